This design comes from an exercise in tuning for small area, a short achievable clock period and few clock cycles per item on the open sky130 flow, not from production work. In this exercise RTL edits were held to simulation tests only and were not proved equivalent to the original. Order is by start time. A run may have started before the one above it ended, and the first run may already hold edits. Not every run is shown, and edits may drop behaviour that the tests do not exercise.

File: run.sh
#!/bin/bash
# synth_recipe.tcl (not shown) runs the flow's synth.tcl, then flattens the netlist and writes it again
# the make line also repeats each setting of config.mk as NAME=value (left out here)
make -C /OpenROAD-flow-scripts/flow DESIGN_CONFIG=/design/flow/config.mk WORK_HOME=/design/flow/orfs CLKGATE_MAP_FILE= SYNTH_SCRIPT=/design/flow/synth_recipe.tcl finish
File: config.mk
export PLATFORM = sky130hd
export DESIGN_NAME = gregorian_date_difference
export DESIGN_NICKNAME = gregorian_date_difference
export VERILOG_FILES = /design/flow/design.v
export SDC_FILE = /design/flow/constraint.sdc
export NUM_CORES = 4
export LEC_CHECK = 0
export CAP_MARGIN = 20
export CORE_MARGIN = 2
export CORE_UTILIZATION = 40
export SLEW_MARGIN = 20
File: constraint.sdc
create_clock -name core_clock -period 7.0 [get_ports {clk_i}]
set_input_delay 1.4000 -clock core_clock [delete_from_list [all_inputs] [get_ports {clk_i}]]
set_output_delay 1.4000 -clock core_clock [all_outputs]
set_load 0.01 [all_outputs]
File: design.v
`timescale 1ns / 1ps
package gdd_pkg;
  localparam int DayW   = 5;
  localparam int MonthW = 4;
  localparam int YearW  = 14;
  localparam int CountW = 22;
  localparam int OrdW   = 23;   
  localparam int Q100W  = 8;    
  localparam int DbmW   = 9;    
  localparam logic [CountW-1:0] CountMax = {CountW{1'b1}};
  localparam int Recip100W     = 13;
  localparam int Recip100Shift = 19;
  localparam logic [Recip100W-1:0] Recip100 = 13'd5243;
  localparam logic [8:0]           DaysPerYear = 9'd365;
  localparam logic [6:0]           YearsPerCentury = 7'd100;
  typedef struct packed {
    logic capture;    
    logic mul;        
    logic ord;        
    logic load_out;   
  } gdd_cmd_t;
endpackage
`timescale 1ns / 1ps
import gdd_pkg::*;
module gdd_ctrl (
  input  logic              clk_i,
  input  logic              rst_ni,
  input  logic              in_valid_i,
  output logic              in_ready_o,
  input  logic              out_ready_i,
  output logic              out_valid_o,
  output gdd_pkg::gdd_cmd_t cmd_o
);
  localparam logic [1:0] StIdle = 2'd0;
  localparam logic [1:0] StMul  = 2'd1;
  localparam logic [1:0] StOrd  = 2'd2;
  localparam logic [1:0] StDiff = 2'd3;
  logic [1:0] state_q, state_d;
  logic       out_valid_q, out_valid_d;
  logic       out_free;
  assign out_free    = !out_valid_q || out_ready_i;
  assign in_ready_o  = (state_q == StIdle);
  assign out_valid_o = out_valid_q;
  always_comb begin
    state_d     = state_q;
    out_valid_d = out_valid_q;
    cmd_o       = '0;
    if (out_valid_q && out_ready_i) begin
      out_valid_d = 1'b0;
    end
    case (state_q)
      StIdle: begin
        if (in_valid_i) begin
          cmd_o.capture = 1'b1;
          state_d       = StMul;
        end
      end
      StMul: begin
        cmd_o.mul = 1'b1;
        state_d   = StOrd;
      end
      StOrd: begin
        cmd_o.ord = 1'b1;
        state_d   = StDiff;
      end
      StDiff: begin
        if (out_free) begin
          cmd_o.load_out = 1'b1;
          out_valid_d    = 1'b1;
          state_d        = StIdle;
        end
      end
      default: begin
        state_d = StIdle;
      end
    endcase
  end
  always_ff @(posedge clk_i or negedge rst_ni) begin
    if (!rst_ni) begin
      state_q     <= StIdle;
      out_valid_q <= 1'b0;
    end else begin
      state_q     <= state_d;
      out_valid_q <= out_valid_d;
    end
  end
endmodule
`timescale 1ns / 1ps
import gdd_pkg::*;
module gdd_dp (
  input  logic                           clk_i,
  input  gdd_pkg::gdd_cmd_t              cmd_i,
  input  logic [gdd_pkg::DayW-1:0]       start_day_i,
  input  logic [gdd_pkg::MonthW-1:0]     start_month_i,
  input  logic [gdd_pkg::YearW-1:0]      start_year_i,
  input  logic [gdd_pkg::DayW-1:0]       end_day_i,
  input  logic [gdd_pkg::MonthW-1:0]     end_month_i,
  input  logic [gdd_pkg::YearW-1:0]      end_year_i,
  output logic [gdd_pkg::CountW-1:0]     day_count_o,
  output logic                           end_before_start_o
);
  localparam int ProdW = YearW + Recip100W;
  logic [DayW-1:0]   day_q   [2];
  logic [MonthW-1:0] month_q [2];
  logic [YearW-1:0]  year_q  [2];
  logic [Q100W-1:0]  q100_q  [2];
  logic [OrdW-1:0]   y365_q  [2];
  logic [OrdW-1:0]   ord_q   [2];
  logic [Q100W-1:0]  q100_d  [2];
  logic [OrdW-1:0]   y365_d  [2];
  logic [OrdW-1:0]   ord_d   [2];
  logic [CountW-1:0] day_count_q, day_count_d;
  logic              ebs_q, ebs_d;
  for (genvar l = 0; l < 2; l++) begin : g_lane
    logic [ProdW-1:0] prod;
    logic [YearW:0]   cent;
    logic [YearW:0]   rem_full;
    logic [6:0]       r100;
    logic             leap;
    logic [Q100W-1:0] c100;
    logic [Q100W-3:0] c400;
    logic [YearW-2:0] c4;
    logic [DbmW-1:0]  dbm;
    always_comb begin
      prod      = ProdW'(year_q[l]) * ProdW'(Recip100);
      q100_d[l] = Q100W'(prod >> Recip100Shift);
      y365_d[l] = OrdW'(year_q[l]) * OrdW'(DaysPerYear);
    end
    always_comb begin
      cent     = (YearW+1)'(q100_q[l]) * (YearW+1)'(YearsPerCentury);
      rem_full = (YearW+1)'(year_q[l]) - cent;
      r100     = rem_full[6:0];
      leap     = (year_q[l][1:0] == 2'b00) && ((r100 != 7'd0) || (q100_q[l][1:0] == 2'b00));
      c100     = q100_q[l] + Q100W'(r100 != 7'd0);
      c400     = (Q100W-2)'((9'(c100) + 9'd3) >> 2);
      c4       = (YearW-1)'(((YearW+1)'(year_q[l]) + (YearW+1)'(3)) >> 2);
      case (month_q[l])
        4'd0, 4'd1: dbm = 9'd0;
        4'd2:       dbm = 9'd31;
        4'd3:       dbm = 9'd59;
        4'd4:       dbm = 9'd90;
        4'd5:       dbm = 9'd120;
        4'd6:       dbm = 9'd151;
        4'd7:       dbm = 9'd181;
        4'd8:       dbm = 9'd212;
        4'd9:       dbm = 9'd243;
        4'd10:      dbm = 9'd273;
        4'd11:      dbm = 9'd304;
        4'd12:      dbm = 9'd334;
        default:    dbm = 9'd365;
      endcase
      dbm      = dbm + DbmW'(leap && (month_q[l] >= 4'd3));
      ord_d[l] = y365_q[l] + OrdW'(c4) - OrdW'(c100) + OrdW'(c400)
               + OrdW'(dbm) + OrdW'(day_q[l]);
    end
  end
  always_comb begin
    logic [OrdW-1:0] diff;
    diff        = ord_q[1] - ord_q[0];
    day_count_d = '0;
    ebs_d       = 1'b0;
    if (ord_q[1] < ord_q[0]) begin
      ebs_d = 1'b1;
    end else if (diff > OrdW'(CountMax)) begin
      day_count_d = CountMax;
    end else begin
      day_count_d = diff[CountW-1:0];
    end
  end
  always_ff @(posedge clk_i) begin
    if (cmd_i.capture) begin
      day_q[0]   <= start_day_i;
      month_q[0] <= start_month_i;
      year_q[0]  <= start_year_i;
      day_q[1]   <= end_day_i;
      month_q[1] <= end_month_i;
      year_q[1]  <= end_year_i;
    end
    if (cmd_i.mul) begin
      for (int l = 0; l < 2; l++) begin
        q100_q[l] <= q100_d[l];
        y365_q[l] <= y365_d[l];
      end
    end
    if (cmd_i.ord) begin
      for (int l = 0; l < 2; l++) begin
        ord_q[l] <= ord_d[l];
      end
    end
    if (cmd_i.load_out) begin
      day_count_q <= day_count_d;
      ebs_q       <= ebs_d;
    end
  end
  assign day_count_o        = day_count_q;
  assign end_before_start_o = ebs_q;
endmodule
`timescale 1ns / 1ps
import gdd_pkg::*;
module gregorian_date_difference (
  input  logic        clk_i,
  input  logic        rst_ni,
  input  logic        in_valid_i,
  output logic        in_ready_o,
  input  logic [4:0]  start_day_i,
  input  logic [3:0]  start_month_i,
  input  logic [13:0] start_year_i,
  input  logic [4:0]  end_day_i,
  input  logic [3:0]  end_month_i,
  input  logic [13:0] end_year_i,
  output logic        out_valid_o,
  input  logic        out_ready_i,
  output logic [21:0] day_count_o,
  output logic        end_before_start_o
);
  gdd_pkg::gdd_cmd_t cmd;
  gdd_ctrl u_ctrl (
    .clk_i       (clk_i),
    .rst_ni      (rst_ni),
    .in_valid_i  (in_valid_i),
    .in_ready_o  (in_ready_o),
    .out_ready_i (out_ready_i),
    .out_valid_o (out_valid_o),
    .cmd_o       (cmd)
  );
  gdd_dp u_dp (
    .clk_i              (clk_i),
    .cmd_i              (cmd),
    .start_day_i        (start_day_i),
    .start_month_i      (start_month_i),
    .start_year_i       (start_year_i),
    .end_day_i          (end_day_i),
    .end_month_i        (end_month_i),
    .end_year_i         (end_year_i),
    .day_count_o        (day_count_o),
    .end_before_start_o (end_before_start_o)
  );
endmodule
==> out/results.ini, run 1 <==
[timing]
tightest_slew_ns=1.046
clock_skew_ns=0.01995
hold_viol_final=0
setup_violations=0
max_freq_mhz=148.0
fin_crit_sh_pct=96.55
relSlewSlack_pct=28.25
finalCriticalPeriod_ns=6.759
fin_setup_tns_ns=0
fin_ws_ns=0.2413
slew_viol_final=0

[synth]
async_reset_ff_share_pct=1.515
synth_most_common_cell=inv_1
synth_area_leaders=ha_1, fa_1, edfxtp_1
synth_edf_count=177
yosysTopAreaCell=ha_1
synth_fp_nets=3097
synth_common_cells=inv_1, ha_1, fa_1
syn-cell-area_um2=24310
synth-seq-area-share_pct=23.66
synth_cell_type_count=73
yosysTopAreaCellShare_pct=23.63
syn_avg_cell_area_um2=10.47
synth_seq_cells=198
ys_warn_count=11
syn_inst=2321
synthFlopType=edfxtp_1

[global_route]
overflow=0
grt_max_degree=63
grt_pass1_wl_um=85600
grt_pass1_vias=16270
grt_usage_pct=17.41
antenna_found_initial=0

[clock_tree]
clkSinkCount=198
clk_pin_slew_ns=0.08
clock_path_buffers=2
htree_levels=4
clkLatencyLatePin_ns=0.50
hold_buffers=0
tritoncts=built
cts-root-buf=clkbuf_16
cts_buffers=17

[route]
num_vias=15800
drcViolationCount=0
final_antenna_net_count=0
wl_per_cell_um=16.07
post_drt_via_cell_ratio=4.898
first_pass_iters=7
drt-initial-drc-count=777
finalWirelength_um=51830

[floorplan]
ios=75
die_area_um2=62760
die_w_um=250.5
die_h_um=250.5
row_count=90
core_um2=60250
start_util_pct=40.35

[final_layout]
drive_gt1_share_pct=4.503
finalNetCount=3206
final_area_um2=26970
areaGrowthSynthToFinish_pct=10.95
stdcell_count=3225
antennaDiodeCount=0

[placement]
dpl.hpwl_um=44230
dpl_cell_area_um2=26140
gp_congestion=0.8883
placedCellCount=3188
post-place-ws_ns=0.05145
portBuffers=74

[hold_path]
hp-class=flop to flop
whs_path_depth=2
min_from=u_ctrl.out_valid_q

[critical_path]
worstSetupEndpointType=flop
crit_type=flop to flop
cp.arrival_ns=7.00
cp-start-kind=flop
critPathLaunch=u_dp.q100_q[0][0]
r2r_start=u_dp.q100_q[0][0]
path_max_fanout=5
r2r_setup_slack_ns=0.24
worstPathRequired_ns=7.24
r2r_cells=27

[status]
status=finished clean

[job]
drv_cap=0

==> metal layers <==
layer | vias to the layer above | wire length (µm) | global-route usage (%)
met4 | 0 | 459 | 2.926
met1 | 7685 | 26970 | 25.98
li1 | 7842 | - | -
met2 | 244 | 22220 | 26.38
met3 | 26 | 2179 | 3.471
met5 | - | 0 | 0
==> kinds of logic after synthesis <==
kind of cell             synth area share [%]
XOR/XNOR                                6.126
AO/OA/AOI/OAI                           8.179
AND/OR/NAND/NOR                         6.815
adder cells (fa/ha/maj)                 45.62
buffers and inverters                   8.936
flip-flops                              23.66
multiplexers                           0.6691
==> layout make-up <==
class                   instances  area, µm²
multi-input cells            1549      16550
flip-flops and latches        198       5751
repair buffers                100      943.4
well taps                     782      978.4
inverters                     564       2118
clock inverters                15      198.9
clock buffers                  17      425.4
fillers                      5655      33280
==> flip-flops by register name, indices dropped and copies added, names as in the netlist, 2 cells and up, named ones only <==
register          cells
u_dp.year_q          28
u_dp.ord_q           46
u_dp.day_count_q     22
u_dp.month_q          8
u_dp.q100_q          16
u_dp.day_q           10
u_dp.y365_q          46
u_ctrl.state_q        2
==> metrics by stage <==
step / hold WS, ns / utilization [%]
2_1_floorplan: 0.5279 / -
3_3_place_gp: 0.5333 / 43.39
3_5_place_dp: 0.5208 / 43.39
4_1_cts: 0.5489 / 44.44
5_1_grt: 0.6145 / 44.76
6_report: 0.5388 / 44.76
==> what timing repair did <==
item                                    4_1_cts  5_1_grt
gates cloned                                  0        0
setup buffers                                 0        4
pin swaps                                     0       16
hold endpoints to repair                      0        0
gates resized for setup                       1       33
endpoints found under the setup margin        1       18
==> path summary, 6_finish.rpt <==
kind | endpoint
worst max register to register | u_dp.ord_q[0][21]
worst min register to register | u_ctrl.out_valid_q
worst min-delay path | u_ctrl.out_valid_q
max in group asynchronous | u_ctrl.state_q[0]
worst max-delay path | u_dp.ord_q[0][21]
min in group asynchronous | u_ctrl.out_valid_q
==> critical path, cell delays in order (launching register included) <==
cell,delay [ns]
edfxtp_1,0.46
inv_2,0.11
ha_4,0.21
xor2_1,0.15
xnor2_1,0.22
xnor2_1,0.11
nor3_1,0.21
o21ai_1,0.11
ha_1,0.22
ha_1,0.22
nand3_1,0.15
nor2_1,0.08
xnor2_1,0.40
o21a_1,0.20
nor2_1,0.05
fa_1,0.50
fa_1,0.44
fa_1,0.55
ha_2,0.31
o21ai_0,0.21
nor2_2,0.08
o41a_1,0.45
a221oi_2,0.29
buf_4,0.16
o211ai_1,0.12
a31oi_1,0.21
o21ai_1,0.11
xor2_1,0.14
==> placed cells by master (no fill, tap or decap), drive strengths merged, types with 7 or more instances in the layout <==
master / synthesis / routed
fa: 267 / 267
xor2: 53 / 53
nand2b: 12 / 12
clkdlybuf4s50: 0 / 74
nor3: 38 / 38
edfxtp: 177 / 177
and3: 15 / 15
o21bai: 11 / 11
nand4: 11 / 11
a211o: 8 / 8
ha: 459 / 459
a211oi: 7 / 7
a21o: 32 / 32
o211ai: 14 / 14
nand2: 82 / 82
a31oi: 11 / 11
dfxtp: 18 / 18
clkbuf: 6 / 17
a2111oi: 7 / 7
mux2i: 14 / 14
or3: 12 / 12
xnor2: 117 / 117
a21oi: 99 / 99
o21a: 14 / 14
nor2b: 18 / 18
o21ai: 53 / 53
nor2: 88 / 88
inv: 564 / 574
buf: 4 / 26
nand3: 42 / 42
Testbench counts, summed over its fixed seeds: cycles 19,208, items 4,800.
Power of run 1 is left out: the tool's default activity adds up to more than one toggle a clock period on the data nets, which glitch-free logic cannot reach.
==> run 2: changes to the inputs <==
==> design.v (replaced) <==
`timescale 1ns / 1ps
package gdd_pkg;
  localparam int DayW   = 5;
  localparam int MonthW = 4;
  localparam int YearW  = 14;
  localparam int CountW = 22;
  localparam int OrdW   = 23;   
endpackage
`timescale 1ns / 1ps
module gdd_ctrl (
  input  logic clk_i,
  input  logic rst_ni,
  input  logic in_valid_i,
  output logic in_ready_o,
  input  logic out_ready_i,
  output logic out_valid_o,
  output logic adv_o
);
  logic [1:0] mid_valid_q;
  logic       out_valid_q, adv;
  assign adv         = !out_valid_q || out_ready_i;
  assign in_ready_o  = adv;
  assign adv_o       = adv;
  assign out_valid_o = out_valid_q;
  always_ff @(posedge clk_i or negedge rst_ni) begin
    if (!rst_ni) begin
      mid_valid_q <= '0;
      out_valid_q <= 1'b0;
    end else if (adv) begin
      mid_valid_q <= {mid_valid_q[0], in_valid_i};
      out_valid_q <= mid_valid_q[1];
    end
  end
endmodule
`timescale 1ns / 1ps
import gdd_pkg::*;
module gdd_cent (
  input  logic [YearW-1:0] year_i,
  output logic [7:0]       c_o,
  output logic             y100_o
);
  logic [11:0] x;
  logic [22:0] p;       
  always_comb begin
    x      = year_i[13:2];
    p      = {x, 10'd0} + {3'd0, x, 8'd0} + {6'd0, x, 5'd0} - {11'd0, x};
    c_o    = p[22:15];
    y100_o = (year_i[1:0] == 2'b00) && (p[14:0] < 15'd1280);
  end
endmodule
module gdd_doy (
  input  logic [MonthW-1:0] month_i,
  input  logic [1:0]        y0_i,      
  input  logic [7:0]        c_i,
  input  logic              y100_i,
  output logic              k_o,
  output logic [10:0]       t_o        
);
  logic [8:0]  dbm;
  logic [10:0] y365;
  always_comb begin
    k_o = (y0_i != 2'b00) || (month_i >= 4'd3) || (y100_i && (c_i[1:0] != 2'b00));
    case (month_i)
      4'd0, 4'd1: dbm = 9'd0;
      4'd2:       dbm = 9'd31;
      4'd3:       dbm = 9'd59;
      4'd4:       dbm = 9'd90;
      4'd5:       dbm = 9'd120;
      4'd6:       dbm = 9'd151;
      4'd7:       dbm = 9'd181;
      4'd8:       dbm = 9'd212;
      4'd9:       dbm = 9'd243;
      4'd10:      dbm = 9'd273;
      4'd11:      dbm = 9'd304;
      4'd12:      dbm = 9'd334;
      default:    dbm = 9'd365;
    endcase
    case (y0_i)
      2'd0:    y365 = 11'd0;
      2'd1:    y365 = 11'd365;
      2'd2:    y365 = 11'd730;
      default: y365 = 11'd1095;
    endcase
    t_o = y365 + 11'(dbm);
  end
endmodule
module gdd_dp (
  input  logic                clk_i,
  input  logic                adv_i,
  input  logic [DayW-1:0]     start_day_i,
  input  logic [MonthW-1:0]   start_month_i,
  input  logic [YearW-1:0]    start_year_i,
  input  logic [DayW-1:0]     end_day_i,
  input  logic [MonthW-1:0]   end_month_i,
  input  logic [YearW-1:0]    end_year_i,
  output logic [CountW-1:0]   day_count_o,
  output logic                end_before_start_o
);
  logic [7:0]        c_d    [2];
  logic              y100_d [2];
  logic [7:0]        c_q    [2];
  logic              y100_q [2];
  logic [1:0]        y0_q   [2];
  logic [MonthW-1:0] m_q    [2];
  logic [DayW-1:0]   d_q    [2];
  logic [12:0]       dx1_d, dx1_q;    
  logic              k      [2];
  logic [10:0]       t      [2];
  logic [12:0]       dx_q;            
  logic [12:0]       dv_d, dv_q;      
  logic [15:0]       u;
  logic [23:0]       diff;
  logic [CountW-1:0] day_count_d, day_count_q;
  logic              ebs_d, ebs_q;
  gdd_cent u_cent_a (.year_i(start_year_i), .c_o(c_d[0]), .y100_o(y100_d[0]));
  gdd_cent u_cent_b (.year_i(end_year_i),   .c_o(c_d[1]), .y100_o(y100_d[1]));
  assign dx1_d = {1'b0, end_year_i[13:2]} - {1'b0, start_year_i[13:2]};
  for (genvar l = 0; l < 2; l++) begin : g_doy
    gdd_doy u_doy (.month_i(m_q[l]), .y0_i(y0_q[l]), .c_i(c_q[l]), .y100_i(y100_q[l]),
                   .k_o(k[l]), .t_o(t[l]));
  end
  assign dv_d = 13'(t[1]) + 13'(d_q[1]) + 13'(k[1]) + 13'(c_q[0]) + 13'(c_q[1][7:2])
              - 13'(t[0]) - 13'(d_q[0]) - 13'(k[0]) - 13'(c_q[1]) - 13'(c_q[0][7:2]);
  always_comb begin
    u     = {{3{dx_q[12]}}, dx_q} + {dx_q[12], dx_q, 2'b00};
    diff  = {u, 8'd0} + {{3{u[15]}}, u, 5'd0} + {{6{u[15]}}, u, 2'd0}
          + {{11{dx_q[12]}}, dx_q} + {{11{dv_q[12]}}, dv_q};
    ebs_d = diff[23];
    if (diff[23]) begin
      day_count_d = '0;
    end else if (diff[22]) begin
      day_count_d = '1;
    end else begin
      day_count_d = diff[CountW-1:0];
    end
  end
  always_ff @(posedge clk_i) begin
    if (adv_i) begin
      c_q[0]      <= c_d[0];
      c_q[1]      <= c_d[1];
      y100_q[0]   <= y100_d[0];
      y100_q[1]   <= y100_d[1];
      y0_q[0]     <= start_year_i[1:0];
      y0_q[1]     <= end_year_i[1:0];
      m_q[0]      <= start_month_i;
      m_q[1]      <= end_month_i;
      d_q[0]      <= start_day_i;
      d_q[1]      <= end_day_i;
      dx1_q       <= dx1_d;
      dx_q        <= dx1_q;
      dv_q        <= dv_d;
      day_count_q <= day_count_d;
      ebs_q       <= ebs_d;
    end
  end
  assign day_count_o        = day_count_q;
  assign end_before_start_o = ebs_q;
endmodule
`timescale 1ns / 1ps
import gdd_pkg::*;
module gregorian_date_difference (
  input  logic        clk_i,
  input  logic        rst_ni,
  input  logic        in_valid_i,
  output logic        in_ready_o,
  input  logic [4:0]  start_day_i,
  input  logic [3:0]  start_month_i,
  input  logic [13:0] start_year_i,
  input  logic [4:0]  end_day_i,
  input  logic [3:0]  end_month_i,
  input  logic [13:0] end_year_i,
  output logic        out_valid_o,
  input  logic        out_ready_i,
  output logic [21:0] day_count_o,
  output logic        end_before_start_o
);
  logic adv;
  gdd_ctrl u_ctrl (
    .clk_i       (clk_i),
    .rst_ni      (rst_ni),
    .in_valid_i  (in_valid_i),
    .in_ready_o  (in_ready_o),
    .out_ready_i (out_ready_i),
    .out_valid_o (out_valid_o),
    .adv_o       (adv)
  );
  gdd_dp u_dp (
    .clk_i              (clk_i),
    .adv_i              (adv),
    .start_day_i        (start_day_i),
    .start_month_i      (start_month_i),
    .start_year_i       (start_year_i),
    .end_day_i          (end_day_i),
    .end_month_i        (end_month_i),
    .end_year_i         (end_year_i),
    .day_count_o        (day_count_o),
    .end_before_start_o (end_before_start_o)
  );
endmodule
==> out/results.ini, run 2 <==
[synth]
synthFlopType=edfxtp_1
synth-seq-area-share_pct=26.85
syn_inst=1253
synth_edf_count=102
syn-cell-area_um2=13030
ys_warn_count=18
synth_fp_nets=1632
yosysTopAreaCellShare_pct=23.50
synth_common_cells=inv_1, ha_1, fa_1
synth_most_common_cell=inv_1
async_reset_ff_share_pct=2.439
synth_cell_type_count=73
yosysTopAreaCell=edfxtp_1
synth_seq_cells=123
synth_area_leaders=edfxtp_1, ha_1, fa_1
syn_avg_cell_area_um2=10.40

[final_layout]
drive_gt1_share_pct=4.874
regMostFlops=u_dp.day_count_q
finalNetCount=1721
final_common_cell=inv_1
largest_reg_flops=22
antennaDiodeCount=0
areaGrowthSynthToFinish_pct=14.60
layout_common_cells=inv_1, ha_1, fa_1

[floorplan]
core_um2=32290
die_h_um=184.5
die_w_um=184.5
start_util_pct=40.36
die_area_um2=34040
ios=75
row_count=66

[clock_tree]
hold_buffers=0
clkLatencyLatePin_ns=0.42
clock_path_buffers=2
htree_levels=4
cts-root-buf=clkbuf_16
cts_buffers=17
tritoncts=built
clkSinkCount=123
clk_pin_slew_ns=0.06
cts_setup_buffers=0

[placement]
portBuffers=74
dpl.hpwl_um=21590
gp_congestion=0.8455

[route]
drcViolationCount=0
post_drt_via_cell_ratio=4.839
num_vias=8691
wl_per_cell_um=14.23
first_pass_iters=4
final_antenna_net_count=0
finalWirelength_um=25550
drt-initial-drc-count=300

[timing]
slew_viol_final=0
max_freq_mhz=151.7
relSlewSlack_pct=36.47
clock_skew_ns=0.01116
fin_setup_tns_ns=0
fin_crit_sh_pct=94.15
finalCriticalPeriod_ns=6.590
tightest_slew_ns=0.9264
setup_violations=0
hold_viol_final=0

[critical_path]
worstSetupEndpointType=flop
r2r_setup_slack_ns=0.41
r2r_start=u_dp.dx_q[0]
worstPathRequired_ns=7.17
rr_endpoint=u_dp.day_count_q[6]
crit_type=flop to flop
r2r_cells=26
cp.arrival_ns=6.76
path_max_fanout=23
cp-start-kind=flop

[global_route]
antenna_found_initial=1
grt_pass1_wl_um=42970
grt_usage_pct=16.08
grt_pass1_vias=8996
overflow=0
grt_max_degree=53

[hold_path]
hp-class=flop to flop
min_from=u_dp.dx1_q[1]
whs_path_depth=0
hold_end=u_dp.dx_q[1]

[job]
drv_cap=0

[status]
status=finished clean

-- run 2: changes by cell type after synthesis, sizes merged, moves of 10 or more --
cell / delta
nand2: -41
o21a: +18
xor2: -18
ha: -245
fa: -152
inv: -306
nor2: -25
nor2b: -10
a21oi: -36
nor3: -21
xnor2: -67
nand3: -35
edfxtp: -75
-- run 2: kinds of logic (layout without fill, tap and decap cells) --
group	after synthesis	after routing	synth area share [%]
mux	20	20	1.584
simple gates	183	183	6.798
fa+ha+maj	329	329	38.21
xor+xnor	85	85	5.713
compound gates	246	246	13.03
buf+inv	267	368	7.816
flops	123	123	26.85
-- run 2: worst max-delay path: stages (launching register included) --
cell and delay, ns:
edfxtp_1 0.50, ha_1 0.27, inv_1 0.07, fa_1 0.19
inv_1 0.05, a21oi_1 0.14, o21bai_1 0.11, a21o_1 0.19
a21o_1 0.21, a311oi_2 0.34, o211ai_1 0.23, xor2_2 0.23
fa_1 0.56, inv_1 0.05, fa_1 0.48, fa_1 0.53
inv_1 0.05, ha_1 0.38, a21oi_1 0.19, o22ai_1 0.13
o311ai_2 0.33, a31oi_4 0.14, o311a_2 0.37, mux2i_1 0.18
nor2_2 0.06, buf_4 0.21, o21a_1 0.13
-- run 2: metrics by stage --
step	hold WS, ns	util [%]	cell area (µm²)	worst slack [ns]	instances
3_5_place_dp	0.4054	44.35	14320	0.3000	1765
2_1_floorplan	0.4003	-	13030	0.3135	1253
3_3_place_gp	0.4029	44.35	14320	0.4895	1765
6_report	0.4127	46.25	14930	0.4098	1796
5_1_grt	0.4197	46.25	14930	-0.008772	1796
4_1_cts	0.4137	46.20	14920	0.2699	1796
-- run 2: area by class of cell --
cell class | instances | area, µm²
Fill cell | 3034 | 17350
Multi-Input combinational cell | 863 | 8539
Sequential cell | 123 | 3498
Inverter | 258 | 968.4
Timing Repair Buffer | 79 | 778.2
Tap cell | 442 | 553.0
Clock buffer | 17 | 425.4
Clock inverter | 14 | 171.4
-- run 2: worst max-delay path by stage --
stage / start / end / slack (ns) / cells past startpoint
2_1_floorplan: out_ready_i / u_dp.g_doy[0].u_doy.dbm[5] / 0.31 / 8
6_report: u_dp.dx_q[0] / u_dp.day_count_q[6] / 0.41 / 26
3_3_place_gp: u_dp.dx_q[0] / u_dp.day_count_q[15] / 0.49 / 26
4_1_cts: u_dp.dx_q[0] / u_dp.day_count_q[6] / 0.27 / 26
5_1_grt: u_dp.dx_q[0] / u_dp.day_count_q[15] / -0.009 / 26
3_5_place_dp: u_dp.dx_q[0] / u_dp.day_count_q[6] / 0.30 / 26
-- run 2: per-layer routing --
metal / GRT usage, % / share of wire [%] / vias to the layer above
met5: 0 / 0 / -
met4: 4.608 / 2.0 / 0
met3: 2.588 / 2.3 / 23
met2: 27.98 / 49 / 116
met1: 20.58 / 47 / 4111
li1: - / - / 4441
-- run 2: what timing repair did --
action | CTS | global route
resized for setup | 0 | 2
hold endpoints to repair | 0 | 0
setup endpoints to repair | 0 | 23
Testbench counts for the RTL of run 2, summed over its fixed seeds: cycles 4,824, items 4,800.
Power of run 2 is left out for the same reason.
==> run 3: changes to the inputs <==
==> design.v (replaced) <==
`timescale 1ns / 1ps
package gdd_pkg;
  localparam int DayW   = 5;
  localparam int MonthW = 4;
  localparam int YearW  = 14;
  localparam int CountW = 22;
  localparam int OrdW   = 23;   
endpackage
`timescale 1ns / 1ps
module gdd_ctrl (
  input  logic clk_i,
  input  logic rst_ni,
  input  logic in_valid_i,
  output logic in_ready_o,
  input  logic out_ready_i,
  output logic out_valid_o,
  output logic adv_o
);
  logic [1:0] mid_valid_q;
  logic       out_valid_q, adv;
  assign adv         = !out_valid_q || out_ready_i;
  assign in_ready_o  = adv;
  assign adv_o       = adv;
  assign out_valid_o = out_valid_q;
  always_ff @(posedge clk_i or negedge rst_ni) begin
    if (!rst_ni) begin
      mid_valid_q <= '0;
      out_valid_q <= 1'b0;
    end else if (adv) begin
      mid_valid_q <= {mid_valid_q[0], in_valid_i};
      out_valid_q <= mid_valid_q[1];
    end
  end
endmodule
`timescale 1ns / 1ps
import gdd_pkg::*;
module gdd_date (
  input  logic [DayW-1:0]   day_i,
  input  logic [MonthW-1:0] month_i,
  input  logic [YearW-1:0]  year_i,
  output logic [7:0]        c_o,      
  output logic              k_o,
  output logic [10:0]       t_o       
);
  logic [22:0] p;       
  logic        y4, y100;
  logic [8:0]  dbm;
  logic [10:0] t;
  gdd_sum_p u_p (.x_i(year_i[13:2]), .s_o(p));
  always_comb begin
    c_o  = p[22:15];
    y4   = (year_i[1:0] == 2'b00);
    y100 = y4 && (p[14:11] == 4'd0) && !(p[10] && (p[9] || p[8]));
    k_o  = !y4 || (month_i >= 4'd3) || (y100 && (c_o[1:0] != 2'b00));
    case (month_i)
      4'd0, 4'd1: dbm = 9'd0;
      4'd2:       dbm = 9'd31;
      4'd3:       dbm = 9'd59;
      4'd4:       dbm = 9'd90;
      4'd5:       dbm = 9'd120;
      4'd6:       dbm = 9'd151;
      4'd7:       dbm = 9'd181;
      4'd8:       dbm = 9'd212;
      4'd9:       dbm = 9'd243;
      4'd10:      dbm = 9'd273;
      4'd11:      dbm = 9'd304;
      4'd12:      dbm = 9'd334;
      default:    dbm = 9'd365;
    endcase
    case (year_i[1:0])
      2'd0:    t = 11'(dbm);
      2'd1:    t = 11'(dbm) + 11'd365;
      2'd2:    t = 11'(dbm) + 11'd730;
      default: t = 11'(dbm) + 11'd1095;
    endcase
  end
  gdd_sum_t u_t (.t_i(t), .d_i(day_i), .s_o(t_o));
endmodule
module gdd_dp (
  input  logic                clk_i,
  input  logic                adv_i,
  input  logic [DayW-1:0]     start_day_i,
  input  logic [MonthW-1:0]   start_month_i,
  input  logic [YearW-1:0]    start_year_i,
  input  logic [DayW-1:0]     end_day_i,
  input  logic [MonthW-1:0]   end_month_i,
  input  logic [YearW-1:0]    end_year_i,
  output logic [CountW-1:0]   day_count_o,
  output logic                end_before_start_o
);
  logic [7:0]        c_d [2];
  logic              k_d [2];
  logic [10:0]       t_d [2];
  logic [14:0]       w_d;
  logic [7:0]        c_q [2];
  logic              k_q [2];
  logic [10:0]       t_q [2];
  logic [14:0]       w_q;      
  logic [11:0]       dv_d, dv_q;    
  logic [14:0]       w2_q;
  logic [23:0]       diff;
  logic [CountW-1:0] day_count_d, day_count_q;
  logic              ebs_d, ebs_q;
  gdd_date u_date_a (.day_i(start_day_i), .month_i(start_month_i), .year_i(start_year_i),
                     .c_o(c_d[0]), .k_o(k_d[0]), .t_o(t_d[0]));
  gdd_date u_date_b (.day_i(end_day_i),   .month_i(end_month_i),   .year_i(end_year_i),
                     .c_o(c_d[1]), .k_o(k_d[1]), .t_o(t_d[1]));
  gdd_sum_w u_w (.xb_i(end_year_i[13:2]), .xa_i(start_year_i[13:2]), .s_o(w_d));
  gdd_sum_v u_v (.tb_i(t_q[1]), .ta_i(t_q[0]), .cb_i(c_q[1]), .ca_i(c_q[0]),
                 .kb_i(k_q[1]), .ka_i(k_q[0]), .s_o(dv_d));
  gdd_sum_d u_d (.w_i(w2_q), .dv_i(dv_q), .s_o(diff));
  always_comb begin
    ebs_d = diff[23];
    if (diff[23]) begin
      day_count_d = '0;
    end else if (diff[22]) begin
      day_count_d = '1;
    end else begin
      day_count_d = diff[CountW-1:0];
    end
  end
  always_ff @(posedge clk_i) begin
    if (adv_i) begin
      for (int l = 0; l < 2; l++) begin
        c_q[l] <= c_d[l];
        k_q[l] <= k_d[l];
        t_q[l] <= t_d[l];
      end
      w_q         <= w_d;
      dv_q        <= dv_d;
      w2_q        <= w_q;
      day_count_q <= day_count_d;
      ebs_q       <= ebs_d;
    end
  end
  assign day_count_o        = day_count_q;
  assign end_before_start_o = ebs_q;
endmodule
module gdd_add #(
  parameter int W   = 8,
  parameter int Top = 4     
) (
  input  logic [W-1:0] a_i,
  input  logic [W-1:0] b_i,
  output logic [W-1:0] s_o
);
  logic [W-1:0] p0, g;
  always_comb begin
    logic [W-1:0] p;
    p0 = a_i ^ b_i;
    g  = a_i & b_i;
    p  = p0;
    for (int l = 1; l < W; l = l * 2) begin
      for (int i = 2 * l - 1; i < W; i = i + 2 * l) begin
        g[i] = g[i] | (p[i] & g[i-l]);
        p[i] = p[i] & p[i-l];
      end
    end
    for (int l = Top; l >= 1; l = l / 2) begin
      for (int i = 3 * l - 1; i < W; i = i + 2 * l) begin
        g[i] = g[i] | (p[i] & g[i-l]);
        p[i] = p[i] & p[i-l];
      end
    end
  end
  assign s_o = p0 ^ {g[W-2:0], 1'b0};
endmodule
module gdd_sum_p (
  input  logic [11:0] x_i,
  output logic [22:0] s_o
);
  logic gdd_sum_p_n1;
  logic gdd_sum_p_n2;
  logic gdd_sum_p_n3;
  logic gdd_sum_p_n4;
  logic gdd_sum_p_n5;
  logic gdd_sum_p_n6;
  logic gdd_sum_p_n7;
  logic gdd_sum_p_n8;
  logic gdd_sum_p_n9;
  logic gdd_sum_p_n10;
  logic gdd_sum_p_n11;
  logic gdd_sum_p_n12;
  logic gdd_sum_p_n13;
  logic gdd_sum_p_n14;
  logic gdd_sum_p_n15;
  logic gdd_sum_p_n16;
  logic gdd_sum_p_n17;
  logic gdd_sum_p_n18;
  logic gdd_sum_p_n19;
  logic gdd_sum_p_n20;
  logic gdd_sum_p_n21;
  logic gdd_sum_p_n22;
  logic gdd_sum_p_n23;
  logic gdd_sum_p_n24;
  logic gdd_sum_p_n25;
  logic gdd_sum_p_n26;
  logic gdd_sum_p_n27;
  logic gdd_sum_p_n28;
  logic gdd_sum_p_n29;
  logic gdd_sum_p_n30;
  logic gdd_sum_p_n31;
  logic gdd_sum_p_n32;
  logic gdd_sum_p_n33;
  logic gdd_sum_p_n34;
  logic gdd_sum_p_n35;
  logic gdd_sum_p_n36;
  logic gdd_sum_p_n37;
  logic gdd_sum_p_n38;
  logic gdd_sum_p_n39;
  logic gdd_sum_p_n40;
  logic gdd_sum_p_n41;
  logic gdd_sum_p_n42;
  logic gdd_sum_p_n43;
  logic gdd_sum_p_n44;
  logic gdd_sum_p_n45;
  logic gdd_sum_p_n46;
  logic gdd_sum_p_n47;
  logic gdd_sum_p_n48;
  logic [22:0] ra, rb;
  assign gdd_sum_p_n1 = x_i[0] ^ x_i[2];
  assign gdd_sum_p_n2 = x_i[0] & x_i[2];
  assign gdd_sum_p_n3 = x_i[1] ^ x_i[3] ^ x_i[6];
  assign gdd_sum_p_n4 = (x_i[1] & x_i[3]) | (x_i[1] & x_i[6]) | (x_i[3] & x_i[6]);
  assign gdd_sum_p_n5 = 1'b1 ^ x_i[2] ^ x_i[4];
  assign gdd_sum_p_n6 = (1'b1 & x_i[2]) | (1'b1 & x_i[4]) | (x_i[2] & x_i[4]);
  assign gdd_sum_p_n7 = 1'b1 ^ x_i[3] ^ x_i[5];
  assign gdd_sum_p_n8 = (1'b1 & x_i[3]) | (1'b1 & x_i[5]) | (x_i[3] & x_i[5]);
  assign gdd_sum_p_n9 = 1'b1 ^ x_i[4] ^ x_i[6];
  assign gdd_sum_p_n10 = (1'b1 & x_i[4]) | (1'b1 & x_i[6]) | (x_i[4] & x_i[6]);
  assign gdd_sum_p_n11 = 1'b1 ^ x_i[5] ^ x_i[7];
  assign gdd_sum_p_n12 = (1'b1 & x_i[5]) | (1'b1 & x_i[7]) | (x_i[5] & x_i[7]);
  assign gdd_sum_p_n13 = 1'b1 ^ x_i[6] ^ x_i[8];
  assign gdd_sum_p_n14 = (1'b1 & x_i[6]) | (1'b1 & x_i[8]) | (x_i[6] & x_i[8]);
  assign gdd_sum_p_n15 = 1'b1 ^ x_i[7];
  assign gdd_sum_p_n16 = 1'b1 & x_i[7];
  assign gdd_sum_p_n17 = 1'b1 ^ x_i[8];
  assign gdd_sum_p_n18 = 1'b1 & x_i[8];
  assign gdd_sum_p_n19 = 1'b1 ^ x_i[9];
  assign gdd_sum_p_n20 = 1'b1 & x_i[9];
  assign gdd_sum_p_n21 = x_i[0] ^ x_i[3];
  assign gdd_sum_p_n22 = x_i[0] & x_i[3];
  assign gdd_sum_p_n23 = x_i[1] ^ x_i[4] ^ ~x_i[9];
  assign gdd_sum_p_n24 = (x_i[1] & x_i[4]) | (x_i[1] & ~x_i[9]) | (x_i[4] & ~x_i[9]);
  assign gdd_sum_p_n25 = x_i[5] ^ ~x_i[10] ^ gdd_sum_p_n1;
  assign gdd_sum_p_n26 = (x_i[5] & ~x_i[10]) | (x_i[5] & gdd_sum_p_n1) | (~x_i[10] & gdd_sum_p_n1);
  assign gdd_sum_p_n27 = ~x_i[11] ^ gdd_sum_p_n2 ^ gdd_sum_p_n3;
  assign gdd_sum_p_n28 = (~x_i[11] & gdd_sum_p_n2) | (~x_i[11] & gdd_sum_p_n3) | (gdd_sum_p_n2 & gdd_sum_p_n3);
  assign gdd_sum_p_n29 = x_i[7] ^ gdd_sum_p_n4 ^ gdd_sum_p_n5;
  assign gdd_sum_p_n30 = (x_i[7] & gdd_sum_p_n4) | (x_i[7] & gdd_sum_p_n5) | (gdd_sum_p_n4 & gdd_sum_p_n5);
  assign gdd_sum_p_n31 = x_i[8] ^ gdd_sum_p_n6 ^ gdd_sum_p_n7;
  assign gdd_sum_p_n32 = (x_i[8] & gdd_sum_p_n6) | (x_i[8] & gdd_sum_p_n7) | (gdd_sum_p_n6 & gdd_sum_p_n7);
  assign gdd_sum_p_n33 = x_i[9] ^ gdd_sum_p_n8 ^ gdd_sum_p_n9;
  assign gdd_sum_p_n34 = (x_i[9] & gdd_sum_p_n8) | (x_i[9] & gdd_sum_p_n9) | (gdd_sum_p_n8 & gdd_sum_p_n9);
  assign gdd_sum_p_n35 = x_i[10] ^ gdd_sum_p_n10 ^ gdd_sum_p_n11;
  assign gdd_sum_p_n36 = (x_i[10] & gdd_sum_p_n10) | (x_i[10] & gdd_sum_p_n11) | (gdd_sum_p_n10 & gdd_sum_p_n11);
  assign gdd_sum_p_n37 = x_i[11] ^ gdd_sum_p_n12 ^ gdd_sum_p_n13;
  assign gdd_sum_p_n38 = (x_i[11] & gdd_sum_p_n12) | (x_i[11] & gdd_sum_p_n13) | (gdd_sum_p_n12 & gdd_sum_p_n13);
  assign gdd_sum_p_n39 = x_i[9] ^ gdd_sum_p_n15 ^ gdd_sum_p_n14;
  assign gdd_sum_p_n40 = (x_i[9] & gdd_sum_p_n15) | (x_i[9] & gdd_sum_p_n14) | (gdd_sum_p_n15 & gdd_sum_p_n14);
  assign gdd_sum_p_n41 = x_i[10] ^ gdd_sum_p_n16 ^ gdd_sum_p_n17;
  assign gdd_sum_p_n42 = (x_i[10] & gdd_sum_p_n16) | (x_i[10] & gdd_sum_p_n17) | (gdd_sum_p_n16 & gdd_sum_p_n17);
  assign gdd_sum_p_n43 = x_i[11] ^ gdd_sum_p_n18 ^ gdd_sum_p_n19;
  assign gdd_sum_p_n44 = (x_i[11] & gdd_sum_p_n18) | (x_i[11] & gdd_sum_p_n19) | (gdd_sum_p_n18 & gdd_sum_p_n19);
  assign gdd_sum_p_n45 = 1'b1 ^ x_i[10] ^ gdd_sum_p_n20;
  assign gdd_sum_p_n46 = (1'b1 & x_i[10]) | (1'b1 & gdd_sum_p_n20) | (x_i[10] & gdd_sum_p_n20);
  assign gdd_sum_p_n47 = 1'b1 ^ x_i[11];
  assign gdd_sum_p_n48 = 1'b1 & x_i[11];
  assign ra = {gdd_sum_p_n48, gdd_sum_p_n46, gdd_sum_p_n44, gdd_sum_p_n42, gdd_sum_p_n40, gdd_sum_p_n38, gdd_sum_p_n36, gdd_sum_p_n34, gdd_sum_p_n32, gdd_sum_p_n30, gdd_sum_p_n28, gdd_sum_p_n26, gdd_sum_p_n24, gdd_sum_p_n22, gdd_sum_p_n21, x_i[2], x_i[1], x_i[0], ~x_i[4], ~x_i[3], ~x_i[2], ~x_i[1], 1'b1};
  assign rb = {1'b1, gdd_sum_p_n47, gdd_sum_p_n45, gdd_sum_p_n43, gdd_sum_p_n41, gdd_sum_p_n39, gdd_sum_p_n37, gdd_sum_p_n35, gdd_sum_p_n33, gdd_sum_p_n31, gdd_sum_p_n29, gdd_sum_p_n27, gdd_sum_p_n25, gdd_sum_p_n23, ~x_i[8], ~x_i[7], ~x_i[6], ~x_i[5], 1'b0, 1'b0, 1'b0, 1'b0, ~x_i[0]};
  gdd_add #(.W(23), .Top(16)) u_add (.a_i(ra), .b_i(rb), .s_o(s_o));
endmodule
module gdd_sum_w (
  input  logic [11:0] xb_i,
  input  logic [11:0] xa_i,
  output logic [14:0] s_o
);
  logic gdd_sum_w_n1;
  logic gdd_sum_w_n2;
  logic gdd_sum_w_n3;
  logic gdd_sum_w_n4;
  logic gdd_sum_w_n5;
  logic gdd_sum_w_n6;
  logic gdd_sum_w_n7;
  logic gdd_sum_w_n8;
  logic gdd_sum_w_n9;
  logic gdd_sum_w_n10;
  logic gdd_sum_w_n11;
  logic gdd_sum_w_n12;
  logic gdd_sum_w_n13;
  logic gdd_sum_w_n14;
  logic gdd_sum_w_n15;
  logic gdd_sum_w_n16;
  logic gdd_sum_w_n17;
  logic gdd_sum_w_n18;
  logic gdd_sum_w_n19;
  logic gdd_sum_w_n20;
  logic gdd_sum_w_n21;
  logic gdd_sum_w_n22;
  logic gdd_sum_w_n23;
  logic gdd_sum_w_n24;
  logic gdd_sum_w_n25;
  logic gdd_sum_w_n26;
  logic gdd_sum_w_n27;
  logic gdd_sum_w_n28;
  logic gdd_sum_w_n29;
  logic gdd_sum_w_n30;
  logic gdd_sum_w_n31;
  logic gdd_sum_w_n32;
  logic gdd_sum_w_n33;
  logic gdd_sum_w_n34;
  logic gdd_sum_w_n35;
  logic gdd_sum_w_n36;
  logic gdd_sum_w_n37;
  logic gdd_sum_w_n38;
  logic gdd_sum_w_n39;
  logic gdd_sum_w_n40;
  logic gdd_sum_w_n41;
  logic gdd_sum_w_n42;
  logic gdd_sum_w_n43;
  logic gdd_sum_w_n44;
  logic gdd_sum_w_n45;
  logic gdd_sum_w_n46;
  logic gdd_sum_w_n47;
  logic gdd_sum_w_n48;
  logic gdd_sum_w_n49;
  logic gdd_sum_w_n50;
  logic gdd_sum_w_n51;
  logic gdd_sum_w_n52;
  logic gdd_sum_w_n53;
  logic gdd_sum_w_n54;
  logic gdd_sum_w_n55;
  logic gdd_sum_w_n56;
  logic gdd_sum_w_n57;
  logic gdd_sum_w_n58;
  logic gdd_sum_w_n59;
  logic gdd_sum_w_n60;
  logic gdd_sum_w_n61;
  logic gdd_sum_w_n62;
  logic gdd_sum_w_n63;
  logic gdd_sum_w_n64;
  logic gdd_sum_w_n65;
  logic gdd_sum_w_n66;
  logic gdd_sum_w_n67;
  logic gdd_sum_w_n68;
  logic gdd_sum_w_n69;
  logic gdd_sum_w_n70;
  logic gdd_sum_w_n71;
  logic gdd_sum_w_n72;
  logic [14:0] ra, rb;
  assign gdd_sum_w_n1 = 1'b1 ^ xb_i[0];
  assign gdd_sum_w_n2 = 1'b1 & xb_i[0];
  assign gdd_sum_w_n3 = xb_i[1] ^ xb_i[2];
  assign gdd_sum_w_n4 = xb_i[1] & xb_i[2];
  assign gdd_sum_w_n5 = xb_i[2] ^ xb_i[3];
  assign gdd_sum_w_n6 = xb_i[2] & xb_i[3];
  assign gdd_sum_w_n7 = xb_i[3] ^ xb_i[4];
  assign gdd_sum_w_n8 = xb_i[3] & xb_i[4];
  assign gdd_sum_w_n9 = xb_i[4] ^ xb_i[5];
  assign gdd_sum_w_n10 = xb_i[4] & xb_i[5];
  assign gdd_sum_w_n11 = xb_i[5] ^ xb_i[6];
  assign gdd_sum_w_n12 = xb_i[5] & xb_i[6];
  assign gdd_sum_w_n13 = xb_i[6] ^ xb_i[7];
  assign gdd_sum_w_n14 = xb_i[6] & xb_i[7];
  assign gdd_sum_w_n15 = xb_i[7] ^ xb_i[8];
  assign gdd_sum_w_n16 = xb_i[7] & xb_i[8];
  assign gdd_sum_w_n17 = xb_i[8] ^ xb_i[9];
  assign gdd_sum_w_n18 = xb_i[8] & xb_i[9];
  assign gdd_sum_w_n19 = xb_i[9] ^ xb_i[10];
  assign gdd_sum_w_n20 = xb_i[9] & xb_i[10];
  assign gdd_sum_w_n21 = xb_i[10] ^ xb_i[11];
  assign gdd_sum_w_n22 = xb_i[10] & xb_i[11];
  assign gdd_sum_w_n23 = xb_i[1] ^ ~xa_i[0];
  assign gdd_sum_w_n24 = xb_i[1] & ~xa_i[0];
  assign gdd_sum_w_n25 = ~xa_i[1] ^ ~xa_i[2] ^ gdd_sum_w_n2;
  assign gdd_sum_w_n26 = (~xa_i[1] & ~xa_i[2]) | (~xa_i[1] & gdd_sum_w_n2) | (~xa_i[2] & gdd_sum_w_n2);
  assign gdd_sum_w_n27 = ~xa_i[2] ^ ~xa_i[3] ^ gdd_sum_w_n4;
  assign gdd_sum_w_n28 = (~xa_i[2] & ~xa_i[3]) | (~xa_i[2] & gdd_sum_w_n4) | (~xa_i[3] & gdd_sum_w_n4);
  assign gdd_sum_w_n29 = ~xa_i[3] ^ ~xa_i[4] ^ gdd_sum_w_n6;
  assign gdd_sum_w_n30 = (~xa_i[3] & ~xa_i[4]) | (~xa_i[3] & gdd_sum_w_n6) | (~xa_i[4] & gdd_sum_w_n6);
  assign gdd_sum_w_n31 = ~xa_i[4] ^ ~xa_i[5] ^ gdd_sum_w_n8;
  assign gdd_sum_w_n32 = (~xa_i[4] & ~xa_i[5]) | (~xa_i[4] & gdd_sum_w_n8) | (~xa_i[5] & gdd_sum_w_n8);
  assign gdd_sum_w_n33 = ~xa_i[5] ^ ~xa_i[6] ^ gdd_sum_w_n10;
  assign gdd_sum_w_n34 = (~xa_i[5] & ~xa_i[6]) | (~xa_i[5] & gdd_sum_w_n10) | (~xa_i[6] & gdd_sum_w_n10);
  assign gdd_sum_w_n35 = ~xa_i[6] ^ ~xa_i[7] ^ gdd_sum_w_n12;
  assign gdd_sum_w_n36 = (~xa_i[6] & ~xa_i[7]) | (~xa_i[6] & gdd_sum_w_n12) | (~xa_i[7] & gdd_sum_w_n12);
  assign gdd_sum_w_n37 = ~xa_i[7] ^ ~xa_i[8] ^ gdd_sum_w_n14;
  assign gdd_sum_w_n38 = (~xa_i[7] & ~xa_i[8]) | (~xa_i[7] & gdd_sum_w_n14) | (~xa_i[8] & gdd_sum_w_n14);
  assign gdd_sum_w_n39 = ~xa_i[8] ^ ~xa_i[9] ^ gdd_sum_w_n16;
  assign gdd_sum_w_n40 = (~xa_i[8] & ~xa_i[9]) | (~xa_i[8] & gdd_sum_w_n16) | (~xa_i[9] & gdd_sum_w_n16);
  assign gdd_sum_w_n41 = ~xa_i[9] ^ ~xa_i[10] ^ gdd_sum_w_n18;
  assign gdd_sum_w_n42 = (~xa_i[9] & ~xa_i[10]) | (~xa_i[9] & gdd_sum_w_n18) | (~xa_i[10] & gdd_sum_w_n18);
  assign gdd_sum_w_n43 = ~xa_i[10] ^ ~xa_i[11] ^ gdd_sum_w_n20;
  assign gdd_sum_w_n44 = (~xa_i[10] & ~xa_i[11]) | (~xa_i[10] & gdd_sum_w_n20) | (~xa_i[11] & gdd_sum_w_n20);
  assign gdd_sum_w_n45 = 1'b1 ^ xb_i[11] ^ ~xa_i[11];
  assign gdd_sum_w_n46 = (1'b1 & xb_i[11]) | (1'b1 & ~xa_i[11]) | (xb_i[11] & ~xa_i[11]);
  assign gdd_sum_w_n47 = 1'b1 ^ xb_i[0];
  assign gdd_sum_w_n48 = 1'b1 & xb_i[0];
  assign gdd_sum_w_n49 = ~xa_i[1] ^ gdd_sum_w_n23 ^ gdd_sum_w_n1;
  assign gdd_sum_w_n50 = (~xa_i[1] & gdd_sum_w_n23) | (~xa_i[1] & gdd_sum_w_n1) | (gdd_sum_w_n23 & gdd_sum_w_n1);
  assign gdd_sum_w_n51 = gdd_sum_w_n24 ^ gdd_sum_w_n3 ^ gdd_sum_w_n25;
  assign gdd_sum_w_n52 = (gdd_sum_w_n24 & gdd_sum_w_n3) | (gdd_sum_w_n24 & gdd_sum_w_n25) | (gdd_sum_w_n3 & gdd_sum_w_n25);
  assign gdd_sum_w_n53 = gdd_sum_w_n5 ^ gdd_sum_w_n26 ^ gdd_sum_w_n27;
  assign gdd_sum_w_n54 = (gdd_sum_w_n5 & gdd_sum_w_n26) | (gdd_sum_w_n5 & gdd_sum_w_n27) | (gdd_sum_w_n26 & gdd_sum_w_n27);
  assign gdd_sum_w_n55 = gdd_sum_w_n7 ^ gdd_sum_w_n28 ^ gdd_sum_w_n29;
  assign gdd_sum_w_n56 = (gdd_sum_w_n7 & gdd_sum_w_n28) | (gdd_sum_w_n7 & gdd_sum_w_n29) | (gdd_sum_w_n28 & gdd_sum_w_n29);
  assign gdd_sum_w_n57 = gdd_sum_w_n9 ^ gdd_sum_w_n30 ^ gdd_sum_w_n31;
  assign gdd_sum_w_n58 = (gdd_sum_w_n9 & gdd_sum_w_n30) | (gdd_sum_w_n9 & gdd_sum_w_n31) | (gdd_sum_w_n30 & gdd_sum_w_n31);
  assign gdd_sum_w_n59 = gdd_sum_w_n11 ^ gdd_sum_w_n32 ^ gdd_sum_w_n33;
  assign gdd_sum_w_n60 = (gdd_sum_w_n11 & gdd_sum_w_n32) | (gdd_sum_w_n11 & gdd_sum_w_n33) | (gdd_sum_w_n32 & gdd_sum_w_n33);
  assign gdd_sum_w_n61 = gdd_sum_w_n13 ^ gdd_sum_w_n34 ^ gdd_sum_w_n35;
  assign gdd_sum_w_n62 = (gdd_sum_w_n13 & gdd_sum_w_n34) | (gdd_sum_w_n13 & gdd_sum_w_n35) | (gdd_sum_w_n34 & gdd_sum_w_n35);
  assign gdd_sum_w_n63 = gdd_sum_w_n15 ^ gdd_sum_w_n36 ^ gdd_sum_w_n37;
  assign gdd_sum_w_n64 = (gdd_sum_w_n15 & gdd_sum_w_n36) | (gdd_sum_w_n15 & gdd_sum_w_n37) | (gdd_sum_w_n36 & gdd_sum_w_n37);
  assign gdd_sum_w_n65 = gdd_sum_w_n17 ^ gdd_sum_w_n38 ^ gdd_sum_w_n39;
  assign gdd_sum_w_n66 = (gdd_sum_w_n17 & gdd_sum_w_n38) | (gdd_sum_w_n17 & gdd_sum_w_n39) | (gdd_sum_w_n38 & gdd_sum_w_n39);
  assign gdd_sum_w_n67 = gdd_sum_w_n19 ^ gdd_sum_w_n40 ^ gdd_sum_w_n41;
  assign gdd_sum_w_n68 = (gdd_sum_w_n19 & gdd_sum_w_n40) | (gdd_sum_w_n19 & gdd_sum_w_n41) | (gdd_sum_w_n40 & gdd_sum_w_n41);
  assign gdd_sum_w_n69 = gdd_sum_w_n21 ^ gdd_sum_w_n42 ^ gdd_sum_w_n43;
  assign gdd_sum_w_n70 = (gdd_sum_w_n21 & gdd_sum_w_n42) | (gdd_sum_w_n21 & gdd_sum_w_n43) | (gdd_sum_w_n42 & gdd_sum_w_n43);
  assign gdd_sum_w_n71 = gdd_sum_w_n22 ^ gdd_sum_w_n45 ^ gdd_sum_w_n44;
  assign gdd_sum_w_n72 = (gdd_sum_w_n22 & gdd_sum_w_n45) | (gdd_sum_w_n22 & gdd_sum_w_n44) | (gdd_sum_w_n45 & gdd_sum_w_n44);
  assign ra = {1'b1, gdd_sum_w_n72, gdd_sum_w_n70, gdd_sum_w_n68, gdd_sum_w_n66, gdd_sum_w_n64, gdd_sum_w_n62, gdd_sum_w_n60, gdd_sum_w_n58, gdd_sum_w_n56, gdd_sum_w_n54, gdd_sum_w_n52, gdd_sum_w_n50, gdd_sum_w_n48, gdd_sum_w_n47};
  assign rb = {1'b0, gdd_sum_w_n46, gdd_sum_w_n71, gdd_sum_w_n69, gdd_sum_w_n67, gdd_sum_w_n65, gdd_sum_w_n63, gdd_sum_w_n61, gdd_sum_w_n59, gdd_sum_w_n57, gdd_sum_w_n55, gdd_sum_w_n53, gdd_sum_w_n51, gdd_sum_w_n49, ~xa_i[0]};
  gdd_add #(.W(15), .Top(8)) u_add (.a_i(ra), .b_i(rb), .s_o(s_o));
endmodule
module gdd_sum_t (
  input  logic [10:0] t_i,
  input  logic [4:0] d_i,
  output logic [10:0] s_o
);
  logic [10:0] ra, rb;
  assign ra = {t_i[10], t_i[9], t_i[8], t_i[7], t_i[6], t_i[5], t_i[4], t_i[3], t_i[2], t_i[1], t_i[0]};
  assign rb = {1'b0, 1'b0, 1'b0, 1'b0, 1'b0, 1'b0, d_i[4], d_i[3], d_i[2], d_i[1], d_i[0]};
  gdd_add #(.W(11), .Top(8)) u_add (.a_i(ra), .b_i(rb), .s_o(s_o));
endmodule
module gdd_sum_v (
  input  logic [10:0] tb_i,
  input  logic [10:0] ta_i,
  input  logic [7:0] cb_i,
  input  logic [7:0] ca_i,
  input  logic [0:0] kb_i,
  input  logic [0:0] ka_i,
  output logic [11:0] s_o
);
  logic gdd_sum_v_n1;
  logic gdd_sum_v_n2;
  logic gdd_sum_v_n3;
  logic gdd_sum_v_n4;
  logic gdd_sum_v_n5;
  logic gdd_sum_v_n6;
  logic gdd_sum_v_n7;
  logic gdd_sum_v_n8;
  logic gdd_sum_v_n9;
  logic gdd_sum_v_n10;
  logic gdd_sum_v_n11;
  logic gdd_sum_v_n12;
  logic gdd_sum_v_n13;
  logic gdd_sum_v_n14;
  logic gdd_sum_v_n15;
  logic gdd_sum_v_n16;
  logic gdd_sum_v_n17;
  logic gdd_sum_v_n18;
  logic gdd_sum_v_n19;
  logic gdd_sum_v_n20;
  logic gdd_sum_v_n21;
  logic gdd_sum_v_n22;
  logic gdd_sum_v_n23;
  logic gdd_sum_v_n24;
  logic gdd_sum_v_n25;
  logic gdd_sum_v_n26;
  logic gdd_sum_v_n27;
  logic gdd_sum_v_n28;
  logic gdd_sum_v_n29;
  logic gdd_sum_v_n30;
  logic gdd_sum_v_n31;
  logic gdd_sum_v_n32;
  logic gdd_sum_v_n33;
  logic gdd_sum_v_n34;
  logic gdd_sum_v_n35;
  logic gdd_sum_v_n36;
  logic gdd_sum_v_n37;
  logic gdd_sum_v_n38;
  logic gdd_sum_v_n39;
  logic gdd_sum_v_n40;
  logic gdd_sum_v_n41;
  logic gdd_sum_v_n42;
  logic gdd_sum_v_n43;
  logic gdd_sum_v_n44;
  logic gdd_sum_v_n45;
  logic gdd_sum_v_n46;
  logic gdd_sum_v_n47;
  logic gdd_sum_v_n48;
  logic gdd_sum_v_n49;
  logic gdd_sum_v_n50;
  logic gdd_sum_v_n51;
  logic gdd_sum_v_n52;
  logic gdd_sum_v_n53;
  logic gdd_sum_v_n54;
  logic gdd_sum_v_n55;
  logic gdd_sum_v_n56;
  logic gdd_sum_v_n57;
  logic gdd_sum_v_n58;
  logic gdd_sum_v_n59;
  logic gdd_sum_v_n60;
  logic gdd_sum_v_n61;
  logic gdd_sum_v_n62;
  logic gdd_sum_v_n63;
  logic gdd_sum_v_n64;
  logic gdd_sum_v_n65;
  logic gdd_sum_v_n66;
  logic gdd_sum_v_n67;
  logic gdd_sum_v_n68;
  logic gdd_sum_v_n69;
  logic gdd_sum_v_n70;
  logic gdd_sum_v_n71;
  logic gdd_sum_v_n72;
  logic gdd_sum_v_n73;
  logic gdd_sum_v_n74;
  logic gdd_sum_v_n75;
  logic gdd_sum_v_n76;
  logic gdd_sum_v_n77;
  logic gdd_sum_v_n78;
  logic gdd_sum_v_n79;
  logic gdd_sum_v_n80;
  logic gdd_sum_v_n81;
  logic gdd_sum_v_n82;
  logic gdd_sum_v_n83;
  logic gdd_sum_v_n84;
  logic gdd_sum_v_n85;
  logic gdd_sum_v_n86;
  logic [11:0] ra, rb;
  assign gdd_sum_v_n1 = tb_i[0] ^ ~ta_i[0] ^ ca_i[0];
  assign gdd_sum_v_n2 = (tb_i[0] & ~ta_i[0]) | (tb_i[0] & ca_i[0]) | (~ta_i[0] & ca_i[0]);
  assign gdd_sum_v_n3 = 1'b1 ^ tb_i[1] ^ ~ta_i[1];
  assign gdd_sum_v_n4 = (1'b1 & tb_i[1]) | (1'b1 & ~ta_i[1]) | (tb_i[1] & ~ta_i[1]);
  assign gdd_sum_v_n5 = tb_i[2] ^ ~ta_i[2];
  assign gdd_sum_v_n6 = tb_i[2] & ~ta_i[2];
  assign gdd_sum_v_n7 = tb_i[3] ^ ~ta_i[3];
  assign gdd_sum_v_n8 = tb_i[3] & ~ta_i[3];
  assign gdd_sum_v_n9 = tb_i[4] ^ ~ta_i[4];
  assign gdd_sum_v_n10 = tb_i[4] & ~ta_i[4];
  assign gdd_sum_v_n11 = tb_i[5] ^ ~ta_i[5];
  assign gdd_sum_v_n12 = tb_i[5] & ~ta_i[5];
  assign gdd_sum_v_n13 = ~cb_i[0] ^ cb_i[2] ^ ~ca_i[2];
  assign gdd_sum_v_n14 = (~cb_i[0] & cb_i[2]) | (~cb_i[0] & ~ca_i[2]) | (cb_i[2] & ~ca_i[2]);
  assign gdd_sum_v_n15 = ca_i[1] ^ ~cb_i[1] ^ cb_i[3];
  assign gdd_sum_v_n16 = (ca_i[1] & ~cb_i[1]) | (ca_i[1] & cb_i[3]) | (~cb_i[1] & cb_i[3]);
  assign gdd_sum_v_n17 = ~ca_i[3] ^ gdd_sum_v_n2;
  assign gdd_sum_v_n18 = ~ca_i[3] & gdd_sum_v_n2;
  assign gdd_sum_v_n19 = ca_i[2] ^ ~cb_i[2] ^ cb_i[4];
  assign gdd_sum_v_n20 = (ca_i[2] & ~cb_i[2]) | (ca_i[2] & cb_i[4]) | (~cb_i[2] & cb_i[4]);
  assign gdd_sum_v_n21 = ~ca_i[4] ^ gdd_sum_v_n5 ^ gdd_sum_v_n4;
  assign gdd_sum_v_n22 = (~ca_i[4] & gdd_sum_v_n5) | (~ca_i[4] & gdd_sum_v_n4) | (gdd_sum_v_n5 & gdd_sum_v_n4);
  assign gdd_sum_v_n23 = ca_i[3] ^ ~cb_i[3] ^ cb_i[5];
  assign gdd_sum_v_n24 = (ca_i[3] & ~cb_i[3]) | (ca_i[3] & cb_i[5]) | (~cb_i[3] & cb_i[5]);
  assign gdd_sum_v_n25 = ~ca_i[5] ^ gdd_sum_v_n6 ^ gdd_sum_v_n7;
  assign gdd_sum_v_n26 = (~ca_i[5] & gdd_sum_v_n6) | (~ca_i[5] & gdd_sum_v_n7) | (gdd_sum_v_n6 & gdd_sum_v_n7);
  assign gdd_sum_v_n27 = ca_i[4] ^ ~cb_i[4] ^ cb_i[6];
  assign gdd_sum_v_n28 = (ca_i[4] & ~cb_i[4]) | (ca_i[4] & cb_i[6]) | (~cb_i[4] & cb_i[6]);
  assign gdd_sum_v_n29 = ~ca_i[6] ^ gdd_sum_v_n8 ^ gdd_sum_v_n9;
  assign gdd_sum_v_n30 = (~ca_i[6] & gdd_sum_v_n8) | (~ca_i[6] & gdd_sum_v_n9) | (gdd_sum_v_n8 & gdd_sum_v_n9);
  assign gdd_sum_v_n31 = ca_i[5] ^ ~cb_i[5] ^ cb_i[7];
  assign gdd_sum_v_n32 = (ca_i[5] & ~cb_i[5]) | (ca_i[5] & cb_i[7]) | (~cb_i[5] & cb_i[7]);
  assign gdd_sum_v_n33 = ~ca_i[7] ^ gdd_sum_v_n10 ^ gdd_sum_v_n11;
  assign gdd_sum_v_n34 = (~ca_i[7] & gdd_sum_v_n10) | (~ca_i[7] & gdd_sum_v_n11) | (gdd_sum_v_n10 & gdd_sum_v_n11);
  assign gdd_sum_v_n35 = 1'b1 ^ tb_i[6] ^ ~ta_i[6];
  assign gdd_sum_v_n36 = (1'b1 & tb_i[6]) | (1'b1 & ~ta_i[6]) | (tb_i[6] & ~ta_i[6]);
  assign gdd_sum_v_n37 = ca_i[6] ^ ~cb_i[6] ^ gdd_sum_v_n12;
  assign gdd_sum_v_n38 = (ca_i[6] & ~cb_i[6]) | (ca_i[6] & gdd_sum_v_n12) | (~cb_i[6] & gdd_sum_v_n12);
  assign gdd_sum_v_n39 = 1'b1 ^ tb_i[7] ^ ~ta_i[7];
  assign gdd_sum_v_n40 = (1'b1 & tb_i[7]) | (1'b1 & ~ta_i[7]) | (tb_i[7] & ~ta_i[7]);
  assign gdd_sum_v_n41 = ca_i[7] ^ ~cb_i[7];
  assign gdd_sum_v_n42 = ca_i[7] & ~cb_i[7];
  assign gdd_sum_v_n43 = kb_i[0] ^ ~ka_i[0];
  assign gdd_sum_v_n44 = kb_i[0] & ~ka_i[0];
  assign gdd_sum_v_n45 = gdd_sum_v_n14 ^ gdd_sum_v_n15 ^ gdd_sum_v_n3;
  assign gdd_sum_v_n46 = (gdd_sum_v_n14 & gdd_sum_v_n15) | (gdd_sum_v_n14 & gdd_sum_v_n3) | (gdd_sum_v_n15 & gdd_sum_v_n3);
  assign gdd_sum_v_n47 = gdd_sum_v_n16 ^ gdd_sum_v_n19 ^ gdd_sum_v_n18;
  assign gdd_sum_v_n48 = (gdd_sum_v_n16 & gdd_sum_v_n19) | (gdd_sum_v_n16 & gdd_sum_v_n18) | (gdd_sum_v_n19 & gdd_sum_v_n18);
  assign gdd_sum_v_n49 = gdd_sum_v_n20 ^ gdd_sum_v_n23 ^ gdd_sum_v_n25;
  assign gdd_sum_v_n50 = (gdd_sum_v_n20 & gdd_sum_v_n23) | (gdd_sum_v_n20 & gdd_sum_v_n25) | (gdd_sum_v_n23 & gdd_sum_v_n25);
  assign gdd_sum_v_n51 = gdd_sum_v_n24 ^ gdd_sum_v_n27 ^ gdd_sum_v_n26;
  assign gdd_sum_v_n52 = (gdd_sum_v_n24 & gdd_sum_v_n27) | (gdd_sum_v_n24 & gdd_sum_v_n26) | (gdd_sum_v_n27 & gdd_sum_v_n26);
  assign gdd_sum_v_n53 = gdd_sum_v_n28 ^ gdd_sum_v_n31 ^ gdd_sum_v_n30;
  assign gdd_sum_v_n54 = (gdd_sum_v_n28 & gdd_sum_v_n31) | (gdd_sum_v_n28 & gdd_sum_v_n30) | (gdd_sum_v_n31 & gdd_sum_v_n30);
  assign gdd_sum_v_n55 = gdd_sum_v_n32 ^ gdd_sum_v_n35 ^ gdd_sum_v_n34;
  assign gdd_sum_v_n56 = (gdd_sum_v_n32 & gdd_sum_v_n35) | (gdd_sum_v_n32 & gdd_sum_v_n34) | (gdd_sum_v_n35 & gdd_sum_v_n34);
  assign gdd_sum_v_n57 = gdd_sum_v_n41 ^ gdd_sum_v_n36 ^ gdd_sum_v_n39;
  assign gdd_sum_v_n58 = (gdd_sum_v_n41 & gdd_sum_v_n36) | (gdd_sum_v_n41 & gdd_sum_v_n39) | (gdd_sum_v_n36 & gdd_sum_v_n39);
  assign gdd_sum_v_n59 = tb_i[8] ^ ~ta_i[8] ^ gdd_sum_v_n42;
  assign gdd_sum_v_n60 = (tb_i[8] & ~ta_i[8]) | (tb_i[8] & gdd_sum_v_n42) | (~ta_i[8] & gdd_sum_v_n42);
  assign gdd_sum_v_n61 = 1'b1 ^ tb_i[9];
  assign gdd_sum_v_n62 = 1'b1 & tb_i[9];
  assign gdd_sum_v_n63 = 1'b1 ^ tb_i[10];
  assign gdd_sum_v_n64 = 1'b1 & tb_i[10];
  assign gdd_sum_v_n65 = gdd_sum_v_n43 ^ gdd_sum_v_n13;
  assign gdd_sum_v_n66 = gdd_sum_v_n43 & gdd_sum_v_n13;
  assign gdd_sum_v_n67 = gdd_sum_v_n44 ^ gdd_sum_v_n17 ^ gdd_sum_v_n45;
  assign gdd_sum_v_n68 = (gdd_sum_v_n44 & gdd_sum_v_n17) | (gdd_sum_v_n44 & gdd_sum_v_n45) | (gdd_sum_v_n17 & gdd_sum_v_n45);
  assign gdd_sum_v_n69 = gdd_sum_v_n46 ^ gdd_sum_v_n21 ^ gdd_sum_v_n47;
  assign gdd_sum_v_n70 = (gdd_sum_v_n46 & gdd_sum_v_n21) | (gdd_sum_v_n46 & gdd_sum_v_n47) | (gdd_sum_v_n21 & gdd_sum_v_n47);
  assign gdd_sum_v_n71 = gdd_sum_v_n22 ^ gdd_sum_v_n48 ^ gdd_sum_v_n49;
  assign gdd_sum_v_n72 = (gdd_sum_v_n22 & gdd_sum_v_n48) | (gdd_sum_v_n22 & gdd_sum_v_n49) | (gdd_sum_v_n48 & gdd_sum_v_n49);
  assign gdd_sum_v_n73 = gdd_sum_v_n29 ^ gdd_sum_v_n50 ^ gdd_sum_v_n51;
  assign gdd_sum_v_n74 = (gdd_sum_v_n29 & gdd_sum_v_n50) | (gdd_sum_v_n29 & gdd_sum_v_n51) | (gdd_sum_v_n50 & gdd_sum_v_n51);
  assign gdd_sum_v_n75 = gdd_sum_v_n33 ^ gdd_sum_v_n52 ^ gdd_sum_v_n53;
  assign gdd_sum_v_n76 = (gdd_sum_v_n33 & gdd_sum_v_n52) | (gdd_sum_v_n33 & gdd_sum_v_n53) | (gdd_sum_v_n52 & gdd_sum_v_n53);
  assign gdd_sum_v_n77 = gdd_sum_v_n37 ^ gdd_sum_v_n54 ^ gdd_sum_v_n55;
  assign gdd_sum_v_n78 = (gdd_sum_v_n37 & gdd_sum_v_n54) | (gdd_sum_v_n37 & gdd_sum_v_n55) | (gdd_sum_v_n54 & gdd_sum_v_n55);
  assign gdd_sum_v_n79 = gdd_sum_v_n38 ^ gdd_sum_v_n57 ^ gdd_sum_v_n56;
  assign gdd_sum_v_n80 = (gdd_sum_v_n38 & gdd_sum_v_n57) | (gdd_sum_v_n38 & gdd_sum_v_n56) | (gdd_sum_v_n57 & gdd_sum_v_n56);
  assign gdd_sum_v_n81 = gdd_sum_v_n40 ^ gdd_sum_v_n59 ^ gdd_sum_v_n58;
  assign gdd_sum_v_n82 = (gdd_sum_v_n40 & gdd_sum_v_n59) | (gdd_sum_v_n40 & gdd_sum_v_n58) | (gdd_sum_v_n59 & gdd_sum_v_n58);
  assign gdd_sum_v_n83 = ~ta_i[9] ^ gdd_sum_v_n61 ^ gdd_sum_v_n60;
  assign gdd_sum_v_n84 = (~ta_i[9] & gdd_sum_v_n61) | (~ta_i[9] & gdd_sum_v_n60) | (gdd_sum_v_n61 & gdd_sum_v_n60);
  assign gdd_sum_v_n85 = ~ta_i[10] ^ gdd_sum_v_n62 ^ gdd_sum_v_n63;
  assign gdd_sum_v_n86 = (~ta_i[10] & gdd_sum_v_n62) | (~ta_i[10] & gdd_sum_v_n63) | (gdd_sum_v_n62 & gdd_sum_v_n63);
  assign ra = {gdd_sum_v_n86, gdd_sum_v_n84, gdd_sum_v_n82, gdd_sum_v_n80, gdd_sum_v_n78, gdd_sum_v_n76, gdd_sum_v_n74, gdd_sum_v_n72, gdd_sum_v_n70, gdd_sum_v_n68, gdd_sum_v_n66, gdd_sum_v_n65};
  assign rb = {gdd_sum_v_n64, gdd_sum_v_n85, gdd_sum_v_n83, gdd_sum_v_n81, gdd_sum_v_n79, gdd_sum_v_n77, gdd_sum_v_n75, gdd_sum_v_n73, gdd_sum_v_n71, gdd_sum_v_n69, gdd_sum_v_n67, gdd_sum_v_n1};
  gdd_add #(.W(12), .Top(8)) u_add (.a_i(ra), .b_i(rb), .s_o(s_o));
endmodule
module gdd_sum_d (
  input  logic [14:0] w_i,
  input  logic [11:0] dv_i,
  output logic [23:0] s_o
);
  logic gdd_sum_d_n1;
  logic gdd_sum_d_n2;
  logic gdd_sum_d_n3;
  logic gdd_sum_d_n4;
  logic gdd_sum_d_n5;
  logic gdd_sum_d_n6;
  logic gdd_sum_d_n7;
  logic gdd_sum_d_n8;
  logic gdd_sum_d_n9;
  logic gdd_sum_d_n10;
  logic gdd_sum_d_n11;
  logic gdd_sum_d_n12;
  logic gdd_sum_d_n13;
  logic gdd_sum_d_n14;
  logic gdd_sum_d_n15;
  logic gdd_sum_d_n16;
  logic gdd_sum_d_n17;
  logic gdd_sum_d_n18;
  logic gdd_sum_d_n19;
  logic gdd_sum_d_n20;
  logic gdd_sum_d_n21;
  logic gdd_sum_d_n22;
  logic gdd_sum_d_n23;
  logic gdd_sum_d_n24;
  logic gdd_sum_d_n25;
  logic gdd_sum_d_n26;
  logic gdd_sum_d_n27;
  logic gdd_sum_d_n28;
  logic gdd_sum_d_n29;
  logic gdd_sum_d_n30;
  logic gdd_sum_d_n31;
  logic gdd_sum_d_n32;
  logic gdd_sum_d_n33;
  logic gdd_sum_d_n34;
  logic gdd_sum_d_n35;
  logic gdd_sum_d_n36;
  logic gdd_sum_d_n37;
  logic gdd_sum_d_n38;
  logic gdd_sum_d_n39;
  logic gdd_sum_d_n40;
  logic gdd_sum_d_n41;
  logic gdd_sum_d_n42;
  logic gdd_sum_d_n43;
  logic gdd_sum_d_n44;
  logic gdd_sum_d_n45;
  logic gdd_sum_d_n46;
  logic gdd_sum_d_n47;
  logic gdd_sum_d_n48;
  logic gdd_sum_d_n49;
  logic gdd_sum_d_n50;
  logic gdd_sum_d_n51;
  logic gdd_sum_d_n52;
  logic gdd_sum_d_n53;
  logic gdd_sum_d_n54;
  logic gdd_sum_d_n55;
  logic gdd_sum_d_n56;
  logic gdd_sum_d_n57;
  logic gdd_sum_d_n58;
  logic gdd_sum_d_n59;
  logic gdd_sum_d_n60;
  logic gdd_sum_d_n61;
  logic gdd_sum_d_n62;
  logic gdd_sum_d_n63;
  logic gdd_sum_d_n64;
  logic gdd_sum_d_n65;
  logic gdd_sum_d_n66;
  logic gdd_sum_d_n67;
  logic gdd_sum_d_n68;
  logic gdd_sum_d_n69;
  logic gdd_sum_d_n70;
  logic gdd_sum_d_n71;
  logic gdd_sum_d_n72;
  logic gdd_sum_d_n73;
  logic gdd_sum_d_n74;
  logic gdd_sum_d_n75;
  logic gdd_sum_d_n76;
  logic gdd_sum_d_n77;
  logic gdd_sum_d_n78;
  logic gdd_sum_d_n79;
  logic gdd_sum_d_n80;
  logic gdd_sum_d_n81;
  logic gdd_sum_d_n82;
  logic gdd_sum_d_n83;
  logic gdd_sum_d_n84;
  logic gdd_sum_d_n85;
  logic gdd_sum_d_n86;
  logic gdd_sum_d_n87;
  logic gdd_sum_d_n88;
  logic gdd_sum_d_n89;
  logic gdd_sum_d_n90;
  logic gdd_sum_d_n91;
  logic gdd_sum_d_n92;
  logic gdd_sum_d_n93;
  logic gdd_sum_d_n94;
  logic gdd_sum_d_n95;
  logic gdd_sum_d_n96;
  logic gdd_sum_d_n97;
  logic gdd_sum_d_n98;
  logic gdd_sum_d_n99;
  logic gdd_sum_d_n100;
  logic gdd_sum_d_n101;
  logic gdd_sum_d_n102;
  logic gdd_sum_d_n103;
  logic gdd_sum_d_n104;
  logic gdd_sum_d_n105;
  logic gdd_sum_d_n106;
  logic gdd_sum_d_n107;
  logic gdd_sum_d_n108;
  logic [23:0] ra, rb;
  assign gdd_sum_d_n1 = 1'b1 ^ ~w_i[0];
  assign gdd_sum_d_n2 = 1'b1 & ~w_i[0];
  assign gdd_sum_d_n3 = ~w_i[1] ^ ~w_i[2];
  assign gdd_sum_d_n4 = ~w_i[1] & ~w_i[2];
  assign gdd_sum_d_n5 = ~w_i[2] ^ ~w_i[3];
  assign gdd_sum_d_n6 = ~w_i[2] & ~w_i[3];
  assign gdd_sum_d_n7 = ~w_i[3] ^ ~w_i[4];
  assign gdd_sum_d_n8 = ~w_i[3] & ~w_i[4];
  assign gdd_sum_d_n9 = ~w_i[4] ^ ~w_i[5];
  assign gdd_sum_d_n10 = ~w_i[4] & ~w_i[5];
  assign gdd_sum_d_n11 = w_i[0] ^ ~w_i[5] ^ ~w_i[6];
  assign gdd_sum_d_n12 = (w_i[0] & ~w_i[5]) | (w_i[0] & ~w_i[6]) | (~w_i[5] & ~w_i[6]);
  assign gdd_sum_d_n13 = w_i[1] ^ ~w_i[6] ^ ~w_i[7];
  assign gdd_sum_d_n14 = (w_i[1] & ~w_i[6]) | (w_i[1] & ~w_i[7]) | (~w_i[6] & ~w_i[7]);
  assign gdd_sum_d_n15 = 1'b1 ^ w_i[2] ^ ~w_i[7];
  assign gdd_sum_d_n16 = (1'b1 & w_i[2]) | (1'b1 & ~w_i[7]) | (w_i[2] & ~w_i[7]);
  assign gdd_sum_d_n17 = ~w_i[8] ^ ~w_i[11];
  assign gdd_sum_d_n18 = ~w_i[8] & ~w_i[11];
  assign gdd_sum_d_n19 = 1'b1 ^ w_i[3] ^ ~w_i[8];
  assign gdd_sum_d_n20 = (1'b1 & w_i[3]) | (1'b1 & ~w_i[8]) | (w_i[3] & ~w_i[8]);
  assign gdd_sum_d_n21 = ~w_i[9] ^ ~w_i[12];
  assign gdd_sum_d_n22 = ~w_i[9] & ~w_i[12];
  assign gdd_sum_d_n23 = 1'b1 ^ w_i[4] ^ ~w_i[9];
  assign gdd_sum_d_n24 = (1'b1 & w_i[4]) | (1'b1 & ~w_i[9]) | (w_i[4] & ~w_i[9]);
  assign gdd_sum_d_n25 = ~w_i[10] ^ ~w_i[13];
  assign gdd_sum_d_n26 = ~w_i[10] & ~w_i[13];
  assign gdd_sum_d_n27 = w_i[5] ^ ~w_i[10] ^ ~w_i[11];
  assign gdd_sum_d_n28 = (w_i[5] & ~w_i[10]) | (w_i[5] & ~w_i[11]) | (~w_i[10] & ~w_i[11]);
  assign gdd_sum_d_n29 = 1'b1 ^ w_i[6];
  assign gdd_sum_d_n30 = 1'b1 & w_i[6];
  assign gdd_sum_d_n31 = 1'b1 ^ w_i[7];
  assign gdd_sum_d_n32 = 1'b1 & w_i[7];
  assign gdd_sum_d_n33 = 1'b1 ^ ~w_i[0];
  assign gdd_sum_d_n34 = 1'b1 & ~w_i[0];
  assign gdd_sum_d_n35 = ~w_i[1] ^ ~w_i[4] ^ dv_i[4];
  assign gdd_sum_d_n36 = (~w_i[1] & ~w_i[4]) | (~w_i[1] & dv_i[4]) | (~w_i[4] & dv_i[4]);
  assign gdd_sum_d_n37 = ~w_i[5] ^ dv_i[5] ^ gdd_sum_d_n2;
  assign gdd_sum_d_n38 = (~w_i[5] & dv_i[5]) | (~w_i[5] & gdd_sum_d_n2) | (dv_i[5] & gdd_sum_d_n2);
  assign gdd_sum_d_n39 = ~w_i[6] ^ dv_i[6] ^ gdd_sum_d_n4;
  assign gdd_sum_d_n40 = (~w_i[6] & dv_i[6]) | (~w_i[6] & gdd_sum_d_n4) | (dv_i[6] & gdd_sum_d_n4);
  assign gdd_sum_d_n41 = ~w_i[7] ^ dv_i[7] ^ gdd_sum_d_n6;
  assign gdd_sum_d_n42 = (~w_i[7] & dv_i[7]) | (~w_i[7] & gdd_sum_d_n6) | (dv_i[7] & gdd_sum_d_n6);
  assign gdd_sum_d_n43 = ~w_i[8] ^ dv_i[8] ^ gdd_sum_d_n8;
  assign gdd_sum_d_n44 = (~w_i[8] & dv_i[8]) | (~w_i[8] & gdd_sum_d_n8) | (dv_i[8] & gdd_sum_d_n8);
  assign gdd_sum_d_n45 = ~w_i[9] ^ dv_i[9] ^ gdd_sum_d_n10;
  assign gdd_sum_d_n46 = (~w_i[9] & dv_i[9]) | (~w_i[9] & gdd_sum_d_n10) | (dv_i[9] & gdd_sum_d_n10);
  assign gdd_sum_d_n47 = ~w_i[10] ^ dv_i[10] ^ gdd_sum_d_n12;
  assign gdd_sum_d_n48 = (~w_i[10] & dv_i[10]) | (~w_i[10] & gdd_sum_d_n12) | (dv_i[10] & gdd_sum_d_n12);
  assign gdd_sum_d_n49 = ~dv_i[11] ^ gdd_sum_d_n17 ^ gdd_sum_d_n14;
  assign gdd_sum_d_n50 = (~dv_i[11] & gdd_sum_d_n17) | (~dv_i[11] & gdd_sum_d_n14) | (gdd_sum_d_n17 & gdd_sum_d_n14);
  assign gdd_sum_d_n51 = gdd_sum_d_n18 ^ gdd_sum_d_n21 ^ gdd_sum_d_n16;
  assign gdd_sum_d_n52 = (gdd_sum_d_n18 & gdd_sum_d_n21) | (gdd_sum_d_n18 & gdd_sum_d_n16) | (gdd_sum_d_n21 & gdd_sum_d_n16);
  assign gdd_sum_d_n53 = gdd_sum_d_n22 ^ gdd_sum_d_n25 ^ gdd_sum_d_n20;
  assign gdd_sum_d_n54 = (gdd_sum_d_n22 & gdd_sum_d_n25) | (gdd_sum_d_n22 & gdd_sum_d_n20) | (gdd_sum_d_n25 & gdd_sum_d_n20);
  assign gdd_sum_d_n55 = w_i[14] ^ gdd_sum_d_n26 ^ gdd_sum_d_n24;
  assign gdd_sum_d_n56 = (w_i[14] & gdd_sum_d_n26) | (w_i[14] & gdd_sum_d_n24) | (gdd_sum_d_n26 & gdd_sum_d_n24);
  assign gdd_sum_d_n57 = ~w_i[11] ^ ~w_i[12] ^ gdd_sum_d_n29;
  assign gdd_sum_d_n58 = (~w_i[11] & ~w_i[12]) | (~w_i[11] & gdd_sum_d_n29) | (~w_i[12] & gdd_sum_d_n29);
  assign gdd_sum_d_n59 = ~w_i[12] ^ ~w_i[13] ^ gdd_sum_d_n30;
  assign gdd_sum_d_n60 = (~w_i[12] & ~w_i[13]) | (~w_i[12] & gdd_sum_d_n30) | (~w_i[13] & gdd_sum_d_n30);
  assign gdd_sum_d_n61 = w_i[8] ^ ~w_i[13] ^ w_i[14];
  assign gdd_sum_d_n62 = (w_i[8] & ~w_i[13]) | (w_i[8] & w_i[14]) | (~w_i[13] & w_i[14]);
  assign gdd_sum_d_n63 = 1'b1 ^ ~w_i[0];
  assign gdd_sum_d_n64 = 1'b1 & ~w_i[0];
  assign gdd_sum_d_n65 = ~w_i[1] ^ dv_i[1];
  assign gdd_sum_d_n66 = ~w_i[1] & dv_i[1];
  assign gdd_sum_d_n67 = ~w_i[2] ^ dv_i[2];
  assign gdd_sum_d_n68 = ~w_i[2] & dv_i[2];
  assign gdd_sum_d_n69 = ~w_i[3] ^ dv_i[3] ^ gdd_sum_d_n33;
  assign gdd_sum_d_n70 = (~w_i[3] & dv_i[3]) | (~w_i[3] & gdd_sum_d_n33) | (dv_i[3] & gdd_sum_d_n33);
  assign gdd_sum_d_n71 = gdd_sum_d_n34 ^ gdd_sum_d_n1 ^ gdd_sum_d_n35;
  assign gdd_sum_d_n72 = (gdd_sum_d_n34 & gdd_sum_d_n1) | (gdd_sum_d_n34 & gdd_sum_d_n35) | (gdd_sum_d_n1 & gdd_sum_d_n35);
  assign gdd_sum_d_n73 = gdd_sum_d_n3 ^ gdd_sum_d_n36 ^ gdd_sum_d_n37;
  assign gdd_sum_d_n74 = (gdd_sum_d_n3 & gdd_sum_d_n36) | (gdd_sum_d_n3 & gdd_sum_d_n37) | (gdd_sum_d_n36 & gdd_sum_d_n37);
  assign gdd_sum_d_n75 = gdd_sum_d_n5 ^ gdd_sum_d_n38 ^ gdd_sum_d_n39;
  assign gdd_sum_d_n76 = (gdd_sum_d_n5 & gdd_sum_d_n38) | (gdd_sum_d_n5 & gdd_sum_d_n39) | (gdd_sum_d_n38 & gdd_sum_d_n39);
  assign gdd_sum_d_n77 = gdd_sum_d_n7 ^ gdd_sum_d_n40 ^ gdd_sum_d_n41;
  assign gdd_sum_d_n78 = (gdd_sum_d_n7 & gdd_sum_d_n40) | (gdd_sum_d_n7 & gdd_sum_d_n41) | (gdd_sum_d_n40 & gdd_sum_d_n41);
  assign gdd_sum_d_n79 = gdd_sum_d_n9 ^ gdd_sum_d_n42 ^ gdd_sum_d_n43;
  assign gdd_sum_d_n80 = (gdd_sum_d_n9 & gdd_sum_d_n42) | (gdd_sum_d_n9 & gdd_sum_d_n43) | (gdd_sum_d_n42 & gdd_sum_d_n43);
  assign gdd_sum_d_n81 = gdd_sum_d_n11 ^ gdd_sum_d_n44 ^ gdd_sum_d_n45;
  assign gdd_sum_d_n82 = (gdd_sum_d_n11 & gdd_sum_d_n44) | (gdd_sum_d_n11 & gdd_sum_d_n45) | (gdd_sum_d_n44 & gdd_sum_d_n45);
  assign gdd_sum_d_n83 = gdd_sum_d_n13 ^ gdd_sum_d_n46 ^ gdd_sum_d_n47;
  assign gdd_sum_d_n84 = (gdd_sum_d_n13 & gdd_sum_d_n46) | (gdd_sum_d_n13 & gdd_sum_d_n47) | (gdd_sum_d_n46 & gdd_sum_d_n47);
  assign gdd_sum_d_n85 = gdd_sum_d_n15 ^ gdd_sum_d_n48 ^ gdd_sum_d_n49;
  assign gdd_sum_d_n86 = (gdd_sum_d_n15 & gdd_sum_d_n48) | (gdd_sum_d_n15 & gdd_sum_d_n49) | (gdd_sum_d_n48 & gdd_sum_d_n49);
  assign gdd_sum_d_n87 = gdd_sum_d_n19 ^ gdd_sum_d_n50 ^ gdd_sum_d_n51;
  assign gdd_sum_d_n88 = (gdd_sum_d_n19 & gdd_sum_d_n50) | (gdd_sum_d_n19 & gdd_sum_d_n51) | (gdd_sum_d_n50 & gdd_sum_d_n51);
  assign gdd_sum_d_n89 = gdd_sum_d_n23 ^ gdd_sum_d_n52 ^ gdd_sum_d_n53;
  assign gdd_sum_d_n90 = (gdd_sum_d_n23 & gdd_sum_d_n52) | (gdd_sum_d_n23 & gdd_sum_d_n53) | (gdd_sum_d_n52 & gdd_sum_d_n53);
  assign gdd_sum_d_n91 = gdd_sum_d_n27 ^ gdd_sum_d_n54 ^ gdd_sum_d_n55;
  assign gdd_sum_d_n92 = (gdd_sum_d_n27 & gdd_sum_d_n54) | (gdd_sum_d_n27 & gdd_sum_d_n55) | (gdd_sum_d_n54 & gdd_sum_d_n55);
  assign gdd_sum_d_n93 = gdd_sum_d_n28 ^ gdd_sum_d_n57 ^ gdd_sum_d_n56;
  assign gdd_sum_d_n94 = (gdd_sum_d_n28 & gdd_sum_d_n57) | (gdd_sum_d_n28 & gdd_sum_d_n56) | (gdd_sum_d_n57 & gdd_sum_d_n56);
  assign gdd_sum_d_n95 = gdd_sum_d_n31 ^ gdd_sum_d_n58 ^ gdd_sum_d_n59;
  assign gdd_sum_d_n96 = (gdd_sum_d_n31 & gdd_sum_d_n58) | (gdd_sum_d_n31 & gdd_sum_d_n59) | (gdd_sum_d_n58 & gdd_sum_d_n59);
  assign gdd_sum_d_n97 = gdd_sum_d_n32 ^ gdd_sum_d_n61 ^ gdd_sum_d_n60;
  assign gdd_sum_d_n98 = (gdd_sum_d_n32 & gdd_sum_d_n61) | (gdd_sum_d_n32 & gdd_sum_d_n60) | (gdd_sum_d_n61 & gdd_sum_d_n60);
  assign gdd_sum_d_n99 = w_i[9] ^ w_i[14] ^ gdd_sum_d_n62;
  assign gdd_sum_d_n100 = (w_i[9] & w_i[14]) | (w_i[9] & gdd_sum_d_n62) | (w_i[14] & gdd_sum_d_n62);
  assign gdd_sum_d_n101 = 1'b1 ^ w_i[10];
  assign gdd_sum_d_n102 = 1'b1 & w_i[10];
  assign gdd_sum_d_n103 = 1'b1 ^ w_i[11];
  assign gdd_sum_d_n104 = 1'b1 & w_i[11];
  assign gdd_sum_d_n105 = 1'b1 ^ w_i[12];
  assign gdd_sum_d_n106 = 1'b1 & w_i[12];
  assign gdd_sum_d_n107 = 1'b1 ^ w_i[13];
  assign gdd_sum_d_n108 = 1'b1 & w_i[13];
  assign ra = {gdd_sum_d_n108, gdd_sum_d_n106, gdd_sum_d_n104, gdd_sum_d_n102, gdd_sum_d_n100, gdd_sum_d_n98, gdd_sum_d_n96, gdd_sum_d_n94, gdd_sum_d_n92, gdd_sum_d_n90, gdd_sum_d_n88, gdd_sum_d_n86, gdd_sum_d_n84, gdd_sum_d_n82, gdd_sum_d_n80, gdd_sum_d_n78, gdd_sum_d_n76, gdd_sum_d_n74, gdd_sum_d_n72, gdd_sum_d_n70, gdd_sum_d_n68, gdd_sum_d_n66, gdd_sum_d_n64, gdd_sum_d_n63};
  assign rb = {~w_i[14], gdd_sum_d_n107, gdd_sum_d_n105, gdd_sum_d_n103, gdd_sum_d_n101, gdd_sum_d_n99, gdd_sum_d_n97, gdd_sum_d_n95, gdd_sum_d_n93, gdd_sum_d_n91, gdd_sum_d_n89, gdd_sum_d_n87, gdd_sum_d_n85, gdd_sum_d_n83, gdd_sum_d_n81, gdd_sum_d_n79, gdd_sum_d_n77, gdd_sum_d_n75, gdd_sum_d_n73, gdd_sum_d_n71, gdd_sum_d_n69, gdd_sum_d_n67, gdd_sum_d_n65, dv_i[0]};
  gdd_add #(.W(24), .Top(16)) u_add (.a_i(ra), .b_i(rb), .s_o(s_o));
endmodule
`timescale 1ns / 1ps
import gdd_pkg::*;
module gregorian_date_difference (
  input  logic        clk_i,
  input  logic        rst_ni,
  input  logic        in_valid_i,
  output logic        in_ready_o,
  input  logic [4:0]  start_day_i,
  input  logic [3:0]  start_month_i,
  input  logic [13:0] start_year_i,
  input  logic [4:0]  end_day_i,
  input  logic [3:0]  end_month_i,
  input  logic [13:0] end_year_i,
  output logic        out_valid_o,
  input  logic        out_ready_i,
  output logic [21:0] day_count_o,
  output logic        end_before_start_o
);
  logic adv;
  gdd_ctrl u_ctrl (
    .clk_i       (clk_i),
    .rst_ni      (rst_ni),
    .in_valid_i  (in_valid_i),
    .in_ready_o  (in_ready_o),
    .out_ready_i (out_ready_i),
    .out_valid_o (out_valid_o),
    .adv_o       (adv)
  );
  gdd_dp u_dp (
    .clk_i              (clk_i),
    .adv_i              (adv),
    .start_day_i        (start_day_i),
    .start_month_i      (start_month_i),
    .start_year_i       (start_year_i),
    .end_day_i          (end_day_i),
    .end_month_i        (end_month_i),
    .end_year_i         (end_year_i),
    .day_count_o        (day_count_o),
    .end_before_start_o (end_before_start_o)
  );
endmodule
--- a/config.mk
+++ b/config.mk
@@ -10,2 +10,3 @@
 export CORE_UTILIZATION = 40
+export SETUP_SLACK_MARGIN = 3
 export SLEW_MARGIN = 20
==> out/results.ini, run 3 <==
[status]
status=finished clean

[critical_path]
worstSetupEndpointType=flop
cp-start-kind=primary input
max_stage_delay_ns=0.56
worstPathCellList=buf_12 -> buf_6 -> inv_6 -> fa_1 -> fa_1 -> ha_1 -> a21o_1 -> a21o_4 -> a2111oi_4 -> nor3_2 -> a41oi_2 -> nand2b_1 -> fa_2 -> xor2_1
critPathLaunch=start_year_i[3]
worst-path-buf-inv=3
rr_endpoint=u_dp.day_count_q[2]
worstPathRequired_ns=7.10
cpLargestDelayFamily=adder cells
r2r_cells=14
r2r_setup_slack_ns=2.61
path_max_fanout=4
cp_slowest_cell=fa_1
crit_type=primary input to flop
cp.arrival_ns=4.50
r2r_start=u_dp.w2_q[1]
crit_top_cell=fa_1

[synth]
synth_comb_area_leader=adder cells
synth_fa_ha_area_share_pct=41.84
synth_simple_gate_area_share_pct=7.295
synth_fp_nets=1536
synth_seq_cells=108
yosysTopAreaCellShare_pct=25.15
synth_most_common_cell=inv_1
syn_inst=1158
async_reset_ff_share_pct=2.778
synthFlopType=edfxtp_1
synth_xor_area_share_pct=4.471
synth_common_cells=inv_1, ha_1, fa_1
syn-cell-area_um2=12540
synth_area_leaders=edfxtp_1, fa_1, ha_1
synth_compound_area_share_pct=11.51
synth_edf_count=105
synth_cell_type_count=85
syn_avg_cell_area_um2=10.83
yosysTopAreaCell=edfxtp_1
ys_warn_count=17
synth-seq-area-share_pct=25.75
synth_mux_area_share_pct=1.028

[route]
wl_met2_um=13460
dr_wl_met3_um=881
finalWirelength_um=27590
wl_per_cell_um=15.98
drcViolationCount=0
num_vias=8656
post_drt_via_cell_ratio=5.015
highest_layer=met4
drt-initial-drc-count=367
final_antenna_net_count=0
first_pass_iters=5
wl_met1_um=12920

[floorplan]
start_util_pct=40.77
core_um2=30750
die_area_um2=32780
row_count=64
ios=75
die_h_um=181.0
die_w_um=181.0

[final_layout]
layout_common_cells=inv_1, ha_1, fa_1
drive_gt1_share_pct=28.35
antennaDiodeCount=0
areaGrowthSynthToFinish_pct=27.42
finalNetCount=1704
final_common_cell=inv_1

[global_route]
grt_pass1_vias=8805
grt_pass1_wl_um=45310
grt_max_degree=83
antenna_found_initial=0
overflow=0
grt_usage_pct=17.30

[timing]
relSlewSlack_pct=31.00
max_freq_mhz=227.5
slew_viol_final=0
tightest_slew_ns=1.035
clock_skew_ns=0.01037
fin_crit_sh_pct=62.78
setup_violations=0
fin_setup_tns_ns=0
rsz0062_at_grt=true
hold_slack_ns=0.4130
hold_viol_final=0
finalCriticalPeriod_ns=4.395

[placement]
gp_congestion=0.9318
portBuffers=74
dpl.hpwl_um=21420

[clock_tree]
clock_path_buffers=2
htree_levels=3
clk_pin_slew_ns=0.07
clkSinkCount=108
hold_buffers=0
tritoncts=built
cts_buffers=9
clkLatencyLatePin_ns=0.36
cts-root-buf=clkbuf_16

[hold_path]
min_from=u_dp.w_q[8]
whs_path_depth=0
hp-class=flop to flop
hold_end=u_dp.w2_q[8]

[job]
drv_cap=0

## run 3: cell count changes in the layout (fill, tap and decap cells not counted), moves of 23 or more
cell and change:
nor2_1 -32, fa_2 +26, o21a_1 -27, ha_1 -76, a21oi_1 -28, inv_1 -60
clkdlybuf4s50_1 -37, xnor2_1 -24, inv_2 +23, buf_4 +83, a21oi_2 +34, ha_4 +28
## run 3: cells by family after synthesis
family                   after synthesis
AO/OA/AOI/OAI                        213
multiplexers                          10
XOR/XNOR                              64
adder cells (fa/ha/maj)              328
AND/OR/NAND/NOR                      175
buffers and inverters                260
flip-flops                           108
## run 3: area by class of cell
type | count | area (µm²)
Fill cell | 2723 | 14780
Multi-Input combinational cell | 791 | 9328
Clock inverter | 6 | 72.57
Inverter | 239 | 973.4
Timing Repair Buffer | 177 | 1652
Tap cell | 396 | 495.5
Clock buffer | 9 | 225.2
Sequential cell | 108 | 3228
## run 3: worst max-delay path by stage
stage                     slack [ns]  depth (start not counted)                  end
after floorplan                 2.48                         12         u_dp.w_q[13]
after global placement          1.43                         18       u_dp.t_q[0][9]
after detailed placement        1.33                         18       u_dp.t_q[0][9]
after CTS                       2.54                         13         u_dp.w_q[11]
after global routing            2.35                         17  u_dp.day_count_q[2]
final                           2.61                         14         u_dp.w_q[11]
## run 3: worst register-to-register path: cells and delay by family, from the launching register on
kind / cells / cell delay (ns)
AOI/OAI and AO/OA: 7 / 1.63
buffers and inverters: 2 / 0.24
DFF: 1 / 0.38
adders and majority gates: 5 / 2.00
## run 3: routing by layer
layer,up-vias,GRT usage (%)
li1,4241,-
met1,4219,23.99
met2,174,29.40
met3,22,1.734
met4,0,4.000
met5,-,0
## run 3: stage by stage
step | setup WS, ns | cell area [µm²] | util [%] | instances
floorplan | 2.478 | 13050 | - | 1158
global placement | 1.430 | 14130 | 45.94 | 1610
detailed placement | 1.332 | 14130 | 45.94 | 1610
CTS | 2.542 | 15460 | 50.27 | 1701
global route | 2.352 | 15970 | 51.95 | 1726
finish | 2.605 | 15970 | 51.95 | 1726
## run 3: timing repair
item	4_1_cts	5_1_grt
pin swaps	69	61
setup buffers	75	25
gates resized for setup	240	87
setup endpoints to repair	77	71
cloned	1	0
Testbench counts for the RTL of run 3, summed over its fixed seeds: cycles 4,824, items 4,800.
Power of run 3 is not shown: the default activity estimate is doubtful for this run.
## Run 4: large edit since run 3, in outline
design.v: 889 -> 1013 lines; modules unchanged: 1
  gdd_ctrl: edited, 25 -> 24 lines
  gdd_doy: new, 75 lines
  gdd_cent: new, 15 lines
  gdd_dp: edited, 60 -> 48 lines
  gdd_add_bk: new, 29 lines
  gdd_add_sk: new, 24 lines
  gdd_sum_p: edited, 105 -> 105 lines
  gdd_sum_w: edited, 154 -> 154 lines
  gdd_sum_dd: new, 30 lines
  gdd_sum_dt: new, 99 lines
  gdd_sum_d: edited, 226 -> 358 lines, shown in part
  removed: gdd_date, gdd_add, gdd_sum_t, gdd_sum_v
==> module gdd_ctrl as of run 4 <==
module gdd_ctrl (
  input  logic clk_i,
  input  logic rst_ni,
  input  logic in_valid_i,
  output logic in_ready_o,
  input  logic out_ready_i,
  output logic out_valid_o,
  output logic adv_o
);
  logic mid_valid_q, out_valid_q, adv;
  assign adv         = !out_valid_q || out_ready_i;
  assign in_ready_o  = adv;
  assign adv_o       = adv;
  assign out_valid_o = out_valid_q;
  always_ff @(posedge clk_i or negedge rst_ni) begin
    if (!rst_ni) begin
      mid_valid_q <= 1'b0;
      out_valid_q <= 1'b0;
    end else if (adv) begin
      mid_valid_q <= in_valid_i;
      out_valid_q <= mid_valid_q;
    end
  end
endmodule
==> module gdd_doy as of run 4 <==
module gdd_doy (
  input  logic [MonthW-1:0] month_i,
  input  logic [1:0]        y0_i,
  output logic [10:0]       t_o
);
  always_comb begin
    case ({y0_i, month_i})
      6'd0: t_o = 11'd0;
      6'd1: t_o = 11'd0;
      6'd2: t_o = 11'd31;
      6'd3: t_o = 11'd60;
      6'd4: t_o = 11'd91;
      6'd5: t_o = 11'd121;
      6'd6: t_o = 11'd152;
      6'd7: t_o = 11'd182;
      6'd8: t_o = 11'd213;
      6'd9: t_o = 11'd244;
      6'd10: t_o = 11'd274;
      6'd11: t_o = 11'd305;
      6'd12: t_o = 11'd335;
      6'd13: t_o = 11'd366;
      6'd14: t_o = 11'd366;
      6'd15: t_o = 11'd366;
      6'd16: t_o = 11'd366;
      6'd17: t_o = 11'd366;
      6'd18: t_o = 11'd397;
      6'd19: t_o = 11'd425;
      6'd20: t_o = 11'd456;
      6'd21: t_o = 11'd486;
      6'd22: t_o = 11'd517;
      6'd23: t_o = 11'd547;
      6'd24: t_o = 11'd578;
      6'd25: t_o = 11'd609;
      6'd26: t_o = 11'd639;
      6'd27: t_o = 11'd670;
      6'd28: t_o = 11'd700;
      6'd29: t_o = 11'd731;
      6'd30: t_o = 11'd731;
      6'd31: t_o = 11'd731;
      6'd32: t_o = 11'd731;
      6'd33: t_o = 11'd731;
      6'd34: t_o = 11'd762;
      6'd35: t_o = 11'd790;
      6'd36: t_o = 11'd821;
      6'd37: t_o = 11'd851;
      6'd38: t_o = 11'd882;
      6'd39: t_o = 11'd912;
      6'd40: t_o = 11'd943;
      6'd41: t_o = 11'd974;
      6'd42: t_o = 11'd1004;
      6'd43: t_o = 11'd1035;
      6'd44: t_o = 11'd1065;
      6'd45: t_o = 11'd1096;
      6'd46: t_o = 11'd1096;
      6'd47: t_o = 11'd1096;
      6'd48: t_o = 11'd1096;
      6'd49: t_o = 11'd1096;
      6'd50: t_o = 11'd1127;
      6'd51: t_o = 11'd1155;
      6'd52: t_o = 11'd1186;
      6'd53: t_o = 11'd1216;
      6'd54: t_o = 11'd1247;
      6'd55: t_o = 11'd1277;
      6'd56: t_o = 11'd1308;
      6'd57: t_o = 11'd1339;
      6'd58: t_o = 11'd1369;
      6'd59: t_o = 11'd1400;
      6'd60: t_o = 11'd1430;
      6'd61: t_o = 11'd1461;
      6'd62: t_o = 11'd1461;
      6'd63: t_o = 11'd1461;
      default: t_o = 11'd0;
    endcase
  end
endmodule
==> module gdd_cent as of run 4 <==
module gdd_cent (
  input  logic              mlt3_i,   
  input  logic [YearW-1:0]  year_i,
  output logic [7:0]        c_o,      
  output logic              k_o       
);
  logic [22:0] p;       
  logic        y100;
  gdd_sum_p u_p (.x_i(year_i[13:2]), .s_o(p));
  always_comb begin
    c_o  = p[22:15];
    y100 = (year_i[1:0] == 2'b00) && (p[14:11] == 4'd0) && !(p[10] && (p[9] || p[8]));
    k_o  = y100 && (c_o[1:0] != 2'b00) && mlt3_i;
  end
endmodule
==> module gdd_dp as of run 4 <==
module gdd_dp (
  input  logic                clk_i,
  input  logic                adv_i,
  input  logic [DayW-1:0]     start_day_i,
  input  logic [MonthW-1:0]   start_month_i,
  input  logic [YearW-1:0]    start_year_i,
  input  logic [DayW-1:0]     end_day_i,
  input  logic [MonthW-1:0]   end_month_i,
  input  logic [YearW-1:0]    end_year_i,
  output logic [CountW-1:0]   day_count_o,
  output logic                end_before_start_o
);
  logic [10:0] t_a, t_b;
  logic [5:0]  dd;       
  logic [7:0]  c_d [2];
  logic        k_d [2];
  logic [11:0] dt_d;
  logic [14:0] w_d;
  logic [7:0]  c_q [2];
  logic        k_q [2];
  logic [11:0] dt_q;     
  logic [14:0] w_q;      
  logic [23:0] diff_d, diff_q;
  gdd_doy u_doy_a (.month_i(start_month_i), .y0_i(start_year_i[1:0]), .t_o(t_a));
  gdd_doy u_doy_b (.month_i(end_month_i),   .y0_i(end_year_i[1:0]),   .t_o(t_b));
  gdd_cent u_cent_a (.mlt3_i(start_month_i < 4'd3), .year_i(start_year_i),
                     .c_o(c_d[0]), .k_o(k_d[0]));
  gdd_cent u_cent_b (.mlt3_i(end_month_i < 4'd3),   .year_i(end_year_i),
                     .c_o(c_d[1]), .k_o(k_d[1]));
  gdd_sum_dd u_dd (.db_i(end_day_i), .da_i(start_day_i), .s_o(dd));
  gdd_sum_dt u_dt (.tb_i(t_b), .ta_i(t_a), .dd_i(dd), .s_o(dt_d));
  gdd_sum_w  u_w  (.xb_i(end_year_i[13:2]), .xa_i(start_year_i[13:2]), .s_o(w_d));
  gdd_sum_d  u_d  (.w_i(w_q), .dt_i(dt_q), .cb_i(c_q[1]), .ca_i(c_q[0]),
                   .kb_i(k_q[1]), .ka_i(k_q[0]), .s_o(diff_d));
  always_ff @(posedge clk_i) begin
    if (adv_i) begin
      for (int l = 0; l < 2; l++) begin
        c_q[l] <= c_d[l];
        k_q[l] <= k_d[l];
      end
      dt_q   <= dt_d;
      w_q    <= w_d;
      diff_q <= diff_d;
    end
  end
  assign end_before_start_o = diff_q[23];
  assign day_count_o        = diff_q[23] ? '0 : diff_q[22] ? '1 : diff_q[CountW-1:0];
endmodule
==> module gdd_add_bk as of run 4 <==
module gdd_add_bk #(
  parameter int W   = 8,
  parameter int Top = 4     
) (
  input  logic [W-1:0] a_i,
  input  logic [W-1:0] b_i,
  output logic [W-1:0] s_o
);
  logic [W-1:0] p0, g;
  always_comb begin
    logic [W-1:0] p;
    p0 = a_i ^ b_i;
    g  = a_i & b_i;
    p  = p0;
    for (int l = 1; l < W; l = l * 2) begin
      for (int i = 2 * l - 1; i < W; i = i + 2 * l) begin
        g[i] = g[i] | (p[i] & g[i-l]);
        p[i] = p[i] & p[i-l];
      end
    end
    for (int l = Top; l >= 1; l = l / 2) begin
      for (int i = 3 * l - 1; i < W; i = i + 2 * l) begin
        g[i] = g[i] | (p[i] & g[i-l]);
        p[i] = p[i] & p[i-l];
      end
    end
  end
  assign s_o = p0 ^ {g[W-2:0], 1'b0};
endmodule
==> module gdd_add_sk as of run 4 <==
module gdd_add_sk #(
  parameter int W = 8
) (
  input  logic [W-1:0] a_i,
  input  logic [W-1:0] b_i,
  output logic [W-1:0] s_o
);
  logic [W-1:0] p0, g;
  always_comb begin
    logic [W-1:0] p;
    p0 = a_i ^ b_i;
    g  = a_i & b_i;
    p  = p0;
    for (int k = 0; (1 << k) < W; k++) begin
      for (int j = 0; j < W; j++) begin
        if (((j >> k) & 1) == 1) begin
          g[j] = g[j] | (p[j] & g[((j >> k) << k) - 1]);
          p[j] = p[j] & p[((j >> k) << k) - 1];
        end
      end
    end
  end
  assign s_o = p0 ^ {g[W-2:0], 1'b0};
endmodule
==> module gdd_sum_p, changes in run 4 <==
@@ -103,3 +103,3 @@
   assign rb = {1'b1, gdd_sum_p_n47, gdd_sum_p_n45, gdd_sum_p_n43, gdd_sum_p_n41, gdd_sum_p_n39, gdd_sum_p_n37, gdd_sum_p_n35, gdd_sum_p_n33, gdd_sum_p_n31, gdd_sum_p_n29, gdd_sum_p_n27, gdd_sum_p_n25, gdd_sum_p_n23, ~x_i[8], ~x_i[7], ~x_i[6], ~x_i[5], 1'b0, 1'b0, 1'b0, 1'b0, ~x_i[0]};
-  gdd_add #(.W(23), .Top(16)) u_add (.a_i(ra), .b_i(rb), .s_o(s_o));
+  gdd_add_sk #(.W(23)) u_add (.a_i(ra), .b_i(rb), .s_o(s_o));
 endmodule
==> module gdd_sum_w, changes in run 4 <==
@@ -152,3 +152,3 @@
   assign rb = {1'b0, gdd_sum_w_n46, gdd_sum_w_n71, gdd_sum_w_n69, gdd_sum_w_n67, gdd_sum_w_n65, gdd_sum_w_n63, gdd_sum_w_n61, gdd_sum_w_n59, gdd_sum_w_n57, gdd_sum_w_n55, gdd_sum_w_n53, gdd_sum_w_n51, gdd_sum_w_n49, ~xa_i[0]};
-  gdd_add #(.W(15), .Top(8)) u_add (.a_i(ra), .b_i(rb), .s_o(s_o));
+  gdd_add_bk #(.W(15), .Top(8)) u_add (.a_i(ra), .b_i(rb), .s_o(s_o));
 endmodule
==> module gdd_sum_dd as of run 4 <==
module gdd_sum_dd (
  input  logic [4:0] db_i,
  input  logic [4:0] da_i,
  output logic [5:0] s_o
);
  logic gdd_sum_dd_n1;
  logic gdd_sum_dd_n2;
  logic gdd_sum_dd_n3;
  logic gdd_sum_dd_n4;
  logic gdd_sum_dd_n5;
  logic gdd_sum_dd_n6;
  logic gdd_sum_dd_n7;
  logic gdd_sum_dd_n8;
  logic gdd_sum_dd_n9;
  logic gdd_sum_dd_n10;
  logic [5:0] ra, rb;
  assign gdd_sum_dd_n1 = 1'b1 ^ db_i[0];
  assign gdd_sum_dd_n2 = 1'b1 & db_i[0];
  assign gdd_sum_dd_n3 = db_i[1] ^ ~da_i[1];
  assign gdd_sum_dd_n4 = db_i[1] & ~da_i[1];
  assign gdd_sum_dd_n5 = db_i[2] ^ ~da_i[2];
  assign gdd_sum_dd_n6 = db_i[2] & ~da_i[2];
  assign gdd_sum_dd_n7 = db_i[3] ^ ~da_i[3];
  assign gdd_sum_dd_n8 = db_i[3] & ~da_i[3];
  assign gdd_sum_dd_n9 = db_i[4] ^ ~da_i[4];
  assign gdd_sum_dd_n10 = db_i[4] & ~da_i[4];
  assign ra = {gdd_sum_dd_n10, gdd_sum_dd_n8, gdd_sum_dd_n6, gdd_sum_dd_n4, gdd_sum_dd_n2, gdd_sum_dd_n1};
  assign rb = {1'b1, gdd_sum_dd_n9, gdd_sum_dd_n7, gdd_sum_dd_n5, gdd_sum_dd_n3, ~da_i[0]};
  gdd_add_sk #(.W(6)) u_add (.a_i(ra), .b_i(rb), .s_o(s_o));
endmodule
==> module gdd_sum_dt as of run 4 <==
module gdd_sum_dt (
  input  logic [10:0] tb_i,
  input  logic [10:0] ta_i,
  input  logic [5:0] dd_i,
  output logic [11:0] s_o
);
  logic gdd_sum_dt_n1;
  logic gdd_sum_dt_n2;
  logic gdd_sum_dt_n3;
  logic gdd_sum_dt_n4;
  logic gdd_sum_dt_n5;
  logic gdd_sum_dt_n6;
  logic gdd_sum_dt_n7;
  logic gdd_sum_dt_n8;
  logic gdd_sum_dt_n9;
  logic gdd_sum_dt_n10;
  logic gdd_sum_dt_n11;
  logic gdd_sum_dt_n12;
  logic gdd_sum_dt_n13;
  logic gdd_sum_dt_n14;
  logic gdd_sum_dt_n15;
  logic gdd_sum_dt_n16;
  logic gdd_sum_dt_n17;
  logic gdd_sum_dt_n18;
  logic gdd_sum_dt_n19;
  logic gdd_sum_dt_n20;
  logic gdd_sum_dt_n21;
  logic gdd_sum_dt_n22;
  logic gdd_sum_dt_n23;
  logic gdd_sum_dt_n24;
  logic gdd_sum_dt_n25;
  logic gdd_sum_dt_n26;
  logic gdd_sum_dt_n27;
  logic gdd_sum_dt_n28;
  logic gdd_sum_dt_n29;
  logic gdd_sum_dt_n30;
  logic gdd_sum_dt_n31;
  logic gdd_sum_dt_n32;
  logic gdd_sum_dt_n33;
  logic gdd_sum_dt_n34;
  logic gdd_sum_dt_n35;
  logic gdd_sum_dt_n36;
  logic gdd_sum_dt_n37;
  logic gdd_sum_dt_n38;
  logic gdd_sum_dt_n39;
  logic gdd_sum_dt_n40;
  logic gdd_sum_dt_n41;
  logic gdd_sum_dt_n42;
  logic gdd_sum_dt_n43;
  logic gdd_sum_dt_n44;
  logic [11:0] ra, rb;
  assign gdd_sum_dt_n1 = 1'b1 ^ tb_i[0];
  assign gdd_sum_dt_n2 = 1'b1 & tb_i[0];
  assign gdd_sum_dt_n3 = tb_i[1] ^ ~ta_i[1];
  assign gdd_sum_dt_n4 = tb_i[1] & ~ta_i[1];
  assign gdd_sum_dt_n5 = tb_i[2] ^ ~ta_i[2];
  assign gdd_sum_dt_n6 = tb_i[2] & ~ta_i[2];
  assign gdd_sum_dt_n7 = tb_i[3] ^ ~ta_i[3];
  assign gdd_sum_dt_n8 = tb_i[3] & ~ta_i[3];
  assign gdd_sum_dt_n9 = tb_i[4] ^ ~ta_i[4];
  assign gdd_sum_dt_n10 = tb_i[4] & ~ta_i[4];
  assign gdd_sum_dt_n11 = 1'b1 ^ tb_i[5] ^ ~ta_i[5];
  assign gdd_sum_dt_n12 = (1'b1 & tb_i[5]) | (1'b1 & ~ta_i[5]) | (tb_i[5] & ~ta_i[5]);
  assign gdd_sum_dt_n13 = 1'b1 ^ tb_i[6];
  assign gdd_sum_dt_n14 = 1'b1 & tb_i[6];
  assign gdd_sum_dt_n15 = 1'b1 ^ tb_i[7];
  assign gdd_sum_dt_n16 = 1'b1 & tb_i[7];
  assign gdd_sum_dt_n17 = 1'b1 ^ tb_i[8];
  assign gdd_sum_dt_n18 = 1'b1 & tb_i[8];
  assign gdd_sum_dt_n19 = 1'b1 ^ tb_i[9];
  assign gdd_sum_dt_n20 = 1'b1 & tb_i[9];
  assign gdd_sum_dt_n21 = 1'b1 ^ tb_i[10];
  assign gdd_sum_dt_n22 = 1'b1 & tb_i[10];
  assign gdd_sum_dt_n23 = ~ta_i[0] ^ dd_i[0];
  assign gdd_sum_dt_n24 = ~ta_i[0] & dd_i[0];
  assign gdd_sum_dt_n25 = dd_i[1] ^ gdd_sum_dt_n2 ^ gdd_sum_dt_n3;
  assign gdd_sum_dt_n26 = (dd_i[1] & gdd_sum_dt_n2) | (dd_i[1] & gdd_sum_dt_n3) | (gdd_sum_dt_n2 & gdd_sum_dt_n3);
  assign gdd_sum_dt_n27 = dd_i[2] ^ gdd_sum_dt_n4 ^ gdd_sum_dt_n5;
  assign gdd_sum_dt_n28 = (dd_i[2] & gdd_sum_dt_n4) | (dd_i[2] & gdd_sum_dt_n5) | (gdd_sum_dt_n4 & gdd_sum_dt_n5);
  assign gdd_sum_dt_n29 = dd_i[3] ^ gdd_sum_dt_n6 ^ gdd_sum_dt_n7;
  assign gdd_sum_dt_n30 = (dd_i[3] & gdd_sum_dt_n6) | (dd_i[3] & gdd_sum_dt_n7) | (gdd_sum_dt_n6 & gdd_sum_dt_n7);
  assign gdd_sum_dt_n31 = dd_i[4] ^ gdd_sum_dt_n8 ^ gdd_sum_dt_n9;
  assign gdd_sum_dt_n32 = (dd_i[4] & gdd_sum_dt_n8) | (dd_i[4] & gdd_sum_dt_n9) | (gdd_sum_dt_n8 & gdd_sum_dt_n9);
  assign gdd_sum_dt_n33 = ~dd_i[5] ^ gdd_sum_dt_n10 ^ gdd_sum_dt_n11;
  assign gdd_sum_dt_n34 = (~dd_i[5] & gdd_sum_dt_n10) | (~dd_i[5] & gdd_sum_dt_n11) | (gdd_sum_dt_n10 & gdd_sum_dt_n11);
  assign gdd_sum_dt_n35 = ~ta_i[6] ^ gdd_sum_dt_n13 ^ gdd_sum_dt_n12;
  assign gdd_sum_dt_n36 = (~ta_i[6] & gdd_sum_dt_n13) | (~ta_i[6] & gdd_sum_dt_n12) | (gdd_sum_dt_n13 & gdd_sum_dt_n12);
  assign gdd_sum_dt_n37 = ~ta_i[7] ^ gdd_sum_dt_n14 ^ gdd_sum_dt_n15;
  assign gdd_sum_dt_n38 = (~ta_i[7] & gdd_sum_dt_n14) | (~ta_i[7] & gdd_sum_dt_n15) | (gdd_sum_dt_n14 & gdd_sum_dt_n15);
  assign gdd_sum_dt_n39 = ~ta_i[8] ^ gdd_sum_dt_n16 ^ gdd_sum_dt_n17;
  assign gdd_sum_dt_n40 = (~ta_i[8] & gdd_sum_dt_n16) | (~ta_i[8] & gdd_sum_dt_n17) | (gdd_sum_dt_n16 & gdd_sum_dt_n17);
  assign gdd_sum_dt_n41 = ~ta_i[9] ^ gdd_sum_dt_n18 ^ gdd_sum_dt_n19;
  assign gdd_sum_dt_n42 = (~ta_i[9] & gdd_sum_dt_n18) | (~ta_i[9] & gdd_sum_dt_n19) | (gdd_sum_dt_n18 & gdd_sum_dt_n19);
  assign gdd_sum_dt_n43 = ~ta_i[10] ^ gdd_sum_dt_n20 ^ gdd_sum_dt_n21;
  assign gdd_sum_dt_n44 = (~ta_i[10] & gdd_sum_dt_n20) | (~ta_i[10] & gdd_sum_dt_n21) | (gdd_sum_dt_n20 & gdd_sum_dt_n21);
  assign ra = {gdd_sum_dt_n44, gdd_sum_dt_n42, gdd_sum_dt_n40, gdd_sum_dt_n38, gdd_sum_dt_n36, gdd_sum_dt_n34, gdd_sum_dt_n32, gdd_sum_dt_n30, gdd_sum_dt_n28, gdd_sum_dt_n26, gdd_sum_dt_n24, gdd_sum_dt_n23};
  assign rb = {gdd_sum_dt_n22, gdd_sum_dt_n43, gdd_sum_dt_n41, gdd_sum_dt_n39, gdd_sum_dt_n37, gdd_sum_dt_n35, gdd_sum_dt_n33, gdd_sum_dt_n31, gdd_sum_dt_n29, gdd_sum_dt_n27, gdd_sum_dt_n25, gdd_sum_dt_n1};
  gdd_add_sk #(.W(12)) u_add (.a_i(ra), .b_i(rb), .s_o(s_o));
endmodule
==> module gdd_sum_d, changes in run 4, first 71 of 363 lines <==
@@ -2,3 +2,7 @@
   input  logic [14:0] w_i,
-  input  logic [11:0] dv_i,
+  input  logic [11:0] dt_i,
+  input  logic [7:0] cb_i,
+  input  logic [7:0] ca_i,
+  input  logic [0:0] kb_i,
+  input  logic [0:0] ka_i,
   output logic [23:0] s_o
@@ -113,114 +117,242 @@
   logic gdd_sum_d_n108;
+  logic gdd_sum_d_n109;
+  logic gdd_sum_d_n110;
+  logic gdd_sum_d_n111;
+  logic gdd_sum_d_n112;
+  logic gdd_sum_d_n113;
+  logic gdd_sum_d_n114;
+  logic gdd_sum_d_n115;
+  logic gdd_sum_d_n116;
+  logic gdd_sum_d_n117;
+  logic gdd_sum_d_n118;
+  logic gdd_sum_d_n119;
+  logic gdd_sum_d_n120;
+  logic gdd_sum_d_n121;
+  logic gdd_sum_d_n122;
+  logic gdd_sum_d_n123;
+  logic gdd_sum_d_n124;
+  logic gdd_sum_d_n125;
+  logic gdd_sum_d_n126;
+  logic gdd_sum_d_n127;
+  logic gdd_sum_d_n128;
+  logic gdd_sum_d_n129;
+  logic gdd_sum_d_n130;
+  logic gdd_sum_d_n131;
+  logic gdd_sum_d_n132;
+  logic gdd_sum_d_n133;
+  logic gdd_sum_d_n134;
+  logic gdd_sum_d_n135;
+  logic gdd_sum_d_n136;
+  logic gdd_sum_d_n137;
+  logic gdd_sum_d_n138;
+  logic gdd_sum_d_n139;
+  logic gdd_sum_d_n140;
+  logic gdd_sum_d_n141;
+  logic gdd_sum_d_n142;
+  logic gdd_sum_d_n143;
+  logic gdd_sum_d_n144;
+  logic gdd_sum_d_n145;
+  logic gdd_sum_d_n146;
+  logic gdd_sum_d_n147;
+  logic gdd_sum_d_n148;
+  logic gdd_sum_d_n149;
+  logic gdd_sum_d_n150;
+  logic gdd_sum_d_n151;
+  logic gdd_sum_d_n152;
+  logic gdd_sum_d_n153;
+  logic gdd_sum_d_n154;
+  logic gdd_sum_d_n155;
+  logic gdd_sum_d_n156;
+  logic gdd_sum_d_n157;
+  logic gdd_sum_d_n158;
+  logic gdd_sum_d_n159;
+  logic gdd_sum_d_n160;
+  logic gdd_sum_d_n161;
+  logic gdd_sum_d_n162;
+  logic gdd_sum_d_n163;
+  logic gdd_sum_d_n164;
+  logic gdd_sum_d_n165;
+  logic gdd_sum_d_n166;
+  logic gdd_sum_d_n167;
+  logic gdd_sum_d_n168;
--- a/config.mk
+++ b/config.mk
@@ -10,3 +10,3 @@
 export CORE_UTILIZATION = 40
-export SETUP_SLACK_MARGIN = 3
+export SETUP_SLACK_MARGIN = 2.5
 export SLEW_MARGIN = 20
==> out/results.ini, run 4 <==
[status]
status=finished clean

[synth]
synth_area_leaders=fa_1, ha_1, edfxtp_1
synth_xor_area_share_pct=3.915
synth_mux_area_share_pct=0.4451
synth_edf_count=69
synth_cell_type_count=72
syn_avg_cell_area_um2=9.642
ys_warn_count=15
synthFlopType=edfxtp_1
synth_fa_ha_area_share_pct=44.46
yosysTopAreaCellShare_pct=25.20
syn_inst=1137
synth_seq_cells=71
synth_most_common_cell=inv_1
yosysTopAreaCell=fa_1
synth_simple_gate_area_share_pct=10.52
syn-cell-area_um2=10960
synth_compound_area_share_pct=12.33
synth_common_cells=inv_1, ha_1, fa_1
async_reset_ff_share_pct=2.817
synth_fp_nets=1493
synth-seq-area-share_pct=19.36
synth_comb_area_leader=adder cells

[timing]
hold_viol_final=0
tightest_slew_ns=0.8696
fin_crit_sh_pct=69.60
rsz0062_at_grt=true
setup_violations=0
max_freq_mhz=205.3
hold_slack_ns=0.4593
finalCriticalPeriod_ns=4.872
slew_viol_final=0
clock_skew_ns=0.007224
fin_setup_tns_ns=0
relSlewSlack_pct=42.02

[placement]
gp_congestion=0.8758
portBuffers=74
dpl.hpwl_um=20180

[hold_path]
whs_path_depth=1
hp-class=flop to flop
hold_end=u_ctrl.out_valid_q
min_from=u_ctrl.mid_valid_q

[route]
wl_per_cell_um=15.53
post_drt_via_cell_ratio=5.055
first_pass_iters=5
final_antenna_net_count=0
num_vias=8118
finalWirelength_um=24950
drt-initial-drc-count=377
drcViolationCount=0

[global_route]
grt_usage_pct=18.35
grt_pass1_vias=8303
grtUsageMet2_pct=31.46
met3_usage_pct=1.469
grt_max_degree=72
busiest_layer=met2
gr-usage-met1_pct=25.33
overflow=0
grt_pass1_wl_um=41600
antenna_found_initial=0

[clock_tree]
clk_pin_slew_ns=0.06
clkLatencyLatePin_ns=0.34
htree_levels=3
tritoncts=built
cts_buffers=9
hold_buffers=0
clock_path_buffers=2
clkSinkCount=71
cts-root-buf=clkbuf_16

[critical_path]
cp_slowest_cell=fa_1
path_max_fanout=4
worst-path-buf-inv=9
crit_type=primary input to flop
max_stage_delay_ns=0.52
cp-start-kind=primary input
worstPathCellList=buf_12 -> clkinvlp_4 -> ha_4 -> nand2b_4 -> a21oi_2 -> a311o_1 -> nand3_1 -> o21ai_1 -> ha_1 -> inv_2 -> fa_1 -> inv_1 -> ha_1 -> nor2b_4 -> o21ai_2 -> buf_4 -> buf_6 -> buf_6 -> buf_6 -> buf_6 -> nand2_4 -> fa_2 -> xor2_1
cp.arrival_ns=4.96
worstSetupEndpointType=flop
rr_endpoint=u_dp.diff_q[17]
crit_top_cell=buf_6
r2r_setup_slack_ns=2.61
r2r_cells=13
worstPathRequired_ns=7.09
r2r_start=u_dp.w_q[2]
cpLargestDelayFamily=adder cells

[floorplan]
start_util_pct=40.68
row_count=60
die_w_um=169.6
ios=75
die_h_um=169.6
core_um2=26950
die_area_um2=28750

[final_layout]
areaGrowthSynthToFinish_pct=23.14
final_common_cell=inv_1
drive_gt1_share_pct=18.81
largest_reg_flops=24
regMostFlops=u_dp.diff_q
finalNetCount=1616
antennaDiodeCount=0
layout_common_cells=inv_1, ha_1, fa_1

[job]
drv_cap=0

## run 4: cell count changes after synthesis, sizes merged, moves of 7 or more
| cell | change |
|---|---|
| nor2 | +50 |
| edfxtp | -36 |
| a21oi | -33 |
| o21ai | +22 |
| nand2 | +21 |
| fa | -14 |
| xor2 | -12 |
| ha | -8 |
| nor3 | +8 |
| a21o | -7 |
| clkbuf | +7 |
## run 4: worst max path at each step
| stage | start | to | cells after the start |
|---|---|---|---|
| after floorplan | start_month_i[1] | u_dp.dt_q[9] | 21 |
| after global placement | start_month_i[1] | u_dp.dt_q[9] | 22 |
| after detailed placement | start_month_i[1] | u_dp.dt_q[9] | 22 |
| after CTS | start_month_i[1] | u_dp.dt_q[9] | 22 |
| after global routing | start_month_i[1] | u_dp.dt_q[5] | 23 |
| final | start_month_i[1] | u_dp.dt_q[5] | 23 |
## run 4: routing by layer
layer / part of all wire, % / vias up
li1: - / 4035
met1: 48 / 3919
met2: 48 / 144
met3: 2.7 / 20
met4: 1.4 / 0
met5: 0 / -
## run 4: timing repair
item,CTS,global route
gates resized for setup,223,80
endpoints found under the setup margin,37,21
pin swaps,46,28
gates cloned,1,0
setup buffers,41,14
## run 4: layout make-up
cell class                      instances  area [µm²]
Sequential cell                        71        2122
Fill cell                            2446       13450
Clock inverter                          7       97.59
Multi-Input combinational cell        804        8437
Tap cell                              341       426.7
Inverter                              235       925.9
Clock buffer                            9       225.2
Timing Repair Buffer                  139        1266
## run 4: metrics by stage
step | setup slack [ns] | utilization [%] | cells | area, µm²
floorplan | 1.894 | - | 1137 | 11010
global placement | 0.8524 | 45.07 | 1534 | 12150
detailed placement | 0.8343 | 45.07 | 1534 | 12150
CTS | 2.229 | 48.83 | 1592 | 13160
global route | 1.993 | 50.09 | 1606 | 13500
finish | 2.128 | 50.09 | 1606 | 13500
## run 4: cell families (layout without fill, tap and decap cells)
group / Yosys count / in the layout
xor gates and xnor gates: 49 / 49
and+or+nand+nor: 243 / 243
muxes: 4 / 4
adders and majority gates: 307 / 307
DFF: 71 / 71
buffers and inverters: 262 / 390
AOI/OAI and AO/OA: 201 / 201
## run 4: worst register-to-register path: cells and delay by family (launching register included)
kind            cells  cell delay [ns]
xor+xnor            1             0.17
fa+ha+maj           6             2.44
buf+inv             1             0.14
compound gates      5             0.96
flops               1             0.43
Testbench counts for the RTL of run 4, summed over its fixed seeds: cycles 4,816, items 4,800.
Power of run 4 is not shown: default switching activity piles up to over one toggle a cycle in this logic, so the estimate is an artifact.
==> run 5: changes to the inputs <==
==> design.v (replaced) <==
`timescale 1ns / 1ps
package gdd_pkg;
  localparam int DayW   = 5;
  localparam int MonthW = 4;
  localparam int YearW  = 14;
  localparam int CountW = 22;
  localparam int OrdW   = 23;   
endpackage
`timescale 1ns / 1ps
module gdd_ctrl (
  input  logic clk_i,
  input  logic rst_ni,
  input  logic in_valid_i,
  output logic in_ready_o,
  input  logic out_ready_i,
  output logic out_valid_o,
  output logic adv_o
);
  logic mid_valid_q, out_valid_q, adv;
  assign adv         = !out_valid_q || out_ready_i;
  assign in_ready_o  = adv;
  assign adv_o       = adv;
  assign out_valid_o = out_valid_q;
  always_ff @(posedge clk_i or negedge rst_ni) begin
    if (!rst_ni) begin
      mid_valid_q <= 1'b0;
      out_valid_q <= 1'b0;
    end else if (adv) begin
      mid_valid_q <= in_valid_i;
      out_valid_q <= mid_valid_q;
    end
  end
endmodule
`timescale 1ns / 1ps
import gdd_pkg::*;
module gdd_doy #(
  parameter logic [13:0] Offset = 14'd0    
) (
  input  logic [MonthW-1:0] month_i,
  input  logic [1:0]        y0_i,
  output logic [13:0]       t_o
);
  always_comb begin
    case ({y0_i, month_i})
      6'd0: t_o = 14'd0 + Offset;
      6'd1: t_o = 14'd0 + Offset;
      6'd2: t_o = 14'd31 + Offset;
      6'd3: t_o = 14'd60 + Offset;
      6'd4: t_o = 14'd91 + Offset;
      6'd5: t_o = 14'd121 + Offset;
      6'd6: t_o = 14'd152 + Offset;
      6'd7: t_o = 14'd182 + Offset;
      6'd8: t_o = 14'd213 + Offset;
      6'd9: t_o = 14'd244 + Offset;
      6'd10: t_o = 14'd274 + Offset;
      6'd11: t_o = 14'd305 + Offset;
      6'd12: t_o = 14'd335 + Offset;
      6'd13: t_o = 14'd366 + Offset;
      6'd14: t_o = 14'd366 + Offset;
      6'd15: t_o = 14'd366 + Offset;
      6'd16: t_o = 14'd366 + Offset;
      6'd17: t_o = 14'd366 + Offset;
      6'd18: t_o = 14'd397 + Offset;
      6'd19: t_o = 14'd425 + Offset;
      6'd20: t_o = 14'd456 + Offset;
      6'd21: t_o = 14'd486 + Offset;
      6'd22: t_o = 14'd517 + Offset;
      6'd23: t_o = 14'd547 + Offset;
      6'd24: t_o = 14'd578 + Offset;
      6'd25: t_o = 14'd609 + Offset;
      6'd26: t_o = 14'd639 + Offset;
      6'd27: t_o = 14'd670 + Offset;
      6'd28: t_o = 14'd700 + Offset;
      6'd29: t_o = 14'd731 + Offset;
      6'd30: t_o = 14'd731 + Offset;
      6'd31: t_o = 14'd731 + Offset;
      6'd32: t_o = 14'd731 + Offset;
      6'd33: t_o = 14'd731 + Offset;
      6'd34: t_o = 14'd762 + Offset;
      6'd35: t_o = 14'd790 + Offset;
      6'd36: t_o = 14'd821 + Offset;
      6'd37: t_o = 14'd851 + Offset;
      6'd38: t_o = 14'd882 + Offset;
      6'd39: t_o = 14'd912 + Offset;
      6'd40: t_o = 14'd943 + Offset;
      6'd41: t_o = 14'd974 + Offset;
      6'd42: t_o = 14'd1004 + Offset;
      6'd43: t_o = 14'd1035 + Offset;
      6'd44: t_o = 14'd1065 + Offset;
      6'd45: t_o = 14'd1096 + Offset;
      6'd46: t_o = 14'd1096 + Offset;
      6'd47: t_o = 14'd1096 + Offset;
      6'd48: t_o = 14'd1096 + Offset;
      6'd49: t_o = 14'd1096 + Offset;
      6'd50: t_o = 14'd1127 + Offset;
      6'd51: t_o = 14'd1155 + Offset;
      6'd52: t_o = 14'd1186 + Offset;
      6'd53: t_o = 14'd1216 + Offset;
      6'd54: t_o = 14'd1247 + Offset;
      6'd55: t_o = 14'd1277 + Offset;
      6'd56: t_o = 14'd1308 + Offset;
      6'd57: t_o = 14'd1339 + Offset;
      6'd58: t_o = 14'd1369 + Offset;
      6'd59: t_o = 14'd1400 + Offset;
      6'd60: t_o = 14'd1430 + Offset;
      6'd61: t_o = 14'd1461 + Offset;
      6'd62: t_o = 14'd1461 + Offset;
      6'd63: t_o = 14'd1461 + Offset;
      default: t_o = Offset;
    endcase
  end
endmodule
module gdd_cent (
  input  logic              mlt3_i,   
  input  logic [YearW-1:0]  year_i,
  output logic [7:0]        c_o,      
  output logic              k_o       
);
  logic [22:0] p;       
  logic        y100;
  gdd_sum_p u_p (.x_i(year_i[13:2]), .s_o(p));
  always_comb begin
    c_o  = p[22:15];
    y100 = (year_i[1:0] == 2'b00) && (p[14:11] == 4'd0) && !(p[10] && (p[9] || p[8]));
    k_o  = y100 && (c_o[1:0] != 2'b00) && mlt3_i;
  end
endmodule
module gdd_dp (
  input  logic                clk_i,
  input  logic                adv_i,
  input  logic [DayW-1:0]     start_day_i,
  input  logic [MonthW-1:0]   start_month_i,
  input  logic [YearW-1:0]    start_year_i,
  input  logic [DayW-1:0]     end_day_i,
  input  logic [MonthW-1:0]   end_month_i,
  input  logic [YearW-1:0]    end_year_i,
  output logic [CountW-1:0]   day_count_o,
  output logic                end_before_start_o
);
  logic [13:0] t_a, t_b;
  logic [5:0]  dd;       
  logic [7:0]  c_d [2];
  logic        k_d [2];
  logic [13:0] dt_d;
  logic [14:0] w_d;
  logic [7:0]  c_q [2];
  logic        k_q [2];
  logic [13:0] dt_q;     
  logic [5:0]  dd_q;     
  logic [14:0] w_q;      
  logic [23:0] diff_d, diff_q;
  gdd_doy u_doy_a (.month_i(start_month_i), .y0_i(start_year_i[1:0]), .t_o(t_a));
  gdd_doy #(.Offset(14'd1722)) u_doy_b (.month_i(end_month_i),   .y0_i(end_year_i[1:0]),   .t_o(t_b));
  gdd_cent u_cent_a (.mlt3_i(start_month_i < 4'd3), .year_i(start_year_i),
                     .c_o(c_d[0]), .k_o(k_d[0]));
  gdd_cent u_cent_b (.mlt3_i(end_month_i < 4'd3),   .year_i(end_year_i),
                     .c_o(c_d[1]), .k_o(k_d[1]));
  gdd_sum_dd u_dd (.db_i(end_day_i), .da_i(start_day_i), .s_o(dd));
  gdd_sum_dt u_dt (.tb_i(t_b), .ta_i(t_a[10:0]), .s_o(dt_d));
  gdd_sum_w  u_w  (.xb_i(end_year_i[13:2]), .xa_i(start_year_i[13:2]), .s_o(w_d));
  gdd_sum_d  u_d  (.w_i(w_q), .e_i(dt_q), .dd_i(dd_q), .cb_i(c_q[1]), .ca_i(c_q[0]),
                   .kb_i(k_q[1]), .ka_i(k_q[0]), .s_o(diff_d));
  always_ff @(posedge clk_i) begin
    if (adv_i) begin
      for (int l = 0; l < 2; l++) begin
        c_q[l] <= c_d[l];
        k_q[l] <= k_d[l];
      end
      dt_q   <= dt_d;
      dd_q   <= dd;
      w_q    <= w_d;
      diff_q <= diff_d;
    end
  end
  assign end_before_start_o = diff_q[23];
  assign day_count_o        = diff_q[23] ? '0 : diff_q[22] ? '1 : diff_q[CountW-1:0];
endmodule
module gdd_add_bk #(
  parameter int W   = 8,
  parameter int Top = 4     
) (
  input  logic [W-1:0] a_i,
  input  logic [W-1:0] b_i,
  input  logic         c_i,     
  output logic [W-1:0] s_o
);
  logic [W-1:0] p0, g;
  always_comb begin
    logic [W-1:0] p;
    p0 = a_i ^ b_i;
    g  = a_i & b_i;
    g[0] = g[0] | (p0[0] & c_i);
    p  = p0;
    for (int l = 1; l < W; l = l * 2) begin
      for (int i = 2 * l - 1; i < W; i = i + 2 * l) begin
        g[i] = g[i] | (p[i] & g[i-l]);
        p[i] = p[i] & p[i-l];
      end
    end
    for (int l = Top; l >= 1; l = l / 2) begin
      for (int i = 3 * l - 1; i < W; i = i + 2 * l) begin
        g[i] = g[i] | (p[i] & g[i-l]);
        p[i] = p[i] & p[i-l];
      end
    end
  end
  assign s_o = p0 ^ {g[W-2:0], c_i};
endmodule
module gdd_add_sk #(
  parameter int W = 8
) (
  input  logic [W-1:0] a_i,
  input  logic [W-1:0] b_i,
  input  logic         c_i,     
  output logic [W-1:0] s_o
);
  logic [W-1:0] p0, g;
  always_comb begin
    logic [W-1:0] p;
    p0 = a_i ^ b_i;
    g  = a_i & b_i;
    g[0] = g[0] | (p0[0] & c_i);
    p  = p0;
    for (int k = 0; (1 << k) < W; k++) begin
      for (int j = 0; j < W; j++) begin
        if (((j >> k) & 1) == 1) begin
          g[j] = g[j] | (p[j] & g[((j >> k) << k) - 1]);
          p[j] = p[j] & p[((j >> k) << k) - 1];
        end
      end
    end
  end
  assign s_o = p0 ^ {g[W-2:0], c_i};
endmodule
module gdd_sum_p (
  input  logic [11:0] x_i,
  output logic [22:0] s_o
);
  logic gdd_sum_p_n1;
  logic gdd_sum_p_n2;
  logic gdd_sum_p_n3;
  logic gdd_sum_p_n4;
  logic gdd_sum_p_n5;
  logic gdd_sum_p_n6;
  logic gdd_sum_p_n7;
  logic gdd_sum_p_n8;
  logic gdd_sum_p_n9;
  logic gdd_sum_p_n10;
  logic gdd_sum_p_n11;
  logic gdd_sum_p_n12;
  logic gdd_sum_p_n13;
  logic gdd_sum_p_n14;
  logic gdd_sum_p_n15;
  logic gdd_sum_p_n16;
  logic gdd_sum_p_n17;
  logic gdd_sum_p_n18;
  logic gdd_sum_p_n19;
  logic gdd_sum_p_n20;
  logic gdd_sum_p_n21;
  logic gdd_sum_p_n22;
  logic gdd_sum_p_n23;
  logic gdd_sum_p_n24;
  logic gdd_sum_p_n25;
  logic gdd_sum_p_n26;
  logic gdd_sum_p_n27;
  logic gdd_sum_p_n28;
  logic gdd_sum_p_n29;
  logic gdd_sum_p_n30;
  logic gdd_sum_p_n31;
  logic gdd_sum_p_n32;
  logic gdd_sum_p_n33;
  logic gdd_sum_p_n34;
  logic gdd_sum_p_n35;
  logic gdd_sum_p_n36;
  logic gdd_sum_p_n37;
  logic gdd_sum_p_n38;
  logic gdd_sum_p_n39;
  logic gdd_sum_p_n40;
  logic gdd_sum_p_n41;
  logic gdd_sum_p_n42;
  logic gdd_sum_p_n43;
  logic gdd_sum_p_n44;
  logic gdd_sum_p_n45;
  logic gdd_sum_p_n46;
  logic gdd_sum_p_n47;
  logic gdd_sum_p_n48;
  logic [22:0] ra, rb;
  assign gdd_sum_p_n1 = x_i[0] ^ x_i[2];
  assign gdd_sum_p_n2 = x_i[0] & x_i[2];
  assign gdd_sum_p_n3 = x_i[1] ^ x_i[3] ^ x_i[6];
  assign gdd_sum_p_n4 = (x_i[1] & x_i[3]) | (x_i[1] & x_i[6]) | (x_i[3] & x_i[6]);
  assign gdd_sum_p_n5 = 1'b1 ^ x_i[2] ^ x_i[4];
  assign gdd_sum_p_n6 = (1'b1 & x_i[2]) | (1'b1 & x_i[4]) | (x_i[2] & x_i[4]);
  assign gdd_sum_p_n7 = 1'b1 ^ x_i[3] ^ x_i[5];
  assign gdd_sum_p_n8 = (1'b1 & x_i[3]) | (1'b1 & x_i[5]) | (x_i[3] & x_i[5]);
  assign gdd_sum_p_n9 = 1'b1 ^ x_i[4] ^ x_i[6];
  assign gdd_sum_p_n10 = (1'b1 & x_i[4]) | (1'b1 & x_i[6]) | (x_i[4] & x_i[6]);
  assign gdd_sum_p_n11 = 1'b1 ^ x_i[5] ^ x_i[7];
  assign gdd_sum_p_n12 = (1'b1 & x_i[5]) | (1'b1 & x_i[7]) | (x_i[5] & x_i[7]);
  assign gdd_sum_p_n13 = 1'b1 ^ x_i[6] ^ x_i[8];
  assign gdd_sum_p_n14 = (1'b1 & x_i[6]) | (1'b1 & x_i[8]) | (x_i[6] & x_i[8]);
  assign gdd_sum_p_n15 = 1'b1 ^ x_i[7];
  assign gdd_sum_p_n16 = 1'b1 & x_i[7];
  assign gdd_sum_p_n17 = 1'b1 ^ x_i[8];
  assign gdd_sum_p_n18 = 1'b1 & x_i[8];
  assign gdd_sum_p_n19 = 1'b1 ^ x_i[9];
  assign gdd_sum_p_n20 = 1'b1 & x_i[9];
  assign gdd_sum_p_n21 = x_i[0] ^ x_i[3];
  assign gdd_sum_p_n22 = x_i[0] & x_i[3];
  assign gdd_sum_p_n23 = x_i[1] ^ x_i[4] ^ ~x_i[9];
  assign gdd_sum_p_n24 = (x_i[1] & x_i[4]) | (x_i[1] & ~x_i[9]) | (x_i[4] & ~x_i[9]);
  assign gdd_sum_p_n25 = x_i[5] ^ ~x_i[10] ^ gdd_sum_p_n1;
  assign gdd_sum_p_n26 = (x_i[5] & ~x_i[10]) | (x_i[5] & gdd_sum_p_n1) | (~x_i[10] & gdd_sum_p_n1);
  assign gdd_sum_p_n27 = ~x_i[11] ^ gdd_sum_p_n2 ^ gdd_sum_p_n3;
  assign gdd_sum_p_n28 = (~x_i[11] & gdd_sum_p_n2) | (~x_i[11] & gdd_sum_p_n3) | (gdd_sum_p_n2 & gdd_sum_p_n3);
  assign gdd_sum_p_n29 = x_i[7] ^ gdd_sum_p_n4 ^ gdd_sum_p_n5;
  assign gdd_sum_p_n30 = (x_i[7] & gdd_sum_p_n4) | (x_i[7] & gdd_sum_p_n5) | (gdd_sum_p_n4 & gdd_sum_p_n5);
  assign gdd_sum_p_n31 = x_i[8] ^ gdd_sum_p_n6 ^ gdd_sum_p_n7;
  assign gdd_sum_p_n32 = (x_i[8] & gdd_sum_p_n6) | (x_i[8] & gdd_sum_p_n7) | (gdd_sum_p_n6 & gdd_sum_p_n7);
  assign gdd_sum_p_n33 = x_i[9] ^ gdd_sum_p_n8 ^ gdd_sum_p_n9;
  assign gdd_sum_p_n34 = (x_i[9] & gdd_sum_p_n8) | (x_i[9] & gdd_sum_p_n9) | (gdd_sum_p_n8 & gdd_sum_p_n9);
  assign gdd_sum_p_n35 = x_i[10] ^ gdd_sum_p_n10 ^ gdd_sum_p_n11;
  assign gdd_sum_p_n36 = (x_i[10] & gdd_sum_p_n10) | (x_i[10] & gdd_sum_p_n11) | (gdd_sum_p_n10 & gdd_sum_p_n11);
  assign gdd_sum_p_n37 = x_i[11] ^ gdd_sum_p_n12 ^ gdd_sum_p_n13;
  assign gdd_sum_p_n38 = (x_i[11] & gdd_sum_p_n12) | (x_i[11] & gdd_sum_p_n13) | (gdd_sum_p_n12 & gdd_sum_p_n13);
  assign gdd_sum_p_n39 = x_i[9] ^ gdd_sum_p_n15 ^ gdd_sum_p_n14;
  assign gdd_sum_p_n40 = (x_i[9] & gdd_sum_p_n15) | (x_i[9] & gdd_sum_p_n14) | (gdd_sum_p_n15 & gdd_sum_p_n14);
  assign gdd_sum_p_n41 = x_i[10] ^ gdd_sum_p_n16 ^ gdd_sum_p_n17;
  assign gdd_sum_p_n42 = (x_i[10] & gdd_sum_p_n16) | (x_i[10] & gdd_sum_p_n17) | (gdd_sum_p_n16 & gdd_sum_p_n17);
  assign gdd_sum_p_n43 = x_i[11] ^ gdd_sum_p_n18 ^ gdd_sum_p_n19;
  assign gdd_sum_p_n44 = (x_i[11] & gdd_sum_p_n18) | (x_i[11] & gdd_sum_p_n19) | (gdd_sum_p_n18 & gdd_sum_p_n19);
  assign gdd_sum_p_n45 = 1'b1 ^ x_i[10] ^ gdd_sum_p_n20;
  assign gdd_sum_p_n46 = (1'b1 & x_i[10]) | (1'b1 & gdd_sum_p_n20) | (x_i[10] & gdd_sum_p_n20);
  assign gdd_sum_p_n47 = 1'b1 ^ x_i[11];
  assign gdd_sum_p_n48 = 1'b1 & x_i[11];
  assign ra = {gdd_sum_p_n48, gdd_sum_p_n46, gdd_sum_p_n44, gdd_sum_p_n42, gdd_sum_p_n40, gdd_sum_p_n38, gdd_sum_p_n36, gdd_sum_p_n34, gdd_sum_p_n32, gdd_sum_p_n30, gdd_sum_p_n28, gdd_sum_p_n26, gdd_sum_p_n24, gdd_sum_p_n22, gdd_sum_p_n21, x_i[2], x_i[1], x_i[0], ~x_i[4], ~x_i[3], ~x_i[2], ~x_i[1], 1'b1};
  assign rb = {1'b1, gdd_sum_p_n47, gdd_sum_p_n45, gdd_sum_p_n43, gdd_sum_p_n41, gdd_sum_p_n39, gdd_sum_p_n37, gdd_sum_p_n35, gdd_sum_p_n33, gdd_sum_p_n31, gdd_sum_p_n29, gdd_sum_p_n27, gdd_sum_p_n25, gdd_sum_p_n23, ~x_i[8], ~x_i[7], ~x_i[6], ~x_i[5], 1'b0, 1'b0, 1'b0, 1'b0, 1'b0};
  gdd_add_sk #(.W(23)) u_add (.a_i(ra), .b_i(rb), .c_i(~x_i[0]), .s_o(s_o));
endmodule
module gdd_sum_w (
  input  logic [11:0] xb_i,
  input  logic [11:0] xa_i,
  output logic [14:0] s_o
);
  logic gdd_sum_w_n1;
  logic gdd_sum_w_n2;
  logic gdd_sum_w_n3;
  logic gdd_sum_w_n4;
  logic gdd_sum_w_n5;
  logic gdd_sum_w_n6;
  logic gdd_sum_w_n7;
  logic gdd_sum_w_n8;
  logic gdd_sum_w_n9;
  logic gdd_sum_w_n10;
  logic gdd_sum_w_n11;
  logic gdd_sum_w_n12;
  logic gdd_sum_w_n13;
  logic gdd_sum_w_n14;
  logic gdd_sum_w_n15;
  logic gdd_sum_w_n16;
  logic gdd_sum_w_n17;
  logic gdd_sum_w_n18;
  logic gdd_sum_w_n19;
  logic gdd_sum_w_n20;
  logic gdd_sum_w_n21;
  logic gdd_sum_w_n22;
  logic gdd_sum_w_n23;
  logic gdd_sum_w_n24;
  logic gdd_sum_w_n25;
  logic gdd_sum_w_n26;
  logic gdd_sum_w_n27;
  logic gdd_sum_w_n28;
  logic gdd_sum_w_n29;
  logic gdd_sum_w_n30;
  logic gdd_sum_w_n31;
  logic gdd_sum_w_n32;
  logic gdd_sum_w_n33;
  logic gdd_sum_w_n34;
  logic gdd_sum_w_n35;
  logic gdd_sum_w_n36;
  logic gdd_sum_w_n37;
  logic gdd_sum_w_n38;
  logic gdd_sum_w_n39;
  logic gdd_sum_w_n40;
  logic gdd_sum_w_n41;
  logic gdd_sum_w_n42;
  logic gdd_sum_w_n43;
  logic gdd_sum_w_n44;
  logic gdd_sum_w_n45;
  logic gdd_sum_w_n46;
  logic gdd_sum_w_n47;
  logic gdd_sum_w_n48;
  logic gdd_sum_w_n49;
  logic gdd_sum_w_n50;
  logic gdd_sum_w_n51;
  logic gdd_sum_w_n52;
  logic gdd_sum_w_n53;
  logic gdd_sum_w_n54;
  logic gdd_sum_w_n55;
  logic gdd_sum_w_n56;
  logic gdd_sum_w_n57;
  logic gdd_sum_w_n58;
  logic gdd_sum_w_n59;
  logic gdd_sum_w_n60;
  logic gdd_sum_w_n61;
  logic gdd_sum_w_n62;
  logic gdd_sum_w_n63;
  logic gdd_sum_w_n64;
  logic gdd_sum_w_n65;
  logic gdd_sum_w_n66;
  logic gdd_sum_w_n67;
  logic gdd_sum_w_n68;
  logic gdd_sum_w_n69;
  logic gdd_sum_w_n70;
  logic [14:0] ra, rb;
  assign gdd_sum_w_n1 = 1'b1 ^ xb_i[0];
  assign gdd_sum_w_n2 = 1'b1 & xb_i[0];
  assign gdd_sum_w_n3 = xb_i[1] ^ xb_i[2];
  assign gdd_sum_w_n4 = xb_i[1] & xb_i[2];
  assign gdd_sum_w_n5 = xb_i[2] ^ xb_i[3];
  assign gdd_sum_w_n6 = xb_i[2] & xb_i[3];
  assign gdd_sum_w_n7 = xb_i[3] ^ xb_i[4];
  assign gdd_sum_w_n8 = xb_i[3] & xb_i[4];
  assign gdd_sum_w_n9 = xb_i[4] ^ xb_i[5];
  assign gdd_sum_w_n10 = xb_i[4] & xb_i[5];
  assign gdd_sum_w_n11 = xb_i[5] ^ xb_i[6];
  assign gdd_sum_w_n12 = xb_i[5] & xb_i[6];
  assign gdd_sum_w_n13 = xb_i[6] ^ xb_i[7];
  assign gdd_sum_w_n14 = xb_i[6] & xb_i[7];
  assign gdd_sum_w_n15 = xb_i[7] ^ xb_i[8];
  assign gdd_sum_w_n16 = xb_i[7] & xb_i[8];
  assign gdd_sum_w_n17 = xb_i[8] ^ xb_i[9];
  assign gdd_sum_w_n18 = xb_i[8] & xb_i[9];
  assign gdd_sum_w_n19 = xb_i[9] ^ xb_i[10];
  assign gdd_sum_w_n20 = xb_i[9] & xb_i[10];
  assign gdd_sum_w_n21 = xb_i[10] ^ xb_i[11];
  assign gdd_sum_w_n22 = xb_i[10] & xb_i[11];
  assign gdd_sum_w_n23 = xb_i[1] ^ ~xa_i[0];
  assign gdd_sum_w_n24 = xb_i[1] & ~xa_i[0];
  assign gdd_sum_w_n25 = ~xa_i[1] ^ ~xa_i[2] ^ gdd_sum_w_n2;
  assign gdd_sum_w_n26 = (~xa_i[1] & ~xa_i[2]) | (~xa_i[1] & gdd_sum_w_n2) | (~xa_i[2] & gdd_sum_w_n2);
  assign gdd_sum_w_n27 = ~xa_i[2] ^ ~xa_i[3] ^ gdd_sum_w_n4;
  assign gdd_sum_w_n28 = (~xa_i[2] & ~xa_i[3]) | (~xa_i[2] & gdd_sum_w_n4) | (~xa_i[3] & gdd_sum_w_n4);
  assign gdd_sum_w_n29 = ~xa_i[3] ^ ~xa_i[4] ^ gdd_sum_w_n6;
  assign gdd_sum_w_n30 = (~xa_i[3] & ~xa_i[4]) | (~xa_i[3] & gdd_sum_w_n6) | (~xa_i[4] & gdd_sum_w_n6);
  assign gdd_sum_w_n31 = ~xa_i[4] ^ ~xa_i[5] ^ gdd_sum_w_n8;
  assign gdd_sum_w_n32 = (~xa_i[4] & ~xa_i[5]) | (~xa_i[4] & gdd_sum_w_n8) | (~xa_i[5] & gdd_sum_w_n8);
  assign gdd_sum_w_n33 = ~xa_i[5] ^ ~xa_i[6] ^ gdd_sum_w_n10;
  assign gdd_sum_w_n34 = (~xa_i[5] & ~xa_i[6]) | (~xa_i[5] & gdd_sum_w_n10) | (~xa_i[6] & gdd_sum_w_n10);
  assign gdd_sum_w_n35 = ~xa_i[6] ^ ~xa_i[7] ^ gdd_sum_w_n12;
  assign gdd_sum_w_n36 = (~xa_i[6] & ~xa_i[7]) | (~xa_i[6] & gdd_sum_w_n12) | (~xa_i[7] & gdd_sum_w_n12);
  assign gdd_sum_w_n37 = ~xa_i[7] ^ ~xa_i[8] ^ gdd_sum_w_n14;
  assign gdd_sum_w_n38 = (~xa_i[7] & ~xa_i[8]) | (~xa_i[7] & gdd_sum_w_n14) | (~xa_i[8] & gdd_sum_w_n14);
  assign gdd_sum_w_n39 = ~xa_i[8] ^ ~xa_i[9] ^ gdd_sum_w_n16;
  assign gdd_sum_w_n40 = (~xa_i[8] & ~xa_i[9]) | (~xa_i[8] & gdd_sum_w_n16) | (~xa_i[9] & gdd_sum_w_n16);
  assign gdd_sum_w_n41 = ~xa_i[9] ^ ~xa_i[10] ^ gdd_sum_w_n18;
  assign gdd_sum_w_n42 = (~xa_i[9] & ~xa_i[10]) | (~xa_i[9] & gdd_sum_w_n18) | (~xa_i[10] & gdd_sum_w_n18);
  assign gdd_sum_w_n43 = ~xa_i[10] ^ ~xa_i[11] ^ gdd_sum_w_n20;
  assign gdd_sum_w_n44 = (~xa_i[10] & ~xa_i[11]) | (~xa_i[10] & gdd_sum_w_n20) | (~xa_i[11] & gdd_sum_w_n20);
  assign gdd_sum_w_n45 = 1'b1 ^ xb_i[11] ^ ~xa_i[11];
  assign gdd_sum_w_n46 = (1'b1 & xb_i[11]) | (1'b1 & ~xa_i[11]) | (xb_i[11] & ~xa_i[11]);
  assign gdd_sum_w_n47 = ~xa_i[1] ^ gdd_sum_w_n23;
  assign gdd_sum_w_n48 = ~xa_i[1] & gdd_sum_w_n23;
  assign gdd_sum_w_n49 = gdd_sum_w_n24 ^ gdd_sum_w_n3 ^ gdd_sum_w_n25;
  assign gdd_sum_w_n50 = (gdd_sum_w_n24 & gdd_sum_w_n3) | (gdd_sum_w_n24 & gdd_sum_w_n25) | (gdd_sum_w_n3 & gdd_sum_w_n25);
  assign gdd_sum_w_n51 = gdd_sum_w_n5 ^ gdd_sum_w_n26 ^ gdd_sum_w_n27;
  assign gdd_sum_w_n52 = (gdd_sum_w_n5 & gdd_sum_w_n26) | (gdd_sum_w_n5 & gdd_sum_w_n27) | (gdd_sum_w_n26 & gdd_sum_w_n27);
  assign gdd_sum_w_n53 = gdd_sum_w_n7 ^ gdd_sum_w_n28 ^ gdd_sum_w_n29;
  assign gdd_sum_w_n54 = (gdd_sum_w_n7 & gdd_sum_w_n28) | (gdd_sum_w_n7 & gdd_sum_w_n29) | (gdd_sum_w_n28 & gdd_sum_w_n29);
  assign gdd_sum_w_n55 = gdd_sum_w_n9 ^ gdd_sum_w_n30 ^ gdd_sum_w_n31;
  assign gdd_sum_w_n56 = (gdd_sum_w_n9 & gdd_sum_w_n30) | (gdd_sum_w_n9 & gdd_sum_w_n31) | (gdd_sum_w_n30 & gdd_sum_w_n31);
  assign gdd_sum_w_n57 = gdd_sum_w_n11 ^ gdd_sum_w_n32 ^ gdd_sum_w_n33;
  assign gdd_sum_w_n58 = (gdd_sum_w_n11 & gdd_sum_w_n32) | (gdd_sum_w_n11 & gdd_sum_w_n33) | (gdd_sum_w_n32 & gdd_sum_w_n33);
  assign gdd_sum_w_n59 = gdd_sum_w_n13 ^ gdd_sum_w_n34 ^ gdd_sum_w_n35;
  assign gdd_sum_w_n60 = (gdd_sum_w_n13 & gdd_sum_w_n34) | (gdd_sum_w_n13 & gdd_sum_w_n35) | (gdd_sum_w_n34 & gdd_sum_w_n35);
  assign gdd_sum_w_n61 = gdd_sum_w_n15 ^ gdd_sum_w_n36 ^ gdd_sum_w_n37;
  assign gdd_sum_w_n62 = (gdd_sum_w_n15 & gdd_sum_w_n36) | (gdd_sum_w_n15 & gdd_sum_w_n37) | (gdd_sum_w_n36 & gdd_sum_w_n37);
  assign gdd_sum_w_n63 = gdd_sum_w_n17 ^ gdd_sum_w_n38 ^ gdd_sum_w_n39;
  assign gdd_sum_w_n64 = (gdd_sum_w_n17 & gdd_sum_w_n38) | (gdd_sum_w_n17 & gdd_sum_w_n39) | (gdd_sum_w_n38 & gdd_sum_w_n39);
  assign gdd_sum_w_n65 = gdd_sum_w_n19 ^ gdd_sum_w_n40 ^ gdd_sum_w_n41;
  assign gdd_sum_w_n66 = (gdd_sum_w_n19 & gdd_sum_w_n40) | (gdd_sum_w_n19 & gdd_sum_w_n41) | (gdd_sum_w_n40 & gdd_sum_w_n41);
  assign gdd_sum_w_n67 = gdd_sum_w_n21 ^ gdd_sum_w_n42 ^ gdd_sum_w_n43;
  assign gdd_sum_w_n68 = (gdd_sum_w_n21 & gdd_sum_w_n42) | (gdd_sum_w_n21 & gdd_sum_w_n43) | (gdd_sum_w_n42 & gdd_sum_w_n43);
  assign gdd_sum_w_n69 = gdd_sum_w_n22 ^ gdd_sum_w_n45 ^ gdd_sum_w_n44;
  assign gdd_sum_w_n70 = (gdd_sum_w_n22 & gdd_sum_w_n45) | (gdd_sum_w_n22 & gdd_sum_w_n44) | (gdd_sum_w_n45 & gdd_sum_w_n44);
  assign ra = {1'b1, gdd_sum_w_n70, gdd_sum_w_n68, gdd_sum_w_n66, gdd_sum_w_n64, gdd_sum_w_n62, gdd_sum_w_n60, gdd_sum_w_n58, gdd_sum_w_n56, gdd_sum_w_n54, gdd_sum_w_n52, gdd_sum_w_n50, gdd_sum_w_n48, gdd_sum_w_n47, 1'b1};
  assign rb = {1'b0, gdd_sum_w_n46, gdd_sum_w_n69, gdd_sum_w_n67, gdd_sum_w_n65, gdd_sum_w_n63, gdd_sum_w_n61, gdd_sum_w_n59, gdd_sum_w_n57, gdd_sum_w_n55, gdd_sum_w_n53, gdd_sum_w_n51, gdd_sum_w_n49, gdd_sum_w_n1, xb_i[0]};
  gdd_add_sk #(.W(15)) u_add (.a_i(ra), .b_i(rb), .c_i(~xa_i[0]), .s_o(s_o));
endmodule
module gdd_sum_dd (
  input  logic [4:0] db_i,
  input  logic [4:0] da_i,
  output logic [5:0] s_o
);
  logic [5:0] ra, rb;
  assign ra = {1'b1, db_i[4], db_i[3], db_i[2], db_i[1], db_i[0]};
  assign rb = {1'b0, ~da_i[4], ~da_i[3], ~da_i[2], ~da_i[1], 1'b1};
  gdd_add_sk #(.W(6)) u_add (.a_i(ra), .b_i(rb), .c_i(~da_i[0]), .s_o(s_o));
endmodule
module gdd_sum_dt (
  input  logic [13:0] tb_i,
  input  logic [10:0] ta_i,
  output logic [13:0] s_o
);
  logic [13:0] ra, rb;
  assign ra = {tb_i[13], tb_i[12], tb_i[11], tb_i[10], tb_i[9], tb_i[8], tb_i[7], tb_i[6], tb_i[5], tb_i[4], tb_i[3], tb_i[2], tb_i[1], tb_i[0]};
  assign rb = {1'b0, 1'b0, 1'b0, ~ta_i[10], ~ta_i[9], ~ta_i[8], ~ta_i[7], ~ta_i[6], ~ta_i[5], ~ta_i[4], ~ta_i[3], ~ta_i[2], ~ta_i[1], 1'b1};
  gdd_add_sk #(.W(14)) u_add (.a_i(ra), .b_i(rb), .c_i(~ta_i[0]), .s_o(s_o));
endmodule
module gdd_sum_d (
  input  logic [14:0] w_i,
  input  logic [13:0] e_i,
  input  logic [5:0] dd_i,
  input  logic [7:0] cb_i,
  input  logic [7:0] ca_i,
  input  logic [0:0] kb_i,
  input  logic [0:0] ka_i,
  output logic [23:0] s_o
);
  logic gdd_sum_d_n1;
  logic gdd_sum_d_n2;
  logic gdd_sum_d_n3;
  logic gdd_sum_d_n4;
  logic gdd_sum_d_n5;
  logic gdd_sum_d_n6;
  logic gdd_sum_d_n7;
  logic gdd_sum_d_n8;
  logic gdd_sum_d_n9;
  logic gdd_sum_d_n10;
  logic gdd_sum_d_n11;
  logic gdd_sum_d_n12;
  logic gdd_sum_d_n13;
  logic gdd_sum_d_n14;
  logic gdd_sum_d_n15;
  logic gdd_sum_d_n16;
  logic gdd_sum_d_n17;
  logic gdd_sum_d_n18;
  logic gdd_sum_d_n19;
  logic gdd_sum_d_n20;
  logic gdd_sum_d_n21;
  logic gdd_sum_d_n22;
  logic gdd_sum_d_n23;
  logic gdd_sum_d_n24;
  logic gdd_sum_d_n25;
  logic gdd_sum_d_n26;
  logic gdd_sum_d_n27;
  logic gdd_sum_d_n28;
  logic gdd_sum_d_n29;
  logic gdd_sum_d_n30;
  logic gdd_sum_d_n31;
  logic gdd_sum_d_n32;
  logic gdd_sum_d_n33;
  logic gdd_sum_d_n34;
  logic gdd_sum_d_n35;
  logic gdd_sum_d_n36;
  logic gdd_sum_d_n37;
  logic gdd_sum_d_n38;
  logic gdd_sum_d_n39;
  logic gdd_sum_d_n40;
  logic gdd_sum_d_n41;
  logic gdd_sum_d_n42;
  logic gdd_sum_d_n43;
  logic gdd_sum_d_n44;
  logic gdd_sum_d_n45;
  logic gdd_sum_d_n46;
  logic gdd_sum_d_n47;
  logic gdd_sum_d_n48;
  logic gdd_sum_d_n49;
  logic gdd_sum_d_n50;
  logic gdd_sum_d_n51;
  logic gdd_sum_d_n52;
  logic gdd_sum_d_n53;
  logic gdd_sum_d_n54;
  logic gdd_sum_d_n55;
  logic gdd_sum_d_n56;
  logic gdd_sum_d_n57;
  logic gdd_sum_d_n58;
  logic gdd_sum_d_n59;
  logic gdd_sum_d_n60;
  logic gdd_sum_d_n61;
  logic gdd_sum_d_n62;
  logic gdd_sum_d_n63;
  logic gdd_sum_d_n64;
  logic gdd_sum_d_n65;
  logic gdd_sum_d_n66;
  logic gdd_sum_d_n67;
  logic gdd_sum_d_n68;
  logic gdd_sum_d_n69;
  logic gdd_sum_d_n70;
  logic gdd_sum_d_n71;
  logic gdd_sum_d_n72;
  logic gdd_sum_d_n73;
  logic gdd_sum_d_n74;
  logic gdd_sum_d_n75;
  logic gdd_sum_d_n76;
  logic gdd_sum_d_n77;
  logic gdd_sum_d_n78;
  logic gdd_sum_d_n79;
  logic gdd_sum_d_n80;
  logic gdd_sum_d_n81;
  logic gdd_sum_d_n82;
  logic gdd_sum_d_n83;
  logic gdd_sum_d_n84;
  logic gdd_sum_d_n85;
  logic gdd_sum_d_n86;
  logic gdd_sum_d_n87;
  logic gdd_sum_d_n88;
  logic gdd_sum_d_n89;
  logic gdd_sum_d_n90;
  logic gdd_sum_d_n91;
  logic gdd_sum_d_n92;
  logic gdd_sum_d_n93;
  logic gdd_sum_d_n94;
  logic gdd_sum_d_n95;
  logic gdd_sum_d_n96;
  logic gdd_sum_d_n97;
  logic gdd_sum_d_n98;
  logic gdd_sum_d_n99;
  logic gdd_sum_d_n100;
  logic gdd_sum_d_n101;
  logic gdd_sum_d_n102;
  logic gdd_sum_d_n103;
  logic gdd_sum_d_n104;
  logic gdd_sum_d_n105;
  logic gdd_sum_d_n106;
  logic gdd_sum_d_n107;
  logic gdd_sum_d_n108;
  logic gdd_sum_d_n109;
  logic gdd_sum_d_n110;
  logic gdd_sum_d_n111;
  logic gdd_sum_d_n112;
  logic gdd_sum_d_n113;
  logic gdd_sum_d_n114;
  logic gdd_sum_d_n115;
  logic gdd_sum_d_n116;
  logic gdd_sum_d_n117;
  logic gdd_sum_d_n118;
  logic gdd_sum_d_n119;
  logic gdd_sum_d_n120;
  logic gdd_sum_d_n121;
  logic gdd_sum_d_n122;
  logic gdd_sum_d_n123;
  logic gdd_sum_d_n124;
  logic gdd_sum_d_n125;
  logic gdd_sum_d_n126;
  logic gdd_sum_d_n127;
  logic gdd_sum_d_n128;
  logic gdd_sum_d_n129;
  logic gdd_sum_d_n130;
  logic gdd_sum_d_n131;
  logic gdd_sum_d_n132;
  logic gdd_sum_d_n133;
  logic gdd_sum_d_n134;
  logic gdd_sum_d_n135;
  logic gdd_sum_d_n136;
  logic gdd_sum_d_n137;
  logic gdd_sum_d_n138;
  logic gdd_sum_d_n139;
  logic gdd_sum_d_n140;
  logic gdd_sum_d_n141;
  logic gdd_sum_d_n142;
  logic gdd_sum_d_n143;
  logic gdd_sum_d_n144;
  logic gdd_sum_d_n145;
  logic gdd_sum_d_n146;
  logic gdd_sum_d_n147;
  logic gdd_sum_d_n148;
  logic gdd_sum_d_n149;
  logic gdd_sum_d_n150;
  logic gdd_sum_d_n151;
  logic gdd_sum_d_n152;
  logic gdd_sum_d_n153;
  logic gdd_sum_d_n154;
  logic gdd_sum_d_n155;
  logic gdd_sum_d_n156;
  logic gdd_sum_d_n157;
  logic gdd_sum_d_n158;
  logic gdd_sum_d_n159;
  logic gdd_sum_d_n160;
  logic gdd_sum_d_n161;
  logic gdd_sum_d_n162;
  logic gdd_sum_d_n163;
  logic gdd_sum_d_n164;
  logic gdd_sum_d_n165;
  logic gdd_sum_d_n166;
  logic gdd_sum_d_n167;
  logic gdd_sum_d_n168;
  logic gdd_sum_d_n169;
  logic gdd_sum_d_n170;
  logic [23:0] ra, rb;
  assign gdd_sum_d_n1 = ~w_i[0] ^ e_i[0] ^ dd_i[0];
  assign gdd_sum_d_n2 = (~w_i[0] & e_i[0]) | (~w_i[0] & dd_i[0]) | (e_i[0] & dd_i[0]);
  assign gdd_sum_d_n3 = ~w_i[1] ^ e_i[1] ^ dd_i[1];
  assign gdd_sum_d_n4 = (~w_i[1] & e_i[1]) | (~w_i[1] & dd_i[1]) | (e_i[1] & dd_i[1]);
  assign gdd_sum_d_n5 = ~w_i[2] ^ e_i[2] ^ dd_i[2];
  assign gdd_sum_d_n6 = (~w_i[2] & e_i[2]) | (~w_i[2] & dd_i[2]) | (e_i[2] & dd_i[2]);
  assign gdd_sum_d_n7 = ~w_i[0] ^ ~w_i[3] ^ e_i[3];
  assign gdd_sum_d_n8 = (~w_i[0] & ~w_i[3]) | (~w_i[0] & e_i[3]) | (~w_i[3] & e_i[3]);
  assign gdd_sum_d_n9 = dd_i[3] ^ ca_i[3];
  assign gdd_sum_d_n10 = dd_i[3] & ca_i[3];
  assign gdd_sum_d_n11 = ~w_i[0] ^ ~w_i[1] ^ ~w_i[4];
  assign gdd_sum_d_n12 = (~w_i[0] & ~w_i[1]) | (~w_i[0] & ~w_i[4]) | (~w_i[1] & ~w_i[4]);
  assign gdd_sum_d_n13 = e_i[4] ^ dd_i[4] ^ ca_i[4];
  assign gdd_sum_d_n14 = (e_i[4] & dd_i[4]) | (e_i[4] & ca_i[4]) | (dd_i[4] & ca_i[4]);
  assign gdd_sum_d_n15 = ~cb_i[4] ^ cb_i[6];
  assign gdd_sum_d_n16 = ~cb_i[4] & cb_i[6];
  assign gdd_sum_d_n17 = ~w_i[1] ^ ~w_i[2] ^ ~w_i[5];
  assign gdd_sum_d_n18 = (~w_i[1] & ~w_i[2]) | (~w_i[1] & ~w_i[5]) | (~w_i[2] & ~w_i[5]);
  assign gdd_sum_d_n19 = e_i[5] ^ ~dd_i[5] ^ ca_i[5];
  assign gdd_sum_d_n20 = (e_i[5] & ~dd_i[5]) | (e_i[5] & ca_i[5]) | (~dd_i[5] & ca_i[5]);
  assign gdd_sum_d_n21 = ~cb_i[5] ^ cb_i[7] ^ ~ca_i[7];
  assign gdd_sum_d_n22 = (~cb_i[5] & cb_i[7]) | (~cb_i[5] & ~ca_i[7]) | (cb_i[7] & ~ca_i[7]);
  assign gdd_sum_d_n23 = ~w_i[2] ^ ~w_i[3] ^ ~w_i[6];
  assign gdd_sum_d_n24 = (~w_i[2] & ~w_i[3]) | (~w_i[2] & ~w_i[6]) | (~w_i[3] & ~w_i[6]);
  assign gdd_sum_d_n25 = e_i[6] ^ ca_i[6];
  assign gdd_sum_d_n26 = e_i[6] & ca_i[6];
  assign gdd_sum_d_n27 = ~w_i[3] ^ ~w_i[4] ^ ~w_i[7];
  assign gdd_sum_d_n28 = (~w_i[3] & ~w_i[4]) | (~w_i[3] & ~w_i[7]) | (~w_i[4] & ~w_i[7]);
  assign gdd_sum_d_n29 = ca_i[0] ^ ~cb_i[0] ^ cb_i[2];
  assign gdd_sum_d_n30 = (ca_i[0] & ~cb_i[0]) | (ca_i[0] & cb_i[2]) | (~cb_i[0] & cb_i[2]);
  assign gdd_sum_d_n31 = ca_i[1] ^ ~cb_i[1] ^ cb_i[3];
  assign gdd_sum_d_n32 = (ca_i[1] & ~cb_i[1]) | (ca_i[1] & cb_i[3]) | (~cb_i[1] & cb_i[3]);
  assign gdd_sum_d_n33 = ~ca_i[3] ^ gdd_sum_d_n2;
  assign gdd_sum_d_n34 = ~ca_i[3] & gdd_sum_d_n2;
  assign gdd_sum_d_n35 = ca_i[2] ^ ~cb_i[2] ^ cb_i[4];
  assign gdd_sum_d_n36 = (ca_i[2] & ~cb_i[2]) | (ca_i[2] & cb_i[4]) | (~cb_i[2] & cb_i[4]);
  assign gdd_sum_d_n37 = ~ca_i[4] ^ gdd_sum_d_n4 ^ gdd_sum_d_n5;
  assign gdd_sum_d_n38 = (~ca_i[4] & gdd_sum_d_n4) | (~ca_i[4] & gdd_sum_d_n5) | (gdd_sum_d_n4 & gdd_sum_d_n5);
  assign gdd_sum_d_n39 = ~cb_i[3] ^ cb_i[5] ^ ~ca_i[5];
  assign gdd_sum_d_n40 = (~cb_i[3] & cb_i[5]) | (~cb_i[3] & ~ca_i[5]) | (cb_i[5] & ~ca_i[5]);
  assign gdd_sum_d_n41 = gdd_sum_d_n9 ^ gdd_sum_d_n6 ^ gdd_sum_d_n7;
  assign gdd_sum_d_n42 = (gdd_sum_d_n9 & gdd_sum_d_n6) | (gdd_sum_d_n9 & gdd_sum_d_n7) | (gdd_sum_d_n6 & gdd_sum_d_n7);
  assign gdd_sum_d_n43 = ~ca_i[6] ^ gdd_sum_d_n10 ^ gdd_sum_d_n15;
  assign gdd_sum_d_n44 = (~ca_i[6] & gdd_sum_d_n10) | (~ca_i[6] & gdd_sum_d_n15) | (gdd_sum_d_n10 & gdd_sum_d_n15);
  assign gdd_sum_d_n45 = gdd_sum_d_n8 ^ gdd_sum_d_n11 ^ gdd_sum_d_n13;
  assign gdd_sum_d_n46 = (gdd_sum_d_n8 & gdd_sum_d_n11) | (gdd_sum_d_n8 & gdd_sum_d_n13) | (gdd_sum_d_n11 & gdd_sum_d_n13);
  assign gdd_sum_d_n47 = gdd_sum_d_n16 ^ gdd_sum_d_n12 ^ gdd_sum_d_n14;
  assign gdd_sum_d_n48 = (gdd_sum_d_n16 & gdd_sum_d_n12) | (gdd_sum_d_n16 & gdd_sum_d_n14) | (gdd_sum_d_n12 & gdd_sum_d_n14);
  assign gdd_sum_d_n49 = gdd_sum_d_n17 ^ gdd_sum_d_n19 ^ gdd_sum_d_n21;
  assign gdd_sum_d_n50 = (gdd_sum_d_n17 & gdd_sum_d_n19) | (gdd_sum_d_n17 & gdd_sum_d_n21) | (gdd_sum_d_n19 & gdd_sum_d_n21);
  assign gdd_sum_d_n51 = ~cb_i[6] ^ gdd_sum_d_n25 ^ gdd_sum_d_n18;
  assign gdd_sum_d_n52 = (~cb_i[6] & gdd_sum_d_n25) | (~cb_i[6] & gdd_sum_d_n18) | (gdd_sum_d_n25 & gdd_sum_d_n18);
  assign gdd_sum_d_n53 = gdd_sum_d_n20 ^ gdd_sum_d_n22 ^ gdd_sum_d_n23;
  assign gdd_sum_d_n54 = (gdd_sum_d_n20 & gdd_sum_d_n22) | (gdd_sum_d_n20 & gdd_sum_d_n23) | (gdd_sum_d_n22 & gdd_sum_d_n23);
  assign gdd_sum_d_n55 = e_i[7] ^ ca_i[7] ^ ~cb_i[7];
  assign gdd_sum_d_n56 = (e_i[7] & ca_i[7]) | (e_i[7] & ~cb_i[7]) | (ca_i[7] & ~cb_i[7]);
  assign gdd_sum_d_n57 = gdd_sum_d_n26 ^ gdd_sum_d_n24 ^ gdd_sum_d_n27;
  assign gdd_sum_d_n58 = (gdd_sum_d_n26 & gdd_sum_d_n24) | (gdd_sum_d_n26 & gdd_sum_d_n27) | (gdd_sum_d_n24 & gdd_sum_d_n27);
  assign gdd_sum_d_n59 = ~w_i[4] ^ ~w_i[5] ^ ~w_i[8];
  assign gdd_sum_d_n60 = (~w_i[4] & ~w_i[5]) | (~w_i[4] & ~w_i[8]) | (~w_i[5] & ~w_i[8]);
  assign gdd_sum_d_n61 = e_i[8] ^ gdd_sum_d_n28;
  assign gdd_sum_d_n62 = e_i[8] & gdd_sum_d_n28;
  assign gdd_sum_d_n63 = w_i[0] ^ ~w_i[5] ^ ~w_i[6];
  assign gdd_sum_d_n64 = (w_i[0] & ~w_i[5]) | (w_i[0] & ~w_i[6]) | (~w_i[5] & ~w_i[6]);
  assign gdd_sum_d_n65 = ~w_i[9] ^ e_i[9];
  assign gdd_sum_d_n66 = ~w_i[9] & e_i[9];
  assign gdd_sum_d_n67 = w_i[1] ^ ~w_i[6] ^ ~w_i[7];
  assign gdd_sum_d_n68 = (w_i[1] & ~w_i[6]) | (w_i[1] & ~w_i[7]) | (~w_i[6] & ~w_i[7]);
  assign gdd_sum_d_n69 = ~w_i[10] ^ e_i[10];
  assign gdd_sum_d_n70 = ~w_i[10] & e_i[10];
  assign gdd_sum_d_n71 = w_i[2] ^ ~w_i[7] ^ ~w_i[8];
  assign gdd_sum_d_n72 = (w_i[2] & ~w_i[7]) | (w_i[2] & ~w_i[8]) | (~w_i[7] & ~w_i[8]);
  assign gdd_sum_d_n73 = ~w_i[11] ^ e_i[11];
  assign gdd_sum_d_n74 = ~w_i[11] & e_i[11];
  assign gdd_sum_d_n75 = 1'b1 ^ w_i[3] ^ ~w_i[8];
  assign gdd_sum_d_n76 = (1'b1 & w_i[3]) | (1'b1 & ~w_i[8]) | (w_i[3] & ~w_i[8]);
  assign gdd_sum_d_n77 = ~w_i[9] ^ ~w_i[12] ^ e_i[12];
  assign gdd_sum_d_n78 = (~w_i[9] & ~w_i[12]) | (~w_i[9] & e_i[12]) | (~w_i[12] & e_i[12]);
  assign gdd_sum_d_n79 = w_i[4] ^ ~w_i[9] ^ ~w_i[10];
  assign gdd_sum_d_n80 = (w_i[4] & ~w_i[9]) | (w_i[4] & ~w_i[10]) | (~w_i[9] & ~w_i[10]);
  assign gdd_sum_d_n81 = ~w_i[13] ^ ~e_i[13];
  assign gdd_sum_d_n82 = ~w_i[13] & ~e_i[13];
  assign gdd_sum_d_n83 = w_i[5] ^ ~w_i[10] ^ ~w_i[11];
  assign gdd_sum_d_n84 = (w_i[5] & ~w_i[10]) | (w_i[5] & ~w_i[11]) | (~w_i[10] & ~w_i[11]);
  assign gdd_sum_d_n85 = 1'b1 ^ w_i[6];
  assign gdd_sum_d_n86 = 1'b1 & w_i[6];
  assign gdd_sum_d_n87 = 1'b1 ^ w_i[7];
  assign gdd_sum_d_n88 = 1'b1 & w_i[7];
  assign gdd_sum_d_n89 = ~ca_i[2] ^ kb_i[0];
  assign gdd_sum_d_n90 = ~ca_i[2] & kb_i[0];
  assign gdd_sum_d_n91 = gdd_sum_d_n30 ^ gdd_sum_d_n31 ^ gdd_sum_d_n3;
  assign gdd_sum_d_n92 = (gdd_sum_d_n30 & gdd_sum_d_n31) | (gdd_sum_d_n30 & gdd_sum_d_n3) | (gdd_sum_d_n31 & gdd_sum_d_n3);
  assign gdd_sum_d_n93 = gdd_sum_d_n32 ^ gdd_sum_d_n35 ^ gdd_sum_d_n34;
  assign gdd_sum_d_n94 = (gdd_sum_d_n32 & gdd_sum_d_n35) | (gdd_sum_d_n32 & gdd_sum_d_n34) | (gdd_sum_d_n35 & gdd_sum_d_n34);
  assign gdd_sum_d_n95 = gdd_sum_d_n36 ^ gdd_sum_d_n39 ^ gdd_sum_d_n38;
  assign gdd_sum_d_n96 = (gdd_sum_d_n36 & gdd_sum_d_n39) | (gdd_sum_d_n36 & gdd_sum_d_n38) | (gdd_sum_d_n39 & gdd_sum_d_n38);
  assign gdd_sum_d_n97 = gdd_sum_d_n40 ^ gdd_sum_d_n43 ^ gdd_sum_d_n42;
  assign gdd_sum_d_n98 = (gdd_sum_d_n40 & gdd_sum_d_n43) | (gdd_sum_d_n40 & gdd_sum_d_n42) | (gdd_sum_d_n43 & gdd_sum_d_n42);
  assign gdd_sum_d_n99 = gdd_sum_d_n44 ^ gdd_sum_d_n46 ^ gdd_sum_d_n47;
  assign gdd_sum_d_n100 = (gdd_sum_d_n44 & gdd_sum_d_n46) | (gdd_sum_d_n44 & gdd_sum_d_n47) | (gdd_sum_d_n46 & gdd_sum_d_n47);
  assign gdd_sum_d_n101 = gdd_sum_d_n48 ^ gdd_sum_d_n50 ^ gdd_sum_d_n51;
  assign gdd_sum_d_n102 = (gdd_sum_d_n48 & gdd_sum_d_n50) | (gdd_sum_d_n48 & gdd_sum_d_n51) | (gdd_sum_d_n50 & gdd_sum_d_n51);
  assign gdd_sum_d_n103 = gdd_sum_d_n55 ^ gdd_sum_d_n52 ^ gdd_sum_d_n54;
  assign gdd_sum_d_n104 = (gdd_sum_d_n55 & gdd_sum_d_n52) | (gdd_sum_d_n55 & gdd_sum_d_n54) | (gdd_sum_d_n52 & gdd_sum_d_n54);
  assign gdd_sum_d_n105 = gdd_sum_d_n56 ^ gdd_sum_d_n59 ^ gdd_sum_d_n61;
  assign gdd_sum_d_n106 = (gdd_sum_d_n56 & gdd_sum_d_n59) | (gdd_sum_d_n56 & gdd_sum_d_n61) | (gdd_sum_d_n59 & gdd_sum_d_n61);
  assign gdd_sum_d_n107 = gdd_sum_d_n65 ^ gdd_sum_d_n60 ^ gdd_sum_d_n63;
  assign gdd_sum_d_n108 = (gdd_sum_d_n65 & gdd_sum_d_n60) | (gdd_sum_d_n65 & gdd_sum_d_n63) | (gdd_sum_d_n60 & gdd_sum_d_n63);
  assign gdd_sum_d_n109 = gdd_sum_d_n66 ^ gdd_sum_d_n69 ^ gdd_sum_d_n64;
  assign gdd_sum_d_n110 = (gdd_sum_d_n66 & gdd_sum_d_n69) | (gdd_sum_d_n66 & gdd_sum_d_n64) | (gdd_sum_d_n69 & gdd_sum_d_n64);
  assign gdd_sum_d_n111 = gdd_sum_d_n70 ^ gdd_sum_d_n73 ^ gdd_sum_d_n68;
  assign gdd_sum_d_n112 = (gdd_sum_d_n70 & gdd_sum_d_n73) | (gdd_sum_d_n70 & gdd_sum_d_n68) | (gdd_sum_d_n73 & gdd_sum_d_n68);
  assign gdd_sum_d_n113 = gdd_sum_d_n74 ^ gdd_sum_d_n72 ^ gdd_sum_d_n75;
  assign gdd_sum_d_n114 = (gdd_sum_d_n74 & gdd_sum_d_n72) | (gdd_sum_d_n74 & gdd_sum_d_n75) | (gdd_sum_d_n72 & gdd_sum_d_n75);
  assign gdd_sum_d_n115 = gdd_sum_d_n81 ^ gdd_sum_d_n76 ^ gdd_sum_d_n78;
  assign gdd_sum_d_n116 = (gdd_sum_d_n81 & gdd_sum_d_n76) | (gdd_sum_d_n81 & gdd_sum_d_n78) | (gdd_sum_d_n76 & gdd_sum_d_n78);
  assign gdd_sum_d_n117 = w_i[14] ^ gdd_sum_d_n82 ^ gdd_sum_d_n80;
  assign gdd_sum_d_n118 = (w_i[14] & gdd_sum_d_n82) | (w_i[14] & gdd_sum_d_n80) | (gdd_sum_d_n82 & gdd_sum_d_n80);
  assign gdd_sum_d_n119 = ~w_i[11] ^ ~w_i[12] ^ gdd_sum_d_n85;
  assign gdd_sum_d_n120 = (~w_i[11] & ~w_i[12]) | (~w_i[11] & gdd_sum_d_n85) | (~w_i[12] & gdd_sum_d_n85);
  assign gdd_sum_d_n121 = ~w_i[12] ^ ~w_i[13] ^ gdd_sum_d_n86;
  assign gdd_sum_d_n122 = (~w_i[12] & ~w_i[13]) | (~w_i[12] & gdd_sum_d_n86) | (~w_i[13] & gdd_sum_d_n86);
  assign gdd_sum_d_n123 = w_i[8] ^ ~w_i[13] ^ w_i[14];
  assign gdd_sum_d_n124 = (w_i[8] & ~w_i[13]) | (w_i[8] & w_i[14]) | (~w_i[13] & w_i[14]);
  assign gdd_sum_d_n125 = gdd_sum_d_n89 ^ gdd_sum_d_n29;
  assign gdd_sum_d_n126 = gdd_sum_d_n89 & gdd_sum_d_n29;
  assign gdd_sum_d_n127 = gdd_sum_d_n90 ^ gdd_sum_d_n33 ^ gdd_sum_d_n91;
  assign gdd_sum_d_n128 = (gdd_sum_d_n90 & gdd_sum_d_n33) | (gdd_sum_d_n90 & gdd_sum_d_n91) | (gdd_sum_d_n33 & gdd_sum_d_n91);
  assign gdd_sum_d_n129 = gdd_sum_d_n92 ^ gdd_sum_d_n37 ^ gdd_sum_d_n93;
  assign gdd_sum_d_n130 = (gdd_sum_d_n92 & gdd_sum_d_n37) | (gdd_sum_d_n92 & gdd_sum_d_n93) | (gdd_sum_d_n37 & gdd_sum_d_n93);
  assign gdd_sum_d_n131 = gdd_sum_d_n41 ^ gdd_sum_d_n94 ^ gdd_sum_d_n95;
  assign gdd_sum_d_n132 = (gdd_sum_d_n41 & gdd_sum_d_n94) | (gdd_sum_d_n41 & gdd_sum_d_n95) | (gdd_sum_d_n94 & gdd_sum_d_n95);
  assign gdd_sum_d_n133 = gdd_sum_d_n45 ^ gdd_sum_d_n96 ^ gdd_sum_d_n97;
  assign gdd_sum_d_n134 = (gdd_sum_d_n45 & gdd_sum_d_n96) | (gdd_sum_d_n45 & gdd_sum_d_n97) | (gdd_sum_d_n96 & gdd_sum_d_n97);
  assign gdd_sum_d_n135 = gdd_sum_d_n49 ^ gdd_sum_d_n98 ^ gdd_sum_d_n99;
  assign gdd_sum_d_n136 = (gdd_sum_d_n49 & gdd_sum_d_n98) | (gdd_sum_d_n49 & gdd_sum_d_n99) | (gdd_sum_d_n98 & gdd_sum_d_n99);
  assign gdd_sum_d_n137 = gdd_sum_d_n53 ^ gdd_sum_d_n100 ^ gdd_sum_d_n101;
  assign gdd_sum_d_n138 = (gdd_sum_d_n53 & gdd_sum_d_n100) | (gdd_sum_d_n53 & gdd_sum_d_n101) | (gdd_sum_d_n100 & gdd_sum_d_n101);
  assign gdd_sum_d_n139 = gdd_sum_d_n57 ^ gdd_sum_d_n102 ^ gdd_sum_d_n103;
  assign gdd_sum_d_n140 = (gdd_sum_d_n57 & gdd_sum_d_n102) | (gdd_sum_d_n57 & gdd_sum_d_n103) | (gdd_sum_d_n102 & gdd_sum_d_n103);
  assign gdd_sum_d_n141 = gdd_sum_d_n58 ^ gdd_sum_d_n105 ^ gdd_sum_d_n104;
  assign gdd_sum_d_n142 = (gdd_sum_d_n58 & gdd_sum_d_n105) | (gdd_sum_d_n58 & gdd_sum_d_n104) | (gdd_sum_d_n105 & gdd_sum_d_n104);
  assign gdd_sum_d_n143 = gdd_sum_d_n62 ^ gdd_sum_d_n107 ^ gdd_sum_d_n106;
  assign gdd_sum_d_n144 = (gdd_sum_d_n62 & gdd_sum_d_n107) | (gdd_sum_d_n62 & gdd_sum_d_n106) | (gdd_sum_d_n107 & gdd_sum_d_n106);
  assign gdd_sum_d_n145 = gdd_sum_d_n67 ^ gdd_sum_d_n108 ^ gdd_sum_d_n109;
  assign gdd_sum_d_n146 = (gdd_sum_d_n67 & gdd_sum_d_n108) | (gdd_sum_d_n67 & gdd_sum_d_n109) | (gdd_sum_d_n108 & gdd_sum_d_n109);
  assign gdd_sum_d_n147 = gdd_sum_d_n71 ^ gdd_sum_d_n110 ^ gdd_sum_d_n111;
  assign gdd_sum_d_n148 = (gdd_sum_d_n71 & gdd_sum_d_n110) | (gdd_sum_d_n71 & gdd_sum_d_n111) | (gdd_sum_d_n110 & gdd_sum_d_n111);
  assign gdd_sum_d_n149 = gdd_sum_d_n77 ^ gdd_sum_d_n112 ^ gdd_sum_d_n113;
  assign gdd_sum_d_n150 = (gdd_sum_d_n77 & gdd_sum_d_n112) | (gdd_sum_d_n77 & gdd_sum_d_n113) | (gdd_sum_d_n112 & gdd_sum_d_n113);
  assign gdd_sum_d_n151 = gdd_sum_d_n79 ^ gdd_sum_d_n114 ^ gdd_sum_d_n115;
  assign gdd_sum_d_n152 = (gdd_sum_d_n79 & gdd_sum_d_n114) | (gdd_sum_d_n79 & gdd_sum_d_n115) | (gdd_sum_d_n114 & gdd_sum_d_n115);
  assign gdd_sum_d_n153 = gdd_sum_d_n83 ^ gdd_sum_d_n116 ^ gdd_sum_d_n117;
  assign gdd_sum_d_n154 = (gdd_sum_d_n83 & gdd_sum_d_n116) | (gdd_sum_d_n83 & gdd_sum_d_n117) | (gdd_sum_d_n116 & gdd_sum_d_n117);
  assign gdd_sum_d_n155 = gdd_sum_d_n84 ^ gdd_sum_d_n119 ^ gdd_sum_d_n118;
  assign gdd_sum_d_n156 = (gdd_sum_d_n84 & gdd_sum_d_n119) | (gdd_sum_d_n84 & gdd_sum_d_n118) | (gdd_sum_d_n119 & gdd_sum_d_n118);
  assign gdd_sum_d_n157 = gdd_sum_d_n87 ^ gdd_sum_d_n120 ^ gdd_sum_d_n121;
  assign gdd_sum_d_n158 = (gdd_sum_d_n87 & gdd_sum_d_n120) | (gdd_sum_d_n87 & gdd_sum_d_n121) | (gdd_sum_d_n120 & gdd_sum_d_n121);
  assign gdd_sum_d_n159 = gdd_sum_d_n88 ^ gdd_sum_d_n123 ^ gdd_sum_d_n122;
  assign gdd_sum_d_n160 = (gdd_sum_d_n88 & gdd_sum_d_n123) | (gdd_sum_d_n88 & gdd_sum_d_n122) | (gdd_sum_d_n123 & gdd_sum_d_n122);
  assign gdd_sum_d_n161 = w_i[9] ^ w_i[14] ^ gdd_sum_d_n124;
  assign gdd_sum_d_n162 = (w_i[9] & w_i[14]) | (w_i[9] & gdd_sum_d_n124) | (w_i[14] & gdd_sum_d_n124);
  assign gdd_sum_d_n163 = 1'b1 ^ w_i[10];
  assign gdd_sum_d_n164 = 1'b1 & w_i[10];
  assign gdd_sum_d_n165 = 1'b1 ^ w_i[11];
  assign gdd_sum_d_n166 = 1'b1 & w_i[11];
  assign gdd_sum_d_n167 = 1'b1 ^ w_i[12];
  assign gdd_sum_d_n168 = 1'b1 & w_i[12];
  assign gdd_sum_d_n169 = 1'b1 ^ w_i[13];
  assign gdd_sum_d_n170 = 1'b1 & w_i[13];
  assign ra = {gdd_sum_d_n170, gdd_sum_d_n168, gdd_sum_d_n166, gdd_sum_d_n164, gdd_sum_d_n162, gdd_sum_d_n160, gdd_sum_d_n158, gdd_sum_d_n156, gdd_sum_d_n154, gdd_sum_d_n152, gdd_sum_d_n150, gdd_sum_d_n148, gdd_sum_d_n146, gdd_sum_d_n144, gdd_sum_d_n142, gdd_sum_d_n140, gdd_sum_d_n138, gdd_sum_d_n136, gdd_sum_d_n134, gdd_sum_d_n132, gdd_sum_d_n130, gdd_sum_d_n128, gdd_sum_d_n126, gdd_sum_d_n125};
  assign rb = {~w_i[14], gdd_sum_d_n169, gdd_sum_d_n167, gdd_sum_d_n165, gdd_sum_d_n163, gdd_sum_d_n161, gdd_sum_d_n159, gdd_sum_d_n157, gdd_sum_d_n155, gdd_sum_d_n153, gdd_sum_d_n151, gdd_sum_d_n149, gdd_sum_d_n147, gdd_sum_d_n145, gdd_sum_d_n143, gdd_sum_d_n141, gdd_sum_d_n139, gdd_sum_d_n137, gdd_sum_d_n135, gdd_sum_d_n133, gdd_sum_d_n131, gdd_sum_d_n129, gdd_sum_d_n127, gdd_sum_d_n1};
  gdd_add_sk #(.W(24)) u_add (.a_i(ra), .b_i(rb), .c_i(~ka_i[0]), .s_o(s_o));
endmodule
`timescale 1ns / 1ps
import gdd_pkg::*;
module gregorian_date_difference (
  input  logic        clk_i,
  input  logic        rst_ni,
  input  logic        in_valid_i,
  output logic        in_ready_o,
  input  logic [4:0]  start_day_i,
  input  logic [3:0]  start_month_i,
  input  logic [13:0] start_year_i,
  input  logic [4:0]  end_day_i,
  input  logic [3:0]  end_month_i,
  input  logic [13:0] end_year_i,
  output logic        out_valid_o,
  input  logic        out_ready_i,
  output logic [21:0] day_count_o,
  output logic        end_before_start_o
);
  logic adv;
  gdd_ctrl u_ctrl (
    .clk_i       (clk_i),
    .rst_ni      (rst_ni),
    .in_valid_i  (in_valid_i),
    .in_ready_o  (in_ready_o),
    .out_ready_i (out_ready_i),
    .out_valid_o (out_valid_o),
    .adv_o       (adv)
  );
  gdd_dp u_dp (
    .clk_i              (clk_i),
    .adv_i              (adv),
    .start_day_i        (start_day_i),
    .start_month_i      (start_month_i),
    .start_year_i       (start_year_i),
    .end_day_i          (end_day_i),
    .end_month_i        (end_month_i),
    .end_year_i         (end_year_i),
    .day_count_o        (day_count_o),
    .end_before_start_o (end_before_start_o)
  );
endmodule
==> out/results.ini, run 5 <==
[synth]
yosysTopAreaCellShare_pct=24.45
synth_seq_cells=78
synthFlopType=edfxtp_1
syn_inst=1120
synth_cell_type_count=71
ys_warn_count=16
synth-seq-area-share_pct=21.42
synth_edf_count=76
syn_avg_cell_area_um2=9.722
async_reset_ff_share_pct=2.564
synth_most_common_cell=inv_1
syn-cell-area_um2=10890
synth_fp_nets=1453
synth_area_leaders=fa_1, edfxtp_1, ha_1
synth_common_cells=inv_1, ha_1, fa_1
yosysTopAreaCell=fa_1

[floorplan]
start_util_pct=40.52
row_count=60
die_h_um=169.0
die_area_um2=28560
core_um2=26880
ios=75
die_w_um=169.0

[clock_tree]
tritoncts=built
cts-root-buf=clkbuf_16
clkSinkCount=78
cts_buffers=9
htree_levels=3
hold_buffers=0
clk_pin_slew_ns=0.06
clkLatencyLatePin_ns=0.34
clock_path_buffers=2

[placement]
gp_congestion=0.8466
placedCellCount=1509
dpl.hpwl_um=18410
dpl_cell_area_um2=11990
post-place-ws_ns=1.403
portBuffers=74

[timing]
fin_ws_ns=2.642
fin_setup_tns_ns=0
tightest_slew_ns=0.9183
finalCriticalPeriod_ns=4.358
rsz0062_at_grt=true
clock_skew_ns=0.009939
max_freq_mhz=229.4
slew_viol_final=0
relSlewSlack_pct=38.78
fin_crit_sh_pct=62.26
setup_violations=0
hold_viol_final=0

[global_route]
grt_pass1_vias=7636
overflow=0
grt_usage_pct=16.32
grt_max_degree=79
antenna_found_initial=0
grt_pass1_wl_um=37720

[critical_path]
path_max_fanout=14
crit_type=primary input to flop
cp-start-kind=primary input
cp.arrival_ns=4.44
worstPathRequired_ns=7.08
worstSetupEndpointType=flop

[hold_path]
hp-class=flop to flop

[final_layout]
layout_common_cells=inv_1, ha_1, fa_1
nFillCells=2559
regMostFlops=u_dp.diff_q
final_area_um2=12770
finalNetCount=1537
stdcell_count=1550
areaGrowthSynthToFinish_pct=17.26
drive_gt1_share_pct=11.33
final_common_cell=inv_1
antennaDiodeCount=0
largest_reg_flops=24

[route]
first_pass_iters=5
final_antenna_net_count=0
drcViolationCount=0
finalWirelength_um=22430
num_vias=7677
post_drt_via_cell_ratio=4.953
drt-initial-drc-count=301
wl_per_cell_um=14.47

[job]
drv_cap=0

[status]
status=finished clean

run 5: cell types whose count changed after synthesis, sizes merged, moves of 7 or more:
cell	before	now
nand2	60	53
o21ai	59	49
inv	235	217
nor2	88	109
a21oi	38	64
nor3	19	10
ha	168	150
mux2i	0	7
edfxtp	69	76
run 5: timing repair:
item                       4_1_cts  5_1_grt
gates cloned                     1        0
resized for setup               89       80
setup endpoints to repair       35       23
setup buffers                    6       18
pin swaps                        4       18
run 5: cell families (layout without fill, tap and decap cells):
| group | after synthesis | in the layout | share of synthesized area [%] |
|---|---|---|---|
| fa+ha+maj | 284 | 284 | 41.78 |
| buf+inv | 249 | 338 | 8.606 |
| simple gates | 225 | 225 | 9.376 |
| compound gates | 217 | 217 | 13.18 |
| flops | 78 | 78 | 21.42 |
| xor+xnor | 57 | 57 | 4.585 |
| mux | 10 | 10 | 1.057 |
run 5: final cells by class:
class	count	area (µm²)	area share, %
clock buffer	10	229.0	1.793
clock inverter	6	62.56	0.4900
inverter	218	845.8	6.624
multi-input combinational	793	7906	61.92
sequential	78	2332	18.27
tap	341	426.7	3.341
timing repair buffer	104	965.9	7.565
run 5: path summary, 6_finish.rpt:
check / startpoint / endpoint / slack [ns] / cells after the start
max: end_month_i[2] / u_dp.dt_q[9] / 2.64 / 20
max in group asynchronous: rst_ni / u_ctrl.mid_valid_q / 5.66 / 1
min reg2reg: u_ctrl.mid_valid_q / u_ctrl.out_valid_q / 0.47 / 1
max reg2reg: u_dp.w_q[0] / u_dp.diff_q[17] / 2.68 / 12
min: u_ctrl.mid_valid_q / u_ctrl.out_valid_q / 0.47 / 1
min in group asynchronous: rst_ni / u_ctrl.out_valid_q / 1.22 / 1
run 5: per-layer routing:
metal | up-vias | track usage [%] | share of wire (%)
li1 | 3878 | - | -
met1 | 3660 | 23.32 | 50
met2 | 120 | 27.05 | 46
met3 | 19 | 1.496 | 2.4
met4 | 0 | 3.716 | 1.2
met5 | - | 0 | 0
run 5: per-stage QoR:
stage | hold slack, ns | util (%)
after floorplan | 0.4305 | -
after global placement | 0.4396 | 44.60
after detailed placement | 0.4517 | 44.60
after CTS | 0.4684 | 46.46
after global routing | 0.5025 | 47.51
final | 0.4714 | 47.51
run 5: critical path, cell delays in order:
cell and delay, ns:
dlygate4sd2_1 0.28, buf_12 0.17, clkinv_8 0.08, ha_4 0.13, nor2_1 0.04, a21oi_1 0.16, o21ai_0 0.11, nor2_1 0.17
a21oi_2 0.05, ha_2 0.19, fa_2 0.35, nor2b_1 0.12, o21a_1 0.16, o21a_1 0.12, o21a_1 0.17, nand2_1 0.08
nand2_2 0.08, a21oi_2 0.06, fa_1 0.38, xnor2_1 0.14
Testbench counts for the RTL of run 5, summed over its fixed seeds: cycles 4,816, items 4,800.
Power of run 5 is left out for the same reason.
==> run 6: changes to the inputs <==
--- a/config.mk
+++ b/config.mk
@@ -10,3 +10,3 @@
 export CORE_UTILIZATION = 40
-export SETUP_SLACK_MARGIN = 2.5
+export SETUP_SLACK_MARGIN = 3
 export SLEW_MARGIN = 20
==> out/results.ini, run 6 <==
[final_layout]
regMostFlops=u_dp.diff_q
post-route-util_pct=51.44
nFillCells=2447
areaGrowthSynthToFinish_pct=26.97
finalNetCount=1604
layout_common_cells=inv_1, ha_1, fa_1
seqCellArea_um2=2332
final_common_cell=inv_1
drive_gt1_share_pct=23.28
antennaDiodeCount=0
multi_input_area_um2=8328
largest_reg_flops=24

[floorplan]
core_um2=26880
die_h_um=169.0
start_util_pct=40.52
ios=75
row_count=60
die_area_um2=28560
die_w_um=169.0

[critical_path]
cp-start-kind=primary input
worstSetupEndpointType=flop
crit_type=primary input to flop
cp.arrival_ns=4.33
worstPathRequired_ns=7.08
path_max_fanout=3

[global_route]
grt_pass1_vias=8169
grt_pass1_wl_um=40120
overflow=0
grt_max_degree=79
antenna_found_initial=0
grt_usage_pct=17.39

[synth]
syn-cell-area_um2=10890
synth_most_common_cell=inv_1
synth_fp_nets=1453
synth_edf_count=76
synth_cell_type_count=71
synth_common_cells=inv_1, ha_1, fa_1
synth-seq-area-share_pct=21.42
syn_avg_cell_area_um2=9.722
syn_inst=1120
yosysTopAreaCellShare_pct=24.45
async_reset_ff_share_pct=2.564
synthFlopType=edfxtp_1
synth_seq_cells=78
ys_warn_count=16
synth_area_leaders=fa_1, edfxtp_1, ha_1
yosysTopAreaCell=fa_1

[route]
drcViolationCount=0
finalWirelength_um=24150
wl_per_cell_um=14.93
post_drt_via_cell_ratio=4.938
num_vias=7984
first_pass_iters=5
final_antenna_net_count=0
drt-initial-drc-count=318

[placement]
dpl.hpwl_um=18770
post-place-ws_ns=1.473
portBuffers=74
gp_congestion=0.8456

[clock_tree]
clk_pin_slew_ns=0.06
clock_path_buffers=2
tritoncts=built
cts-root-buf=clkbuf_16
cts_buffers=9
clkLatencyLatePin_ns=0.33
htree_levels=3
clkSinkCount=78
hold_buffers=0

[timing]
clock_skew_ns=0.009689
hold_slack_ns=0.4603
fin_ws_ns=2.751
max_freq_mhz=235.3
rsz0062_at_grt=true
finalCriticalPeriod_ns=4.249
fin_crit_sh_pct=60.71
slew_viol_final=0
setup_violations=0
hold_viol_final=0
relSlewSlack_pct=38.08
fin_setup_tns_ns=0
tightest_slew_ns=0.9289

[status]
status=finished clean

[job]
drv_cap=0

[hold_path]
hp-class=flop to flop

==> run 6: critical path: stages <==
cell	delay, ns
buf_8	0.08
clkinvlp_4	0.09
fa_1	0.51
fa_1	0.44
ha_1	0.31
a21o_1	0.19
a21o_1	0.22
a2111oi_4	0.33
nor2_1	0.07
nor2_1	0.12
inv_1	0.07
fa_2	0.33
xor2_1	0.16
==> run 6: cell type report <==
type,count,share of cell area [%]
Timing Repair Buffer,171,11.42
Tap cell,341,3.086
Clock buffer,11,1.683
Multi-Input combinational cell,793,60.24
Inverter,218,6.299
Sequential cell,78,16.87
Clock inverter,5,0.4072
==> run 6: path summary, 6_finish.rpt <==
kind                                          from            endpoint  slack, ns  cells after the start
worst max-delay path               start_year_i[4]         u_dp.w_q[9]       2.75                     13
min in group asynchronous                   rst_ni  u_ctrl.mid_valid_q       1.23                      1
max in group asynchronous                   rst_ni  u_ctrl.mid_valid_q       5.66                      1
worst max register to register         u_dp.w_q[0]     u_dp.diff_q[15]       2.78                     14
worst min-delay path            u_ctrl.mid_valid_q  u_ctrl.out_valid_q       0.46                      1
worst min register to register  u_ctrl.mid_valid_q  u_ctrl.out_valid_q       0.46                      1
==> run 6: per-stage QoR <==
| step | cell area, µm² | instances |
|---|---|---|
| 2_1_floorplan | 11110 | 1120 |
| 3_3_place_gp | 12180 | 1509 |
| 3_5_place_dp | 12180 | 1509 |
| 4_1_cts | 13460 | 1597 |
| 5_1_grt | 13830 | 1617 |
| 6_report | 13830 | 1617 |
==> run 6: metal layers <==
metal | vias up | GRT usage [%] | share of wire [%]
met4 | 0 | 3.790 | 0.91
met1 | 3846 | 24.18 | 48
met5 | - | 0 | 0
li1 | 4011 | - | -
met2 | 115 | 29.79 | 49
met3 | 12 | 1.496 | 2.1
==> run 6: repair_timing <==
item                                    4_1_cts  5_1_grt
setup buffers                                71       20
endpoints found under the setup margin       56       46
pin swaps                                    70       55
gates cloned                                  1        0
gates resized for setup                     234       73
==> run 6: cells by family after synthesis <==
group / after synthesis / share of synthesized area (%)
fa+ha+maj: 284 / 41.78
buf+inv: 249 / 8.606
compound gates: 217 / 13.18
simple gates: 225 / 9.376
xor+xnor: 57 / 4.585
flops: 78 / 21.42
mux: 10 / 1.057
Power of run 6 is left out for the same reason.
==> run 7: changes to the inputs <==
--- a/design.v
+++ b/design.v
@@ -152,3 +152,3 @@
   gdd_doy u_doy_a (.month_i(start_month_i), .y0_i(start_year_i[1:0]), .t_o(t_a));
-  gdd_doy #(.Offset(14'd1722)) u_doy_b (.month_i(end_month_i),   .y0_i(end_year_i[1:0]),   .t_o(t_b));
+  gdd_doy #(.Offset(14'd14497)) u_doy_b (.month_i(end_month_i),   .y0_i(end_year_i[1:0]),   .t_o(t_b));
   gdd_cent u_cent_a (.mlt3_i(start_month_i < 4'd3), .year_i(start_year_i),
@@ -415,50 +415,50 @@
   logic [14:0] ra, rb;
-  assign gdd_sum_w_n1 = 1'b1 ^ xb_i[0];
-  assign gdd_sum_w_n2 = 1'b1 & xb_i[0];
-  assign gdd_sum_w_n3 = xb_i[1] ^ xb_i[2];
-  assign gdd_sum_w_n4 = xb_i[1] & xb_i[2];
-  assign gdd_sum_w_n5 = xb_i[2] ^ xb_i[3];
-  assign gdd_sum_w_n6 = xb_i[2] & xb_i[3];
-  assign gdd_sum_w_n7 = xb_i[3] ^ xb_i[4];
-  assign gdd_sum_w_n8 = xb_i[3] & xb_i[4];
-  assign gdd_sum_w_n9 = xb_i[4] ^ xb_i[5];
-  assign gdd_sum_w_n10 = xb_i[4] & xb_i[5];
-  assign gdd_sum_w_n11 = xb_i[5] ^ xb_i[6];
-  assign gdd_sum_w_n12 = xb_i[5] & xb_i[6];
-  assign gdd_sum_w_n13 = xb_i[6] ^ xb_i[7];
-  assign gdd_sum_w_n14 = xb_i[6] & xb_i[7];
-  assign gdd_sum_w_n15 = xb_i[7] ^ xb_i[8];
-  assign gdd_sum_w_n16 = xb_i[7] & xb_i[8];
-  assign gdd_sum_w_n17 = xb_i[8] ^ xb_i[9];
-  assign gdd_sum_w_n18 = xb_i[8] & xb_i[9];
-  assign gdd_sum_w_n19 = xb_i[9] ^ xb_i[10];
-  assign gdd_sum_w_n20 = xb_i[9] & xb_i[10];
-  assign gdd_sum_w_n21 = xb_i[10] ^ xb_i[11];
-  assign gdd_sum_w_n22 = xb_i[10] & xb_i[11];
-  assign gdd_sum_w_n23 = xb_i[1] ^ ~xa_i[0];
-  assign gdd_sum_w_n24 = xb_i[1] & ~xa_i[0];
-  assign gdd_sum_w_n25 = ~xa_i[1] ^ ~xa_i[2] ^ gdd_sum_w_n2;
-  assign gdd_sum_w_n26 = (~xa_i[1] & ~xa_i[2]) | (~xa_i[1] & gdd_sum_w_n2) | (~xa_i[2] & gdd_sum_w_n2);
-  assign gdd_sum_w_n27 = ~xa_i[2] ^ ~xa_i[3] ^ gdd_sum_w_n4;
-  assign gdd_sum_w_n28 = (~xa_i[2] & ~xa_i[3]) | (~xa_i[2] & gdd_sum_w_n4) | (~xa_i[3] & gdd_sum_w_n4);
-  assign gdd_sum_w_n29 = ~xa_i[3] ^ ~xa_i[4] ^ gdd_sum_w_n6;
-  assign gdd_sum_w_n30 = (~xa_i[3] & ~xa_i[4]) | (~xa_i[3] & gdd_sum_w_n6) | (~xa_i[4] & gdd_sum_w_n6);
-  assign gdd_sum_w_n31 = ~xa_i[4] ^ ~xa_i[5] ^ gdd_sum_w_n8;
-  assign gdd_sum_w_n32 = (~xa_i[4] & ~xa_i[5]) | (~xa_i[4] & gdd_sum_w_n8) | (~xa_i[5] & gdd_sum_w_n8);
-  assign gdd_sum_w_n33 = ~xa_i[5] ^ ~xa_i[6] ^ gdd_sum_w_n10;
-  assign gdd_sum_w_n34 = (~xa_i[5] & ~xa_i[6]) | (~xa_i[5] & gdd_sum_w_n10) | (~xa_i[6] & gdd_sum_w_n10);
-  assign gdd_sum_w_n35 = ~xa_i[6] ^ ~xa_i[7] ^ gdd_sum_w_n12;
-  assign gdd_sum_w_n36 = (~xa_i[6] & ~xa_i[7]) | (~xa_i[6] & gdd_sum_w_n12) | (~xa_i[7] & gdd_sum_w_n12);
-  assign gdd_sum_w_n37 = ~xa_i[7] ^ ~xa_i[8] ^ gdd_sum_w_n14;
-  assign gdd_sum_w_n38 = (~xa_i[7] & ~xa_i[8]) | (~xa_i[7] & gdd_sum_w_n14) | (~xa_i[8] & gdd_sum_w_n14);
-  assign gdd_sum_w_n39 = ~xa_i[8] ^ ~xa_i[9] ^ gdd_sum_w_n16;
-  assign gdd_sum_w_n40 = (~xa_i[8] & ~xa_i[9]) | (~xa_i[8] & gdd_sum_w_n16) | (~xa_i[9] & gdd_sum_w_n16);
-  assign gdd_sum_w_n41 = ~xa_i[9] ^ ~xa_i[10] ^ gdd_sum_w_n18;
-  assign gdd_sum_w_n42 = (~xa_i[9] & ~xa_i[10]) | (~xa_i[9] & gdd_sum_w_n18) | (~xa_i[10] & gdd_sum_w_n18);
-  assign gdd_sum_w_n43 = ~xa_i[10] ^ ~xa_i[11] ^ gdd_sum_w_n20;
-  assign gdd_sum_w_n44 = (~xa_i[10] & ~xa_i[11]) | (~xa_i[10] & gdd_sum_w_n20) | (~xa_i[11] & gdd_sum_w_n20);
-  assign gdd_sum_w_n45 = 1'b1 ^ xb_i[11] ^ ~xa_i[11];
-  assign gdd_sum_w_n46 = (1'b1 & xb_i[11]) | (1'b1 & ~xa_i[11]) | (xb_i[11] & ~xa_i[11]);
-  assign gdd_sum_w_n47 = ~xa_i[1] ^ gdd_sum_w_n23;
-  assign gdd_sum_w_n48 = ~xa_i[1] & gdd_sum_w_n23;
+  assign gdd_sum_w_n1 = 1'b1 ^ xa_i[0];
+  assign gdd_sum_w_n2 = 1'b1 & xa_i[0];
+  assign gdd_sum_w_n3 = xa_i[1] ^ xa_i[2];
+  assign gdd_sum_w_n4 = xa_i[1] & xa_i[2];
+  assign gdd_sum_w_n5 = xa_i[2] ^ xa_i[3];
+  assign gdd_sum_w_n6 = xa_i[2] & xa_i[3];
+  assign gdd_sum_w_n7 = xa_i[3] ^ xa_i[4];
+  assign gdd_sum_w_n8 = xa_i[3] & xa_i[4];
+  assign gdd_sum_w_n9 = xa_i[4] ^ xa_i[5];
+  assign gdd_sum_w_n10 = xa_i[4] & xa_i[5];
+  assign gdd_sum_w_n11 = xa_i[5] ^ xa_i[6];
+  assign gdd_sum_w_n12 = xa_i[5] & xa_i[6];
+  assign gdd_sum_w_n13 = xa_i[6] ^ xa_i[7];
+  assign gdd_sum_w_n14 = xa_i[6] & xa_i[7];
+  assign gdd_sum_w_n15 = xa_i[7] ^ xa_i[8];
+  assign gdd_sum_w_n16 = xa_i[7] & xa_i[8];
+  assign gdd_sum_w_n17 = xa_i[8] ^ xa_i[9];
+  assign gdd_sum_w_n18 = xa_i[8] & xa_i[9];
+  assign gdd_sum_w_n19 = xa_i[9] ^ xa_i[10];
+  assign gdd_sum_w_n20 = xa_i[9] & xa_i[10];
+  assign gdd_sum_w_n21 = xa_i[10] ^ xa_i[11];
+  assign gdd_sum_w_n22 = xa_i[10] & xa_i[11];
+  assign gdd_sum_w_n23 = xa_i[1] ^ ~xb_i[0];
+  assign gdd_sum_w_n24 = xa_i[1] & ~xb_i[0];
+  assign gdd_sum_w_n25 = ~xb_i[1] ^ ~xb_i[2] ^ gdd_sum_w_n2;
+  assign gdd_sum_w_n26 = (~xb_i[1] & ~xb_i[2]) | (~xb_i[1] & gdd_sum_w_n2) | (~xb_i[2] & gdd_sum_w_n2);
+  assign gdd_sum_w_n27 = ~xb_i[2] ^ ~xb_i[3] ^ gdd_sum_w_n4;
+  assign gdd_sum_w_n28 = (~xb_i[2] & ~xb_i[3]) | (~xb_i[2] & gdd_sum_w_n4) | (~xb_i[3] & gdd_sum_w_n4);
+  assign gdd_sum_w_n29 = ~xb_i[3] ^ ~xb_i[4] ^ gdd_sum_w_n6;
+  assign gdd_sum_w_n30 = (~xb_i[3] & ~xb_i[4]) | (~xb_i[3] & gdd_sum_w_n6) | (~xb_i[4] & gdd_sum_w_n6);
+  assign gdd_sum_w_n31 = ~xb_i[4] ^ ~xb_i[5] ^ gdd_sum_w_n8;
+  assign gdd_sum_w_n32 = (~xb_i[4] & ~xb_i[5]) | (~xb_i[4] & gdd_sum_w_n8) | (~xb_i[5] & gdd_sum_w_n8);
+  assign gdd_sum_w_n33 = ~xb_i[5] ^ ~xb_i[6] ^ gdd_sum_w_n10;
+  assign gdd_sum_w_n34 = (~xb_i[5] & ~xb_i[6]) | (~xb_i[5] & gdd_sum_w_n10) | (~xb_i[6] & gdd_sum_w_n10);
+  assign gdd_sum_w_n35 = ~xb_i[6] ^ ~xb_i[7] ^ gdd_sum_w_n12;
+  assign gdd_sum_w_n36 = (~xb_i[6] & ~xb_i[7]) | (~xb_i[6] & gdd_sum_w_n12) | (~xb_i[7] & gdd_sum_w_n12);
+  assign gdd_sum_w_n37 = ~xb_i[7] ^ ~xb_i[8] ^ gdd_sum_w_n14;
+  assign gdd_sum_w_n38 = (~xb_i[7] & ~xb_i[8]) | (~xb_i[7] & gdd_sum_w_n14) | (~xb_i[8] & gdd_sum_w_n14);
+  assign gdd_sum_w_n39 = ~xb_i[8] ^ ~xb_i[9] ^ gdd_sum_w_n16;
+  assign gdd_sum_w_n40 = (~xb_i[8] & ~xb_i[9]) | (~xb_i[8] & gdd_sum_w_n16) | (~xb_i[9] & gdd_sum_w_n16);
+  assign gdd_sum_w_n41 = ~xb_i[9] ^ ~xb_i[10] ^ gdd_sum_w_n18;
+  assign gdd_sum_w_n42 = (~xb_i[9] & ~xb_i[10]) | (~xb_i[9] & gdd_sum_w_n18) | (~xb_i[10] & gdd_sum_w_n18);
+  assign gdd_sum_w_n43 = ~xb_i[10] ^ ~xb_i[11] ^ gdd_sum_w_n20;
+  assign gdd_sum_w_n44 = (~xb_i[10] & ~xb_i[11]) | (~xb_i[10] & gdd_sum_w_n20) | (~xb_i[11] & gdd_sum_w_n20);
+  assign gdd_sum_w_n45 = 1'b1 ^ xa_i[11] ^ ~xb_i[11];
+  assign gdd_sum_w_n46 = (1'b1 & xa_i[11]) | (1'b1 & ~xb_i[11]) | (xa_i[11] & ~xb_i[11]);
+  assign gdd_sum_w_n47 = ~xb_i[1] ^ gdd_sum_w_n23;
+  assign gdd_sum_w_n48 = ~xb_i[1] & gdd_sum_w_n23;
   assign gdd_sum_w_n49 = gdd_sum_w_n24 ^ gdd_sum_w_n3 ^ gdd_sum_w_n25;
@@ -486,4 +486,4 @@
   assign ra = {1'b1, gdd_sum_w_n70, gdd_sum_w_n68, gdd_sum_w_n66, gdd_sum_w_n64, gdd_sum_w_n62, gdd_sum_w_n60, gdd_sum_w_n58, gdd_sum_w_n56, gdd_sum_w_n54, gdd_sum_w_n52, gdd_sum_w_n50, gdd_sum_w_n48, gdd_sum_w_n47, 1'b1};
-  assign rb = {1'b0, gdd_sum_w_n46, gdd_sum_w_n69, gdd_sum_w_n67, gdd_sum_w_n65, gdd_sum_w_n63, gdd_sum_w_n61, gdd_sum_w_n59, gdd_sum_w_n57, gdd_sum_w_n55, gdd_sum_w_n53, gdd_sum_w_n51, gdd_sum_w_n49, gdd_sum_w_n1, xb_i[0]};
-  gdd_add_sk #(.W(15)) u_add (.a_i(ra), .b_i(rb), .c_i(~xa_i[0]), .s_o(s_o));
+  assign rb = {1'b0, gdd_sum_w_n46, gdd_sum_w_n69, gdd_sum_w_n67, gdd_sum_w_n65, gdd_sum_w_n63, gdd_sum_w_n61, gdd_sum_w_n59, gdd_sum_w_n57, gdd_sum_w_n55, gdd_sum_w_n53, gdd_sum_w_n51, gdd_sum_w_n49, gdd_sum_w_n1, xa_i[0]};
+  gdd_add_sk #(.W(15)) u_add (.a_i(ra), .b_i(rb), .c_i(~xb_i[0]), .s_o(s_o));
 endmodule
@@ -690,14 +690,14 @@
   logic [23:0] ra, rb;
-  assign gdd_sum_d_n1 = ~w_i[0] ^ e_i[0] ^ dd_i[0];
-  assign gdd_sum_d_n2 = (~w_i[0] & e_i[0]) | (~w_i[0] & dd_i[0]) | (e_i[0] & dd_i[0]);
-  assign gdd_sum_d_n3 = ~w_i[1] ^ e_i[1] ^ dd_i[1];
-  assign gdd_sum_d_n4 = (~w_i[1] & e_i[1]) | (~w_i[1] & dd_i[1]) | (e_i[1] & dd_i[1]);
-  assign gdd_sum_d_n5 = ~w_i[2] ^ e_i[2] ^ dd_i[2];
-  assign gdd_sum_d_n6 = (~w_i[2] & e_i[2]) | (~w_i[2] & dd_i[2]) | (e_i[2] & dd_i[2]);
-  assign gdd_sum_d_n7 = ~w_i[0] ^ ~w_i[3] ^ e_i[3];
-  assign gdd_sum_d_n8 = (~w_i[0] & ~w_i[3]) | (~w_i[0] & e_i[3]) | (~w_i[3] & e_i[3]);
+  assign gdd_sum_d_n1 = w_i[0] ^ e_i[0] ^ dd_i[0];
+  assign gdd_sum_d_n2 = (w_i[0] & e_i[0]) | (w_i[0] & dd_i[0]) | (e_i[0] & dd_i[0]);
+  assign gdd_sum_d_n3 = w_i[1] ^ e_i[1] ^ dd_i[1];
+  assign gdd_sum_d_n4 = (w_i[1] & e_i[1]) | (w_i[1] & dd_i[1]) | (e_i[1] & dd_i[1]);
+  assign gdd_sum_d_n5 = w_i[2] ^ e_i[2] ^ dd_i[2];
+  assign gdd_sum_d_n6 = (w_i[2] & e_i[2]) | (w_i[2] & dd_i[2]) | (e_i[2] & dd_i[2]);
+  assign gdd_sum_d_n7 = w_i[0] ^ w_i[3] ^ e_i[3];
+  assign gdd_sum_d_n8 = (w_i[0] & w_i[3]) | (w_i[0] & e_i[3]) | (w_i[3] & e_i[3]);
   assign gdd_sum_d_n9 = dd_i[3] ^ ca_i[3];
   assign gdd_sum_d_n10 = dd_i[3] & ca_i[3];
-  assign gdd_sum_d_n11 = ~w_i[0] ^ ~w_i[1] ^ ~w_i[4];
-  assign gdd_sum_d_n12 = (~w_i[0] & ~w_i[1]) | (~w_i[0] & ~w_i[4]) | (~w_i[1] & ~w_i[4]);
+  assign gdd_sum_d_n11 = w_i[0] ^ w_i[1] ^ w_i[4];
+  assign gdd_sum_d_n12 = (w_i[0] & w_i[1]) | (w_i[0] & w_i[4]) | (w_i[1] & w_i[4]);
   assign gdd_sum_d_n13 = e_i[4] ^ dd_i[4] ^ ca_i[4];
@@ -706,4 +706,4 @@
   assign gdd_sum_d_n16 = ~cb_i[4] & cb_i[6];
-  assign gdd_sum_d_n17 = ~w_i[1] ^ ~w_i[2] ^ ~w_i[5];
-  assign gdd_sum_d_n18 = (~w_i[1] & ~w_i[2]) | (~w_i[1] & ~w_i[5]) | (~w_i[2] & ~w_i[5]);
+  assign gdd_sum_d_n17 = w_i[1] ^ w_i[2] ^ w_i[5];
+  assign gdd_sum_d_n18 = (w_i[1] & w_i[2]) | (w_i[1] & w_i[5]) | (w_i[2] & w_i[5]);
   assign gdd_sum_d_n19 = e_i[5] ^ ~dd_i[5] ^ ca_i[5];
@@ -712,8 +712,8 @@
   assign gdd_sum_d_n22 = (~cb_i[5] & cb_i[7]) | (~cb_i[5] & ~ca_i[7]) | (cb_i[7] & ~ca_i[7]);
-  assign gdd_sum_d_n23 = ~w_i[2] ^ ~w_i[3] ^ ~w_i[6];
-  assign gdd_sum_d_n24 = (~w_i[2] & ~w_i[3]) | (~w_i[2] & ~w_i[6]) | (~w_i[3] & ~w_i[6]);
+  assign gdd_sum_d_n23 = w_i[2] ^ w_i[3] ^ w_i[6];
+  assign gdd_sum_d_n24 = (w_i[2] & w_i[3]) | (w_i[2] & w_i[6]) | (w_i[3] & w_i[6]);
   assign gdd_sum_d_n25 = e_i[6] ^ ca_i[6];
   assign gdd_sum_d_n26 = e_i[6] & ca_i[6];
-  assign gdd_sum_d_n27 = ~w_i[3] ^ ~w_i[4] ^ ~w_i[7];
-  assign gdd_sum_d_n28 = (~w_i[3] & ~w_i[4]) | (~w_i[3] & ~w_i[7]) | (~w_i[4] & ~w_i[7]);
+  assign gdd_sum_d_n27 = w_i[3] ^ w_i[4] ^ w_i[7];
+  assign gdd_sum_d_n28 = (w_i[3] & w_i[4]) | (w_i[3] & w_i[7]) | (w_i[4] & w_i[7]);
   assign gdd_sum_d_n29 = ca_i[0] ^ ~cb_i[0] ^ cb_i[2];
@@ -748,32 +748,32 @@
   assign gdd_sum_d_n58 = (gdd_sum_d_n26 & gdd_sum_d_n24) | (gdd_sum_d_n26 & gdd_sum_d_n27) | (gdd_sum_d_n24 & gdd_sum_d_n27);
-  assign gdd_sum_d_n59 = ~w_i[4] ^ ~w_i[5] ^ ~w_i[8];
-  assign gdd_sum_d_n60 = (~w_i[4] & ~w_i[5]) | (~w_i[4] & ~w_i[8]) | (~w_i[5] & ~w_i[8]);
+  assign gdd_sum_d_n59 = w_i[4] ^ w_i[5] ^ w_i[8];
+  assign gdd_sum_d_n60 = (w_i[4] & w_i[5]) | (w_i[4] & w_i[8]) | (w_i[5] & w_i[8]);
   assign gdd_sum_d_n61 = e_i[8] ^ gdd_sum_d_n28;
   assign gdd_sum_d_n62 = e_i[8] & gdd_sum_d_n28;
-  assign gdd_sum_d_n63 = w_i[0] ^ ~w_i[5] ^ ~w_i[6];
-  assign gdd_sum_d_n64 = (w_i[0] & ~w_i[5]) | (w_i[0] & ~w_i[6]) | (~w_i[5] & ~w_i[6]);
-  assign gdd_sum_d_n65 = ~w_i[9] ^ e_i[9];
-  assign gdd_sum_d_n66 = ~w_i[9] & e_i[9];
-  assign gdd_sum_d_n67 = w_i[1] ^ ~w_i[6] ^ ~w_i[7];
-  assign gdd_sum_d_n68 = (w_i[1] & ~w_i[6]) | (w_i[1] & ~w_i[7]) | (~w_i[6] & ~w_i[7]);
-  assign gdd_sum_d_n69 = ~w_i[10] ^ e_i[10];
-  assign gdd_sum_d_n70 = ~w_i[10] & e_i[10];
-  assign gdd_sum_d_n71 = w_i[2] ^ ~w_i[7] ^ ~w_i[8];
-  assign gdd_sum_d_n72 = (w_i[2] & ~w_i[7]) | (w_i[2] & ~w_i[8]) | (~w_i[7] & ~w_i[8]);
-  assign gdd_sum_d_n73 = ~w_i[11] ^ e_i[11];
-  assign gdd_sum_d_n74 = ~w_i[11] & e_i[11];
-  assign gdd_sum_d_n75 = 1'b1 ^ w_i[3] ^ ~w_i[8];
-  assign gdd_sum_d_n76 = (1'b1 & w_i[3]) | (1'b1 & ~w_i[8]) | (w_i[3] & ~w_i[8]);
-  assign gdd_sum_d_n77 = ~w_i[9] ^ ~w_i[12] ^ e_i[12];
-  assign gdd_sum_d_n78 = (~w_i[9] & ~w_i[12]) | (~w_i[9] & e_i[12]) | (~w_i[12] & e_i[12]);
-  assign gdd_sum_d_n79 = w_i[4] ^ ~w_i[9] ^ ~w_i[10];
-  assign gdd_sum_d_n80 = (w_i[4] & ~w_i[9]) | (w_i[4] & ~w_i[10]) | (~w_i[9] & ~w_i[10]);
-  assign gdd_sum_d_n81 = ~w_i[13] ^ ~e_i[13];
-  assign gdd_sum_d_n82 = ~w_i[13] & ~e_i[13];
-  assign gdd_sum_d_n83 = w_i[5] ^ ~w_i[10] ^ ~w_i[11];
-  assign gdd_sum_d_n84 = (w_i[5] & ~w_i[10]) | (w_i[5] & ~w_i[11]) | (~w_i[10] & ~w_i[11]);
-  assign gdd_sum_d_n85 = 1'b1 ^ w_i[6];
-  assign gdd_sum_d_n86 = 1'b1 & w_i[6];
-  assign gdd_sum_d_n87 = 1'b1 ^ w_i[7];
-  assign gdd_sum_d_n88 = 1'b1 & w_i[7];
+  assign gdd_sum_d_n63 = ~w_i[0] ^ w_i[5] ^ w_i[6];
+  assign gdd_sum_d_n64 = (~w_i[0] & w_i[5]) | (~w_i[0] & w_i[6]) | (w_i[5] & w_i[6]);
+  assign gdd_sum_d_n65 = w_i[9] ^ e_i[9];
+  assign gdd_sum_d_n66 = w_i[9] & e_i[9];
+  assign gdd_sum_d_n67 = ~w_i[1] ^ w_i[6] ^ w_i[7];
+  assign gdd_sum_d_n68 = (~w_i[1] & w_i[6]) | (~w_i[1] & w_i[7]) | (w_i[6] & w_i[7]);
+  assign gdd_sum_d_n69 = w_i[10] ^ e_i[10];
+  assign gdd_sum_d_n70 = w_i[10] & e_i[10];
+  assign gdd_sum_d_n71 = ~w_i[2] ^ w_i[7] ^ w_i[8];
+  assign gdd_sum_d_n72 = (~w_i[2] & w_i[7]) | (~w_i[2] & w_i[8]) | (w_i[7] & w_i[8]);
+  assign gdd_sum_d_n73 = w_i[11] ^ e_i[11];
+  assign gdd_sum_d_n74 = w_i[11] & e_i[11];
+  assign gdd_sum_d_n75 = ~w_i[3] ^ w_i[8] ^ w_i[9];
+  assign gdd_sum_d_n76 = (~w_i[3] & w_i[8]) | (~w_i[3] & w_i[9]) | (w_i[8] & w_i[9]);
+  assign gdd_sum_d_n77 = w_i[12] ^ e_i[12];
+  assign gdd_sum_d_n78 = w_i[12] & e_i[12];
+  assign gdd_sum_d_n79 = 1'b1 ^ ~w_i[4] ^ w_i[9];
+  assign gdd_sum_d_n80 = (1'b1 & ~w_i[4]) | (1'b1 & w_i[9]) | (~w_i[4] & w_i[9]);
+  assign gdd_sum_d_n81 = w_i[10] ^ w_i[13] ^ ~e_i[13];
+  assign gdd_sum_d_n82 = (w_i[10] & w_i[13]) | (w_i[10] & ~e_i[13]) | (w_i[13] & ~e_i[13]);
+  assign gdd_sum_d_n83 = ~w_i[5] ^ w_i[10] ^ w_i[11];
+  assign gdd_sum_d_n84 = (~w_i[5] & w_i[10]) | (~w_i[5] & w_i[11]) | (w_i[10] & w_i[11]);
+  assign gdd_sum_d_n85 = 1'b1 ^ ~w_i[6];
+  assign gdd_sum_d_n86 = 1'b1 & ~w_i[6];
+  assign gdd_sum_d_n87 = 1'b1 ^ ~w_i[7];
+  assign gdd_sum_d_n88 = 1'b1 & ~w_i[7];
   assign gdd_sum_d_n89 = ~ca_i[2] ^ kb_i[0];
@@ -802,14 +802,14 @@
   assign gdd_sum_d_n112 = (gdd_sum_d_n70 & gdd_sum_d_n73) | (gdd_sum_d_n70 & gdd_sum_d_n68) | (gdd_sum_d_n73 & gdd_sum_d_n68);
-  assign gdd_sum_d_n113 = gdd_sum_d_n74 ^ gdd_sum_d_n72 ^ gdd_sum_d_n75;
-  assign gdd_sum_d_n114 = (gdd_sum_d_n74 & gdd_sum_d_n72) | (gdd_sum_d_n74 & gdd_sum_d_n75) | (gdd_sum_d_n72 & gdd_sum_d_n75);
-  assign gdd_sum_d_n115 = gdd_sum_d_n81 ^ gdd_sum_d_n76 ^ gdd_sum_d_n78;
-  assign gdd_sum_d_n116 = (gdd_sum_d_n81 & gdd_sum_d_n76) | (gdd_sum_d_n81 & gdd_sum_d_n78) | (gdd_sum_d_n76 & gdd_sum_d_n78);
-  assign gdd_sum_d_n117 = w_i[14] ^ gdd_sum_d_n82 ^ gdd_sum_d_n80;
-  assign gdd_sum_d_n118 = (w_i[14] & gdd_sum_d_n82) | (w_i[14] & gdd_sum_d_n80) | (gdd_sum_d_n82 & gdd_sum_d_n80);
-  assign gdd_sum_d_n119 = ~w_i[11] ^ ~w_i[12] ^ gdd_sum_d_n85;
-  assign gdd_sum_d_n120 = (~w_i[11] & ~w_i[12]) | (~w_i[11] & gdd_sum_d_n85) | (~w_i[12] & gdd_sum_d_n85);
-  assign gdd_sum_d_n121 = ~w_i[12] ^ ~w_i[13] ^ gdd_sum_d_n86;
-  assign gdd_sum_d_n122 = (~w_i[12] & ~w_i[13]) | (~w_i[12] & gdd_sum_d_n86) | (~w_i[13] & gdd_sum_d_n86);
-  assign gdd_sum_d_n123 = w_i[8] ^ ~w_i[13] ^ w_i[14];
-  assign gdd_sum_d_n124 = (w_i[8] & ~w_i[13]) | (w_i[8] & w_i[14]) | (~w_i[13] & w_i[14]);
+  assign gdd_sum_d_n113 = gdd_sum_d_n74 ^ gdd_sum_d_n77 ^ gdd_sum_d_n72;
+  assign gdd_sum_d_n114 = (gdd_sum_d_n74 & gdd_sum_d_n77) | (gdd_sum_d_n74 & gdd_sum_d_n72) | (gdd_sum_d_n77 & gdd_sum_d_n72);
+  assign gdd_sum_d_n115 = gdd_sum_d_n78 ^ gdd_sum_d_n76 ^ gdd_sum_d_n79;
+  assign gdd_sum_d_n116 = (gdd_sum_d_n78 & gdd_sum_d_n76) | (gdd_sum_d_n78 & gdd_sum_d_n79) | (gdd_sum_d_n76 & gdd_sum_d_n79);
+  assign gdd_sum_d_n117 = ~w_i[14] ^ gdd_sum_d_n80 ^ gdd_sum_d_n82;
+  assign gdd_sum_d_n118 = (~w_i[14] & gdd_sum_d_n80) | (~w_i[14] & gdd_sum_d_n82) | (gdd_sum_d_n80 & gdd_sum_d_n82);
+  assign gdd_sum_d_n119 = w_i[11] ^ w_i[12] ^ gdd_sum_d_n85;
+  assign gdd_sum_d_n120 = (w_i[11] & w_i[12]) | (w_i[11] & gdd_sum_d_n85) | (w_i[12] & gdd_sum_d_n85);
+  assign gdd_sum_d_n121 = w_i[12] ^ w_i[13] ^ gdd_sum_d_n86;
+  assign gdd_sum_d_n122 = (w_i[12] & w_i[13]) | (w_i[12] & gdd_sum_d_n86) | (w_i[13] & gdd_sum_d_n86);
+  assign gdd_sum_d_n123 = ~w_i[8] ^ w_i[13] ^ ~w_i[14];
+  assign gdd_sum_d_n124 = (~w_i[8] & w_i[13]) | (~w_i[8] & ~w_i[14]) | (w_i[13] & ~w_i[14]);
   assign gdd_sum_d_n125 = gdd_sum_d_n89 ^ gdd_sum_d_n29;
@@ -838,6 +838,6 @@
   assign gdd_sum_d_n148 = (gdd_sum_d_n71 & gdd_sum_d_n110) | (gdd_sum_d_n71 & gdd_sum_d_n111) | (gdd_sum_d_n110 & gdd_sum_d_n111);
-  assign gdd_sum_d_n149 = gdd_sum_d_n77 ^ gdd_sum_d_n112 ^ gdd_sum_d_n113;
-  assign gdd_sum_d_n150 = (gdd_sum_d_n77 & gdd_sum_d_n112) | (gdd_sum_d_n77 & gdd_sum_d_n113) | (gdd_sum_d_n112 & gdd_sum_d_n113);
-  assign gdd_sum_d_n151 = gdd_sum_d_n79 ^ gdd_sum_d_n114 ^ gdd_sum_d_n115;
-  assign gdd_sum_d_n152 = (gdd_sum_d_n79 & gdd_sum_d_n114) | (gdd_sum_d_n79 & gdd_sum_d_n115) | (gdd_sum_d_n114 & gdd_sum_d_n115);
+  assign gdd_sum_d_n149 = gdd_sum_d_n75 ^ gdd_sum_d_n112 ^ gdd_sum_d_n113;
+  assign gdd_sum_d_n150 = (gdd_sum_d_n75 & gdd_sum_d_n112) | (gdd_sum_d_n75 & gdd_sum_d_n113) | (gdd_sum_d_n112 & gdd_sum_d_n113);
+  assign gdd_sum_d_n151 = gdd_sum_d_n81 ^ gdd_sum_d_n114 ^ gdd_sum_d_n115;
+  assign gdd_sum_d_n152 = (gdd_sum_d_n81 & gdd_sum_d_n114) | (gdd_sum_d_n81 & gdd_sum_d_n115) | (gdd_sum_d_n114 & gdd_sum_d_n115);
   assign gdd_sum_d_n153 = gdd_sum_d_n83 ^ gdd_sum_d_n116 ^ gdd_sum_d_n117;
@@ -850,14 +850,14 @@
   assign gdd_sum_d_n160 = (gdd_sum_d_n88 & gdd_sum_d_n123) | (gdd_sum_d_n88 & gdd_sum_d_n122) | (gdd_sum_d_n123 & gdd_sum_d_n122);
-  assign gdd_sum_d_n161 = w_i[9] ^ w_i[14] ^ gdd_sum_d_n124;
-  assign gdd_sum_d_n162 = (w_i[9] & w_i[14]) | (w_i[9] & gdd_sum_d_n124) | (w_i[14] & gdd_sum_d_n124);
-  assign gdd_sum_d_n163 = 1'b1 ^ w_i[10];
-  assign gdd_sum_d_n164 = 1'b1 & w_i[10];
-  assign gdd_sum_d_n165 = 1'b1 ^ w_i[11];
-  assign gdd_sum_d_n166 = 1'b1 & w_i[11];
-  assign gdd_sum_d_n167 = 1'b1 ^ w_i[12];
-  assign gdd_sum_d_n168 = 1'b1 & w_i[12];
-  assign gdd_sum_d_n169 = 1'b1 ^ w_i[13];
-  assign gdd_sum_d_n170 = 1'b1 & w_i[13];
+  assign gdd_sum_d_n161 = ~w_i[9] ^ ~w_i[14] ^ gdd_sum_d_n124;
+  assign gdd_sum_d_n162 = (~w_i[9] & ~w_i[14]) | (~w_i[9] & gdd_sum_d_n124) | (~w_i[14] & gdd_sum_d_n124);
+  assign gdd_sum_d_n163 = 1'b1 ^ ~w_i[10];
+  assign gdd_sum_d_n164 = 1'b1 & ~w_i[10];
+  assign gdd_sum_d_n165 = 1'b1 ^ ~w_i[11];
+  assign gdd_sum_d_n166 = 1'b1 & ~w_i[11];
+  assign gdd_sum_d_n167 = 1'b1 ^ ~w_i[12];
+  assign gdd_sum_d_n168 = 1'b1 & ~w_i[12];
+  assign gdd_sum_d_n169 = 1'b1 ^ ~w_i[13];
+  assign gdd_sum_d_n170 = 1'b1 & ~w_i[13];
   assign ra = {gdd_sum_d_n170, gdd_sum_d_n168, gdd_sum_d_n166, gdd_sum_d_n164, gdd_sum_d_n162, gdd_sum_d_n160, gdd_sum_d_n158, gdd_sum_d_n156, gdd_sum_d_n154, gdd_sum_d_n152, gdd_sum_d_n150, gdd_sum_d_n148, gdd_sum_d_n146, gdd_sum_d_n144, gdd_sum_d_n142, gdd_sum_d_n140, gdd_sum_d_n138, gdd_sum_d_n136, gdd_sum_d_n134, gdd_sum_d_n132, gdd_sum_d_n130, gdd_sum_d_n128, gdd_sum_d_n126, gdd_sum_d_n125};
-  assign rb = {~w_i[14], gdd_sum_d_n169, gdd_sum_d_n167, gdd_sum_d_n165, gdd_sum_d_n163, gdd_sum_d_n161, gdd_sum_d_n159, gdd_sum_d_n157, gdd_sum_d_n155, gdd_sum_d_n153, gdd_sum_d_n151, gdd_sum_d_n149, gdd_sum_d_n147, gdd_sum_d_n145, gdd_sum_d_n143, gdd_sum_d_n141, gdd_sum_d_n139, gdd_sum_d_n137, gdd_sum_d_n135, gdd_sum_d_n133, gdd_sum_d_n131, gdd_sum_d_n129, gdd_sum_d_n127, gdd_sum_d_n1};
+  assign rb = {w_i[14], gdd_sum_d_n169, gdd_sum_d_n167, gdd_sum_d_n165, gdd_sum_d_n163, gdd_sum_d_n161, gdd_sum_d_n159, gdd_sum_d_n157, gdd_sum_d_n155, gdd_sum_d_n153, gdd_sum_d_n151, gdd_sum_d_n149, gdd_sum_d_n147, gdd_sum_d_n145, gdd_sum_d_n143, gdd_sum_d_n141, gdd_sum_d_n139, gdd_sum_d_n137, gdd_sum_d_n135, gdd_sum_d_n133, gdd_sum_d_n131, gdd_sum_d_n129, gdd_sum_d_n127, gdd_sum_d_n1};
   gdd_add_sk #(.W(24)) u_add (.a_i(ra), .b_i(rb), .c_i(~ka_i[0]), .s_o(s_o));
--- a/config.mk
+++ b/config.mk
@@ -9,4 +9,4 @@
 export CORE_MARGIN = 2
-export CORE_UTILIZATION = 40
-export SETUP_SLACK_MARGIN = 3
+export CORE_UTILIZATION = 60
+export SETUP_SLACK_MARGIN = 2.5
 export SLEW_MARGIN = 20
==> out/results.ini, run 7 <==
[status]
status=finished clean

[critical_path]
critPathLaunch=u_dp.w_q[2]
rr_endpoint=u_dp.diff_q[17]
r2r_cells=15
worstSetupEndpointType=flop
r2r_setup_slack_ns=2.33
r2r_start=u_dp.w_q[2]
crit_type=flop to flop
cp-start-kind=flop
cp-endpoint=u_dp.diff_q[17]
cp.arrival_ns=4.74
path_max_fanout=4
worstPathRequired_ns=7.07

[synth]
syn-cell-area_um2=10700
synthFlopType=edfxtp_1
synth_seq_cells=77
yosysTopAreaCellShare_pct=24.88
ys_warn_count=16
synth_common_cells=inv_1, ha_1, fa_1
syn_avg_cell_area_um2=9.748
synth_most_common_cell=inv_1
synth_edf_count=75
synth_area_leaders=fa_1, edfxtp_1, ha_1
syn_inst=1098
synth-seq-area-share_pct=21.51
yosysTopAreaCell=fa_1
async_reset_ff_share_pct=2.597
synth_cell_type_count=67
synth_fp_nets=1427

[floorplan]
ios=75
row_count=48
die_area_um2=18920
die_w_um=137.6
die_h_um=137.6
start_util_pct=61.66
core_um2=17360

[global_route]
grt_max_degree=40
grt_pass1_wl_um=37690
grt_pass1_vias=7590
overflow=0
antenna_found_initial=0
grt_usage_pct=26.09

[route]
first_pass_iters=5
post_drt_via_cell_ratio=5.465
wl_met1_um=10710
final_antenna_net_count=0
wl_per_cell_um=16.45
highest_layer=met4
finalWirelength_um=23390
drcViolationCount=0
wl_met2_um=11400
num_vias=7771
drt-initial-drc-count=397
dr_wl_met3_um=964

[clock_tree]
hold_buffers=0
clock_path_buffers=2
clkSinkCount=77
htree_levels=3
cts-root-buf=clkbuf_16
cts_buffers=9
tritoncts=built
clkLatencyLatePin_ns=0.34
clk_pin_slew_ns=0.06

[timing]
finalCriticalPeriod_ns=4.670
fin_ws_ns=2.330
relSlewSlack_pct=36.94
slew_viol_final=0
rsz0062_at_grt=true
fin_setup_tns_ns=0
clock_skew_ns=0.006041
hold_viol_final=0
max_freq_mhz=214.1
fin_crit_sh_pct=66.71
tightest_slew_ns=0.9460
setup_violations=0

[final_layout]
final_common_cell=inv_1
post-route-util_pct=71.96
finalNetCount=1521
layout_common_cells=inv_1, ha_1, fa_1
largest_reg_flops=24
areaGrowthSynthToFinish_pct=16.69
final_area_um2=12490
regMostFlops=u_dp.diff_q
drive_gt1_share_pct=13.03
antennaDiodeCount=0

[job]
drv_cap=0

[placement]
portBuffers=74
post-place-ws_ns=1.404
gp_congestion=0.8715
dpl.hpwl_um=18010
dpl_cell_area_um2=11650

[hold_path]
hp-class=flop to flop

==> run 7: cell types whose count changed after synthesis, moves of 6 or more <==
cell      previous run  this run
o21bai_1             8         2
nand2_1             53        44
a21oi_1             64        53
nor3_1               9        20
o21ai_1             11         1
o21ai_0             36        51
==> run 7: per-stage QoR <==
stage	instances	hold WS, ns
after detailed placement	1371	0.4902
after global placement	1371	0.4531
final	1422	0.5047
after CTS	1411	0.5071
after floorplan	1098	0.4305
after global routing	1422	0.5133
==> run 7: cells by family after synthesis <==
| family | Yosys count | synth area share (%) |
|---|---|---|
| xor gates and xnor gates | 56 | 4.583 |
| muxes | 8 | 1.005 |
| buffers and inverters | 246 | 8.628 |
| AOI/OAI and AO/OA | 201 | 12.53 |
| and+or+nand+nor | 230 | 9.703 |
| adders and majority gates | 280 | 42.04 |
| DFF | 77 | 21.51 |
==> run 7: worst min path at each step <==
stage / from / endpoint / slack, ns / depth (start not counted)
3_5_place_dp: u_ctrl.mid_valid_q / u_ctrl.out_valid_q / 0.49 / 1
5_1_grt: u_ctrl.mid_valid_q / u_ctrl.out_valid_q / 0.51 / 1
4_1_cts: u_ctrl.mid_valid_q / u_ctrl.out_valid_q / 0.51 / 1
6_report: u_ctrl.mid_valid_q / u_ctrl.out_valid_q / 0.50 / 1
3_3_place_gp: u_ctrl.mid_valid_q / u_ctrl.out_valid_q / 0.45 / 1
2_1_floorplan: u_ctrl.mid_valid_q / u_ctrl.out_valid_q / 0.43 / 1
==> run 7: repair_timing <==
action | in CTS | in global routing
resized for setup | 107 | 76
cloned | 3 | 1
setup buffers | 21 | 10
pin swaps | 23 | 20
setup endpoints to repair | 32 | 25
==> run 7: layout make-up <==
cell class / instances / area (µm²)
fill: 1345 / 4867
clock inverter: 5 / 77.57
timing repair buffer: 110 / 973.4
sequential: 77 / 2302
tap: 225 / 281.5
timing repair inverter: 1 / 5.005
clock buffer: 11 / 232.7
inverter: 216 / 828.3
multi-input combinational: 777 / 7789
==> run 7: worst max-delay path: stages (launching register included) <==
cell      delay (ns)
edfxtp_1        0.51
fa_1            0.54
inv_2           0.05
fa_2            0.35
inv_2           0.07
fa_1            0.43
fa_1            0.55
ha_4            0.22
o211ai_4        0.18
a21oi_4         0.06
o311ai_4        0.35
a31oi_4         0.17
a311oi_4        0.33
inv_2           0.09
fa_2            0.34
xor2_1          0.18
==> run 7: routing by layer <==
layer  vias up  track usage, %
met2       185           43.67
li1       3831               -
met5         -               0
met4         0           5.842
met1      3733           36.70
met3        22           3.091
Testbench counts for the RTL of run 7, summed over its fixed seeds: cycles 4,816, items 4,800.
Power of run 7 is left out for the same reason.
==> run 8: changes to the inputs <==
==> design.v: back to that of run 5 <==
==> out/results.ini, run 8 <==
[synth]
syn_inst=1120
ys_warn_count=16
yosysTopAreaCell=fa_1
syn_avg_cell_area_um2=9.722
yosysTopAreaCellShare_pct=24.45
synth_area_leaders=fa_1, edfxtp_1, ha_1
synth_edf_count=76
synth_fp_nets=1453
synth_cell_type_count=71
synth-seq-area-share_pct=21.42
syn-cell-area_um2=10890
synth_most_common_cell=inv_1
synthFlopType=edfxtp_1
synth_common_cells=inv_1, ha_1, fa_1
synth_seq_cells=78
async_reset_ff_share_pct=2.564

[final_layout]
post-route-util_pct=70.25
final_area_um2=12580
finalNetCount=1535
largest_reg_flops=24
regMostFlops=u_dp.diff_q
final_common_cell=inv_1
nFillCells=1421
multi_input_area_um2=7883
antennaDiodeCount=0
drive_gt1_share_pct=10.94
seqCellArea_um2=2332
areaGrowthSynthToFinish_pct=15.50
layout_common_cells=inv_1, ha_1, fa_1

[timing]
max_freq_mhz=229.1
fin_setup_tns_ns=0
rsz0062_at_grt=true
tightest_slew_ns=0.9240
hold_viol_final=0
relSlewSlack_pct=38.40
finalCriticalPeriod_ns=4.365
slew_viol_final=0
clock_skew_ns=0.01021
fin_crit_sh_pct=62.36
setup_violations=0

[route]
drt-initial-drc-count=400
finalWirelength_um=22390
num_vias=7851
final_antenna_net_count=0
wl_per_cell_um=15.59
drcViolationCount=0
post_drt_via_cell_ratio=5.467
first_pass_iters=5

[critical_path]
path_max_fanout=5
worstPathRequired_ns=7.08
worstPathCellList=clkdlybuf4s50_1 -> inv_2 -> fa_1 -> fa_1 -> ha_1 -> o21a_1 -> o21ai_1 -> nor2_1 -> nor2_1 -> inv_1 -> fa_1 -> xor2_1
cp-start-kind=primary input
cp_slowest_cell=clkdlybuf4s50_1
worstSetupEndpointType=flop
r2r_start=u_dp.w_q[1]
cpLargestDelayFamily=adder cells
r2r_setup_slack_ns=2.65
rr_endpoint=u_dp.diff_q[17]
r2r_cells=12
crit_type=primary input to flop
worst-path-buf-inv=3
max_stage_delay_ns=0.53
cp.arrival_ns=4.45
crit_top_cell=fa_1

[floorplan]
row_count=49
die_h_um=138.7
core_um2=17900
start_util_pct=60.83
ios=75
die_w_um=138.7
die_area_um2=19240

[clock_tree]
clock_path_buffers=2
clkSinkCount=78
clk_pin_slew_ns=0.06
clkLatencyLatePin_ns=0.33
cts-root-buf=clkbuf_16
tritoncts=built
cts_buffers=9
htree_levels=3

[placement]
dpl_cell_area_um2=11850
dpl.hpwl_um=18070
portBuffers=74
gp_congestion=0.8973

[global_route]
antenna_found_initial=0
grt_pass1_vias=7829
grt_usage_pct=24.15
overflow=0
grt_max_degree=79
grt_pass1_wl_um=37960

[hold_path]
hold_end=u_ctrl.out_valid_q
hp-class=flop to flop
min_from=u_ctrl.mid_valid_q
whs_path_depth=1

[job]
drv_cap=0

[status]
status=finished clean

run 8: cell count changes after synthesis, sizes merged, moves of 5 or more:
cell    previous run  this run
nor3b              0         5
a21oi             55        64
o21bai             2         8
nor3              20        10
nand2             44        53
run 8: what timing repair did:
item,in CTS,in global routing
gates cloned,1,1
hold buffers,0,0
pin swaps,9,12
endpoints found under the setup margin,39,24
hold endpoints to repair,0,0
resized for setup,72,84
setup buffers,9,12
run 8: area by class of cell:
cell class | count | area share (%)
multi-input cells | 793 | 62.67
flip-flops and latches | 78 | 18.54
repair buffers | 101 | 7.501
inverters | 218 | 6.606
well taps | 229 | 2.278
clock buffers | 10 | 1.821
clock inverters | 6 | 0.5372
repair inverters | 1 | 0.03979
run 8: stage by stage:
step / hold WS [ns] / instances / setup slack [ns]
after floorplan: 0.4305 / 1120 / 2.537
after global placement: 0.4457 / 1397 / 1.463
after detailed placement: 0.4560 / 1397 / 1.383
after CTS: 0.4729 / 1423 / 2.503
after global routing: 0.5240 / 1436 / 2.476
final: 0.4737 / 1436 / 2.635
run 8: cells by family after synthesis:
kind of cell	count (synthesis)	synth area share, %
fa+ha+maj	284	41.78
buf+inv	249	8.606
simple gates	225	9.376
compound gates	217	13.18
flops	78	21.42
xor+xnor	57	4.585
mux	10	1.057
run 8: how the worst max path moves through the flow:
stage	to	from	slack, ns	cells past startpoint
final	u_dp.w_q[9]	start_year_i[7]	2.63	12
after global routing	u_dp.dt_q[9]	start_month_i[1]	2.48	19
after CTS	u_dp.k_q[0]	start_year_i[6]	2.50	14
after detailed placement	u_dp.dt_q[9]	start_month_i[2]	1.38	18
after global placement	u_dp.dt_q[8]	start_month_i[2]	1.46	18
after floorplan	u_dp.w_q[9]	start_year_i[3]	2.54	12
run 8: metal layers:
layer  track usage [%]  wire (µm)
met2             41.61      10940
met3             2.244        758
met5                 0          0
met4             5.742        399
met1             33.49      10290
Testbench counts for the RTL of run 8, summed over its fixed seeds: cycles 4,816, items 4,800.
Power of run 8 is left out for the same reason.
==> run 9: changes to the inputs <==
--- a/config.mk
+++ b/config.mk
@@ -10,3 +10,3 @@
 export CORE_UTILIZATION = 60
-export SETUP_SLACK_MARGIN = 2.5
+export SETUP_SLACK_MARGIN = 2.25
 export SLEW_MARGIN = 20
==> out/results.ini, run 9 <==
[synth]
yosysTopAreaCell=fa_1
yosysTopAreaCellShare_pct=24.45
syn-cell-area_um2=10890
syn_inst=1120
synth_area_leaders=fa_1, edfxtp_1, ha_1
ys_warn_count=16
async_reset_ff_share_pct=2.564
synth_seq_cells=78
synth-seq-area-share_pct=21.42
synth_cell_type_count=71
syn_avg_cell_area_um2=9.722
synth_most_common_cell=inv_1
synth_fp_nets=1453
synth_common_cells=inv_1, ha_1, fa_1
synthFlopType=edfxtp_1
synth_edf_count=76

[placement]
dpl_cell_area_um2=11840
gp_congestion=0.9129
dpl.hpwl_um=17930
portBuffers=74

[timing]
clock_skew_ns=0.01022
relSlewSlack_pct=38.37
finalCriticalPeriod_ns=4.639
tightest_slew_ns=0.9244
fin_crit_sh_pct=66.28
setup_violations=0
max_freq_mhz=215.6
rsz0062_at_grt=true
hold_viol_final=0
slew_viol_final=0
fin_setup_tns_ns=0

[floorplan]
die_w_um=138.7
die_area_um2=19240
core_um2=17900
row_count=49
die_h_um=138.7
start_util_pct=60.83
ios=75

[hold_path]
hp-class=flop to flop

[job]
drv_cap=0

[critical_path]
cp.arrival_ns=4.73
cp-start-kind=primary input
max_stage_delay_ns=0.50
worstSetupEndpointType=flop
crit_type=primary input to flop
worstPathRequired_ns=7.09
worst-path-buf-inv=2
cpLargestDelayFamily=adder cells
critPathLaunch=end_year_i[3]
crit_top_cell=fa_1
cp-endpoint=u_dp.w_q[9]
r2r_cells=12
rr_endpoint=u_dp.diff_q[23]
path_max_fanout=6
cp.depth=12
r2r_setup_slack_ns=2.42
worstPathCellList=dlygate4sd2_1 -> ha_1 -> fa_1 -> fa_1 -> ha_1 -> a21o_4 -> a2111oi_4 -> nor2_1 -> nor2_1 -> inv_1 -> fa_1 -> xor2_1
cp_slowest_cell=fa_1
r2r_start=u_dp.w_q[4]

[final_layout]
antennaDiodeCount=0
regMostFlops=u_dp.diff_q
final_area_um2=12400
layout_common_cells=inv_1, ha_1, fa_1
areaGrowthSynthToFinish_pct=13.90
finalNetCount=1523
final_common_cell=inv_1
largest_reg_flops=24
drive_gt1_share_pct=6.946

[clock_tree]
clkLatencyLatePin_ns=0.34
htree_levels=3
tritoncts=built
hold_buffers=0
cts_buffers=9
clk_pin_slew_ns=0.07
clock_path_buffers=2
cts-root-buf=clkbuf_16
clkSinkCount=78

[global_route]
gr-usage-met1_pct=32.58
grt_max_degree=79
met3_usage_pct=2.210
grt_usage_pct=23.55
antenna_found_initial=0
grtUsageMet2_pct=40.26
overflow=0
grt_pass1_vias=7761
grt_pass1_wl_um=36940
busiest_layer=met2

[status]
status=finished clean

[route]
post_drt_via_cell_ratio=5.506
wl_per_cell_um=15.43
drt-initial-drc-count=401
finalWirelength_um=21970
first_pass_iters=5
num_vias=7841
drcViolationCount=0
final_antenna_net_count=0

[run 9: cell count changes in the layout (fill, tap and decap cells not counted), sizes merged]
cell           previous run  this run
clkinvlp                  4         2
clkdlybuf4s50            43        51
buf                      27        16
clkbuf                   25        13
bufbuf                    1         0
dlymetal6s2s              9        15
clkdlybuf4s15             1         0
dlygate4sd2               5         4
inv                     218       220
[run 9: logic make-up (layout without fill, tap and decap cells)]
group           after synthesis  count (layout)  share of synthesized area, %
fa+ha+maj                   284             284                         41.78
buf+inv                     249             324                         8.606
flops                        78              78                         21.42
xor+xnor                     57              57                         4.585
compound gates              217             217                         13.18
simple gates                225             225                         9.376
mux                          10              10                         1.057
[run 9: worst min path at each step]
stage,endpoint,cells past startpoint,from
2_1_floorplan,u_ctrl.out_valid_q,1,u_ctrl.mid_valid_q
3_3_place_gp,u_ctrl.out_valid_q,1,u_ctrl.mid_valid_q
3_5_place_dp,u_ctrl.out_valid_q,1,u_ctrl.mid_valid_q
4_1_cts,u_ctrl.out_valid_q,1,u_ctrl.mid_valid_q
5_1_grt,u_ctrl.out_valid_q,1,u_ctrl.mid_valid_q
6_report,u_ctrl.out_valid_q,1,u_ctrl.mid_valid_q
[run 9: worst register-to-register path, delay by kind of cell, from the launching register on]
family / cells / cell delay (ns)
buffers and inverters: 1 / 0.21
XOR/XNOR: 1 / 0.16
AO/OA/AOI/OAI: 5 / 1.24
flip-flops: 1 / 0.48
adder cells (fa/ha/maj): 5 / 2.21
[run 9: layer usage]
layer / wire [µm] / vias to the layer above / part of all wire, %
met2: 10600 / 183 / 48
met4: 486 / 0 / 2.2
met3: 753 / 30 / 3.4
met5: 0 / - / 0
met1: 10130 / 3761 / 46
li1: - / 3867 / -
[run 9: stage by stage]
step | instances | hold WS [ns] | utilization (%) | setup slack, ns
CTS | 1413 | 0.5116 | 68.11 | 2.225
detailed placement | 1397 | 0.4957 | 66.15 | 1.464
global placement | 1397 | 0.4534 | 66.15 | 1.470
floorplan | 1120 | 0.4305 | - | 2.477
finish | 1424 | 0.5074 | 69.28 | 2.361
global route | 1424 | 0.5397 | 69.28 | 2.221
[run 9: final cells by class]
cell class,count,area (µm²)
clock inverters,7,86.33
flip-flops and latches,78,2332
well taps,229,286.5
inverters,218,827.0
clock buffers,9,225.2
repair buffers,90,910.9
fillers,1427,5499
multi-input cells,793,7735
[run 9: timing repair]
action / in CTS / in global routing
setup buffers: 0 / 10
resized for setup: 27 / 48
gates cloned: 0 / 1
endpoints found under the setup margin: 15 / 21
pin swaps: 1 / 3
Power of run 9 is left out for the same reason.
==> run 10: changes to the inputs <==
--- a/config.mk
+++ b/config.mk
@@ -10,3 +10,3 @@
 export CORE_UTILIZATION = 60
-export SETUP_SLACK_MARGIN = 2.25
+export SETUP_SLACK_MARGIN = 2.75
 export SLEW_MARGIN = 20
==> out/results.ini, run 10 <==
[status]
status=finished clean

[timing]
hold_viol_final=0
finalCriticalPeriod_ns=4.391
clock_skew_ns=0.01229
hold_slack_ns=0.4626
max_freq_mhz=227.7
relSlewSlack_pct=37.51
fin_crit_sh_pct=62.73
fin_setup_tns_ns=0
rsz0062_at_grt=true
slew_viol_final=0
tightest_slew_ns=0.9374
setup_violations=0

[final_layout]
antennaDiodeCount=0
drive_gt1_share_pct=16.69
largest_reg_flops=24
post-route-util_pct=73.69
finalNetCount=1562
regMostFlops=u_dp.diff_q
areaGrowthSynthToFinish_pct=21.15
layout_common_cells=inv_1, ha_1, fa_1
final_common_cell=inv_1

[route]
drcViolationCount=0
final_antenna_net_count=0
num_vias=8088
drt-initial-drc-count=365
finalWirelength_um=23590
first_pass_iters=5
post_drt_via_cell_ratio=5.528
wl_per_cell_um=16.13

[global_route]
grt_pass1_wl_um=39680
antenna_found_initial=0
busiest_layer=met2
grt_pass1_vias=7988
overflow=0
grtUsageMet2_pct=44.27
met3_usage_pct=2.348
grt_usage_pct=25.43
grt_max_degree=79
gr-usage-met1_pct=35.33

[synth]
synth_simple_gate_area_share_pct=9.376
synth_fp_nets=1453
synth_most_common_cell=inv_1
synth_mux_area_share_pct=1.057
yosysTopAreaCellShare_pct=24.45
async_reset_ff_share_pct=2.564
synth_compound_area_share_pct=13.18
synth_fa_ha_area_share_pct=41.78
ys_warn_count=16
synth_cell_type_count=71
synth_xor_area_share_pct=4.585
synth-seq-area-share_pct=21.42
synth_edf_count=76
synth_seq_cells=78
syn_inst=1120
syn-cell-area_um2=10890
syn_avg_cell_area_um2=9.722
synth_area_leaders=fa_1, edfxtp_1, ha_1
synth_comb_area_leader=adder cells
synthFlopType=edfxtp_1
synth_common_cells=inv_1, ha_1, fa_1
yosysTopAreaCell=fa_1

[clock_tree]
clkLatencyLatePin_ns=0.34
clkSinkCount=78
cts_buffers=9
tritoncts=built
htree_levels=3
cts-root-buf=clkbuf_16
clock_path_buffers=2
clk_pin_slew_ns=0.07

[hold_path]
hp-class=flop to flop
min_from=u_ctrl.mid_valid_q

[placement]
gp_congestion=0.8722
dpl.hpwl_um=17940
portBuffers=74

[critical_path]
crit_type=flop to flop
path_max_fanout=5
cp-start-kind=flop
cp-endpoint=u_dp.diff_q[23]
rr_endpoint=u_dp.diff_q[23]
r2r_start=u_dp.w_q[0]
r2r_setup_slack_ns=2.61
critPathLaunch=u_dp.w_q[0]
worstSetupEndpointType=flop
worstPathRequired_ns=7.08
r2r_cells=14
cp.arrival_ns=4.47

[floorplan]
start_util_pct=60.83
die_h_um=138.7
core_um2=17900
ios=75
die_area_um2=19240
row_count=49
die_w_um=138.7

[job]
drv_cap=0

==> run 10: cell counts after synthesis <==
No cell type changed its count.
==> run 10: how the worst min path moves through the flow <==
stage               cells after the start                  to
CTS                                     1  u_ctrl.out_valid_q
finish                                  1  u_ctrl.out_valid_q
detailed placement                      1  u_ctrl.out_valid_q
global placement                        1  u_ctrl.out_valid_q
global route                            1  u_ctrl.out_valid_q
floorplan                               1  u_ctrl.out_valid_q
==> run 10: cell families (layout without fill, tap and decap cells) <==
| family | after synthesis | in the layout |
|---|---|---|
| adder cells (fa/ha/maj) | 284 | 284 |
| buffers and inverters | 249 | 363 |
| AND/OR/NAND/NOR | 225 | 225 |
| AO/OA/AOI/OAI | 217 | 217 |
| flip-flops | 78 | 78 |
| XOR/XNOR | 57 | 57 |
| multiplexers | 10 | 10 |
==> run 10: critical path, cell delays in order (launching register included) <==
cell	delay, ns
edfxtp_1	0.44
buf_6	0.15
buf_6	0.11
inv_4	0.04
fa_2	0.44
fa_2	0.38
fa_1	0.49
fa_1	0.59
ha_4	0.22
a2111o_1	0.40
o21ai_4	0.24
o211ai_1	0.14
a21oi_2	0.23
o31ai_2	0.10
xor2_1	0.17
==> run 10: cell type report <==
| type | count | area, µm² |
|---|---|---|
| multi-input combinational | 793 | 8145 |
| fill | 1306 | 4710 |
| sequential | 78 | 2332 |
| timing repair buffer | 129 | 1261 |
| inverter | 218 | 869.6 |
| tap | 229 | 286.5 |
| clock buffer | 10 | 229.0 |
| clock inverter | 6 | 68.82 |
==> run 10: per-stage QoR <==
stage	instances	area [µm²]	setup slack [ns]
final	1463	13190	2.609
after global routing	1463	13190	2.464
after CTS	1441	12800	2.706
after detailed placement	1397	11930	1.537
after global placement	1397	11930	1.612
after floorplan	1120	11000	2.638
==> run 10: timing repair <==
item                       in CTS  in global routing
hold endpoints to repair        0                  0
gates cloned                    3                  0
resized for setup             174                 69
hold buffers                    0                  0
setup endpoints to repair      49                 29
pin swaps                      37                 42
setup buffers                  25                 22
==> run 10: per-layer routing <==
| metal | up-vias | wire (µm) |
|---|---|---|
| met5 | - | 0 |
| met4 | 0 | 318 |
| met3 | 28 | 794 |
| met2 | 187 | 11780 |
| met1 | 3939 | 10700 |
| li1 | 3934 | - |
Power of run 10 is left out for the same reason.
==> run 11: changes to the inputs <==
--- a/design.v
+++ b/design.v
@@ -36,3 +36,3 @@
 module gdd_doy #(
-  parameter logic [13:0] Offset = 14'd0    
+  parameter logic [11:0] Offset = 12'd0    
 ) (
@@ -40,3 +40,3 @@
   input  logic [1:0]        y0_i,
-  output logic [13:0]       t_o
+  output logic [11:0]       t_o
 );
@@ -44,66 +44,66 @@
     case ({y0_i, month_i})
-      6'd0: t_o = 14'd0 + Offset;
-      6'd1: t_o = 14'd0 + Offset;
-      6'd2: t_o = 14'd31 + Offset;
-      6'd3: t_o = 14'd60 + Offset;
-      6'd4: t_o = 14'd91 + Offset;
-      6'd5: t_o = 14'd121 + Offset;
-      6'd6: t_o = 14'd152 + Offset;
-      6'd7: t_o = 14'd182 + Offset;
-      6'd8: t_o = 14'd213 + Offset;
-      6'd9: t_o = 14'd244 + Offset;
-      6'd10: t_o = 14'd274 + Offset;
-      6'd11: t_o = 14'd305 + Offset;
-      6'd12: t_o = 14'd335 + Offset;
-      6'd13: t_o = 14'd366 + Offset;
-      6'd14: t_o = 14'd366 + Offset;
-      6'd15: t_o = 14'd366 + Offset;
-      6'd16: t_o = 14'd366 + Offset;
-      6'd17: t_o = 14'd366 + Offset;
-      6'd18: t_o = 14'd397 + Offset;
-      6'd19: t_o = 14'd425 + Offset;
-      6'd20: t_o = 14'd456 + Offset;
-      6'd21: t_o = 14'd486 + Offset;
-      6'd22: t_o = 14'd517 + Offset;
-      6'd23: t_o = 14'd547 + Offset;
-      6'd24: t_o = 14'd578 + Offset;
-      6'd25: t_o = 14'd609 + Offset;
-      6'd26: t_o = 14'd639 + Offset;
-      6'd27: t_o = 14'd670 + Offset;
-      6'd28: t_o = 14'd700 + Offset;
-      6'd29: t_o = 14'd731 + Offset;
-      6'd30: t_o = 14'd731 + Offset;
-      6'd31: t_o = 14'd731 + Offset;
-      6'd32: t_o = 14'd731 + Offset;
-      6'd33: t_o = 14'd731 + Offset;
-      6'd34: t_o = 14'd762 + Offset;
-      6'd35: t_o = 14'd790 + Offset;
-      6'd36: t_o = 14'd821 + Offset;
-      6'd37: t_o = 14'd851 + Offset;
-      6'd38: t_o = 14'd882 + Offset;
-      6'd39: t_o = 14'd912 + Offset;
-      6'd40: t_o = 14'd943 + Offset;
-      6'd41: t_o = 14'd974 + Offset;
-      6'd42: t_o = 14'd1004 + Offset;
-      6'd43: t_o = 14'd1035 + Offset;
-      6'd44: t_o = 14'd1065 + Offset;
-      6'd45: t_o = 14'd1096 + Offset;
-      6'd46: t_o = 14'd1096 + Offset;
-      6'd47: t_o = 14'd1096 + Offset;
-      6'd48: t_o = 14'd1096 + Offset;
-      6'd49: t_o = 14'd1096 + Offset;
-      6'd50: t_o = 14'd1127 + Offset;
-      6'd51: t_o = 14'd1155 + Offset;
-      6'd52: t_o = 14'd1186 + Offset;
-      6'd53: t_o = 14'd1216 + Offset;
-      6'd54: t_o = 14'd1247 + Offset;
-      6'd55: t_o = 14'd1277 + Offset;
-      6'd56: t_o = 14'd1308 + Offset;
-      6'd57: t_o = 14'd1339 + Offset;
-      6'd58: t_o = 14'd1369 + Offset;
-      6'd59: t_o = 14'd1400 + Offset;
-      6'd60: t_o = 14'd1430 + Offset;
-      6'd61: t_o = 14'd1461 + Offset;
-      6'd62: t_o = 14'd1461 + Offset;
-      6'd63: t_o = 14'd1461 + Offset;
+      6'd0: t_o = 12'd0 + Offset;
+      6'd1: t_o = 12'd0 + Offset;
+      6'd2: t_o = 12'd31 + Offset;
+      6'd3: t_o = 12'd60 + Offset;
+      6'd4: t_o = 12'd91 + Offset;
+      6'd5: t_o = 12'd121 + Offset;
+      6'd6: t_o = 12'd152 + Offset;
+      6'd7: t_o = 12'd182 + Offset;
+      6'd8: t_o = 12'd213 + Offset;
+      6'd9: t_o = 12'd244 + Offset;
+      6'd10: t_o = 12'd274 + Offset;
+      6'd11: t_o = 12'd305 + Offset;
+      6'd12: t_o = 12'd335 + Offset;
+      6'd13: t_o = 12'd366 + Offset;
+      6'd14: t_o = 12'd366 + Offset;
+      6'd15: t_o = 12'd366 + Offset;
+      6'd16: t_o = 12'd366 + Offset;
+      6'd17: t_o = 12'd366 + Offset;
+      6'd18: t_o = 12'd397 + Offset;
+      6'd19: t_o = 12'd425 + Offset;
+      6'd20: t_o = 12'd456 + Offset;
+      6'd21: t_o = 12'd486 + Offset;
+      6'd22: t_o = 12'd517 + Offset;
+      6'd23: t_o = 12'd547 + Offset;
+      6'd24: t_o = 12'd578 + Offset;
+      6'd25: t_o = 12'd609 + Offset;
+      6'd26: t_o = 12'd639 + Offset;
+      6'd27: t_o = 12'd670 + Offset;
+      6'd28: t_o = 12'd700 + Offset;
+      6'd29: t_o = 12'd731 + Offset;
+      6'd30: t_o = 12'd731 + Offset;
+      6'd31: t_o = 12'd731 + Offset;
+      6'd32: t_o = 12'd731 + Offset;
+      6'd33: t_o = 12'd731 + Offset;
+      6'd34: t_o = 12'd762 + Offset;
+      6'd35: t_o = 12'd790 + Offset;
+      6'd36: t_o = 12'd821 + Offset;
+      6'd37: t_o = 12'd851 + Offset;
+      6'd38: t_o = 12'd882 + Offset;
+      6'd39: t_o = 12'd912 + Offset;
+      6'd40: t_o = 12'd943 + Offset;
+      6'd41: t_o = 12'd974 + Offset;
+      6'd42: t_o = 12'd1004 + Offset;
+      6'd43: t_o = 12'd1035 + Offset;
+      6'd44: t_o = 12'd1065 + Offset;
+      6'd45: t_o = 12'd1096 + Offset;
+      6'd46: t_o = 12'd1096 + Offset;
+      6'd47: t_o = 12'd1096 + Offset;
+      6'd48: t_o = 12'd1096 + Offset;
+      6'd49: t_o = 12'd1096 + Offset;
+      6'd50: t_o = 12'd1127 + Offset;
+      6'd51: t_o = 12'd1155 + Offset;
+      6'd52: t_o = 12'd1186 + Offset;
+      6'd53: t_o = 12'd1216 + Offset;
+      6'd54: t_o = 12'd1247 + Offset;
+      6'd55: t_o = 12'd1277 + Offset;
+      6'd56: t_o = 12'd1308 + Offset;
+      6'd57: t_o = 12'd1339 + Offset;
+      6'd58: t_o = 12'd1369 + Offset;
+      6'd59: t_o = 12'd1400 + Offset;
+      6'd60: t_o = 12'd1430 + Offset;
+      6'd61: t_o = 12'd1461 + Offset;
+      6'd62: t_o = 12'd1461 + Offset;
+      6'd63: t_o = 12'd1461 + Offset;
       default: t_o = Offset;
@@ -139,3 +139,3 @@
 );
-  logic [13:0] t_a, t_b;
+  logic [11:0] t_a, t_b;
   logic [5:0]  dd;       
@@ -143,3 +143,3 @@
   logic        k_d [2];
-  logic [13:0] dt_d;
+  logic [11:0] dt_d;
   logic [14:0] w_d;
@@ -147,3 +147,3 @@
   logic        k_q [2];
-  logic [13:0] dt_q;     
+  logic [11:0] dt_q;     
   logic [5:0]  dd_q;     
@@ -152,3 +152,3 @@
   gdd_doy u_doy_a (.month_i(start_month_i), .y0_i(start_year_i[1:0]), .t_o(t_a));
-  gdd_doy #(.Offset(14'd1722)) u_doy_b (.month_i(end_month_i),   .y0_i(end_year_i[1:0]),   .t_o(t_b));
+  gdd_doy #(.Offset(12'd2106)) u_doy_b (.month_i(end_month_i),   .y0_i(end_year_i[1:0]),   .t_o(t_b));
   gdd_cent u_cent_a (.mlt3_i(start_month_i < 4'd3), .year_i(start_year_i),
@@ -500,10 +500,10 @@
 module gdd_sum_dt (
-  input  logic [13:0] tb_i,
+  input  logic [11:0] tb_i,
   input  logic [10:0] ta_i,
-  output logic [13:0] s_o
+  output logic [11:0] s_o
 );
-  logic [13:0] ra, rb;
-  assign ra = {tb_i[13], tb_i[12], tb_i[11], tb_i[10], tb_i[9], tb_i[8], tb_i[7], tb_i[6], tb_i[5], tb_i[4], tb_i[3], tb_i[2], tb_i[1], tb_i[0]};
-  assign rb = {1'b0, 1'b0, 1'b0, ~ta_i[10], ~ta_i[9], ~ta_i[8], ~ta_i[7], ~ta_i[6], ~ta_i[5], ~ta_i[4], ~ta_i[3], ~ta_i[2], ~ta_i[1], 1'b1};
-  gdd_add_sk #(.W(14)) u_add (.a_i(ra), .b_i(rb), .c_i(~ta_i[0]), .s_o(s_o));
+  logic [11:0] ra, rb;
+  assign ra = {tb_i[11], tb_i[10], tb_i[9], tb_i[8], tb_i[7], tb_i[6], tb_i[5], tb_i[4], tb_i[3], tb_i[2], tb_i[1], tb_i[0]};
+  assign rb = {1'b0, ~ta_i[10], ~ta_i[9], ~ta_i[8], ~ta_i[7], ~ta_i[6], ~ta_i[5], ~ta_i[4], ~ta_i[3], ~ta_i[2], ~ta_i[1], 1'b1};
+  gdd_add_sk #(.W(12)) u_add (.a_i(ra), .b_i(rb), .c_i(~ta_i[0]), .s_o(s_o));
 endmodule
@@ -511,3 +511,3 @@
   input  logic [14:0] w_i,
-  input  logic [13:0] e_i,
+  input  logic [11:0] e_i,
   input  logic [5:0] dd_i,
@@ -689,2 +689,4 @@
   logic gdd_sum_d_n170;
+  logic gdd_sum_d_n171;
+  logic gdd_sum_d_n172;
   logic [23:0] ra, rb;
@@ -716,148 +718,150 @@
   assign gdd_sum_d_n26 = e_i[6] & ca_i[6];
-  assign gdd_sum_d_n27 = ~w_i[3] ^ ~w_i[4] ^ ~w_i[7];
-  assign gdd_sum_d_n28 = (~w_i[3] & ~w_i[4]) | (~w_i[3] & ~w_i[7]) | (~w_i[4] & ~w_i[7]);
-  assign gdd_sum_d_n29 = ca_i[0] ^ ~cb_i[0] ^ cb_i[2];
-  assign gdd_sum_d_n30 = (ca_i[0] & ~cb_i[0]) | (ca_i[0] & cb_i[2]) | (~cb_i[0] & cb_i[2]);
-  assign gdd_sum_d_n31 = ca_i[1] ^ ~cb_i[1] ^ cb_i[3];
-  assign gdd_sum_d_n32 = (ca_i[1] & ~cb_i[1]) | (ca_i[1] & cb_i[3]) | (~cb_i[1] & cb_i[3]);
-  assign gdd_sum_d_n33 = ~ca_i[3] ^ gdd_sum_d_n2;
-  assign gdd_sum_d_n34 = ~ca_i[3] & gdd_sum_d_n2;
-  assign gdd_sum_d_n35 = ca_i[2] ^ ~cb_i[2] ^ cb_i[4];
-  assign gdd_sum_d_n36 = (ca_i[2] & ~cb_i[2]) | (ca_i[2] & cb_i[4]) | (~cb_i[2] & cb_i[4]);
-  assign gdd_sum_d_n37 = ~ca_i[4] ^ gdd_sum_d_n4 ^ gdd_sum_d_n5;
-  assign gdd_sum_d_n38 = (~ca_i[4] & gdd_sum_d_n4) | (~ca_i[4] & gdd_sum_d_n5) | (gdd_sum_d_n4 & gdd_sum_d_n5);
-  assign gdd_sum_d_n39 = ~cb_i[3] ^ cb_i[5] ^ ~ca_i[5];
-  assign gdd_sum_d_n40 = (~cb_i[3] & cb_i[5]) | (~cb_i[3] & ~ca_i[5]) | (cb_i[5] & ~ca_i[5]);
-  assign gdd_sum_d_n41 = gdd_sum_d_n9 ^ gdd_sum_d_n6 ^ gdd_sum_d_n7;
-  assign gdd_sum_d_n42 = (gdd_sum_d_n9 & gdd_sum_d_n6) | (gdd_sum_d_n9 & gdd_sum_d_n7) | (gdd_sum_d_n6 & gdd_sum_d_n7);
-  assign gdd_sum_d_n43 = ~ca_i[6] ^ gdd_sum_d_n10 ^ gdd_sum_d_n15;
-  assign gdd_sum_d_n44 = (~ca_i[6] & gdd_sum_d_n10) | (~ca_i[6] & gdd_sum_d_n15) | (gdd_sum_d_n10 & gdd_sum_d_n15);
-  assign gdd_sum_d_n45 = gdd_sum_d_n8 ^ gdd_sum_d_n11 ^ gdd_sum_d_n13;
-  assign gdd_sum_d_n46 = (gdd_sum_d_n8 & gdd_sum_d_n11) | (gdd_sum_d_n8 & gdd_sum_d_n13) | (gdd_sum_d_n11 & gdd_sum_d_n13);
-  assign gdd_sum_d_n47 = gdd_sum_d_n16 ^ gdd_sum_d_n12 ^ gdd_sum_d_n14;
-  assign gdd_sum_d_n48 = (gdd_sum_d_n16 & gdd_sum_d_n12) | (gdd_sum_d_n16 & gdd_sum_d_n14) | (gdd_sum_d_n12 & gdd_sum_d_n14);
-  assign gdd_sum_d_n49 = gdd_sum_d_n17 ^ gdd_sum_d_n19 ^ gdd_sum_d_n21;
-  assign gdd_sum_d_n50 = (gdd_sum_d_n17 & gdd_sum_d_n19) | (gdd_sum_d_n17 & gdd_sum_d_n21) | (gdd_sum_d_n19 & gdd_sum_d_n21);
-  assign gdd_sum_d_n51 = ~cb_i[6] ^ gdd_sum_d_n25 ^ gdd_sum_d_n18;
-  assign gdd_sum_d_n52 = (~cb_i[6] & gdd_sum_d_n25) | (~cb_i[6] & gdd_sum_d_n18) | (gdd_sum_d_n25 & gdd_sum_d_n18);
-  assign gdd_sum_d_n53 = gdd_sum_d_n20 ^ gdd_sum_d_n22 ^ gdd_sum_d_n23;
-  assign gdd_sum_d_n54 = (gdd_sum_d_n20 & gdd_sum_d_n22) | (gdd_sum_d_n20 & gdd_sum_d_n23) | (gdd_sum_d_n22 & gdd_sum_d_n23);
-  assign gdd_sum_d_n55 = e_i[7] ^ ca_i[7] ^ ~cb_i[7];
-  assign gdd_sum_d_n56 = (e_i[7] & ca_i[7]) | (e_i[7] & ~cb_i[7]) | (ca_i[7] & ~cb_i[7]);
-  assign gdd_sum_d_n57 = gdd_sum_d_n26 ^ gdd_sum_d_n24 ^ gdd_sum_d_n27;
-  assign gdd_sum_d_n58 = (gdd_sum_d_n26 & gdd_sum_d_n24) | (gdd_sum_d_n26 & gdd_sum_d_n27) | (gdd_sum_d_n24 & gdd_sum_d_n27);
-  assign gdd_sum_d_n59 = ~w_i[4] ^ ~w_i[5] ^ ~w_i[8];
-  assign gdd_sum_d_n60 = (~w_i[4] & ~w_i[5]) | (~w_i[4] & ~w_i[8]) | (~w_i[5] & ~w_i[8]);
-  assign gdd_sum_d_n61 = e_i[8] ^ gdd_sum_d_n28;
-  assign gdd_sum_d_n62 = e_i[8] & gdd_sum_d_n28;
-  assign gdd_sum_d_n63 = w_i[0] ^ ~w_i[5] ^ ~w_i[6];
-  assign gdd_sum_d_n64 = (w_i[0] & ~w_i[5]) | (w_i[0] & ~w_i[6]) | (~w_i[5] & ~w_i[6]);
-  assign gdd_sum_d_n65 = ~w_i[9] ^ e_i[9];
-  assign gdd_sum_d_n66 = ~w_i[9] & e_i[9];
-  assign gdd_sum_d_n67 = w_i[1] ^ ~w_i[6] ^ ~w_i[7];
-  assign gdd_sum_d_n68 = (w_i[1] & ~w_i[6]) | (w_i[1] & ~w_i[7]) | (~w_i[6] & ~w_i[7]);
-  assign gdd_sum_d_n69 = ~w_i[10] ^ e_i[10];
-  assign gdd_sum_d_n70 = ~w_i[10] & e_i[10];
-  assign gdd_sum_d_n71 = w_i[2] ^ ~w_i[7] ^ ~w_i[8];
-  assign gdd_sum_d_n72 = (w_i[2] & ~w_i[7]) | (w_i[2] & ~w_i[8]) | (~w_i[7] & ~w_i[8]);
-  assign gdd_sum_d_n73 = ~w_i[11] ^ e_i[11];
-  assign gdd_sum_d_n74 = ~w_i[11] & e_i[11];
-  assign gdd_sum_d_n75 = 1'b1 ^ w_i[3] ^ ~w_i[8];
-  assign gdd_sum_d_n76 = (1'b1 & w_i[3]) | (1'b1 & ~w_i[8]) | (w_i[3] & ~w_i[8]);
-  assign gdd_sum_d_n77 = ~w_i[9] ^ ~w_i[12] ^ e_i[12];
-  assign gdd_sum_d_n78 = (~w_i[9] & ~w_i[12]) | (~w_i[9] & e_i[12]) | (~w_i[12] & e_i[12]);
-  assign gdd_sum_d_n79 = w_i[4] ^ ~w_i[9] ^ ~w_i[10];
-  assign gdd_sum_d_n80 = (w_i[4] & ~w_i[9]) | (w_i[4] & ~w_i[10]) | (~w_i[9] & ~w_i[10]);
-  assign gdd_sum_d_n81 = ~w_i[13] ^ ~e_i[13];
-  assign gdd_sum_d_n82 = ~w_i[13] & ~e_i[13];
-  assign gdd_sum_d_n83 = w_i[5] ^ ~w_i[10] ^ ~w_i[11];
-  assign gdd_sum_d_n84 = (w_i[5] & ~w_i[10]) | (w_i[5] & ~w_i[11]) | (~w_i[10] & ~w_i[11]);
-  assign gdd_sum_d_n85 = 1'b1 ^ w_i[6];
-  assign gdd_sum_d_n86 = 1'b1 & w_i[6];
-  assign gdd_sum_d_n87 = 1'b1 ^ w_i[7];
-  assign gdd_sum_d_n88 = 1'b1 & w_i[7];
-  assign gdd_sum_d_n89 = ~ca_i[2] ^ kb_i[0];
-  assign gdd_sum_d_n90 = ~ca_i[2] & kb_i[0];
-  assign gdd_sum_d_n91 = gdd_sum_d_n30 ^ gdd_sum_d_n31 ^ gdd_sum_d_n3;
-  assign gdd_sum_d_n92 = (gdd_sum_d_n30 & gdd_sum_d_n31) | (gdd_sum_d_n30 & gdd_sum_d_n3) | (gdd_sum_d_n31 & gdd_sum_d_n3);
-  assign gdd_sum_d_n93 = gdd_sum_d_n32 ^ gdd_sum_d_n35 ^ gdd_sum_d_n34;
-  assign gdd_sum_d_n94 = (gdd_sum_d_n32 & gdd_sum_d_n35) | (gdd_sum_d_n32 & gdd_sum_d_n34) | (gdd_sum_d_n35 & gdd_sum_d_n34);
-  assign gdd_sum_d_n95 = gdd_sum_d_n36 ^ gdd_sum_d_n39 ^ gdd_sum_d_n38;
-  assign gdd_sum_d_n96 = (gdd_sum_d_n36 & gdd_sum_d_n39) | (gdd_sum_d_n36 & gdd_sum_d_n38) | (gdd_sum_d_n39 & gdd_sum_d_n38);
-  assign gdd_sum_d_n97 = gdd_sum_d_n40 ^ gdd_sum_d_n43 ^ gdd_sum_d_n42;
-  assign gdd_sum_d_n98 = (gdd_sum_d_n40 & gdd_sum_d_n43) | (gdd_sum_d_n40 & gdd_sum_d_n42) | (gdd_sum_d_n43 & gdd_sum_d_n42);
-  assign gdd_sum_d_n99 = gdd_sum_d_n44 ^ gdd_sum_d_n46 ^ gdd_sum_d_n47;
-  assign gdd_sum_d_n100 = (gdd_sum_d_n44 & gdd_sum_d_n46) | (gdd_sum_d_n44 & gdd_sum_d_n47) | (gdd_sum_d_n46 & gdd_sum_d_n47);
-  assign gdd_sum_d_n101 = gdd_sum_d_n48 ^ gdd_sum_d_n50 ^ gdd_sum_d_n51;
-  assign gdd_sum_d_n102 = (gdd_sum_d_n48 & gdd_sum_d_n50) | (gdd_sum_d_n48 & gdd_sum_d_n51) | (gdd_sum_d_n50 & gdd_sum_d_n51);
-  assign gdd_sum_d_n103 = gdd_sum_d_n55 ^ gdd_sum_d_n52 ^ gdd_sum_d_n54;
-  assign gdd_sum_d_n104 = (gdd_sum_d_n55 & gdd_sum_d_n52) | (gdd_sum_d_n55 & gdd_sum_d_n54) | (gdd_sum_d_n52 & gdd_sum_d_n54);
-  assign gdd_sum_d_n105 = gdd_sum_d_n56 ^ gdd_sum_d_n59 ^ gdd_sum_d_n61;
-  assign gdd_sum_d_n106 = (gdd_sum_d_n56 & gdd_sum_d_n59) | (gdd_sum_d_n56 & gdd_sum_d_n61) | (gdd_sum_d_n59 & gdd_sum_d_n61);
-  assign gdd_sum_d_n107 = gdd_sum_d_n65 ^ gdd_sum_d_n60 ^ gdd_sum_d_n63;
-  assign gdd_sum_d_n108 = (gdd_sum_d_n65 & gdd_sum_d_n60) | (gdd_sum_d_n65 & gdd_sum_d_n63) | (gdd_sum_d_n60 & gdd_sum_d_n63);
-  assign gdd_sum_d_n109 = gdd_sum_d_n66 ^ gdd_sum_d_n69 ^ gdd_sum_d_n64;
-  assign gdd_sum_d_n110 = (gdd_sum_d_n66 & gdd_sum_d_n69) | (gdd_sum_d_n66 & gdd_sum_d_n64) | (gdd_sum_d_n69 & gdd_sum_d_n64);
-  assign gdd_sum_d_n111 = gdd_sum_d_n70 ^ gdd_sum_d_n73 ^ gdd_sum_d_n68;
-  assign gdd_sum_d_n112 = (gdd_sum_d_n70 & gdd_sum_d_n73) | (gdd_sum_d_n70 & gdd_sum_d_n68) | (gdd_sum_d_n73 & gdd_sum_d_n68);
-  assign gdd_sum_d_n113 = gdd_sum_d_n74 ^ gdd_sum_d_n72 ^ gdd_sum_d_n75;
-  assign gdd_sum_d_n114 = (gdd_sum_d_n74 & gdd_sum_d_n72) | (gdd_sum_d_n74 & gdd_sum_d_n75) | (gdd_sum_d_n72 & gdd_sum_d_n75);
-  assign gdd_sum_d_n115 = gdd_sum_d_n81 ^ gdd_sum_d_n76 ^ gdd_sum_d_n78;
-  assign gdd_sum_d_n116 = (gdd_sum_d_n81 & gdd_sum_d_n76) | (gdd_sum_d_n81 & gdd_sum_d_n78) | (gdd_sum_d_n76 & gdd_sum_d_n78);
-  assign gdd_sum_d_n117 = w_i[14] ^ gdd_sum_d_n82 ^ gdd_sum_d_n80;
-  assign gdd_sum_d_n118 = (w_i[14] & gdd_sum_d_n82) | (w_i[14] & gdd_sum_d_n80) | (gdd_sum_d_n82 & gdd_sum_d_n80);
-  assign gdd_sum_d_n119 = ~w_i[11] ^ ~w_i[12] ^ gdd_sum_d_n85;
-  assign gdd_sum_d_n120 = (~w_i[11] & ~w_i[12]) | (~w_i[11] & gdd_sum_d_n85) | (~w_i[12] & gdd_sum_d_n85);
-  assign gdd_sum_d_n121 = ~w_i[12] ^ ~w_i[13] ^ gdd_sum_d_n86;
-  assign gdd_sum_d_n122 = (~w_i[12] & ~w_i[13]) | (~w_i[12] & gdd_sum_d_n86) | (~w_i[13] & gdd_sum_d_n86);
-  assign gdd_sum_d_n123 = w_i[8] ^ ~w_i[13] ^ w_i[14];
-  assign gdd_sum_d_n124 = (w_i[8] & ~w_i[13]) | (w_i[8] & w_i[14]) | (~w_i[13] & w_i[14]);
-  assign gdd_sum_d_n125 = gdd_sum_d_n89 ^ gdd_sum_d_n29;
-  assign gdd_sum_d_n126 = gdd_sum_d_n89 & gdd_sum_d_n29;
-  assign gdd_sum_d_n127 = gdd_sum_d_n90 ^ gdd_sum_d_n33 ^ gdd_sum_d_n91;
-  assign gdd_sum_d_n128 = (gdd_sum_d_n90 & gdd_sum_d_n33) | (gdd_sum_d_n90 & gdd_sum_d_n91) | (gdd_sum_d_n33 & gdd_sum_d_n91);
-  assign gdd_sum_d_n129 = gdd_sum_d_n92 ^ gdd_sum_d_n37 ^ gdd_sum_d_n93;
-  assign gdd_sum_d_n130 = (gdd_sum_d_n92 & gdd_sum_d_n37) | (gdd_sum_d_n92 & gdd_sum_d_n93) | (gdd_sum_d_n37 & gdd_sum_d_n93);
-  assign gdd_sum_d_n131 = gdd_sum_d_n41 ^ gdd_sum_d_n94 ^ gdd_sum_d_n95;
-  assign gdd_sum_d_n132 = (gdd_sum_d_n41 & gdd_sum_d_n94) | (gdd_sum_d_n41 & gdd_sum_d_n95) | (gdd_sum_d_n94 & gdd_sum_d_n95);
-  assign gdd_sum_d_n133 = gdd_sum_d_n45 ^ gdd_sum_d_n96 ^ gdd_sum_d_n97;
-  assign gdd_sum_d_n134 = (gdd_sum_d_n45 & gdd_sum_d_n96) | (gdd_sum_d_n45 & gdd_sum_d_n97) | (gdd_sum_d_n96 & gdd_sum_d_n97);
-  assign gdd_sum_d_n135 = gdd_sum_d_n49 ^ gdd_sum_d_n98 ^ gdd_sum_d_n99;
-  assign gdd_sum_d_n136 = (gdd_sum_d_n49 & gdd_sum_d_n98) | (gdd_sum_d_n49 & gdd_sum_d_n99) | (gdd_sum_d_n98 & gdd_sum_d_n99);
-  assign gdd_sum_d_n137 = gdd_sum_d_n53 ^ gdd_sum_d_n100 ^ gdd_sum_d_n101;
-  assign gdd_sum_d_n138 = (gdd_sum_d_n53 & gdd_sum_d_n100) | (gdd_sum_d_n53 & gdd_sum_d_n101) | (gdd_sum_d_n100 & gdd_sum_d_n101);
-  assign gdd_sum_d_n139 = gdd_sum_d_n57 ^ gdd_sum_d_n102 ^ gdd_sum_d_n103;
-  assign gdd_sum_d_n140 = (gdd_sum_d_n57 & gdd_sum_d_n102) | (gdd_sum_d_n57 & gdd_sum_d_n103) | (gdd_sum_d_n102 & gdd_sum_d_n103);
-  assign gdd_sum_d_n141 = gdd_sum_d_n58 ^ gdd_sum_d_n105 ^ gdd_sum_d_n104;
-  assign gdd_sum_d_n142 = (gdd_sum_d_n58 & gdd_sum_d_n105) | (gdd_sum_d_n58 & gdd_sum_d_n104) | (gdd_sum_d_n105 & gdd_sum_d_n104);
-  assign gdd_sum_d_n143 = gdd_sum_d_n62 ^ gdd_sum_d_n107 ^ gdd_sum_d_n106;
-  assign gdd_sum_d_n144 = (gdd_sum_d_n62 & gdd_sum_d_n107) | (gdd_sum_d_n62 & gdd_sum_d_n106) | (gdd_sum_d_n107 & gdd_sum_d_n106);
-  assign gdd_sum_d_n145 = gdd_sum_d_n67 ^ gdd_sum_d_n108 ^ gdd_sum_d_n109;
-  assign gdd_sum_d_n146 = (gdd_sum_d_n67 & gdd_sum_d_n108) | (gdd_sum_d_n67 & gdd_sum_d_n109) | (gdd_sum_d_n108 & gdd_sum_d_n109);
+  assign gdd_sum_d_n27 = 1'b1 ^ ~w_i[3] ^ ~w_i[4];
+  assign gdd_sum_d_n28 = (1'b1 & ~w_i[3]) | (1'b1 & ~w_i[4]) | (~w_i[3] & ~w_i[4]);
+  assign gdd_sum_d_n29 = ~w_i[7] ^ e_i[7];
+  assign gdd_sum_d_n30 = ~w_i[7] & e_i[7];
+  assign gdd_sum_d_n31 = ca_i[0] ^ ~cb_i[0] ^ cb_i[2];
+  assign gdd_sum_d_n32 = (ca_i[0] & ~cb_i[0]) | (ca_i[0] & cb_i[2]) | (~cb_i[0] & cb_i[2]);
+  assign gdd_sum_d_n33 = ca_i[1] ^ ~cb_i[1] ^ cb_i[3];
+  assign gdd_sum_d_n34 = (ca_i[1] & ~cb_i[1]) | (ca_i[1] & cb_i[3]) | (~cb_i[1] & cb_i[3]);
+  assign gdd_sum_d_n35 = ~ca_i[3] ^ gdd_sum_d_n2;
+  assign gdd_sum_d_n36 = ~ca_i[3] & gdd_sum_d_n2;
+  assign gdd_sum_d_n37 = ca_i[2] ^ ~cb_i[2] ^ cb_i[4];
+  assign gdd_sum_d_n38 = (ca_i[2] & ~cb_i[2]) | (ca_i[2] & cb_i[4]) | (~cb_i[2] & cb_i[4]);
+  assign gdd_sum_d_n39 = ~ca_i[4] ^ gdd_sum_d_n4 ^ gdd_sum_d_n5;
+  assign gdd_sum_d_n40 = (~ca_i[4] & gdd_sum_d_n4) | (~ca_i[4] & gdd_sum_d_n5) | (gdd_sum_d_n4 & gdd_sum_d_n5);
+  assign gdd_sum_d_n41 = ~cb_i[3] ^ cb_i[5] ^ ~ca_i[5];
+  assign gdd_sum_d_n42 = (~cb_i[3] & cb_i[5]) | (~cb_i[3] & ~ca_i[5]) | (cb_i[5] & ~ca_i[5]);
+  assign gdd_sum_d_n43 = gdd_sum_d_n9 ^ gdd_sum_d_n6 ^ gdd_sum_d_n7;
+  assign gdd_sum_d_n44 = (gdd_sum_d_n9 & gdd_sum_d_n6) | (gdd_sum_d_n9 & gdd_sum_d_n7) | (gdd_sum_d_n6 & gdd_sum_d_n7);
+  assign gdd_sum_d_n45 = ~ca_i[6] ^ gdd_sum_d_n10 ^ gdd_sum_d_n15;
+  assign gdd_sum_d_n46 = (~ca_i[6] & gdd_sum_d_n10) | (~ca_i[6] & gdd_sum_d_n15) | (gdd_sum_d_n10 & gdd_sum_d_n15);
+  assign gdd_sum_d_n47 = gdd_sum_d_n8 ^ gdd_sum_d_n11 ^ gdd_sum_d_n13;
+  assign gdd_sum_d_n48 = (gdd_sum_d_n8 & gdd_sum_d_n11) | (gdd_sum_d_n8 & gdd_sum_d_n13) | (gdd_sum_d_n11 & gdd_sum_d_n13);
+  assign gdd_sum_d_n49 = gdd_sum_d_n16 ^ gdd_sum_d_n12 ^ gdd_sum_d_n14;
+  assign gdd_sum_d_n50 = (gdd_sum_d_n16 & gdd_sum_d_n12) | (gdd_sum_d_n16 & gdd_sum_d_n14) | (gdd_sum_d_n12 & gdd_sum_d_n14);
+  assign gdd_sum_d_n51 = gdd_sum_d_n17 ^ gdd_sum_d_n19 ^ gdd_sum_d_n21;
+  assign gdd_sum_d_n52 = (gdd_sum_d_n17 & gdd_sum_d_n19) | (gdd_sum_d_n17 & gdd_sum_d_n21) | (gdd_sum_d_n19 & gdd_sum_d_n21);
+  assign gdd_sum_d_n53 = ~cb_i[6] ^ gdd_sum_d_n25 ^ gdd_sum_d_n18;
+  assign gdd_sum_d_n54 = (~cb_i[6] & gdd_sum_d_n25) | (~cb_i[6] & gdd_sum_d_n18) | (gdd_sum_d_n25 & gdd_sum_d_n18);
+  assign gdd_sum_d_n55 = gdd_sum_d_n20 ^ gdd_sum_d_n22 ^ gdd_sum_d_n23;
+  assign gdd_sum_d_n56 = (gdd_sum_d_n20 & gdd_sum_d_n22) | (gdd_sum_d_n20 & gdd_sum_d_n23) | (gdd_sum_d_n22 & gdd_sum_d_n23);
+  assign gdd_sum_d_n57 = ca_i[7] ^ ~cb_i[7] ^ gdd_sum_d_n26;
+  assign gdd_sum_d_n58 = (ca_i[7] & ~cb_i[7]) | (ca_i[7] & gdd_sum_d_n26) | (~cb_i[7] & gdd_sum_d_n26);
+  assign gdd_sum_d_n59 = gdd_sum_d_n29 ^ gdd_sum_d_n24 ^ gdd_sum_d_n27;
+  assign gdd_sum_d_n60 = (gdd_sum_d_n29 & gdd_sum_d_n24) | (gdd_sum_d_n29 & gdd_sum_d_n27) | (gdd_sum_d_n24 & gdd_sum_d_n27);
+  assign gdd_sum_d_n61 = ~w_i[4] ^ ~w_i[5] ^ ~w_i[8];
+  assign gdd_sum_d_n62 = (~w_i[4] & ~w_i[5]) | (~w_i[4] & ~w_i[8]) | (~w_i[5] & ~w_i[8]);
+  assign gdd_sum_d_n63 = e_i[8] ^ gdd_sum_d_n30 ^ gdd_sum_d_n28;
+  assign gdd_sum_d_n64 = (e_i[8] & gdd_sum_d_n30) | (e_i[8] & gdd_sum_d_n28) | (gdd_sum_d_n30 & gdd_sum_d_n28);
+  assign gdd_sum_d_n65 = 1'b1 ^ w_i[0] ^ ~w_i[5];
+  assign gdd_sum_d_n66 = (1'b1 & w_i[0]) | (1'b1 & ~w_i[5]) | (w_i[0] & ~w_i[5]);
+  assign gdd_sum_d_n67 = ~w_i[6] ^ ~w_i[9] ^ e_i[9];
+  assign gdd_sum_d_n68 = (~w_i[6] & ~w_i[9]) | (~w_i[6] & e_i[9]) | (~w_i[9] & e_i[9]);
+  assign gdd_sum_d_n69 = 1'b1 ^ w_i[1] ^ ~w_i[6];
+  assign gdd_sum_d_n70 = (1'b1 & w_i[1]) | (1'b1 & ~w_i[6]) | (w_i[1] & ~w_i[6]);
+  assign gdd_sum_d_n71 = ~w_i[7] ^ ~w_i[10] ^ e_i[10];
+  assign gdd_sum_d_n72 = (~w_i[7] & ~w_i[10]) | (~w_i[7] & e_i[10]) | (~w_i[10] & e_i[10]);
+  assign gdd_sum_d_n73 = w_i[2] ^ ~w_i[7] ^ ~w_i[8];
+  assign gdd_sum_d_n74 = (w_i[2] & ~w_i[7]) | (w_i[2] & ~w_i[8]) | (~w_i[7] & ~w_i[8]);
+  assign gdd_sum_d_n75 = ~w_i[11] ^ ~e_i[11];
+  assign gdd_sum_d_n76 = ~w_i[11] & ~e_i[11];
+  assign gdd_sum_d_n77 = 1'b1 ^ w_i[3] ^ ~w_i[8];
+  assign gdd_sum_d_n78 = (1'b1 & w_i[3]) | (1'b1 & ~w_i[8]) | (w_i[3] & ~w_i[8]);
+  assign gdd_sum_d_n79 = ~w_i[9] ^ ~w_i[12];
+  assign gdd_sum_d_n80 = ~w_i[9] & ~w_i[12];
+  assign gdd_sum_d_n81 = 1'b1 ^ w_i[4] ^ ~w_i[9];
+  assign gdd_sum_d_n82 = (1'b1 & w_i[4]) | (1'b1 & ~w_i[9]) | (w_i[4] & ~w_i[9]);
+  assign gdd_sum_d_n83 = ~w_i[10] ^ ~w_i[13];
+  assign gdd_sum_d_n84 = ~w_i[10] & ~w_i[13];
+  assign gdd_sum_d_n85 = w_i[5] ^ ~w_i[10] ^ ~w_i[11];
+  assign gdd_sum_d_n86 = (w_i[5] & ~w_i[10]) | (w_i[5] & ~w_i[11]) | (~w_i[10] & ~w_i[11]);
+  assign gdd_sum_d_n87 = 1'b1 ^ w_i[6];
+  assign gdd_sum_d_n88 = 1'b1 & w_i[6];
+  assign gdd_sum_d_n89 = 1'b1 ^ w_i[7];
+  assign gdd_sum_d_n90 = 1'b1 & w_i[7];
+  assign gdd_sum_d_n91 = ~ca_i[2] ^ kb_i[0];
+  assign gdd_sum_d_n92 = ~ca_i[2] & kb_i[0];
+  assign gdd_sum_d_n93 = gdd_sum_d_n32 ^ gdd_sum_d_n33 ^ gdd_sum_d_n3;
+  assign gdd_sum_d_n94 = (gdd_sum_d_n32 & gdd_sum_d_n33) | (gdd_sum_d_n32 & gdd_sum_d_n3) | (gdd_sum_d_n33 & gdd_sum_d_n3);
+  assign gdd_sum_d_n95 = gdd_sum_d_n34 ^ gdd_sum_d_n37 ^ gdd_sum_d_n36;
+  assign gdd_sum_d_n96 = (gdd_sum_d_n34 & gdd_sum_d_n37) | (gdd_sum_d_n34 & gdd_sum_d_n36) | (gdd_sum_d_n37 & gdd_sum_d_n36);
+  assign gdd_sum_d_n97 = gdd_sum_d_n38 ^ gdd_sum_d_n41 ^ gdd_sum_d_n40;
+  assign gdd_sum_d_n98 = (gdd_sum_d_n38 & gdd_sum_d_n41) | (gdd_sum_d_n38 & gdd_sum_d_n40) | (gdd_sum_d_n41 & gdd_sum_d_n40);
+  assign gdd_sum_d_n99 = gdd_sum_d_n42 ^ gdd_sum_d_n45 ^ gdd_sum_d_n44;
+  assign gdd_sum_d_n100 = (gdd_sum_d_n42 & gdd_sum_d_n45) | (gdd_sum_d_n42 & gdd_sum_d_n44) | (gdd_sum_d_n45 & gdd_sum_d_n44);
+  assign gdd_sum_d_n101 = gdd_sum_d_n46 ^ gdd_sum_d_n48 ^ gdd_sum_d_n49;
+  assign gdd_sum_d_n102 = (gdd_sum_d_n46 & gdd_sum_d_n48) | (gdd_sum_d_n46 & gdd_sum_d_n49) | (gdd_sum_d_n48 & gdd_sum_d_n49);
+  assign gdd_sum_d_n103 = gdd_sum_d_n50 ^ gdd_sum_d_n52 ^ gdd_sum_d_n53;
+  assign gdd_sum_d_n104 = (gdd_sum_d_n50 & gdd_sum_d_n52) | (gdd_sum_d_n50 & gdd_sum_d_n53) | (gdd_sum_d_n52 & gdd_sum_d_n53);
+  assign gdd_sum_d_n105 = gdd_sum_d_n57 ^ gdd_sum_d_n54 ^ gdd_sum_d_n56;
+  assign gdd_sum_d_n106 = (gdd_sum_d_n57 & gdd_sum_d_n54) | (gdd_sum_d_n57 & gdd_sum_d_n56) | (gdd_sum_d_n54 & gdd_sum_d_n56);
+  assign gdd_sum_d_n107 = gdd_sum_d_n61 ^ gdd_sum_d_n58 ^ gdd_sum_d_n60;
+  assign gdd_sum_d_n108 = (gdd_sum_d_n61 & gdd_sum_d_n58) | (gdd_sum_d_n61 & gdd_sum_d_n60) | (gdd_sum_d_n58 & gdd_sum_d_n60);
+  assign gdd_sum_d_n109 = gdd_sum_d_n62 ^ gdd_sum_d_n65 ^ gdd_sum_d_n67;
+  assign gdd_sum_d_n110 = (gdd_sum_d_n62 & gdd_sum_d_n65) | (gdd_sum_d_n62 & gdd_sum_d_n67) | (gdd_sum_d_n65 & gdd_sum_d_n67);
+  assign gdd_sum_d_n111 = gdd_sum_d_n66 ^ gdd_sum_d_n68 ^ gdd_sum_d_n69;
+  assign gdd_sum_d_n112 = (gdd_sum_d_n66 & gdd_sum_d_n68) | (gdd_sum_d_n66 & gdd_sum_d_n69) | (gdd_sum_d_n68 & gdd_sum_d_n69);
+  assign gdd_sum_d_n113 = gdd_sum_d_n75 ^ gdd_sum_d_n70 ^ gdd_sum_d_n72;
+  assign gdd_sum_d_n114 = (gdd_sum_d_n75 & gdd_sum_d_n70) | (gdd_sum_d_n75 & gdd_sum_d_n72) | (gdd_sum_d_n70 & gdd_sum_d_n72);
+  assign gdd_sum_d_n115 = gdd_sum_d_n76 ^ gdd_sum_d_n79 ^ gdd_sum_d_n74;
+  assign gdd_sum_d_n116 = (gdd_sum_d_n76 & gdd_sum_d_n79) | (gdd_sum_d_n76 & gdd_sum_d_n74) | (gdd_sum_d_n79 & gdd_sum_d_n74);
+  assign gdd_sum_d_n117 = gdd_sum_d_n80 ^ gdd_sum_d_n83 ^ gdd_sum_d_n78;
+  assign gdd_sum_d_n118 = (gdd_sum_d_n80 & gdd_sum_d_n83) | (gdd_sum_d_n80 & gdd_sum_d_n78) | (gdd_sum_d_n83 & gdd_sum_d_n78);
+  assign gdd_sum_d_n119 = w_i[14] ^ gdd_sum_d_n84 ^ gdd_sum_d_n82;
+  assign gdd_sum_d_n120 = (w_i[14] & gdd_sum_d_n84) | (w_i[14] & gdd_sum_d_n82) | (gdd_sum_d_n84 & gdd_sum_d_n82);
+  assign gdd_sum_d_n121 = ~w_i[11] ^ ~w_i[12] ^ gdd_sum_d_n87;
+  assign gdd_sum_d_n122 = (~w_i[11] & ~w_i[12]) | (~w_i[11] & gdd_sum_d_n87) | (~w_i[12] & gdd_sum_d_n87);
+  assign gdd_sum_d_n123 = ~w_i[12] ^ ~w_i[13] ^ gdd_sum_d_n88;
+  assign gdd_sum_d_n124 = (~w_i[12] & ~w_i[13]) | (~w_i[12] & gdd_sum_d_n88) | (~w_i[13] & gdd_sum_d_n88);
+  assign gdd_sum_d_n125 = w_i[8] ^ ~w_i[13] ^ w_i[14];
+  assign gdd_sum_d_n126 = (w_i[8] & ~w_i[13]) | (w_i[8] & w_i[14]) | (~w_i[13] & w_i[14]);
+  assign gdd_sum_d_n127 = gdd_sum_d_n91 ^ gdd_sum_d_n31;
+  assign gdd_sum_d_n128 = gdd_sum_d_n91 & gdd_sum_d_n31;
+  assign gdd_sum_d_n129 = gdd_sum_d_n92 ^ gdd_sum_d_n35 ^ gdd_sum_d_n93;
+  assign gdd_sum_d_n130 = (gdd_sum_d_n92 & gdd_sum_d_n35) | (gdd_sum_d_n92 & gdd_sum_d_n93) | (gdd_sum_d_n35 & gdd_sum_d_n93);
+  assign gdd_sum_d_n131 = gdd_sum_d_n94 ^ gdd_sum_d_n39 ^ gdd_sum_d_n95;
+  assign gdd_sum_d_n132 = (gdd_sum_d_n94 & gdd_sum_d_n39) | (gdd_sum_d_n94 & gdd_sum_d_n95) | (gdd_sum_d_n39 & gdd_sum_d_n95);
+  assign gdd_sum_d_n133 = gdd_sum_d_n43 ^ gdd_sum_d_n96 ^ gdd_sum_d_n97;
+  assign gdd_sum_d_n134 = (gdd_sum_d_n43 & gdd_sum_d_n96) | (gdd_sum_d_n43 & gdd_sum_d_n97) | (gdd_sum_d_n96 & gdd_sum_d_n97);
+  assign gdd_sum_d_n135 = gdd_sum_d_n47 ^ gdd_sum_d_n98 ^ gdd_sum_d_n99;
+  assign gdd_sum_d_n136 = (gdd_sum_d_n47 & gdd_sum_d_n98) | (gdd_sum_d_n47 & gdd_sum_d_n99) | (gdd_sum_d_n98 & gdd_sum_d_n99);
+  assign gdd_sum_d_n137 = gdd_sum_d_n51 ^ gdd_sum_d_n100 ^ gdd_sum_d_n101;
+  assign gdd_sum_d_n138 = (gdd_sum_d_n51 & gdd_sum_d_n100) | (gdd_sum_d_n51 & gdd_sum_d_n101) | (gdd_sum_d_n100 & gdd_sum_d_n101);
+  assign gdd_sum_d_n139 = gdd_sum_d_n55 ^ gdd_sum_d_n102 ^ gdd_sum_d_n103;
+  assign gdd_sum_d_n140 = (gdd_sum_d_n55 & gdd_sum_d_n102) | (gdd_sum_d_n55 & gdd_sum_d_n103) | (gdd_sum_d_n102 & gdd_sum_d_n103);
+  assign gdd_sum_d_n141 = gdd_sum_d_n59 ^ gdd_sum_d_n104 ^ gdd_sum_d_n105;
+  assign gdd_sum_d_n142 = (gdd_sum_d_n59 & gdd_sum_d_n104) | (gdd_sum_d_n59 & gdd_sum_d_n105) | (gdd_sum_d_n104 & gdd_sum_d_n105);
+  assign gdd_sum_d_n143 = gdd_sum_d_n63 ^ gdd_sum_d_n106 ^ gdd_sum_d_n107;
+  assign gdd_sum_d_n144 = (gdd_sum_d_n63 & gdd_sum_d_n106) | (gdd_sum_d_n63 & gdd_sum_d_n107) | (gdd_sum_d_n106 & gdd_sum_d_n107);
+  assign gdd_sum_d_n145 = gdd_sum_d_n109 ^ gdd_sum_d_n64 ^ gdd_sum_d_n108;
+  assign gdd_sum_d_n146 = (gdd_sum_d_n109 & gdd_sum_d_n64) | (gdd_sum_d_n109 & gdd_sum_d_n108) | (gdd_sum_d_n64 & gdd_sum_d_n108);
   assign gdd_sum_d_n147 = gdd_sum_d_n71 ^ gdd_sum_d_n110 ^ gdd_sum_d_n111;
   assign gdd_sum_d_n148 = (gdd_sum_d_n71 & gdd_sum_d_n110) | (gdd_sum_d_n71 & gdd_sum_d_n111) | (gdd_sum_d_n110 & gdd_sum_d_n111);
-  assign gdd_sum_d_n149 = gdd_sum_d_n77 ^ gdd_sum_d_n112 ^ gdd_sum_d_n113;
-  assign gdd_sum_d_n150 = (gdd_sum_d_n77 & gdd_sum_d_n112) | (gdd_sum_d_n77 & gdd_sum_d_n113) | (gdd_sum_d_n112 & gdd_sum_d_n113);
-  assign gdd_sum_d_n151 = gdd_sum_d_n79 ^ gdd_sum_d_n114 ^ gdd_sum_d_n115;
-  assign gdd_sum_d_n152 = (gdd_sum_d_n79 & gdd_sum_d_n114) | (gdd_sum_d_n79 & gdd_sum_d_n115) | (gdd_sum_d_n114 & gdd_sum_d_n115);
-  assign gdd_sum_d_n153 = gdd_sum_d_n83 ^ gdd_sum_d_n116 ^ gdd_sum_d_n117;
-  assign gdd_sum_d_n154 = (gdd_sum_d_n83 & gdd_sum_d_n116) | (gdd_sum_d_n83 & gdd_sum_d_n117) | (gdd_sum_d_n116 & gdd_sum_d_n117);
-  assign gdd_sum_d_n155 = gdd_sum_d_n84 ^ gdd_sum_d_n119 ^ gdd_sum_d_n118;
-  assign gdd_sum_d_n156 = (gdd_sum_d_n84 & gdd_sum_d_n119) | (gdd_sum_d_n84 & gdd_sum_d_n118) | (gdd_sum_d_n119 & gdd_sum_d_n118);
-  assign gdd_sum_d_n157 = gdd_sum_d_n87 ^ gdd_sum_d_n120 ^ gdd_sum_d_n121;
-  assign gdd_sum_d_n158 = (gdd_sum_d_n87 & gdd_sum_d_n120) | (gdd_sum_d_n87 & gdd_sum_d_n121) | (gdd_sum_d_n120 & gdd_sum_d_n121);
-  assign gdd_sum_d_n159 = gdd_sum_d_n88 ^ gdd_sum_d_n123 ^ gdd_sum_d_n122;
-  assign gdd_sum_d_n160 = (gdd_sum_d_n88 & gdd_sum_d_n123) | (gdd_sum_d_n88 & gdd_sum_d_n122) | (gdd_sum_d_n123 & gdd_sum_d_n122);
-  assign gdd_sum_d_n161 = w_i[9] ^ w_i[14] ^ gdd_sum_d_n124;
-  assign gdd_sum_d_n162 = (w_i[9] & w_i[14]) | (w_i[9] & gdd_sum_d_n124) | (w_i[14] & gdd_sum_d_n124);
-  assign gdd_sum_d_n163 = 1'b1 ^ w_i[10];
-  assign gdd_sum_d_n164 = 1'b1 & w_i[10];
-  assign gdd_sum_d_n165 = 1'b1 ^ w_i[11];
-  assign gdd_sum_d_n166 = 1'b1 & w_i[11];
-  assign gdd_sum_d_n167 = 1'b1 ^ w_i[12];
-  assign gdd_sum_d_n168 = 1'b1 & w_i[12];
-  assign gdd_sum_d_n169 = 1'b1 ^ w_i[13];
-  assign gdd_sum_d_n170 = 1'b1 & w_i[13];
-  assign ra = {gdd_sum_d_n170, gdd_sum_d_n168, gdd_sum_d_n166, gdd_sum_d_n164, gdd_sum_d_n162, gdd_sum_d_n160, gdd_sum_d_n158, gdd_sum_d_n156, gdd_sum_d_n154, gdd_sum_d_n152, gdd_sum_d_n150, gdd_sum_d_n148, gdd_sum_d_n146, gdd_sum_d_n144, gdd_sum_d_n142, gdd_sum_d_n140, gdd_sum_d_n138, gdd_sum_d_n136, gdd_sum_d_n134, gdd_sum_d_n132, gdd_sum_d_n130, gdd_sum_d_n128, gdd_sum_d_n126, gdd_sum_d_n125};
-  assign rb = {~w_i[14], gdd_sum_d_n169, gdd_sum_d_n167, gdd_sum_d_n165, gdd_sum_d_n163, gdd_sum_d_n161, gdd_sum_d_n159, gdd_sum_d_n157, gdd_sum_d_n155, gdd_sum_d_n153, gdd_sum_d_n151, gdd_sum_d_n149, gdd_sum_d_n147, gdd_sum_d_n145, gdd_sum_d_n143, gdd_sum_d_n141, gdd_sum_d_n139, gdd_sum_d_n137, gdd_sum_d_n135, gdd_sum_d_n133, gdd_sum_d_n131, gdd_sum_d_n129, gdd_sum_d_n127, gdd_sum_d_n1};
+  assign gdd_sum_d_n149 = gdd_sum_d_n73 ^ gdd_sum_d_n112 ^ gdd_sum_d_n113;
+  assign gdd_sum_d_n150 = (gdd_sum_d_n73 & gdd_sum_d_n112) | (gdd_sum_d_n73 & gdd_sum_d_n113) | (gdd_sum_d_n112 & gdd_sum_d_n113);
+  assign gdd_sum_d_n151 = gdd_sum_d_n77 ^ gdd_sum_d_n114 ^ gdd_sum_d_n115;
+  assign gdd_sum_d_n152 = (gdd_sum_d_n77 & gdd_sum_d_n114) | (gdd_sum_d_n77 & gdd_sum_d_n115) | (gdd_sum_d_n114 & gdd_sum_d_n115);
+  assign gdd_sum_d_n153 = gdd_sum_d_n81 ^ gdd_sum_d_n116 ^ gdd_sum_d_n117;
+  assign gdd_sum_d_n154 = (gdd_sum_d_n81 & gdd_sum_d_n116) | (gdd_sum_d_n81 & gdd_sum_d_n117) | (gdd_sum_d_n116 & gdd_sum_d_n117);
+  assign gdd_sum_d_n155 = gdd_sum_d_n85 ^ gdd_sum_d_n118 ^ gdd_sum_d_n119;
+  assign gdd_sum_d_n156 = (gdd_sum_d_n85 & gdd_sum_d_n118) | (gdd_sum_d_n85 & gdd_sum_d_n119) | (gdd_sum_d_n118 & gdd_sum_d_n119);
+  assign gdd_sum_d_n157 = gdd_sum_d_n86 ^ gdd_sum_d_n121 ^ gdd_sum_d_n120;
+  assign gdd_sum_d_n158 = (gdd_sum_d_n86 & gdd_sum_d_n121) | (gdd_sum_d_n86 & gdd_sum_d_n120) | (gdd_sum_d_n121 & gdd_sum_d_n120);
+  assign gdd_sum_d_n159 = gdd_sum_d_n89 ^ gdd_sum_d_n122 ^ gdd_sum_d_n123;
+  assign gdd_sum_d_n160 = (gdd_sum_d_n89 & gdd_sum_d_n122) | (gdd_sum_d_n89 & gdd_sum_d_n123) | (gdd_sum_d_n122 & gdd_sum_d_n123);
+  assign gdd_sum_d_n161 = gdd_sum_d_n90 ^ gdd_sum_d_n125 ^ gdd_sum_d_n124;
+  assign gdd_sum_d_n162 = (gdd_sum_d_n90 & gdd_sum_d_n125) | (gdd_sum_d_n90 & gdd_sum_d_n124) | (gdd_sum_d_n125 & gdd_sum_d_n124);
+  assign gdd_sum_d_n163 = w_i[9] ^ w_i[14] ^ gdd_sum_d_n126;
+  assign gdd_sum_d_n164 = (w_i[9] & w_i[14]) | (w_i[9] & gdd_sum_d_n126) | (w_i[14] & gdd_sum_d_n126);
+  assign gdd_sum_d_n165 = 1'b1 ^ w_i[10];
+  assign gdd_sum_d_n166 = 1'b1 & w_i[10];
+  assign gdd_sum_d_n167 = 1'b1 ^ w_i[11];
+  assign gdd_sum_d_n168 = 1'b1 & w_i[11];
+  assign gdd_sum_d_n169 = 1'b1 ^ w_i[12];
+  assign gdd_sum_d_n170 = 1'b1 & w_i[12];
+  assign gdd_sum_d_n171 = 1'b1 ^ w_i[13];
+  assign gdd_sum_d_n172 = 1'b1 & w_i[13];
+  assign ra = {gdd_sum_d_n172, gdd_sum_d_n170, gdd_sum_d_n168, gdd_sum_d_n166, gdd_sum_d_n164, gdd_sum_d_n162, gdd_sum_d_n160, gdd_sum_d_n158, gdd_sum_d_n156, gdd_sum_d_n154, gdd_sum_d_n152, gdd_sum_d_n150, gdd_sum_d_n148, gdd_sum_d_n146, gdd_sum_d_n144, gdd_sum_d_n142, gdd_sum_d_n140, gdd_sum_d_n138, gdd_sum_d_n136, gdd_sum_d_n134, gdd_sum_d_n132, gdd_sum_d_n130, gdd_sum_d_n128, gdd_sum_d_n127};
+  assign rb = {~w_i[14], gdd_sum_d_n171, gdd_sum_d_n169, gdd_sum_d_n167, gdd_sum_d_n165, gdd_sum_d_n163, gdd_sum_d_n161, gdd_sum_d_n159, gdd_sum_d_n157, gdd_sum_d_n155, gdd_sum_d_n153, gdd_sum_d_n151, gdd_sum_d_n149, gdd_sum_d_n147, gdd_sum_d_n145, gdd_sum_d_n143, gdd_sum_d_n141, gdd_sum_d_n139, gdd_sum_d_n137, gdd_sum_d_n135, gdd_sum_d_n133, gdd_sum_d_n131, gdd_sum_d_n129, gdd_sum_d_n1};
   gdd_add_sk #(.W(24)) u_add (.a_i(ra), .b_i(rb), .c_i(~ka_i[0]), .s_o(s_o));
--- a/config.mk
+++ b/config.mk
@@ -10,3 +10,3 @@
 export CORE_UTILIZATION = 60
-export SETUP_SLACK_MARGIN = 2.75
+export SETUP_SLACK_MARGIN = 2.5
 export SLEW_MARGIN = 20
==> out/results.ini, run 11 <==
[critical_path]
worstPathCellList=inv_2 -> fa_2 -> inv_2 -> fa_1 -> inv_2 -> fa_1 -> fa_1 -> ha_2 -> or4_4 -> o211ai_4 -> a21oi_4 -> a21oi_2 -> o221ai_2 -> fa_2 -> xor2_1
cpLargestDelayFamily=adder cells
cp_slowest_cell=fa_1
cp-start-kind=flop
worst-path-buf-inv=3
worstPathRequired_ns=7.09
worstSetupEndpointType=flop
path_max_fanout=3
crit_type=flop to flop
cp.arrival_ns=4.60
max_stage_delay_ns=0.53

[synth]
synth-seq-area-share_pct=21.35
synth_edf_count=75
synth_most_common_cell=inv_1
synth_fa_ha_area_share_pct=42.06
synth_mux_area_share_pct=1.230
synthFlopType=edfxtp_1
synth_area_leaders=fa_1, edfxtp_1, ha_1
synth_fp_nets=1441
async_reset_ff_share_pct=2.597
syn_avg_cell_area_um2=9.743
synth_seq_cells=77
synth_common_cells=inv_1, ha_1, fa_1
yosysTopAreaCellShare_pct=24.32
syn_inst=1107
synth_cell_type_count=68
synth_simple_gate_area_share_pct=9.432
synth_xor_area_share_pct=4.629
ys_warn_count=16
synth_compound_area_share_pct=12.32
yosysTopAreaCell=fa_1
synth_comb_area_leader=adder cells
syn-cell-area_um2=10790

[timing]
clock_skew_ns=0.01254
setup_violations=0
hold_slack_ns=0.4606
tightest_slew_ns=0.9298
fin_setup_tns_ns=0
finalCriticalPeriod_ns=4.512
fin_crit_sh_pct=64.46
relSlewSlack_pct=38.01
slew_viol_final=0
rsz0062_at_grt=true
hold_viol_final=0
max_freq_mhz=221.6

[final_layout]
antennaDiodeCount=0
drive_gt1_share_pct=14.93
final_common_cell=inv_1
stdcell_count=1441
regMostFlops=u_dp.diff_q
final_area_um2=12620
largest_reg_flops=24
nFillCells=1395
layout_common_cells=inv_1, ha_1, fa_1
areaGrowthSynthToFinish_pct=17.04
finalNetCount=1541

[floorplan]
die_w_um=138.1
die_h_um=138.1
ios=75
row_count=49
die_area_um2=19060
start_util_pct=60.66
core_um2=17780

[route]
final_antenna_net_count=0
finalWirelength_um=23170
num_vias=7780
drcViolationCount=0
post_drt_via_cell_ratio=5.399
drt-initial-drc-count=385
wl_per_cell_um=16.08
first_pass_iters=5

[placement]
portBuffers=74
gp_congestion=0.8565
dpl.hpwl_um=18490
placedCellCount=1389
dpl_cell_area_um2=11770

[clock_tree]
clock_path_buffers=2
cts-root-buf=clkbuf_16
cts_buffers=9
hold_buffers=0
clkSinkCount=77
htree_levels=3
clk_pin_slew_ns=0.07
clkLatencyLatePin_ns=0.35
tritoncts=built

[global_route]
grt_pass1_wl_um=38580
grt_usage_pct=24.91
antenna_found_initial=0
grt_max_degree=78
grt_pass1_vias=7849
overflow=0

[status]
status=finished clean

[hold_path]
hp-class=flop to flop

[job]
drv_cap=0

## run 11: cell types whose count changed in the layout (fill, tap and decap cells not counted), moves of 9 or more
cell and change:
inv_2 +10, inv_1 +9, clkbuf_2 +9, o21ai_0 +12, nor2_1 -11, buf_4 -10
## run 11: worst reg2reg max path: cells and delay by family, from the launching register on
kind	cells	cell delay, ns
AND/OR/NAND/NOR	1	0.50
buffers and inverters	3	0.25
XOR/XNOR	1	0.16
flip-flops	1	0.45
AO/OA/AOI/OAI	4	0.65
adder cells (fa/ha/maj)	6	2.26
## run 11: repair_timing
action | 4_1_cts | 5_1_grt
setup buffers | 21 | 14
cloned | 1 | 0
resized for setup | 103 | 78
setup endpoints to repair | 32 | 22
endpoints found under the hold margin | 0 | 0
pin swaps | 17 | 27
## run 11: layout make-up
| cell class | instances | area [µm²] | area share, % |
|---|---|---|---|
| timing repair buffer | 115 | 1022 | 8.098 |
| clock inverter | 7 | 53.80 | 0.4262 |
| multi-input combinational | 772 | 7844 | 62.14 |
| clock buffer | 9 | 225.2 | 1.784 |
| tap | 229 | 286.5 | 2.270 |
| sequential | 77 | 2302 | 18.24 |
| inverter | 232 | 889.6 | 7.047 |
## run 11: worst paths after layout
path                                          from                  to  slack, ns  cells after the start
worst max-delay path                   u_dp.w_q[1]     u_dp.diff_q[17]       2.49                     15
worst min-delay path            u_ctrl.mid_valid_q  u_ctrl.out_valid_q       0.46                      1
worst max register to register         u_dp.w_q[1]     u_dp.diff_q[17]       2.49                     15
worst min register to register  u_ctrl.mid_valid_q  u_ctrl.out_valid_q       0.46                      1
max in group asynchronous                   rst_ni  u_ctrl.out_valid_q       5.68                      1
min in group asynchronous                   rst_ni  u_ctrl.mid_valid_q       1.21                      1
## run 11: through the flow
step,setup WS [ns],utilization [%]
4_1_cts,2.486,69.84
5_1_grt,2.356,71.00
2_1_floorplan,2.506,-
3_3_place_gp,1.260,66.17
6_report,2.488,71.00
3_5_place_dp,1.146,66.17
## run 11: kinds of logic after synthesis
logic type	Yosys count
AOI/OAI and AO/OA	200
xor gates and xnor gates	57
adders and majority gates	284
buffers and inverters	258
DFF	77
muxes	9
and+or+nand+nor	222
## run 11: layer usage
metal / vias to the layer above / track usage, % / routed length, µm
met4: 0 / 6.284 / 442
met1: 3722 / 34.77 / 10550
met2: 166 / 42.63 / 11510
met3: 32 / 2.113 / 674
li1: 3860 / - / -
met5: - / 0 / 0
Testbench counts for the RTL of run 11, summed over its fixed seeds: cycles 4,816, items 4,800.
Power of run 11 is left out for the same reason.
==> run 12: too many edits to list; what changed since run 11 <==
design.v: 909 -> 924 lines; modules unchanged: 7
  gdd_doy: edited, 77 -> 45 lines
  gdd_dp: edited, 50 -> 58 lines
  gdd_sum_u: new, 174 lines
  gdd_sum_d: edited, 359 -> 384 lines, shown in part
  removed: gdd_sum_w, gdd_sum_dt
==> module gdd_doy as of run 12 <==
module gdd_doy #(
  parameter logic [9:0] Offset = 10'd0    
) (
  input  logic [MonthW-1:0] month_i,
  input  logic              z_i,
  output logic [9:0]        t_o
);
  always_comb begin
    case ({z_i, month_i})
      5'd0: t_o = 10'd1 + Offset;
      5'd1: t_o = 10'd1 + Offset;
      5'd2: t_o = 10'd32 + Offset;
      5'd3: t_o = 10'd60 + Offset;
      5'd4: t_o = 10'd91 + Offset;
      5'd5: t_o = 10'd121 + Offset;
      5'd6: t_o = 10'd152 + Offset;
      5'd7: t_o = 10'd182 + Offset;
      5'd8: t_o = 10'd213 + Offset;
      5'd9: t_o = 10'd244 + Offset;
      5'd10: t_o = 10'd274 + Offset;
      5'd11: t_o = 10'd305 + Offset;
      5'd12: t_o = 10'd335 + Offset;
      5'd13: t_o = 10'd366 + Offset;
      5'd14: t_o = 10'd366 + Offset;
      5'd15: t_o = 10'd366 + Offset;
      5'd16: t_o = 10'd0 + Offset;
      5'd17: t_o = 10'd0 + Offset;
      5'd18: t_o = 10'd31 + Offset;
      5'd19: t_o = 10'd60 + Offset;
      5'd20: t_o = 10'd91 + Offset;
      5'd21: t_o = 10'd121 + Offset;
      5'd22: t_o = 10'd152 + Offset;
      5'd23: t_o = 10'd182 + Offset;
      5'd24: t_o = 10'd213 + Offset;
      5'd25: t_o = 10'd244 + Offset;
      5'd26: t_o = 10'd274 + Offset;
      5'd27: t_o = 10'd305 + Offset;
      5'd28: t_o = 10'd335 + Offset;
      5'd29: t_o = 10'd366 + Offset;
      5'd30: t_o = 10'd366 + Offset;
      5'd31: t_o = 10'd366 + Offset;
      default: t_o = Offset;
    endcase
  end
endmodule
==> module gdd_dp as of run 12 <==
module gdd_dp (
  input  logic                clk_i,
  input  logic                adv_i,
  input  logic [DayW-1:0]     start_day_i,
  input  logic [MonthW-1:0]   start_month_i,
  input  logic [YearW-1:0]    start_year_i,
  input  logic [DayW-1:0]     end_day_i,
  input  logic [MonthW-1:0]   end_month_i,
  input  logic [YearW-1:0]    end_year_i,
  output logic [CountW-1:0]   day_count_o,
  output logic                end_before_start_o
);
  logic [9:0]  t_a, t_b;
  logic [5:0]  dd;       
  logic [1:0]  v;        
  logic        ge;       
  logic [7:0]  c_d [2];
  logic        k_d [2];
  logic [9:0]  dt_d;
  logic [16:0] u_d;
  logic [7:0]  c_q [2];
  logic        k_q [2];
  logic [9:0]  dt_q;     
  logic [5:0]  dd_q;     
  logic [1:0]  v_q;
  logic [16:0] u_q;      
  logic [25:0] diff4;    
  logic [23:0] diff_q;
  gdd_doy u_doy_a (.month_i(start_month_i), .z_i(start_year_i[1:0] == 2'b00), .t_o(t_a));
  gdd_doy #(.Offset(10'd39)) u_doy_b (.month_i(end_month_i),
                                            .z_i(end_year_i[1:0] == 2'b00), .t_o(t_b));
  gdd_cent u_cent_a (.mlt3_i(start_month_i < 4'd3), .year_i(start_year_i),
                     .c_o(c_d[0]), .k_o(k_d[0]));
  gdd_cent u_cent_b (.mlt3_i(end_month_i < 4'd3),   .year_i(end_year_i),
                     .c_o(c_d[1]), .k_o(k_d[1]));
  gdd_sum_dd u_dd (.db_i(end_day_i), .da_i(start_day_i), .s_o(dd));
  assign v  = start_year_i[1:0] - end_year_i[1:0];
  assign ge = (start_year_i[1:0] >= end_year_i[1:0]);
  gdd_add_sk #(.W(10)) u_dt (.a_i(t_b), .b_i({1'b1, ~t_a[8:0]}), .c_i(ge), .s_o(dt_d));
  gdd_sum_u  u_u  (.yb_i(end_year_i), .ya_i(start_year_i), .s_o(u_d));
  gdd_sum_d  u_diff (.u_i(u_q), .v_i(v_q), .e_i(dt_q), .dd_i(dd_q), .cb_i(c_q[1]),
                     .ca_i(c_q[0]), .kb_i(k_q[1]), .ka_i(k_q[0]), .s_o(diff4));
  always_ff @(posedge clk_i) begin
    if (adv_i) begin
      for (int l = 0; l < 2; l++) begin
        c_q[l] <= c_d[l];
        k_q[l] <= k_d[l];
      end
      dt_q   <= dt_d;
      dd_q   <= dd;
      v_q    <= v;
      u_q    <= u_d;
      diff_q <= diff4[25:2];
    end
  end
  assign end_before_start_o = diff_q[23];
  assign day_count_o        = diff_q[23] ? '0 : diff_q[22] ? '1 : diff_q[CountW-1:0];
endmodule
==> module gdd_sum_u as of run 12 <==
module gdd_sum_u (
  input  logic [13:0] yb_i,
  input  logic [13:0] ya_i,
  output logic [16:0] s_o
);
  logic gdd_sum_u_n1;
  logic gdd_sum_u_n2;
  logic gdd_sum_u_n3;
  logic gdd_sum_u_n4;
  logic gdd_sum_u_n5;
  logic gdd_sum_u_n6;
  logic gdd_sum_u_n7;
  logic gdd_sum_u_n8;
  logic gdd_sum_u_n9;
  logic gdd_sum_u_n10;
  logic gdd_sum_u_n11;
  logic gdd_sum_u_n12;
  logic gdd_sum_u_n13;
  logic gdd_sum_u_n14;
  logic gdd_sum_u_n15;
  logic gdd_sum_u_n16;
  logic gdd_sum_u_n17;
  logic gdd_sum_u_n18;
  logic gdd_sum_u_n19;
  logic gdd_sum_u_n20;
  logic gdd_sum_u_n21;
  logic gdd_sum_u_n22;
  logic gdd_sum_u_n23;
  logic gdd_sum_u_n24;
  logic gdd_sum_u_n25;
  logic gdd_sum_u_n26;
  logic gdd_sum_u_n27;
  logic gdd_sum_u_n28;
  logic gdd_sum_u_n29;
  logic gdd_sum_u_n30;
  logic gdd_sum_u_n31;
  logic gdd_sum_u_n32;
  logic gdd_sum_u_n33;
  logic gdd_sum_u_n34;
  logic gdd_sum_u_n35;
  logic gdd_sum_u_n36;
  logic gdd_sum_u_n37;
  logic gdd_sum_u_n38;
  logic gdd_sum_u_n39;
  logic gdd_sum_u_n40;
  logic gdd_sum_u_n41;
  logic gdd_sum_u_n42;
  logic gdd_sum_u_n43;
  logic gdd_sum_u_n44;
  logic gdd_sum_u_n45;
  logic gdd_sum_u_n46;
  logic gdd_sum_u_n47;
  logic gdd_sum_u_n48;
  logic gdd_sum_u_n49;
  logic gdd_sum_u_n50;
  logic gdd_sum_u_n51;
  logic gdd_sum_u_n52;
  logic gdd_sum_u_n53;
  logic gdd_sum_u_n54;
  logic gdd_sum_u_n55;
  logic gdd_sum_u_n56;
  logic gdd_sum_u_n57;
  logic gdd_sum_u_n58;
  logic gdd_sum_u_n59;
  logic gdd_sum_u_n60;
  logic gdd_sum_u_n61;
  logic gdd_sum_u_n62;
  logic gdd_sum_u_n63;
  logic gdd_sum_u_n64;
  logic gdd_sum_u_n65;
  logic gdd_sum_u_n66;
  logic gdd_sum_u_n67;
  logic gdd_sum_u_n68;
  logic gdd_sum_u_n69;
  logic gdd_sum_u_n70;
  logic gdd_sum_u_n71;
  logic gdd_sum_u_n72;
  logic gdd_sum_u_n73;
  logic gdd_sum_u_n74;
  logic gdd_sum_u_n75;
  logic gdd_sum_u_n76;
  logic gdd_sum_u_n77;
  logic gdd_sum_u_n78;
  logic gdd_sum_u_n79;
  logic gdd_sum_u_n80;
  logic gdd_sum_u_n81;
  logic gdd_sum_u_n82;
  logic [16:0] ra, rb;
  assign gdd_sum_u_n1 = 1'b1 ^ yb_i[0];
  assign gdd_sum_u_n2 = 1'b1 & yb_i[0];
  assign gdd_sum_u_n3 = yb_i[1] ^ yb_i[2];
  assign gdd_sum_u_n4 = yb_i[1] & yb_i[2];
  assign gdd_sum_u_n5 = yb_i[2] ^ yb_i[3];
  assign gdd_sum_u_n6 = yb_i[2] & yb_i[3];
  assign gdd_sum_u_n7 = yb_i[3] ^ yb_i[4];
  assign gdd_sum_u_n8 = yb_i[3] & yb_i[4];
  assign gdd_sum_u_n9 = yb_i[4] ^ yb_i[5];
  assign gdd_sum_u_n10 = yb_i[4] & yb_i[5];
  assign gdd_sum_u_n11 = yb_i[5] ^ yb_i[6];
  assign gdd_sum_u_n12 = yb_i[5] & yb_i[6];
  assign gdd_sum_u_n13 = yb_i[6] ^ yb_i[7];
  assign gdd_sum_u_n14 = yb_i[6] & yb_i[7];
  assign gdd_sum_u_n15 = yb_i[7] ^ yb_i[8];
  assign gdd_sum_u_n16 = yb_i[7] & yb_i[8];
  assign gdd_sum_u_n17 = yb_i[8] ^ yb_i[9];
  assign gdd_sum_u_n18 = yb_i[8] & yb_i[9];
  assign gdd_sum_u_n19 = yb_i[9] ^ yb_i[10];
  assign gdd_sum_u_n20 = yb_i[9] & yb_i[10];
  assign gdd_sum_u_n21 = yb_i[10] ^ yb_i[11];
  assign gdd_sum_u_n22 = yb_i[10] & yb_i[11];
  assign gdd_sum_u_n23 = yb_i[11] ^ yb_i[12];
  assign gdd_sum_u_n24 = yb_i[11] & yb_i[12];
  assign gdd_sum_u_n25 = yb_i[12] ^ yb_i[13];
  assign gdd_sum_u_n26 = yb_i[12] & yb_i[13];
  assign gdd_sum_u_n27 = yb_i[1] ^ ~ya_i[0];
  assign gdd_sum_u_n28 = yb_i[1] & ~ya_i[0];
  assign gdd_sum_u_n29 = ~ya_i[1] ^ ~ya_i[2] ^ gdd_sum_u_n2;
  assign gdd_sum_u_n30 = (~ya_i[1] & ~ya_i[2]) | (~ya_i[1] & gdd_sum_u_n2) | (~ya_i[2] & gdd_sum_u_n2);
  assign gdd_sum_u_n31 = ~ya_i[2] ^ ~ya_i[3] ^ gdd_sum_u_n4;
  assign gdd_sum_u_n32 = (~ya_i[2] & ~ya_i[3]) | (~ya_i[2] & gdd_sum_u_n4) | (~ya_i[3] & gdd_sum_u_n4);
  assign gdd_sum_u_n33 = ~ya_i[3] ^ ~ya_i[4] ^ gdd_sum_u_n6;
  assign gdd_sum_u_n34 = (~ya_i[3] & ~ya_i[4]) | (~ya_i[3] & gdd_sum_u_n6) | (~ya_i[4] & gdd_sum_u_n6);
  assign gdd_sum_u_n35 = ~ya_i[4] ^ ~ya_i[5] ^ gdd_sum_u_n8;
  assign gdd_sum_u_n36 = (~ya_i[4] & ~ya_i[5]) | (~ya_i[4] & gdd_sum_u_n8) | (~ya_i[5] & gdd_sum_u_n8);
  assign gdd_sum_u_n37 = ~ya_i[5] ^ ~ya_i[6] ^ gdd_sum_u_n10;
  assign gdd_sum_u_n38 = (~ya_i[5] & ~ya_i[6]) | (~ya_i[5] & gdd_sum_u_n10) | (~ya_i[6] & gdd_sum_u_n10);
  assign gdd_sum_u_n39 = ~ya_i[6] ^ ~ya_i[7] ^ gdd_sum_u_n12;
  assign gdd_sum_u_n40 = (~ya_i[6] & ~ya_i[7]) | (~ya_i[6] & gdd_sum_u_n12) | (~ya_i[7] & gdd_sum_u_n12);
  assign gdd_sum_u_n41 = ~ya_i[7] ^ ~ya_i[8] ^ gdd_sum_u_n14;
  assign gdd_sum_u_n42 = (~ya_i[7] & ~ya_i[8]) | (~ya_i[7] & gdd_sum_u_n14) | (~ya_i[8] & gdd_sum_u_n14);
  assign gdd_sum_u_n43 = ~ya_i[8] ^ ~ya_i[9] ^ gdd_sum_u_n16;
  assign gdd_sum_u_n44 = (~ya_i[8] & ~ya_i[9]) | (~ya_i[8] & gdd_sum_u_n16) | (~ya_i[9] & gdd_sum_u_n16);
  assign gdd_sum_u_n45 = ~ya_i[9] ^ ~ya_i[10] ^ gdd_sum_u_n18;
  assign gdd_sum_u_n46 = (~ya_i[9] & ~ya_i[10]) | (~ya_i[9] & gdd_sum_u_n18) | (~ya_i[10] & gdd_sum_u_n18);
  assign gdd_sum_u_n47 = ~ya_i[10] ^ ~ya_i[11] ^ gdd_sum_u_n20;
  assign gdd_sum_u_n48 = (~ya_i[10] & ~ya_i[11]) | (~ya_i[10] & gdd_sum_u_n20) | (~ya_i[11] & gdd_sum_u_n20);
  assign gdd_sum_u_n49 = ~ya_i[11] ^ ~ya_i[12] ^ gdd_sum_u_n22;
  assign gdd_sum_u_n50 = (~ya_i[11] & ~ya_i[12]) | (~ya_i[11] & gdd_sum_u_n22) | (~ya_i[12] & gdd_sum_u_n22);
  assign gdd_sum_u_n51 = ~ya_i[12] ^ ~ya_i[13] ^ gdd_sum_u_n24;
  assign gdd_sum_u_n52 = (~ya_i[12] & ~ya_i[13]) | (~ya_i[12] & gdd_sum_u_n24) | (~ya_i[13] & gdd_sum_u_n24);
  assign gdd_sum_u_n53 = 1'b1 ^ yb_i[13] ^ ~ya_i[13];
  assign gdd_sum_u_n54 = (1'b1 & yb_i[13]) | (1'b1 & ~ya_i[13]) | (yb_i[13] & ~ya_i[13]);
  assign gdd_sum_u_n55 = ~ya_i[1] ^ gdd_sum_u_n27;
  assign gdd_sum_u_n56 = ~ya_i[1] & gdd_sum_u_n27;
  assign gdd_sum_u_n57 = gdd_sum_u_n28 ^ gdd_sum_u_n3 ^ gdd_sum_u_n29;
  assign gdd_sum_u_n58 = (gdd_sum_u_n28 & gdd_sum_u_n3) | (gdd_sum_u_n28 & gdd_sum_u_n29) | (gdd_sum_u_n3 & gdd_sum_u_n29);
  assign gdd_sum_u_n59 = gdd_sum_u_n5 ^ gdd_sum_u_n30 ^ gdd_sum_u_n31;
  assign gdd_sum_u_n60 = (gdd_sum_u_n5 & gdd_sum_u_n30) | (gdd_sum_u_n5 & gdd_sum_u_n31) | (gdd_sum_u_n30 & gdd_sum_u_n31);
  assign gdd_sum_u_n61 = gdd_sum_u_n7 ^ gdd_sum_u_n32 ^ gdd_sum_u_n33;
  assign gdd_sum_u_n62 = (gdd_sum_u_n7 & gdd_sum_u_n32) | (gdd_sum_u_n7 & gdd_sum_u_n33) | (gdd_sum_u_n32 & gdd_sum_u_n33);
  assign gdd_sum_u_n63 = gdd_sum_u_n9 ^ gdd_sum_u_n34 ^ gdd_sum_u_n35;
  assign gdd_sum_u_n64 = (gdd_sum_u_n9 & gdd_sum_u_n34) | (gdd_sum_u_n9 & gdd_sum_u_n35) | (gdd_sum_u_n34 & gdd_sum_u_n35);
  assign gdd_sum_u_n65 = gdd_sum_u_n11 ^ gdd_sum_u_n36 ^ gdd_sum_u_n37;
  assign gdd_sum_u_n66 = (gdd_sum_u_n11 & gdd_sum_u_n36) | (gdd_sum_u_n11 & gdd_sum_u_n37) | (gdd_sum_u_n36 & gdd_sum_u_n37);
  assign gdd_sum_u_n67 = gdd_sum_u_n13 ^ gdd_sum_u_n38 ^ gdd_sum_u_n39;
  assign gdd_sum_u_n68 = (gdd_sum_u_n13 & gdd_sum_u_n38) | (gdd_sum_u_n13 & gdd_sum_u_n39) | (gdd_sum_u_n38 & gdd_sum_u_n39);
  assign gdd_sum_u_n69 = gdd_sum_u_n15 ^ gdd_sum_u_n40 ^ gdd_sum_u_n41;
  assign gdd_sum_u_n70 = (gdd_sum_u_n15 & gdd_sum_u_n40) | (gdd_sum_u_n15 & gdd_sum_u_n41) | (gdd_sum_u_n40 & gdd_sum_u_n41);
  assign gdd_sum_u_n71 = gdd_sum_u_n17 ^ gdd_sum_u_n42 ^ gdd_sum_u_n43;
  assign gdd_sum_u_n72 = (gdd_sum_u_n17 & gdd_sum_u_n42) | (gdd_sum_u_n17 & gdd_sum_u_n43) | (gdd_sum_u_n42 & gdd_sum_u_n43);
  assign gdd_sum_u_n73 = gdd_sum_u_n19 ^ gdd_sum_u_n44 ^ gdd_sum_u_n45;
  assign gdd_sum_u_n74 = (gdd_sum_u_n19 & gdd_sum_u_n44) | (gdd_sum_u_n19 & gdd_sum_u_n45) | (gdd_sum_u_n44 & gdd_sum_u_n45);
  assign gdd_sum_u_n75 = gdd_sum_u_n21 ^ gdd_sum_u_n46 ^ gdd_sum_u_n47;
  assign gdd_sum_u_n76 = (gdd_sum_u_n21 & gdd_sum_u_n46) | (gdd_sum_u_n21 & gdd_sum_u_n47) | (gdd_sum_u_n46 & gdd_sum_u_n47);
  assign gdd_sum_u_n77 = gdd_sum_u_n23 ^ gdd_sum_u_n48 ^ gdd_sum_u_n49;
  assign gdd_sum_u_n78 = (gdd_sum_u_n23 & gdd_sum_u_n48) | (gdd_sum_u_n23 & gdd_sum_u_n49) | (gdd_sum_u_n48 & gdd_sum_u_n49);
  assign gdd_sum_u_n79 = gdd_sum_u_n25 ^ gdd_sum_u_n50 ^ gdd_sum_u_n51;
  assign gdd_sum_u_n80 = (gdd_sum_u_n25 & gdd_sum_u_n50) | (gdd_sum_u_n25 & gdd_sum_u_n51) | (gdd_sum_u_n50 & gdd_sum_u_n51);
  assign gdd_sum_u_n81 = gdd_sum_u_n26 ^ gdd_sum_u_n53 ^ gdd_sum_u_n52;
  assign gdd_sum_u_n82 = (gdd_sum_u_n26 & gdd_sum_u_n53) | (gdd_sum_u_n26 & gdd_sum_u_n52) | (gdd_sum_u_n53 & gdd_sum_u_n52);
  assign ra = {1'b1, gdd_sum_u_n82, gdd_sum_u_n80, gdd_sum_u_n78, gdd_sum_u_n76, gdd_sum_u_n74, gdd_sum_u_n72, gdd_sum_u_n70, gdd_sum_u_n68, gdd_sum_u_n66, gdd_sum_u_n64, gdd_sum_u_n62, gdd_sum_u_n60, gdd_sum_u_n58, gdd_sum_u_n56, gdd_sum_u_n55, 1'b1};
  assign rb = {1'b0, gdd_sum_u_n54, gdd_sum_u_n81, gdd_sum_u_n79, gdd_sum_u_n77, gdd_sum_u_n75, gdd_sum_u_n73, gdd_sum_u_n71, gdd_sum_u_n69, gdd_sum_u_n67, gdd_sum_u_n65, gdd_sum_u_n63, gdd_sum_u_n61, gdd_sum_u_n59, gdd_sum_u_n57, gdd_sum_u_n1, yb_i[0]};
  gdd_add_sk #(.W(17)) u_add (.a_i(ra), .b_i(rb), .c_i(~ya_i[0]), .s_o(s_o));
endmodule
==> module gdd_sum_d, changes in run 12, first 37 of 392 lines <==
@@ -1,4 +1,5 @@
 module gdd_sum_d (
-  input  logic [14:0] w_i,
-  input  logic [11:0] e_i,
+  input  logic [16:0] u_i,
+  input  logic [1:0] v_i,
+  input  logic [9:0] e_i,
   input  logic [5:0] dd_i,
@@ -8,3 +9,3 @@
   input  logic [0:0] ka_i,
-  output logic [23:0] s_o
+  output logic [25:0] s_o
 );
@@ -182,178 +183,202 @@
   logic gdd_sum_d_n172;
-  logic [23:0] ra, rb;
-  assign gdd_sum_d_n1 = ~w_i[0] ^ e_i[0] ^ dd_i[0];
-  assign gdd_sum_d_n2 = (~w_i[0] & e_i[0]) | (~w_i[0] & dd_i[0]) | (e_i[0] & dd_i[0]);
-  assign gdd_sum_d_n3 = ~w_i[1] ^ e_i[1] ^ dd_i[1];
-  assign gdd_sum_d_n4 = (~w_i[1] & e_i[1]) | (~w_i[1] & dd_i[1]) | (e_i[1] & dd_i[1]);
-  assign gdd_sum_d_n5 = ~w_i[2] ^ e_i[2] ^ dd_i[2];
-  assign gdd_sum_d_n6 = (~w_i[2] & e_i[2]) | (~w_i[2] & dd_i[2]) | (e_i[2] & dd_i[2]);
-  assign gdd_sum_d_n7 = ~w_i[0] ^ ~w_i[3] ^ e_i[3];
-  assign gdd_sum_d_n8 = (~w_i[0] & ~w_i[3]) | (~w_i[0] & e_i[3]) | (~w_i[3] & e_i[3]);
-  assign gdd_sum_d_n9 = dd_i[3] ^ ca_i[3];
-  assign gdd_sum_d_n10 = dd_i[3] & ca_i[3];
-  assign gdd_sum_d_n11 = ~w_i[0] ^ ~w_i[1] ^ ~w_i[4];
-  assign gdd_sum_d_n12 = (~w_i[0] & ~w_i[1]) | (~w_i[0] & ~w_i[4]) | (~w_i[1] & ~w_i[4]);
-  assign gdd_sum_d_n13 = e_i[4] ^ dd_i[4] ^ ca_i[4];
-  assign gdd_sum_d_n14 = (e_i[4] & dd_i[4]) | (e_i[4] & ca_i[4]) | (dd_i[4] & ca_i[4]);
-  assign gdd_sum_d_n15 = ~cb_i[4] ^ cb_i[6];
-  assign gdd_sum_d_n16 = ~cb_i[4] & cb_i[6];
-  assign gdd_sum_d_n17 = ~w_i[1] ^ ~w_i[2] ^ ~w_i[5];
-  assign gdd_sum_d_n18 = (~w_i[1] & ~w_i[2]) | (~w_i[1] & ~w_i[5]) | (~w_i[2] & ~w_i[5]);
-  assign gdd_sum_d_n19 = e_i[5] ^ ~dd_i[5] ^ ca_i[5];
-  assign gdd_sum_d_n20 = (e_i[5] & ~dd_i[5]) | (e_i[5] & ca_i[5]) | (~dd_i[5] & ca_i[5]);
-  assign gdd_sum_d_n21 = ~cb_i[5] ^ cb_i[7] ^ ~ca_i[7];
==> out/results.ini, run 12 <==
[final_layout]
drive_gt1_share_pct=10.68
final_common_cell=inv_1
nFillCells=1222
areaGrowthSynthToFinish_pct=17.02
multi_input_area_um2=7291
post-route-util_pct=71.90
largest_reg_flops=24
layout_common_cells=inv_1, ha_1, fa_1
finalNetCount=1421
regMostFlops=u_dp.diff_q
antennaDiodeCount=0
seqCellArea_um2=2332

[synth]
synth_cell_type_count=63
async_reset_ff_share_pct=2.564
synth_fp_nets=1322
synth_most_common_cell=inv_1
ys_warn_count=16
synth_seq_cells=78
syn_avg_cell_area_um2=10.41
syn_inst=982
synthFlopType=edfxtp_1
synth_common_cells=inv_1, ha_1, fa_1
yosysTopAreaCellShare_pct=27.21
yosysTopAreaCell=fa_1
syn-cell-area_um2=10230
synth_edf_count=76
synth_area_leaders=fa_1, edfxtp_1, ha_1
synth-seq-area-share_pct=22.81

[status]
status=finished clean

[global_route]
grt_pass1_wl_um=33340
grt_pass1_vias=6811
overflow=0
grt_max_degree=79
grt_usage_pct=23.82
antenna_found_initial=0

[floorplan]
row_count=47
die_h_um=134.6
ios=75
die_area_um2=18100
die_w_um=134.6
start_util_pct=61.45
core_um2=16640

[route]
drcViolationCount=0
num_vias=6830
wl_per_cell_um=15.86
drt-initial-drc-count=270
final_antenna_net_count=0
finalWirelength_um=20710
post_drt_via_cell_ratio=5.230
first_pass_iters=5

[clock_tree]
clkSinkCount=78
htree_levels=3
clock_path_buffers=2
clkLatencyLatePin_ns=0.34
hold_buffers=0
cts-root-buf=clkbuf_16
clk_pin_slew_ns=0.06
tritoncts=built
cts_buffers=9

[timing]
tightest_slew_ns=0.9252
rsz0062_at_grt=true
clock_skew_ns=0.006991
hold_viol_final=0
finalCriticalPeriod_ns=4.438
fin_setup_tns_ns=0
fin_ws_ns=2.562
slew_viol_final=0
fin_crit_sh_pct=63.39
max_freq_mhz=225.4
hold_slack_ns=0.4595
setup_violations=0
relSlewSlack_pct=38.32

[critical_path]
crit_type=flop to flop
worstSetupEndpointType=flop
cp-start-kind=flop
path_max_fanout=4
worstPathRequired_ns=7.14
cp.arrival_ns=4.58

[placement]
portBuffers=74
gp_congestion=0.9117
post-place-ws_ns=1.580
dpl.hpwl_um=17060

[job]
drv_cap=0

[hold_path]
hp-class=flop to flop

[run 12: cell count changes after synthesis, sizes merged, moves of 7 or more]
cell and delta:
fa +8, clkbuf -14, o211ai -8, xnor2 -7
nor2 -11, o21ai -21, inv -12, nand2 -25
a211oi -8
[run 12: worst max-delay path, cell delays in order (launching register included)]
cell      delay [ns]
edfxtp_1        0.51
fa_1            0.59
inv_1           0.06
fa_1            0.44
fa_1            0.42
fa_1            0.49
ha_1            0.31
and4_1          0.19
o21ai_0         0.10
a211o_1         0.32
a21oi_2         0.17
o22a_1          0.23
mux2i_1         0.10
a211oi_2        0.29
[run 12: layout make-up]
type                       instances  share of cell area, %
clock buffer                      13                  2.175
clock inverter                     3                 0.5646
inverter                         217                  6.901
multi-input combinational        677                  60.93
sequential                        78                  19.49
tap                              220                  2.300
timing repair buffer              98                  7.643
[run 12: metal layers]
metal / vias to the layer above / wire length (µm) / GRT usage (%) / share of wire (%)
met5: - / 0 / 0 / 0
met2: 121 / 10210 / 40.67 / 49
met4: 0 / 408 / 6.784 / 2.0
met3: 24 / 786 / 3.716 / 3.8
li1: 3415 / - / - / -
met1: 3270 / 9309 / 31.85 / 45
[run 12: stage by stage]
stage                     std cells  instance area (µm²)
after floorplan                 982                10230
after global placement         1267                11220
after detailed placement       1267                11220
after CTS                      1290                11650
after global routing           1306                11970
final                          1306                11970
[run 12: final timing paths]
kind / start / end / slack (ns) / depth (start not counted)
worst max register to register: u_dp.u_q[2] / u_dp.diff_q[23] / 2.56 / 13
min in group asynchronous: rst_ni / u_ctrl.out_valid_q / 1.22 / 1
worst min-delay path: u_ctrl.mid_valid_q / u_ctrl.out_valid_q / 0.46 / 1
worst max-delay path: u_dp.u_q[2] / u_dp.diff_q[23] / 2.56 / 13
max in group asynchronous: rst_ni / u_ctrl.mid_valid_q / 5.66 / 1
worst min register to register: u_ctrl.mid_valid_q / u_ctrl.out_valid_q / 0.46 / 1
[run 12: kinds of logic (layout without fill, tap and decap cells)]
family	count (synthesis)	in the layout	share of synthesized area, %
DFF	78	78	22.81
AOI/OAI and AO/OA	154	154	10.13
and+or+nand+nor	178	178	8.075
buffers and inverters	227	331	8.332
xor gates and xnor gates	46	46	3.940
muxes	8	8	0.9299
adders and majority gates	291	291	45.78
[run 12: repair_timing]
action	4_1_cts	5_1_grt
pin swaps	2	23
resized for setup	56	64
setup buffers	7	16
setup endpoints to repair	27	24
endpoints found under the hold margin	0	0
Testbench counts for the RTL of run 12, summed over its fixed seeds: cycles 4,816, items 4,800.
Power of run 12 is left out for the same reason.
==> run 13: changes to the inputs <==
--- a/config.mk
+++ b/config.mk
@@ -10,3 +10,3 @@
 export CORE_UTILIZATION = 60
-export SETUP_SLACK_MARGIN = 2.5
+export SETUP_SLACK_MARGIN = 2.75
 export SLEW_MARGIN = 20
==> out/results.ini, run 13 <==
[floorplan]
die_h_um=134.6
die_w_um=134.6
die_area_um2=18100
start_util_pct=61.45
row_count=47
ios=75
core_um2=16640

[route]
drcViolationCount=0
drt-initial-drc-count=271
final_antenna_net_count=0
finalWirelength_um=21100
first_pass_iters=4
post_drt_via_cell_ratio=5.263
num_vias=7031
wl_per_cell_um=15.80

[placement]
placedCellCount=1267
gp_congestion=0.9084
portBuffers=74
dpl.hpwl_um=17020
dpl_cell_area_um2=11250

[global_route]
overflow=0
grt_pass1_wl_um=34420
grt_pass1_vias=6969
grt_max_degree=79
grt_usage_pct=24.40
met3_usage_pct=2.553
antenna_found_initial=0
gr-usage-met1_pct=33.36
grtUsageMet2_pct=42.01
busiest_layer=met2

[synth]
synth_seq_cells=78
syn_inst=982
async_reset_ff_share_pct=2.564
syn_avg_cell_area_um2=10.41
synth_area_leaders=fa_1, edfxtp_1, ha_1
synth_edf_count=76
synth_cell_type_count=63
yosysTopAreaCellShare_pct=27.21
synth_common_cells=inv_1, ha_1, fa_1
ys_warn_count=16
synth_most_common_cell=inv_1
synth_fp_nets=1322
yosysTopAreaCell=fa_1
synthFlopType=edfxtp_1
syn-cell-area_um2=10230
synth-seq-area-share_pct=22.81

[hold_path]
whs_path_depth=1
hp-class=flop to flop

[critical_path]
cp.arrival_ns=4.52
worstSetupEndpointType=flop
r2r_cells=14
worstPathRequired_ns=7.08
cp-start-kind=flop
crit_type=flop to flop
path_max_fanout=3

[clock_tree]
clkLatencyLatePin_ns=0.34
cts-root-buf=clkbuf_16
htree_levels=3
tritoncts=built
clkSinkCount=78
clock_path_buffers=2
clk_pin_slew_ns=0.06
cts_buffers=9

[final_layout]
drive_gt1_share_pct=17.92
largest_reg_flops=24
nFillCells=1228
final_common_cell=inv_1
post-route-util_pct=74.39
final_area_um2=12380
finalNetCount=1451
layout_common_cells=inv_1, ha_1, fa_1
stdcell_count=1336
regMostFlops=u_dp.diff_q
antennaDiodeCount=0
areaGrowthSynthToFinish_pct=21.07

[timing]
rsz0062_at_grt=true
fin_crit_sh_pct=63.56
finalCriticalPeriod_ns=4.449
tightest_slew_ns=0.9371
hold_viol_final=0
clock_skew_ns=0.006736
setup_violations=0
slew_viol_final=0
fin_setup_tns_ns=0
max_freq_mhz=224.8
relSlewSlack_pct=37.53

[status]
status=finished clean

[job]
drv_cap=0

## run 13: logic make-up after synthesis
kind of cell	Yosys count	share of synthesized area [%]
buffers and inverters	227	8.332
AO/OA/AOI/OAI	154	10.13
multiplexers	8	0.9299
AND/OR/NAND/NOR	178	8.075
flip-flops	78	22.81
adder cells (fa/ha/maj)	291	45.78
XOR/XNOR	46	3.940
## run 13: final timing paths
| check | start | endpoint | slack, ns |
|---|---|---|---|
| max | u_dp.u_q[1] | u_dp.diff_q[23] | 2.55 |
| min | u_ctrl.mid_valid_q | u_ctrl.out_valid_q | 0.46 |
| max reg2reg | u_dp.u_q[1] | u_dp.diff_q[23] | 2.55 |
| min reg2reg | u_ctrl.mid_valid_q | u_ctrl.out_valid_q | 0.46 |
| max in group asynchronous | rst_ni | u_ctrl.mid_valid_q | 5.66 |
| min in group asynchronous | rst_ni | u_ctrl.out_valid_q | 1.22 |
## run 13: final cells by class
class / count / area (µm²) / share of cell area, %
clock buffers: 10 / 239.0 / 1.930
clock inverters: 6 / 92.59 / 0.7479
inverters: 217 / 829.5 / 6.700
multi-input cells: 677 / 7478 / 60.40
flip-flops and latches: 78 / 2332 / 18.84
well taps: 220 / 275.3 / 2.223
repair buffers: 128 / 1134 / 9.156
## run 13: layer usage
| layer | wire [µm] | part of all wire, % | vias up |
|---|---|---|---|
| li1 | - | - | 3487 |
| met2 | 10360 | 49 | 111 |
| met5 | 0 | 0 | - |
| met1 | 9735 | 46 | 3408 |
| met3 | 560 | 2.7 | 25 |
| met4 | 443 | 2.1 | 0 |
## run 13: critical path, stage by stage (launching register included)
cell,delay [ns]
edfxtp_1,0.46
buf_6,0.16
fa_2,0.53
inv_2,0.04
fa_2,0.35
fa_1,0.48
fa_1,0.54
ha_4,0.31
nand3_2,0.05
a21o_1,0.20
a211o_1,0.31
a21oi_2,0.16
o22a_2,0.23
mux2i_2,0.27
a211oi_2,0.08
## run 13: repair_timing
action / in CTS / in global routing
hold buffers: 0 / 0
setup buffers: 34 / 19
endpoints found under the setup margin: 42 / 25
gates cloned: 0 / 0
pin swaps: 36 / 44
gates resized for setup: 131 / 88
## run 13: through the flow
stage / hold slack [ns] / setup slack, ns
floorplan: 0.4305 / 2.694
global placement: 0.4415 / 1.797
detailed placement: 0.4584 / 1.746
CTS: 0.4722 / 2.656
global route: 0.4916 / 2.485
finish: 0.4641 / 2.551
Power of run 13 is left out for the same reason.
==> run 14: changes to the inputs <==
--- a/config.mk
+++ b/config.mk
@@ -9,4 +9,4 @@
 export CORE_MARGIN = 2
-export CORE_UTILIZATION = 60
-export SETUP_SLACK_MARGIN = 2.75
+export CORE_UTILIZATION = 70
+export SETUP_SLACK_MARGIN = 2.5
 export SLEW_MARGIN = 20
==> out/results.ini, run 14 <==
[status]
status=finished clean

[critical_path]
worstSetupEndpointType=flop
worstPathRequired_ns=7.07
path_max_fanout=4
cp.arrival_ns=4.58
cp-start-kind=flop
crit_type=flop to flop

[route]
drt-initial-drc-count=432
post_drt_via_cell_ratio=5.651
drcViolationCount=0
final_antenna_net_count=0
num_vias=7177
first_pass_iters=4
finalWirelength_um=22220
wl_per_cell_um=17.50

[hold_path]
hp-class=flop to flop

[placement]
dpl.hpwl_um=17140
dpl_cell_area_um2=11170
portBuffers=74
gp_congestion=0.8956

[clock_tree]
cts-root-buf=clkbuf_16
hold_buffers=0
tritoncts=built
htree_levels=3
cts_buffers=9
clkSinkCount=78
clk_pin_slew_ns=0.06
clkLatencyLatePin_ns=0.34
clock_path_buffers=2

[timing]
fin_crit_sh_pct=64.42
slew_viol_final=0
fin_setup_tns_ns=0
hold_viol_final=0
finalCriticalPeriod_ns=4.510
clock_skew_ns=0.005215
rsz0062_at_grt=true
tightest_slew_ns=0.9347
setup_violations=0
relSlewSlack_pct=37.68
max_freq_mhz=221.8

[synth]
synth_common_cells=inv_1, ha_1, fa_1
synth_cell_type_count=63
synth_fp_nets=1322
yosysTopAreaCell=fa_1
synth_edf_count=76
synth_area_leaders=fa_1, edfxtp_1, ha_1
syn_avg_cell_area_um2=10.41
ys_warn_count=16
syn-cell-area_um2=10230
synth_most_common_cell=inv_1
synth-seq-area-share_pct=22.81
async_reset_ff_share_pct=2.564
synthFlopType=edfxtp_1
syn_inst=982
yosysTopAreaCellShare_pct=27.21
synth_seq_cells=78

[final_layout]
areaGrowthSynthToFinish_pct=16.53
regMostFlops=u_dp.diff_q
final_common_cell=inv_1
antennaDiodeCount=0
drive_gt1_share_pct=10.68
post-route-util_pct=82.62
layout_common_cells=inv_1, ha_1, fa_1
final_area_um2=11920
largest_reg_flops=24
finalNetCount=1421

[global_route]
grtUsageMet2_pct=50.43
grt_pass1_wl_um=35390
overflow=0
busiest_layer=met2
antenna_found_initial=0
grt_usage_pct=28.63
gr-usage-met1_pct=37.21
grt_pass1_vias=7344
met3_usage_pct=3.694
grt_max_degree=79

[floorplan]
die_h_um=124.9
start_util_pct=70.90
ios=75
row_count=44
die_w_um=124.9
core_um2=14420
die_area_um2=15590

[job]
drv_cap=0

[run 14: stage by stage]
stage	worst slack (ns)	cells	hold slack, ns
finish	2.490	1270	0.4713
global route	2.351	1270	0.4983
CTS	2.474	1253	0.4786
detailed placement	1.481	1231	0.4612
global placement	1.651	1231	0.4578
floorplan	2.511	982	0.4305
[run 14: cells by family (layout without fill, tap and decap cells)]
| logic type | Yosys count | count (layout) | share of synthesized area, % |
|---|---|---|---|
| mux | 8 | 8 | 0.9299 |
| simple gates | 178 | 178 | 8.075 |
| buf+inv | 227 | 331 | 8.332 |
| compound gates | 154 | 154 | 10.13 |
| fa+ha+maj | 291 | 291 | 45.78 |
| xor+xnor | 46 | 46 | 3.940 |
| flops | 78 | 78 | 22.81 |
[run 14: worst paths after layout]
check / start / endpoint / slack, ns / cells after the start
worst min register to register: u_ctrl.mid_valid_q / u_ctrl.out_valid_q / 0.47 / 1
worst min-delay path: u_ctrl.mid_valid_q / u_ctrl.out_valid_q / 0.47 / 1
max in group asynchronous: rst_ni / u_ctrl.out_valid_q / 5.65 / 1
min in group asynchronous: rst_ni / u_ctrl.mid_valid_q / 1.23 / 1
worst max register to register: u_dp.u_q[5] / u_dp.diff_q[23] / 2.49 / 15
worst max-delay path: u_dp.u_q[5] / u_dp.diff_q[23] / 2.49 / 15
[run 14: critical path, cell delays in order (launching register included)]
cell	delay [ns]
edfxtp_1	0.45
inv_1	0.13
fa_1	0.55
inv_1	0.07
fa_1	0.36
inv_1	0.08
fa_1	0.44
fa_1	0.42
ha_1	0.37
and4_1	0.20
o21ai_0	0.12
a211o_1	0.36
a21oi_2	0.17
o22a_1	0.23
mux2i_1	0.24
a211oi_2	0.07
[run 14: layer usage]
metal / vias to the layer above / share of wire, %
li1: 3427 / -
met1: 3485 / 42
met2: 235 / 52
met3: 30 / 4.4
met4: 0 / 2.1
met5: - / 0
[run 14: final cells by class]
type	instances	area, µm²
timing repair buffer	98	898.4
clock buffer	11	232.7
sequential	78	2332
inverter	217	827.0
tap	184	230.2
fill	872	2507
clock inverter	5	50.05
multi-input combinational	677	7346
[run 14: what timing repair did]
item,in CTS,in global routing
pin swaps,6,28
endpoints found under the setup margin,29,22
resized for setup,52,80
setup buffers,6,17
endpoints found under the hold margin,0,0
Power of run 14 is left out for the same reason.

==> afterwards: timing with drivers on the ports <==
The results above use ideal ports. As a check the final layouts listed here were re-extracted and re-timed, cells and wires unchanged.
Step 1: set_driving_cell puts a clkbuf_16 on clk_i and a buf_2 on each other input, an assumption about the parent block.
Step 2 adds t to the input delays and takes it off the output delays; t is the mean of the earliest and latest rising clock arrival at the registers after step 1. Input paths then give back, and output paths get back, about the clock's delay inside the block.
Slacks: ideal ports / drivers / drivers and shift; pairs: ideal ports / drivers.
run	t, ns	setup WS [ns]	worst hold slack (ns)	worst setup path after step 2	worst slew at a driven data input, ns
run 1	0.548	0.241 / 0.241 / 0.241	0.539 / 0.539 / 0.539	register to register	0.04
run 2	0.467	0.410 / 0.410 / 0.410	0.413 / 0.413 / 0.413	register to register	0.04
run 3	0.397	2.605 / 2.552 / 2.155	0.413 / 0.413 / 0.413	input to register	0.09
run 4	0.383	2.128 / 2.104 / 1.721	0.459 / 0.459 / 0.459	input to register	0.06
run 5	0.371	2.642 / 2.664 / 2.293	0.471 / 0.471 / 0.471	input to register	0.04
run 6	0.365	2.751 / 2.728 / 2.363	0.460 / 0.460 / 0.460	input to register	0.06
run 7	0.372	2.330 / 2.330 / 2.233	0.505 / 0.505 / 0.505	input to register	0.03
run 8	0.365	2.635 / 2.645 / 2.283	0.474 / 0.474 / 0.474	input to register	0.04
run 9	0.373	2.361 / 2.377 / 2.004	0.507 / 0.507 / 0.507	input to register	0.03
run 10	0.373	2.609 / 2.609 / 2.402	0.463 / 0.463 / 0.463	input to register	0.05
run 11	0.379	2.488 / 2.488 / 2.230	0.461 / 0.461 / 0.461	input to register	0.03
run 12	0.375	2.562 / 2.562 / 2.230	0.459 / 0.459 / 0.459	input to register	0.06
run 13	0.372	2.551 / 2.551 / 2.372	0.464 / 0.464 / 0.464	input to register	0.08
run 14	0.371	2.490 / 2.490 / 2.194	0.471 / 0.471 / 0.471	input to register	0.06
After both steps every run listed still meets setup and hold. For run 3, which loses most, drivers alone change the setup slack by -0.053 ns; drivers and shift together by -0.450 ns.
